This is an optimization exercise on Yosys and OpenROAD, whose aim is small area and a short achievable clock period, not a production implementation.
RTL that was checked went through simulation tests only; none was proved equivalent to the original.
The runs stand in the order in which they began. Some may have run side by side, so a run need not build on the results above it, and the first need not be the original design.
The series may have gaps, and a smaller design here may also do less where the tests do not look.
Only the layout flow was run in runs 3 to 6, 8, 14, 15, 17, 19, 23, 27 and 33; the RTL was not checked for function there.
Power is estimated from default activity; no workload was simulated.

==> design/flow/design.v <==
`timescale 1ns/1ns
`default_nettype none
module bfp_product_array (
    input  logic                    i_clk,
    input  logic [(8 + 16 * (3 + 1))-1:0] i_act,
    input  logic [(8 + 16 * (3 + 1))-1:0] i_weight,
    output logic [111:0] o_t,
    output logic [15:0]             o_exp
);
    logic [15:0] sgn;
    logic [95:0] m;
    logic [95:0] nz;       
    for (genvar i = 0; i < 16; i++) begin : g_sgn
        assign sgn[i] = i_act[4*i+3] ^ i_weight[4*i+3];
    end
    for (genvar i = 0; i < 16; i++) begin : g_mul
        wire [5:0] x = {i_act[4*i +: 3], i_weight[4*i +: 3]};
        assign m[6*i+0] = (x == 6'd9) | (x == 6'd11) | (x == 6'd13) | (x == 6'd15) | (x == 6'd25) | (x == 6'd27) | (x == 6'd29) | (x == 6'd31) | (x == 6'd41) | (x == 6'd43) | (x == 6'd45) | (x == 6'd47) | (x == 6'd57) | (x == 6'd59) | (x == 6'd61) | (x == 6'd63);
        assign m[6*i+1] = (x == 6'd10) | (x == 6'd11) | (x == 6'd14) | (x == 6'd15) | (x == 6'd17) | (x == 6'd19) | (x == 6'd21) | (x == 6'd23) | (x == 6'd25) | (x == 6'd26) | (x == 6'd29) | (x == 6'd30) | (x == 6'd42) | (x == 6'd43) | (x == 6'd46) | (x == 6'd47) | (x == 6'd49) | (x == 6'd51) | (x == 6'd53) | (x == 6'd55) | (x == 6'd57) | (x == 6'd58) | (x == 6'd61) | (x == 6'd62);
        assign m[6*i+2] = (x == 6'd12) | (x == 6'd13) | (x == 6'd14) | (x == 6'd15) | (x == 6'd18) | (x == 6'd19) | (x == 6'd22) | (x == 6'd23) | (x == 6'd26) | (x == 6'd28) | (x == 6'd29) | (x == 6'd31) | (x == 6'd33) | (x == 6'd35) | (x == 6'd37) | (x == 6'd39) | (x == 6'd41) | (x == 6'd43) | (x == 6'd44) | (x == 6'd46) | (x == 6'd49) | (x == 6'd50) | (x == 6'd53) | (x == 6'd54) | (x == 6'd57) | (x == 6'd58) | (x == 6'd59) | (x == 6'd60);
        assign m[6*i+3] = (x == 6'd20) | (x == 6'd21) | (x == 6'd22) | (x == 6'd23) | (x == 6'd27) | (x == 6'd28) | (x == 6'd29) | (x == 6'd34) | (x == 6'd35) | (x == 6'd38) | (x == 6'd39) | (x == 6'd42) | (x == 6'd43) | (x == 6'd45) | (x == 6'd46) | (x == 6'd50) | (x == 6'd52) | (x == 6'd53) | (x == 6'd55) | (x == 6'd58) | (x == 6'd60) | (x == 6'd62);
        assign m[6*i+4] = (x == 6'd30) | (x == 6'd31) | (x == 6'd36) | (x == 6'd37) | (x == 6'd38) | (x == 6'd39) | (x == 6'd44) | (x == 6'd45) | (x == 6'd46) | (x == 6'd51) | (x == 6'd52) | (x == 6'd53) | (x == 6'd59) | (x == 6'd60) | (x == 6'd63);
        assign m[6*i+5] = (x == 6'd47) | (x == 6'd54) | (x == 6'd55) | (x == 6'd61) | (x == 6'd62) | (x == 6'd63);
    end
    for (genvar i = 0; i < 16; i++) begin : g_nz
        wire [2:0] a = i_act[4*i +: 3];
        wire [2:0] w = i_weight[4*i +: 3];
        assign nz[6*i+0] = (a[0] & w[0]);
        assign nz[6*i+1] = (a[0] & w[0]) | (a[0] & w[1]) | (a[1] & w[0]);
        assign nz[6*i+2] = (a[0] & w[0]) | (a[0] & w[1]) | (a[0] & w[2]) | (a[1] & w[0]) | (a[1] & w[1]) | (a[2] & w[0]);
        assign nz[6*i+3] = (a[0] & w[0]) | (a[0] & w[1]) | (a[0] & w[2]) | (a[1] & w[0]) | (a[1] & w[1]) | (a[1] & w[2]) | (a[2] & w[0]) | (a[2] & w[1]);
        assign nz[6*i+4] = (a[0] & w[0]) | (a[0] & w[1]) | (a[0] & w[2]) | (a[1] & w[0]) | (a[1] & w[1]) | (a[1] & w[2]) | (a[2] & w[0]) | (a[2] & w[1]) | (a[2] & w[2]);
        assign nz[6*i+5] = (a[0] & w[0]) | (a[0] & w[1]) | (a[0] & w[2]) | (a[1] & w[0]) | (a[1] & w[1]) | (a[1] & w[2]) | (a[2] & w[0]) | (a[2] & w[1]) | (a[2] & w[2]);
    end
    always_ff @(posedge i_clk) begin
        for (int i = 0; i < 16; i++) begin
            o_t[7*i]        <= m[6*i];
            for (int k = 1; k < 6; k++)
                o_t[7*i+k]  <= m[6*i+k] ^ (sgn[i] & nz[6*i+k-1]);
            o_t[7*i+6]      <= sgn[i] & nz[6*i+5];
        end
        o_exp <= {i_weight[71:64], i_act[71:64]};
    end
endmodule
`default_nettype wire
`timescale 1ns/1ns
`default_nettype none
module bfp_adder_tree (
    input  logic [111:0] i_t,
    output logic [16:0] o_cut
);
    wire bs1, bc2;
    assign bs1 = i_t[0] ^ i_t[7] ^ i_t[14];
    assign bc2 = (i_t[0] & i_t[7]) | (i_t[0] & i_t[14]) | (i_t[7] & i_t[14]);
    wire bs3, bc4;
    assign bs3 = i_t[21] ^ i_t[28] ^ i_t[35];
    assign bc4 = (i_t[21] & i_t[28]) | (i_t[21] & i_t[35]) | (i_t[28] & i_t[35]);
    wire bs5, bc6;
    assign bs5 = i_t[42] ^ i_t[49] ^ i_t[56];
    assign bc6 = (i_t[42] & i_t[49]) | (i_t[42] & i_t[56]) | (i_t[49] & i_t[56]);
    wire bs7, bc8;
    assign bs7 = i_t[63] ^ i_t[70] ^ i_t[77];
    assign bc8 = (i_t[63] & i_t[70]) | (i_t[63] & i_t[77]) | (i_t[70] & i_t[77]);
    wire bs9, bc10;
    assign bs9 = i_t[84] ^ i_t[91] ^ i_t[98];
    assign bc10 = (i_t[84] & i_t[91]) | (i_t[84] & i_t[98]) | (i_t[91] & i_t[98]);
    wire bs11, bc12;
    assign bs11 = i_t[105] ^ bs1 ^ bs3;
    assign bc12 = (i_t[105] & bs1) | (i_t[105] & bs3) | (bs1 & bs3);
    wire bs13, bc14;
    assign bs13 = bs5 ^ bs7 ^ bs9;
    assign bc14 = (bs5 & bs7) | (bs5 & bs9) | (bs7 & bs9);
    wire bs15, bc16;
    assign bs15 = i_t[1] ^ i_t[8] ^ i_t[15];
    assign bc16 = (i_t[1] & i_t[8]) | (i_t[1] & i_t[15]) | (i_t[8] & i_t[15]);
    wire bs17, bc18;
    assign bs17 = i_t[22] ^ i_t[29] ^ i_t[36];
    assign bc18 = (i_t[22] & i_t[29]) | (i_t[22] & i_t[36]) | (i_t[29] & i_t[36]);
    wire bs19, bc20;
    assign bs19 = i_t[43] ^ i_t[50] ^ i_t[57];
    assign bc20 = (i_t[43] & i_t[50]) | (i_t[43] & i_t[57]) | (i_t[50] & i_t[57]);
    wire bs21, bc22;
    assign bs21 = i_t[64] ^ i_t[71] ^ i_t[78];
    assign bc22 = (i_t[64] & i_t[71]) | (i_t[64] & i_t[78]) | (i_t[71] & i_t[78]);
    wire bs23, bc24;
    assign bs23 = i_t[85] ^ i_t[92] ^ i_t[99];
    assign bc24 = (i_t[85] & i_t[92]) | (i_t[85] & i_t[99]) | (i_t[92] & i_t[99]);
    wire bs25, bc26;
    assign bs25 = i_t[106] ^ bc2 ^ bc4;
    assign bc26 = (i_t[106] & bc2) | (i_t[106] & bc4) | (bc2 & bc4);
    wire bs27, bc28;
    assign bs27 = bc6 ^ bc8 ^ bc10;
    assign bc28 = (bc6 & bc8) | (bc6 & bc10) | (bc8 & bc10);
    wire bs29, bc30;
    assign bs29 = bs15 ^ bs17 ^ bs19;
    assign bc30 = (bs15 & bs17) | (bs15 & bs19) | (bs17 & bs19);
    wire bs31, bc32;
    assign bs31 = bs21 ^ bs23 ^ bc12;
    assign bc32 = (bs21 & bs23) | (bs21 & bc12) | (bs23 & bc12);
    wire bs33, bc34;
    assign bs33 = bc14 ^ bs25 ^ bs27;
    assign bc34 = (bc14 & bs25) | (bc14 & bs27) | (bs25 & bs27);
    wire bs35, bc36;
    assign bs35 = bs29 ^ bs31 ^ bs33;
    assign bc36 = (bs29 & bs31) | (bs29 & bs33) | (bs31 & bs33);
    wire bs37, bc38;
    assign bs37 = i_t[2] ^ i_t[9] ^ i_t[16];
    assign bc38 = (i_t[2] & i_t[9]) | (i_t[2] & i_t[16]) | (i_t[9] & i_t[16]);
    wire bs39, bc40;
    assign bs39 = i_t[23] ^ i_t[30] ^ i_t[37];
    assign bc40 = (i_t[23] & i_t[30]) | (i_t[23] & i_t[37]) | (i_t[30] & i_t[37]);
    wire bs41, bc42;
    assign bs41 = i_t[44] ^ i_t[51] ^ i_t[58];
    assign bc42 = (i_t[44] & i_t[51]) | (i_t[44] & i_t[58]) | (i_t[51] & i_t[58]);
    wire bs43, bc44;
    assign bs43 = i_t[65] ^ i_t[72] ^ i_t[79];
    assign bc44 = (i_t[65] & i_t[72]) | (i_t[65] & i_t[79]) | (i_t[72] & i_t[79]);
    wire bs45, bc46;
    assign bs45 = i_t[86] ^ i_t[93] ^ i_t[100];
    assign bc46 = (i_t[86] & i_t[93]) | (i_t[86] & i_t[100]) | (i_t[93] & i_t[100]);
    wire bs47, bc48;
    assign bs47 = i_t[107] ^ bc16 ^ bc18;
    assign bc48 = (i_t[107] & bc16) | (i_t[107] & bc18) | (bc16 & bc18);
    wire bs49, bc50;
    assign bs49 = bc20 ^ bc22 ^ bc24;
    assign bc50 = (bc20 & bc22) | (bc20 & bc24) | (bc22 & bc24);
    wire bs51, bc52;
    assign bs51 = bs37 ^ bs39 ^ bs41;
    assign bc52 = (bs37 & bs39) | (bs37 & bs41) | (bs39 & bs41);
    wire bs53, bc54;
    assign bs53 = bs43 ^ bs45 ^ bc26;
    assign bc54 = (bs43 & bs45) | (bs43 & bc26) | (bs45 & bc26);
    wire bs55, bc56;
    assign bs55 = bc28 ^ bc30 ^ bs47;
    assign bc56 = (bc28 & bc30) | (bc28 & bs47) | (bc30 & bs47);
    wire bs57, bc58;
    assign bs57 = bs49 ^ bs51 ^ bc32;
    assign bc58 = (bs49 & bs51) | (bs49 & bc32) | (bs51 & bc32);
    wire bs59, bc60;
    assign bs59 = bc34 ^ bs53 ^ bs55;
    assign bc60 = (bc34 & bs53) | (bc34 & bs55) | (bs53 & bs55);
    wire bs61, bc62;
    assign bs61 = bc36 ^ bs57 ^ bs59;
    assign bc62 = (bc36 & bs57) | (bc36 & bs59) | (bs57 & bs59);
    wire bs63, bc64;
    assign bs63 = i_t[3] ^ i_t[10] ^ i_t[17];
    assign bc64 = (i_t[3] & i_t[10]) | (i_t[3] & i_t[17]) | (i_t[10] & i_t[17]);
    wire bs65, bc66;
    assign bs65 = i_t[24] ^ i_t[31] ^ i_t[38];
    assign bc66 = (i_t[24] & i_t[31]) | (i_t[24] & i_t[38]) | (i_t[31] & i_t[38]);
    wire bs67, bc68;
    assign bs67 = i_t[45] ^ i_t[52] ^ i_t[59];
    assign bc68 = (i_t[45] & i_t[52]) | (i_t[45] & i_t[59]) | (i_t[52] & i_t[59]);
    wire bs69, bc70;
    assign bs69 = i_t[66] ^ i_t[73] ^ i_t[80];
    assign bc70 = (i_t[66] & i_t[73]) | (i_t[66] & i_t[80]) | (i_t[73] & i_t[80]);
    wire bs71, bc72;
    assign bs71 = i_t[87] ^ i_t[94] ^ i_t[101];
    assign bc72 = (i_t[87] & i_t[94]) | (i_t[87] & i_t[101]) | (i_t[94] & i_t[101]);
    wire bs73, bc74;
    assign bs73 = i_t[108] ^ bc38 ^ bc40;
    assign bc74 = (i_t[108] & bc38) | (i_t[108] & bc40) | (bc38 & bc40);
    wire bs75, bc76;
    assign bs75 = bc42 ^ bc44 ^ bc46;
    assign bc76 = (bc42 & bc44) | (bc42 & bc46) | (bc44 & bc46);
    wire bs77, bc78;
    assign bs77 = bs63 ^ bs65 ^ bs67;
    assign bc78 = (bs63 & bs65) | (bs63 & bs67) | (bs65 & bs67);
    wire bs79, bc80;
    assign bs79 = bs69 ^ bs71 ^ bc48;
    assign bc80 = (bs69 & bs71) | (bs69 & bc48) | (bs71 & bc48);
    wire bs81, bc82;
    assign bs81 = bc50 ^ bc52 ^ bs73;
    assign bc82 = (bc50 & bc52) | (bc50 & bs73) | (bc52 & bs73);
    wire bs83, bc84;
    assign bs83 = bs75 ^ bs77 ^ bc54;
    assign bc84 = (bs75 & bs77) | (bs75 & bc54) | (bs77 & bc54);
    wire bs85, bc86;
    assign bs85 = bc56 ^ bs79 ^ bs81;
    assign bc86 = (bc56 & bs79) | (bc56 & bs81) | (bs79 & bs81);
    wire bs87, bc88;
    assign bs87 = bc58 ^ bs83 ^ bc60;
    assign bc88 = (bc58 & bs83) | (bc58 & bc60) | (bs83 & bc60);
    wire bs89, bc90;
    assign bs89 = bs85 ^ bc62 ^ bs87;
    assign bc90 = (bs85 & bc62) | (bs85 & bs87) | (bc62 & bs87);
    wire bs91, bc92;
    assign bs91 = i_t[4] ^ i_t[11] ^ i_t[18];
    assign bc92 = (i_t[4] & i_t[11]) | (i_t[4] & i_t[18]) | (i_t[11] & i_t[18]);
    wire bs93, bc94;
    assign bs93 = i_t[25] ^ i_t[32] ^ i_t[39];
    assign bc94 = (i_t[25] & i_t[32]) | (i_t[25] & i_t[39]) | (i_t[32] & i_t[39]);
    wire bs95, bc96;
    assign bs95 = i_t[46] ^ i_t[53] ^ i_t[60];
    assign bc96 = (i_t[46] & i_t[53]) | (i_t[46] & i_t[60]) | (i_t[53] & i_t[60]);
    wire bs97, bc98;
    assign bs97 = i_t[67] ^ i_t[74] ^ i_t[81];
    assign bc98 = (i_t[67] & i_t[74]) | (i_t[67] & i_t[81]) | (i_t[74] & i_t[81]);
    wire bs99, bc100;
    assign bs99 = i_t[88] ^ i_t[95] ^ i_t[102];
    assign bc100 = (i_t[88] & i_t[95]) | (i_t[88] & i_t[102]) | (i_t[95] & i_t[102]);
    wire bs101, bc102;
    assign bs101 = i_t[109] ^ bc64 ^ bc66;
    assign bc102 = (i_t[109] & bc64) | (i_t[109] & bc66) | (bc64 & bc66);
    wire bs103, bc104;
    assign bs103 = bc68 ^ bc70 ^ bc72;
    assign bc104 = (bc68 & bc70) | (bc68 & bc72) | (bc70 & bc72);
    wire bs105, bc106;
    assign bs105 = bs91 ^ bs93 ^ bs95;
    assign bc106 = (bs91 & bs93) | (bs91 & bs95) | (bs93 & bs95);
    wire bs107, bc108;
    assign bs107 = bs97 ^ bs99 ^ bc74;
    assign bc108 = (bs97 & bs99) | (bs97 & bc74) | (bs99 & bc74);
    wire bs109, bc110;
    assign bs109 = bc76 ^ bc78 ^ bs101;
    assign bc110 = (bc76 & bc78) | (bc76 & bs101) | (bc78 & bs101);
    wire bs111, bc112;
    assign bs111 = bs103 ^ bs105 ^ bc80;
    assign bc112 = (bs103 & bs105) | (bs103 & bc80) | (bs105 & bc80);
    wire bs113, bc114;
    assign bs113 = bc82 ^ bs107 ^ bs109;
    assign bc114 = (bc82 & bs107) | (bc82 & bs109) | (bs107 & bs109);
    wire bs115, bc116;
    assign bs115 = bc84 ^ bs111 ^ bc86;
    assign bc116 = (bc84 & bs111) | (bc84 & bc86) | (bs111 & bc86);
    wire bs117, bc118;
    assign bs117 = bs113 ^ bc88 ^ bs115;
    assign bc118 = (bs113 & bc88) | (bs113 & bs115) | (bc88 & bs115);
    wire bs119, bc120;
    assign bs119 = i_t[5] ^ i_t[12] ^ i_t[19];
    assign bc120 = (i_t[5] & i_t[12]) | (i_t[5] & i_t[19]) | (i_t[12] & i_t[19]);
    wire bs121, bc122;
    assign bs121 = i_t[26] ^ i_t[33] ^ i_t[40];
    assign bc122 = (i_t[26] & i_t[33]) | (i_t[26] & i_t[40]) | (i_t[33] & i_t[40]);
    wire bs123, bc124;
    assign bs123 = i_t[47] ^ i_t[54] ^ i_t[61];
    assign bc124 = (i_t[47] & i_t[54]) | (i_t[47] & i_t[61]) | (i_t[54] & i_t[61]);
    wire bs125, bc126;
    assign bs125 = i_t[68] ^ i_t[75] ^ i_t[82];
    assign bc126 = (i_t[68] & i_t[75]) | (i_t[68] & i_t[82]) | (i_t[75] & i_t[82]);
    wire bs127, bc128;
    assign bs127 = i_t[89] ^ i_t[96] ^ i_t[103];
    assign bc128 = (i_t[89] & i_t[96]) | (i_t[89] & i_t[103]) | (i_t[96] & i_t[103]);
    wire bs129, bc130;
    assign bs129 = i_t[110] ^ bc92 ^ bc94;
    assign bc130 = (i_t[110] & bc92) | (i_t[110] & bc94) | (bc92 & bc94);
    wire bs131, bc132;
    assign bs131 = bc96 ^ bc98 ^ bc100;
    assign bc132 = (bc96 & bc98) | (bc96 & bc100) | (bc98 & bc100);
    wire bs133, bc134;
    assign bs133 = bs119 ^ bs121 ^ bs123;
    assign bc134 = (bs119 & bs121) | (bs119 & bs123) | (bs121 & bs123);
    wire bs135, bc136;
    assign bs135 = bs125 ^ bs127 ^ bc102;
    assign bc136 = (bs125 & bs127) | (bs125 & bc102) | (bs127 & bc102);
    wire bs137, bc138;
    assign bs137 = bc104 ^ bc106 ^ bs129;
    assign bc138 = (bc104 & bc106) | (bc104 & bs129) | (bc106 & bs129);
    wire bs139, bc140;
    assign bs139 = bs131 ^ bs133 ^ bc108;
    assign bc140 = (bs131 & bs133) | (bs131 & bc108) | (bs133 & bc108);
    wire bs141, bc142;
    assign bs141 = bc110 ^ bs135 ^ bs137;
    assign bc142 = (bc110 & bs135) | (bc110 & bs137) | (bs135 & bs137);
    wire bs143, bc144;
    assign bs143 = bc112 ^ bs139 ^ bc114;
    assign bc144 = (bc112 & bs139) | (bc112 & bc114) | (bs139 & bc114);
    wire bs145, bc146;
    assign bs145 = bs141 ^ bc116 ^ bs143;
    assign bc146 = (bs141 & bc116) | (bs141 & bs143) | (bc116 & bs143);
    wire bs147, bc148;
    assign bs147 = ~i_t[6] ^ ~i_t[13] ^ ~i_t[20];
    assign bc148 = (~i_t[6] & ~i_t[13]) | (~i_t[6] & ~i_t[20]) | (~i_t[13] & ~i_t[20]);
    wire bs149, bc150;
    assign bs149 = ~i_t[27] ^ ~i_t[34] ^ ~i_t[41];
    assign bc150 = (~i_t[27] & ~i_t[34]) | (~i_t[27] & ~i_t[41]) | (~i_t[34] & ~i_t[41]);
    wire bs151, bc152;
    assign bs151 = ~i_t[48] ^ ~i_t[55] ^ ~i_t[62];
    assign bc152 = (~i_t[48] & ~i_t[55]) | (~i_t[48] & ~i_t[62]) | (~i_t[55] & ~i_t[62]);
    wire bs153, bc154;
    assign bs153 = ~i_t[69] ^ ~i_t[76] ^ ~i_t[83];
    assign bc154 = (~i_t[69] & ~i_t[76]) | (~i_t[69] & ~i_t[83]) | (~i_t[76] & ~i_t[83]);
    wire bs155, bc156;
    assign bs155 = ~i_t[90] ^ ~i_t[97] ^ ~i_t[104];
    assign bc156 = (~i_t[90] & ~i_t[97]) | (~i_t[90] & ~i_t[104]) | (~i_t[97] & ~i_t[104]);
    wire bs157, bc158;
    assign bs157 = ~i_t[111] ^ bc120 ^ bc122;
    assign bc158 = (~i_t[111] & bc120) | (~i_t[111] & bc122) | (bc120 & bc122);
    wire bs159, bc160;
    assign bs159 = bc124 ^ bc126 ^ bc128;
    assign bc160 = (bc124 & bc126) | (bc124 & bc128) | (bc126 & bc128);
    wire bs161, bc162;
    assign bs161 = bs147 ^ bs149 ^ bs151;
    assign bc162 = (bs147 & bs149) | (bs147 & bs151) | (bs149 & bs151);
    wire bs163, bc164;
    assign bs163 = bs153 ^ bs155 ^ bc130;
    assign bc164 = (bs153 & bs155) | (bs153 & bc130) | (bs155 & bc130);
    wire bs165, bc166;
    assign bs165 = bc132 ^ bc134 ^ bs157;
    assign bc166 = (bc132 & bc134) | (bc132 & bs157) | (bc134 & bs157);
    wire bs167, bc168;
    assign bs167 = bs159 ^ bs161 ^ bc136;
    assign bc168 = (bs159 & bs161) | (bs159 & bc136) | (bs161 & bc136);
    wire bs169, bc170;
    assign bs169 = bc138 ^ bs163 ^ bs165;
    assign bc170 = (bc138 & bs163) | (bc138 & bs165) | (bs163 & bs165);
    wire bs171, bc172;
    assign bs171 = bc140 ^ bs167 ^ bc142;
    assign bc172 = (bc140 & bs167) | (bc140 & bc142) | (bs167 & bc142);
    wire bs173, bc174;
    assign bs173 = bs169 ^ bc144 ^ bs171;
    assign bc174 = (bs169 & bc144) | (bs169 & bs171) | (bc144 & bs171);
    wire bs175, bc176;
    assign bs175 = bc148 ^ bc150 ^ bc152;
    assign bc176 = (bc148 & bc150) | (bc148 & bc152) | (bc150 & bc152);
    wire bs177, bc178;
    assign bs177 = bc154 ^ bc156 ^ bc158;
    assign bc178 = (bc154 & bc156) | (bc154 & bc158) | (bc156 & bc158);
    wire bs179, bc180;
    assign bs179 = bc160 ^ bc162 ^ bs175;
    assign bc180 = (bc160 & bc162) | (bc160 & bs175) | (bc162 & bs175);
    wire bs181, bc182;
    assign bs181 = bc164 ^ bc166 ^ bs177;
    assign bc182 = (bc164 & bc166) | (bc164 & bs177) | (bc166 & bs177);
    wire bs183, bc184;
    assign bs183 = bs179 ^ bc168 ^ bc170;
    assign bc184 = (bs179 & bc168) | (bs179 & bc170) | (bc168 & bc170);
    wire bs185, bc186;
    assign bs185 = bs181 ^ bc172 ^ bs183;
    assign bc186 = (bs181 & bc172) | (bs181 & bs183) | (bc172 & bs183);
    wire bs187, bc188;
    assign bs187 = bc176 ^ bc178 ^ bc180;
    assign bc188 = (bc176 & bc178) | (bc176 & bc180) | (bc178 & bc180);
    wire bs189, bc190;
    assign bs189 = bc182 ^ bs187 ^ bc184;
    assign bc190 = (bc182 & bs187) | (bc182 & bc184) | (bs187 & bc184);
    assign o_cut = {bc190, bc188, bs189, bc186, bs185, bc174, bs173, bc146, bs145, bc118, bs117, bc90, bs89, bs61, bs35, bs13, bs11};
endmodule
`default_nettype wire
`timescale 1ns/1ns
`default_nettype none
module fp_normalize (
    input  logic [16:0] i_cut,
    input  logic [9:0]  i_e0,
    output logic [17:0] o_res
);
    logic [10:0] x, y;
    logic [10:0] pos, negv;
    logic        neg;
    logic [9:0]  mag;
    logic [9:0]  lz;           
    logic [3:0]  p;
    logic [8:0]  frac;
    logic [9:0]  flmask, ovmask;
    logic [7:0]  e;
    logic        zero, flush, ovf;
    assign x = {1'b0, i_cut[15], i_cut[13], i_cut[11], i_cut[9], i_cut[7], i_cut[5], i_cut[4], i_cut[3], i_cut[2], i_cut[0]};
    assign y = {1'b0, i_cut[16], i_cut[14], i_cut[12], i_cut[10], i_cut[8], i_cut[6], 1'b0, 1'b0, 1'b0, i_cut[1]};
    logic [10:0] g0, p0, cy;
    assign g0 = x & y;
    assign p0 = x ^ y;
    logic [10:0] g1, p1;
    assign g1[0] = g0[0];
    assign p1[0] = p0[0];
    assign g1[1] = g0[1] | (p0[1] & g0[0]);
    assign p1[1] = p0[1] & p0[0];
    assign g1[2] = g0[2] | (p0[2] & g0[1]);
    assign p1[2] = p0[2] & p0[1];
    assign g1[3] = g0[3] | (p0[3] & g0[2]);
    assign p1[3] = p0[3] & p0[2];
    assign g1[4] = g0[4] | (p0[4] & g0[3]);
    assign p1[4] = p0[4] & p0[3];
    assign g1[5] = g0[5] | (p0[5] & g0[4]);
    assign p1[5] = p0[5] & p0[4];
    assign g1[6] = g0[6] | (p0[6] & g0[5]);
    assign p1[6] = p0[6] & p0[5];
    assign g1[7] = g0[7] | (p0[7] & g0[6]);
    assign p1[7] = p0[7] & p0[6];
    assign g1[8] = g0[8] | (p0[8] & g0[7]);
    assign p1[8] = p0[8] & p0[7];
    assign g1[9] = g0[9] | (p0[9] & g0[8]);
    assign p1[9] = p0[9] & p0[8];
    assign g1[10] = g0[10] | (p0[10] & g0[9]);
    assign p1[10] = p0[10] & p0[9];
    logic [10:0] g2, p2;
    assign g2[0] = g1[0];
    assign p2[0] = p1[0];
    assign g2[1] = g1[1];
    assign p2[1] = p1[1];
    assign g2[2] = g1[2] | (p1[2] & g1[0]);
    assign p2[2] = p1[2] & p1[0];
    assign g2[3] = g1[3] | (p1[3] & g1[1]);
    assign p2[3] = p1[3] & p1[1];
    assign g2[4] = g1[4] | (p1[4] & g1[2]);
    assign p2[4] = p1[4] & p1[2];
    assign g2[5] = g1[5] | (p1[5] & g1[3]);
    assign p2[5] = p1[5] & p1[3];
    assign g2[6] = g1[6] | (p1[6] & g1[4]);
    assign p2[6] = p1[6] & p1[4];
    assign g2[7] = g1[7] | (p1[7] & g1[5]);
    assign p2[7] = p1[7] & p1[5];
    assign g2[8] = g1[8] | (p1[8] & g1[6]);
    assign p2[8] = p1[8] & p1[6];
    assign g2[9] = g1[9] | (p1[9] & g1[7]);
    assign p2[9] = p1[9] & p1[7];
    assign g2[10] = g1[10] | (p1[10] & g1[8]);
    assign p2[10] = p1[10] & p1[8];
    logic [10:0] g3, p3;
    assign g3[0] = g2[0];
    assign p3[0] = p2[0];
    assign g3[1] = g2[1];
    assign p3[1] = p2[1];
    assign g3[2] = g2[2];
    assign p3[2] = p2[2];
    assign g3[3] = g2[3];
    assign p3[3] = p2[3];
    assign g3[4] = g2[4] | (p2[4] & g2[0]);
    assign p3[4] = p2[4] & p2[0];
    assign g3[5] = g2[5] | (p2[5] & g2[1]);
    assign p3[5] = p2[5] & p2[1];
    assign g3[6] = g2[6] | (p2[6] & g2[2]);
    assign p3[6] = p2[6] & p2[2];
    assign g3[7] = g2[7] | (p2[7] & g2[3]);
    assign p3[7] = p2[7] & p2[3];
    assign g3[8] = g2[8] | (p2[8] & g2[4]);
    assign p3[8] = p2[8] & p2[4];
    assign g3[9] = g2[9] | (p2[9] & g2[5]);
    assign p3[9] = p2[9] & p2[5];
    assign g3[10] = g2[10] | (p2[10] & g2[6]);
    assign p3[10] = p2[10] & p2[6];
    logic [10:0] g4, p4;
    assign g4[0] = g3[0];
    assign p4[0] = p3[0];
    assign g4[1] = g3[1];
    assign p4[1] = p3[1];
    assign g4[2] = g3[2];
    assign p4[2] = p3[2];
    assign g4[3] = g3[3];
    assign p4[3] = p3[3];
    assign g4[4] = g3[4];
    assign p4[4] = p3[4];
    assign g4[5] = g3[5];
    assign p4[5] = p3[5];
    assign g4[6] = g3[6];
    assign p4[6] = p3[6];
    assign g4[7] = g3[7];
    assign p4[7] = p3[7];
    assign g4[8] = g3[8] | (p3[8] & g3[0]);
    assign p4[8] = p3[8] & p3[0];
    assign g4[9] = g3[9] | (p3[9] & g3[1]);
    assign p4[9] = p3[9] & p3[1];
    assign g4[10] = g3[10] | (p3[10] & g3[2]);
    assign p4[10] = p3[10] & p3[2];
    assign cy  = {g4[9:0], 1'b0};
    assign pos = p0 ^ cy;
    logic [9:0] zt, lowz;
    assign zt = p0[9:0] ^ {x[8:0] | y[8:0], 1'b0};
    always_comb begin
        lowz[0] = 1'b1;
        for (int i = 1; i < 10; i++) lowz[i] = lowz[i-1] & ~zt[i-1];
    end
    assign negv = {1'b0, pos[9:0] ^ ~lowz};
    assign neg  = ~pos[10];
    logic [9:0] lzp, lzn;
    always_comb begin
        for (int k = 0; k < 10; k++) begin
            lzp[k] = pos[k];
            lzn[k] = negv[k];
            for (int j = k + 1; j < 10; j++) begin
                lzp[k] = lzp[k] & ~pos[j];
                lzn[k] = lzn[k] & ~negv[j];
            end
        end
    end
    assign mag = neg ? negv[9:0] : pos[9:0];
    assign lz  = neg ? lzn : lzp;
    always_comb begin
        frac = '0;
        for (int k = 1; k < 10; k++)
            for (int j = 0; j < k; j++)
                frac[8-j] = frac[8-j] | (lz[k] & mag[k-1-j]);
    end
    always_comb begin
        p = '0;
        for (int k = 0; k < 10; k++) p = p | ({4{lz[k]}} & 4'(k));
    end
    logic ge255, near255, le0;
    logic [4:0] elo;
    logic [3:0] ehi1;
    assign ge255   = ~i_e0[9] & (i_e0[8] | (&i_e0[7:0]));
    assign near255 = ~i_e0[9] & ~i_e0[8] & (&i_e0[7:4]);        
    assign le0     = i_e0[9] | ~|i_e0;
    always_comb begin
        for (int k = 0; k < 10; k++) begin
            flmask[k] = le0 & (i_e0[9] ? (5'(k) + {2'b0, i_e0[2:0]} <= 5'd8) : (k == 0));
            ovmask[k] = ge255 | (near255 & (5'(k) + {1'b0, i_e0[3:0]} >= 5'd15));
        end
    end
    logic [4:0] elok [10];
    always_comb begin
        ehi1 = i_e0[7:4] + 4'd1;
        for (int k = 0; k < 10; k++) elok[k] = {1'b0, i_e0[3:0]} + 5'(k);
        elo = '0;
        for (int k = 0; k < 10; k++) elo = elo | ({5{lz[k]}} & elok[k]);
    end
    assign e     = {elo[4] ? ehi1 : i_e0[7:4], elo[3:0]};
    assign zero  = ~|lz;
    assign flush = |(lz & flmask);
    assign ovf   = |(lz & ovmask);
    always_comb begin
        if (zero || flush) o_res = '0;
        else if (ovf)      o_res = {neg, 8'hFF, 9'h0};
        else               o_res = {neg, e, frac};
    end
endmodule
`default_nettype wire
`timescale 1ns/1ns
`default_nettype none
module bfp_dot_product (
    input  logic                    i_clk,
    input  logic                    i_reset_n,
    input  logic                    i_valid,
    input  logic [(8 + 16 * (3 + 1))-1:0] i_act,
    input  logic [(8 + 16 * (3 + 1))-1:0] i_weight,
    output logic                    o_valid,
    output logic [(1 + 8 + 23)-1:0]        o_result
);
    logic        v1, v2;
    logic [111:0] s1_t;
    logic [15:0] s1_exp;
    logic [16:0] cut;
    logic [16:0] s2_cut;
    logic [9:0]  s2_e0;
    logic [17:0] res;
    logic [17:0] s3_res;
    always_ff @(posedge i_clk or negedge i_reset_n) begin
        if (!i_reset_n) begin
            v1      <= 1'b0;
            v2      <= 1'b0;
            o_valid <= 1'b0;
        end else begin
            v1      <= i_valid;
            v2      <= v1;
            o_valid <= v2;
        end
    end
    bfp_product_array bfp_product_array_inst (
        .i_clk    (i_clk),
        .i_act    (i_act),
        .i_weight (i_weight),
        .o_t      (s1_t),
        .o_exp    (s1_exp)
    );
    bfp_adder_tree bfp_adder_tree_inst (
        .i_t      (s1_t),
        .o_cut   (cut)
    );
    always_ff @(posedge i_clk) begin
        s2_cut <= cut;
        s2_e0  <= {2'b00, s1_exp[7:0]} + {2'b00, s1_exp[15:8]} - 10'd6;
    end
    fp_normalize fp_normalize_inst (
        .i_cut (s2_cut),
        .i_e0  (s2_e0),
        .o_res (res)
    );
    always_ff @(posedge i_clk) begin
        s3_res <= res;
    end
    assign o_result = {s3_res, 14'h0};
endmodule
`default_nettype wire
==> design/flow/flow/run.sh <==
#!/bin/bash
# Own layout flow: the standard ORFS flow, with these changes in how the layout is made:
#  - the port buffers are sky130_fd_sc_hd__buf_1 cells (buffer_ports picks a delay cell otherwise);
#  - synthesis skips the generic ABC pass inside Yosys's synth (SYNTH_ARGS=-noabc), so the
#    full adders are extracted from the design's own gates (fewer inverters); the script
#    is still synth_recipe.tcl, so registers keep their names and cell types;
#  - timing repair aims for extra setup slack (SETUP_SLACK_MARGIN), only on the worst endpoints.
# The clock period and constraints are the standard flow's, unchanged.
set -euo pipefail
export BUFFER_PORTS_ARGS="-buffer_cell sky130_fd_sc_hd__buf_1"
export SYNTH_ARGS="-noabc"
export SETUP_SLACK_MARGIN=${MARGIN:-7.2}
export TNS_END_PERCENT=${TNS:-5}
bash standard.sh > standard.log 2>&1
==> design/flow/standard.sh <==
#!/bin/bash
# synth_recipe.tcl (not shown) runs the flow's synth.tcl, then flattens the netlist and writes it again
# the make line also repeats each setting of config.mk as NAME=value (left out here)
make -C /OpenROAD-flow-scripts/flow DESIGN_CONFIG=/design/flow/config.mk WORK_HOME=/design/flow/orfs CLKGATE_MAP_FILE= SYNTH_SCRIPT=/design/flow/synth_recipe.tcl "${@:-finish}"
==> design/flow/config.mk <==
export PLATFORM = sky130hd
export DESIGN_NAME = bfp_dot_product
export DESIGN_NICKNAME = bfp_dot_product
export VERILOG_FILES = /design/flow/design.v
export SDC_FILE = /design/flow/constraint.sdc
export NUM_CORES = 4
export LEC_CHECK = 0
export CAP_MARGIN = 20
export CORE_MARGIN = 2
export CORE_UTILIZATION = 40
export SLEW_MARGIN = 20
==> design/flow/constraint.sdc <==
create_clock -name core_clock -period 10.5 [get_ports {i_clk}]
set_input_delay 2.1000 -clock core_clock [delete_from_list [all_inputs] [get_ports {i_clk}]]
set_output_delay 2.1000 -clock core_clock [all_outputs]
set_load 0.01 [all_outputs]
==> reports/metrics.yaml, run 1 <==
outcome:
  outcome: "no timing/DRC/antenna violations"
logic_synthesis:
  count_of_flip_flops_with_a_built_in_enable_after_synthesis: 0
  synth_largest_area_cell: "sky130_fd_sc_hd__dfxtp_1"
  synth_mux_area_frac: 0.00939
  synth_comb_area_leader: "compound AO/OA/AOI/OAI gates"
  synth_compound_gate_area_share: 0.262
  synth.lib_cells_used.distinct: 93
  synthCells: 1803
  synthesis.area_um2: 14800
  synth_fa_ha_area_frac: 0.176
  synth_area_per_cell_um2: 8.20
  synth.top_cell.area_share: 0.234
  postSynthRegisterBits: 176
  synth_xor_area_frac: 0.0844
  ys_top_cells_by_area: "sky130_fd_sc_hd__dfxtp_1 (23%), sky130_fd_sc_hd__fa_1 (13%), sky130_fd_sc_hd__xnor2_1 (5.7%), sky130_fd_sc_hd__a21oi_1 (5.1%), sky130_fd_sc_hd__nand2_1 (4.9%)"
  yosys.area_share.simple: 0.163
  ys.warnings.count: 4
  asyncSetResetFlopFracSynth: 0.0170
  synth_flop_cell: "sky130_fd_sc_hd__dfxtp_1"
  synth-seq-area-share: 0.239
layout:
  layout_common_cells: "sky130_fd_sc_hd__nand2_1 (194), sky130_fd_sc_hd__dfxtp_1 (168), sky130_fd_sc_hd__buf_1 (165)"
  areaGrowthSynthToFinish_pct: 13.4
  num-nets-final: 2197
  final_core_util: 0.459
  layout_commonest_cell: "sky130_fd_sc_hd__nand2_1"
  post_route_cells_drive_above_1_share: 0.0856
  post_layout_nonfiller_instances: 2384
placed_design:
  gp_congestion: 0.904
  placedCellCount: 2319
  placement.io_buffers: 165
  dpl.hpwl_um: 30500
sta:
  slew_headroom: 0.440
  finalSetupViolCount: 0
  period_utilization: 0.344
  final_report_max_slew_violation_count: 0
  rsz0062_at_grt: "true"
  fin_worst_skew_ns: 0.0242
  worst_hold_slack_ns: 0.365
  fmax_ghz: 0.277
  setup_tns_ns: 0
  worst-slew-pin-transition_ns: 0.834
  finalHoldViolations: 0
  layout_min_cycle_time_ns: 3.62
floorplanning:
  dieArea_um2: 38500
  die_x_um: 196
  initial_core_util: 0.405
  io-pin-count: 180
  core_area_um2: 36500
  num_rows: 70
  dieHeight_um: 196
clock_tree:
  cts.sinks: 176
  cts_root_buf: "sky130_fd_sc_hd__clkbuf_16"
  number_of_levels_in_the_clock_h_tree: 4
  clk_transition_reported_paths_ns: 0.08
  tritoncts: "done"
  clk_latency_ns: 0.45
  cts_inserted_buffers: 17
  cts-root-to-sink-buffers: 2
detailed_routing:
  postRouteWirelength_um: 39400
  route.vias.total: 13285
  drt_first_pass_iters: 6
  drc: 0
  drt_iter0_drc: 744
  routedWlPerCell_um: 16.5
  route.antenna.remaining_nets: 0
  avg_vias_per_cell: 5.57
critical_path:
  worst_setup_path_start_kind: "flip-flop"
  max_fo_critical_path: 13
  worst_r2r_path_depth: 14
  setup.reg_to_reg.worst_slack_ns: 6.88
  critical_path.reg2reg.endpoint: "s3_res[8]"
  cp.arrival_ns: 3.98
  critical_path.endpoint_type: "flip-flop"
  worst-setup-path-type: "reg2reg"
  critical_path.reg2reg.startpoint: "s2_cut[4]"
  worst-endpoint-required_ns: 10.87
grt:
  grt_max_degree: 23
  grt_pass1_wl_um: 63500
  globalRouteTotalUtil: 0.203
  antenna_found_initial: 2
  grt_pass1_vias: 12333
  grt.overflow.total: 0
run:
  number_of_max_capacitance_violations_reported: 0
min_path:
  min_path_cells: 0
  timing.hold.worst.class: "reg2reg"
  hold_path_startpoint: "v2"
  min_to: "o_valid"
## cell families (layout without fill, tap and decap cells)
family                     after synthesis  count (layout)
AOI/OAI and AO/OA                      576             577
and+or+nand+nor                        507             508
buffers and inverters                  239             336
DFF                                    176             176
adders and majority gates              151             151
xor gates and xnor gates               140             140
muxes                                   13              13
other                                    1              15
## critical path: stages (launching register included)
cell,delay [ns]
sky130_fd_sc_hd__dfxtp_1,0.45
sky130_fd_sc_hd__ha_1,0.32
sky130_fd_sc_hd__or4_4,0.55
sky130_fd_sc_hd__nor4_4,0.24
sky130_fd_sc_hd__buf_6,0.18
sky130_fd_sc_hd__nand2_4,0.07
sky130_fd_sc_hd__a211o_4,0.32
sky130_fd_sc_hd__a211oi_4,0.38
sky130_fd_sc_hd__buf_4,0.18
sky130_fd_sc_hd__a221o_1,0.19
sky130_fd_sc_hd__nor4_2,0.07
sky130_fd_sc_hd__nand2_1,0.11
sky130_fd_sc_hd__nand3_4,0.09
sky130_fd_sc_hd__buf_12,0.17
sky130_fd_sc_hd__a211oi_2,0.19
## metal layers
layer  up-vias  track usage  part of all wire
met5         -            0           0.00030
met4         2       0.0572             0.021
met3        58       0.0385             0.050
met2       365        0.342              0.48
met1      6271        0.266              0.45
li1       6589            -                 -
## metrics by stage
stage | setup slack (ns) | cell area (µm²)
after global routing | 6.76 | 16800
final | 6.88 | 16800
after detailed placement | 6.19 | 15500
after global placement | 6.27 | 15500
after CTS | 6.93 | 16600
after floorplan | 6.99 | 14900
## cells in the mapped netlist (all sizes together) (7+ instances only)
library cell,count
a311oi,8
o21bai,9
a21boi,7
a21o,10
or2,11
clkbuf,107
o21a,18
nor4,7
a22oi,10
a222oi,9
and2,16
nand2b,15
o21ai,121
a221o,16
nor3b,9
a221oi,12
nand2,195
xnor2,97
o22ai,47
dfxtp,173
a32o,17
nor3,27
ha,52
fa,96
xor2,42
buf,24
nor2b,20
inv,108
a31oi,28
o32a,11
a211oi,17
a21oi,152
and3,11
mux2,7
nand3,33
o211ai,12
o31ai,11
nor2,134
nand4,11
o221ai,13
## cell type report
type,count,area (µm²)
Fill cell,3595,19800
Multi-Input combinational cell,1403,10700
Sequential cell,176,3540
Timing Repair Buffer,196,883
Tap cell,468,586
Clock buffer,17,425
Inverter,108,409
Clock inverter,15,221
Antenna cell,1,2.50
## flip-flops by register name, indices dropped and copies added (netlist names)
name,count
s2_e0,10
s3_res,18
v1,1
v2,1
s2_cut,17
bfp_product_array_inst.o_t,112
o_valid,1
bfp_product_array_inst.o_exp,16
## repair_timing
| item | 4_1_cts | 5_1_grt |
|---|---|---|
| setup buffers | 23 | 7 |
| endpoints found under the setup margin | 29 | 43 |
| hold buffers | 0 | 0 |
| pin swaps | 20 | 2 |
| cloned | 2 | 0 |
| resized for setup | 45 | 23 |
## worst max path at each step
stage,from,to
CTS,s2_cut[6],s3_res[8]
finish,s2_cut[4],s3_res[8]
global route,s2_cut[7],s3_res[16]
detailed placement,s2_cut[0],s3_res[6]
global placement,s2_cut[0],s3_res[0]
floorplan,s2_cut[5],s3_res[3]
Power of run 1 is not shown: the default activity estimate is doubtful for this run.
==> inputs of run 2 (changes only) <==
==> design/flow/flow/run.sh (replaced) <==
#!/bin/bash
# Own layout flow: the standard ORFS flow, with two changes in how the layout is made:
#  - the port buffers are sky130_fd_sc_hd__buf_1 cells (buffer_ports picks a delay cell otherwise);
#  - timing repair aims for extra setup slack (SETUP_SLACK_MARGIN), only on the worst endpoints.
# The clock period and constraints are the standard flow's, unchanged.
set -euo pipefail
export BUFFER_PORTS_ARGS="-buffer_cell sky130_fd_sc_hd__buf_1"
export SETUP_SLACK_MARGIN=${MARGIN:-7.2}
export TNS_END_PERCENT=${TNS:-5}
bash standard.sh > standard.log 2>&1
==> reports/metrics.yaml, run 2 <==
critical_path:
  max_stage_delay_ns: 0.51  # -0.04 ns
  critical_path.n_buffers_inverters: 1  # -2
  worst_setup_path_start_kind: "flip-flop"
  cp_slowest_cell: "sky130_fd_sc_hd__or4b_4"
  worst-endpoint-required_ns: 10.88  # about the same
  cell_family_with_most_cp_delay: "simple AND/OR/NAND/NOR gates"
  critical_path.endpoint_type: "flip-flop"
  cell_breakdown_of_the_critical_path: "ha_4 -> ha_4 -> nand4_1 -> buf_4 -> a22o_1 -> a211o_1 -> nor3_4 -> or4b_4 -> o31ai_4 -> nor3_1 -> and4_4 -> or3_4 -> nor2_2"
  max_fo_critical_path: 8  # -5
  critical_path.most_common_cell: "sky130_fd_sc_hd__ha_4"
  worst-setup-path-type: "reg2reg"
  cp.arrival_ns: 4.00  # +0.02 ns
floorplanning:
  die_x_um: 202  # +2.9%
  dieArea_um2: 40800  # +5.8%
  initial_core_util: 0.405  # about the same
  dieHeight_um: 202  # +2.9%
  core_area_um2: 38600  # +5.8%
  io-pin-count: 180  # unchanged
  num_rows: 72  # +2.9%
logic_synthesis:
  synthCells: 2019  # +12%
  synth.top_cell.area_share: 0.221  # -0.0131
  synth.lib_cells_used.distinct: 98  # +5.4%
  postSynthRegisterBits: 176  # unchanged
  ys_top_cells_by_area: "sky130_fd_sc_hd__dfxtp_1 (22%), sky130_fd_sc_hd__fa_1 (12%), sky130_fd_sc_hd__a21oi_1 (6.2%), sky130_fd_sc_hd__inv_1 (5.7%), sky130_fd_sc_hd__xnor2_1 (5.6%)"
  count_of_flip_flops_with_a_built_in_enable_after_synthesis: 0  # unchanged
  synth_top_cells_by_count: "sky130_fd_sc_hd__inv_1 (238), sky130_fd_sc_hd__nor2_1 (200), sky130_fd_sc_hd__a21oi_1 (195), sky130_fd_sc_hd__dfxtp_1 (173), sky130_fd_sc_hd__nand2_1 (146)"
  ys.warnings.count: 4  # unchanged
  synth_area_per_cell_um2: 7.76  # -5.4%
  synthesis.area_um2: 15700  # +5.9%
  synth_largest_area_cell: "sky130_fd_sc_hd__dfxtp_1"
  synth_flop_cell: "sky130_fd_sc_hd__dfxtp_1"
  synth-seq-area-share: 0.226  # -0.0133
  asyncSetResetFlopFracSynth: 0.0170  # unchanged
  count_leader_synth: "sky130_fd_sc_hd__inv_1"
layout:
  largest_register: "bfp_product_array_inst.o_t"
  antenna_cells: 0  # -1
  num-nets-final: 2416  # +10%
  layout_commonest_cell: "sky130_fd_sc_hd__inv_1"
  layout_common_cells: "sky130_fd_sc_hd__inv_1 (236), sky130_fd_sc_hd__nor2_1 (200), sky130_fd_sc_hd__a21oi_1 (194)"
  areaGrowthSynthToFinish_pct: 13.3  # about the same
  post_route_cells_drive_above_1_share: 0.0835  # -0.00211
  nFillCells: 3738  # +4.0%
  reg_top3: "bfp_product_array_inst.o_t: 112 flops, s3_res: 18 flops, s2_cut: 17 flops"
  largest_register_ff_count: 112  # unchanged
clock_tree:
  cts_root_buf: "sky130_fd_sc_hd__clkbuf_16"
  clk_transition_reported_paths_ns: 0.07  # about the same
  clk_latency_ns: 0.45  # about the same
  tritoncts: "done"
  cts_inserted_buffers: 17  # unchanged
  number_of_levels_in_the_clock_h_tree: 4  # unchanged
  cts.sinks: 176  # unchanged
  postCtsHoldBufs: 0  # unchanged
  cts-root-to-sink-buffers: 2  # unchanged
sta:
  finalSetupViolCount: 0  # unchanged
  finalHoldViolations: 0  # unchanged
  rsz0062_at_grt: "true"
  setup_ws_ns: 6.88  # -0.00202 ns
  worst_hold_slack_ns: 0.367  # +0.00242 ns
  worst-slew-pin-transition_ns: 0.774  # -0.0600 ns
  fmax_ghz: 0.276  # about the same
  final_report_max_slew_violation_count: 0  # unchanged
  slew_headroom: 0.479  # +0.0383
  period_utilization: 0.345  # about the same
  layout_min_cycle_time_ns: 3.62  # +0.00202 ns
  fin_worst_skew_ns: 0.0101  # -0.0141 ns
  setup_tns_ns: 0  # unchanged
outcome:
  outcome: "no timing/DRC/antenna violations"
grt:
  grt_pass1_wl_um: 66800  # +5.1%
  grt_use_met3: 0.0234  # -0.0151
  grt.overflow.total: 0  # unchanged
  antenna_found_initial: 0  # -2
  gr-max-usage-layer: "met2"
  grt_pass1_vias: 13141  # +6.6%
  met2_usage: 0.350  # +0.00775
  grt_max_degree: 23  # unchanged
  use_met1: 0.258  # -0.00762
  globalRouteTotalUtil: 0.200  # -0.00362
run:
  number_of_max_capacitance_violations_reported: 0  # unchanged
detailed_routing:
  drt_first_pass_iters: 8  # +2
  drt_iter0_drc: 985  # +32%
  route.vias.total: 14193  # +6.8%
  postRouteWirelength_um: 41400  # +5.1%
  route.antenna.remaining_nets: 0  # unchanged
  routedWlPerCell_um: 15.6  # -5.4%
  avg_vias_per_cell: 5.36  # -3.9%
  drc: 0  # unchanged
placed_design:
  place_worst_setup_slack_ns: 5.99  # -0.195 ns
  dpl.hpwl_um: 32000  # +4.9%
  gp_congestion: 0.928  # +2.7%
  placement.io_buffers: 165  # unchanged
min_path:
  timing.hold.worst.class: "reg2reg"
run 2: cell types whose count changed in the layout (fill, tap and decap cells not counted), sizes merged, moves of 10 or more:
| cell | delta |
|---|---|
| nor2 | +74 |
| inv | +133 |
| o21a | -11 |
| a221o | -10 |
| nor3 | +19 |
| a21oi | +49 |
| o21ai | +11 |
| o32ai | +13 |
| nor2b | -12 |
| nand2 | -49 |
run 2: layout make-up:
type                       instances  area (µm²)  share of cell area
multi-input combinational       1478       11100               0.626
sequential                       176        3550               0.200
timing repair buffer             204         932              0.0525
inverter                         241         906              0.0511
tap                              518         648              0.0365
clock buffer                      18         429              0.0242
clock inverter                    14         165             0.00931
run 2: kinds of logic (layout without fill, tap and decap cells):
logic type	after synthesis	in the layout	share of synthesized area
mux	7	7	0.00551
other cells	1	14	0.000239
xor+xnor	156	156	0.0926
fa+ha+maj	151	151	0.167
simple gates	558	560	0.169
compound gates	590	590	0.242
flops	176	176	0.226
buf+inv	380	477	0.0976
run 2: worst paths after layout:
check	startpoint	end	slack (ns)	cells past startpoint
max in group asynchronous	i_reset_n	v2	8.90	1
max	s2_cut[0]	s3_res[7]	6.88	13
min in group asynchronous	i_reset_n	o_valid	1.45	1
min	v2	o_valid	0.37	0
min reg2reg	v2	o_valid	0.37	0
max reg2reg	s2_cut[0]	s3_res[7]	6.88	13
run 2: what timing repair did:
item	in CTS	in global routing
pin swaps	25	18
gates resized for setup	49	23
setup buffers	21	16
hold endpoints to repair	0	0
setup endpoints to repair	24	43
gates cloned	2	0
run 2: through the flow:
stage          cell area, µm²   util  std cells
2_1_floorplan           15800      -       2032
3_5_place_dp            16500  0.427       2578
5_1_grt                 17700  0.459       2649
4_1_cts                 17500  0.453       2633
6_report                17700  0.459       2649
3_3_place_gp            16500  0.427       2578
run 2: routing by layer:
metal	vias to the layer above	share of wire
met4	0	0.020
met1	6650	0.44
li1	7080	-
met3	58	0.041
met5	-	0
met2	405	0.50
Power of run 2 is not shown: the default activity estimate is doubtful for this run.
==> inputs of run 3 (changes only) <==
--- a/design/flow/design.v
+++ b/design/flow/design.v
@@ -47,7 +47,7 @@
 `default_nettype none
 module bfp_adder_tree (
     input  logic [111:0] i_t,
-    output logic [16:0] o_cut
+    output logic [21:0] o_cut
 );
     wire bs1, bc2;
     assign bs1 = i_t[0] ^ i_t[7] ^ i_t[14];
@@ -334,13 +334,35 @@
     wire bs189, bc190;
     assign bs189 = bc182 ^ bs187 ^ bc184;
     assign bc190 = (bc182 & bs187) | (bc182 & bc184) | (bs187 & bc184);
-    assign o_cut = {bc190, bc188, bs189, bc186, bs185, bc174, bs173, bc146, bs145, bc118, bs117, bc90, bs89, bs61, bs35, bs13, bs11};
+    wire pp0 = bs11 ^ bs13;
+    wire gg0 = bs11 & bs13;
+    wire pp1 = bs35 ^ 1'b0;
+    wire gg1 = bs35 & 1'b0;
+    wire pp2 = bs61 ^ 1'b0;
+    wire gg2 = bs61 & 1'b0;
+    wire pp3 = bs89 ^ 1'b0;
+    wire gg3 = bs89 & 1'b0;
+    wire pp4 = bc90 ^ bs117;
+    wire gg4 = bc90 & bs117;
+    wire pp5 = bc118 ^ bs145;
+    wire gg5 = bc118 & bs145;
+    wire pp6 = bc146 ^ bs173;
+    wire gg6 = bc146 & bs173;
+    wire pp7 = bc174 ^ bs185;
+    wire gg7 = bc174 & bs185;
+    wire pp8 = bc186 ^ bs189;
+    wire gg8 = bc186 & bs189;
+    wire pp9 = bc188 ^ bc190;
+    wire gg9 = bc188 & bc190;
+    wire pp10 = 1'b0 ^ 1'b0;
+    wire gg10 = 1'b0 & 1'b0;
+    assign o_cut = {gg10, gg9, gg8, gg7, gg6, gg5, gg4, gg3, gg2, gg1, gg0, pp10, pp9, pp8, pp7, pp6, pp5, pp4, pp3, pp2, pp1, pp0};
 endmodule
 `default_nettype wire
 `timescale 1ns/1ns
 `default_nettype none
 module fp_normalize (
-    input  logic [16:0] i_cut,
+    input  logic [21:0] i_cut,
     input  logic [9:0]  i_e0,
     output logic [17:0] o_res
 );
@@ -354,11 +376,9 @@
     logic [9:0]  flmask, ovmask;
     logic [7:0]  e;
     logic        zero, flush, ovf;
-    assign x = {1'b0, i_cut[15], i_cut[13], i_cut[11], i_cut[9], i_cut[7], i_cut[5], i_cut[4], i_cut[3], i_cut[2], i_cut[0]};
-    assign y = {1'b0, i_cut[16], i_cut[14], i_cut[12], i_cut[10], i_cut[8], i_cut[6], 1'b0, 1'b0, 1'b0, i_cut[1]};
     logic [10:0] g0, p0, cy;
-    assign g0 = x & y;
-    assign p0 = x ^ y;
+    assign p0 = i_cut[10:0];
+    assign g0 = i_cut[21:11];
     logic [10:0] g1, p1;
     assign g1[0] = g0[0];
     assign p1[0] = p0[0];
@@ -454,7 +474,7 @@
     assign cy  = {g4[9:0], 1'b0};
     assign pos = p0 ^ cy;
     logic [9:0] zt, lowz;
-    assign zt = p0[9:0] ^ {x[8:0] | y[8:0], 1'b0};
+    assign zt = p0[9:0] ^ {g0[8:0] | p0[8:0], 1'b0};
     always_comb begin
         lowz[0] = 1'b1;
         for (int i = 1; i < 10; i++) lowz[i] = lowz[i-1] & ~zt[i-1];
@@ -490,16 +510,82 @@
     assign ge255   = ~i_e0[9] & (i_e0[8] | (&i_e0[7:0]));
     assign near255 = ~i_e0[9] & ~i_e0[8] & (&i_e0[7:4]);        
     assign le0     = i_e0[9] | ~|i_e0;
-    always_comb begin
-        for (int k = 0; k < 10; k++) begin
-            flmask[k] = le0 & (i_e0[9] ? (5'(k) + {2'b0, i_e0[2:0]} <= 5'd8) : (k == 0));
-            ovmask[k] = ge255 | (near255 & (5'(k) + {1'b0, i_e0[3:0]} >= 5'd15));
-        end
-    end
     logic [4:0] elok [10];
+    assign flmask[0] = le0 & (i_e0[9] ? 1'b1 : 1'b1);
+    assign ovmask[0] = ge255 | (near255 & ((i_e0[3:0] == 4'd15)));
+    assign flmask[1] = le0 & (i_e0[9] ? 1'b1 : 1'b0);
+    assign ovmask[1] = ge255 | (near255 & ((i_e0[3:0] == 4'd14) | (i_e0[3:0] == 4'd15)));
+    assign flmask[2] = le0 & (i_e0[9] ? ((i_e0[2:0] == 3'd0) | (i_e0[2:0] == 3'd1) | (i_e0[2:0] == 3'd2) | (i_e0[2:0] == 3'd3) | (i_e0[2:0] == 3'd4) | (i_e0[2:0] == 3'd5) | (i_e0[2:0] == 3'd6)) : 1'b0);
+    assign ovmask[2] = ge255 | (near255 & ((i_e0[3:0] == 4'd13) | (i_e0[3:0] == 4'd14) | (i_e0[3:0] == 4'd15)));
+    assign flmask[3] = le0 & (i_e0[9] ? ((i_e0[2:0] == 3'd0) | (i_e0[2:0] == 3'd1) | (i_e0[2:0] == 3'd2) | (i_e0[2:0] == 3'd3) | (i_e0[2:0] == 3'd4) | (i_e0[2:0] == 3'd5)) : 1'b0);
+    assign ovmask[3] = ge255 | (near255 & ((i_e0[3:0] == 4'd12) | (i_e0[3:0] == 4'd13) | (i_e0[3:0] == 4'd14) | (i_e0[3:0] == 4'd15)));
+    assign flmask[4] = le0 & (i_e0[9] ? ((i_e0[2:0] == 3'd0) | (i_e0[2:0] == 3'd1) | (i_e0[2:0] == 3'd2) | (i_e0[2:0] == 3'd3) | (i_e0[2:0] == 3'd4)) : 1'b0);
+    assign ovmask[4] = ge255 | (near255 & ((i_e0[3:0] == 4'd11) | (i_e0[3:0] == 4'd12) | (i_e0[3:0] == 4'd13) | (i_e0[3:0] == 4'd14) | (i_e0[3:0] == 4'd15)));
+    assign flmask[5] = le0 & (i_e0[9] ? ((i_e0[2:0] == 3'd0) | (i_e0[2:0] == 3'd1) | (i_e0[2:0] == 3'd2) | (i_e0[2:0] == 3'd3)) : 1'b0);
+    assign ovmask[5] = ge255 | (near255 & ((i_e0[3:0] == 4'd10) | (i_e0[3:0] == 4'd11) | (i_e0[3:0] == 4'd12) | (i_e0[3:0] == 4'd13) | (i_e0[3:0] == 4'd14) | (i_e0[3:0] == 4'd15)));
+    assign flmask[6] = le0 & (i_e0[9] ? ((i_e0[2:0] == 3'd0) | (i_e0[2:0] == 3'd1) | (i_e0[2:0] == 3'd2)) : 1'b0);
+    assign ovmask[6] = ge255 | (near255 & ((i_e0[3:0] == 4'd9) | (i_e0[3:0] == 4'd10) | (i_e0[3:0] == 4'd11) | (i_e0[3:0] == 4'd12) | (i_e0[3:0] == 4'd13) | (i_e0[3:0] == 4'd14) | (i_e0[3:0] == 4'd15)));
+    assign flmask[7] = le0 & (i_e0[9] ? ((i_e0[2:0] == 3'd0) | (i_e0[2:0] == 3'd1)) : 1'b0);
+    assign ovmask[7] = ge255 | (near255 & ((i_e0[3:0] == 4'd8) | (i_e0[3:0] == 4'd9) | (i_e0[3:0] == 4'd10) | (i_e0[3:0] == 4'd11) | (i_e0[3:0] == 4'd12) | (i_e0[3:0] == 4'd13) | (i_e0[3:0] == 4'd14) | (i_e0[3:0] == 4'd15)));
+    assign flmask[8] = le0 & (i_e0[9] ? ((i_e0[2:0] == 3'd0)) : 1'b0);
+    assign ovmask[8] = ge255 | (near255 & ((i_e0[3:0] == 4'd7) | (i_e0[3:0] == 4'd8) | (i_e0[3:0] == 4'd9) | (i_e0[3:0] == 4'd10) | (i_e0[3:0] == 4'd11) | (i_e0[3:0] == 4'd12) | (i_e0[3:0] == 4'd13) | (i_e0[3:0] == 4'd14) | (i_e0[3:0] == 4'd15)));
+    assign flmask[9] = le0 & (i_e0[9] ? 1'b0 : 1'b0);
+    assign ovmask[9] = ge255 | (near255 & ((i_e0[3:0] == 4'd6) | (i_e0[3:0] == 4'd7) | (i_e0[3:0] == 4'd8) | (i_e0[3:0] == 4'd9) | (i_e0[3:0] == 4'd10) | (i_e0[3:0] == 4'd11) | (i_e0[3:0] == 4'd12) | (i_e0[3:0] == 4'd13) | (i_e0[3:0] == 4'd14) | (i_e0[3:0] == 4'd15)));
+    assign elok[0][0] = ((i_e0[3:0] == 4'd1) | (i_e0[3:0] == 4'd3) | (i_e0[3:0] == 4'd5) | (i_e0[3:0] == 4'd7) | (i_e0[3:0] == 4'd9) | (i_e0[3:0] == 4'd11) | (i_e0[3:0] == 4'd13) | (i_e0[3:0] == 4'd15));
+    assign elok[0][1] = ((i_e0[3:0] == 4'd2) | (i_e0[3:0] == 4'd3) | (i_e0[3:0] == 4'd6) | (i_e0[3:0] == 4'd7) | (i_e0[3:0] == 4'd10) | (i_e0[3:0] == 4'd11) | (i_e0[3:0] == 4'd14) | (i_e0[3:0] == 4'd15));
+    assign elok[0][2] = ((i_e0[3:0] == 4'd4) | (i_e0[3:0] == 4'd5) | (i_e0[3:0] == 4'd6) | (i_e0[3:0] == 4'd7) | (i_e0[3:0] == 4'd12) | (i_e0[3:0] == 4'd13) | (i_e0[3:0] == 4'd14) | (i_e0[3:0] == 4'd15));
+    assign elok[0][3] = ((i_e0[3:0] == 4'd8) | (i_e0[3:0] == 4'd9) | (i_e0[3:0] == 4'd10) | (i_e0[3:0] == 4'd11) | (i_e0[3:0] == 4'd12) | (i_e0[3:0] == 4'd13) | (i_e0[3:0] == 4'd14) | (i_e0[3:0] == 4'd15));
+    assign elok[0][4] = 1'b0;
+    assign elok[1][0] = ((i_e0[3:0] == 4'd0) | (i_e0[3:0] == 4'd2) | (i_e0[3:0] == 4'd4) | (i_e0[3:0] == 4'd6) | (i_e0[3:0] == 4'd8) | (i_e0[3:0] == 4'd10) | (i_e0[3:0] == 4'd12) | (i_e0[3:0] == 4'd14));
+    assign elok[1][1] = ((i_e0[3:0] == 4'd1) | (i_e0[3:0] == 4'd2) | (i_e0[3:0] == 4'd5) | (i_e0[3:0] == 4'd6) | (i_e0[3:0] == 4'd9) | (i_e0[3:0] == 4'd10) | (i_e0[3:0] == 4'd13) | (i_e0[3:0] == 4'd14));
+    assign elok[1][2] = ((i_e0[3:0] == 4'd3) | (i_e0[3:0] == 4'd4) | (i_e0[3:0] == 4'd5) | (i_e0[3:0] == 4'd6) | (i_e0[3:0] == 4'd11) | (i_e0[3:0] == 4'd12) | (i_e0[3:0] == 4'd13) | (i_e0[3:0] == 4'd14));
+    assign elok[1][3] = ((i_e0[3:0] == 4'd7) | (i_e0[3:0] == 4'd8) | (i_e0[3:0] == 4'd9) | (i_e0[3:0] == 4'd10) | (i_e0[3:0] == 4'd11) | (i_e0[3:0] == 4'd12) | (i_e0[3:0] == 4'd13) | (i_e0[3:0] == 4'd14));
+    assign elok[1][4] = ((i_e0[3:0] == 4'd15));
+    assign elok[2][0] = ((i_e0[3:0] == 4'd1) | (i_e0[3:0] == 4'd3) | (i_e0[3:0] == 4'd5) | (i_e0[3:0] == 4'd7) | (i_e0[3:0] == 4'd9) | (i_e0[3:0] == 4'd11) | (i_e0[3:0] == 4'd13) | (i_e0[3:0] == 4'd15));
+    assign elok[2][1] = ((i_e0[3:0] == 4'd0) | (i_e0[3:0] == 4'd1) | (i_e0[3:0] == 4'd4) | (i_e0[3:0] == 4'd5) | (i_e0[3:0] == 4'd8) | (i_e0[3:0] == 4'd9) | (i_e0[3:0] == 4'd12) | (i_e0[3:0] == 4'd13));
+    assign elok[2][2] = ((i_e0[3:0] == 4'd2) | (i_e0[3:0] == 4'd3) | (i_e0[3:0] == 4'd4) | (i_e0[3:0] == 4'd5) | (i_e0[3:0] == 4'd10) | (i_e0[3:0] == 4'd11) | (i_e0[3:0] == 4'd12) | (i_e0[3:0] == 4'd13));
+    assign elok[2][3] = ((i_e0[3:0] == 4'd6) | (i_e0[3:0] == 4'd7) | (i_e0[3:0] == 4'd8) | (i_e0[3:0] == 4'd9) | (i_e0[3:0] == 4'd10) | (i_e0[3:0] == 4'd11) | (i_e0[3:0] == 4'd12) | (i_e0[3:0] == 4'd13));
+    assign elok[2][4] = ((i_e0[3:0] == 4'd14) | (i_e0[3:0] == 4'd15));
+    assign elok[3][0] = ((i_e0[3:0] == 4'd0) | (i_e0[3:0] == 4'd2) | (i_e0[3:0] == 4'd4) | (i_e0[3:0] == 4'd6) | (i_e0[3:0] == 4'd8) | (i_e0[3:0] == 4'd10) | (i_e0[3:0] == 4'd12) | (i_e0[3:0] == 4'd14));
+    assign elok[3][1] = ((i_e0[3:0] == 4'd0) | (i_e0[3:0] == 4'd3) | (i_e0[3:0] == 4'd4) | (i_e0[3:0] == 4'd7) | (i_e0[3:0] == 4'd8) | (i_e0[3:0] == 4'd11) | (i_e0[3:0] == 4'd12) | (i_e0[3:0] == 4'd15));
+    assign elok[3][2] = ((i_e0[3:0] == 4'd1) | (i_e0[3:0] == 4'd2) | (i_e0[3:0] == 4'd3) | (i_e0[3:0] == 4'd4) | (i_e0[3:0] == 4'd9) | (i_e0[3:0] == 4'd10) | (i_e0[3:0] == 4'd11) | (i_e0[3:0] == 4'd12));
+    assign elok[3][3] = ((i_e0[3:0] == 4'd5) | (i_e0[3:0] == 4'd6) | (i_e0[3:0] == 4'd7) | (i_e0[3:0] == 4'd8) | (i_e0[3:0] == 4'd9) | (i_e0[3:0] == 4'd10) | (i_e0[3:0] == 4'd11) | (i_e0[3:0] == 4'd12));
+    assign elok[3][4] = ((i_e0[3:0] == 4'd13) | (i_e0[3:0] == 4'd14) | (i_e0[3:0] == 4'd15));
+    assign elok[4][0] = ((i_e0[3:0] == 4'd1) | (i_e0[3:0] == 4'd3) | (i_e0[3:0] == 4'd5) | (i_e0[3:0] == 4'd7) | (i_e0[3:0] == 4'd9) | (i_e0[3:0] == 4'd11) | (i_e0[3:0] == 4'd13) | (i_e0[3:0] == 4'd15));
+    assign elok[4][1] = ((i_e0[3:0] == 4'd2) | (i_e0[3:0] == 4'd3) | (i_e0[3:0] == 4'd6) | (i_e0[3:0] == 4'd7) | (i_e0[3:0] == 4'd10) | (i_e0[3:0] == 4'd11) | (i_e0[3:0] == 4'd14) | (i_e0[3:0] == 4'd15));
+    assign elok[4][2] = ((i_e0[3:0] == 4'd0) | (i_e0[3:0] == 4'd1) | (i_e0[3:0] == 4'd2) | (i_e0[3:0] == 4'd3) | (i_e0[3:0] == 4'd8) | (i_e0[3:0] == 4'd9) | (i_e0[3:0] == 4'd10) | (i_e0[3:0] == 4'd11));
+    assign elok[4][3] = ((i_e0[3:0] == 4'd4) | (i_e0[3:0] == 4'd5) | (i_e0[3:0] == 4'd6) | (i_e0[3:0] == 4'd7) | (i_e0[3:0] == 4'd8) | (i_e0[3:0] == 4'd9) | (i_e0[3:0] == 4'd10) | (i_e0[3:0] == 4'd11));
+    assign elok[4][4] = ((i_e0[3:0] == 4'd12) | (i_e0[3:0] == 4'd13) | (i_e0[3:0] == 4'd14) | (i_e0[3:0] == 4'd15));
+    assign elok[5][0] = ((i_e0[3:0] == 4'd0) | (i_e0[3:0] == 4'd2) | (i_e0[3:0] == 4'd4) | (i_e0[3:0] == 4'd6) | (i_e0[3:0] == 4'd8) | (i_e0[3:0] == 4'd10) | (i_e0[3:0] == 4'd12) | (i_e0[3:0] == 4'd14));
+    assign elok[5][1] = ((i_e0[3:0] == 4'd1) | (i_e0[3:0] == 4'd2) | (i_e0[3:0] == 4'd5) | (i_e0[3:0] == 4'd6) | (i_e0[3:0] == 4'd9) | (i_e0[3:0] == 4'd10) | (i_e0[3:0] == 4'd13) | (i_e0[3:0] == 4'd14));
+    assign elok[5][2] = ((i_e0[3:0] == 4'd0) | (i_e0[3:0] == 4'd1) | (i_e0[3:0] == 4'd2) | (i_e0[3:0] == 4'd7) | (i_e0[3:0] == 4'd8) | (i_e0[3:0] == 4'd9) | (i_e0[3:0] == 4'd10) | (i_e0[3:0] == 4'd15));
+    assign elok[5][3] = ((i_e0[3:0] == 4'd3) | (i_e0[3:0] == 4'd4) | (i_e0[3:0] == 4'd5) | (i_e0[3:0] == 4'd6) | (i_e0[3:0] == 4'd7) | (i_e0[3:0] == 4'd8) | (i_e0[3:0] == 4'd9) | (i_e0[3:0] == 4'd10));
+    assign elok[5][4] = ((i_e0[3:0] == 4'd11) | (i_e0[3:0] == 4'd12) | (i_e0[3:0] == 4'd13) | (i_e0[3:0] == 4'd14) | (i_e0[3:0] == 4'd15));
+    assign elok[6][0] = ((i_e0[3:0] == 4'd1) | (i_e0[3:0] == 4'd3) | (i_e0[3:0] == 4'd5) | (i_e0[3:0] == 4'd7) | (i_e0[3:0] == 4'd9) | (i_e0[3:0] == 4'd11) | (i_e0[3:0] == 4'd13) | (i_e0[3:0] == 4'd15));
+    assign elok[6][1] = ((i_e0[3:0] == 4'd0) | (i_e0[3:0] == 4'd1) | (i_e0[3:0] == 4'd4) | (i_e0[3:0] == 4'd5) | (i_e0[3:0] == 4'd8) | (i_e0[3:0] == 4'd9) | (i_e0[3:0] == 4'd12) | (i_e0[3:0] == 4'd13));
+    assign elok[6][2] = ((i_e0[3:0] == 4'd0) | (i_e0[3:0] == 4'd1) | (i_e0[3:0] == 4'd6) | (i_e0[3:0] == 4'd7) | (i_e0[3:0] == 4'd8) | (i_e0[3:0] == 4'd9) | (i_e0[3:0] == 4'd14) | (i_e0[3:0] == 4'd15));
+    assign elok[6][3] = ((i_e0[3:0] == 4'd2) | (i_e0[3:0] == 4'd3) | (i_e0[3:0] == 4'd4) | (i_e0[3:0] == 4'd5) | (i_e0[3:0] == 4'd6) | (i_e0[3:0] == 4'd7) | (i_e0[3:0] == 4'd8) | (i_e0[3:0] == 4'd9));
+    assign elok[6][4] = ((i_e0[3:0] == 4'd10) | (i_e0[3:0] == 4'd11) | (i_e0[3:0] == 4'd12) | (i_e0[3:0] == 4'd13) | (i_e0[3:0] == 4'd14) | (i_e0[3:0] == 4'd15));
+    assign elok[7][0] = ((i_e0[3:0] == 4'd0) | (i_e0[3:0] == 4'd2) | (i_e0[3:0] == 4'd4) | (i_e0[3:0] == 4'd6) | (i_e0[3:0] == 4'd8) | (i_e0[3:0] == 4'd10) | (i_e0[3:0] == 4'd12) | (i_e0[3:0] == 4'd14));
+    assign elok[7][1] = ((i_e0[3:0] == 4'd0) | (i_e0[3:0] == 4'd3) | (i_e0[3:0] == 4'd4) | (i_e0[3:0] == 4'd7) | (i_e0[3:0] == 4'd8) | (i_e0[3:0] == 4'd11) | (i_e0[3:0] == 4'd12) | (i_e0[3:0] == 4'd15));
+    assign elok[7][2] = ((i_e0[3:0] == 4'd0) | (i_e0[3:0] == 4'd5) | (i_e0[3:0] == 4'd6) | (i_e0[3:0] == 4'd7) | (i_e0[3:0] == 4'd8) | (i_e0[3:0] == 4'd13) | (i_e0[3:0] == 4'd14) | (i_e0[3:0] == 4'd15));
+    assign elok[7][3] = ((i_e0[3:0] == 4'd1) | (i_e0[3:0] == 4'd2) | (i_e0[3:0] == 4'd3) | (i_e0[3:0] == 4'd4) | (i_e0[3:0] == 4'd5) | (i_e0[3:0] == 4'd6) | (i_e0[3:0] == 4'd7) | (i_e0[3:0] == 4'd8));
+    assign elok[7][4] = ((i_e0[3:0] == 4'd9) | (i_e0[3:0] == 4'd10) | (i_e0[3:0] == 4'd11) | (i_e0[3:0] == 4'd12) | (i_e0[3:0] == 4'd13) | (i_e0[3:0] == 4'd14) | (i_e0[3:0] == 4'd15));
+    assign elok[8][0] = ((i_e0[3:0] == 4'd1) | (i_e0[3:0] == 4'd3) | (i_e0[3:0] == 4'd5) | (i_e0[3:0] == 4'd7) | (i_e0[3:0] == 4'd9) | (i_e0[3:0] == 4'd11) | (i_e0[3:0] == 4'd13) | (i_e0[3:0] == 4'd15));
+    assign elok[8][1] = ((i_e0[3:0] == 4'd2) | (i_e0[3:0] == 4'd3) | (i_e0[3:0] == 4'd6) | (i_e0[3:0] == 4'd7) | (i_e0[3:0] == 4'd10) | (i_e0[3:0] == 4'd11) | (i_e0[3:0] == 4'd14) | (i_e0[3:0] == 4'd15));
+    assign elok[8][2] = ((i_e0[3:0] == 4'd4) | (i_e0[3:0] == 4'd5) | (i_e0[3:0] == 4'd6) | (i_e0[3:0] == 4'd7) | (i_e0[3:0] == 4'd12) | (i_e0[3:0] == 4'd13) | (i_e0[3:0] == 4'd14) | (i_e0[3:0] == 4'd15));
+    assign elok[8][3] = ((i_e0[3:0] == 4'd0) | (i_e0[3:0] == 4'd1) | (i_e0[3:0] == 4'd2) | (i_e0[3:0] == 4'd3) | (i_e0[3:0] == 4'd4) | (i_e0[3:0] == 4'd5) | (i_e0[3:0] == 4'd6) | (i_e0[3:0] == 4'd7));
+    assign elok[8][4] = ((i_e0[3:0] == 4'd8) | (i_e0[3:0] == 4'd9) | (i_e0[3:0] == 4'd10) | (i_e0[3:0] == 4'd11) | (i_e0[3:0] == 4'd12) | (i_e0[3:0] == 4'd13) | (i_e0[3:0] == 4'd14) | (i_e0[3:0] == 4'd15));
+    assign elok[9][0] = ((i_e0[3:0] == 4'd0) | (i_e0[3:0] == 4'd2) | (i_e0[3:0] == 4'd4) | (i_e0[3:0] == 4'd6) | (i_e0[3:0] == 4'd8) | (i_e0[3:0] == 4'd10) | (i_e0[3:0] == 4'd12) | (i_e0[3:0] == 4'd14));
+    assign elok[9][1] = ((i_e0[3:0] == 4'd1) | (i_e0[3:0] == 4'd2) | (i_e0[3:0] == 4'd5) | (i_e0[3:0] == 4'd6) | (i_e0[3:0] == 4'd9) | (i_e0[3:0] == 4'd10) | (i_e0[3:0] == 4'd13) | (i_e0[3:0] == 4'd14));
+    assign elok[9][2] = ((i_e0[3:0] == 4'd3) | (i_e0[3:0] == 4'd4) | (i_e0[3:0] == 4'd5) | (i_e0[3:0] == 4'd6) | (i_e0[3:0] == 4'd11) | (i_e0[3:0] == 4'd12) | (i_e0[3:0] == 4'd13) | (i_e0[3:0] == 4'd14));
+    assign elok[9][3] = ((i_e0[3:0] == 4'd0) | (i_e0[3:0] == 4'd1) | (i_e0[3:0] == 4'd2) | (i_e0[3:0] == 4'd3) | (i_e0[3:0] == 4'd4) | (i_e0[3:0] == 4'd5) | (i_e0[3:0] == 4'd6) | (i_e0[3:0] == 4'd15));
+    assign elok[9][4] = ((i_e0[3:0] == 4'd7) | (i_e0[3:0] == 4'd8) | (i_e0[3:0] == 4'd9) | (i_e0[3:0] == 4'd10) | (i_e0[3:0] == 4'd11) | (i_e0[3:0] == 4'd12) | (i_e0[3:0] == 4'd13) | (i_e0[3:0] == 4'd14) | (i_e0[3:0] == 4'd15));
+    assign ehi1[0] = ((i_e0[7:4] == 4'd0) | (i_e0[7:4] == 4'd2) | (i_e0[7:4] == 4'd4) | (i_e0[7:4] == 4'd6) | (i_e0[7:4] == 4'd8) | (i_e0[7:4] == 4'd10) | (i_e0[7:4] == 4'd12) | (i_e0[7:4] == 4'd14));
+    assign ehi1[1] = ((i_e0[7:4] == 4'd1) | (i_e0[7:4] == 4'd2) | (i_e0[7:4] == 4'd5) | (i_e0[7:4] == 4'd6) | (i_e0[7:4] == 4'd9) | (i_e0[7:4] == 4'd10) | (i_e0[7:4] == 4'd13) | (i_e0[7:4] == 4'd14));
+    assign ehi1[2] = ((i_e0[7:4] == 4'd3) | (i_e0[7:4] == 4'd4) | (i_e0[7:4] == 4'd5) | (i_e0[7:4] == 4'd6) | (i_e0[7:4] == 4'd11) | (i_e0[7:4] == 4'd12) | (i_e0[7:4] == 4'd13) | (i_e0[7:4] == 4'd14));
+    assign ehi1[3] = ((i_e0[7:4] == 4'd7) | (i_e0[7:4] == 4'd8) | (i_e0[7:4] == 4'd9) | (i_e0[7:4] == 4'd10) | (i_e0[7:4] == 4'd11) | (i_e0[7:4] == 4'd12) | (i_e0[7:4] == 4'd13) | (i_e0[7:4] == 4'd14));
     always_comb begin
-        ehi1 = i_e0[7:4] + 4'd1;
-        for (int k = 0; k < 10; k++) elok[k] = {1'b0, i_e0[3:0]} + 5'(k);
         elo = '0;
         for (int k = 0; k < 10; k++) elo = elo | ({5{lz[k]}} & elok[k]);
     end
@@ -528,8 +614,8 @@
     logic        v1, v2;
     logic [111:0] s1_t;
     logic [15:0] s1_exp;
-    logic [16:0] cut;
-    logic [16:0] s2_cut;
+    logic [21:0] cut;
+    logic [21:0] s2_cut;
     logic [9:0]  s2_e0;
     logic [17:0] res;
     logic [17:0] s3_res;
==> design/flow/flow/run.sh (replaced) <==
#!/bin/bash
# Own layout flow: the standard ORFS flow, with these changes in how the layout is made:
#  - the port buffers are sky130_fd_sc_hd__buf_1 cells (buffer_ports picks a delay cell otherwise);
#  - synthesis skips the generic ABC pass inside Yosys's synth (SYNTH_ARGS=-noabc), so the
#    full adders are extracted from the design's own gates (fewer inverters); the script
#    is still synth_recipe.tcl, so registers keep their names and cell types;
#  - timing repair aims for extra setup slack (SETUP_SLACK_MARGIN), only on the worst endpoints.
# The clock period and constraints are the standard flow's, unchanged.
set -euo pipefail
export BUFFER_PORTS_ARGS="-buffer_cell sky130_fd_sc_hd__buf_1"
export SYNTH_ARGS="-noabc"
export SETUP_SLACK_MARGIN=${MARGIN:-7.2}
export TNS_END_PERCENT=${TNS:-5}
bash standard.sh > standard.log 2>&1
==> reports/metrics.yaml, run 3 <==
outcome:
  outcome: "no timing/DRC/antenna violations"
sta:
  final_report_max_slew_violation_count: 0  # unchanged
  setup_tns_ns: 0  # unchanged
  fmax_ghz: 0.278  # +0.48%
  worst-slew-pin-transition_ns: 0.752  # -0.0217 ns
  rsz0062_at_grt: "true"
  period_utilization: 0.343  # -0.00165
  slew_headroom: 0.499  # +0.0199
  finalHoldViolations: 0  # unchanged
  layout_min_cycle_time_ns: 3.60  # -0.0173 ns
  finalSetupViolCount: 0  # unchanged
  fin_worst_skew_ns: 0.0153  # +0.00517 ns
logic_synthesis:
  postSynthRegisterBits: 176  # unchanged
  synth.top_cell.area_share: 0.247  # +0.0256
  asyncSetResetFlopFracSynth: 0.0170  # unchanged
  synth_flop_cell: "sky130_fd_sc_hd__dfxtp_1"
  synth_top_cells_by_count: "sky130_fd_sc_hd__nand2_1 (212), sky130_fd_sc_hd__dfxtp_1 (173), sky130_fd_sc_hd__a21oi_1 (165), sky130_fd_sc_hd__nor2_1 (149), sky130_fd_sc_hd__o21ai_0 (123)"
  synth_largest_area_cell: "sky130_fd_sc_hd__dfxtp_1"
  ys_top_cells_by_area: "sky130_fd_sc_hd__dfxtp_1 (25%), sky130_fd_sc_hd__fa_1 (14%), sky130_fd_sc_hd__a21oi_1 (5.9%), sky130_fd_sc_hd__nand2_1 (5.7%), sky130_fd_sc_hd__xnor2_1 (5.6%)"
  count_leader_synth: "sky130_fd_sc_hd__nand2_1"
  synth-seq-area-share: 0.252  # +0.0262
  synthCells: 1750  # -13%
  synth_area_per_cell_um2: 8.02  # +3.4%
  synth.lib_cells_used.distinct: 91  # -7.1%
  synthesis.area_um2: 14000  # -10%
  count_of_flip_flops_with_a_built_in_enable_after_synthesis: 0  # unchanged
  ys.warnings.count: 4  # unchanged
grt:
  grt_pass1_vias: 11330  # -14%
  antenna_found_initial: 0  # unchanged
  globalRouteTotalUtil: 0.192  # -0.00770
  grt_max_degree: 21  # -8.7%
  grt_pass1_wl_um: 56900  # -15%
  grt.overflow.total: 0  # unchanged
power:
  irDropWorstVdd_v: 0.000277
  static-leakage-power_nw: 6.17
  powerDensity_nw_per_um2: 329
  power.total_mw: 5.26
placed_design:
  placedCellCount: 2254  # -13%
  placement.io_buffers: 165  # unchanged
  place_area_um2: 14900  # -9.8%
  gp_congestion: 0.877  # -5.4%
  dpl.hpwl_um: 27300  # -15%
layout:
  largest_register: "bfp_product_array_inst.o_t"
  areaGrowthSynthToFinish_pct: 13.9
  final_core_util: 0.463  # +0.00386
  reg_top3: "bfp_product_array_inst.o_t: 112 flops, s3_res: 18 flops, bfp_product_array_inst.o_exp: 16 flops"
  nFillCells: 3393  # -9.2%
  layout_common_cells: "sky130_fd_sc_hd__nand2_1 (210), sky130_fd_sc_hd__buf_1 (165), sky130_fd_sc_hd__a21oi_1 (163)"
  cell_area_after_layout_um2: 16000  # -9.9%
  post_route_cells_drive_above_1_share: 0.0924  # +0.00884
  num-nets-final: 2120  # -12%
  layout_commonest_cell: "sky130_fd_sc_hd__nand2_1"
  largest_register_ff_count: 112  # unchanged
  post_layout_nonfiller_instances: 2317  # -13%
  antenna_cells: 0  # unchanged
detailed_routing:
  route.antenna.remaining_nets: 0  # unchanged
  drt_iter0_drc: 1002  # +1.7%
  route.vias.total: 12740  # -10%
  drc: 0  # unchanged
  avg_vias_per_cell: 5.50  # +2.6%
  routedWlPerCell_um: 15.5  # -0.92%
  postRouteWirelength_um: 35900  # -13%
  drt_first_pass_iters: 7  # -1
floorplanning:
  core_area_um2: 34500  # -11%
  dieArea_um2: 36600  # -10%
  die_x_um: 191  # -5.2%
  initial_core_util: 0.406  # +0.00106
  num_rows: 68  # -5.6%
  io-pin-count: 180  # unchanged
  dieHeight_um: 191  # -5.2%
critical_path:
  worst_setup_path_start_kind: "flip-flop"
  max_fo_critical_path: 6  # -2
  setup.reg_to_reg.worst_slack_ns: 6.90  # +0.02 ns
  worst-setup-path-type: "reg2reg"
  worst_r2r_path_depth: 15  # +2
  setup.worst_path.start: "fp_normalize_inst.i_cut[3]"
  worst-endpoint-required_ns: 10.81  # -0.07 ns
  critical_path.endpoint_type: "flip-flop"
  cp.arrival_ns: 3.91  # -0.09 ns
  critical_path.reg2reg.startpoint: "fp_normalize_inst.i_cut[3]"
  critical_path.reg2reg.endpoint: "s3_res[10]"
  critical_path.endpoint: "s3_res[10]"
min_path:
  timing.hold.worst.class: "reg2reg"
clock_tree:
  clk_latency_ns: 0.44  # about the same
  tritoncts: "done"
  clk_transition_reported_paths_ns: 0.07  # about the same
  cts.sinks: 176  # unchanged
  cts_root_buf: "sky130_fd_sc_hd__clkbuf_16"
  cts_inserted_buffers: 17  # unchanged
  number_of_levels_in_the_clock_h_tree: 4  # unchanged
  cts-root-to-sink-buffers: 2  # unchanged
run:
  number_of_max_capacitance_violations_reported: 0  # unchanged
-- run 3: layout make-up --
| type | count | area, µm² | share of cell area |
|---|---|---|---|
| multi-input combinational | 1359 | 9990 | 0.625 |
| sequential | 176 | 3570 | 0.223 |
| timing repair buffer | 201 | 901 | 0.0563 |
| tap | 455 | 569 | 0.0356 |
| clock buffer | 17 | 425 | 0.0266 |
| inverter | 94 | 353 | 0.0221 |
| clock inverter | 15 | 184 | 0.0115 |
-- run 3: cell families after synthesis --
group,Yosys count,share of synthesized area
AO/OA/AOI/OAI,554,0.258
XOR/XNOR,135,0.0842
adder cells (fa/ha/maj),125,0.163
buffers and inverters,228,0.0669
flip-flops,176,0.252
multiplexers,7,0.00535
other,1,0.000267
AND/OR/NAND/NOR,524,0.171
-- run 3: worst max-delay path, cell delays in order (launching register included) --
cell,delay (ns)
sky130_fd_sc_hd__dfxtp_4,0.37
sky130_fd_sc_hd__ha_4,0.26
sky130_fd_sc_hd__nor4_4,0.34
sky130_fd_sc_hd__o211ai_4,0.19
sky130_fd_sc_hd__a311oi_2,0.37
sky130_fd_sc_hd__a32oi_4,0.11
sky130_fd_sc_hd__or3_4,0.38
sky130_fd_sc_hd__o41a_1,0.40
sky130_fd_sc_hd__buf_6,0.16
sky130_fd_sc_hd__nor3_1,0.19
sky130_fd_sc_hd__o32a_1,0.18
sky130_fd_sc_hd__o21ai_1,0.09
sky130_fd_sc_hd__nand4_4,0.17
sky130_fd_sc_hd__buf_6,0.14
sky130_fd_sc_hd__buf_6,0.09
sky130_fd_sc_hd__a31oi_1,0.03
-- run 3: how the worst min path moves through the flow --
stage | startpoint | end | slack (ns) | cells past startpoint
5_1_grt | v2 | o_valid | 0.35 | 0
3_5_place_dp | v2 | o_valid | 0.34 | 0
4_1_cts | v2 | o_valid | 0.35 | 0
6_report | v2 | o_valid | 0.35 | 0
3_3_place_gp | v1 | v2 | 0.34 | 0
2_1_floorplan | v2 | o_valid | 0.33 | 0
-- run 3: through the flow --
stage	worst slack, ns	hold slack (ns)
after global routing	6.80	0.347
after global placement	6.47	0.336
after CTS	6.94	0.349
after floorplan	7.13	0.331
after detailed placement	6.38	0.339
final	6.90	0.347
-- run 3: timing repair --
item / CTS / global route
setup buffers: 11 / 20
gates resized for setup: 29 / 34
hold buffers: 0 / 0
setup endpoints to repair: 31 / 52
pin swaps: 16 / 18
-- run 3: power by group --
| part | internal, mW | switching, mW | leakage, nW |
|---|---|---|---|
| sequential | 0.901 | 0.155 | 1.49 |
| combinational | 1.62 | 1.95 | 4.38 |
| clock | 0.325 | 0.313 | 0.296 |
-- run 3: routing by layer --
| metal | vias up | track usage | part of all wire |
|---|---|---|---|
| met4 | 0 | 0.0482 | 0.020 |
| met1 | 5921 | 0.266 | 0.45 |
| li1 | 6366 | - | - |
| met2 | 403 | 0.316 | 0.48 |
| met3 | 50 | 0.0240 | 0.042 |
| met5 | - | 0 | 0 |
==> inputs of run 4 (changes only) <==
--- a/design/flow/flow/run.sh
+++ b/design/flow/flow/run.sh
@@ -11,4 +11,5 @@
 export SYNTH_ARGS="-noabc"
 export SETUP_SLACK_MARGIN=${MARGIN:-7.2}
 export TNS_END_PERCENT=${TNS:-5}
+export ABC_AREA=1
 bash standard.sh > standard.log 2>&1
==> reports/metrics.yaml, run 4 <==
sta:
  final_report_max_slew_violation_count: 0  # unchanged
  worst_hold_slack_ns: 0.357  # +0.00966 ns
  slew_headroom: 0.451  # -0.0472
  setup_tns_ns: 0  # unchanged
  finalHoldViolations: 0  # unchanged
  setup_ws_ns: 7.00  # +0.0975 ns
  period_utilization: 0.334  # -0.00928
  worst-slew-pin-transition_ns: 0.815  # +0.0633 ns
  fin_worst_skew_ns: 0.0163  # +0.000991 ns
  layout_min_cycle_time_ns: 3.50  # -0.0975 ns
  rsz0062_at_grt: "true"
  finalSetupViolCount: 0  # unchanged
  fmax_ghz: 0.285  # +2.8%
power:
  powerDensity_nw_per_um2: 308  # -6.4%
  static-leakage-power_nw: 7.51  # +22%
  power.total_mw: 5.10  # -3.0%
  power.sequential.fraction: 0.204  # +0.003
  power.share.switching: 0.480  # +0.0211
  irDropWorstVdd_v: 0.000298  # +7.7%
  p_int_mw: 2.65  # -6.8%
  p_comb_frac: 0.667  # -0.011
  power_share_of_the_clock_group: 0.129  # +0.008
  total_switching_power_mw: 2.45  # +1.5%
floorplanning:
  dieHeight_um: 197  # +3.2%
  num_rows: 70  # +2.9%
  core_area_um2: 36700  # +6.2%
  io-pin-count: 180  # unchanged
  initial_core_util: 0.408  # +0.00158
  die_x_um: 197  # +3.2%
  dieArea_um2: 39000  # +6.5%
critical_path:
  critical_path.reg2reg.endpoint: "fp_normalize_inst.i_cut[5]"
  critical_path.reg2reg.startpoint: "bfp_product_array_inst.o_t[3]"
  cell_breakdown_of_the_critical_path: "fa_2 -> fa_2 -> fa_1 -> fa_2 -> fa_1 -> fa_1 -> ha_1"
  critical_path.endpoint_type: "flip-flop"
  cell_family_with_most_cp_delay: "adder cells"
  worst-endpoint-required_ns: 10.82  # about the same
  max_fo_critical_path: 1  # -5
  setup.worst_path.start: "bfp_product_array_inst.o_t[3]"
  max_stage_delay_ns: 0.51  # +0.11 ns
  cp_slowest_cell: "sky130_fd_sc_hd__fa_2"
  worst_path_depth: 7  # -8
  critical_path.endpoint: "fp_normalize_inst.i_cut[5]"
  setup.reg_to_reg.worst_slack_ns: 7.00  # +0.10 ns
  worst_r2r_path_depth: 7  # -8
  critical_path.n_buffers_inverters: 0  # -3
  worst_setup_path_start_kind: "flip-flop"
  cp.arrival_ns: 3.83  # -0.08 ns
  worst-setup-path-type: "reg2reg"
logic_synthesis:
  synth_flop_cell: "sky130_fd_sc_hd__dfxtp_1"
  count_leader_synth: "sky130_fd_sc_hd__nand2_1"
  synth_compound_gate_area_share: 0.139  # -0.118
  synth_mux_area_frac: 0  # -0.00535
  synth_area_per_cell_um2: 7.08  # -12%
  synth-seq-area-share: 0.236  # -0.0157
  yosys.area_share.simple: 0.299  # +0.128
  count_of_flip_flops_with_a_built_in_enable_after_synthesis: 0  # unchanged
  synth_xor_area_frac: 0.0724  # -0.0119
  postSynthRegisterBits: 176  # unchanged
  synth_largest_area_cell: "sky130_fd_sc_hd__dfxtp_1"
  synth_fa_ha_area_frac: 0.152  # -0.0108
  synth.lib_cells_used.distinct: 68  # -25%
  synthesis.area_um2: 15000  # +6.7%
  synth_comb_area_leader: "simple AND/OR/NAND/NOR gates"
  synth.top_cell.area_share: 0.231  # -0.0154
  asyncSetResetFlopFracSynth: 0.0170  # unchanged
  ys.warnings.count: 4  # unchanged
  synthCells: 2113  # +21%
  synth_top_cells_by_count: "sky130_fd_sc_hd__nand2_1 (441), sky130_fd_sc_hd__inv_1 (286), sky130_fd_sc_hd__nor2_1 (216), sky130_fd_sc_hd__dfxtp_1 (173), sky130_fd_sc_hd__nand3_1 (122)"
  ys_top_cells_by_area: "sky130_fd_sc_hd__dfxtp_1 (23%), sky130_fd_sc_hd__fa_1 (13%), sky130_fd_sc_hd__nand2_1 (11%), sky130_fd_sc_hd__inv_1 (7.2%), sky130_fd_sc_hd__nor2_1 (5.4%)"
grt:
  grt_pass1_vias: 13455  # +19%
  globalRouteTotalUtil: 0.203  # +0.0107
  grt.overflow.total: 0  # unchanged
  grt_pass1_wl_um: 64800  # +14%
  antenna_found_initial: 1  # +1
  grt_max_degree: 22  # +4.8%
layout:
  post_layout_nonfiller_instances: 2718  # +17%
  largest_register_ff_count: 112  # unchanged
  areaGrowthSynthToFinish_pct: 10.7
  layout_common_cells: "sky130_fd_sc_hd__nand2_1 (441), sky130_fd_sc_hd__inv_1 (286), sky130_fd_sc_hd__nor2_1 (216)"
  regArea_um2: 3540  # -0.70%
  nFillCells: 3681  # +8.5%
  largest_register: "bfp_product_array_inst.o_t"
  post_route_cells_drive_above_1_share: 0.0716  # -0.0208
  antenna_cells: 0  # unchanged
  layout_commonest_cell: "sky130_fd_sc_hd__nand2_1"
  num-nets-final: 2508  # +18%
  reg_top3: "bfp_product_array_inst.o_t: 112 flops, s3_res: 18 flops, bfp_product_array_inst.o_exp: 16 flops"
  multiInputGateArea_um2: 10000  # +0.50%
detailed_routing:
  drc: 0  # unchanged
  route.vias.total: 14316  # +12%
  drt_first_pass_iters: 5  # -2
  avg_vias_per_cell: 5.27  # -4.2%
  drt_iter0_drc: 977  # -2.5%
  postRouteWirelength_um: 39300  # +9.5%
  routedWlPerCell_um: 14.5  # -6.7%
  route.antenna.remaining_nets: 0  # unchanged
placed_design:
  dpl.hpwl_um: 32300  # +18%
  gp_congestion: 0.945  # +7.7%
  placedCellCount: 2686  # +19%
  placement.io_buffers: 165  # unchanged
  place_worst_setup_slack_ns: 6.72  # +0.343 ns
clock_tree:
  postcts_setup_bufs: 0  # -11
  cts_inserted_buffers: 17  # unchanged
  clk_transition_reported_paths_ns: 0.08  # about the same
  cts_root_buf: "sky130_fd_sc_hd__clkbuf_16"
  postCtsHoldBufs: 0  # unchanged
  tritoncts: "done"
  number_of_levels_in_the_clock_h_tree: 4  # unchanged
  cts-root-to-sink-buffers: 2  # unchanged
  clk_latency_ns: 0.44  # about the same
  cts.sinks: 176  # unchanged
min_path:
  timing.hold.worst.class: "reg2reg"
run:
  number_of_max_capacitance_violations_reported: 0  # unchanged
outcome:
  outcome: "no timing/DRC/antenna violations"
## run 4: cell types whose count changed in the layout (fill, tap and decap cells not counted), sizes merged, moves of 36 or more
cell,previous run,this run
nand2,212,463
inv,102,311
nand3,30,133
a21oi,165,71
nor2,151,245
xnor2,89,41
buf,201,165
nor3,31,67
## run 4: what timing repair did
action,CTS,global route
setup endpoints to repair,13,26
resized for setup,4,4
pin swaps,1,5
## run 4: how the worst min path moves through the flow
stage / start / end / slack, ns / cells after the start
after global placement: v1 / v2 / 0.33 / 0
after floorplan: v2 / o_valid / 0.33 / 0
after CTS: v1 / v2 / 0.35 / 0
final: v1 / v2 / 0.36 / 0
after detailed placement: v2 / o_valid / 0.34 / 0
after global routing: v1 / v2 / 0.37 / 0
## run 4: kinds of logic (layout without fill, tap and decap cells)
kind of cell / after synthesis / in the layout
other: 1 / 14
AO/OA/AOI/OAI: 327 / 327
XOR/XNOR: 122 / 122
adder cells (fa/ha/maj): 124 / 124
buffers and inverters: 379 / 503
AND/OR/NAND/NOR: 984 / 984
flip-flops: 176 / 176
## run 4: power groups by stage
| stage | Clock (mW) | Sequential (mW) | Combinational (mW) |
|---|---|---|---|
| after detailed placement | 0 | 1.06 | 3.40 |
| after CTS | 0.671 | 1.04 | 3.44 |
| final | 0.657 | 1.04 | 3.40 |
| after global placement | 0 | 1.06 | 3.37 |
| after floorplan | 0 | 1.02 | 2.67 |
| after global routing | 0.697 | 1.06 | 3.97 |
## run 4: metal layers
metal / part of all wire / vias to the layer above / GRT usage / wire length (µm)
met5: 0.00046 / - / 0 / 18
met4: 0.013 / 2 / 0.0409 / 500
met3: 0.052 / 50 / 0.0236 / 2040
met2: 0.50 / 563 / 0.366 / 19700
met1: 0.43 / 6508 / 0.260 / 17000
li1: - / 7193 / - / -
## run 4: final cells by class
type,count,area share
sequential,176,0.214
inverter,306,0.0698
tap,468,0.0353
timing repair buffer,165,0.0374
clock inverter,15,0.0119
clock buffer,17,0.0257
multi-input combinational,1571,0.606
## run 4: through the flow
| step | instance area, µm² | util |
|---|---|---|
| after detailed placement | 15900 | 0.434 |
| after floorplan | 15100 | - |
| after CTS | 16600 | 0.451 |
| final | 16600 | 0.451 |
| after global placement | 15900 | 0.434 |
| after global routing | 16600 | 0.451 |
==> inputs of run 5 (changes only) <==
--- a/design/flow/flow/run.sh
+++ b/design/flow/flow/run.sh
@@ -11,5 +11,6 @@
 export SYNTH_ARGS="-noabc"
 export SETUP_SLACK_MARGIN=${MARGIN:-7.2}
 export TNS_END_PERCENT=${TNS:-5}
-export ABC_AREA=1
+export CTS_BUF_LIST=sky130_fd_sc_hd__clkbuf_8
+export CTS_CLUSTER_SIZE=40
 bash standard.sh > standard.log 2>&1
==> reports/metrics.yaml, run 5 <==
outcome:
  outcome: "no timing/DRC/antenna violations"
layout:
  largest_register_ff_count: 112  # unchanged
  post_route_cells_drive_above_1_share: 0.0954  # +0.0238
  num-nets-final: 2124  # -15%
  layout_commonest_cell: "sky130_fd_sc_hd__nand2_1"
  final_core_util: 0.459  # +0.00780
  cell_area_after_layout_um2: 15900  # -4.2%
  reg_top3: "bfp_product_array_inst.o_t: 112 flops, s3_res: 18 flops, bfp_product_array_inst.o_exp: 16 flops"
  layout_common_cells: "sky130_fd_sc_hd__nand2_1 (210), sky130_fd_sc_hd__buf_1 (165), sky130_fd_sc_hd__a21oi_1 (162), sky130_fd_sc_hd__dfxtp_1 (162), sky130_fd_sc_hd__nor2_1 (149)"
  largest_register: "bfp_product_array_inst.o_t"
  areaGrowthSynthToFinish_pct: 13.0
  post_layout_nonfiller_instances: 2322  # -15%
clock_tree:
  tritoncts: "done"
  cts-root-to-sink-buffers: 2  # unchanged
  postCtsHoldBufs: 0  # unchanged
  cts.sinks: 176  # unchanged
  clk_latency_ns: 0.48  # +0.04 ns
  clk_transition_reported_paths_ns: 0.10  # +0.02 ns
  cts_inserted_buffers: 17  # unchanged
  cts_root_buf: "sky130_fd_sc_hd__clkbuf_8"
  number_of_levels_in_the_clock_h_tree: 4  # unchanged
placed_design:
  place_worst_setup_slack_ns: 6.38  # -0.343 ns
  gp_congestion: 0.877  # -7.1%
  dpl.hpwl_um: 27300  # -15%
  placement.io_buffers: 165  # unchanged
  placedCellCount: 2254  # -16%
  place_area_um2: 14900  # -6.6%
sta:
  finalSetupViolCount: 0  # unchanged
  fmax_ghz: 0.279  # -2.2%
  period_utilization: 0.341  # +0.00765
  slew_headroom: 0.489  # +0.0380
  setup_tns_ns: 0  # unchanged
  fin_worst_skew_ns: 0.0259  # +0.00958 ns
  layout_min_cycle_time_ns: 3.58  # +0.0803 ns
  setup_ws_ns: 6.92  # -0.0803 ns
  rsz0062_at_grt: "true"
  finalHoldViolations: 0  # unchanged
  worst-slew-pin-transition_ns: 0.766  # -0.0495 ns
  worst_hold_slack_ns: 0.350  # -0.00699 ns
  final_report_max_slew_violation_count: 0  # unchanged
detailed_routing:
  routedWlPerCell_um: 15.6  # +7.9%
  avg_vias_per_cell: 5.50  # +4.4%
  drt_first_pass_iters: 6  # +1
  postRouteWirelength_um: 36200  # -7.8%
  detail_route.wirelength.met1_um: 16300  # -4.0%
  route.antenna.remaining_nets: 0  # unchanged
  drt_iter0_drc: 1085  # +11%
  route.vias.total: 12763  # -11%
  drc: 0  # unchanged
  dr_wl_met2_um: 17700  # -10%
  dr.max_layer_used: "met4"
  met3RoutedLength_um: 1530  # -25%
power:
  static-leakage-power_nw: 6.10  # -19%
  powerDensity_nw_per_um2: 321  # +4.3%
  power.total_mw: 5.09  # -0.14%
  irDropWorstVdd_v: 0.000284  # -4.7%
logic_synthesis:
  synth_top_cells_by_count: "sky130_fd_sc_hd__nand2_1 (212), sky130_fd_sc_hd__dfxtp_1 (173), sky130_fd_sc_hd__a21oi_1 (165), sky130_fd_sc_hd__nor2_1 (149), sky130_fd_sc_hd__o21ai_0 (123)"
  count_leader_synth: "sky130_fd_sc_hd__nand2_1"
  count_of_flip_flops_with_a_built_in_enable_after_synthesis: 0  # unchanged
  ys.warnings.count: 4  # unchanged
  synthesis.area_um2: 14000  # -6.2%
  synthCells: 1750  # -17%
  synth_area_per_cell_um2: 8.02  # +13%
  synth-seq-area-share: 0.252  # +0.0157
  synth_largest_area_cell: "sky130_fd_sc_hd__dfxtp_1"
  synth.top_cell.area_share: 0.247  # +0.0154
  postSynthRegisterBits: 176  # unchanged
  synth.lib_cells_used.distinct: 91  # +34%
  synth_flop_cell: "sky130_fd_sc_hd__dfxtp_1"
  asyncSetResetFlopFracSynth: 0.0170  # unchanged
  ys_top_cells_by_area: "sky130_fd_sc_hd__dfxtp_1 (25%), sky130_fd_sc_hd__fa_1 (14%), sky130_fd_sc_hd__a21oi_1 (5.9%), sky130_fd_sc_hd__nand2_1 (5.7%), sky130_fd_sc_hd__xnor2_1 (5.6%)"
critical_path:
  critical_path.most_common_cell: "sky130_fd_sc_hd__nor4_4"
  worst-setup-path-type: "reg2reg"
  critical_path.reg2reg.endpoint: "s3_res[15]"
  cp_slowest_cell: "sky130_fd_sc_hd__o41a_1"
  worst_r2r_path_depth: 12  # +5
  setup.reg_to_reg.worst_slack_ns: 6.92  # -0.08 ns
  cp.arrival_ns: 3.98  # +0.15 ns
  critical_path.reg2reg.startpoint: "fp_normalize_inst.i_cut[3]"
  critical_path.endpoint_type: "flip-flop"
  worst_setup_path_start_kind: "flip-flop"
  cell_breakdown_of_the_critical_path: "ha_4 -> nor4_4 -> o211ai_4 -> a311oi_2 -> a32oi_4 -> or3_4 -> o41a_1 -> o31ai_4 -> and3_4 -> nor4_4 -> or3_1 -> a31oi_1"
  max_fo_critical_path: 6  # +5
  worst-endpoint-required_ns: 10.89  # +0.07 ns
  setup.worst_path.start: "fp_normalize_inst.i_cut[3]"
  max_stage_delay_ns: 0.39  # -0.12 ns
grt:
  antenna_found_initial: 0  # -1
  grt_pass1_wl_um: 57000  # -12%
  grt_max_degree: 21  # -4.5%
  globalRouteTotalUtil: 0.192  # -0.0106
  grt.overflow.total: 0  # unchanged
  grt_pass1_vias: 11311  # -16%
run:
  number_of_max_capacitance_violations_reported: 0  # unchanged
floorplanning:
  initial_core_util: 0.406  # -0.00158
  io-pin-count: 180  # unchanged
  die_x_um: 191  # -3.1%
  num_rows: 68  # -2.9%
  dieArea_um2: 36600  # -6.1%
  dieHeight_um: 191  # -3.1%
  core_area_um2: 34500  # -5.9%
min_path:
  timing.hold.worst.class: "reg2reg"
  hold_path_startpoint: "v2"
  min_to: "o_valid"
  min_path_cells: 0  # unchanged
-- run 5: final cells by class --
cell class                 count  area [µm²]
fill                        3414       18700
multi-input combinational   1360       10000
sequential                   176        3570
timing repair buffer         204         912
tap                          455         569
inverter                      94         353
clock buffer                  17         234
clock inverter                15         184
antenna                        1        2.50
-- run 5: worst max-delay path by stage --
stage               cells past startpoint    endpoint  slack (ns)
floorplan                              12  s3_res[13]        7.13
global placement                       11  s3_res[11]        6.47
detailed placement                     11  s3_res[11]        6.38
CTS                                    12  s3_res[15]        6.94
global route                           13  s3_res[15]        6.76
finish                                 12  s3_res[15]        6.92
-- run 5: cell families after synthesis --
logic type / share of synthesized area
simple gates: 0.171
compound gates: 0.258
flops: 0.252
fa+ha+maj: 0.163
other cells: 0.000267
xor+xnor: 0.0842
mux: 0.00535
buf+inv: 0.0669
-- run 5: routing by layer --
layer | vias up | GRT usage
met1 | 5982 | 0.265
met2 | 363 | 0.319
met4 | 0 | 0.0441
met3 | 50 | 0.0250
met5 | - | 0
li1 | 6368 | -
-- run 5: power breakdown --
part	switching, mW	total, mW	internal (mW)
Clock	0.292	0.477	0.185
Sequential	0.153	1.05	0.902
Combinational	1.95	3.56	1.61
Total	2.40	5.09	2.70
-- run 5: what timing repair did --
item | in CTS | in global routing
setup buffers | 11 | 23
cloned | 0 | 1
setup endpoints to repair | 31 | 39
pin swaps | 16 | 19
gates resized for setup | 34 | 32
-- run 5: critical path: cells and delay by family, from the launching register on --
kind / cells / cell delay, ns
AOI/OAI and AO/OA: 6 / 1.48
adders and majority gates: 1 / 0.26
DFF: 1 / 0.38
and+or+nand+nor: 5 / 1.38
==> inputs of run 6 (changes only) <==
--- a/design/flow/design.v
+++ b/design/flow/design.v
@@ -364,7 +364,7 @@
 module fp_normalize (
     input  logic [21:0] i_cut,
     input  logic [9:0]  i_e0,
-    output logic [17:0] o_res
+    output logic [19:0] o_res
 );
     logic [10:0] x, y;
     logic [10:0] pos, negv;
@@ -594,9 +594,7 @@
     assign flush = |(lz & flmask);
     assign ovf   = |(lz & ovmask);
     always_comb begin
-        if (zero || flush) o_res = '0;
-        else if (ovf)      o_res = {neg, 8'hFF, 9'h0};
-        else               o_res = {neg, e, frac};
+        o_res = {zero | flush, ovf, neg, e, frac};
     end
 endmodule
 `default_nettype wire
@@ -617,8 +615,8 @@
     logic [21:0] cut;
     logic [21:0] s2_cut;
     logic [9:0]  s2_e0;
-    logic [17:0] res;
-    logic [17:0] s3_res;
+    logic [19:0] res;
+    logic [19:0] s3_res;
     always_ff @(posedge i_clk or negedge i_reset_n) begin
         if (!i_reset_n) begin
             v1      <= 1'b0;
@@ -653,6 +651,12 @@
     always_ff @(posedge i_clk) begin
         s3_res <= res;
     end
-    assign o_result = {s3_res, 14'h0};
+    logic kill, inf;
+    assign kill     = s3_res[19];
+    assign inf      = s3_res[18];
+    assign o_result = {s3_res[17] & ~kill,
+                       (s3_res[16:9] | {8{inf}}) & ~{8{kill}},
+                       s3_res[8:0] & ~{9{kill | inf}},
+                       14'h0};
 endmodule
 `default_nettype wire
--- a/design/flow/flow/run.sh
+++ b/design/flow/flow/run.sh
@@ -12,5 +12,4 @@
 export SETUP_SLACK_MARGIN=${MARGIN:-7.2}
 export TNS_END_PERCENT=${TNS:-5}
 export CTS_BUF_LIST=sky130_fd_sc_hd__clkbuf_8
-export CTS_CLUSTER_SIZE=40
 bash standard.sh > standard.log 2>&1
==> reports/metrics.yaml, run 6 <==
critical_path:
  critical_path.most_common_cell: "sky130_fd_sc_hd__fa_1"
  worst_setup_path_start_kind: "flip-flop"
  max_fo_critical_path: 1  # -5
  cp_slowest_cell: "sky130_fd_sc_hd__fa_1"
  max_stage_delay_ns: 0.51  # +0.12 ns
  worst-setup-path-type: "reg2reg"
  worst-endpoint-required_ns: 10.85  # -0.04 ns
  cell_breakdown_of_the_critical_path: "fa_2 -> fa_1 -> fa_2 -> fa_1 -> fa_1 -> fa_1 -> ha_1"
  critical_path.endpoint_type: "flip-flop"
  cp.arrival_ns: 3.86  # -0.12 ns
clock_tree:
  cts_root_buf: "sky130_fd_sc_hd__clkbuf_8"
  cts_inserted_buffers: 17  # unchanged
  clk_transition_reported_paths_ns: 0.10  # about the same
  cts.sinks: 178  # +1.1%
  tritoncts: "done"
  cts-root-to-sink-buffers: 2  # unchanged
  clk_latency_ns: 0.48  # about the same
  postCtsHoldBufs: 0  # unchanged
  number_of_levels_in_the_clock_h_tree: 4  # unchanged
floorplanning:
  dieArea_um2: 37000  # +1.1%
  core_area_um2: 34700  # +0.49%
  die_x_um: 192  # +0.53%
  num_rows: 68  # unchanged
  dieHeight_um: 192  # +0.53%
  io-pin-count: 180  # unchanged
  initial_core_util: 0.409  # +0.00237
logic_synthesis:
  synthesis.area_um2: 14200  # +1.1%
  synth_area_per_cell_um2: 8.00  # -0.23%
  synth_largest_area_cell: "sky130_fd_sc_hd__dfxtp_1"
  synth-seq-area-share: 0.252  # about the same
  synth.lib_cells_used.distinct: 89  # -2.2%
  synth_flop_cell: "sky130_fd_sc_hd__dfxtp_1"
  postSynthRegisterBits: 178  # +1.1%
  ys.warnings.count: 4  # unchanged
  count_of_flip_flops_with_a_built_in_enable_after_synthesis: 0  # unchanged
  asyncSetResetFlopFracSynth: 0.0169  # -0.000192
  synthCells: 1773  # +1.3%
  synth_top_cells_by_count: "sky130_fd_sc_hd__nand2_1 (206), sky130_fd_sc_hd__dfxtp_1 (175), sky130_fd_sc_hd__nor2_1 (168), sky130_fd_sc_hd__a21oi_1 (158), sky130_fd_sc_hd__o21ai_0 (118)"
  ys_top_cells_by_area: "sky130_fd_sc_hd__dfxtp_1 (25%), sky130_fd_sc_hd__fa_1 (14%), sky130_fd_sc_hd__a21oi_1 (5.6%), sky130_fd_sc_hd__nand2_1 (5.5%), sky130_fd_sc_hd__xnor2_1 (5.3%)"
  synth.top_cell.area_share: 0.247  # about the same
  count_leader_synth: "sky130_fd_sc_hd__nand2_1"
layout:
  post_layout_nonfiller_instances: 2300  # -0.95%
  layout_commonest_cell: "sky130_fd_sc_hd__nand2_1"
  post_route_cells_drive_above_1_share: 0.0683  # -0.0271
  layout_common_cells: "sky130_fd_sc_hd__nand2_1 (206), sky130_fd_sc_hd__nor2_1 (167), sky130_fd_sc_hd__buf_1 (165)"
  num-nets-final: 2103  # -0.99%
  largest_register: "bfp_product_array_inst.o_t"
  reg_top3: "bfp_product_array_inst.o_t: 112 flops, s3_res: 20 flops, bfp_product_array_inst.o_exp: 16 flops"
  antenna_cells: 0  # -1
  cell_area_after_layout_um2: 15500  # -2.5%
  areaGrowthSynthToFinish_pct: 9.02
  largest_register_ff_count: 112  # unchanged
grt:
  grt_pass1_vias: 11184  # -1.1%
  gr-max-usage-layer: "met2"
  met2_usage: 0.316  # -0.00336
  grt_use_met3: 0.0276  # +0.00267
  use_met1: 0.260  # -0.00448
  grt_max_degree: 34  # +62%
  grt.overflow.total: 0  # unchanged
  antenna_found_initial: 0  # unchanged
  globalRouteTotalUtil: 0.191  # -0.00108
  grt_pass1_wl_um: 57100  # +0.19%
sta:
  rsz0062_at_grt: "true"
  slew_headroom: 0.472  # -0.0172
  fmax_ghz: 0.285  # +2.0%
  fin_worst_skew_ns: 0.0244  # -0.00146 ns
  setup_tns_ns: 0  # unchanged
  period_utilization: 0.334  # -0.00680
  finalSetupViolCount: 0  # unchanged
  worst-slew-pin-transition_ns: 0.790  # +0.0247 ns
  final_report_max_slew_violation_count: 0  # unchanged
  finalHoldViolations: 0  # unchanged
  setup_ws_ns: 6.99  # +0.0714 ns
  layout_min_cycle_time_ns: 3.51  # -0.0714 ns
placed_design:
  place_area_um2: 14900  # about the same
  placement.io_buffers: 165  # unchanged
  dpl.hpwl_um: 27700  # +1.5%
  gp_congestion: 0.882  # +0.56%
  placedCellCount: 2263  # +0.40%
  place_worst_setup_slack_ns: 6.42  # +0.0412 ns
power:
  power.total_mw: 4.76  # -6.5%
  static-leakage-power_nw: 6.00  # -1.7%
  irDropWorstVdd_v: 0.000291  # +2.6%
  powerDensity_nw_per_um2: 308  # -4.1%
detailed_routing:
  drt_first_pass_iters: 5  # -1
  drt_iter0_drc: 920  # -15%
  route.antenna.remaining_nets: 0  # unchanged
  drc: 0  # unchanged
  postRouteWirelength_um: 35700  # -1.3%
  route.vias.total: 12583  # -1.4%
  routedWlPerCell_um: 15.5  # -0.39%
  avg_vias_per_cell: 5.47  # -0.47%
min_path:
  timing.hold.worst.class: "reg2reg"
run:
  number_of_max_capacitance_violations_reported: 0  # unchanged
outcome:
  outcome: "no timing/DRC/antenna violations"
==> run 6: repair_timing <==
action | 4_1_cts | 5_1_grt
gates resized for setup | 42 | 8
cloned | 0 | 0
pin swaps | 4 | 9
endpoints found under the hold margin | 0 | 0
setup endpoints to repair | 46 | 49
setup buffers | 5 | 0
==> run 6: cell families after synthesis <==
logic type,after synthesis,share of synthesized area
compound gates,542,0.251
xor+xnor,138,0.0872
fa+ha+maj,128,0.163
buf+inv,237,0.0683
flops,178,0.252
mux,5,0.00370
other cells,1,0.000264
simple gates,544,0.175
==> run 6: power by group <==
part	switching [mW]	internal, mW	total, mW
registers	0.167	0.917	1.08
logic	1.77	1.43	3.21
clock network	0.290	0.180	0.470
total	2.23	2.53	4.76
==> run 6: metal layers <==
layer | vias up | share of wire
met5 | - | 0
li1 | 6308 | -
met2 | 352 | 0.48
met3 | 35 | 0.048
met1 | 5888 | 0.46
met4 | 0 | 0.017
==> run 6: layout make-up <==
type | count | area (µm²)
clock buffers | 17 | 234
clock inverters | 15 | 168
fillers | 3515 | 19200
inverters | 91 | 342
multi-input cells | 1371 | 9870
flip-flops and latches | 178 | 3600
well taps | 455 | 569
repair buffers | 173 | 679
==> run 6: worst max-delay path: cells and delay by family (launching register included) <==
| family | cells | cell delay (ns) |
|---|---|---|
| fa+ha+maj | 7 | 3.07 |
| flops | 1 | 0.33 |
==> run 6: worst paths after layout <==
check	start	end	slack (ns)	depth (start not counted)
setup reg to reg	bfp_product_array_inst.o_t[24]	fp_normalize_inst.i_cut[6]	6.99	7
hold / removal	v2	o_valid	0.37	0
min in group asynchronous	i_reset_n	v2	1.41	1
setup / recovery	bfp_product_array_inst.o_t[24]	fp_normalize_inst.i_cut[6]	6.99	7
max in group asynchronous	i_reset_n	o_valid	8.94	1
hold reg to reg	v2	o_valid	0.37	0
==> run 6: stage by stage <==
| step | hold slack (ns) | util |
|---|---|---|
| floorplan | 0.331 | - |
| CTS | 0.368 | 0.445 |
| global placement | 0.334 | 0.428 |
| finish | 0.365 | 0.446 |
| global route | 0.379 | 0.446 |
| detailed placement | 0.343 | 0.428 |
## Run 7: large edit since run 6, in outline
design/flow/design.v: 662 -> 1033 lines; modules unchanged: 0
  bfp_product_array: edited, 42 -> 493 lines, shown in part
  bfp_adder_tree: edited, 313 -> 228 lines, not shown
  fp_normalize: edited, 236 -> 241 lines
  bfp_dot_product: edited, 59 -> 59 lines
==> module bfp_product_array as of run 7, first 39 of 493 lines <==
module bfp_product_array (
    input  logic                    i_clk,
    input  logic [(8 + 16 * (3 + 1))-1:0] i_act,
    input  logic [(8 + 16 * (3 + 1))-1:0] i_weight,
    output logic [88:0] o_r,
    output logic [15:0]             o_exp
);
    wire s0 = i_act[3] ^ i_weight[3];
    wire pp0_00 = (i_act[0] & i_weight[0]) ^ s0;
    wire pp0_01 = (i_act[0] & i_weight[1]) ^ s0;
    wire pp0_02 = (i_act[0] & i_weight[2]) ^ s0;
    wire pp0_10 = (i_act[1] & i_weight[0]) ^ s0;
    wire pp0_11 = (i_act[1] & i_weight[1]) ^ s0;
    wire pp0_12 = (i_act[1] & i_weight[2]) ^ s0;
    wire pp0_20 = (i_act[2] & i_weight[0]) ^ s0;
    wire pp0_21 = (i_act[2] & i_weight[1]) ^ s0;
    wire pp0_22 = (i_act[2] & i_weight[2]) ^ s0;
    wire s1 = i_act[7] ^ i_weight[7];
    wire pp1_00 = (i_act[4] & i_weight[4]) ^ s1;
    wire pp1_01 = (i_act[4] & i_weight[5]) ^ s1;
    wire pp1_02 = (i_act[4] & i_weight[6]) ^ s1;
    wire pp1_10 = (i_act[5] & i_weight[4]) ^ s1;
    wire pp1_11 = (i_act[5] & i_weight[5]) ^ s1;
    wire pp1_12 = (i_act[5] & i_weight[6]) ^ s1;
    wire pp1_20 = (i_act[6] & i_weight[4]) ^ s1;
    wire pp1_21 = (i_act[6] & i_weight[5]) ^ s1;
    wire pp1_22 = (i_act[6] & i_weight[6]) ^ s1;
    wire s2 = i_act[11] ^ i_weight[11];
    wire pp2_00 = (i_act[8] & i_weight[8]) ^ s2;
    wire pp2_01 = (i_act[8] & i_weight[9]) ^ s2;
    wire pp2_02 = (i_act[8] & i_weight[10]) ^ s2;
    wire pp2_10 = (i_act[9] & i_weight[8]) ^ s2;
    wire pp2_11 = (i_act[9] & i_weight[9]) ^ s2;
    wire pp2_12 = (i_act[9] & i_weight[10]) ^ s2;
    wire pp2_20 = (i_act[10] & i_weight[8]) ^ s2;
    wire pp2_21 = (i_act[10] & i_weight[9]) ^ s2;
    wire pp2_22 = (i_act[10] & i_weight[10]) ^ s2;
    wire s3 = i_act[15] ^ i_weight[15];
    wire pp3_00 = (i_act[12] & i_weight[12]) ^ s3;
==> module fp_normalize, changes in run 7 <==
@@ -1,5 +1,5 @@
 module fp_normalize (
-    input  logic [21:0] i_cut,
+    input  logic [14:0] i_cut,
     input  logic [9:0]  i_e0,
     output logic [19:0] o_res
 );
@@ -13,9 +13,14 @@
     logic [9:0]  flmask, ovmask;
     logic [7:0]  e;
     logic        zero, flush, ovf;
+    wire cs1, cc2;
+    assign cs1 = i_cut[9] ^ i_cut[10];
+    assign cc2 = i_cut[9] & i_cut[10];
+    assign x = {1'b0, i_cut[13], i_cut[12], cs1, i_cut[8], i_cut[7], i_cut[5], i_cut[4], i_cut[3], i_cut[2], i_cut[0]};
+    assign y = {1'b0, i_cut[14], cc2, i_cut[11], 1'b0, 1'b0, i_cut[6], 1'b0, 1'b0, 1'b0, i_cut[1]};
     logic [10:0] g0, p0, cy;
-    assign p0 = i_cut[10:0];
-    assign g0 = i_cut[21:11];
+    assign g0 = x & y;
+    assign p0 = x ^ y;
     logic [10:0] g1, p1;
     assign g1[0] = g0[0];
     assign p1[0] = p0[0];
==> module bfp_dot_product, changes in run 7 <==
@@ -8,10 +8,10 @@
     output logic [(1 + 8 + 23)-1:0]        o_result
 );
     logic        v1, v2;
-    logic [111:0] s1_t;
+    logic [88:0] s1_r;
     logic [15:0] s1_exp;
-    logic [21:0] cut;
-    logic [21:0] s2_cut;
+    logic [14:0] cut;
+    logic [14:0] s2_cut;
     logic [9:0]  s2_e0;
     logic [19:0] res;
     logic [19:0] s3_res;
@@ -30,11 +30,11 @@
         .i_clk    (i_clk),
         .i_act    (i_act),
         .i_weight (i_weight),
-        .o_t      (s1_t),
+        .o_r      (s1_r),
         .o_exp    (s1_exp)
     );
     bfp_adder_tree bfp_adder_tree_inst (
-        .i_t      (s1_t),
+        .i_r      (s1_r),
         .o_cut   (cut)
     );
     always_ff @(posedge i_clk) begin
--- a/design/flow/flow/run.sh
+++ b/design/flow/flow/run.sh
@@ -11,5 +11,4 @@
 export SYNTH_ARGS="-noabc"
 export SETUP_SLACK_MARGIN=${MARGIN:-7.2}
 export TNS_END_PERCENT=${TNS:-5}
-export CTS_BUF_LIST=sky130_fd_sc_hd__clkbuf_8
 bash standard.sh > standard.log 2>&1
==> reports/metrics.yaml, run 7 <==
outcome:
  outcome: "no timing/DRC/antenna violations"
floorplanning:
  core_area_um2: 28800  # -17%
  dieHeight_um: 175  # -8.9%
  dieArea_um2: 30700  # -17%
  initial_core_util: 0.408  # -0.00104
  die_x_um: 175  # -8.9%
  num_rows: 62  # -8.8%
  io-pin-count: 180  # unchanged
sta:
  fin_worst_skew_ns: 0.0110  # -0.0134 ns
  setup_ws_ns: 6.94  # -0.0515 ns
  worst_hold_slack_ns: 0.352  # -0.0136 ns
  finalSetupViolCount: 0  # unchanged
  layout_min_cycle_time_ns: 3.56  # +0.0515 ns
  rsz0062_at_grt: "true"
  worst-slew-pin-transition_ns: 0.792  # +0.00148 ns
  fmax_ghz: 0.281  # -1.4%
  period_utilization: 0.339  # +0.00490
  slew_headroom: 0.471  # -0.000985
  final_report_max_slew_violation_count: 0  # unchanged
  setup_tns_ns: 0  # unchanged
  finalHoldViolations: 0  # unchanged
detailed_routing:
  drc: 0  # unchanged
  drt_iter0_drc: 570  # -38%
  route.vias.total: 8634  # -31%
  routedWlPerCell_um: 16.4  # +5.7%
  avg_vias_per_cell: 4.93  # -9.9%
  drt_first_pass_iters: 6  # +1
  route.antenna.remaining_nets: 0  # unchanged
  postRouteWirelength_um: 28800  # -19%
grt:
  globalRouteTotalUtil: 0.195  # +0.00415
  grt_pass1_vias: 9073  # -19%
  grt.overflow.total: 0  # unchanged
  grt_pass1_wl_um: 46200  # -19%
  grt_max_degree: 22  # -35%
  antenna_found_initial: 0  # unchanged
clock_tree:
  tritoncts: "done"
  cts_inserted_buffers: 17  # unchanged
  cts_root_buf: "sky130_fd_sc_hd__clkbuf_16"
  postCtsHoldBufs: 0  # unchanged
  number_of_levels_in_the_clock_h_tree: 4  # unchanged
  cts.sinks: 153  # -14%
  cts-root-to-sink-buffers: 2  # unchanged
  clk_latency_ns: 0.44  # -0.04 ns
  clk_transition_reported_paths_ns: 0.06  # -0.04 ns
min_path:
  timing.hold.worst.class: "reg2reg"
  min_path_cells: 0  # unchanged
logic_synthesis:
  synth_largest_area_cell: "sky130_fd_sc_hd__fa_1"
  synth_comb_area_leader: "adder cells"
  synth_mux_area_frac: 0.00192  # -0.00178
  synth-seq-area-share: 0.262  # +0.0101
  synth_flop_cell: "sky130_fd_sc_hd__dfxtp_1"
  count_leader_synth: "sky130_fd_sc_hd__fa_1"
  ys.warnings.count: 4  # unchanged
  synth_fa_ha_area_frac: 0.336  # +0.173
  synthCells: 1119  # -37%
  synth_compound_gate_area_share: 0.0966  # -0.154
  ys_top_cells_by_area: "sky130_fd_sc_hd__fa_1 (30%), sky130_fd_sc_hd__dfxtp_1 (26%), sky130_fd_sc_hd__xnor2_1 (12%), sky130_fd_sc_hd__nand2_1 (5.4%), sky130_fd_sc_hd__ha_1 (3.8%)"
  synth_area_per_cell_um2: 10.5  # +31%
  asyncSetResetFlopFracSynth: 0.0196  # +0.00275
  postSynthRegisterBits: 153  # -14%
  yosys.area_share.simple: 0.111  # -0.0631
  synth.lib_cells_used.distinct: 83  # -6.7%
  count_of_flip_flops_with_a_built_in_enable_after_synthesis: 0  # unchanged
  synth_xor_area_frac: 0.148  # +0.0605
  synthesis.area_um2: 11700  # -17%
  synth_top_cells_by_count: "sky130_fd_sc_hd__fa_1 (174), sky130_fd_sc_hd__nand2_1 (169), sky130_fd_sc_hd__xnor2_1 (162), sky130_fd_sc_hd__dfxtp_1 (150), sky130_fd_sc_hd__inv_1 (78)"
  synth.top_cell.area_share: 0.297  # +0.0500
critical_path:
  worst_r2r_path_depth: 7  # unchanged
  critical_path.endpoint_type: "flip-flop"
  worst-setup-path-type: "in2reg"
  cp_slowest_cell: "sky130_fd_sc_hd__fa_1"
  max_stage_delay_ns: 0.50  # about the same
  cell_breakdown_of_the_critical_path: "clkbuf_2 -> xor2_4 -> buf_12 -> xnor2_1 -> fa_1 -> fa_1"
  worst_setup_path_start_kind: "input pin"
  worst-endpoint-required_ns: 10.80  # -0.05 ns
  cell_family_with_most_cp_delay: "adder cells"
  max_fo_critical_path: 9  # +8
  critical_path.most_common_cell: "sky130_fd_sc_hd__fa_1"
  cp.arrival_ns: 3.87  # about the same
  critical_path.n_buffers_inverters: 2  # +2
  worst_path_depth: 6  # -1
run:
  number_of_max_capacitance_violations_reported: 0  # unchanged
placed_design:
  gp_congestion: 0.875  # -0.86%
  dpl.hpwl_um: 23200  # -16%
  place_worst_setup_slack_ns: 6.25  # -0.168 ns
  placement.io_buffers: 165  # unchanged
layout:
  largest_register_ff_count: 89  # -21%
  layout_commonest_cell: "sky130_fd_sc_hd__nand2_1"
  final_core_util: 0.520  # +0.0748
  layout_common_cells: "sky130_fd_sc_hd__nand2_1 (168), sky130_fd_sc_hd__buf_1 (160), sky130_fd_sc_hd__fa_1 (156)"
  areaGrowthSynthToFinish_pct: 27.6
  reg_top3: "bfp_product_array_inst.o_r: 89 flops, s3_res: 20 flops, bfp_product_array_inst.o_exp: 16 flops"
  antenna_cells: 0  # unchanged
  largest_register: "bfp_product_array_inst.o_r"
  post_route_cells_drive_above_1_share: 0.192  # +0.123
  num-nets-final: 1712  # -19%
run 7: area by class of cell:
class                      count  area (µm²)
clock buffer                  18         429
timing repair buffer         241        1430
sequential                   153        3100
inverter                      78         303
tap                          384         480
multi-input combinational    864        9100
clock inverter                14         129
fill                        2527       13800
run 7: routing by layer:
layer | track usage | up-vias | wire, µm
met5 | 0 | - | 0
met1 | 0.237 | 4236 | 11800
met3 | 0.0286 | 35 | 1110
met2 | 0.359 | 243 | 15300
li1 | - | 4120 | -
met4 | 0.0545 | 0 | 526
run 7: path summary, 6_finish.rpt:
kind / start / slack, ns / endpoint
min in group asynchronous: i_reset_n / 1.46 / v2
min: v2 / 0.35 / o_valid
max reg2reg: bfp_product_array_inst.o_r[45] / 6.95 / s2_cut[8]
min reg2reg: v2 / 0.35 / o_valid
max in group asynchronous: i_reset_n / 8.89 / o_valid
max: i_weight[19] / 6.94 / bfp_product_array_inst.o_r[2]
run 7: repair_timing:
action | in CTS | in global routing
cloned | 0 | 0
pin swaps | 78 | 51
setup buffers | 57 | 16
gates resized for setup | 98 | 50
endpoints found under the setup margin | 120 | 119
run 7: metrics by stage:
stage	cells	area, µm²
2_1_floorplan	1132	12100
3_3_place_gp	1647	13000
3_5_place_dp	1647	13000
4_1_cts	1736	14600
5_1_grt	1752	15000
6_report	1752	15000
run 7: cell families (layout without fill, tap and decap cells):
group / Yosys count / count (layout)
multiplexers: 2 / 2
AND/OR/NAND/NOR: 294 / 294
other: 1 / 14
adder cells (fa/ha/maj): 211 / 211
AO/OA/AOI/OAI: 150 / 150
buffers and inverters: 115 / 351
flip-flops: 153 / 153
XOR/XNOR: 193 / 193
Power of run 7 is not shown: the default activity estimate is doubtful for this run.
==> inputs of run 8 (changes only) <==
--- a/design/flow/design.v
+++ b/design/flow/design.v
@@ -498,7 +498,7 @@
 `default_nettype none
 module bfp_adder_tree (
     input  logic [88:0] i_r,
-    output logic [14:0] o_cut
+    output logic [13:0] o_cut
 );
     wire bs1, bc2;
     assign bs1 = i_r[0] ^ i_r[1] ^ i_r[2];
@@ -717,18 +717,21 @@
     assign bs143 = bc130 ^ bs141 ^ bc132;
     assign bc144 = (bc130 & bs141) | (bc130 & bc132) | (bs141 & bc132);
     wire bs145, bc146;
-    assign bs145 = i_r[88] ^ bc138 ^ bc140;
-    assign bc146 = (i_r[88] & bc138) | (i_r[88] & bc140) | (bc138 & bc140);
+    assign bs145 = bc134 ^ bs143 ^ bc136;
+    assign bc146 = (bc134 & bs143) | (bc134 & bc136) | (bs143 & bc136);
     wire bs147, bc148;
-    assign bs147 = bc142 ^ bs145 ^ bc144;
-    assign bc148 = (bc142 & bs145) | (bc142 & bc144) | (bs145 & bc144);
-    assign o_cut = {bc148, bc146, bs147, bc136, bs143, bc134, bs135, bs115, bs89, bc62, bs61, bs33, bs13, bs1, i_r[3]};
+    assign bs147 = i_r[88] ^ bc138 ^ bc140;
+    assign bc148 = (i_r[88] & bc138) | (i_r[88] & bc140) | (bc138 & bc140);
+    wire bs149, bc150;
+    assign bs149 = bc142 ^ bs147 ^ bc144;
+    assign bc150 = (bc142 & bs147) | (bc142 & bc144) | (bs147 & bc144);
+    assign o_cut = {bc150, bc148, bs149, bc146, bs145, bs135, bs115, bs89, bc62, bs61, bs33, bs13, bs1, i_r[3]};
 endmodule
 `default_nettype wire
 `timescale 1ns/1ns
 `default_nettype none
 module fp_normalize (
-    input  logic [14:0] i_cut,
+    input  logic [13:0] i_cut,
     input  logic [9:0]  i_e0,
     output logic [19:0] o_res
 );
@@ -742,11 +745,8 @@
     logic [9:0]  flmask, ovmask;
     logic [7:0]  e;
     logic        zero, flush, ovf;
-    wire cs1, cc2;
-    assign cs1 = i_cut[9] ^ i_cut[10];
-    assign cc2 = i_cut[9] & i_cut[10];
-    assign x = {1'b0, i_cut[13], i_cut[12], cs1, i_cut[8], i_cut[7], i_cut[5], i_cut[4], i_cut[3], i_cut[2], i_cut[0]};
-    assign y = {1'b0, i_cut[14], cc2, i_cut[11], 1'b0, 1'b0, i_cut[6], 1'b0, 1'b0, 1'b0, i_cut[1]};
+    assign x = {1'b0, i_cut[12], i_cut[10], i_cut[9], i_cut[8], i_cut[7], i_cut[5], i_cut[4], i_cut[3], i_cut[2], i_cut[0]};
+    assign y = {1'b0, i_cut[13], i_cut[11], 1'b0, 1'b0, 1'b0, i_cut[6], 1'b0, 1'b0, 1'b0, i_cut[1]};
     logic [10:0] g0, p0, cy;
     assign g0 = x & y;
     assign p0 = x ^ y;
@@ -983,8 +983,8 @@
     logic        v1, v2;
     logic [88:0] s1_r;
     logic [15:0] s1_exp;
-    logic [14:0] cut;
-    logic [14:0] s2_cut;
+    logic [13:0] cut;
+    logic [13:0] s2_cut;
     logic [9:0]  s2_e0;
     logic [19:0] res;
     logic [19:0] s3_res;
==> reports/metrics.yaml, run 8 <==
logic_synthesis:
  asyncSetResetFlopFracSynth: 0.0197  # +0.000129
  ys.warnings.count: 4  # unchanged
  ys_top_cells_by_area: "sky130_fd_sc_hd__fa_1 (30%), sky130_fd_sc_hd__dfxtp_1 (25%), sky130_fd_sc_hd__xnor2_1 (12%), sky130_fd_sc_hd__nand2_1 (5.6%), sky130_fd_sc_hd__ha_1 (3.6%)"
  synth.top_cell.area_share: 0.295  # -0.00179
  postSynthRegisterBits: 152  # -0.65%
  count_leader_synth: "sky130_fd_sc_hd__nand2_1"
  count_of_flip_flops_with_a_built_in_enable_after_synthesis: 0  # unchanged
  synthesis.area_um2: 11900  # +1.2%
  synth.lib_cells_used.distinct: 94  # +13%
  synth_flop_cell: "sky130_fd_sc_hd__dfxtp_1"
  synth-seq-area-share: 0.258  # -0.00476
  synth_largest_area_cell: "sky130_fd_sc_hd__fa_1"
  synth_area_per_cell_um2: 10.6  # +1.2%
  synthCells: 1119  # unchanged
  synth_top_cells_by_count: "sky130_fd_sc_hd__nand2_1 (177), sky130_fd_sc_hd__fa_1 (175), sky130_fd_sc_hd__xnor2_1 (165), sky130_fd_sc_hd__dfxtp_1 (149), sky130_fd_sc_hd__inv_1 (70)"
clock_tree:
  number_of_levels_in_the_clock_h_tree: 4  # unchanged
  cts.sinks: 152  # -0.65%
  cts-root-to-sink-buffers: 2  # unchanged
  cts_root_buf: "sky130_fd_sc_hd__clkbuf_16"
  clk_latency_ns: 0.43  # about the same
  postCtsHoldBufs: 0  # unchanged
  tritoncts: "done"
  cts_inserted_buffers: 17  # unchanged
  clk_transition_reported_paths_ns: 0.07  # about the same
detailed_routing:
  drt_first_pass_iters: 8  # +2
  route.antenna.remaining_nets: 0  # unchanged
  route.vias.total: 8686  # +0.60%
  drt_iter0_drc: 578  # +1.4%
  routedWlPerCell_um: 18.2  # +11%
  drc: 0  # unchanged
  avg_vias_per_cell: 5.00  # +1.5%
  postRouteWirelength_um: 31600  # +9.7%
sta:
  rsz0062_at_grt: "true"
  setup_tns_ns: 0  # unchanged
  worst-slew-pin-transition_ns: 0.699  # -0.0933 ns
  finalSetupViolCount: 0  # unchanged
  fin_worst_skew_ns: 0.0107  # -0.000301 ns
  finalHoldViolations: 0  # unchanged
  final_report_max_slew_violation_count: 0  # unchanged
  slew_headroom: 0.531  # +0.0596
  period_utilization: 0.372  # +0.0325
  layout_min_cycle_time_ns: 3.90  # +0.341 ns
  worst_hold_slack_ns: 0.357  # +0.00549 ns
  fmax_ghz: 0.256  # -8.7%
floorplanning:
  core_area_um2: 29400  # +2.2%
  dieArea_um2: 31100  # +1.2%
  initial_core_util: 0.404  # -0.00390
  io-pin-count: 180  # unchanged
  dieHeight_um: 176  # +0.58%
  num_rows: 63  # +1.6%
  die_x_um: 176  # +0.58%
run:
  number_of_max_capacitance_violations_reported: 0  # unchanged
min_path:
  hold_path_startpoint: "v1"
  timing.hold.worst.class: "reg2reg"
grt:
  grt_max_degree: 19  # -14%
  globalRouteTotalUtil: 0.209  # +0.0139
  grt_pass1_wl_um: 48900  # +5.9%
  grt_pass1_vias: 9043  # -0.33%
  antenna_found_initial: 1  # +1
  grt.overflow.total: 0  # unchanged
critical_path:
  worst-endpoint-required_ns: 10.81  # about the same
  critical_path.reg2reg.startpoint: "bfp_product_array_inst.o_r[33]"
  setup.worst_path.start: "bfp_product_array_inst.o_r[33]"
  max_fo_critical_path: 1  # -8
  critical_path.endpoint_type: "flip-flop"
  cp.arrival_ns: 4.21  # +0.34 ns
  worst_setup_path_start_kind: "flip-flop"
  worst-setup-path-type: "reg2reg"
placed_design:
  placement.io_buffers: 165  # unchanged
  dpl.hpwl_um: 25400  # +9.3%
  gp_congestion: 0.897  # +2.6%
outcome:
  outcome: "no timing/DRC/antenna violations"
layout:
  layout_common_cells: "sky130_fd_sc_hd__nand2_1 (176), sky130_fd_sc_hd__fa_1 (153), sky130_fd_sc_hd__buf_1 (152)"
  post_route_cells_drive_above_1_share: 0.178  # -0.0140
  reg_top3: "bfp_product_array_inst.o_r: 89 flops, s3_res: 20 flops, bfp_product_array_inst.o_exp: 16 flops"
  layout_commonest_cell: "sky130_fd_sc_hd__nand2_1"
  areaGrowthSynthToFinish_pct: 25.3
  antenna_cells: 0  # unchanged
  largest_register_ff_count: 89  # unchanged
  nFillCells: 2663  # +5.4%
  num-nets-final: 1689  # -1.3%
  largest_register: "bfp_product_array_inst.o_r"
==> run 8: changes by cell type in the layout (fill, tap and decap cells not counted), sizes merged, moves of 6 or more <==
cell,before,now
a211o,6,0
a21oi,28,12
a22oi,2,12
buf,236,212
clkbuf,23,17
nand2,169,180
o21ai,21,32
o22ai,8,1
==> run 8: layer usage <==
layer | GRT usage | up-vias | share of wire
li1 | - | 4088 | -
met2 | 0.372 | 257 | 0.52
met3 | 0.0327 | 51 | 0.043
met1 | 0.262 | 4290 | 0.42
met4 | 0.0623 | 0 | 0.024
met5 | 0 | - | 0
==> run 8: through the flow <==
step / setup WS, ns / cell area [µm²] / utilization / cells
after floorplan: 6.67 / 12300 / - / 1132
after global placement: 6.27 / 13200 / 0.450 / 1659
after detailed placement: 6.20 / 13200 / 0.450 / 1659
after CTS: 6.57 / 14400 / 0.490 / 1711
after global routing: 6.51 / 14900 / 0.506 / 1736
final: 6.60 / 14900 / 0.506 / 1736
==> run 8: final cells by class <==
class                      count  area [µm²]  area share
timing repair buffer         212        1140      0.0767
multi-input combinational    879        9290       0.625
inverter                      71         267      0.0179
clock inverter                15         183      0.0123
clock buffer                  17         425      0.0286
tap                          390         488      0.0328
sequential                   152        3070       0.207
==> run 8: cell families (layout without fill, tap and decap cells) <==
family | count (synthesis) | count (layout) | share of synthesized area
simple gates | 317 | 317 | 0.124
fa+ha+maj | 209 | 209 | 0.331
flops | 152 | 152 | 0.258
mux | 6 | 6 | 0.00727
buf+inv | 103 | 315 | 0.0387
compound gates | 141 | 143 | 0.0991
other cells | 1 | 14 | 0.000316
xor+xnor | 190 | 190 | 0.142
==> run 8: what timing repair did <==
action | CTS | global route
hold endpoints to repair | 0 | 0
endpoints found under the setup margin | 123 | 123
gates resized for setup | 69 | 53
setup buffers | 17 | 23
pin swaps | 26 | 22
gates cloned | 3 | 2
==> run 8: path summary, 6_finish.rpt <==
path / to / slack, ns / cells after the start
min in group asynchronous: v2 / 1.47 / 1
max in group asynchronous: v1 / 8.88 / 1
max reg2reg: s2_cut[9] / 6.60 / 8
max: s2_cut[9] / 6.60 / 8
min reg2reg: v2 / 0.36 / 0
min: v2 / 0.36 / 0
==> run 8: critical path: stages (launching register included) <==
cell and delay, ns:
sky130_fd_sc_hd__dfxtp_1 0.32, sky130_fd_sc_hd__fa_1 0.51, sky130_fd_sc_hd__fa_2 0.41, sky130_fd_sc_hd__fa_2 0.55, sky130_fd_sc_hd__fa_1 0.43, sky130_fd_sc_hd__fa_2 0.36, sky130_fd_sc_hd__fa_2 0.40, sky130_fd_sc_hd__fa_2 0.36
sky130_fd_sc_hd__fa_1 0.42
Power of run 8 is not shown: the default activity estimate is doubtful for this run.
==> inputs of run 9 (changes only) <==
==> design/flow/design.v: back to that of run 7 <==
--- a/design/flow/flow/run.sh
+++ b/design/flow/flow/run.sh
@@ -9,6 +9,6 @@
 set -euo pipefail
 export BUFFER_PORTS_ARGS="-buffer_cell sky130_fd_sc_hd__buf_1"
 export SYNTH_ARGS="-noabc"
-export SETUP_SLACK_MARGIN=${MARGIN:-7.2}
+export SETUP_SLACK_MARGIN=7.05
 export TNS_END_PERCENT=${TNS:-5}
 bash standard.sh > standard.log 2>&1
==> reports/metrics.yaml, run 9 <==
outcome:
  outcome: "no timing/DRC/antenna violations"
layout:
  layout_common_cells: "sky130_fd_sc_hd__nand2_1 (168), sky130_fd_sc_hd__buf_1 (154), sky130_fd_sc_hd__fa_1 (152)"
  largest_register: "bfp_product_array_inst.o_r"
  nFillCells: 2477  # -7.0%
  layout_commonest_cell: "sky130_fd_sc_hd__nand2_1"
  regArea_um2: 3100  # +0.86%
  reg_top3: "bfp_product_array_inst.o_r: 89 flops, s3_res: 20 flops, bfp_product_array_inst.o_exp: 16 flops"
  multiInputGateArea_um2: 9230  # -0.74%
  areaGrowthSynthToFinish_pct: 28.8
  antenna_cells: 0  # unchanged
  largest_register_ff_count: 89  # unchanged
  post_route_cells_drive_above_1_share: 0.201  # +0.0232
  num-nets-final: 1709  # +1.2%
  final_core_util: 0.525  # +0.0193
critical_path:
  critical_path.most_common_cell: "sky130_fd_sc_hd__fa_1"
  cell_breakdown_of_the_critical_path: "buf_1 -> xor2_4 -> buf_12 -> xnor2_1 -> fa_1 -> fa_1"
  worst_setup_path_start_kind: "input pin"
  max_stage_delay_ns: 0.50  # -0.05 ns
  max_fo_critical_path: 9  # +8
  cp.arrival_ns: 3.88  # -0.33 ns
  critical_path.endpoint_type: "flip-flop"
  cp_slowest_cell: "sky130_fd_sc_hd__fa_1"
  critical_path.n_buffers_inverters: 2  # +2
  worst-setup-path-type: "in2reg"
  cell_family_with_most_cp_delay: "adder cells"
  worst-endpoint-required_ns: 10.80  # about the same
clock_tree:
  clk_latency_ns: 0.43  # about the same
  cts_inserted_buffers: 17  # unchanged
  number_of_levels_in_the_clock_h_tree: 4  # unchanged
  cts.sinks: 153  # +0.66%
  cts_root_buf: "sky130_fd_sc_hd__clkbuf_16"
  cts-root-to-sink-buffers: 2  # unchanged
  clk_transition_reported_paths_ns: 0.06  # about the same
  postCtsHoldBufs: 0  # unchanged
  tritoncts: "done"
logic_synthesis:
  count_leader_synth: "sky130_fd_sc_hd__fa_1"
  synth.lib_cells_used.distinct: 83  # -12%
  synth_top_cells_by_count: "sky130_fd_sc_hd__fa_1 (174), sky130_fd_sc_hd__nand2_1 (169), sky130_fd_sc_hd__xnor2_1 (162), sky130_fd_sc_hd__dfxtp_1 (150), sky130_fd_sc_hd__inv_1 (78)"
  synth-seq-area-share: 0.262  # +0.00476
  postSynthRegisterBits: 153  # +0.66%
  synth_fa_ha_area_frac: 0.336  # +0.00520
  ys_top_cells_by_area: "sky130_fd_sc_hd__fa_1 (30%), sky130_fd_sc_hd__dfxtp_1 (26%), sky130_fd_sc_hd__xnor2_1 (12%), sky130_fd_sc_hd__nand2_1 (5.4%), sky130_fd_sc_hd__ha_1 (3.8%)"
  synth_mux_area_frac: 0.00192  # -0.00535
  synthesis.area_um2: 11700  # -1.2%
  yosys.area_share.simple: 0.111  # -0.0126
  synth_comb_area_leader: "adder cells"
  synthCells: 1119  # unchanged
  synth_largest_area_cell: "sky130_fd_sc_hd__fa_1"
  synth_compound_gate_area_share: 0.0966  # -0.00245
  asyncSetResetFlopFracSynth: 0.0196  # -0.000129
  synth.top_cell.area_share: 0.297  # +0.00179
  synth_xor_area_frac: 0.148  # +0.00563
  synth_area_per_cell_um2: 10.5  # -1.2%
  synth_flop_cell: "sky130_fd_sc_hd__dfxtp_1"
  ys.warnings.count: 4  # unchanged
  count_of_flip_flops_with_a_built_in_enable_after_synthesis: 0  # unchanged
sta:
  rsz0062_at_grt: "true"
  finalSetupViolCount: 0  # unchanged
  worst-slew-pin-transition_ns: 0.832  # +0.133 ns
  finalHoldViolations: 0  # unchanged
  period_utilization: 0.341  # -0.0303
  layout_min_cycle_time_ns: 3.59  # -0.319 ns
  fin_worst_skew_ns: 0.0132  # +0.00249 ns
  slew_headroom: 0.445  # -0.0863
  fmax_ghz: 0.279  # +8.9%
  final_report_max_slew_violation_count: 0  # unchanged
  setup_tns_ns: 0  # unchanged
grt:
  antenna_found_initial: 0  # -1
  grt_pass1_wl_um: 45500  # -7.0%
  grt.overflow.total: 0  # unchanged
  grt_pass1_vias: 8943  # -1.1%
  globalRouteTotalUtil: 0.192  # -0.0168
  grt_max_degree: 22  # +3
detailed_routing:
  drc: 0  # unchanged
  postRouteWirelength_um: 29200  # -7.7%
  routedWlPerCell_um: 16.7  # -8.4%
  route.antenna.remaining_nets: 0  # unchanged
  drt_iter0_drc: 643  # +11%
  route.vias.total: 8603  # -0.96%
  avg_vias_per_cell: 4.92  # -1.7%
  drt_first_pass_iters: 6  # -2
placed_design:
  gp_congestion: 0.875  # -2.5%
  dpl.hpwl_um: 23200  # -8.5%
  placement.io_buffers: 165  # unchanged
floorplanning:
  initial_core_util: 0.408  # +0.00390
  core_area_um2: 28800  # -2.1%
  num_rows: 62  # -1.6%
  dieArea_um2: 30700  # -1.1%
  io-pin-count: 180  # unchanged
  dieHeight_um: 175  # -0.57%
  die_x_um: 175  # -0.57%
min_path:
  timing.hold.worst.class: "reg2reg"
run:
  number_of_max_capacitance_violations_reported: 0  # unchanged
run 9: path summary, 6_finish.rpt:
kind | from | end | slack (ns) | cells past startpoint
hold reg to reg | v2 | o_valid | 0.35 | 0
setup reg to reg | bfp_product_array_inst.o_r[46] | s2_cut[8] | 6.92 | 7
max in group asynchronous | i_reset_n | o_valid | 8.88 | 1
min in group asynchronous | i_reset_n | v2 | 1.47 | 1
hold / removal | v2 | o_valid | 0.35 | 0
setup / recovery | i_weight[19] | bfp_product_array_inst.o_r[2] | 6.91 | 6
run 9: cells by family (layout without fill, tap and decap cells):
family,after synthesis,in the layout
simple gates,294,294
xor+xnor,193,193
flops,153,153
buf+inv,115,347
fa+ha+maj,211,211
other cells,1,14
mux,2,2
compound gates,150,151
run 9: per-layer routing:
layer / up-vias / global-route usage / share of wire
met5: - / 0 / 0
met4: 0 / 0.0611 / 0.020
met3: 41 / 0.0303 / 0.041
met2: 241 / 0.348 / 0.52
met1: 4209 / 0.234 / 0.42
li1: 4112 / - / -
run 9: what timing repair did:
action | CTS | global route
cloned | 0 | 2
setup buffers | 42 | 26
gates resized for setup | 61 | 109
pin swaps | 41 | 67
setup endpoints to repair | 99 | 109
run 9: cell type report:
class,instances,area share
multi-input cells,865,0.611
flip-flops and latches,153,0.205
repair buffers,237,0.0959
well taps,384,0.0318
clock buffers,18,0.0284
inverters,78,0.0199
clock inverters,14,0.00853
run 9: stage by stage:
step / instances / hold WS, ns / instance area, µm² / worst slack, ns
3_5_place_dp: 1647 / 0.340 / 13000 / 6.25
2_1_floorplan: 1132 / 0.310 / 12100 / 6.72
6_report: 1749 / 0.352 / 15100 / 6.91
5_1_grt: 1749 / 0.366 / 15100 / 6.80
3_3_place_gp: 1647 / 0.334 / 13000 / 6.28
4_1_cts: 1721 / 0.353 / 14300 / 6.82
Power of run 9 is not shown: the default activity estimate is doubtful for this run.
==> inputs of run 10 (changes only) <==
--- a/design/flow/flow/run.sh
+++ b/design/flow/flow/run.sh
@@ -9,6 +9,6 @@
 set -euo pipefail
 export BUFFER_PORTS_ARGS="-buffer_cell sky130_fd_sc_hd__buf_1"
 export SYNTH_ARGS="-noabc"
-export SETUP_SLACK_MARGIN=7.05
+export SETUP_SLACK_MARGIN=6.9
 export TNS_END_PERCENT=${TNS:-5}
 bash standard.sh > standard.log 2>&1
==> reports/metrics.yaml, run 10 <==
sta:
  slew_headroom: 0.495  # +0.0508
  fin_worst_skew_ns: 0.00837  # -0.00484 ns
  period_utilization: 0.348  # +0.00656
  worst-slew-pin-transition_ns: 0.756  # -0.0761 ns
  final_report_max_slew_violation_count: 0  # unchanged
  layout_min_cycle_time_ns: 3.65  # +0.0689 ns
  finalHoldViolations: 0  # unchanged
  finalSetupViolCount: 0  # unchanged
  fmax_ghz: 0.274  # -1.9%
  setup_tns_ns: 0  # unchanged
  rsz0062_at_grt: "true"
logic_synthesis:
  asyncSetResetFlopFracSynth: 0.0196  # unchanged
  count_of_flip_flops_with_a_built_in_enable_after_synthesis: 0  # unchanged
  ys.warnings.count: 4  # unchanged
  synth_area_per_cell_um2: 10.5  # unchanged
  ys_top_cells_by_area: "sky130_fd_sc_hd__fa_1 (30%), sky130_fd_sc_hd__dfxtp_1 (26%), sky130_fd_sc_hd__xnor2_1 (12%), sky130_fd_sc_hd__nand2_1 (5.4%), sky130_fd_sc_hd__ha_1 (3.8%)"
  synth_comb_area_leader: "adder cells"
  synth.lib_cells_used.distinct: 83  # unchanged
  synth.top_cell.area_share: 0.297  # unchanged
  synth_fa_ha_area_frac: 0.336  # unchanged
  synth_top_cells_by_count: "sky130_fd_sc_hd__fa_1 (174), sky130_fd_sc_hd__nand2_1 (169), sky130_fd_sc_hd__xnor2_1 (162), sky130_fd_sc_hd__dfxtp_1 (150), sky130_fd_sc_hd__inv_1 (78)"
  synth_mux_area_frac: 0.00192  # unchanged
  synthesis.area_um2: 11700  # unchanged
  yosys.area_share.simple: 0.111  # unchanged
  postSynthRegisterBits: 153  # unchanged
  synth-seq-area-share: 0.262  # unchanged
  synth_largest_area_cell: "sky130_fd_sc_hd__fa_1"
  synth_xor_area_frac: 0.148  # unchanged
  synth_compound_gate_area_share: 0.0966  # unchanged
  synthCells: 1119  # unchanged
  count_leader_synth: "sky130_fd_sc_hd__fa_1"
  synth_flop_cell: "sky130_fd_sc_hd__dfxtp_1"
critical_path:
  cell_family_with_most_cp_delay: "adder cells"
  critical_path.endpoint_type: "flip-flop"
  max_stage_delay_ns: 0.53  # +0.03 ns
  worst-endpoint-required_ns: 10.80  # about the same
  cp_slowest_cell: "sky130_fd_sc_hd__fa_1"
  worst_r2r_path_depth: 7  # unchanged
  critical_path.reg2reg.startpoint: "bfp_product_array_inst.o_r[34]"
  critical_path.reg2reg.endpoint: "s2_cut[8]"
  cp.arrival_ns: 3.95  # +0.07 ns
  cell_breakdown_of_the_critical_path: "buf_1 -> xor2_4 -> xnor2_1 -> fa_1 -> fa_1"
  worst_setup_path_start_kind: "input pin"
  worst-setup-path-type: "in2reg"
  max_fo_critical_path: 11  # +2
  critical_path.most_common_cell: "sky130_fd_sc_hd__fa_1"
  critical_path.n_buffers_inverters: 1  # -1
  setup.reg_to_reg.worst_slack_ns: 6.88  # -0.04 ns
clock_tree:
  cts_root_buf: "sky130_fd_sc_hd__clkbuf_16"
  cts_inserted_buffers: 17  # unchanged
  tritoncts: "done"
  clk_latency_ns: 0.43  # about the same
  cts-root-to-sink-buffers: 2  # unchanged
  clk_transition_reported_paths_ns: 0.06  # about the same
  postCtsHoldBufs: 0  # unchanged
  number_of_levels_in_the_clock_h_tree: 4  # unchanged
  cts.sinks: 153  # unchanged
layout:
  layout_common_cells: "sky130_fd_sc_hd__nand2_1 (169), sky130_fd_sc_hd__buf_1 (165), sky130_fd_sc_hd__fa_1 (161)"
  num-nets-final: 1700  # -0.53%
  largest_register: "bfp_product_array_inst.o_r"
  largest_register_ff_count: 89  # unchanged
  areaGrowthSynthToFinish_pct: 24.3
  post_route_cells_drive_above_1_share: 0.153  # -0.0481
  layout_commonest_cell: "sky130_fd_sc_hd__nand2_1"
  reg_top3: "bfp_product_array_inst.o_r: 89 flops, s3_res: 20 flops, bfp_product_array_inst.o_exp: 16 flops"
  antenna_cells: 0  # unchanged
detailed_routing:
  avg_vias_per_cell: 4.89  # -0.65%
  detail_route.wirelength.met1_um: 12100  # +0.13%
  drc: 0  # unchanged
  route.vias.total: 8503  # -1.2%
  drt_first_pass_iters: 6  # unchanged
  route.antenna.remaining_nets: 0  # unchanged
  drt_iter0_drc: 601  # -6.5%
  postRouteWirelength_um: 28800  # -1.1%
  dr.max_layer_used: "met4"
  dr_wl_met2_um: 15100  # -0.67%
  routedWlPerCell_um: 16.6  # -0.60%
  met3RoutedLength_um: 1130  # -5.2%
grt:
  grt_pass1_vias: 8769  # -1.9%
  grt_max_degree: 22  # unchanged
  globalRouteTotalUtil: 0.191  # -0.00172
  antenna_found_initial: 0  # unchanged
  grt.overflow.total: 0  # unchanged
  grt_pass1_wl_um: 45300  # -0.58%
min_path:
  min_path_cells: 0  # unchanged
  hold_path_startpoint: "v2"
  min_to: "o_valid"
  timing.hold.worst.class: "reg2reg"
floorplanning:
  initial_core_util: 0.408  # unchanged
  num_rows: 62  # unchanged
  io-pin-count: 180  # unchanged
  core_area_um2: 28800  # unchanged
  die_x_um: 175  # unchanged
  dieArea_um2: 30700  # unchanged
  dieHeight_um: 175  # unchanged
run:
  number_of_max_capacitance_violations_reported: 0  # unchanged
placed_design:
  placement.io_buffers: 165  # unchanged
  dpl.hpwl_um: 23300  # +0.35%
  gp_congestion: 0.872  # -0.31%
outcome:
  outcome: "no timing/DRC/antenna violations"
run 10: cells by family after synthesis:
logic type,after synthesis
other cells,1
flops,153
compound gates,150
xor+xnor,193
simple gates,294
mux,2
buf+inv,115
fa+ha+maj,211
run 10: worst max-delay path by stage:
stage	from	end	slack [ns]	depth (start not counted)
final	i_weight[35]	bfp_product_array_inst.o_r[14]	6.85	5
after floorplan	i_weight[63]	bfp_product_array_inst.o_r[30]	6.72	4
after global routing	i_act[27]	bfp_product_array_inst.o_r[64]	6.75	5
after detailed placement	i_weight[63]	bfp_product_array_inst.o_r[30]	6.23	5
after CTS	bfp_product_array_inst.o_r[46]	s2_cut[8]	6.71	7
after global placement	i_act[59]	bfp_product_array_inst.o_r[30]	6.26	5
run 10: area by class of cell:
class	count	area, µm²
clock inverter	12	129
sequential	153	3090
clock buffer	20	447
fill	2577	14200
multi-input combinational	866	8890
inverter	78	300
tap	384	480
timing repair buffer	227	1250
run 10: timing repair:
| item | in CTS | in global routing |
|---|---|---|
| endpoints found under the hold margin | 0 | 0 |
| setup buffers | 20 | 39 |
| gates resized for setup | 23 | 66 |
| endpoints found under the setup margin | 76 | 90 |
| gates cloned | 1 | 1 |
| pin swaps | 10 | 40 |
run 10: per-stage QoR:
stage / cells / setup slack, ns / utilization / hold WS, ns / instance area, µm²
floorplan: 1132 / 6.72 / - / 0.310 / 12100
global placement: 1647 / 6.26 / 0.451 / 0.335 / 13000
detailed placement: 1647 / 6.23 / 0.451 / 0.336 / 13000
CTS: 1700 / 6.71 / 0.482 / 0.350 / 13900
global route: 1740 / 6.75 / 0.507 / 0.367 / 14600
finish: 1740 / 6.85 / 0.507 / 0.349 / 14600
run 10: metal layers:
metal,GRT usage,up-vias
met5,0,-
met4,0.0493,0
met1,0.236,4132
li1,-,4098
met3,0.0255,35
met2,0.349,238
Power of run 10 is left out: the tool's default activity adds up to more than one toggle a clock period on the data nets, which glitch-free logic cannot reach.
==> inputs of run 11 (changes only) <==
--- a/design/flow/flow/run.sh
+++ b/design/flow/flow/run.sh
@@ -11,4 +11,6 @@
 export SYNTH_ARGS="-noabc"
 export SETUP_SLACK_MARGIN=6.9
 export TNS_END_PERCENT=${TNS:-5}
+export CTS_CLUSTER_SIZE=60
+export CTS_CLUSTER_DIAMETER=100
 bash standard.sh > standard.log 2>&1
==> reports/metrics.yaml, run 11 <==
sta:
  fin_worst_skew_ns: 0.00837  # unchanged
  finalHoldViolations: 0  # unchanged
  rsz0062_at_grt: "true"
  worst-slew-pin-transition_ns: 0.756  # unchanged
  final_report_max_slew_violation_count: 0  # unchanged
  period_utilization: 0.348  # unchanged
  layout_min_cycle_time_ns: 3.65  # unchanged
  finalSetupViolCount: 0  # unchanged
  slew_headroom: 0.495  # unchanged
  setup_tns_ns: 0  # unchanged
  fmax_ghz: 0.274  # unchanged
logic_synthesis:
  synth.top_cell.area_share: 0.297  # unchanged
  ys_top_cells_by_area: "sky130_fd_sc_hd__fa_1 (30%), sky130_fd_sc_hd__dfxtp_1 (26%), sky130_fd_sc_hd__xnor2_1 (12%), sky130_fd_sc_hd__nand2_1 (5.4%), sky130_fd_sc_hd__ha_1 (3.8%)"
  asyncSetResetFlopFracSynth: 0.0196  # unchanged
  ys.warnings.count: 4  # unchanged
  synth.lib_cells_used.distinct: 83  # unchanged
  synthCells: 1119  # unchanged
  synth-seq-area-share: 0.262  # unchanged
  synth_flop_cell: "sky130_fd_sc_hd__dfxtp_1"
  synthesis.area_um2: 11700  # unchanged
  synth_area_per_cell_um2: 10.5  # unchanged
  synth_top_cells_by_count: "sky130_fd_sc_hd__fa_1 (174), sky130_fd_sc_hd__nand2_1 (169), sky130_fd_sc_hd__xnor2_1 (162), sky130_fd_sc_hd__dfxtp_1 (150), sky130_fd_sc_hd__inv_1 (78)"
  count_leader_synth: "sky130_fd_sc_hd__fa_1"
  synth_largest_area_cell: "sky130_fd_sc_hd__fa_1"
  count_of_flip_flops_with_a_built_in_enable_after_synthesis: 0  # unchanged
  postSynthRegisterBits: 153  # unchanged
layout:
  antenna_cells: 0  # unchanged
  nFillCells: 2577  # unchanged
  num-nets-final: 1700  # unchanged
  layout_commonest_cell: "sky130_fd_sc_hd__nand2_1"
  post_route_cells_drive_above_1_share: 0.153  # unchanged
  layout_common_cells: "sky130_fd_sc_hd__nand2_1 (169), sky130_fd_sc_hd__buf_1 (165), sky130_fd_sc_hd__fa_1 (161)"
  reg_top3: "bfp_product_array_inst.o_r: 89 flops, s3_res: 20 flops, bfp_product_array_inst.o_exp: 16 flops"
  largest_register_ff_count: 89  # unchanged
  largest_register: "bfp_product_array_inst.o_r"
  areaGrowthSynthToFinish_pct: 24.3  # unchanged
clock_tree:
  number_of_levels_in_the_clock_h_tree: 4  # unchanged
  tritoncts: "done"
  cts.sinks: 153  # unchanged
  cts_inserted_buffers: 17  # unchanged
  clk_latency_ns: 0.43  # about the same
  cts-root-to-sink-buffers: 2  # unchanged
  cts_root_buf: "sky130_fd_sc_hd__clkbuf_16"
  clk_transition_reported_paths_ns: 0.06  # about the same
critical_path:
  cp.arrival_ns: 3.95  # about the same
  worst-setup-path-type: "in2reg"
  worst_r2r_path_depth: 7  # unchanged
  worst-endpoint-required_ns: 10.80  # about the same
  setup.reg_to_reg.worst_slack_ns: 6.88  # about the same
  max_fo_critical_path: 11  # unchanged
  critical_path.endpoint_type: "flip-flop"
  critical_path.reg2reg.startpoint: "bfp_product_array_inst.o_r[34]"
  critical_path.reg2reg.endpoint: "s2_cut[8]"
  worst_setup_path_start_kind: "input pin"
floorplanning:
  dieHeight_um: 175  # unchanged
  dieArea_um2: 30700  # unchanged
  num_rows: 62  # unchanged
  io-pin-count: 180  # unchanged
  initial_core_util: 0.408  # unchanged
  core_area_um2: 28800  # unchanged
  die_x_um: 175  # unchanged
grt:
  globalRouteTotalUtil: 0.191  # unchanged
  grt_pass1_vias: 8769  # unchanged
  grt.overflow.total: 0  # unchanged
  grt_max_degree: 22  # unchanged
  grt_pass1_wl_um: 45300  # unchanged
  antenna_found_initial: 0  # unchanged
placed_design:
  gp_congestion: 0.872  # unchanged
  dpl.hpwl_um: 23300  # unchanged
  placement.io_buffers: 165  # unchanged
detailed_routing:
  drc: 0  # unchanged
  drt_iter0_drc: 601  # unchanged
  drt_first_pass_iters: 6  # unchanged
  postRouteWirelength_um: 28800  # unchanged
  avg_vias_per_cell: 4.89  # unchanged
  route.vias.total: 8503  # unchanged
  route.antenna.remaining_nets: 0  # unchanged
  routedWlPerCell_um: 16.6  # unchanged
outcome:
  outcome: "no timing/DRC/antenna violations"
run:
  number_of_max_capacitance_violations_reported: 0  # unchanged
min_path:
  min_to: "o_valid"
  min_path_cells: 0  # unchanged
  hold_path_startpoint: "v2"
  timing.hold.worst.class: "reg2reg"
## run 11: cell counts in the layout (fill, tap and decap cells not counted)
No cell type changed its count.
## run 11: how the worst max path moves through the flow
stage / startpoint / end / slack [ns]
2_1_floorplan: i_weight[63] / bfp_product_array_inst.o_r[30] / 6.72
3_3_place_gp: i_act[59] / bfp_product_array_inst.o_r[30] / 6.26
3_5_place_dp: i_weight[63] / bfp_product_array_inst.o_r[30] / 6.23
4_1_cts: bfp_product_array_inst.o_r[46] / s2_cut[8] / 6.71
5_1_grt: i_act[27] / bfp_product_array_inst.o_r[64] / 6.75
6_report: i_weight[35] / bfp_product_array_inst.o_r[14] / 6.85
## run 11: area by class of cell
cell class / instances / area [µm²] / area share
Clock buffer: 20 / 447 / 0.0306
Clock inverter: 12 / 129 / 0.00884
Inverter: 78 / 300 / 0.0206
Multi-Input combinational cell: 866 / 8890 / 0.610
Sequential cell: 153 / 3090 / 0.212
Tap cell: 384 / 480 / 0.0329
Timing Repair Buffer: 227 / 1250 / 0.0855
## run 11: routing by layer
layer | part of all wire | global-route usage | vias to the layer above
li1 | - | - | 4098
met1 | 0.42 | 0.236 | 4132
met4 | 0.014 | 0.0493 | 0
met3 | 0.039 | 0.0255 | 35
met2 | 0.53 | 0.349 | 238
met5 | 0 | 0 | -
## run 11: through the flow
stage	hold slack, ns	setup WS [ns]	area (µm²)	cells	utilization
6_report	0.349	6.85	14600	1740	0.507
5_1_grt	0.367	6.75	14600	1740	0.507
4_1_cts	0.350	6.71	13900	1700	0.482
3_5_place_dp	0.336	6.23	13000	1647	0.451
3_3_place_gp	0.335	6.26	13000	1647	0.451
2_1_floorplan	0.310	6.72	12100	1132	-
## run 11: cell families after synthesis
group	Yosys count	share of synthesized area
AOI/OAI and AO/OA	150	0.0966
xor gates and xnor gates	193	0.148
adders and majority gates	211	0.336
buffers and inverters	115	0.0435
DFF	153	0.262
muxes	2	0.00192
other	1	0.000320
and+or+nand+nor	294	0.111
## run 11: worst max-delay path, stage by stage
cell	delay, ns
sky130_fd_sc_hd__buf_1	0.19
sky130_fd_sc_hd__xor2_4	0.44
sky130_fd_sc_hd__xnor2_1	0.18
sky130_fd_sc_hd__fa_1	0.53
sky130_fd_sc_hd__fa_1	0.51
## run 11: timing repair
action | 4_1_cts | 5_1_grt
setup buffers | 20 | 39
pin swaps | 10 | 40
hold buffers | 0 | 0
resized for setup | 23 | 66
gates cloned | 1 | 1
endpoints found under the setup margin | 76 | 90
Power of run 11 is left out for the same reason.
==> inputs of run 12 (changes only) <==
--- a/design/flow/flow/run.sh
+++ b/design/flow/flow/run.sh
@@ -11,6 +11,4 @@
 export SYNTH_ARGS="-noabc"
 export SETUP_SLACK_MARGIN=6.9
 export TNS_END_PERCENT=${TNS:-5}
-export CTS_CLUSTER_SIZE=60
-export CTS_CLUSTER_DIAMETER=100
 bash standard.sh > standard.log 2>&1
--- a/design/flow/config.mk
+++ b/design/flow/config.mk
@@ -7,5 +7,6 @@
 export LEC_CHECK = 0
 export CAP_MARGIN = 20
 export CORE_MARGIN = 2
-export CORE_UTILIZATION = 40
+export CORE_UTILIZATION = 60
+export PLACE_DENSITY = 0.7
 export SLEW_MARGIN = 20
==> reports/metrics.yaml, run 12 <==
critical_path:
  cp.arrival_ns: 4.00  # +0.05 ns
  worst-setup-path-type: "in2reg"
  critical_path.reg2reg.startpoint: "bfp_product_array_inst.o_r[34]"
  critical_path.endpoint_type: "flip-flop"
  setup.reg_to_reg.worst_slack_ns: 6.83  # -0.05 ns
  critical_path.reg2reg.endpoint: "s2_cut[8]"
  worst-endpoint-required_ns: 10.80  # about the same
  max_fo_critical_path: 11  # unchanged
  max_stage_delay_ns: 0.54  # about the same
  cp_slowest_cell: "sky130_fd_sc_hd__fa_1"
  cell_breakdown_of_the_critical_path: "buf_1 -> xor2_4 -> xnor2_1 -> fa_1 -> fa_1"
  worst_r2r_path_depth: 7  # unchanged
  worst_setup_path_start_kind: "input pin"
  critical_path.most_common_cell: "sky130_fd_sc_hd__fa_1"
  setup.worst_path.start: "i_act[15]"
  critical_path.endpoint: "bfp_product_array_inst.o_r[2]"
placed_design:
  placedCellCount: 1528  # -7.2%
  gp_congestion: 0.900  # +3.2%
  dpl.hpwl_um: 23300  # -0.20%
  placement.io_buffers: 165  # unchanged
  place_worst_setup_slack_ns: 6.29  # +0.0663 ns
logic_synthesis:
  asyncSetResetFlopFracSynth: 0.0196  # unchanged
  synthCells: 1119  # unchanged
  count_of_flip_flops_with_a_built_in_enable_after_synthesis: 0  # unchanged
  postSynthRegisterBits: 153  # unchanged
  synth_largest_area_cell: "sky130_fd_sc_hd__fa_1"
  synth_area_per_cell_um2: 10.5  # unchanged
  synth_top_cells_by_count: "sky130_fd_sc_hd__fa_1 (174), sky130_fd_sc_hd__nand2_1 (169), sky130_fd_sc_hd__xnor2_1 (162), sky130_fd_sc_hd__dfxtp_1 (150), sky130_fd_sc_hd__inv_1 (78)"
  count_leader_synth: "sky130_fd_sc_hd__fa_1"
  ys.warnings.count: 4  # unchanged
  synth.lib_cells_used.distinct: 83  # unchanged
  synthesis.area_um2: 11700  # unchanged
  ys_top_cells_by_area: "sky130_fd_sc_hd__fa_1 (30%), sky130_fd_sc_hd__dfxtp_1 (26%), sky130_fd_sc_hd__xnor2_1 (12%), sky130_fd_sc_hd__nand2_1 (5.4%), sky130_fd_sc_hd__ha_1 (3.8%)"
  synth_flop_cell: "sky130_fd_sc_hd__dfxtp_1"
  synth-seq-area-share: 0.262  # unchanged
  synth.top_cell.area_share: 0.297  # unchanged
detailed_routing:
  route.vias.total: 8671  # +2.0%
  avg_vias_per_cell: 5.39  # +10%
  drt_first_pass_iters: 7  # +1
  postRouteWirelength_um: 29400  # +1.9%
  route.antenna.remaining_nets: 0  # unchanged
  drt_iter0_drc: 439  # -27%
  routedWlPerCell_um: 18.3  # +10%
  drc: 0  # unchanged
layout:
  antenna_cells: 0  # unchanged
  layout_common_cells: "sky130_fd_sc_hd__nand2_1 (169), sky130_fd_sc_hd__buf_1 (165), sky130_fd_sc_hd__fa_1 (161)"
  post_layout_nonfiller_instances: 1608  # -7.6%
  post_route_cells_drive_above_1_share: 0.139  # -0.0134
  areaGrowthSynthToFinish_pct: 22.8
  largest_register_ff_count: 89  # unchanged
  reg_top3: "bfp_product_array_inst.o_r: 89 flops, s3_res: 20 flops, bfp_product_array_inst.o_exp: 16 flops"
  largest_register: "bfp_product_array_inst.o_r"
  layout_commonest_cell: "sky130_fd_sc_hd__nand2_1"
  num-nets-final: 1687  # -0.76%
clock_tree:
  clk_latency_ns: 0.42  # about the same
  tritoncts: "done"
  cts-root-to-sink-buffers: 2  # unchanged
  cts_root_buf: "sky130_fd_sc_hd__clkbuf_16"
  cts.sinks: 153  # unchanged
  number_of_levels_in_the_clock_h_tree: 4  # unchanged
  clk_transition_reported_paths_ns: 0.06  # about the same
  cts_inserted_buffers: 17  # unchanged
floorplanning:
  dieHeight_um: 144  # -18%
  dieArea_um2: 20700  # -33%
  io-pin-count: 180  # unchanged
  core_area_um2: 19300  # -33%
  num_rows: 51  # -18%
  die_x_um: 144  # -18%
  initial_core_util: 0.607  # +0.199
sta:
  final_report_max_slew_violation_count: 0  # unchanged
  setup_tns_ns: 0  # unchanged
  layout_min_cycle_time_ns: 3.69  # +0.0362 ns
  finalHoldViolations: 0  # unchanged
  setup_ws_ns: 6.81  # -0.0362 ns
  worst-slew-pin-transition_ns: 0.981  # +0.225 ns
  fin_worst_skew_ns: 0.00824  # -0.000127 ns
  fmax_ghz: 0.271  # -0.98%
  period_utilization: 0.352  # +0.00345
  slew_headroom: 0.344  # -0.152
  finalSetupViolCount: 0  # unchanged
  rsz0062_at_grt: "true"
grt:
  grt_pass1_wl_um: 45000  # -0.55%
  globalRouteTotalUtil: 0.293  # +0.103
  antenna_found_initial: 1  # +1
  grt.overflow.total: 0  # unchanged
  grt_pass1_vias: 8743  # -0.30%
  grt_max_degree: 22  # unchanged
min_path:
  timing.hold.worst.class: "reg2reg"
outcome:
  outcome: "no timing/DRC/antenna violations"
run:
  number_of_max_capacitance_violations_reported: 0  # unchanged
run 12: cell types whose count changed in the layout (fill, tap and decap cells not counted), sizes merged:
cell      previous run  this run
bufinv               1         5
or3                  5         4
a31o                 3         2
inv                 85        80
clkinvlp             3         2
clkinv               1         3
buf                227       216
run 12: worst min path at each step:
stage | start | to | depth (start not counted)
after floorplan | bfp_product_array_inst.o_r[3] | s2_cut[0] | 0
after global placement | bfp_product_array_inst.o_r[3] | s2_cut[0] | 0
after detailed placement | bfp_product_array_inst.o_r[3] | s2_cut[0] | 0
after CTS | bfp_product_array_inst.o_r[3] | s2_cut[0] | 0
after global routing | bfp_product_array_inst.o_r[3] | s2_cut[0] | 0
final | bfp_product_array_inst.o_r[3] | s2_cut[0] | 0
run 12: routing by layer:
layer,vias up,track usage,wire [µm]
met5,-,0,13
li1,4077,-,-
met3,50,0.0457,1330
met1,4276,0.359,11600
met2,266,0.530,15800
met4,2,0.0965,641
run 12: layout make-up:
type	count	area, µm²
multi-input cells	864	8870
fillers	1368	4930
flip-flops and latches	153	3090
repair buffers	216	1150
clock buffers	20	457
well taps	265	332
inverters	78	297
clock inverters	12	213
run 12: logic make-up after synthesis:
group / synth area share
flops: 0.262
other cells: 0.000320
mux: 0.00192
xor+xnor: 0.148
buf+inv: 0.0435
fa+ha+maj: 0.336
compound gates: 0.0966
simple gates: 0.111
run 12: stage by stage:
| stage | utilization | cell area (µm²) | hold slack [ns] |
|---|---|---|---|
| after detailed placement | 0.664 | 12800 | 0.338 |
| after global routing | 0.745 | 14400 | 0.351 |
| after CTS | 0.715 | 13800 | 0.352 |
| after global placement | 0.664 | 12800 | 0.335 |
| final | 0.745 | 14400 | 0.345 |
| after floorplan | - | 12100 | 0.310 |
run 12: repair_timing:
action	4_1_cts	5_1_grt
setup buffers	16	32
setup endpoints to repair	75	91
hold endpoints to repair	0	0
hold buffers	0	0
pin swaps	16	38
gates resized for setup	36	48
run 12: worst max-delay path: cells and delay by family:
| kind | cells | cell delay [ns] |
|---|---|---|
| xor gates and xnor gates | 2 | 0.68 |
| adders and majority gates | 2 | 1.03 |
| buffers and inverters | 1 | 0.19 |
Power of run 12 is left out for the same reason.
==> inputs of run 13 (changes only) <==
--- a/design/flow/flow/run.sh
+++ b/design/flow/flow/run.sh
@@ -11,4 +11,5 @@
 export SYNTH_ARGS="-noabc"
 export SETUP_SLACK_MARGIN=6.9
 export TNS_END_PERCENT=${TNS:-5}
+export ABC_AREA=1
 bash standard.sh > standard.log 2>&1
--- a/design/flow/config.mk
+++ b/design/flow/config.mk
@@ -7,6 +7,5 @@
 export LEC_CHECK = 0
 export CAP_MARGIN = 20
 export CORE_MARGIN = 2
-export CORE_UTILIZATION = 60
-export PLACE_DENSITY = 0.7
+export CORE_UTILIZATION = 40
 export SLEW_MARGIN = 20
==> reports/metrics.yaml, run 13 <==
layout:
  final_core_util: 0.486  # -0.260
  layout_commonest_cell: "sky130_fd_sc_hd__nand2_1"
  reg_top3: "bfp_product_array_inst.o_r: 89 flops, s3_res: 20 flops, bfp_product_array_inst.o_exp: 16 flops"
  areaGrowthSynthToFinish_pct: 20.5
  layout_common_cells: "sky130_fd_sc_hd__nand2_1 (306), sky130_fd_sc_hd__buf_1 (165), sky130_fd_sc_hd__fa_1 (160)"
  antenna_cells: 0  # unchanged
  largest_register: "bfp_product_array_inst.o_r"
  post_route_cells_drive_above_1_share: 0.109  # -0.0299
  num-nets-final: 1835  # +8.8%
  largest_register_ff_count: 89  # unchanged
critical_path:
  max_stage_delay_ns: 0.51  # -0.03 ns
  critical_path.reg2reg.endpoint: "s2_cut[8]"
  worst-setup-path-type: "in2reg"
  critical_path.endpoint_type: "flip-flop"
  critical_path.n_buffers_inverters: 1  # unchanged
  setup.worst_path.start: "i_act[15]"
  max_fo_critical_path: 11  # unchanged
  worst_setup_path_start_kind: "input pin"
  cell_breakdown_of_the_critical_path: "buf_1 -> xor2_4 -> xnor2_1 -> fa_1 -> fa_1"
  worst_r2r_path_depth: 7  # unchanged
  worst-endpoint-required_ns: 10.81  # about the same
  cell_family_with_most_cp_delay: "adder cells"
  critical_path.reg2reg.startpoint: "bfp_product_array_inst.o_r[39]"
  setup.reg_to_reg.worst_slack_ns: 6.84  # about the same
  critical_path.most_common_cell: "sky130_fd_sc_hd__fa_1"
  cp.arrival_ns: 3.99  # about the same
  cp_slowest_cell: "sky130_fd_sc_hd__fa_1"
logic_synthesis:
  synth_flop_cell: "sky130_fd_sc_hd__dfxtp_1"
  synthesis.area_um2: 11800  # +0.96%
  synth-seq-area-share: 0.260  # -0.00249
  synth.top_cell.area_share: 0.294  # -0.00282
  synth_top_cells_by_count: "sky130_fd_sc_hd__nand2_1 (308), sky130_fd_sc_hd__fa_1 (174), sky130_fd_sc_hd__dfxtp_1 (150), sky130_fd_sc_hd__xnor2_1 (142), sky130_fd_sc_hd__inv_1 (135)"
  synthCells: 1280  # +14%
  count_leader_synth: "sky130_fd_sc_hd__nand2_1"
  postSynthRegisterBits: 153  # unchanged
  ys.warnings.count: 4  # unchanged
  asyncSetResetFlopFracSynth: 0.0196  # unchanged
  ys_top_cells_by_area: "sky130_fd_sc_hd__fa_1 (29%), sky130_fd_sc_hd__dfxtp_1 (25%), sky130_fd_sc_hd__xnor2_1 (10%), sky130_fd_sc_hd__nand2_1 (9.8%), sky130_fd_sc_hd__inv_1 (4.3%)"
  synth_largest_area_cell: "sky130_fd_sc_hd__fa_1"
  count_of_flip_flops_with_a_built_in_enable_after_synthesis: 0  # unchanged
  synth_area_per_cell_um2: 9.25  # -12%
  synth.lib_cells_used.distinct: 41  # -51%
detailed_routing:
  routedWlPerCell_um: 14.9  # -18%
  route.antenna.remaining_nets: 0  # unchanged
  avg_vias_per_cell: 4.59  # -15%
  drt_iter0_drc: 403  # -8.2%
  drt_first_pass_iters: 5  # -2
  drc: 0  # unchanged
  route.vias.total: 8637  # -0.39%
  postRouteWirelength_um: 28100  # -4.3%
run:
  number_of_max_capacitance_violations_reported: 0  # unchanged
placed_design:
  dpl.hpwl_um: 24200  # +4.1%
  placement.io_buffers: 165  # unchanged
  gp_congestion: 0.867  # -3.7%
  place_worst_setup_slack_ns: 6.25  # -0.0432 ns
clock_tree:
  clk_latency_ns: 0.44  # +0.02 ns
  tritoncts: "done"
  cts_root_buf: "sky130_fd_sc_hd__clkbuf_16"
  number_of_levels_in_the_clock_h_tree: 4  # unchanged
  clk_transition_reported_paths_ns: 0.08  # +0.02 ns
  cts-root-to-sink-buffers: 2  # unchanged
  cts_inserted_buffers: 17  # unchanged
  cts.sinks: 153  # unchanged
grt:
  met2_usage: 0.363  # -0.167
  antenna_found_initial: 0  # -1
  grt_pass1_vias: 8904  # +1.8%
  globalRouteTotalUtil: 0.191  # -0.102
  grt_pass1_wl_um: 45200  # +0.52%
  grt_max_degree: 21  # -4.5%
  gr-max-usage-layer: "met2"
  use_met1: 0.215  # -0.144
  grt.overflow.total: 0  # unchanged
  grt_use_met3: 0.0323  # -0.0134
sta:
  fmax_ghz: 0.272  # +0.30%
  layout_min_cycle_time_ns: 3.68  # -0.0109 ns
  finalSetupViolCount: 0  # unchanged
  slew_headroom: 0.493  # +0.149
  final_report_max_slew_violation_count: 0  # unchanged
  period_utilization: 0.350  # -0.00104
  rsz0062_at_grt: "true"
  setup_ws_ns: 6.82  # +0.0109 ns
  worst-slew-pin-transition_ns: 0.753  # -0.228 ns
  fin_worst_skew_ns: 0.0150  # +0.00673 ns
  setup_tns_ns: 0  # unchanged
  finalHoldViolations: 0  # unchanged
floorplanning:
  core_area_um2: 29400  # +52%
  io-pin-count: 180  # unchanged
  die_x_um: 176  # +22%
  num_rows: 63  # +24%
  dieArea_um2: 31000  # +50%
  initial_core_util: 0.403  # -0.204
  dieHeight_um: 176  # +22%
min_path:
  min_path_cells: 0  # unchanged
  timing.hold.worst.class: "reg2reg"
  hold_path_startpoint: "bfp_product_array_inst.o_r[3]"
  min_to: "s2_cut[0]"
outcome:
  outcome: "no timing/DRC/antenna violations"
run 13: cell types whose count changed in the layout (fill, tap and decap cells not counted), sizes merged, moves of 8 or more:
cell | previous run | this run
nand4 | 5 | 14
nor2 | 52 | 97
xnor2 | 162 | 143
a31oi | 9 | 0
inv | 80 | 151
and3 | 9 | 0
buf | 216 | 189
o211ai | 9 | 1
and2 | 11 | 2
nand2 | 169 | 328
nand3 | 9 | 70
run 13: metrics by stage:
step	hold WS [ns]	cell area [µm²]	std cells
after floorplan	0.310	12400	1293
after global routing	0.358	14300	1881
after detailed placement	0.337	13300	1825
final	0.354	14300	1881
after CTS	0.357	14100	1863
after global placement	0.331	13300	1825
run 13: timing repair:
| action | CTS | global route |
|---|---|---|
| pin swaps | 11 | 7 |
| endpoints found under the setup margin | 55 | 96 |
| endpoints found under the hold margin | 0 | 0 |
| hold buffers | 0 | 0 |
| setup buffers | 6 | 18 |
| gates resized for setup | 25 | 0 |
run 13: logic make-up (layout without fill, tap and decap cells):
kind of cell             Yosys count  in the layout  share of synthesized area
AND/OR/NAND/NOR                  528            528                      0.196
adder cells (fa/ha/maj)          210            210                      0.332
XOR/XNOR                         170            170                      0.126
buffers and inverters            165            363                     0.0580
flip-flops                       153            153                      0.260
AO/OA/AOI/OAI                     53             53                     0.0269
other                              1             14                   0.000317
run 13: how the worst max path moves through the flow:
stage,cells past startpoint,slack (ns),to
finish,5,6.82,bfp_product_array_inst.o_r[2]
floorplan,7,6.71,bfp_product_array_inst.o_r[25]
CTS,5,6.81,bfp_product_array_inst.o_r[3]
global route,7,6.73,s2_cut[8]
global placement,5,6.29,bfp_product_array_inst.o_r[65]
detailed placement,8,6.25,bfp_product_array_inst.o_r[2]
run 13: area by class of cell:
type                    instances  area [µm²]
fillers                      2780       15100
multi-input cells             975        8620
flip-flops and latches        153        3090
repair buffers                189         900
inverters                     142         541
well taps                     390         488
clock buffers                  17         425
clock inverters                15         206
run 13: layer usage:
layer  up-vias  share of wire
li1       4283              -
met1      4140           0.40
met2       178           0.54
met3        36          0.030
met4         0          0.027
met5         -              0
Power of run 13 is not shown: the default activity estimate is doubtful for this run.
==> run 14: too many edits to list; what changed since run 13 <==
design/flow/design.v: 1033 -> 1072 lines; modules unchanged: 0
  bfp_product_array: edited, 493 -> 528 lines, shown in part
  bfp_adder_tree: edited, 228 -> 231 lines, not shown
  fp_normalize: edited, 241 -> 241 lines
  bfp_dot_product: edited, 59 -> 60 lines, not shown
==> module bfp_product_array, changes in run 14, first 35 of 843 lines <==
@@ -2,492 +2,527 @@
     input  logic                    i_clk,
     input  logic [(8 + 16 * (3 + 1))-1:0] i_act,
     input  logic [(8 + 16 * (3 + 1))-1:0] i_weight,
-    output logic [88:0] o_r,
-    output logic [15:0]             o_exp
+    output logic [89:0] o_r,
+    output logic [8:0]             o_exp
 );
     wire s0 = i_act[3] ^ i_weight[3];
-    wire pp0_00 = (i_act[0] & i_weight[0]) ^ s0;
     wire pp0_01 = (i_act[0] & i_weight[1]) ^ s0;
-    wire pp0_02 = (i_act[0] & i_weight[2]) ^ s0;
     wire pp0_10 = (i_act[1] & i_weight[0]) ^ s0;
-    wire pp0_11 = (i_act[1] & i_weight[1]) ^ s0;
     wire pp0_12 = (i_act[1] & i_weight[2]) ^ s0;
-    wire pp0_20 = (i_act[2] & i_weight[0]) ^ s0;
     wire pp0_21 = (i_act[2] & i_weight[1]) ^ s0;
-    wire pp0_22 = (i_act[2] & i_weight[2]) ^ s0;
+    wire q0_s = (i_act[0] & i_weight[2]) ^ (i_act[1] & i_weight[1]) ^ (i_act[2] & i_weight[0]);
+    wire q0_c = ((i_act[0] & i_weight[2]) & (i_act[1] & i_weight[1])) | ((i_act[0] & i_weight[2]) & (i_act[2] & i_weight[0])) | ((i_act[1] & i_weight[1]) & (i_act[2] & i_weight[0]));
+    wire q0_s2 = q0_s ^ s0;
+    wire q0_c3 = q0_c ^ s0;
+    wire p0_00 = i_act[0] & i_weight[0];
+    wire p0_22 = i_act[2] & i_weight[2];
     wire s1 = i_act[7] ^ i_weight[7];
-    wire pp1_00 = (i_act[4] & i_weight[4]) ^ s1;
     wire pp1_01 = (i_act[4] & i_weight[5]) ^ s1;
-    wire pp1_02 = (i_act[4] & i_weight[6]) ^ s1;
     wire pp1_10 = (i_act[5] & i_weight[4]) ^ s1;
-    wire pp1_11 = (i_act[5] & i_weight[5]) ^ s1;
     wire pp1_12 = (i_act[5] & i_weight[6]) ^ s1;
-    wire pp1_20 = (i_act[6] & i_weight[4]) ^ s1;
     wire pp1_21 = (i_act[6] & i_weight[5]) ^ s1;
-    wire pp1_22 = (i_act[6] & i_weight[6]) ^ s1;
==> module fp_normalize, changes in run 14 <==
@@ -1,7 +1,7 @@
 module fp_normalize (
     input  logic [14:0] i_cut,
     input  logic [9:0]  i_e0,
-    output logic [19:0] o_res
+    output logic [20:0] o_res
 );
     logic [10:0] x, y;
     logic [10:0] pos, negv;
@@ -14,10 +14,10 @@
     logic [7:0]  e;
     logic        zero, flush, ovf;
     wire cs1, cc2;
-    assign cs1 = i_cut[9] ^ i_cut[10];
-    assign cc2 = i_cut[9] & i_cut[10];
-    assign x = {1'b0, i_cut[13], i_cut[12], cs1, i_cut[8], i_cut[7], i_cut[5], i_cut[4], i_cut[3], i_cut[2], i_cut[0]};
-    assign y = {1'b0, i_cut[14], cc2, i_cut[11], 1'b0, 1'b0, i_cut[6], 1'b0, 1'b0, 1'b0, i_cut[1]};
+    assign cs1 = i_cut[10] ^ i_cut[11];
+    assign cc2 = i_cut[10] & i_cut[11];
+    assign x = {i_cut[14], i_cut[13], cs1, i_cut[9], i_cut[8], i_cut[6], i_cut[5], i_cut[4], i_cut[3], i_cut[2], i_cut[0]};
+    assign y = {1'b0, cc2, i_cut[12], 1'b0, 1'b0, i_cut[7], 1'b0, 1'b0, 1'b0, 1'b0, i_cut[1]};
     logic [10:0] g0, p0, cy;
     assign g0 = x & y;
     assign p0 = x ^ y;
@@ -236,6 +236,6 @@
     assign flush = |(lz & flmask);
     assign ovf   = |(lz & ovmask);
     always_comb begin
-        o_res = {zero | flush, ovf, neg, e, frac};
+        o_res = {zero | flush, zero | flush | ovf, ovf, neg, e, frac};
     end
 endmodule
==> reports/metrics.yaml, run 14 <==
outcome:
  outcome: "no timing/DRC/antenna violations"
placed_design:
  gp_congestion: 0.895  # +3.2%
  placement.io_buffers: 165  # unchanged
  dpl.hpwl_um: 26500  # +9.7%
run:
  number_of_max_capacitance_violations_reported: 0  # unchanged
sta:
  setup_tns_ns: 0  # unchanged
  finalSetupViolCount: 0  # unchanged
  period_utilization: 0.367  # +0.0165
  final_report_max_slew_violation_count: 0  # unchanged
  finalHoldViolations: 0  # unchanged
  rsz0062_at_grt: "true"
  fmax_ghz: 0.260  # -4.5%
  fin_worst_skew_ns: 0.0134  # -0.00159 ns
  slew_headroom: 0.591  # +0.0982
  layout_min_cycle_time_ns: 3.85  # +0.173 ns
  worst-slew-pin-transition_ns: 0.614  # -0.139 ns
layout:
  largest_register: "bfp_product_array_inst.o_r"
  reg_top3: "bfp_product_array_inst.o_r: 90 flops, s3_res: 21 flops, s2_cut: 15 flops"
  post_route_cells_drive_above_1_share: 0.102  # -0.00762
  antenna_cells: 0  # unchanged
  largest_register_ff_count: 90  # +1.1%
  num-nets-final: 1926  # +5.0%
  layout_common_cells: "sky130_fd_sc_hd__nand2_1 (315), sky130_fd_sc_hd__inv_1 (218), sky130_fd_sc_hd__buf_1 (165)"
  layout_commonest_cell: "sky130_fd_sc_hd__nand2_1"
  areaGrowthSynthToFinish_pct: 14.9
logic_synthesis:
  synthCells: 1397  # +9.1%
  synth_area_per_cell_um2: 8.67  # -6.3%
  ys_top_cells_by_area: "sky130_fd_sc_hd__fa_1 (29%), sky130_fd_sc_hd__dfxtp_1 (24%), sky130_fd_sc_hd__nand2_1 (10%), sky130_fd_sc_hd__inv_1 (6.8%), sky130_fd_sc_hd__xnor2_1 (4.9%)"
  synthesis.area_um2: 12100  # +2.3%
  synth-seq-area-share: 0.246  # -0.0140
  synth_top_cells_by_count: "sky130_fd_sc_hd__nand2_1 (331), sky130_fd_sc_hd__inv_1 (218), sky130_fd_sc_hd__fa_1 (178), sky130_fd_sc_hd__dfxtp_1 (145), sky130_fd_sc_hd__nor2_1 (121)"
  count_leader_synth: "sky130_fd_sc_hd__nand2_1"
  synth.lib_cells_used.distinct: 50  # +22%
  synth_flop_cell: "sky130_fd_sc_hd__dfxtp_1"
  count_of_flip_flops_with_a_built_in_enable_after_synthesis: 0  # unchanged
  ys.warnings.count: 4  # unchanged
  synth_largest_area_cell: "sky130_fd_sc_hd__fa_1"
  postSynthRegisterBits: 148  # -3.3%
  synth.top_cell.area_share: 0.294  # about the same
  asyncSetResetFlopFracSynth: 0.0203  # +0.000662
clock_tree:
  cts_inserted_buffers: 17  # unchanged
  tritoncts: "done"
  postCtsHoldBufs: 0  # unchanged
  cts_root_buf: "sky130_fd_sc_hd__clkbuf_16"
  clk_transition_reported_paths_ns: 0.06  # -0.02 ns
  postcts_setup_bufs: 0  # -6
  cts-root-to-sink-buffers: 2  # unchanged
  number_of_levels_in_the_clock_h_tree: 4  # unchanged
  cts.sinks: 148  # -3.3%
  clk_latency_ns: 0.43  # about the same
min_path:
  timing.hold.worst.class: "reg2reg"
detailed_routing:
  drt_first_pass_iters: 5  # unchanged
  drc: 0  # unchanged
  route.antenna.remaining_nets: 0  # unchanged
  route.vias.total: 9111  # +5.5%
  drt_iter0_drc: 498  # +24%
  routedWlPerCell_um: 15.5  # +4.0%
  postRouteWirelength_um: 30700  # +9.1%
  avg_vias_per_cell: 4.62  # +0.57%
floorplanning:
  initial_core_util: 0.408  # +0.00474
  dieHeight_um: 178  # +1.1%
  io-pin-count: 180  # unchanged
  dieArea_um2: 31700  # +2.2%
  die_x_um: 178  # +1.1%
  num_rows: 63  # unchanged
  core_area_um2: 29700  # +1.1%
grt:
  grt_pass1_wl_um: 49200  # +8.8%
  globalRouteTotalUtil: 0.206  # +0.0148
  grt_pass1_vias: 9523  # +7.0%
  grt.overflow.total: 0  # unchanged
  antenna_found_initial: 0  # unchanged
  grt_max_degree: 17  # -19%
critical_path:
  setup.reg_to_reg.worst_slack_ns: 6.65  # -0.19 ns
  worst-endpoint-required_ns: 10.80  # about the same
  critical_path.endpoint_type: "flip-flop"
  worst-setup-path-type: "reg2reg"
  cp.arrival_ns: 4.16  # +0.17 ns
  worst_setup_path_start_kind: "flip-flop"
  max_fo_critical_path: 1  # -10
==> run 14: final cells by class <==
type | instances | area (µm²)
Fill cell | 2881 | 15800
Multi-Input combinational cell | 1007 | 8370
Sequential cell | 148 | 2980
Inverter | 231 | 871
Timing Repair Buffer | 165 | 619
Tap cell | 390 | 488
Clock buffer | 18 | 429
Clock inverter | 14 | 161
==> run 14: worst max-delay path, stage by stage (launching register included) <==
cell	delay, ns
sky130_fd_sc_hd__dfxtp_1	0.41
sky130_fd_sc_hd__fa_1	0.49
sky130_fd_sc_hd__fa_2	0.41
sky130_fd_sc_hd__fa_2	0.46
sky130_fd_sc_hd__fa_2	0.37
sky130_fd_sc_hd__fa_2	0.38
sky130_fd_sc_hd__fa_2	0.41
sky130_fd_sc_hd__fa_2	0.39
sky130_fd_sc_hd__fa_1	0.42
==> run 14: what timing repair did <==
action | CTS | global route
resized for setup | 6 | 0
pin swaps | 3 | 0
endpoints found under the setup margin | 2 | 4
==> run 14: logic make-up (layout without fill, tap and decap cells) <==
family | after synthesis | count (layout) | synth area share
flops | 148 | 148 | 0.246
buf+inv | 255 | 428 | 0.0856
other cells | 1 | 14 | 0.000310
simple gates | 608 | 608 | 0.229
compound gates | 65 | 65 | 0.0320
xor+xnor | 111 | 111 | 0.0809
fa+ha+maj | 209 | 209 | 0.326
==> run 14: path summary, 6_finish.rpt <==
kind                                                      start   endpoint  depth (start not counted)
worst max-delay path             bfp_product_array_inst.o_r[15]  s2_cut[9]                          8
worst min-delay path            bfp_product_array_inst.o_exp[0]   s2_e0[0]                          0
worst max register to register   bfp_product_array_inst.o_r[15]  s2_cut[9]                          8
worst min register to register  bfp_product_array_inst.o_exp[0]   s2_e0[0]                          0
max in group asynchronous                             i_reset_n    o_valid                          1
min in group asynchronous                             i_reset_n         v1                          1
==> run 14: layer usage <==
layer | GRT usage | part of all wire
met1 | 0.253 | 0.43
met2 | 0.377 | 0.52
met3 | 0.0307 | 0.039
met4 | 0.0488 | 0.015
met5 | 0 | 0
==> run 14: per-stage QoR <==
stage | instances | hold slack (ns) | setup WS, ns | util | area [µm²]
6_report | 1973 | 0.330 | 6.65 | 0.468 | 13900
3_3_place_gp | 1941 | 0.313 | 6.50 | 0.448 | 13300
4_1_cts | 1973 | 0.334 | 6.64 | 0.468 | 13900
2_1_floorplan | 1410 | 0.310 | 6.75 | - | 12400
5_1_grt | 1973 | 0.343 | 6.57 | 0.468 | 13900
3_5_place_dp | 1941 | 0.312 | 6.48 | 0.448 | 13300
Power of run 14 is not shown: the default activity estimate is doubtful for this run.
==> run 15: too many edits to list; what changed since run 14 <==
design/flow/design.v: 1072 -> 1056 lines; modules unchanged: 0
  bfp_product_array: edited, 528 -> 494 lines, shown in part
  bfp_adder_tree: edited, 231 -> 246 lines, not shown
  fp_normalize: edited, 241 -> 244 lines
  bfp_dot_product: edited, 60 -> 60 lines
==> module bfp_product_array, changes in run 15, first 32 of 459 lines <==
@@ -2,183 +2,215 @@
     input  logic                    i_clk,
     input  logic [(8 + 16 * (3 + 1))-1:0] i_act,
     input  logic [(8 + 16 * (3 + 1))-1:0] i_weight,
-    output logic [89:0] o_r,
+    output logic [95:0] o_r,
     output logic [8:0]             o_exp
 );
     wire s0 = i_act[3] ^ i_weight[3];
     wire pp0_01 = (i_act[0] & i_weight[1]) ^ s0;
     wire pp0_10 = (i_act[1] & i_weight[0]) ^ s0;
-    wire pp0_12 = (i_act[1] & i_weight[2]) ^ s0;
-    wire pp0_21 = (i_act[2] & i_weight[1]) ^ s0;
     wire q0_s = (i_act[0] & i_weight[2]) ^ (i_act[1] & i_weight[1]) ^ (i_act[2] & i_weight[0]);
     wire q0_c = ((i_act[0] & i_weight[2]) & (i_act[1] & i_weight[1])) | ((i_act[0] & i_weight[2]) & (i_act[2] & i_weight[0])) | ((i_act[1] & i_weight[1]) & (i_act[2] & i_weight[0]));
     wire q0_s2 = q0_s ^ s0;
     wire q0_c3 = q0_c ^ s0;
+    wire u0_s = (i_act[2] & i_weight[1]) ^ (i_act[1] & i_weight[2]) ^ q0_c;
+    wire u0_c = ((i_act[2] & i_weight[1]) & (i_act[1] & i_weight[2])) | ((i_act[2] & i_weight[1]) & q0_c) | ((i_act[1] & i_weight[2]) & q0_c);
+    wire u0_s3 = u0_s ^ s0;
+    wire u0_c4 = u0_c ^ s0;
     wire p0_00 = i_act[0] & i_weight[0];
     wire p0_22 = i_act[2] & i_weight[2];
     wire s1 = i_act[7] ^ i_weight[7];
     wire pp1_01 = (i_act[4] & i_weight[5]) ^ s1;
     wire pp1_10 = (i_act[5] & i_weight[4]) ^ s1;
-    wire pp1_12 = (i_act[5] & i_weight[6]) ^ s1;
-    wire pp1_21 = (i_act[6] & i_weight[5]) ^ s1;
     wire q1_s = (i_act[4] & i_weight[6]) ^ (i_act[5] & i_weight[5]) ^ (i_act[6] & i_weight[4]);
     wire q1_c = ((i_act[4] & i_weight[6]) & (i_act[5] & i_weight[5])) | ((i_act[4] & i_weight[6]) & (i_act[6] & i_weight[4])) | ((i_act[5] & i_weight[5]) & (i_act[6] & i_weight[4]));
     wire q1_s2 = q1_s ^ s1;
     wire q1_c3 = q1_c ^ s1;
==> module fp_normalize, changes in run 15 <==
@@ -1,5 +1,5 @@
 module fp_normalize (
-    input  logic [14:0] i_cut,
+    input  logic [15:0] i_cut,
     input  logic [9:0]  i_e0,
     output logic [20:0] o_res
 );
@@ -14,10 +14,13 @@
     logic [7:0]  e;
     logic        zero, flush, ovf;
     wire cs1, cc2;
-    assign cs1 = i_cut[10] ^ i_cut[11];
-    assign cc2 = i_cut[10] & i_cut[11];
-    assign x = {i_cut[14], i_cut[13], cs1, i_cut[9], i_cut[8], i_cut[6], i_cut[5], i_cut[4], i_cut[3], i_cut[2], i_cut[0]};
-    assign y = {1'b0, cc2, i_cut[12], 1'b0, 1'b0, i_cut[7], 1'b0, 1'b0, 1'b0, 1'b0, i_cut[1]};
+    assign cs1 = i_cut[9] ^ i_cut[10];
+    assign cc2 = i_cut[9] & i_cut[10];
+    wire cs3, cc4;
+    assign cs3 = i_cut[12] ^ i_cut[13];
+    assign cc4 = i_cut[12] & i_cut[13];
+    assign x = {i_cut[15], i_cut[14], cs3, cs1, i_cut[8], i_cut[6], i_cut[5], i_cut[4], i_cut[3], i_cut[2], i_cut[0]};
+    assign y = {1'b0, cc4, cc2, i_cut[11], 1'b0, i_cut[7], 1'b0, 1'b0, 1'b0, 1'b0, i_cut[1]};
     logic [10:0] g0, p0, cy;
     assign g0 = x & y;
     assign p0 = x ^ y;
==> module bfp_dot_product, changes in run 15 <==
@@ -8,10 +8,10 @@
     output logic [(1 + 8 + 23)-1:0]        o_result
 );
     logic        v1, v2;
-    logic [89:0] s1_r;
+    logic [95:0] s1_r;
     logic [8:0] s1_exp;
-    logic [14:0] cut;
-    logic [14:0] s2_cut;
+    logic [15:0] cut;
+    logic [15:0] s2_cut;
     logic [9:0]  s2_e0;
     logic [20:0] res;
     logic [20:0] s3_res;
==> reports/metrics.yaml, run 15 <==
outcome:
  outcome: "no timing/DRC/antenna violations"
layout:
  layout_common_cells: "sky130_fd_sc_hd__nand2_1 (342), sky130_fd_sc_hd__inv_1 (247), sky130_fd_sc_hd__buf_1 (165)"
  post_route_cells_drive_above_1_share: 0.0970  # -0.00475
  cell_area_after_layout_um2: 14400  # +3.5%
  reg_top3: "bfp_product_array_inst.o_r: 96 flops, s3_res: 21 flops, s2_cut: 16 flops"
  antenna_cells: 0  # unchanged
  areaGrowthSynthToFinish_pct: 17.3
  layout_commonest_cell: "sky130_fd_sc_hd__nand2_1"
  num-nets-final: 1984  # +3.0%
  largest_register_ff_count: 96  # +6.7%
  largest_register: "bfp_product_array_inst.o_r"
critical_path:
  worst-setup-path-type: "reg2reg"
  critical_path.n_buffers_inverters: 0  # unchanged
  setup.worst_path.start: "bfp_product_array_inst.o_r[47]"
  cell_family_with_most_cp_delay: "adder cells"
  max_stage_delay_ns: 0.62  # +0.13 ns
  cell_breakdown_of_the_critical_path: "fa_2 -> fa_2 -> fa_2 -> fa_2 -> fa_1 -> fa_2 -> fa_1"
  worst_path_depth: 7  # -1
  worst_setup_path_start_kind: "flip-flop"
  critical_path.reg2reg.startpoint: "bfp_product_array_inst.o_r[47]"
  worst_r2r_path_depth: 7  # -1
  max_fo_critical_path: 1  # unchanged
  critical_path.endpoint_type: "flip-flop"
  cp_slowest_cell: "sky130_fd_sc_hd__fa_2"
  cp.arrival_ns: 3.91  # -0.25 ns
  worst-endpoint-required_ns: 10.81  # about the same
  critical_path.most_common_cell: "sky130_fd_sc_hd__fa_2"
sta:
  period_utilization: 0.343  # -0.0242
  finalHoldViolations: 0  # unchanged
  worst-slew-pin-transition_ns: 0.540  # -0.0743 ns
  fin_worst_skew_ns: 0.0142  # +0.000794 ns
  fmax_ghz: 0.278  # +7.1%
  setup_tns_ns: 0  # unchanged
  worst_hold_slack_ns: 0.328  # -0.00252 ns
  rsz0062_at_grt: "true"
  final_report_max_slew_violation_count: 0  # unchanged
  finalSetupViolCount: 0  # unchanged
  layout_min_cycle_time_ns: 3.60  # -0.255 ns
  slew_headroom: 0.638  # +0.0471
clock_tree:
  tritoncts: "done"
  cts_inserted_buffers: 17  # unchanged
  clk_transition_reported_paths_ns: 0.07  # about the same
  cts_root_buf: "sky130_fd_sc_hd__clkbuf_16"
  cts-root-to-sink-buffers: 2  # unchanged
  number_of_levels_in_the_clock_h_tree: 4  # unchanged
  cts.sinks: 155  # +4.7%
  postCtsHoldBufs: 0  # unchanged
  postcts_setup_bufs: 0  # unchanged
  clk_latency_ns: 0.43  # about the same
floorplanning:
  num_rows: 64  # +1.6%
  dieArea_um2: 32100  # +1.4%
  dieHeight_um: 179  # +0.67%
  core_area_um2: 30400  # +2.4%
  io-pin-count: 180  # unchanged
  initial_core_util: 0.404  # -0.00403
  die_x_um: 179  # +0.67%
grt:
  grt.overflow.total: 0  # unchanged
  grt_max_degree: 18  # +1
  antenna_found_initial: 0  # unchanged
  use_met1: 0.225  # -0.0289
  grt_pass1_vias: 9607  # +0.88%
  grt_pass1_wl_um: 47700  # -3.0%
  globalRouteTotalUtil: 0.196  # -0.00932
  met2_usage: 0.378  # +0.00111
  grt_use_met3: 0.0284  # -0.00228
  gr-max-usage-layer: "met2"
detailed_routing:
  routedWlPerCell_um: 14.5  # -6.7%
  postRouteWirelength_um: 29500  # -3.8%
  drt_first_pass_iters: 5  # unchanged
  avg_vias_per_cell: 4.57  # -1.1%
  drt_iter0_drc: 335  # -33%
  drc: 0  # unchanged
  route.antenna.remaining_nets: 0  # unchanged
  route.vias.total: 9301  # +2.1%
logic_synthesis:
  synth.top_cell.area_share: 0.289  # -0.00565
  synth-seq-area-share: 0.254  # +0.00805
  ys_top_cells_by_area: "sky130_fd_sc_hd__fa_1 (29%), sky130_fd_sc_hd__dfxtp_1 (25%), sky130_fd_sc_hd__nand2_1 (11%), sky130_fd_sc_hd__inv_1 (7.6%), sky130_fd_sc_hd__xor2_1 (4.4%)"
  count_of_flip_flops_with_a_built_in_enable_after_synthesis: 0  # unchanged
  synth_top_cells_by_count: "sky130_fd_sc_hd__nand2_1 (359), sky130_fd_sc_hd__inv_1 (248), sky130_fd_sc_hd__fa_1 (177), sky130_fd_sc_hd__dfxtp_1 (152), sky130_fd_sc_hd__nor2_1 (130)"
  synth_flop_cell: "sky130_fd_sc_hd__dfxtp_1"
  synth.lib_cells_used.distinct: 46  # -8.0%
  asyncSetResetFlopFracSynth: 0.0194  # -0.000915
  synthesis.area_um2: 12300  # +1.4%
  synth_area_per_cell_um2: 8.44  # -2.7%
  postSynthRegisterBits: 155  # +4.7%
  synthCells: 1455  # +4.2%
  ys.warnings.count: 4  # unchanged
  count_leader_synth: "sky130_fd_sc_hd__nand2_1"
  synth_largest_area_cell: "sky130_fd_sc_hd__fa_1"
placed_design:
  dpl.hpwl_um: 25500  # -4.0%
  gp_congestion: 0.866  # -3.2%
  place_area_um2: 13800  # +3.2%
  placement.io_buffers: 165  # unchanged
min_path:
  timing.hold.worst.class: "reg2reg"
  min_path_cells: 0  # unchanged
  hold_path_startpoint: "bfp_product_array_inst.o_exp[0]"
run:
  number_of_max_capacitance_violations_reported: 0  # unchanged
-- run 15: cell types whose count changed in the layout (fill, tap and decap cells not counted), moves of 11 or more --
cell	change
sky130_fd_sc_hd__xnor2_1	-53
sky130_fd_sc_hd__inv_1	+29
sky130_fd_sc_hd__nand2_1	+27
sky130_fd_sc_hd__xnor2_2	+22
sky130_fd_sc_hd__xor2_1	+19
sky130_fd_sc_hd__or2_2	-17
sky130_fd_sc_hd__or2_4	+16
sky130_fd_sc_hd__nor3_1	+12
sky130_fd_sc_hd__nand2_8	+11
-- run 15: what timing repair did --
| item | CTS | global route |
|---|---|---|
| endpoints found under the setup margin | 4 | 10 |
| hold endpoints to repair | 0 | 0 |
| resized for setup | 14 | 12 |
| pin swaps | 13 | 14 |
-- run 15: logic make-up (layout without fill, tap and decap cells) --
group	after synthesis	count (layout)	synth area share
xor+xnor	98	98	0.0699
flops	155	155	0.254
other cells	1	14	0.000305
buf+inv	280	452	0.0933
compound gates	62	62	0.0304
simple gates	649	649	0.230
fa+ha+maj	210	210	0.322
-- run 15: final cells by class --
class / count / area (µm²)
Fill cell: 3003 / 16000
Multi-Input combinational cell: 1033 / 8600
Sequential cell: 155 / 3130
Inverter: 254 / 965
Timing Repair Buffer: 166 / 627
Tap cell: 396 / 495
Clock buffer: 18 / 429
Clock inverter: 14 / 170
-- run 15: metal layers --
layer,share of wire,up-vias,routed length (µm)
li1,-,4690,-
met1,0.40,4383,11800
met2,0.55,194,16200
met3,0.031,34,924
met4,0.018,0,526
met5,0,-,0
-- run 15: worst paths after layout --
check                      slack [ns]         to
max reg2reg                      6.90  s2_cut[8]
max in group asynchronous        8.87         v1
min in group asynchronous        1.47    o_valid
min                              0.33   s2_e0[0]
max                              6.90  s2_cut[8]
min reg2reg                      0.33   s2_e0[0]
-- run 15: per-stage QoR --
stage / util / worst slack [ns] / instances
2_1_floorplan: - / 6.85 / 1468
3_3_place_gp: 0.452 / 6.57 / 2004
3_5_place_dp: 0.452 / 6.56 / 2004
4_1_cts: 0.473 / 6.83 / 2036
5_1_grt: 0.473 / 6.83 / 2036
6_report: 0.473 / 6.90 / 2036
Power of run 15 is not shown: the default activity estimate is doubtful for this run.
## Run 16: large edit since run 15, in outline
design/flow/design.v: 1056 -> 1072 lines; modules unchanged: 0
  bfp_product_array: edited, 494 -> 528 lines, shown in part
  bfp_adder_tree: edited, 246 -> 225 lines, not shown
  fp_normalize: edited, 244 -> 247 lines
  bfp_dot_product: edited, 60 -> 60 lines
==> module bfp_product_array, changes in run 16, first 32 of 459 lines <==
@@ -2,215 +2,183 @@
     input  logic                    i_clk,
     input  logic [(8 + 16 * (3 + 1))-1:0] i_act,
     input  logic [(8 + 16 * (3 + 1))-1:0] i_weight,
-    output logic [95:0] o_r,
+    output logic [89:0] o_r,
     output logic [8:0]             o_exp
 );
     wire s0 = i_act[3] ^ i_weight[3];
     wire pp0_01 = (i_act[0] & i_weight[1]) ^ s0;
     wire pp0_10 = (i_act[1] & i_weight[0]) ^ s0;
+    wire pp0_12 = (i_act[1] & i_weight[2]) ^ s0;
+    wire pp0_21 = (i_act[2] & i_weight[1]) ^ s0;
     wire q0_s = (i_act[0] & i_weight[2]) ^ (i_act[1] & i_weight[1]) ^ (i_act[2] & i_weight[0]);
     wire q0_c = ((i_act[0] & i_weight[2]) & (i_act[1] & i_weight[1])) | ((i_act[0] & i_weight[2]) & (i_act[2] & i_weight[0])) | ((i_act[1] & i_weight[1]) & (i_act[2] & i_weight[0]));
     wire q0_s2 = q0_s ^ s0;
     wire q0_c3 = q0_c ^ s0;
-    wire u0_s = (i_act[2] & i_weight[1]) ^ (i_act[1] & i_weight[2]) ^ q0_c;
-    wire u0_c = ((i_act[2] & i_weight[1]) & (i_act[1] & i_weight[2])) | ((i_act[2] & i_weight[1]) & q0_c) | ((i_act[1] & i_weight[2]) & q0_c);
-    wire u0_s3 = u0_s ^ s0;
-    wire u0_c4 = u0_c ^ s0;
     wire p0_00 = i_act[0] & i_weight[0];
     wire p0_22 = i_act[2] & i_weight[2];
     wire s1 = i_act[7] ^ i_weight[7];
     wire pp1_01 = (i_act[4] & i_weight[5]) ^ s1;
     wire pp1_10 = (i_act[5] & i_weight[4]) ^ s1;
+    wire pp1_12 = (i_act[5] & i_weight[6]) ^ s1;
+    wire pp1_21 = (i_act[6] & i_weight[5]) ^ s1;
     wire q1_s = (i_act[4] & i_weight[6]) ^ (i_act[5] & i_weight[5]) ^ (i_act[6] & i_weight[4]);
     wire q1_c = ((i_act[4] & i_weight[6]) & (i_act[5] & i_weight[5])) | ((i_act[4] & i_weight[6]) & (i_act[6] & i_weight[4])) | ((i_act[5] & i_weight[5]) & (i_act[6] & i_weight[4]));
     wire q1_s2 = q1_s ^ s1;
     wire q1_c3 = q1_c ^ s1;
==> module fp_normalize, changes in run 16 <==
@@ -1,5 +1,5 @@
 module fp_normalize (
-    input  logic [15:0] i_cut,
+    input  logic [16:0] i_cut,
     input  logic [9:0]  i_e0,
     output logic [20:0] o_res
 );
@@ -14,13 +14,16 @@
     logic [7:0]  e;
     logic        zero, flush, ovf;
     wire cs1, cc2;
-    assign cs1 = i_cut[9] ^ i_cut[10];
-    assign cc2 = i_cut[9] & i_cut[10];
+    assign cs1 = i_cut[8] ^ i_cut[9];
+    assign cc2 = i_cut[8] & i_cut[9];
     wire cs3, cc4;
-    assign cs3 = i_cut[12] ^ i_cut[13];
-    assign cc4 = i_cut[12] & i_cut[13];
-    assign x = {i_cut[15], i_cut[14], cs3, cs1, i_cut[8], i_cut[6], i_cut[5], i_cut[4], i_cut[3], i_cut[2], i_cut[0]};
-    assign y = {1'b0, cc4, cc2, i_cut[11], 1'b0, i_cut[7], 1'b0, 1'b0, 1'b0, 1'b0, i_cut[1]};
+    assign cs3 = i_cut[11] ^ i_cut[12];
+    assign cc4 = i_cut[11] & i_cut[12];
+    wire cs5, cc6;
+    assign cs5 = i_cut[13] ^ i_cut[14];
+    assign cc6 = i_cut[13] & i_cut[14];
+    assign x = {i_cut[16], i_cut[15], cs5, cs3, cs1, i_cut[6], i_cut[5], i_cut[4], i_cut[3], i_cut[2], i_cut[0]};
+    assign y = {1'b0, cc6, cc4, cc2, i_cut[10], i_cut[7], 1'b0, 1'b0, 1'b0, 1'b0, i_cut[1]};
     logic [10:0] g0, p0, cy;
     assign g0 = x & y;
     assign p0 = x ^ y;
==> module bfp_dot_product, changes in run 16 <==
@@ -8,10 +8,10 @@
     output logic [(1 + 8 + 23)-1:0]        o_result
 );
     logic        v1, v2;
-    logic [95:0] s1_r;
+    logic [89:0] s1_r;
     logic [8:0] s1_exp;
-    logic [15:0] cut;
-    logic [15:0] s2_cut;
+    logic [16:0] cut;
+    logic [16:0] s2_cut;
     logic [9:0]  s2_e0;
     logic [20:0] res;
     logic [20:0] s3_res;
--- a/design/flow/flow/run.sh
+++ b/design/flow/flow/run.sh
@@ -9,7 +9,7 @@
 set -euo pipefail
 export BUFFER_PORTS_ARGS="-buffer_cell sky130_fd_sc_hd__buf_1"
 export SYNTH_ARGS="-noabc"
-export SETUP_SLACK_MARGIN=6.9
+export SETUP_SLACK_MARGIN=7.2
 export TNS_END_PERCENT=${TNS:-5}
 export ABC_AREA=1
 bash standard.sh > standard.log 2>&1
==> reports/metrics.yaml, run 16 <==
sta:
  setup_ws_ns: 7.05  # +0.153 ns
  layout_min_cycle_time_ns: 3.45  # -0.153 ns
  rsz0062_at_grt: "true"
  final_report_max_slew_violation_count: 0  # unchanged
  fmax_ghz: 0.290  # +4.4%
  finalSetupViolCount: 0  # unchanged
  finalHoldViolations: 0  # unchanged
  period_utilization: 0.328  # -0.0146
  worst-slew-pin-transition_ns: 0.717  # +0.177 ns
  fin_worst_skew_ns: 0.0156  # +0.00138 ns
  slew_headroom: 0.517  # -0.121
  setup_tns_ns: 0  # unchanged
critical_path:
  worst-endpoint-required_ns: 10.80  # about the same
  worst-setup-path-type: "in2reg"
  critical_path.endpoint_type: "flip-flop"
  setup.worst_path.start: "i_weight[11]"
  max_fo_critical_path: 8  # +7
  worst_r2r_path_depth: 6  # -1
  critical_path.reg2reg.startpoint: "bfp_product_array_inst.o_r[28]"
  critical_path.reg2reg.endpoint: "s2_cut[7]"
  critical_path.endpoint: "bfp_product_array_inst.o_r[7]"
  cp.arrival_ns: 3.75  # -0.16 ns
  setup.reg_to_reg.worst_slack_ns: 7.15  # +0.25 ns
  worst_setup_path_start_kind: "input pin"
logic_synthesis:
  ys_top_cells_by_area: "sky130_fd_sc_hd__fa_1 (29%), sky130_fd_sc_hd__dfxtp_1 (24%), sky130_fd_sc_hd__nand2_1 (10%), sky130_fd_sc_hd__inv_1 (7.1%), sky130_fd_sc_hd__xnor2_1 (5.0%)"
  synth_area_per_cell_um2: 8.64  # +2.4%
  synth_flop_cell: "sky130_fd_sc_hd__dfxtp_1"
  synth.top_cell.area_share: 0.289  # +0.000431
  asyncSetResetFlopFracSynth: 0.0200  # +0.000645
  ys.warnings.count: 4  # unchanged
  synth_largest_area_cell: "sky130_fd_sc_hd__fa_1"
  count_leader_synth: "sky130_fd_sc_hd__nand2_1"
  synth-seq-area-share: 0.248  # -0.00639
  count_of_flip_flops_with_a_built_in_enable_after_synthesis: 0  # unchanged
  synth_top_cells_by_count: "sky130_fd_sc_hd__nand2_1 (325), sky130_fd_sc_hd__inv_1 (231), sky130_fd_sc_hd__fa_1 (176), sky130_fd_sc_hd__dfxtp_1 (147), sky130_fd_sc_hd__nor2_1 (124)"
  synthCells: 1411  # -3.0%
  postSynthRegisterBits: 150  # -3.2%
  synthesis.area_um2: 12200  # -0.71%
  synth.lib_cells_used.distinct: 50  # +8.7%
detailed_routing:
  avg_vias_per_cell: 4.61  # +0.80%
  route.antenna.remaining_nets: 0  # unchanged
  route.vias.total: 9210  # -0.98%
  drt_iter0_drc: 491  # +47%
  drt_first_pass_iters: 5  # unchanged
  drc: 0  # unchanged
  postRouteWirelength_um: 30700  # +4.0%
  routedWlPerCell_um: 15.3  # +5.9%
layout:
  antenna_cells: 0  # unchanged
  largest_register: "bfp_product_array_inst.o_r"
  post_route_cells_drive_above_1_share: 0.126  # +0.0291
  layout_common_cells: "sky130_fd_sc_hd__nand2_1 (304), sky130_fd_sc_hd__inv_1 (230), sky130_fd_sc_hd__fa_1 (165), sky130_fd_sc_hd__buf_1 (165), sky130_fd_sc_hd__dfxtp_1 (144)"
  layout_commonest_cell: "sky130_fd_sc_hd__nand2_1"
  multiInputGateArea_um2: 8870  # +3.2%
  post_layout_nonfiller_instances: 2000  # -1.8%
  final_core_util: 0.489  # +0.0154
  num-nets-final: 1955  # -1.5%
  nFillCells: 2881  # -4.1%
  areaGrowthSynthToFinish_pct: 19.5
  regArea_um2: 3020  # -3.3%
  reg_top3: "bfp_product_array_inst.o_r: 90 flops, s3_res: 21 flops, s2_cut: 17 flops"
  largest_register_ff_count: 90  # -6.3%
min_path:
  hold_path_startpoint: "bfp_product_array_inst.o_r[0]"
  timing.hold.worst.class: "reg2reg"
placed_design:
  place_worst_setup_slack_ns: 6.59  # +0.0354 ns
  dpl.hpwl_um: 26900  # +5.4%
  gp_congestion: 0.908  # +4.8%
  placement.io_buffers: 165  # unchanged
  placedCellCount: 1956  # -2.4%
clock_tree:
  cts_root_buf: "sky130_fd_sc_hd__clkbuf_16"
  cts-root-to-sink-buffers: 2  # unchanged
  postCtsHoldBufs: 0  # unchanged
  clk_latency_ns: 0.42  # about the same
  cts.sinks: 150  # -3.2%
  cts_inserted_buffers: 17  # unchanged
  clk_transition_reported_paths_ns: 0.07  # about the same
  number_of_levels_in_the_clock_h_tree: 4  # unchanged
  tritoncts: "done"
floorplanning:
  initial_core_util: 0.409  # +0.00564
  dieHeight_um: 179  # -0.35%
  core_area_um2: 29800  # -2.1%
  num_rows: 63  # -1.6%
  die_x_um: 179  # -0.35%
  dieArea_um2: 31900  # -0.70%
  io-pin-count: 180  # unchanged
grt:
  grt_use_met3: 0.0277  # -0.000707
  grt_pass1_wl_um: 49000  # +2.7%
  grt_pass1_vias: 9500  # -1.1%
  grt.overflow.total: 0  # unchanged
  met2_usage: 0.376  # -0.00240
  globalRouteTotalUtil: 0.204  # +0.00766
  grt_max_degree: 17  # -1
  use_met1: 0.253  # +0.0284
  antenna_found_initial: 0  # unchanged
  gr-max-usage-layer: "met2"
outcome:
  outcome: "no timing/DRC/antenna violations"
run:
  number_of_max_capacitance_violations_reported: 0  # unchanged
-- run 16: cells by family after synthesis --
| family | Yosys count | share of synthesized area |
|---|---|---|
| compound gates | 67 | 0.0348 |
| xor+xnor | 114 | 0.0825 |
| fa+ha+maj | 211 | 0.325 |
| buf+inv | 261 | 0.0869 |
| flops | 150 | 0.248 |
| other cells | 1 | 0.000308 |
| simple gates | 607 | 0.223 |
-- run 16: final cells by class --
type | instances | share of cell area
clock buffer | 18 | 0.0302
clock inverter | 14 | 0.00911
timing repair buffer | 177 | 0.0487
multi-input combinational | 1013 | 0.609
sequential | 150 | 0.207
tap | 390 | 0.0335
inverter | 238 | 0.0619
-- run 16: worst min path at each step --
stage / end / slack, ns / depth (start not counted)
2_1_floorplan: s2_cut[0] / 0.31 / 0
3_3_place_gp: s2_cut[0] / 0.31 / 0
3_5_place_dp: s2_e0[0] / 0.31 / 0
4_1_cts: s2_cut[0] / 0.33 / 0
5_1_grt: s2_cut[0] / 0.35 / 0
6_report: s2_cut[0] / 0.33 / 0
-- run 16: worst max-delay path, cell delays in order --
cell                      delay [ns]
sky130_fd_sc_hd__buf_1          0.07
sky130_fd_sc_hd__inv_1          0.05
sky130_fd_sc_hd__or2_4          0.26
sky130_fd_sc_hd__nand2_8        0.12
sky130_fd_sc_hd__xnor2_2        0.15
sky130_fd_sc_hd__fa_1           0.50
sky130_fd_sc_hd__fa_1           0.49
-- run 16: routing by layer --
layer / vias up / part of all wire
met5: - / 0
met4: 0 / 0.016
met3: 27 / 0.027
met2: 186 / 0.53
met1: 4384 / 0.43
li1: 4613 / -
-- run 16: repair_timing --
action | 4_1_cts | 5_1_grt
setup endpoints to repair | 60 | 94
setup buffers | 6 | 6
pin swaps | 19 | 15
gates resized for setup | 17 | 17
-- run 16: stage by stage --
step	cell area [µm²]	hold WS (ns)
floorplan	12800	0.310
finish	14600	0.326
CTS	14500	0.329
detailed placement	13800	0.313
global route	14600	0.349
global placement	13800	0.313
Power of run 16 is not shown: the default activity estimate is doubtful for this run.
==> run 17: too many edits to list; what changed since run 16 <==
design/flow/design.v: 1072 -> 1059 lines; modules unchanged: 0
  bfp_product_array: edited, 528 -> 494 lines, shown in part
  bfp_adder_tree: edited, 225 -> 240 lines, not shown
  fp_normalize: edited, 247 -> 253 lines
  bfp_dot_product: edited, 60 -> 60 lines
==> module bfp_product_array, changes in run 17, first 32 of 459 lines <==
@@ -2,183 +2,215 @@
     input  logic                    i_clk,
     input  logic [(8 + 16 * (3 + 1))-1:0] i_act,
     input  logic [(8 + 16 * (3 + 1))-1:0] i_weight,
-    output logic [89:0] o_r,
+    output logic [95:0] o_r,
     output logic [8:0]             o_exp
 );
     wire s0 = i_act[3] ^ i_weight[3];
     wire pp0_01 = (i_act[0] & i_weight[1]) ^ s0;
     wire pp0_10 = (i_act[1] & i_weight[0]) ^ s0;
-    wire pp0_12 = (i_act[1] & i_weight[2]) ^ s0;
-    wire pp0_21 = (i_act[2] & i_weight[1]) ^ s0;
     wire q0_s = (i_act[0] & i_weight[2]) ^ (i_act[1] & i_weight[1]) ^ (i_act[2] & i_weight[0]);
     wire q0_c = ((i_act[0] & i_weight[2]) & (i_act[1] & i_weight[1])) | ((i_act[0] & i_weight[2]) & (i_act[2] & i_weight[0])) | ((i_act[1] & i_weight[1]) & (i_act[2] & i_weight[0]));
     wire q0_s2 = q0_s ^ s0;
     wire q0_c3 = q0_c ^ s0;
+    wire u0_s = (i_act[2] & i_weight[1]) ^ (i_act[1] & i_weight[2]) ^ q0_c;
+    wire u0_c = ((i_act[2] & i_weight[1]) & (i_act[1] & i_weight[2])) | ((i_act[2] & i_weight[1]) & q0_c) | ((i_act[1] & i_weight[2]) & q0_c);
+    wire u0_s3 = u0_s ^ s0;
+    wire u0_c4 = u0_c ^ s0;
     wire p0_00 = i_act[0] & i_weight[0];
     wire p0_22 = i_act[2] & i_weight[2];
     wire s1 = i_act[7] ^ i_weight[7];
     wire pp1_01 = (i_act[4] & i_weight[5]) ^ s1;
     wire pp1_10 = (i_act[5] & i_weight[4]) ^ s1;
-    wire pp1_12 = (i_act[5] & i_weight[6]) ^ s1;
-    wire pp1_21 = (i_act[6] & i_weight[5]) ^ s1;
     wire q1_s = (i_act[4] & i_weight[6]) ^ (i_act[5] & i_weight[5]) ^ (i_act[6] & i_weight[4]);
     wire q1_c = ((i_act[4] & i_weight[6]) & (i_act[5] & i_weight[5])) | ((i_act[4] & i_weight[6]) & (i_act[6] & i_weight[4])) | ((i_act[5] & i_weight[5]) & (i_act[6] & i_weight[4]));
     wire q1_s2 = q1_s ^ s1;
     wire q1_c3 = q1_c ^ s1;
==> module fp_normalize, changes in run 17 <==
@@ -1,5 +1,5 @@
 module fp_normalize (
-    input  logic [16:0] i_cut,
+    input  logic [17:0] i_cut,
     input  logic [9:0]  i_e0,
     output logic [20:0] o_res
 );
@@ -14,16 +14,22 @@
     logic [7:0]  e;
     logic        zero, flush, ovf;
     wire cs1, cc2;
-    assign cs1 = i_cut[8] ^ i_cut[9];
-    assign cc2 = i_cut[8] & i_cut[9];
+    assign cs1 = i_cut[6] ^ i_cut[7];
+    assign cc2 = i_cut[6] & i_cut[7];
     wire cs3, cc4;
-    assign cs3 = i_cut[11] ^ i_cut[12];
-    assign cc4 = i_cut[11] & i_cut[12];
+    assign cs3 = cs1 ^ i_cut[8];
+    assign cc4 = cs1 & i_cut[8];
     wire cs5, cc6;
-    assign cs5 = i_cut[13] ^ i_cut[14];
-    assign cc6 = i_cut[13] & i_cut[14];
-    assign x = {i_cut[16], i_cut[15], cs5, cs3, cs1, i_cut[6], i_cut[5], i_cut[4], i_cut[3], i_cut[2], i_cut[0]};
-    assign y = {1'b0, cc6, cc4, cc2, i_cut[10], i_cut[7], 1'b0, 1'b0, 1'b0, 1'b0, i_cut[1]};
+    assign cs5 = i_cut[10] ^ i_cut[11] ^ cc2;
+    assign cc6 = (i_cut[10] & i_cut[11]) | (i_cut[10] & cc2) | (i_cut[11] & cc2);
+    wire cs7, cc8;
+    assign cs7 = i_cut[12] ^ i_cut[13];
+    assign cc8 = i_cut[12] & i_cut[13];
+    wire cs9, cc10;
+    assign cs9 = i_cut[14] ^ i_cut[15];
+    assign cc10 = i_cut[14] & i_cut[15];
+    assign x = {i_cut[17], i_cut[16], cs9, cs7, cs5, cs3, i_cut[5], i_cut[4], i_cut[3], i_cut[2], i_cut[0]};
+    assign y = {1'b0, cc10, cc8, cc6, cc4, i_cut[9], 1'b0, 1'b0, 1'b0, 1'b0, i_cut[1]};
     logic [10:0] g0, p0, cy;
     assign g0 = x & y;
     assign p0 = x ^ y;
==> module bfp_dot_product, changes in run 17 <==
@@ -8,10 +8,10 @@
     output logic [(1 + 8 + 23)-1:0]        o_result
 );
     logic        v1, v2;
-    logic [89:0] s1_r;
+    logic [95:0] s1_r;
     logic [8:0] s1_exp;
-    logic [16:0] cut;
-    logic [16:0] s2_cut;
+    logic [17:0] cut;
+    logic [17:0] s2_cut;
     logic [9:0]  s2_e0;
     logic [20:0] res;
     logic [20:0] s3_res;
==> reports/metrics.yaml, run 17 <==
layout:
  num-nets-final: 2017  # +3.2%
  largest_register_ff_count: 96  # +6.7%
  antenna_cells: 0  # unchanged
  cell_area_after_layout_um2: 15300  # +5.3%
  post_route_cells_drive_above_1_share: 0.165  # +0.0391
  areaGrowthSynthToFinish_pct: 23.5
  layout_commonest_cell: "sky130_fd_sc_hd__nand2_1"
  reg_top3: "bfp_product_array_inst.o_r: 96 flops, s3_res: 21 flops, s2_cut: 18 flops"
  layout_common_cells: "sky130_fd_sc_hd__nand2_1 (295), sky130_fd_sc_hd__inv_1 (244), sky130_fd_sc_hd__fa_1 (172)"
  largest_register: "bfp_product_array_inst.o_r"
logic_synthesis:
  synth_flop_cell: "sky130_fd_sc_hd__dfxtp_1"
  synthesis.area_um2: 12400  # +1.9%
  synth.lib_cells_used.distinct: 50  # unchanged
  ys.warnings.count: 4  # unchanged
  synth_largest_area_cell: "sky130_fd_sc_hd__fa_1"
  synth-seq-area-share: 0.254  # +0.00677
  synth.top_cell.area_share: 0.284  # -0.00527
  count_of_flip_flops_with_a_built_in_enable_after_synthesis: 0  # unchanged
  synth_area_per_cell_um2: 8.63  # -0.12%
  postSynthRegisterBits: 157  # +4.7%
  synthCells: 1439  # +2.0%
  count_leader_synth: "sky130_fd_sc_hd__nand2_1"
  asyncSetResetFlopFracSynth: 0.0191  # -0.000892
  ys_top_cells_by_area: "sky130_fd_sc_hd__fa_1 (28%), sky130_fd_sc_hd__dfxtp_1 (25%), sky130_fd_sc_hd__nand2_1 (9.9%), sky130_fd_sc_hd__inv_1 (7.6%), sky130_fd_sc_hd__xor2_1 (4.4%)"
  synth_top_cells_by_count: "sky130_fd_sc_hd__nand2_1 (327), sky130_fd_sc_hd__inv_1 (253), sky130_fd_sc_hd__fa_1 (176), sky130_fd_sc_hd__dfxtp_1 (154), sky130_fd_sc_hd__nor2_1 (119)"
detailed_routing:
  route.antenna.remaining_nets: 0  # unchanged
  postRouteWirelength_um: 30700  # +0.11%
  drc: 0  # unchanged
  routedWlPerCell_um: 14.9  # -3.1%
  avg_vias_per_cell: 4.64  # +0.78%
  route.vias.total: 9593  # +4.2%
  drt_iter0_drc: 452  # -7.9%
  drt_first_pass_iters: 5  # unchanged
sta:
  setup_tns_ns: 0  # unchanged
  worst-slew-pin-transition_ns: 0.671  # -0.0457 ns
  slew_headroom: 0.548  # +0.0308
  fin_worst_skew_ns: 0.0157  # +0.000153 ns
  final_report_max_slew_violation_count: 0  # unchanged
  period_utilization: 0.323  # -0.00469
  finalHoldViolations: 0  # unchanged
  layout_min_cycle_time_ns: 3.40  # -0.0492 ns
  setup_ws_ns: 7.10  # +0.0492 ns
  finalSetupViolCount: 0  # unchanged
  fmax_ghz: 0.294  # +1.4%
  rsz0062_at_grt: "true"
critical_path:
  worst-setup-path-type: "in2reg"
  cell_breakdown_of_the_critical_path: "buf_4 -> inv_8 -> or2_4 -> nand2_8 -> nor2_1 -> fa_1 -> fa_1"
  setup.worst_path.start: "i_weight[15]"
  worst_setup_path_start_kind: "input pin"
  max_fo_critical_path: 5  # -3
  cp_slowest_cell: "sky130_fd_sc_hd__fa_1"
  critical_path.reg2reg.endpoint: "s2_cut[5]"
  worst_r2r_path_depth: 6  # unchanged
  max_stage_delay_ns: 0.53  # +0.03 ns
  critical_path.reg2reg.startpoint: "bfp_product_array_inst.o_r[12]"
  setup.reg_to_reg.worst_slack_ns: 7.16  # about the same
  worst-endpoint-required_ns: 10.80  # about the same
  critical_path.most_common_cell: "sky130_fd_sc_hd__fa_1"
  cell_family_with_most_cp_delay: "adder cells"
  critical_path.endpoint_type: "flip-flop"
  cp.arrival_ns: 3.70  # -0.05 ns
  critical_path.n_buffers_inverters: 2  # unchanged
outcome:
  outcome: "no timing/DRC/antenna violations"
floorplanning:
  dieHeight_um: 180  # +0.90%
  initial_core_util: 0.406  # -0.00321
  core_area_um2: 30600  # +2.7%
  num_rows: 64  # +1.6%
  dieArea_um2: 32500  # +1.8%
  die_x_um: 180  # +0.90%
  io-pin-count: 180  # unchanged
placed_design:
  place_worst_setup_slack_ns: 6.55  # -0.0414 ns
  dpl.hpwl_um: 25900  # -3.8%
  placement.io_buffers: 165  # unchanged
  place_area_um2: 13900  # +0.98%
  gp_congestion: 0.874  # -3.6%
grt:
  grt_pass1_wl_um: 49000  # about the same
  grt_max_degree: 21  # +4
  globalRouteTotalUtil: 0.193  # -0.0114
  grt_pass1_vias: 9576  # +0.80%
  grt.overflow.total: 0  # unchanged
  antenna_found_initial: 0  # unchanged
clock_tree:
  cts_inserted_buffers: 17  # unchanged
  number_of_levels_in_the_clock_h_tree: 4  # unchanged
  cts-root-to-sink-buffers: 2  # unchanged
  postCtsHoldBufs: 0  # unchanged
  clk_transition_reported_paths_ns: 0.07  # about the same
  cts_root_buf: "sky130_fd_sc_hd__clkbuf_16"
  tritoncts: "done"
  clk_latency_ns: 0.44  # +0.02 ns
  cts.sinks: 157  # +4.7%
min_path:
  hold_path_startpoint: "bfp_product_array_inst.o_exp[0]"
  min_to: "s2_e0[0]"
  min_path_cells: 0  # unchanged
  timing.hold.worst.class: "reg2reg"
run:
  number_of_max_capacitance_violations_reported: 0  # unchanged
==> run 17: cell types whose count changed after synthesis, moves of 3 or more <==
cell,delta
sky130_fd_sc_hd__dfxtp_1,+7
sky130_fd_sc_hd__nor2_4,+4
sky130_fd_sc_hd__inv_1,+22
sky130_fd_sc_hd__a21oi_1,-5
sky130_fd_sc_hd__nand4_1,+6
sky130_fd_sc_hd__nand2_2,+9
sky130_fd_sc_hd__o21ai_0,+11
sky130_fd_sc_hd__xor2_1,+18
sky130_fd_sc_hd__nand3_1,-5
sky130_fd_sc_hd__inv_2,+3
sky130_fd_sc_hd__nand2_4,-5
sky130_fd_sc_hd__xnor2_1,-32
sky130_fd_sc_hd__nor2_1,-5
==> run 17: worst reg2reg max path, stage by stage (launching register included) <==
cell and delay, ns:
sky130_fd_sc_hd__dfxtp_1 0.38, sky130_fd_sc_hd__fa_1 0.47, sky130_fd_sc_hd__fa_1 0.46, sky130_fd_sc_hd__fa_1 0.52, sky130_fd_sc_hd__fa_2 0.41, sky130_fd_sc_hd__fa_1 0.51, sky130_fd_sc_hd__fa_1 0.48
==> run 17: worst max path at each step <==
stage	to	slack (ns)	cells after the start
after floorplan	bfp_product_array_inst.o_r[9]	6.85	6
after CTS	bfp_product_array_inst.o_r[9]	7.11	7
after global placement	bfp_product_array_inst.o_r[9]	6.59	7
after detailed placement	bfp_product_array_inst.o_r[8]	6.55	7
after global routing	bfp_product_array_inst.o_r[9]	7.07	7
final	bfp_product_array_inst.o_r[6]	7.10	7
==> run 17: final cells by class <==
class                   instances  area [µm²]
fillers                      2954       15200
multi-input cells            1008        9030
flip-flops and latches        157        3160
inverters                     264        1030
repair buffers                210         996
well taps                     396         495
clock buffers                  17         425
clock inverters                15         204
==> run 17: logic make-up (layout without fill, tap and decap cells) <==
kind of cell	count (synthesis)	in the layout	synth area share
AND/OR/NAND/NOR	615	617	0.227
buffers and inverters	289	506	0.0962
other	1	14	0.000302
AO/OA/AOI/OAI	64	64	0.0299
flip-flops	157	157	0.254
XOR/XNOR	101	101	0.0724
adder cells (fa/ha/maj)	212	212	0.320
==> run 17: per-stage QoR <==
step,hold WS [ns],cells,util
2_1_floorplan,0.310,1452,-
3_3_place_gp,0.313,1988,0.454
3_5_place_dp,0.313,1988,0.454
4_1_cts,0.330,2039,0.482
5_1_grt,0.332,2067,0.502
6_report,0.325,2067,0.502
==> run 17: metal layers <==
metal	track usage	part of all wire	vias to the layer above
met5	0	0	-
met4	0.0623	0.028	0
met3	0.0289	0.029	39
met2	0.361	0.54	191
met1	0.224	0.40	4630
li1	-	-	4733
==> run 17: repair_timing <==
action / 4_1_cts / 5_1_grt
pin swaps: 23 / 58
resized for setup: 24 / 78
setup endpoints to repair: 63 / 71
setup buffers: 18 / 27
cloned: 1 / 1
Power of run 17 is not shown: the default activity estimate is doubtful for this run.
==> inputs of run 18 (changes only) <==
==> design/flow/design.v: back to that of run 16 <==
--- a/design/flow/flow/run.sh
+++ b/design/flow/flow/run.sh
@@ -9,7 +9,7 @@
 set -euo pipefail
 export BUFFER_PORTS_ARGS="-buffer_cell sky130_fd_sc_hd__buf_1"
 export SYNTH_ARGS="-noabc"
-export SETUP_SLACK_MARGIN=7.2
+export SETUP_SLACK_MARGIN=6.9
 export TNS_END_PERCENT=${TNS:-5}
 export ABC_AREA=1
 bash standard.sh > standard.log 2>&1
==> reports/metrics.yaml, run 18 <==
outcome:
  outcome: "no timing/DRC/antenna violations"
sta:
  fmax_ghz: 0.285  # -3.2%
  rsz0062_at_grt: "false"
  final_report_max_slew_violation_count: 0  # unchanged
  finalHoldViolations: 0  # unchanged
  period_utilization: 0.334  # +0.0108
  setup_tns_ns: 0  # unchanged
  fin_worst_skew_ns: 0.0159  # +0.000139 ns
  finalSetupViolCount: 0  # unchanged
  slew_headroom: 0.501  # -0.0467
  layout_min_cycle_time_ns: 3.51  # +0.113 ns
  worst-slew-pin-transition_ns: 0.740  # +0.0693 ns
placed_design:
  placement.io_buffers: 165  # unchanged
  dpl.hpwl_um: 26900  # +4.1%
  place_area_um2: 13800  # -0.97%
  gp_congestion: 0.857  # -2.0%
grt:
  grt_max_degree: 17  # -19%
  use_met1: 0.240  # +0.0161
  met2_usage: 0.372  # +0.0113
  globalRouteTotalUtil: 0.201  # +0.00862
  grt_pass1_vias: 9566  # -0.10%
  grt.overflow.total: 0  # unchanged
  gr-max-usage-layer: "met2"
  antenna_found_initial: 0  # unchanged
  grt_pass1_wl_um: 48400  # -1.4%
  grt_use_met3: 0.0311  # +0.00222
critical_path:
  critical_path.most_common_cell: "sky130_fd_sc_hd__fa_1"
  worst-setup-path-type: "in2reg"
  worst_setup_path_start_kind: "input pin"
  cp.arrival_ns: 3.81  # +0.11 ns
  cell_breakdown_of_the_critical_path: "buf_1 -> inv_1 -> or2_4 -> nand2_8 -> nor2_1 -> fa_1 -> fa_1"
  max_fo_critical_path: 8  # +3
  worst-endpoint-required_ns: 10.80  # about the same
  worst_r2r_path_depth: 6  # unchanged
  cp_slowest_cell: "sky130_fd_sc_hd__fa_1"
  critical_path.endpoint_type: "flip-flop"
  max_stage_delay_ns: 0.70  # +0.17 ns
clock_tree:
  number_of_levels_in_the_clock_h_tree: 4  # unchanged
  clk_latency_ns: 0.43  # about the same
  cts_repair_resize_count: 0  # -100%
  cts_inserted_buffers: 17  # unchanged
  cts_root_buf: "sky130_fd_sc_hd__clkbuf_16"
  clk_transition_reported_paths_ns: 0.07  # about the same
  postcts_setup_bufs: 0  # -18
  cts-root-to-sink-buffers: 2  # unchanged
  tritoncts: "done"
  postCtsHoldBufs: 0  # unchanged
  cts.sinks: 150  # -4.5%
logic_synthesis:
  asyncSetResetFlopFracSynth: 0.0200  # +0.000892
  synth_mux_area_frac: 0  # unchanged
  synth_fa_ha_area_frac: 0.325  # +0.00492
  synth_area_per_cell_um2: 8.64  # +0.12%
  count_of_flip_flops_with_a_built_in_enable_after_synthesis: 0  # unchanged
  synth_flop_cell: "sky130_fd_sc_hd__dfxtp_1"
  synth_compound_gate_area_share: 0.0348  # +0.00487
  synth_comb_area_leader: "adder cells"
  synthesis.area_um2: 12200  # -1.8%
  synth_xor_area_frac: 0.0825  # +0.0101
  count_leader_synth: "sky130_fd_sc_hd__nand2_1"
  yosys.area_share.simple: 0.223  # -0.00379
  synth.top_cell.area_share: 0.289  # +0.00527
  ys_top_cells_by_area: "sky130_fd_sc_hd__fa_1 (29%), sky130_fd_sc_hd__dfxtp_1 (24%), sky130_fd_sc_hd__nand2_1 (10%), sky130_fd_sc_hd__inv_1 (7.1%), sky130_fd_sc_hd__xnor2_1 (5.0%)"
  postSynthRegisterBits: 150  # -4.5%
  synth_top_cells_by_count: "sky130_fd_sc_hd__nand2_1 (325), sky130_fd_sc_hd__inv_1 (231), sky130_fd_sc_hd__fa_1 (176), sky130_fd_sc_hd__dfxtp_1 (147), sky130_fd_sc_hd__nor2_1 (124)"
  synth_largest_area_cell: "sky130_fd_sc_hd__fa_1"
  synth-seq-area-share: 0.248  # -0.00677
  ys.warnings.count: 4  # unchanged
  synthCells: 1411  # -1.9%
  synth.lib_cells_used.distinct: 50  # unchanged
layout:
  largest_register_ff_count: 90  # -6.3%
  nFillCells: 2955  # +0.034%
  post_route_cells_drive_above_1_share: 0.0995  # -0.0657
  cell_area_after_layout_um2: 14400  # -6.3%
  layout_common_cells: "sky130_fd_sc_hd__nand2_1 (309), sky130_fd_sc_hd__inv_1 (231), sky130_fd_sc_hd__fa_1 (176)"
  num-nets-final: 1943  # -3.7%
  antenna_cells: 0  # unchanged
  layout_commonest_cell: "sky130_fd_sc_hd__nand2_1"
  reg_top3: "bfp_product_array_inst.o_r: 90 flops, s3_res: 21 flops, s2_cut: 17 flops"
  largest_register: "bfp_product_array_inst.o_r"
  areaGrowthSynthToFinish_pct: 17.9
detailed_routing:
  postRouteWirelength_um: 30600  # -0.32%
  routedWlPerCell_um: 15.4  # +3.6%
  drt_first_pass_iters: 5  # unchanged
  route.antenna.remaining_nets: 0  # unchanged
  route.vias.total: 9235  # -3.7%
  drt_iter0_drc: 525  # +16%
  avg_vias_per_cell: 4.65  # about the same
  drc: 0  # unchanged
floorplanning:
  num_rows: 63  # -1.6%
  initial_core_util: 0.409  # +0.00321
  dieArea_um2: 31900  # -1.8%
  core_area_um2: 29800  # -2.6%
  io-pin-count: 180  # unchanged
  dieHeight_um: 179  # -0.90%
  die_x_um: 179  # -0.90%
min_path:
  timing.hold.worst.class: "reg2reg"
  min_path_cells: 0  # unchanged
run:
  number_of_max_capacitance_violations_reported: 0  # unchanged
==> run 18: cell count changes in the layout (fill, tap and decap cells not counted), sizes merged, moves of 14 or more <==
cell   delta
buf      -44
inv      -21
o21ai    -14
xnor2    +31
xor2     -18
==> run 18: cell type report <==
type                       count  area, µm²  share of cell area
clock buffer                  19        453              0.0315
multi-input combinational   1013       8730               0.607
sequential                   150       3020               0.210
clock inverter                13        174              0.0121
tap                          390        488              0.0339
timing repair buffer         165        619              0.0431
inverter                     238        901              0.0627
==> run 18: kinds of logic after synthesis <==
group,Yosys count
AO/OA/AOI/OAI,67
XOR/XNOR,114
adder cells (fa/ha/maj),211
buffers and inverters,261
flip-flops,150
other,1
AND/OR/NAND/NOR,607
==> run 18: metal layers <==
metal / up-vias / share of wire
met5: - / 0
met4: 0 / 0.024
met3: 45 / 0.038
met2: 225 / 0.52
met1: 4377 / 0.42
li1: 4588 / -
==> run 18: through the flow <==
step                hold slack, ns  utilization  std cells  worst slack [ns]
finish                       0.327        0.483       1988              6.99
floorplan                    0.310            -       1424              6.84
global placement             0.312        0.462       1956              6.61
global route                 0.335        0.483       1988              6.97
CTS                          0.329        0.483       1988              7.01
detailed placement           0.313        0.462       1956              6.56
==> run 18: final timing paths <==
kind	to	slack, ns	startpoint
worst min-delay path	s2_cut[0]	0.33	bfp_product_array_inst.o_r[0]
worst max-delay path	bfp_product_array_inst.o_r[6]	6.99	i_weight[47]
min in group asynchronous	v2	1.47	i_reset_n
worst min register to register	s2_cut[0]	0.33	bfp_product_array_inst.o_r[0]
max in group asynchronous	o_valid	8.88	i_reset_n
worst max register to register	s2_cut[5]	7.07	bfp_product_array_inst.o_r[12]
==> run 18: worst max-delay path: cells and delay by family <==
kind	cells	cell delay [ns]
adders and majority gates	2	1.15
and+or+nand+nor	3	0.44
buffers and inverters	2	0.10
Power of run 18 is not shown: the default activity estimate is doubtful for this run.
==> inputs of run 19 (changes only) <==
--- a/design/flow/design.v
+++ b/design/flow/design.v
@@ -533,7 +533,7 @@
 `default_nettype none
 module bfp_adder_tree (
     input  logic [89:0] i_r,
-    output logic [16:0] o_cut
+    output logic [21:0] o_cut
 );
     wire bs1, bc2;
     assign bs1 = i_r[2] ^ i_r[3] ^ i_r[4];
@@ -665,102 +665,87 @@
     assign bs85 = bc54 ^ bs81 ^ bc56;
     assign bc86 = (bc54 & bs81) | (bc54 & bc56) | (bs81 & bc56);
     wire bs87, bc88;
-    assign bs87 = bs83 ^ bc58 ^ bs85;
-    assign bc88 = (bs83 & bc58) | (bs83 & bs85) | (bc58 & bs85);
+    assign bs87 = i_r[65] ^ i_r[66] ^ i_r[67];
+    assign bc88 = (i_r[65] & i_r[66]) | (i_r[65] & i_r[67]) | (i_r[66] & i_r[67]);
     wire bs89, bc90;
-    assign bs89 = i_r[65] ^ i_r[66] ^ i_r[67];
-    assign bc90 = (i_r[65] & i_r[66]) | (i_r[65] & i_r[67]) | (i_r[66] & i_r[67]);
+    assign bs89 = i_r[68] ^ i_r[69] ^ i_r[70];
+    assign bc90 = (i_r[68] & i_r[69]) | (i_r[68] & i_r[70]) | (i_r[69] & i_r[70]);
     wire bs91, bc92;
-    assign bs91 = i_r[68] ^ i_r[69] ^ i_r[70];
-    assign bc92 = (i_r[68] & i_r[69]) | (i_r[68] & i_r[70]) | (i_r[69] & i_r[70]);
+    assign bs91 = i_r[71] ^ i_r[72] ^ i_r[73];
+    assign bc92 = (i_r[71] & i_r[72]) | (i_r[71] & i_r[73]) | (i_r[72] & i_r[73]);
     wire bs93, bc94;
-    assign bs93 = i_r[71] ^ i_r[72] ^ i_r[73];
-    assign bc94 = (i_r[71] & i_r[72]) | (i_r[71] & i_r[73]) | (i_r[72] & i_r[73]);
+    assign bs93 = bc60 ^ bc62 ^ bc64;
+    assign bc94 = (bc60 & bc62) | (bc60 & bc64) | (bc62 & bc64);
     wire bs95, bc96;
-    assign bs95 = bc60 ^ bc62 ^ bc64;
-    assign bc96 = (bc60 & bc62) | (bc60 & bc64) | (bc62 & bc64);
+    assign bs95 = bc66 ^ bc68 ^ bs87;
+    assign bc96 = (bc66 & bc68) | (bc66 & bs87) | (bc68 & bs87);
     wire bs97, bc98;
-    assign bs97 = bc66 ^ bc68 ^ bs89;
-    assign bc98 = (bc66 & bc68) | (bc66 & bs89) | (bc68 & bs89);
+    assign bs97 = bs89 ^ bs91 ^ bc70;
+    assign bc98 = (bs89 & bs91) | (bs89 & bc70) | (bs91 & bc70);
     wire bs99, bc100;
-    assign bs99 = bs91 ^ bs93 ^ bc70;
-    assign bc100 = (bs91 & bs93) | (bs91 & bc70) | (bs93 & bc70);
+    assign bs99 = bc72 ^ bc74 ^ bc76;
+    assign bc100 = (bc72 & bc74) | (bc72 & bc76) | (bc74 & bc76);
     wire bs101, bc102;
-    assign bs101 = bc72 ^ bc74 ^ bc76;
-    assign bc102 = (bc72 & bc74) | (bc72 & bc76) | (bc74 & bc76);
+    assign bs101 = bs93 ^ bs95 ^ bc78;
+    assign bc102 = (bs93 & bs95) | (bs93 & bc78) | (bs95 & bc78);
     wire bs103, bc104;
-    assign bs103 = bs95 ^ bs97 ^ bc78;
-    assign bc104 = (bs95 & bs97) | (bs95 & bc78) | (bs97 & bc78);
+    assign bs103 = bc80 ^ bs97 ^ bs99;
+    assign bc104 = (bc80 & bs97) | (bc80 & bs99) | (bs97 & bs99);
     wire bs105, bc106;
-    assign bs105 = bc80 ^ bs99 ^ bs101;
-    assign bc106 = (bc80 & bs99) | (bc80 & bs101) | (bs99 & bs101);
+    assign bs105 = bc82 ^ bc84 ^ bs101;
+    assign bc106 = (bc82 & bc84) | (bc82 & bs101) | (bc84 & bs101);
     wire bs107, bc108;
-    assign bs107 = bc82 ^ bc84 ^ bs103;
-    assign bc108 = (bc82 & bc84) | (bc82 & bs103) | (bc84 & bs103);
+    assign bs107 = i_r[74] ^ i_r[75] ^ i_r[76];
+    assign bc108 = (i_r[74] & i_r[75]) | (i_r[74] & i_r[76]) | (i_r[75] & i_r[76]);
     wire bs109, bc110;
-    assign bs109 = bs105 ^ bc86 ^ bs107;
-    assign bc110 = (bs105 & bc86) | (bs105 & bs107) | (bc86 & bs107);
+    assign bs109 = i_r[77] ^ i_r[78] ^ i_r[79];
+    assign bc110 = (i_r[77] & i_r[78]) | (i_r[77] & i_r[79]) | (i_r[78] & i_r[79]);
     wire bs111, bc112;
-    assign bs111 = i_r[74] ^ i_r[75] ^ i_r[76];
-    assign bc112 = (i_r[74] & i_r[75]) | (i_r[74] & i_r[76]) | (i_r[75] & i_r[76]);
+    assign bs111 = i_r[80] ^ i_r[81] ^ bc88;
+    assign bc112 = (i_r[80] & i_r[81]) | (i_r[80] & bc88) | (i_r[81] & bc88);
     wire bs113, bc114;
-    assign bs113 = i_r[77] ^ i_r[78] ^ i_r[79];
-    assign bc114 = (i_r[77] & i_r[78]) | (i_r[77] & i_r[79]) | (i_r[78] & i_r[79]);
+    assign bs113 = bc90 ^ bc92 ^ bs107;
+    assign bc114 = (bc90 & bc92) | (bc90 & bs107) | (bc92 & bs107);
     wire bs115, bc116;
-    assign bs115 = i_r[80] ^ i_r[81] ^ bc90;
-    assign bc116 = (i_r[80] & i_r[81]) | (i_r[80] & bc90) | (i_r[81] & bc90);
+    assign bs115 = bs109 ^ bc94 ^ bc96;
+    assign bc116 = (bs109 & bc94) | (bs109 & bc96) | (bc94 & bc96);
     wire bs117, bc118;
-    assign bs117 = bc92 ^ bc94 ^ bs111;
-    assign bc118 = (bc92 & bc94) | (bc92 & bs111) | (bc94 & bs111);
+    assign bs117 = bs111 ^ bs113 ^ bc98;
+    assign bc118 = (bs111 & bs113) | (bs111 & bc98) | (bs113 & bc98);
     wire bs119, bc120;
-    assign bs119 = bs113 ^ bc96 ^ bc98;
-    assign bc120 = (bs113 & bc96) | (bs113 & bc98) | (bc96 & bc98);
+    assign bs119 = bc100 ^ bs115 ^ bc102;
+    assign bc120 = (bc100 & bs115) | (bc100 & bc102) | (bs115 & bc102);
     wire bs121, bc122;
-    assign bs121 = bs115 ^ bs117 ^ bc100;
-    assign bc122 = (bs115 & bs117) | (bs115 & bc100) | (bs117 & bc100);
+    assign bs121 = i_r[82] ^ i_r[83] ^ i_r[84];
+    assign bc122 = (i_r[82] & i_r[83]) | (i_r[82] & i_r[84]) | (i_r[83] & i_r[84]);
     wire bs123, bc124;
-    assign bs123 = bc102 ^ bs119 ^ bc104;
-    assign bc124 = (bc102 & bs119) | (bc102 & bc104) | (bs119 & bc104);
+    assign bs123 = i_r[85] ^ i_r[86] ^ i_r[87];
+    assign bc124 = (i_r[85] & i_r[86]) | (i_r[85] & i_r[87]) | (i_r[86] & i_r[87]);
     wire bs125, bc126;
-    assign bs125 = bs121 ^ bc106 ^ bc108;
-    assign bc126 = (bs121 & bc106) | (bs121 & bc108) | (bc106 & bc108);
+    assign bs125 = bc108 ^ bc110 ^ bs121;
+    assign bc126 = (bc108 & bc110) | (bc108 & bs121) | (bc110 & bs121);
     wire bs127, bc128;
-    assign bs127 = i_r[82] ^ i_r[83] ^ i_r[84];
-    assign bc128 = (i_r[82] & i_r[83]) | (i_r[82] & i_r[84]) | (i_r[83] & i_r[84]);
+    assign bs127 = bs123 ^ bc112 ^ bc114;
+    assign bc128 = (bs123 & bc112) | (bs123 & bc114) | (bc112 & bc114);
     wire bs129, bc130;
-    assign bs129 = i_r[85] ^ i_r[86] ^ i_r[87];
-    assign bc130 = (i_r[85] & i_r[86]) | (i_r[85] & i_r[87]) | (i_r[86] & i_r[87]);
+    assign bs129 = bs125 ^ bc116 ^ bs127;
+    assign bc130 = (bs125 & bc116) | (bs125 & bs127) | (bc116 & bs127);
     wire bs131, bc132;
-    assign bs131 = bc112 ^ bc114 ^ bs127;
-    assign bc132 = (bc112 & bc114) | (bc112 & bs127) | (bc114 & bs127);
+    assign bs131 = i_r[88] ^ i_r[89] ^ bc122;
+    assign bc132 = (i_r[88] & i_r[89]) | (i_r[88] & bc122) | (i_r[89] & bc122);
     wire bs133, bc134;
-    assign bs133 = bs129 ^ bc116 ^ bc118;
-    assign bc134 = (bs129 & bc116) | (bs129 & bc118) | (bc116 & bc118);
+    assign bs133 = bc124 ^ bc126 ^ bs131;
+    assign bc134 = (bc124 & bc126) | (bc124 & bs131) | (bc126 & bs131);
     wire bs135, bc136;
-    assign bs135 = bs131 ^ bc120 ^ bs133;
-    assign bc136 = (bs131 & bc120) | (bs131 & bs133) | (bc120 & bs133);
-    wire bs137, bc138;
-    assign bs137 = bc122 ^ bs135 ^ bc124;
-    assign bc138 = (bc122 & bs135) | (bc122 & bc124) | (bs135 & bc124);
-    wire bs139, bc140;
-    assign bs139 = i_r[88] ^ i_r[89] ^ bc128;
-    assign bc140 = (i_r[88] & i_r[89]) | (i_r[88] & bc128) | (i_r[89] & bc128);
-    wire bs141, bc142;
-    assign bs141 = bc130 ^ bc132 ^ bs139;
-    assign bc142 = (bc130 & bc132) | (bc130 & bs139) | (bc132 & bs139);
-    wire bs143, bc144;
-    assign bs143 = bc134 ^ bs141 ^ bc136;
-    assign bc144 = (bc134 & bs141) | (bc134 & bc136) | (bs141 & bc136);
-    wire bs145, bc146;
-    assign bs145 = bc140 ^ bc142 ^ bc144;
-    assign bc146 = (bc140 & bc142) | (bc140 & bc144) | (bc142 & bc144);
-    assign o_cut = {bc146, bs145, bs143, bc138, bs137, bc126, bs125, bc110, bs123, bs109, bc88, bs87, bs57, bs27, bs7, i_r[1], i_r[0]};
+    assign bs135 = bc128 ^ bs133 ^ bc130;
+    assign bc136 = (bc128 & bs133) | (bc128 & bc130) | (bs133 & bc130);
+    assign o_cut = {bc136, bc134, bc132, bs135, bc120, bs129, bc118, bs119, bc106, bc104, bs117, bs105, bc86, bs103, bs85, bc58, bs83, bs57, bs27, bs7, i_r[1], i_r[0]};
 endmodule
 `default_nettype wire
 `timescale 1ns/1ns
 `default_nettype none
 module fp_normalize (
-    input  logic [16:0] i_cut,
+    input  logic [21:0] i_cut,
     input  logic [9:0]  i_e0,
     output logic [20:0] o_res
 );
@@ -775,16 +760,31 @@
     logic [7:0]  e;
     logic        zero, flush, ovf;
     wire cs1, cc2;
-    assign cs1 = i_cut[8] ^ i_cut[9];
-    assign cc2 = i_cut[8] & i_cut[9];
+    assign cs1 = i_cut[11] ^ i_cut[12];
+    assign cc2 = i_cut[11] & i_cut[12];
     wire cs3, cc4;
-    assign cs3 = i_cut[11] ^ i_cut[12];
-    assign cc4 = i_cut[11] & i_cut[12];
+    assign cs3 = i_cut[15] ^ i_cut[16];
+    assign cc4 = i_cut[15] & i_cut[16];
     wire cs5, cc6;
-    assign cs5 = i_cut[13] ^ i_cut[14];
-    assign cc6 = i_cut[13] & i_cut[14];
-    assign x = {i_cut[16], i_cut[15], cs5, cs3, cs1, i_cut[6], i_cut[5], i_cut[4], i_cut[3], i_cut[2], i_cut[0]};
-    assign y = {1'b0, cc6, cc4, cc2, i_cut[10], i_cut[7], 1'b0, 1'b0, 1'b0, 1'b0, i_cut[1]};
+    assign cs5 = i_cut[5] ^ i_cut[6];
+    assign cc6 = i_cut[5] & i_cut[6];
+    wire cs7, cc8;
+    assign cs7 = i_cut[8] ^ i_cut[9] ^ i_cut[10];
+    assign cc8 = (i_cut[8] & i_cut[9]) | (i_cut[8] & i_cut[10]) | (i_cut[9] & i_cut[10]);
+    wire cs9, cc10;
+    assign cs9 = cs1 ^ i_cut[13] ^ i_cut[14];
+    assign cc10 = (cs1 & i_cut[13]) | (cs1 & i_cut[14]) | (i_cut[13] & i_cut[14]);
+    wire cs11, cc12;
+    assign cs11 = cs3 ^ i_cut[17] ^ cc2;
+    assign cc12 = (cs3 & i_cut[17]) | (cs3 & cc2) | (i_cut[17] & cc2);
+    wire cs13, cc14;
+    assign cs13 = i_cut[18] ^ cc4;
+    assign cc14 = i_cut[18] & cc4;
+    wire cs15, cc16;
+    assign cs15 = i_cut[19] ^ i_cut[20] ^ i_cut[21];
+    assign cc16 = (i_cut[19] & i_cut[20]) | (i_cut[19] & i_cut[21]) | (i_cut[20] & i_cut[21]);
+    assign x = {cc16, cs15, cs13, cs11, cs9, cs7, cs5, i_cut[4], i_cut[3], i_cut[2], i_cut[0]};
+    assign y = {1'b0, cc14, cc12, cc10, cc8, cc6, i_cut[7], 1'b0, 1'b0, 1'b0, i_cut[1]};
     logic [10:0] g0, p0, cy;
     assign g0 = x & y;
     assign p0 = x ^ y;
@@ -1021,8 +1021,8 @@
     logic        v1, v2;
     logic [89:0] s1_r;
     logic [8:0] s1_exp;
-    logic [16:0] cut;
-    logic [16:0] s2_cut;
+    logic [21:0] cut;
+    logic [21:0] s2_cut;
     logic [9:0]  s2_e0;
     logic [20:0] res;
     logic [20:0] s3_res;
--- a/design/flow/flow/run.sh
+++ b/design/flow/flow/run.sh
@@ -9,7 +9,7 @@
 set -euo pipefail
 export BUFFER_PORTS_ARGS="-buffer_cell sky130_fd_sc_hd__buf_1"
 export SYNTH_ARGS="-noabc"
-export SETUP_SLACK_MARGIN=6.9
+export SETUP_SLACK_MARGIN=7.0
 export TNS_END_PERCENT=${TNS:-5}
 export ABC_AREA=1
 bash standard.sh > standard.log 2>&1
==> reports/metrics.yaml, run 19 <==
detailed_routing:
  drt_iter0_drc: 479  # -8.8%
  route.antenna.remaining_nets: 0  # unchanged
  routedWlPerCell_um: 15.8  # +2.6%
  avg_vias_per_cell: 4.72  # +1.7%
  drt_first_pass_iters: 5  # unchanged
  postRouteWirelength_um: 32300  # +5.6%
  route.vias.total: 9667  # +4.7%
  drc: 0  # unchanged
grt:
  grt_use_met3: 0.0265  # -0.00458
  grt_pass1_wl_um: 50800  # +5.0%
  antenna_found_initial: 0  # unchanged
  grt.overflow.total: 0  # unchanged
  gr-max-usage-layer: "met2"
  globalRouteTotalUtil: 0.203  # +0.00168
  use_met1: 0.251  # +0.0104
  grt_max_degree: 17  # unchanged
  grt_pass1_vias: 9806  # +2.5%
  met2_usage: 0.359  # -0.0136
clock_tree:
  clk_latency_ns: 0.44  # about the same
  number_of_levels_in_the_clock_h_tree: 4  # unchanged
  clk_transition_reported_paths_ns: 0.07  # about the same
  cts_inserted_buffers: 17  # unchanged
  tritoncts: "done"
  cts-root-to-sink-buffers: 2  # unchanged
  cts_root_buf: "sky130_fd_sc_hd__clkbuf_16"
  postCtsHoldBufs: 0  # unchanged
  cts.sinks: 155  # +3.3%
logic_synthesis:
  postSynthRegisterBits: 155  # +3.3%
  synth.top_cell.area_share: 0.284  # -0.00525
  synth_area_per_cell_um2: 8.55  # -1.1%
  synth_top_cells_by_count: "sky130_fd_sc_hd__nand2_1 (330), sky130_fd_sc_hd__inv_1 (224), sky130_fd_sc_hd__fa_1 (175), sky130_fd_sc_hd__dfxtp_1 (152), sky130_fd_sc_hd__nor2_1 (143)"
  synthesis.area_um2: 12300  # +1.3%
  synth_largest_area_cell: "sky130_fd_sc_hd__fa_1"
  count_of_flip_flops_with_a_built_in_enable_after_synthesis: 0  # unchanged
  count_leader_synth: "sky130_fd_sc_hd__nand2_1"
  ys_top_cells_by_area: "sky130_fd_sc_hd__fa_1 (28%), sky130_fd_sc_hd__dfxtp_1 (25%), sky130_fd_sc_hd__nand2_1 (10%), sky130_fd_sc_hd__inv_1 (6.8%), sky130_fd_sc_hd__xnor2_1 (4.9%)"
  synth.lib_cells_used.distinct: 51  # +2.0%
  synth-seq-area-share: 0.253  # +0.00500
  synth_flop_cell: "sky130_fd_sc_hd__dfxtp_1"
  ys.warnings.count: 4  # unchanged
  asyncSetResetFlopFracSynth: 0.0194  # -0.000645
  synthCells: 1445  # +2.4%
floorplanning:
  dieArea_um2: 32300  # +1.2%
  core_area_um2: 30500  # +2.4%
  dieHeight_um: 180  # +0.62%
  die_x_um: 180  # +0.62%
  initial_core_util: 0.405  # -0.00448
  num_rows: 64  # +1.6%
  io-pin-count: 180  # unchanged
layout:
  areaGrowthSynthToFinish_pct: 20.4
  post_route_cells_drive_above_1_share: 0.122  # +0.0229
  num-nets-final: 1997  # +2.8%
  largest_register_ff_count: 90  # unchanged
  reg_top3: "bfp_product_array_inst.o_r: 90 flops, s2_cut: 22 flops, s3_res: 21 flops"
  largest_register: "bfp_product_array_inst.o_r"
  layout_commonest_cell: "sky130_fd_sc_hd__nand2_1"
  antenna_cells: 0  # unchanged
  layout_common_cells: "sky130_fd_sc_hd__nand2_1 (310), sky130_fd_sc_hd__inv_1 (222), sky130_fd_sc_hd__fa_1 (175)"
  nFillCells: 2891  # -2.2%
critical_path:
  critical_path.reg2reg.startpoint: "s2_cut[15]"
  critical_path.endpoint_type: "flip-flop"
  worst_setup_path_start_kind: "input pin"
  critical_path.reg2reg.endpoint: "s3_res[19]"
  worst-setup-path-type: "in2reg"
  cp.arrival_ns: 3.76  # -0.05 ns
  worst-endpoint-required_ns: 10.79  # about the same
  max_fo_critical_path: 8  # unchanged
  setup.reg_to_reg.worst_slack_ns: 7.12  # +0.05 ns
  worst_r2r_path_depth: 22  # +16
placed_design:
  placement.io_buffers: 165  # unchanged
  gp_congestion: 0.870  # +1.4%
  dpl.hpwl_um: 27800  # +3.0%
outcome:
  outcome: "no timing/DRC/antenna violations"
min_path:
  min_path_cells: 0  # unchanged
  timing.hold.worst.class: "reg2reg"
  min_to: "s2_cut[1]"
  hold_path_startpoint: "bfp_product_array_inst.o_r[1]"
sta:
  setup_tns_ns: 0  # unchanged
  final_report_max_slew_violation_count: 0  # unchanged
  fin_worst_skew_ns: 0.0181  # +0.00221 ns
  finalSetupViolCount: 0  # unchanged
  rsz0062_at_grt: "true"
  slew_headroom: 0.613  # +0.111
  finalHoldViolations: 0  # unchanged
  worst-slew-pin-transition_ns: 0.580  # -0.160 ns
  period_utilization: 0.331  # -0.00307
  layout_min_cycle_time_ns: 3.48  # -0.0323 ns
  fmax_ghz: 0.288  # +0.93%
run:
  number_of_max_capacitance_violations_reported: 0  # unchanged
## run 19: cell types whose count changed in the layout (fill, tap and decap cells not counted), sizes merged, moves of 3 or more
cell	delta
nand3	+8
nor2	+14
o21ai	+8
buf	+21
a31oi	+3
dfxtp	+5
a21oi	-5
## run 19: final cells by class
cell class	instances	area (µm²)	area share
clock buffer	18	439	0.0295
clock inverter	14	173	0.0116
inverter	236	903	0.0608
multi-input combinational	1042	8950	0.602
sequential	155	3120	0.210
tap	396	495	0.0333
timing repair buffer	186	790	0.0531
## run 19: logic make-up after synthesis
kind of cell / synth area share
adder cells (fa/ha/maj): 0.321
buffers and inverters: 0.0862
AND/OR/NAND/NOR: 0.222
flip-flops: 0.253
XOR/XNOR: 0.0829
other: 0.000304
AO/OA/AOI/OAI: 0.0354
## run 19: stage by stage
step | hold slack (ns) | area, µm² | instances | setup WS, ns | util
2_1_floorplan | 0.310 | 13000 | 1458 | 6.84 | -
3_3_place_gp | 0.313 | 13900 | 1993 | 6.56 | 0.456
3_5_place_dp | 0.315 | 13900 | 1993 | 6.57 | 0.456
4_1_cts | 0.333 | 14600 | 2030 | 6.94 | 0.479
5_1_grt | 0.335 | 14900 | 2047 | 6.95 | 0.487
6_report | 0.330 | 14900 | 2047 | 7.02 | 0.487
## run 19: metal layers
layer / share of wire / wire length (µm)
met5: 0 / 0
met4: 0.036 / 1170
met3: 0.036 / 1170
met2: 0.50 / 16300
met1: 0.42 / 13700
## run 19: what timing repair did
item                                    CTS  global route
gates cloned                              0             1
gates resized for setup                   8            33
endpoints found under the setup margin   16            20
pin swaps                                 1            21
setup buffers                             5            16
## run 19: worst max-delay path: stages
cell and delay [ns]:
sky130_fd_sc_hd__buf_1 0.06, sky130_fd_sc_hd__inv_1 0.04, sky130_fd_sc_hd__or2_4 0.25, sky130_fd_sc_hd__nand2_8 0.12, sky130_fd_sc_hd__nor2_1 0.07, sky130_fd_sc_hd__fa_1 0.58
sky130_fd_sc_hd__fa_1 0.52
## run 19: worst max-delay path by stage
stage	startpoint	end	slack, ns	cells after the start
after CTS	s2_cut[11]	s3_res[14]	6.94	22
final	i_weight[47]	bfp_product_array_inst.o_r[12]	7.02	7
after global routing	s2_cut[8]	s3_res[16]	6.95	21
after detailed placement	i_weight[47]	bfp_product_array_inst.o_r[12]	6.57	7
after global placement	i_weight[47]	bfp_product_array_inst.o_r[12]	6.56	7
after floorplan	i_weight[15]	bfp_product_array_inst.o_r[45]	6.84	6
Power of run 19 is not shown: default switching activity piles up to over one toggle a cycle in this logic, so the estimate is an artifact.
==> inputs of run 20 (changes only) <==
==> design/flow/design.v: back to that of run 16 <==
--- a/design/flow/flow/run.sh
+++ b/design/flow/flow/run.sh
@@ -9,7 +9,6 @@
 set -euo pipefail
 export BUFFER_PORTS_ARGS="-buffer_cell sky130_fd_sc_hd__buf_1"
 export SYNTH_ARGS="-noabc"
-export SETUP_SLACK_MARGIN=7.0
+export SETUP_SLACK_MARGIN=6.9
 export TNS_END_PERCENT=${TNS:-5}
-export ABC_AREA=1
 bash standard.sh > standard.log 2>&1
==> reports/metrics.yaml, run 20 <==
grt:
  grt_max_degree: 26  # +9
  globalRouteTotalUtil: 0.207  # +0.00419
  antenna_found_initial: 1  # +1
  grt.overflow.total: 0  # unchanged
  grt_pass1_wl_um: 49900  # -1.7%
  grt_pass1_vias: 9138  # -6.8%
floorplanning:
  io-pin-count: 180  # unchanged
  initial_core_util: 0.408  # +0.00312
  core_area_um2: 29700  # -2.6%
  dieHeight_um: 178  # -0.91%
  dieArea_um2: 31700  # -1.8%
  num_rows: 63  # -1.6%
  die_x_um: 178  # -0.91%
critical_path:
  cp_slowest_cell: "sky130_fd_sc_hd__a2111oi_0"
  max_fo_critical_path: 4  # -4
  cp.arrival_ns: 3.93  # +0.17 ns
  cell_breakdown_of_the_critical_path: "inv_1 -> ha_4 -> ha_4 -> a311oi_4 -> nor3_4 -> nor4_4 -> buf_4 -> nor2_4 -> buf_4 -> nor2_1 -> xnor2_1 -> a2111oi_0 -> o22ai_1 -> o2111ai_1"
  worst_setup_path_start_kind: "flip-flop"
  worst-endpoint-required_ns: 10.83  # +0.04 ns
  critical_path.endpoint_type: "flip-flop"
  worst-setup-path-type: "reg2reg"
  max_stage_delay_ns: 0.60  # +0.02 ns
layout:
  post_layout_nonfiller_instances: 1834  # -10%
  largest_register: "bfp_product_array_inst.o_r"
  largest_register_ff_count: 90  # unchanged
  reg_top3: "bfp_product_array_inst.o_r: 90 flops, s3_res: 21 flops, s2_cut: 17 flops"
  areaGrowthSynthToFinish_pct: 25.4
  nFillCells: 2697  # -6.7%
  final_core_util: 0.512  # +0.0242
  antenna_cells: 0  # unchanged
  layout_common_cells: "sky130_fd_sc_hd__fa_1 (175), sky130_fd_sc_hd__buf_1 (165), sky130_fd_sc_hd__dfxtp_1 (140)"
  num-nets-final: 1789  # -10%
  post_route_cells_drive_above_1_share: 0.157  # +0.0342
  layout_commonest_cell: "sky130_fd_sc_hd__fa_1"
logic_synthesis:
  synthCells: 1200  # -17%
  ys.warnings.count: 4  # unchanged
  postSynthRegisterBits: 150  # -3.2%
  synth_flop_cell: "sky130_fd_sc_hd__dfxtp_1"
  synth.lib_cells_used.distinct: 91  # +78%
  synth_top_cells_by_count: "sky130_fd_sc_hd__fa_1 (176), sky130_fd_sc_hd__dfxtp_1 (147), sky130_fd_sc_hd__nand2_1 (129), sky130_fd_sc_hd__nor2_1 (89), sky130_fd_sc_hd__inv_1 (88)"
  count_of_flip_flops_with_a_built_in_enable_after_synthesis: 0  # unchanged
  ys_top_cells_by_area: "sky130_fd_sc_hd__fa_1 (29%), sky130_fd_sc_hd__dfxtp_1 (24%), sky130_fd_sc_hd__xnor2_1 (6.1%), sky130_fd_sc_hd__xor2_1 (4.3%), sky130_fd_sc_hd__nand2_1 (4.0%)"
  synth-seq-area-share: 0.249  # -0.00351
  synth_largest_area_cell: "sky130_fd_sc_hd__fa_1"
  synth_area_per_cell_um2: 10.1  # +18%
  asyncSetResetFlopFracSynth: 0.0200  # +0.000645
  count_leader_synth: "sky130_fd_sc_hd__fa_1"
  synth.top_cell.area_share: 0.291  # +0.00698
  synthesis.area_um2: 12100  # -1.8%
detailed_routing:
  postRouteWirelength_um: 32700  # +1.1%
  routedWlPerCell_um: 17.8  # +13%
  drc: 0  # unchanged
  drt_iter0_drc: 592  # +24%
  route.antenna.remaining_nets: 0  # unchanged
  avg_vias_per_cell: 5.09  # +7.8%
  drt_first_pass_iters: 7  # +2
  route.vias.total: 9335  # -3.4%
sta:
  final_report_max_slew_violation_count: 0  # unchanged
  finalSetupViolCount: 0  # unchanged
  setup_tns_ns: 0  # unchanged
  layout_min_cycle_time_ns: 3.60  # +0.124 ns
  slew_headroom: 0.429  # -0.183
  worst-slew-pin-transition_ns: 0.855  # +0.275 ns
  fin_worst_skew_ns: 0.00993  # -0.00813 ns
  period_utilization: 0.343  # +0.0118
  finalHoldViolations: 0  # unchanged
  fmax_ghz: 0.278  # -3.4%
  rsz0062_at_grt: "true"
placed_design:
  dpl.hpwl_um: 26400  # -4.9%
  placement.io_buffers: 165  # unchanged
  gp_congestion: 0.894  # +2.9%
  placedCellCount: 1732  # -13%
clock_tree:
  tritoncts: "done"
  number_of_levels_in_the_clock_h_tree: 4  # unchanged
  cts.sinks: 150  # -3.2%
  clk_transition_reported_paths_ns: 0.07  # about the same
  clk_latency_ns: 0.43  # about the same
  cts-root-to-sink-buffers: 2  # unchanged
  postCtsHoldBufs: 0  # unchanged
  cts_inserted_buffers: 17  # unchanged
  cts_root_buf: "sky130_fd_sc_hd__clkbuf_16"
min_path:
  timing.hold.worst.class: "reg2reg"
run:
  number_of_max_capacitance_violations_reported: 0  # unchanged
outcome:
  outcome: "no timing/DRC/antenna violations"
[run 20: cell count changes in the layout (fill, tap and decap cells not counted), moves of 15 or more]
cell / change
sky130_fd_sc_hd__or2_4: -15
sky130_fd_sc_hd__xnor2_2: -37
sky130_fd_sc_hd__nand3_1: -54
sky130_fd_sc_hd__nand2_1: -182
sky130_fd_sc_hd__xor2_4: +15
sky130_fd_sc_hd__inv_1: -135
sky130_fd_sc_hd__and2_1: +53
sky130_fd_sc_hd__nand2_8: -15
sky130_fd_sc_hd__nor2b_1: +15
sky130_fd_sc_hd__nor2_1: -56
sky130_fd_sc_hd__buf_4: +44
sky130_fd_sc_hd__xnor2_1: +52
[run 20: worst paths after layout]
kind / start / endpoint / slack [ns] / cells past startpoint
worst max-delay path: s2_cut[6] / s3_res[8] / 6.90 / 14
worst min-delay path: bfp_product_array_inst.o_exp[0] / s2_e0[0] / 0.33 / 0
worst max register to register: s2_cut[6] / s3_res[8] / 6.90 / 14
worst min register to register: bfp_product_array_inst.o_exp[0] / s2_e0[0] / 0.33 / 0
max in group asynchronous: i_reset_n / v1 / 8.88 / 1
min in group asynchronous: i_reset_n / o_valid / 1.47 / 1
[run 20: per-stage QoR]
step / setup WS (ns) / area [µm²] / hold slack (ns)
4_1_cts: 6.89 / 14700 / 0.332
5_1_grt: 6.70 / 15200 / 0.338
3_3_place_gp: 6.05 / 13400 / 0.311
6_report: 6.90 / 15200 / 0.330
2_1_floorplan: 6.87 / 12500 / 0.310
3_5_place_dp: 5.99 / 13400 / 0.318
[run 20: logic make-up (layout without fill, tap and decap cells)]
group           after synthesis  in the layout  share of synthesized area
buf+inv                     126            357                     0.0443
mux                           7              7                    0.00681
simple gates                407            407                      0.168
xor+xnor                    147            147                      0.108
flops                       150            150                      0.249
compound gates              150            150                     0.0960
other cells                   1             14                   0.000309
fa+ha+maj                   212            212                      0.328
[run 20: layout make-up]
type | instances | area [µm²] | share of cell area
Clock buffer | 17 | 425 | 0.0280
Clock inverter | 15 | 181 | 0.0119
Inverter | 89 | 337 | 0.0221
Multi-Input combinational cell | 937 | 9530 | 0.627
Sequential cell | 150 | 3030 | 0.199
Tap cell | 390 | 488 | 0.0321
Timing Repair Buffer | 236 | 1210 | 0.0798
[run 20: worst max-delay path: cells and delay by family (launching register included)]
kind	cells	cell delay, ns
AOI/OAI and AO/OA	4	1.43
xor gates and xnor gates	1	0.14
adders and majority gates	2	0.43
buffers and inverters	3	0.41
DFF	1	0.33
and+or+nand+nor	4	0.77
[run 20: timing repair]
item / 4_1_cts / 5_1_grt
pin swaps: 27 / 36
endpoints found under the setup margin: 22 / 25
setup buffers: 37 / 33
gates resized for setup: 72 / 48
[run 20: metal layers]
layer | up-vias | global-route usage | wire (µm)
met5 | - | 0 | 0
met4 | 0 | 0.0423 | 579
met3 | 39 | 0.0377 | 1980
met2 | 325 | 0.313 | 14900
met1 | 4594 | 0.311 | 15300
li1 | 4377 | - | -
Power of run 20 is left out for the same reason.
==> inputs of run 21 (changes only) <==
--- a/design/flow/design.v
+++ b/design/flow/design.v
@@ -4,7 +4,7 @@
     input  logic                    i_clk,
     input  logic [(8 + 16 * (3 + 1))-1:0] i_act,
     input  logic [(8 + 16 * (3 + 1))-1:0] i_weight,
-    output logic [89:0] o_r,
+    output logic [90:0] o_r,
     output logic [8:0]             o_exp
 );
     wire s0 = i_act[3] ^ i_weight[3];
@@ -374,157 +374,154 @@
     assign as79 = q11_s2 ^ q12_s2 ^ q13_s2;
     assign ac80 = (q11_s2 & q12_s2) | (q11_s2 & q13_s2) | (q12_s2 & q13_s2);
     wire as81, ac82;
-    assign as81 = q14_s2 ^ q15_s2 ^ ac48;
-    assign ac82 = (q14_s2 & q15_s2) | (q14_s2 & ac48) | (q15_s2 & ac48);
+    assign as81 = pp0_12 ^ pp0_21 ^ pp1_12;
+    assign ac82 = (pp0_12 & pp0_21) | (pp0_12 & pp1_12) | (pp0_21 & pp1_12);
     wire as83, ac84;
-    assign as83 = pp0_12 ^ pp0_21 ^ pp1_12;
-    assign ac84 = (pp0_12 & pp0_21) | (pp0_12 & pp1_12) | (pp0_21 & pp1_12);
+    assign as83 = pp1_21 ^ pp2_12 ^ pp2_21;
+    assign ac84 = (pp1_21 & pp2_12) | (pp1_21 & pp2_21) | (pp2_12 & pp2_21);
     wire as85, ac86;
-    assign as85 = pp1_21 ^ pp2_12 ^ pp2_21;
-    assign ac86 = (pp1_21 & pp2_12) | (pp1_21 & pp2_21) | (pp2_12 & pp2_21);
+    assign as85 = pp3_12 ^ pp3_21 ^ pp4_12;
+    assign ac86 = (pp3_12 & pp3_21) | (pp3_12 & pp4_12) | (pp3_21 & pp4_12);
     wire as87, ac88;
-    assign as87 = pp3_12 ^ pp3_21 ^ pp4_12;
-    assign ac88 = (pp3_12 & pp3_21) | (pp3_12 & pp4_12) | (pp3_21 & pp4_12);
+    assign as87 = pp4_21 ^ pp5_12 ^ pp5_21;
+    assign ac88 = (pp4_21 & pp5_12) | (pp4_21 & pp5_21) | (pp5_12 & pp5_21);
     wire as89, ac90;
-    assign as89 = pp4_21 ^ pp5_12 ^ pp5_21;
-    assign ac90 = (pp4_21 & pp5_12) | (pp4_21 & pp5_21) | (pp5_12 & pp5_21);
+    assign as89 = pp6_12 ^ pp6_21 ^ pp7_12;
+    assign ac90 = (pp6_12 & pp6_21) | (pp6_12 & pp7_12) | (pp6_21 & pp7_12);
     wire as91, ac92;
-    assign as91 = pp6_12 ^ pp6_21 ^ pp7_12;
-    assign ac92 = (pp6_12 & pp6_21) | (pp6_12 & pp7_12) | (pp6_21 & pp7_12);
+    assign as91 = pp7_21 ^ pp8_12 ^ pp8_21;
+    assign ac92 = (pp7_21 & pp8_12) | (pp7_21 & pp8_21) | (pp8_12 & pp8_21);
     wire as93, ac94;
-    assign as93 = pp7_21 ^ pp8_12 ^ pp8_21;
-    assign ac94 = (pp7_21 & pp8_12) | (pp7_21 & pp8_21) | (pp8_12 & pp8_21);
+    assign as93 = pp9_12 ^ pp9_21 ^ pp10_12;
+    assign ac94 = (pp9_12 & pp9_21) | (pp9_12 & pp10_12) | (pp9_21 & pp10_12);
     wire as95, ac96;
-    assign as95 = pp9_12 ^ pp9_21 ^ pp10_12;
-    assign ac96 = (pp9_12 & pp9_21) | (pp9_12 & pp10_12) | (pp9_21 & pp10_12);
+    assign as95 = pp10_21 ^ pp11_12 ^ pp11_21;
+    assign ac96 = (pp10_21 & pp11_12) | (pp10_21 & pp11_21) | (pp11_12 & pp11_21);
     wire as97, ac98;
-    assign as97 = pp10_21 ^ pp11_12 ^ pp11_21;
-    assign ac98 = (pp10_21 & pp11_12) | (pp10_21 & pp11_21) | (pp11_12 & pp11_21);
+    assign as97 = pp12_12 ^ pp12_21 ^ pp13_12;
+    assign ac98 = (pp12_12 & pp12_21) | (pp12_12 & pp13_12) | (pp12_21 & pp13_12);
     wire as99, ac100;
-    assign as99 = pp12_12 ^ pp12_21 ^ pp13_12;
-    assign ac100 = (pp12_12 & pp12_21) | (pp12_12 & pp13_12) | (pp12_21 & pp13_12);
+    assign as99 = pp13_21 ^ pp14_12 ^ pp14_21;
+    assign ac100 = (pp13_21 & pp14_12) | (pp13_21 & pp14_21) | (pp14_12 & pp14_21);
     wire as101, ac102;
-    assign as101 = pp13_21 ^ pp14_12 ^ pp14_21;
-    assign ac102 = (pp13_21 & pp14_12) | (pp13_21 & pp14_21) | (pp14_12 & pp14_21);
+    assign as101 = pp15_12 ^ pp15_21 ^ q0_c3;
+    assign ac102 = (pp15_12 & pp15_21) | (pp15_12 & q0_c3) | (pp15_21 & q0_c3);
     wire as103, ac104;
-    assign as103 = pp15_12 ^ pp15_21 ^ q0_c3;
-    assign ac104 = (pp15_12 & pp15_21) | (pp15_12 & q0_c3) | (pp15_21 & q0_c3);
+    assign as103 = q1_c3 ^ q2_c3 ^ q3_c3;
+    assign ac104 = (q1_c3 & q2_c3) | (q1_c3 & q3_c3) | (q2_c3 & q3_c3);
     wire as105, ac106;
-    assign as105 = q1_c3 ^ q2_c3 ^ q3_c3;
-    assign ac106 = (q1_c3 & q2_c3) | (q1_c3 & q3_c3) | (q2_c3 & q3_c3);
+    assign as105 = q4_c3 ^ q5_c3 ^ q6_c3;
+    assign ac106 = (q4_c3 & q5_c3) | (q4_c3 & q6_c3) | (q5_c3 & q6_c3);
     wire as107, ac108;
-    assign as107 = q4_c3 ^ q5_c3 ^ q6_c3;
-    assign ac108 = (q4_c3 & q5_c3) | (q4_c3 & q6_c3) | (q5_c3 & q6_c3);
+    assign as107 = q7_c3 ^ q8_c3 ^ q9_c3;
+    assign ac108 = (q7_c3 & q8_c3) | (q7_c3 & q9_c3) | (q8_c3 & q9_c3);
     wire as109, ac110;
-    assign as109 = q7_c3 ^ q8_c3 ^ q9_c3;
-    assign ac110 = (q7_c3 & q8_c3) | (q7_c3 & q9_c3) | (q8_c3 & q9_c3);
+    assign as109 = q10_c3 ^ q11_c3 ^ q12_c3;
+    assign ac110 = (q10_c3 & q11_c3) | (q10_c3 & q12_c3) | (q11_c3 & q12_c3);
     wire as111, ac112;
-    assign as111 = q10_c3 ^ q11_c3 ^ q12_c3;
-    assign ac112 = (q10_c3 & q11_c3) | (q10_c3 & q12_c3) | (q11_c3 & q12_c3);
+    assign as111 = q13_c3 ^ q14_c3 ^ q15_c3;
+    assign ac112 = (q13_c3 & q14_c3) | (q13_c3 & q15_c3) | (q14_c3 & q15_c3);
     wire as113, ac114;
-    assign as113 = q13_c3 ^ q14_c3 ^ q15_c3;
-    assign ac114 = (q13_c3 & q14_c3) | (q13_c3 & q15_c3) | (q14_c3 & q15_c3);
+    assign as113 = as81 ^ as83 ^ as85;
+    assign ac114 = (as81 & as83) | (as81 & as85) | (as83 & as85);
     wire as115, ac116;
-    assign as115 = as83 ^ as85 ^ as87;
-    assign ac116 = (as83 & as85) | (as83 & as87) | (as85 & as87);
+    assign as115 = as87 ^ as89 ^ as91;
+    assign ac116 = (as87 & as89) | (as87 & as91) | (as89 & as91);
     wire as117, ac118;
-    assign as117 = as89 ^ as91 ^ as93;
-    assign ac118 = (as89 & as91) | (as89 & as93) | (as91 & as93);
+    assign as117 = as93 ^ as95 ^ as97;
+    assign ac118 = (as93 & as95) | (as93 & as97) | (as95 & as97);
     wire as119, ac120;
-    assign as119 = as95 ^ as97 ^ as99;
-    assign ac120 = (as95 & as97) | (as95 & as99) | (as97 & as99);
+    assign as119 = 1'b1 ^ ~p0_22 ^ ~p1_22;
+    assign ac120 = (1'b1 & ~p0_22) | (1'b1 & ~p1_22) | (~p0_22 & ~p1_22);
     wire as121, ac122;
-    assign as121 = 1'b1 ^ ~p0_22 ^ ~p1_22;
-    assign ac122 = (1'b1 & ~p0_22) | (1'b1 & ~p1_22) | (~p0_22 & ~p1_22);
+    assign as121 = ~p2_22 ^ ~p3_22 ^ ~p4_22;
+    assign ac122 = (~p2_22 & ~p3_22) | (~p2_22 & ~p4_22) | (~p3_22 & ~p4_22);
     wire as123, ac124;
-    assign as123 = ~p2_22 ^ ~p3_22 ^ ~p4_22;
-    assign ac124 = (~p2_22 & ~p3_22) | (~p2_22 & ~p4_22) | (~p3_22 & ~p4_22);
+    assign as123 = ~p5_22 ^ ~p6_22 ^ ~p7_22;
+    assign ac124 = (~p5_22 & ~p6_22) | (~p5_22 & ~p7_22) | (~p6_22 & ~p7_22);
     wire as125, ac126;
-    assign as125 = ~p5_22 ^ ~p6_22 ^ ~p7_22;
-    assign ac126 = (~p5_22 & ~p6_22) | (~p5_22 & ~p7_22) | (~p6_22 & ~p7_22);
+    assign as125 = ~p8_22 ^ ~p9_22 ^ ~p10_22;
+    assign ac126 = (~p8_22 & ~p9_22) | (~p8_22 & ~p10_22) | (~p9_22 & ~p10_22);
     wire as127, ac128;
-    assign as127 = ~p8_22 ^ ~p9_22 ^ ~p10_22;
-    assign ac128 = (~p8_22 & ~p9_22) | (~p8_22 & ~p10_22) | (~p9_22 & ~p10_22);
+    assign as127 = ~p11_22 ^ ~p12_22 ^ ~p13_22;
+    assign ac128 = (~p11_22 & ~p12_22) | (~p11_22 & ~p13_22) | (~p12_22 & ~p13_22);
     wire as129, ac130;
-    assign as129 = ~p11_22 ^ ~p12_22 ^ ~p13_22;
-    assign ac130 = (~p11_22 & ~p12_22) | (~p11_22 & ~p13_22) | (~p12_22 & ~p13_22);
+    assign as129 = ~p14_22 ^ ~p15_22 ^ as119;
+    assign ac130 = (~p14_22 & ~p15_22) | (~p14_22 & as119) | (~p15_22 & as119);
     wire as131, ac132;
-    assign as131 = ~p14_22 ^ ~p15_22 ^ as121;
-    assign ac132 = (~p14_22 & ~p15_22) | (~p14_22 & as121) | (~p15_22 & as121);
+    assign as131 = as121 ^ as123 ^ as125;
+    assign ac132 = (as121 & as123) | (as121 & as125) | (as123 & as125);
     wire as133, ac134;
-    assign as133 = as123 ^ as125 ^ as127;
-    assign ac134 = (as123 & as125) | (as123 & as127) | (as125 & as127);
+    assign as133 = as127 ^ ac82 ^ ac84;
+    assign ac134 = (as127 & ac82) | (as127 & ac84) | (ac82 & ac84);
     wire as135, ac136;
-    assign as135 = as129 ^ ac84 ^ ac86;
-    assign ac136 = (as129 & ac84) | (as129 & ac86) | (ac84 & ac86);
+    assign as135 = ac86 ^ ac88 ^ ac90;
+    assign ac136 = (ac86 & ac88) | (ac86 & ac90) | (ac88 & ac90);
     wire as137, ac138;
-    assign as137 = ac88 ^ ac90 ^ ac92;
-    assign ac138 = (ac88 & ac90) | (ac88 & ac92) | (ac90 & ac92);
+    assign as137 = ac92 ^ ac94 ^ ac96;
+    assign ac138 = (ac92 & ac94) | (ac92 & ac96) | (ac94 & ac96);
     wire as139, ac140;
-    assign as139 = ac94 ^ ac96 ^ ac98;
-    assign ac140 = (ac94 & ac96) | (ac94 & ac98) | (ac96 & ac98);
+    assign as139 = 1'b1 ^ ~(s0 | p0_22) ^ ~(s1 | p1_22);
+    assign ac140 = (1'b1 & ~(s0 | p0_22)) | (1'b1 & ~(s1 | p1_22)) | (~(s0 | p0_22) & ~(s1 | p1_22));
     wire as141, ac142;
-    assign as141 = 1'b1 ^ ~(s0 | p0_22) ^ ~(s1 | p1_22);
-    assign ac142 = (1'b1 & ~(s0 | p0_22)) | (1'b1 & ~(s1 | p1_22)) | (~(s0 | p0_22) & ~(s1 | p1_22));
+    assign as141 = ~(s2 | p2_22) ^ ~(s3 | p3_22) ^ ~(s4 | p4_22);
+    assign ac142 = (~(s2 | p2_22) & ~(s3 | p3_22)) | (~(s2 | p2_22) & ~(s4 | p4_22)) | (~(s3 | p3_22) & ~(s4 | p4_22));
     wire as143, ac144;
-    assign as143 = ~(s2 | p2_22) ^ ~(s3 | p3_22) ^ ~(s4 | p4_22);
-    assign ac144 = (~(s2 | p2_22) & ~(s3 | p3_22)) | (~(s2 | p2_22) & ~(s4 | p4_22)) | (~(s3 | p3_22) & ~(s4 | p4_22));
+    assign as143 = ~(s5 | p5_22) ^ ~(s6 | p6_22) ^ ~(s7 | p7_22);
+    assign ac144 = (~(s5 | p5_22) & ~(s6 | p6_22)) | (~(s5 | p5_22) & ~(s7 | p7_22)) | (~(s6 | p6_22) & ~(s7 | p7_22));
     wire as145, ac146;
-    assign as145 = ~(s5 | p5_22) ^ ~(s6 | p6_22) ^ ~(s7 | p7_22);
-    assign ac146 = (~(s5 | p5_22) & ~(s6 | p6_22)) | (~(s5 | p5_22) & ~(s7 | p7_22)) | (~(s6 | p6_22) & ~(s7 | p7_22));
+    assign as145 = ~(s8 | p8_22) ^ ~(s9 | p9_22) ^ ~(s10 | p10_22);
+    assign ac146 = (~(s8 | p8_22) & ~(s9 | p9_22)) | (~(s8 | p8_22) & ~(s10 | p10_22)) | (~(s9 | p9_22) & ~(s10 | p10_22));
     wire as147, ac148;
-    assign as147 = ~(s8 | p8_22) ^ ~(s9 | p9_22) ^ ~(s10 | p10_22);
-    assign ac148 = (~(s8 | p8_22) & ~(s9 | p9_22)) | (~(s8 | p8_22) & ~(s10 | p10_22)) | (~(s9 | p9_22) & ~(s10 | p10_22));
+    assign as147 = ~(s11 | p11_22) ^ ~(s12 | p12_22) ^ ~(s13 | p13_22);
+    assign ac148 = (~(s11 | p11_22) & ~(s12 | p12_22)) | (~(s11 | p11_22) & ~(s13 | p13_22)) | (~(s12 | p12_22) & ~(s13 | p13_22));
     wire as149, ac150;
-    assign as149 = ~(s11 | p11_22) ^ ~(s12 | p12_22) ^ ~(s13 | p13_22);
-    assign ac150 = (~(s11 | p11_22) & ~(s12 | p12_22)) | (~(s11 | p11_22) & ~(s13 | p13_22)) | (~(s12 | p12_22) & ~(s13 | p13_22));
+    assign as149 = ~(s14 | p14_22) ^ ~(s15 | p15_22) ^ ac120;
+    assign ac150 = (~(s14 | p14_22) & ~(s15 | p15_22)) | (~(s14 | p14_22) & ac120) | (~(s15 | p15_22) & ac120);
     wire as151, ac152;
-    assign as151 = ~(s14 | p14_22) ^ ~(s15 | p15_22) ^ ac122;
-    assign ac152 = (~(s14 | p14_22) & ~(s15 | p15_22)) | (~(s14 | p14_22) & ac122) | (~(s15 | p15_22) & ac122);
+    assign as151 = ac122 ^ ac124 ^ ac126;
+    assign ac152 = (ac122 & ac124) | (ac122 & ac126) | (ac124 & ac126);
     wire as153, ac154;
-    assign as153 = ac124 ^ ac126 ^ ac128;
-    assign ac154 = (ac124 & ac126) | (ac124 & ac128) | (ac126 & ac128);
+    assign as153 = ac128 ^ as139 ^ as141;
+    assign ac154 = (ac128 & as139) | (ac128 & as141) | (as139 & as141);
     wire as155, ac156;
-    assign as155 = ac130 ^ as141 ^ as143;
-    assign ac156 = (ac130 & as141) | (ac130 & as143) | (as141 & as143);
+    assign as155 = as143 ^ as145 ^ as147;
+    assign ac156 = (as143 & as145) | (as143 & as147) | (as145 & as147);
     wire as157, ac158;
-    assign as157 = as145 ^ as147 ^ as149;
-    assign ac158 = (as145 & as147) | (as145 & as149) | (as147 & as149);
+    assign as157 = 1'b1 ^ (~s0 & p0_22) ^ (~s1 & p1_22);
+    assign ac158 = (1'b1 & (~s0 & p0_22)) | (1'b1 & (~s1 & p1_22)) | ((~s0 & p0_22) & (~s1 & p1_22));
     wire as159, ac160;
-    assign as159 = 1'b1 ^ (~s0 & p0_22) ^ (~s1 & p1_22);
-    assign ac160 = (1'b1 & (~s0 & p0_22)) | (1'b1 & (~s1 & p1_22)) | ((~s0 & p0_22) & (~s1 & p1_22));
+    assign as159 = (~s2 & p2_22) ^ (~s3 & p3_22) ^ (~s4 & p4_22);
+    assign ac160 = ((~s2 & p2_22) & (~s3 & p3_22)) | ((~s2 & p2_22) & (~s4 & p4_22)) | ((~s3 & p3_22) & (~s4 & p4_22));
     wire as161, ac162;
-    assign as161 = (~s2 & p2_22) ^ (~s3 & p3_22) ^ (~s4 & p4_22);
-    assign ac162 = ((~s2 & p2_22) & (~s3 & p3_22)) | ((~s2 & p2_22) & (~s4 & p4_22)) | ((~s3 & p3_22) & (~s4 & p4_22));
+    assign as161 = (~s5 & p5_22) ^ (~s6 & p6_22) ^ (~s7 & p7_22);
+    assign ac162 = ((~s5 & p5_22) & (~s6 & p6_22)) | ((~s5 & p5_22) & (~s7 & p7_22)) | ((~s6 & p6_22) & (~s7 & p7_22));
     wire as163, ac164;
-    assign as163 = (~s5 & p5_22) ^ (~s6 & p6_22) ^ (~s7 & p7_22);
-    assign ac164 = ((~s5 & p5_22) & (~s6 & p6_22)) | ((~s5 & p5_22) & (~s7 & p7_22)) | ((~s6 & p6_22) & (~s7 & p7_22));
+    assign as163 = (~s8 & p8_22) ^ (~s9 & p9_22) ^ (~s10 & p10_22);
+    assign ac164 = ((~s8 & p8_22) & (~s9 & p9_22)) | ((~s8 & p8_22) & (~s10 & p10_22)) | ((~s9 & p9_22) & (~s10 & p10_22));
     wire as165, ac166;
-    assign as165 = (~s8 & p8_22) ^ (~s9 & p9_22) ^ (~s10 & p10_22);
-    assign ac166 = ((~s8 & p8_22) & (~s9 & p9_22)) | ((~s8 & p8_22) & (~s10 & p10_22)) | ((~s9 & p9_22) & (~s10 & p10_22));
+    assign as165 = (~s11 & p11_22) ^ (~s12 & p12_22) ^ (~s13 & p13_22);
+    assign ac166 = ((~s11 & p11_22) & (~s12 & p12_22)) | ((~s11 & p11_22) & (~s13 & p13_22)) | ((~s12 & p12_22) & (~s13 & p13_22));
     wire as167, ac168;
-    assign as167 = (~s11 & p11_22) ^ (~s12 & p12_22) ^ (~s13 & p13_22);
-    assign ac168 = ((~s11 & p11_22) & (~s12 & p12_22)) | ((~s11 & p11_22) & (~s13 & p13_22)) | ((~s12 & p12_22) & (~s13 & p13_22));
+    assign as167 = (~s14 & p14_22) ^ (~s15 & p15_22) ^ ac140;
+    assign ac168 = ((~s14 & p14_22) & (~s15 & p15_22)) | ((~s14 & p14_22) & ac140) | ((~s15 & p15_22) & ac140);
     wire as169, ac170;
-    assign as169 = (~s14 & p14_22) ^ (~s15 & p15_22) ^ ac142;
-    assign ac170 = ((~s14 & p14_22) & (~s15 & p15_22)) | ((~s14 & p14_22) & ac142) | ((~s15 & p15_22) & ac142);
+    assign as169 = ac142 ^ ac144 ^ ac146;
+    assign ac170 = (ac142 & ac144) | (ac142 & ac146) | (ac144 & ac146);
     wire as171, ac172;
-    assign as171 = ac144 ^ ac146 ^ ac148;
-    assign ac172 = (ac144 & ac146) | (ac144 & ac148) | (ac146 & ac148);
+    assign as171 = ac148 ^ as157 ^ as159;
+    assign ac172 = (ac148 & as157) | (ac148 & as159) | (as157 & as159);
     wire as173, ac174;
-    assign as173 = ac150 ^ as159 ^ as161;
-    assign ac174 = (ac150 & as159) | (ac150 & as161) | (as159 & as161);
+    assign as173 = as161 ^ as163 ^ as165;
+    assign ac174 = (as161 & as163) | (as161 & as165) | (as163 & as165);
     wire as175, ac176;
-    assign as175 = as163 ^ as165 ^ as167;
-    assign ac176 = (as163 & as165) | (as163 & as167) | (as165 & as167);
+    assign as175 = 1'b1 ^ ac158 ^ ac160;
+    assign ac176 = (1'b1 & ac158) | (1'b1 & ac160) | (ac158 & ac160);
     wire as177, ac178;
-    assign as177 = 1'b1 ^ ac160 ^ ac162;
-    assign ac178 = (1'b1 & ac160) | (1'b1 & ac162) | (ac160 & ac162);
-    wire as179, ac180;
-    assign as179 = ac164 ^ ac166 ^ ac168;
-    assign ac180 = (ac164 & ac166) | (ac164 & ac168) | (ac166 & ac168);
+    assign as177 = ac162 ^ ac164 ^ ac166;
+    assign ac178 = (ac162 & ac164) | (ac162 & ac166) | (ac164 & ac166);
     always_ff @(posedge i_clk) begin
-        o_r   <= {ac180, ac178, as179, as177, ac176, ac174, ac172, ac170, as175, as173, as171, as169, ac158, ac156, ac154, ac152, as157, as155, ac140, ac138, ac136, as153, as151, ac134, ac132, as139, as137, as135, ac120, ac118, ac116, as133, as131, ac114, ac112, ac110, ac108, ac106, ac104, ac102, ac100, ac82, as119, as117, as115, as113, as111, as109, as107, as105, as103, ac80, ac78, ac76, ac74, ac72, ac70, ac68, ac66, ac64, ac62, as101, as81, as79, as77, as75, as73, as71, as69, as67, as65, as63, ac60, ac58, ac56, ac54, as61, ac52, ac50, as59, as57, as55, as53, as51, as49, as47, ac14, ac12, as13, as11};
+        o_r   <= {ac178, ac176, as177, as175, ac174, ac172, ac170, ac168, as173, as171, as169, as167, ac156, ac154, ac152, ac150, as155, as153, ac138, ac136, ac134, as151, as149, ac132, ac130, as137, as135, as133, ac118, ac116, ac114, as131, as129, ac112, ac110, ac108, ac106, ac104, ac102, ac100, ac98, as117, as115, as113, as111, as109, as107, as105, as103, as101, ac80, ac78, ac76, ac74, ac72, ac70, ac68, ac66, ac64, ac62, as99, as79, as77, as75, as73, as71, as69, as67, as65, as63, ac60, ac58, ac56, ac54, as61, ac52, ac50, ac48, q15_s2, q14_s2, as59, as57, as55, as53, as51, as49, as47, ac14, ac12, as13, as11};
         o_exp <= ex_s;
     end
 endmodule
@@ -532,7 +529,7 @@
 `timescale 1ns/1ns
 `default_nettype none
 module bfp_adder_tree (
-    input  logic [89:0] i_r,
+    input  logic [90:0] i_r,
     output logic [16:0] o_cut
 );
     wire bs1, bc2;
@@ -563,198 +560,201 @@
     assign bs17 = i_r[23] ^ i_r[24] ^ i_r[25];
     assign bc18 = (i_r[23] & i_r[24]) | (i_r[23] & i_r[25]) | (i_r[24] & i_r[25]);
     wire bs19, bc20;
-    assign bs19 = i_r[26] ^ i_r[27] ^ bc2;
-    assign bc20 = (i_r[26] & i_r[27]) | (i_r[26] & bc2) | (i_r[27] & bc2);
+    assign bs19 = i_r[26] ^ i_r[27] ^ i_r[28];
+    assign bc20 = (i_r[26] & i_r[27]) | (i_r[26] & i_r[28]) | (i_r[27] & i_r[28]);
     wire bs21, bc22;
-    assign bs21 = bc4 ^ bc6 ^ bs9;
-    assign bc22 = (bc4 & bc6) | (bc4 & bs9) | (bc6 & bs9);
+    assign bs21 = i_r[29] ^ bc2 ^ bc4;
+    assign bc22 = (i_r[29] & bc2) | (i_r[29] & bc4) | (bc2 & bc4);
     wire bs23, bc24;
-    assign bs23 = bs11 ^ bs13 ^ bs15;
-    assign bc24 = (bs11 & bs13) | (bs11 & bs15) | (bs13 & bs15);
+    assign bs23 = bc6 ^ bs9 ^ bs11;
+    assign bc24 = (bc6 & bs9) | (bc6 & bs11) | (bs9 & bs11);
     wire bs25, bc26;
-    assign bs25 = bs17 ^ bc8 ^ bs19;
-    assign bc26 = (bs17 & bc8) | (bs17 & bs19) | (bc8 & bs19);
+    assign bs25 = bs13 ^ bs15 ^ bs17;
+    assign bc26 = (bs13 & bs15) | (bs13 & bs17) | (bs15 & bs17);
     wire bs27, bc28;
-    assign bs27 = bs21 ^ bs23 ^ bs25;
-    assign bc28 = (bs21 & bs23) | (bs21 & bs25) | (bs23 & bs25);
+    assign bs27 = bs19 ^ bc8 ^ bs21;
+    assign bc28 = (bs19 & bc8) | (bs19 & bs21) | (bc8 & bs21);
     wire bs29, bc30;
-    assign bs29 = i_r[28] ^ i_r[29] ^ i_r[30];
-    assign bc30 = (i_r[28] & i_r[29]) | (i_r[28] & i_r[30]) | (i_r[29] & i_r[30]);
+    assign bs29 = bs23 ^ bs25 ^ bs27;
+    assign bc30 = (bs23 & bs25) | (bs23 & bs27) | (bs25 & bs27);
     wire bs31, bc32;
-    assign bs31 = i_r[31] ^ i_r[32] ^ i_r[33];
-    assign bc32 = (i_r[31] & i_r[32]) | (i_r[31] & i_r[33]) | (i_r[32] & i_r[33]);
+    assign bs31 = i_r[30] ^ i_r[31] ^ i_r[32];
+    assign bc32 = (i_r[30] & i_r[31]) | (i_r[30] & i_r[32]) | (i_r[31] & i_r[32]);
     wire bs33, bc34;
-    assign bs33 = i_r[34] ^ i_r[35] ^ i_r[36];
-    assign bc34 = (i_r[34] & i_r[35]) | (i_r[34] & i_r[36]) | (i_r[35] & i_r[36]);
+    assign bs33 = i_r[33] ^ i_r[34] ^ i_r[35];
+    assign bc34 = (i_r[33] & i_r[34]) | (i_r[33] & i_r[35]) | (i_r[34] & i_r[35]);
     wire bs35, bc36;
-    assign bs35 = i_r[37] ^ i_r[38] ^ i_r[39];
-    assign bc36 = (i_r[37] & i_r[38]) | (i_r[37] & i_r[39]) | (i_r[38] & i_r[39]);
+    assign bs35 = i_r[36] ^ i_r[37] ^ i_r[38];
+    assign bc36 = (i_r[36] & i_r[37]) | (i_r[36] & i_r[38]) | (i_r[37] & i_r[38]);
     wire bs37, bc38;
-    assign bs37 = i_r[40] ^ i_r[41] ^ i_r[42];
-    assign bc38 = (i_r[40] & i_r[41]) | (i_r[40] & i_r[42]) | (i_r[41] & i_r[42]);
+    assign bs37 = i_r[39] ^ i_r[40] ^ i_r[41];
+    assign bc38 = (i_r[39] & i_r[40]) | (i_r[39] & i_r[41]) | (i_r[40] & i_r[41]);
     wire bs39, bc40;
-    assign bs39 = i_r[43] ^ i_r[44] ^ i_r[45];
-    assign bc40 = (i_r[43] & i_r[44]) | (i_r[43] & i_r[45]) | (i_r[44] & i_r[45]);
+    assign bs39 = i_r[42] ^ i_r[43] ^ i_r[44];
+    assign bc40 = (i_r[42] & i_r[43]) | (i_r[42] & i_r[44]) | (i_r[43] & i_r[44]);
     wire bs41, bc42;
-    assign bs41 = i_r[46] ^ i_r[47] ^ i_r[48];
-    assign bc42 = (i_r[46] & i_r[47]) | (i_r[46] & i_r[48]) | (i_r[47] & i_r[48]);
+    assign bs41 = i_r[45] ^ i_r[46] ^ i_r[47];
+    assign bc42 = (i_r[45] & i_r[46]) | (i_r[45] & i_r[47]) | (i_r[46] & i_r[47]);
     wire bs43, bc44;
-    assign bs43 = bc10 ^ bc12 ^ bc14;
-    assign bc44 = (bc10 & bc12) | (bc10 & bc14) | (bc12 & bc14);
+    assign bs43 = i_r[48] ^ i_r[49] ^ bc10;
+    assign bc44 = (i_r[48] & i_r[49]) | (i_r[48] & bc10) | (i_r[49] & bc10);
     wire bs45, bc46;
-    assign bs45 = bc16 ^ bc18 ^ bs29;
-    assign bc46 = (bc16 & bc18) | (bc16 & bs29) | (bc18 & bs29);
+    assign bs45 = bc12 ^ bc14 ^ bc16;
+    assign bc46 = (bc12 & bc14) | (bc12 & bc16) | (bc14 & bc16);
     wire bs47, bc48;
-    assign bs47 = bs31 ^ bs33 ^ bs35;
-    assign bc48 = (bs31 & bs33) | (bs31 & bs35) | (bs33 & bs35);
+    assign bs47 = bc18 ^ bc20 ^ bs31;
+    assign bc48 = (bc18 & bc20) | (bc18 & bs31) | (bc20 & bs31);
     wire bs49, bc50;
-    assign bs49 = bs37 ^ bs39 ^ bs41;
-    assign bc50 = (bs37 & bs39) | (bs37 & bs41) | (bs39 & bs41);
+    assign bs49 = bs33 ^ bs35 ^ bs37;
+    assign bc50 = (bs33 & bs35) | (bs33 & bs37) | (bs35 & bs37);
     wire bs51, bc52;
-    assign bs51 = bc20 ^ bc22 ^ bc24;
-    assign bc52 = (bc20 & bc22) | (bc20 & bc24) | (bc22 & bc24);
+    assign bs51 = bs39 ^ bs41 ^ bc22;
+    assign bc52 = (bs39 & bs41) | (bs39 & bc22) | (bs41 & bc22);
     wire bs53, bc54;
-    assign bs53 = bs43 ^ bs45 ^ bs47;
-    assign bc54 = (bs43 & bs45) | (bs43 & bs47) | (bs45 & bs47);
+    assign bs53 = bc24 ^ bc26 ^ bs43;
+    assign bc54 = (bc24 & bc26) | (bc24 & bs43) | (bc26 & bs43);
     wire bs55, bc56;
-    assign bs55 = bs49 ^ bc26 ^ bs51;
-    assign bc56 = (bs49 & bc26) | (bs49 & bs51) | (bc26 & bs51);
+    assign bs55 = bs45 ^ bs47 ^ bs49;
+    assign bc56 = (bs45 & bs47) | (bs45 & bs49) | (bs47 & bs49);
     wire bs57, bc58;
-    assign bs57 = bs53 ^ bc28 ^ bs55;
-    assign bc58 = (bs53 & bc28) | (bs53 & bs55) | (bc28 & bs55);
+    assign bs57 = bc28 ^ bs51 ^ bs53;
+    assign bc58 = (bc28 & bs51) | (bc28 & bs53) | (bs51 & bs53);
     wire bs59, bc60;
-    assign bs59 = i_r[49] ^ i_r[50] ^ i_r[51];
-    assign bc60 = (i_r[49] & i_r[50]) | (i_r[49] & i_r[51]) | (i_r[50] & i_r[51]);
+    assign bs59 = bs55 ^ bc30 ^ bs57;
+    assign bc60 = (bs55 & bc30) | (bs55 & bs57) | (bc30 & bs57);
     wire bs61, bc62;
-    assign bs61 = i_r[52] ^ i_r[53] ^ i_r[54];
-    assign bc62 = (i_r[52] & i_r[53]) | (i_r[52] & i_r[54]) | (i_r[53] & i_r[54]);
+    assign bs61 = i_r[50] ^ i_r[51] ^ i_r[52];
+    assign bc62 = (i_r[50] & i_r[51]) | (i_r[50] & i_r[52]) | (i_r[51] & i_r[52]);
     wire bs63, bc64;
-    assign bs63 = i_r[55] ^ i_r[56] ^ i_r[57];
-    assign bc64 = (i_r[55] & i_r[56]) | (i_r[55] & i_r[57]) | (i_r[56] & i_r[57]);
+    assign bs63 = i_r[53] ^ i_r[54] ^ i_r[55];
+    assign bc64 = (i_r[53] & i_r[54]) | (i_r[53] & i_r[55]) | (i_r[54] & i_r[55]);
     wire bs65, bc66;
-    assign bs65 = i_r[58] ^ i_r[59] ^ i_r[60];
-    assign bc66 = (i_r[58] & i_r[59]) | (i_r[58] & i_r[60]) | (i_r[59] & i_r[60]);
+    assign bs65 = i_r[56] ^ i_r[57] ^ i_r[58];
+    assign bc66 = (i_r[56] & i_r[57]) | (i_r[56] & i_r[58]) | (i_r[57] & i_r[58]);
     wire bs67, bc68;
-    assign bs67 = i_r[61] ^ i_r[62] ^ i_r[63];
-    assign bc68 = (i_r[61] & i_r[62]) | (i_r[61] & i_r[63]) | (i_r[62] & i_r[63]);
+    assign bs67 = i_r[59] ^ i_r[60] ^ i_r[61];
+    assign bc68 = (i_r[59] & i_r[60]) | (i_r[59] & i_r[61]) | (i_r[60] & i_r[61]);
     wire bs69, bc70;
-    assign bs69 = i_r[64] ^ bc30 ^ bc32;
-    assign bc70 = (i_r[64] & bc30) | (i_r[64] & bc32) | (bc30 & bc32);
+    assign bs69 = i_r[62] ^ i_r[63] ^ i_r[64];
+    assign bc70 = (i_r[62] & i_r[63]) | (i_r[62] & i_r[64]) | (i_r[63] & i_r[64]);
     wire bs71, bc72;
-    assign bs71 = bc34 ^ bc36 ^ bc38;
-    assign bc72 = (bc34 & bc36) | (bc34 & bc38) | (bc36 & bc38);
+    assign bs71 = i_r[65] ^ bc32 ^ bc34;
+    assign bc72 = (i_r[65] & bc32) | (i_r[65] & bc34) | (bc32 & bc34);
     wire bs73, bc74;
-    assign bs73 = bc40 ^ bc42 ^ bs59;
-    assign bc74 = (bc40 & bc42) | (bc40 & bs59) | (bc42 & bs59);
+    assign bs73 = bc36 ^ bc38 ^ bc40;
+    assign bc74 = (bc36 & bc38) | (bc36 & bc40) | (bc38 & bc40);
     wire bs75, bc76;
-    assign bs75 = bs61 ^ bs63 ^ bs65;
-    assign bc76 = (bs61 & bs63) | (bs61 & bs65) | (bs63 & bs65);
+    assign bs75 = bc42 ^ bs61 ^ bs63;
+    assign bc76 = (bc42 & bs61) | (bc42 & bs63) | (bs61 & bs63);
     wire bs77, bc78;
-    assign bs77 = bs67 ^ bc44 ^ bc46;
-    assign bc78 = (bs67 & bc44) | (bs67 & bc46) | (bc44 & bc46);
+    assign bs77 = bs65 ^ bs67 ^ bs69;
+    assign bc78 = (bs65 & bs67) | (bs65 & bs69) | (bs67 & bs69);
     wire bs79, bc80;
-    assign bs79 = bc48 ^ bc50 ^ bs69;
-    assign bc80 = (bc48 & bc50) | (bc48 & bs69) | (bc50 & bs69);
+    assign bs79 = bc44 ^ bc46 ^ bc48;
+    assign bc80 = (bc44 & bc46) | (bc44 & bc48) | (bc46 & bc48);
     wire bs81, bc82;
-    assign bs81 = bs71 ^ bs73 ^ bs75;
-    assign bc82 = (bs71 & bs73) | (bs71 & bs75) | (bs73 & bs75);
+    assign bs81 = bc50 ^ bs71 ^ bs73;
+    assign bc82 = (bc50 & bs71) | (bc50 & bs73) | (bs71 & bs73);
     wire bs83, bc84;
-    assign bs83 = bc52 ^ bs77 ^ bs79;
-    assign bc84 = (bc52 & bs77) | (bc52 & bs79) | (bs77 & bs79);
+    assign bs83 = bs75 ^ bs77 ^ bc52;
+    assign bc84 = (bs75 & bs77) | (bs75 & bc52) | (bs77 & bc52);
     wire bs85, bc86;
-    assign bs85 = bc54 ^ bs81 ^ bc56;
-    assign bc86 = (bc54 & bs81) | (bc54 & bc56) | (bs81 & bc56);
+    assign bs85 = bc54 ^ bs79 ^ bs81;
+    assign bc86 = (bc54 & bs79) | (bc54 & bs81) | (bs79 & bs81);
     wire bs87, bc88;
-    assign bs87 = bs83 ^ bc58 ^ bs85;
-    assign bc88 = (bs83 & bc58) | (bs83 & bs85) | (bc58 & bs85);
+    assign bs87 = bc56 ^ bs83 ^ bc58;
+    assign bc88 = (bc56 & bs83) | (bc56 & bc58) | (bs83 & bc58);
     wire bs89, bc90;
-    assign bs89 = i_r[65] ^ i_r[66] ^ i_r[67];
-    assign bc90 = (i_r[65] & i_r[66]) | (i_r[65] & i_r[67]) | (i_r[66] & i_r[67]);
+    assign bs89 = bs85 ^ bc60 ^ bs87;
+    assign bc90 = (bs85 & bc60) | (bs85 & bs87) | (bc60 & bs87);
     wire bs91, bc92;
-    assign bs91 = i_r[68] ^ i_r[69] ^ i_r[70];
-    assign bc92 = (i_r[68] & i_r[69]) | (i_r[68] & i_r[70]) | (i_r[69] & i_r[70]);
+    assign bs91 = i_r[66] ^ i_r[67] ^ i_r[68];
+    assign bc92 = (i_r[66] & i_r[67]) | (i_r[66] & i_r[68]) | (i_r[67] & i_r[68]);
     wire bs93, bc94;
-    assign bs93 = i_r[71] ^ i_r[72] ^ i_r[73];
-    assign bc94 = (i_r[71] & i_r[72]) | (i_r[71] & i_r[73]) | (i_r[72] & i_r[73]);
+    assign bs93 = i_r[69] ^ i_r[70] ^ i_r[71];
+    assign bc94 = (i_r[69] & i_r[70]) | (i_r[69] & i_r[71]) | (i_r[70] & i_r[71]);
     wire bs95, bc96;
-    assign bs95 = bc60 ^ bc62 ^ bc64;
-    assign bc96 = (bc60 & bc62) | (bc60 & bc64) | (bc62 & bc64);
+    assign bs95 = i_r[72] ^ i_r[73] ^ i_r[74];
+    assign bc96 = (i_r[72] & i_r[73]) | (i_r[72] & i_r[74]) | (i_r[73] & i_r[74]);
     wire bs97, bc98;
-    assign bs97 = bc66 ^ bc68 ^ bs89;
-    assign bc98 = (bc66 & bc68) | (bc66 & bs89) | (bc68 & bs89);
+    assign bs97 = bc62 ^ bc64 ^ bc66;
+    assign bc98 = (bc62 & bc64) | (bc62 & bc66) | (bc64 & bc66);
     wire bs99, bc100;
-    assign bs99 = bs91 ^ bs93 ^ bc70;
-    assign bc100 = (bs91 & bs93) | (bs91 & bc70) | (bs93 & bc70);
+    assign bs99 = bc68 ^ bc70 ^ bs91;
+    assign bc100 = (bc68 & bc70) | (bc68 & bs91) | (bc70 & bs91);
     wire bs101, bc102;
-    assign bs101 = bc72 ^ bc74 ^ bc76;
-    assign bc102 = (bc72 & bc74) | (bc72 & bc76) | (bc74 & bc76);
+    assign bs101 = bs93 ^ bs95 ^ bc72;
+    assign bc102 = (bs93 & bs95) | (bs93 & bc72) | (bs95 & bc72);
     wire bs103, bc104;
-    assign bs103 = bs95 ^ bs97 ^ bc78;
-    assign bc104 = (bs95 & bs97) | (bs95 & bc78) | (bs97 & bc78);
+    assign bs103 = bc74 ^ bc76 ^ bc78;
+    assign bc104 = (bc74 & bc76) | (bc74 & bc78) | (bc76 & bc78);
     wire bs105, bc106;
-    assign bs105 = bc80 ^ bs99 ^ bs101;
-    assign bc106 = (bc80 & bs99) | (bc80 & bs101) | (bs99 & bs101);
+    assign bs105 = bs97 ^ bs99 ^ bc80;
+    assign bc106 = (bs97 & bs99) | (bs97 & bc80) | (bs99 & bc80);
     wire bs107, bc108;
-    assign bs107 = bc82 ^ bc84 ^ bs103;
-    assign bc108 = (bc82 & bc84) | (bc82 & bs103) | (bc84 & bs103);
+    assign bs107 = bc82 ^ bs101 ^ bs103;
+    assign bc108 = (bc82 & bs101) | (bc82 & bs103) | (bs101 & bs103);
     wire bs109, bc110;
-    assign bs109 = bs105 ^ bc86 ^ bs107;
-    assign bc110 = (bs105 & bc86) | (bs105 & bs107) | (bc86 & bs107);
+    assign bs109 = bc84 ^ bc86 ^ bs105;
+    assign bc110 = (bc84 & bc86) | (bc84 & bs105) | (bc86 & bs105);
     wire bs111, bc112;
-    assign bs111 = i_r[74] ^ i_r[75] ^ i_r[76];
-    assign bc112 = (i_r[74] & i_r[75]) | (i_r[74] & i_r[76]) | (i_r[75] & i_r[76]);
+    assign bs111 = bs107 ^ bc88 ^ bs109;
+    assign bc112 = (bs107 & bc88) | (bs107 & bs109) | (bc88 & bs109);
     wire bs113, bc114;
-    assign bs113 = i_r[77] ^ i_r[78] ^ i_r[79];
-    assign bc114 = (i_r[77] & i_r[78]) | (i_r[77] & i_r[79]) | (i_r[78] & i_r[79]);
+    assign bs113 = i_r[75] ^ i_r[76] ^ i_r[77];
+    assign bc114 = (i_r[75] & i_r[76]) | (i_r[75] & i_r[77]) | (i_r[76] & i_r[77]);
     wire bs115, bc116;
-    assign bs115 = i_r[80] ^ i_r[81] ^ bc90;
-    assign bc116 = (i_r[80] & i_r[81]) | (i_r[80] & bc90) | (i_r[81] & bc90);
+    assign bs115 = i_r[78] ^ i_r[79] ^ i_r[80];
+    assign bc116 = (i_r[78] & i_r[79]) | (i_r[78] & i_r[80]) | (i_r[79] & i_r[80]);
     wire bs117, bc118;
-    assign bs117 = bc92 ^ bc94 ^ bs111;
-    assign bc118 = (bc92 & bc94) | (bc92 & bs111) | (bc94 & bs111);
+    assign bs117 = i_r[81] ^ i_r[82] ^ bc92;
+    assign bc118 = (i_r[81] & i_r[82]) | (i_r[81] & bc92) | (i_r[82] & bc92);
     wire bs119, bc120;
-    assign bs119 = bs113 ^ bc96 ^ bc98;
-    assign bc120 = (bs113 & bc96) | (bs113 & bc98) | (bc96 & bc98);
+    assign bs119 = bc94 ^ bc96 ^ bs113;
+    assign bc120 = (bc94 & bc96) | (bc94 & bs113) | (bc96 & bs113);
     wire bs121, bc122;
-    assign bs121 = bs115 ^ bs117 ^ bc100;
-    assign bc122 = (bs115 & bs117) | (bs115 & bc100) | (bs117 & bc100);
+    assign bs121 = bs115 ^ bc98 ^ bc100;
+    assign bc122 = (bs115 & bc98) | (bs115 & bc100) | (bc98 & bc100);
     wire bs123, bc124;
-    assign bs123 = bc102 ^ bs119 ^ bc104;
-    assign bc124 = (bc102 & bs119) | (bc102 & bc104) | (bs119 & bc104);
+    assign bs123 = bs117 ^ bs119 ^ bc102;
+    assign bc124 = (bs117 & bs119) | (bs117 & bc102) | (bs119 & bc102);
     wire bs125, bc126;
-    assign bs125 = bs121 ^ bc106 ^ bc108;
-    assign bc126 = (bs121 & bc106) | (bs121 & bc108) | (bc106 & bc108);
+    assign bs125 = bc104 ^ bs121 ^ bc106;
+    assign bc126 = (bc104 & bs121) | (bc104 & bc106) | (bs121 & bc106);
     wire bs127, bc128;
-    assign bs127 = i_r[82] ^ i_r[83] ^ i_r[84];
-    assign bc128 = (i_r[82] & i_r[83]) | (i_r[82] & i_r[84]) | (i_r[83] & i_r[84]);
+    assign bs127 = bs123 ^ bc108 ^ bc110;
+    assign bc128 = (bs123 & bc108) | (bs123 & bc110) | (bc108 & bc110);
     wire bs129, bc130;
-    assign bs129 = i_r[85] ^ i_r[86] ^ i_r[87];
-    assign bc130 = (i_r[85] & i_r[86]) | (i_r[85] & i_r[87]) | (i_r[86] & i_r[87]);
+    assign bs129 = i_r[83] ^ i_r[84] ^ i_r[85];
+    assign bc130 = (i_r[83] & i_r[84]) | (i_r[83] & i_r[85]) | (i_r[84] & i_r[85]);
     wire bs131, bc132;
-    assign bs131 = bc112 ^ bc114 ^ bs127;
-    assign bc132 = (bc112 & bc114) | (bc112 & bs127) | (bc114 & bs127);
+    assign bs131 = i_r[86] ^ i_r[87] ^ i_r[88];
+    assign bc132 = (i_r[86] & i_r[87]) | (i_r[86] & i_r[88]) | (i_r[87] & i_r[88]);
     wire bs133, bc134;
-    assign bs133 = bs129 ^ bc116 ^ bc118;
-    assign bc134 = (bs129 & bc116) | (bs129 & bc118) | (bc116 & bc118);
+    assign bs133 = bc114 ^ bc116 ^ bs129;
+    assign bc134 = (bc114 & bc116) | (bc114 & bs129) | (bc116 & bs129);
     wire bs135, bc136;
-    assign bs135 = bs131 ^ bc120 ^ bs133;
-    assign bc136 = (bs131 & bc120) | (bs131 & bs133) | (bc120 & bs133);
+    assign bs135 = bs131 ^ bc118 ^ bc120;
+    assign bc136 = (bs131 & bc118) | (bs131 & bc120) | (bc118 & bc120);
     wire bs137, bc138;
-    assign bs137 = bc122 ^ bs135 ^ bc124;
-    assign bc138 = (bc122 & bs135) | (bc122 & bc124) | (bs135 & bc124);
+    assign bs137 = bs133 ^ bc122 ^ bs135;
+    assign bc138 = (bs133 & bc122) | (bs133 & bs135) | (bc122 & bs135);
     wire bs139, bc140;
-    assign bs139 = i_r[88] ^ i_r[89] ^ bc128;
-    assign bc140 = (i_r[88] & i_r[89]) | (i_r[88] & bc128) | (i_r[89] & bc128);
+    assign bs139 = bc124 ^ bs137 ^ bc126;
+    assign bc140 = (bc124 & bs137) | (bc124 & bc126) | (bs137 & bc126);
     wire bs141, bc142;
-    assign bs141 = bc130 ^ bc132 ^ bs139;
-    assign bc142 = (bc130 & bc132) | (bc130 & bs139) | (bc132 & bs139);
+    assign bs141 = i_r[89] ^ i_r[90] ^ bc130;
+    assign bc142 = (i_r[89] & i_r[90]) | (i_r[89] & bc130) | (i_r[90] & bc130);
     wire bs143, bc144;
-    assign bs143 = bc134 ^ bs141 ^ bc136;
-    assign bc144 = (bc134 & bs141) | (bc134 & bc136) | (bs141 & bc136);
+    assign bs143 = bc132 ^ bc134 ^ bs141;
+    assign bc144 = (bc132 & bc134) | (bc132 & bs141) | (bc134 & bs141);
     wire bs145, bc146;
-    assign bs145 = bc140 ^ bc142 ^ bc144;
-    assign bc146 = (bc140 & bc142) | (bc140 & bc144) | (bc142 & bc144);
-    assign o_cut = {bc146, bs145, bs143, bc138, bs137, bc126, bs125, bc110, bs123, bs109, bc88, bs87, bs57, bs27, bs7, i_r[1], i_r[0]};
+    assign bs145 = bc136 ^ bs143 ^ bc138;
+    assign bc146 = (bc136 & bs143) | (bc136 & bc138) | (bs143 & bc138);
+    wire bs147, bc148;
+    assign bs147 = bc142 ^ bc144 ^ bc146;
+    assign bc148 = (bc142 & bc144) | (bc142 & bc146) | (bc144 & bc146);
+    assign o_cut = {bc148, bs147, bs145, bc140, bs139, bc128, bs127, bc112, bs125, bs111, bc90, bs89, bs59, bs29, bs7, i_r[1], i_r[0]};
 endmodule
 `default_nettype wire
 `timescale 1ns/1ns
@@ -1019,7 +1019,7 @@
     output logic [(1 + 8 + 23)-1:0]        o_result
 );
     logic        v1, v2;
-    logic [89:0] s1_r;
+    logic [90:0] s1_r;
     logic [8:0] s1_exp;
     logic [16:0] cut;
     logic [16:0] s2_cut;
--- a/design/flow/flow/run.sh
+++ b/design/flow/flow/run.sh
@@ -9,6 +9,7 @@
 set -euo pipefail
 export BUFFER_PORTS_ARGS="-buffer_cell sky130_fd_sc_hd__buf_1"
 export SYNTH_ARGS="-noabc"
-export SETUP_SLACK_MARGIN=6.9
-export TNS_END_PERCENT=${TNS:-5}
+export SETUP_SLACK_MARGIN=7.1
+export TNS_END_PERCENT=20
+export ABC_AREA=1
 bash standard.sh > standard.log 2>&1
==> reports/metrics.yaml, run 21 <==
critical_path:
  worst_setup_path_start_kind: "input pin"
  worst_r2r_path_depth: 6  # -8
  setup.worst_path.start: "i_weight[3]"
  cp_slowest_cell: "sky130_fd_sc_hd__fa_1"
  setup.reg_to_reg.worst_slack_ns: 7.13  # +0.23 ns
  critical_path.endpoint_type: "flip-flop"
  critical_path.reg2reg.startpoint: "bfp_product_array_inst.o_r[30]"
  max_fo_critical_path: 8  # +4
  max_stage_delay_ns: 0.60  # about the same
  worst-setup-path-type: "in2reg"
  cell_breakdown_of_the_critical_path: "buf_2 -> inv_4 -> or2_4 -> nand2_8 -> xnor2_2 -> fa_1 -> fa_1"
  worst-endpoint-required_ns: 10.81  # -0.02 ns
  critical_path.most_common_cell: "sky130_fd_sc_hd__fa_1"
  critical_path.reg2reg.endpoint: "s2_cut[7]"
  cp.arrival_ns: 3.73  # -0.20 ns
layout:
  post_route_cells_drive_above_1_share: 0.132  # -0.0245
  antenna_cells: 0  # unchanged
  num-nets-final: 1958  # +9.4%
  layout_common_cells: "sky130_fd_sc_hd__nand2_1 (321), sky130_fd_sc_hd__inv_1 (213), sky130_fd_sc_hd__fa_1 (167)"
  largest_register: "bfp_product_array_inst.o_r"
  largest_register_ff_count: 91  # +1.1%
  cell_area_after_layout_um2: 14700  # -3.5%
  reg_top3: "bfp_product_array_inst.o_r: 91 flops, s3_res: 21 flops, s2_cut: 17 flops"
  nFillCells: 2852  # +5.7%
  layout_commonest_cell: "sky130_fd_sc_hd__nand2_1"
  areaGrowthSynthToFinish_pct: 20.2
logic_synthesis:
  ys.warnings.count: 4  # unchanged
  asyncSetResetFlopFracSynth: 0.0199  # -0.000132
  synthCells: 1411  # +18%
  synth_area_per_cell_um2: 8.64  # -14%
  synth_largest_area_cell: "sky130_fd_sc_hd__fa_1"
  postSynthRegisterBits: 151  # +0.67%
  synthesis.area_um2: 12200  # +0.63%
  synth_top_cells_by_count: "sky130_fd_sc_hd__nand2_1 (343), sky130_fd_sc_hd__inv_1 (216), sky130_fd_sc_hd__fa_1 (176), sky130_fd_sc_hd__dfxtp_1 (148), sky130_fd_sc_hd__nor2_1 (124)"
  synth.top_cell.area_share: 0.289  # -0.00182
  synth.lib_cells_used.distinct: 52  # -43%
  count_leader_synth: "sky130_fd_sc_hd__nand2_1"
  count_of_flip_flops_with_a_built_in_enable_after_synthesis: 0  # unchanged
  ys_top_cells_by_area: "sky130_fd_sc_hd__fa_1 (29%), sky130_fd_sc_hd__dfxtp_1 (24%), sky130_fd_sc_hd__nand2_1 (11%), sky130_fd_sc_hd__inv_1 (6.6%), sky130_fd_sc_hd__xnor2_1 (5.0%)"
  synth_flop_cell: "sky130_fd_sc_hd__dfxtp_1"
  synth-seq-area-share: 0.249  # about the same
grt:
  grt.overflow.total: 0  # unchanged
  grt_pass1_vias: 9710  # +6.3%
  antenna_found_initial: 1  # unchanged
  globalRouteTotalUtil: 0.210  # +0.00272
  grt_pass1_wl_um: 50000  # +0.21%
  grt_max_degree: 17  # -35%
clock_tree:
  cts-root-to-sink-buffers: 2  # unchanged
  cts_root_buf: "sky130_fd_sc_hd__clkbuf_16"
  clk_transition_reported_paths_ns: 0.07  # about the same
  number_of_levels_in_the_clock_h_tree: 4  # unchanged
  clk_latency_ns: 0.43  # about the same
  postCtsHoldBufs: 0  # unchanged
  tritoncts: "done"
  cts.sinks: 151  # +0.67%
  cts_inserted_buffers: 17  # unchanged
placed_design:
  placement.io_buffers: 165  # unchanged
  place_worst_setup_slack_ns: 6.58  # +0.590 ns
  gp_congestion: 0.913  # +2.0%
  place_area_um2: 13800  # +3.0%
  dpl.hpwl_um: 27500  # +4.2%
detailed_routing:
  route.vias.total: 9285  # -0.54%
  drc: 0  # unchanged
  postRouteWirelength_um: 31300  # -4.3%
  route.antenna.remaining_nets: 0  # unchanged
  drt_first_pass_iters: 5  # -2
  avg_vias_per_cell: 4.64  # -8.9%
  routedWlPerCell_um: 15.6  # -12%
  drt_iter0_drc: 442  # -25%
floorplanning:
  initial_core_util: 0.409  # +0.00148
  dieArea_um2: 31900  # +0.62%
  core_area_um2: 29800  # +0.27%
  io-pin-count: 180  # unchanged
  num_rows: 63  # unchanged
  dieHeight_um: 179  # +0.31%
  die_x_um: 179  # +0.31%
outcome:
  outcome: "no timing/DRC/antenna violations"
sta:
  worst-slew-pin-transition_ns: 0.568  # -0.287 ns
  fin_worst_skew_ns: 0.0118  # +0.00190 ns
  setup_ws_ns: 7.08  # +0.179 ns
  final_report_max_slew_violation_count: 0  # unchanged
  finalHoldViolations: 0  # unchanged
  rsz0062_at_grt: "true"
  period_utilization: 0.326  # -0.0170
  setup_tns_ns: 0  # unchanged
  slew_headroom: 0.621  # +0.192
  finalSetupViolCount: 0  # unchanged
  fmax_ghz: 0.292  # +5.2%
  layout_min_cycle_time_ns: 3.42  # -0.179 ns
run:
  number_of_max_capacitance_violations_reported: 0  # unchanged
min_path:
  min_to: "s2_e0[0]"
  timing.hold.worst.class: "reg2reg"
  min_path_cells: 0  # unchanged
  hold_path_startpoint: "bfp_product_array_inst.o_exp[0]"
==> run 21: how the worst max path moves through the flow <==
stage          depth (start not counted)                        endpoint  slack [ns]
2_1_floorplan                          6  bfp_product_array_inst.o_r[10]        6.84
3_3_place_gp                           7   bfp_product_array_inst.o_r[6]        6.59
3_5_place_dp                           7   bfp_product_array_inst.o_r[6]        6.58
4_1_cts                                6                       s2_cut[7]        7.08
5_1_grt                                7   bfp_product_array_inst.o_r[8]        7.03
6_report                               7  bfp_product_array_inst.o_r[47]        7.08
==> run 21: logic make-up (layout without fill, tap and decap cells) <==
| kind of cell | after synthesis | after routing | synth area share |
|---|---|---|---|
| AO/OA/AOI/OAI | 66 | 66 | 0.0343 |
| XOR/XNOR | 117 | 117 | 0.0852 |
| adder cells (fa/ha/maj) | 211 | 211 | 0.325 |
| buffers and inverters | 250 | 439 | 0.0825 |
| flip-flops | 151 | 151 | 0.249 |
| other | 1 | 14 | 0.000307 |
| AND/OR/NAND/NOR | 615 | 615 | 0.224 |
==> run 21: per-stage QoR <==
| stage | std cells | hold WS [ns] | util |
|---|---|---|---|
| floorplan | 1424 | 0.310 | - |
| global route | 2003 | 0.333 | 0.492 |
| finish | 2003 | 0.328 | 0.492 |
| global placement | 1957 | 0.311 | 0.463 |
| detailed placement | 1957 | 0.312 | 0.463 |
| CTS | 1994 | 0.331 | 0.486 |
==> run 21: routing by layer <==
metal,track usage,share of wire,vias to the layer above
met1,0.244,0.41,4389
met3,0.0277,0.029,51
li1,-,-,4618
met5,0,0.00032,-
met2,0.391,0.54,225
met4,0.0769,0.029,2
==> run 21: final cells by class <==
| cell class | instances | area, µm² | share of cell area |
|---|---|---|---|
| Sequential cell | 151 | 3040 | 0.207 |
| Clock buffer | 18 | 439 | 0.0299 |
| Timing Repair Buffer | 179 | 727 | 0.0496 |
| Tap cell | 390 | 488 | 0.0333 |
| Clock inverter | 14 | 155 | 0.0106 |
| Inverter | 228 | 867 | 0.0591 |
| Multi-Input combinational cell | 1023 | 8950 | 0.610 |
==> run 21: critical path: cells and delay by family <==
kind,cells,cell delay (ns)
buf+inv,2,0.13
xor+xnor,1,0.09
fa+ha+maj,2,1.03
simple gates,2,0.37
==> run 21: repair_timing <==
action                                  in CTS  in global routing
setup buffers                                5                  9
pin swaps                                    6                 25
endpoints found under the setup margin      11                 41
gates cloned                                 0                  0
gates resized for setup                      8                 27
Power of run 21 is not shown: the default activity estimate is doubtful for this run.
==> inputs of run 22 (changes only) <==
--- a/design/flow/flow/run.sh
+++ b/design/flow/flow/run.sh
@@ -9,7 +9,7 @@
 set -euo pipefail
 export BUFFER_PORTS_ARGS="-buffer_cell sky130_fd_sc_hd__buf_1"
 export SYNTH_ARGS="-noabc"
-export SETUP_SLACK_MARGIN=7.1
-export TNS_END_PERCENT=20
+export SETUP_SLACK_MARGIN=7.0
+export TNS_END_PERCENT=${TNS:-5}
 export ABC_AREA=1
 bash standard.sh > standard.log 2>&1
==> reports/metrics.yaml, run 22 <==
logic_synthesis:
  synth.lib_cells_used.distinct: 52  # unchanged
  synth.top_cell.area_share: 0.289  # unchanged
  ys.warnings.count: 4  # unchanged
  synth-seq-area-share: 0.249  # unchanged
  postSynthRegisterBits: 151  # unchanged
  count_leader_synth: "sky130_fd_sc_hd__nand2_1"
  synthesis.area_um2: 12200  # unchanged
  synth_top_cells_by_count: "sky130_fd_sc_hd__nand2_1 (343), sky130_fd_sc_hd__inv_1 (216), sky130_fd_sc_hd__fa_1 (176), sky130_fd_sc_hd__dfxtp_1 (148), sky130_fd_sc_hd__nor2_1 (124)"
  asyncSetResetFlopFracSynth: 0.0199  # unchanged
  ys_top_cells_by_area: "sky130_fd_sc_hd__fa_1 (29%), sky130_fd_sc_hd__dfxtp_1 (24%), sky130_fd_sc_hd__nand2_1 (11%), sky130_fd_sc_hd__inv_1 (6.6%), sky130_fd_sc_hd__xnor2_1 (5.0%)"
  count_of_flip_flops_with_a_built_in_enable_after_synthesis: 0  # unchanged
  synth_area_per_cell_um2: 8.64  # unchanged
  synthCells: 1411  # unchanged
  synth_flop_cell: "sky130_fd_sc_hd__dfxtp_1"
  synth_largest_area_cell: "sky130_fd_sc_hd__fa_1"
critical_path:
  worst-endpoint-required_ns: 10.80  # about the same
  worst-setup-path-type: "in2reg"
  max_fo_critical_path: 8  # unchanged
  critical_path.endpoint_type: "flip-flop"
  cp.arrival_ns: 3.75  # +0.02 ns
  worst_setup_path_start_kind: "input pin"
clock_tree:
  cts_root_buf: "sky130_fd_sc_hd__clkbuf_16"
  cts_repair_resize_count: 0  # -8
  cts_inserted_buffers: 17  # unchanged
  clk_latency_ns: 0.43  # about the same
  postcts_setup_bufs: 0  # -5
  postCtsHoldBufs: 0  # unchanged
  tritoncts: "done"
  cts-root-to-sink-buffers: 2  # unchanged
  clk_transition_reported_paths_ns: 0.07  # about the same
  number_of_levels_in_the_clock_h_tree: 4  # unchanged
  cts.sinks: 151  # unchanged
detailed_routing:
  drt_first_pass_iters: 7  # +2
  route.antenna.remaining_nets: 0  # unchanged
  avg_vias_per_cell: 4.62  # -0.37%
  postRouteWirelength_um: 31100  # -0.75%
  route.vias.total: 9186  # -1.1%
  drt_iter0_drc: 433  # -2.0%
  routedWlPerCell_um: 15.6  # about the same
  drc: 0  # unchanged
layout:
  regArea_um2: 3040  # -0.12%
  antenna_cells: 0  # unchanged
  largest_register_ff_count: 91  # unchanged
  layout_commonest_cell: "sky130_fd_sc_hd__nand2_1"
  largest_register: "bfp_product_array_inst.o_r"
  areaGrowthSynthToFinish_pct: 18.0
  reg_top3: "bfp_product_array_inst.o_r: 91 flops, s3_res: 21 flops, s2_cut: 17 flops"
  final_core_util: 0.483  # -0.00928
  post_route_cells_drive_above_1_share: 0.101  # -0.0314
  multiInputGateArea_um2: 8780  # -1.9%
  num-nets-final: 1944  # -0.72%
  layout_common_cells: "sky130_fd_sc_hd__nand2_1 (326), sky130_fd_sc_hd__inv_1 (216), sky130_fd_sc_hd__fa_1 (175)"
  nFillCells: 2903  # +1.8%
floorplanning:
  initial_core_util: 0.409  # unchanged
  dieHeight_um: 179  # unchanged
  die_x_um: 179  # unchanged
  core_area_um2: 29800  # unchanged
  num_rows: 63  # unchanged
  dieArea_um2: 31900  # unchanged
  io-pin-count: 180  # unchanged
sta:
  fmax_ghz: 0.290  # -0.64%
  setup_ws_ns: 7.06  # -0.0219 ns
  final_report_max_slew_violation_count: 0  # unchanged
  period_utilization: 0.328  # +0.00209
  fin_worst_skew_ns: 0.0159  # +0.00404 ns
  layout_min_cycle_time_ns: 3.44  # +0.0219 ns
  finalHoldViolations: 0  # unchanged
  worst_hold_slack_ns: 0.327  # -0.00129 ns
  setup_tns_ns: 0  # unchanged
  worst-slew-pin-transition_ns: 0.539  # -0.0293 ns
  finalSetupViolCount: 0  # unchanged
  slew_headroom: 0.637  # +0.0157
  rsz0062_at_grt: "true"
placed_design:
  placement.io_buffers: 165  # unchanged
  place_worst_setup_slack_ns: 6.60  # +0.0224 ns
  gp_congestion: 0.869  # -4.7%
  dpl.hpwl_um: 27100  # -1.3%
grt:
  grt_pass1_wl_um: 49900  # -0.18%
  grt_pass1_vias: 9629  # -0.83%
  grt.overflow.total: 0  # unchanged
  antenna_found_initial: 0  # -1
  use_met1: 0.253  # +0.00840
  globalRouteTotalUtil: 0.209  # -0.00115
  grt_max_degree: 17  # unchanged
  gr-max-usage-layer: "met2"
  grt_use_met3: 0.0313  # +0.00362
  met2_usage: 0.376  # -0.0150
run:
  number_of_max_capacitance_violations_reported: 0  # unchanged
min_path:
  timing.hold.worst.class: "reg2reg"
outcome:
  outcome: "no timing/DRC/antenna violations"
## run 22: cell counts after synthesis
Identical to the previous run, type by type.
## run 22: metrics by stage
| step | cell area (µm²) | instances |
|---|---|---|
| after global placement | 13800 | 1957 |
| final | 14400 | 1989 |
| after floorplan | 12800 | 1424 |
| after detailed placement | 13800 | 1957 |
| after CTS | 14400 | 1989 |
| after global routing | 14400 | 1989 |
## run 22: path summary, 6_finish.rpt
path / start / end / slack, ns / cells past startpoint
setup / recovery: i_weight[47] / bfp_product_array_inst.o_r[19] / 7.06 / 7
max in group asynchronous: i_reset_n / v1 / 8.89 / 1
hold reg to reg: bfp_product_array_inst.o_exp[0] / s2_e0[0] / 0.33 / 0
min in group asynchronous: i_reset_n / v2 / 1.46 / 1
setup reg to reg: bfp_product_array_inst.o_r[30] / s2_cut[7] / 7.09 / 6
hold / removal: bfp_product_array_inst.o_exp[0] / s2_e0[0] / 0.33 / 0
## run 22: layer usage
layer  routed length (µm)  up-vias
met5                    0        -
met4                  908        0
met3                 1140       42
met2                16000      210
met1                13000     4342
li1                     -     4592
## run 22: worst max-delay path, stage by stage
cell and delay [ns]:
sky130_fd_sc_hd__buf_1 0.06, sky130_fd_sc_hd__inv_1 0.04, sky130_fd_sc_hd__or2_4 0.25, sky130_fd_sc_hd__nand2_8 0.12, sky130_fd_sc_hd__xnor2_2 0.08, sky130_fd_sc_hd__fa_1 0.58, sky130_fd_sc_hd__fa_1 0.50
## run 22: cell families after synthesis
| kind of cell | count (synthesis) | share of synthesized area |
|---|---|---|
| buffers and inverters | 250 | 0.0825 |
| DFF | 151 | 0.249 |
| and+or+nand+nor | 615 | 0.224 |
| other | 1 | 0.000307 |
| AOI/OAI and AO/OA | 66 | 0.0343 |
| xor gates and xnor gates | 117 | 0.0852 |
| adders and majority gates | 211 | 0.325 |
## run 22: cell type report
cell class / instances / area share
multi-input combinational: 1023 / 0.610
sequential: 151 / 0.211
inverter: 228 / 0.0599
timing repair buffer: 165 / 0.0430
tap: 390 / 0.0339
clock buffer: 19 / 0.0308
clock inverter: 13 / 0.0113
Power of run 22 is not shown: the default activity estimate is doubtful for this run.
==> inputs of run 23 (changes only) <==
--- a/design/flow/design.v
+++ b/design/flow/design.v
@@ -12,10 +12,13 @@
     wire pp0_10 = (i_act[1] & i_weight[0]) ^ s0;
     wire pp0_12 = (i_act[1] & i_weight[2]) ^ s0;
     wire pp0_21 = (i_act[2] & i_weight[1]) ^ s0;
-    wire q0_s = (i_act[0] & i_weight[2]) ^ (i_act[1] & i_weight[1]) ^ (i_act[2] & i_weight[0]);
-    wire q0_c = ((i_act[0] & i_weight[2]) & (i_act[1] & i_weight[1])) | ((i_act[0] & i_weight[2]) & (i_act[2] & i_weight[0])) | ((i_act[1] & i_weight[1]) & (i_act[2] & i_weight[0]));
-    wire q0_s2 = q0_s ^ s0;
-    wire q0_c3 = q0_c ^ s0;
+    wire n0_0 = ~(i_act[0] & i_weight[2]);
+    wire n0_1 = ~(i_act[1] & i_weight[1]);
+    wire n0_2 = ~(i_act[2] & i_weight[0]);
+    wire q0_s = n0_0 ^ n0_1 ^ n0_2;
+    wire q0_c = (n0_0 & n0_1) | (n0_0 & n0_2) | (n0_1 & n0_2);
+    wire q0_s2 = q0_s ^ ~s0;
+    wire q0_c3 = q0_c ^ ~s0;
     wire p0_00 = i_act[0] & i_weight[0];
     wire p0_22 = i_act[2] & i_weight[2];
     wire s1 = i_act[7] ^ i_weight[7];
@@ -23,10 +26,13 @@
     wire pp1_10 = (i_act[5] & i_weight[4]) ^ s1;
     wire pp1_12 = (i_act[5] & i_weight[6]) ^ s1;
     wire pp1_21 = (i_act[6] & i_weight[5]) ^ s1;
-    wire q1_s = (i_act[4] & i_weight[6]) ^ (i_act[5] & i_weight[5]) ^ (i_act[6] & i_weight[4]);
-    wire q1_c = ((i_act[4] & i_weight[6]) & (i_act[5] & i_weight[5])) | ((i_act[4] & i_weight[6]) & (i_act[6] & i_weight[4])) | ((i_act[5] & i_weight[5]) & (i_act[6] & i_weight[4]));
-    wire q1_s2 = q1_s ^ s1;
-    wire q1_c3 = q1_c ^ s1;
+    wire n1_0 = ~(i_act[4] & i_weight[6]);
+    wire n1_1 = ~(i_act[5] & i_weight[5]);
+    wire n1_2 = ~(i_act[6] & i_weight[4]);
+    wire q1_s = n1_0 ^ n1_1 ^ n1_2;
+    wire q1_c = (n1_0 & n1_1) | (n1_0 & n1_2) | (n1_1 & n1_2);
+    wire q1_s2 = q1_s ^ ~s1;
+    wire q1_c3 = q1_c ^ ~s1;
     wire p1_00 = i_act[4] & i_weight[4];
     wire p1_22 = i_act[6] & i_weight[6];
     wire s2 = i_act[11] ^ i_weight[11];
@@ -34,10 +40,13 @@
     wire pp2_10 = (i_act[9] & i_weight[8]) ^ s2;
     wire pp2_12 = (i_act[9] & i_weight[10]) ^ s2;
     wire pp2_21 = (i_act[10] & i_weight[9]) ^ s2;
-    wire q2_s = (i_act[8] & i_weight[10]) ^ (i_act[9] & i_weight[9]) ^ (i_act[10] & i_weight[8]);
-    wire q2_c = ((i_act[8] & i_weight[10]) & (i_act[9] & i_weight[9])) | ((i_act[8] & i_weight[10]) & (i_act[10] & i_weight[8])) | ((i_act[9] & i_weight[9]) & (i_act[10] & i_weight[8]));
-    wire q2_s2 = q2_s ^ s2;
-    wire q2_c3 = q2_c ^ s2;
+    wire n2_0 = ~(i_act[8] & i_weight[10]);
+    wire n2_1 = ~(i_act[9] & i_weight[9]);
+    wire n2_2 = ~(i_act[10] & i_weight[8]);
+    wire q2_s = n2_0 ^ n2_1 ^ n2_2;
+    wire q2_c = (n2_0 & n2_1) | (n2_0 & n2_2) | (n2_1 & n2_2);
+    wire q2_s2 = q2_s ^ ~s2;
+    wire q2_c3 = q2_c ^ ~s2;
     wire p2_00 = i_act[8] & i_weight[8];
     wire p2_22 = i_act[10] & i_weight[10];
     wire s3 = i_act[15] ^ i_weight[15];
@@ -45,10 +54,13 @@
     wire pp3_10 = (i_act[13] & i_weight[12]) ^ s3;
     wire pp3_12 = (i_act[13] & i_weight[14]) ^ s3;
     wire pp3_21 = (i_act[14] & i_weight[13]) ^ s3;
-    wire q3_s = (i_act[12] & i_weight[14]) ^ (i_act[13] & i_weight[13]) ^ (i_act[14] & i_weight[12]);
-    wire q3_c = ((i_act[12] & i_weight[14]) & (i_act[13] & i_weight[13])) | ((i_act[12] & i_weight[14]) & (i_act[14] & i_weight[12])) | ((i_act[13] & i_weight[13]) & (i_act[14] & i_weight[12]));
-    wire q3_s2 = q3_s ^ s3;
-    wire q3_c3 = q3_c ^ s3;
+    wire n3_0 = ~(i_act[12] & i_weight[14]);
+    wire n3_1 = ~(i_act[13] & i_weight[13]);
+    wire n3_2 = ~(i_act[14] & i_weight[12]);
+    wire q3_s = n3_0 ^ n3_1 ^ n3_2;
+    wire q3_c = (n3_0 & n3_1) | (n3_0 & n3_2) | (n3_1 & n3_2);
+    wire q3_s2 = q3_s ^ ~s3;
+    wire q3_c3 = q3_c ^ ~s3;
     wire p3_00 = i_act[12] & i_weight[12];
     wire p3_22 = i_act[14] & i_weight[14];
     wire s4 = i_act[19] ^ i_weight[19];
@@ -56,10 +68,13 @@
     wire pp4_10 = (i_act[17] & i_weight[16]) ^ s4;
     wire pp4_12 = (i_act[17] & i_weight[18]) ^ s4;
     wire pp4_21 = (i_act[18] & i_weight[17]) ^ s4;
-    wire q4_s = (i_act[16] & i_weight[18]) ^ (i_act[17] & i_weight[17]) ^ (i_act[18] & i_weight[16]);
-    wire q4_c = ((i_act[16] & i_weight[18]) & (i_act[17] & i_weight[17])) | ((i_act[16] & i_weight[18]) & (i_act[18] & i_weight[16])) | ((i_act[17] & i_weight[17]) & (i_act[18] & i_weight[16]));
-    wire q4_s2 = q4_s ^ s4;
-    wire q4_c3 = q4_c ^ s4;
+    wire n4_0 = ~(i_act[16] & i_weight[18]);
+    wire n4_1 = ~(i_act[17] & i_weight[17]);
+    wire n4_2 = ~(i_act[18] & i_weight[16]);
+    wire q4_s = n4_0 ^ n4_1 ^ n4_2;
+    wire q4_c = (n4_0 & n4_1) | (n4_0 & n4_2) | (n4_1 & n4_2);
+    wire q4_s2 = q4_s ^ ~s4;
+    wire q4_c3 = q4_c ^ ~s4;
     wire p4_00 = i_act[16] & i_weight[16];
     wire p4_22 = i_act[18] & i_weight[18];
     wire s5 = i_act[23] ^ i_weight[23];
@@ -67,10 +82,13 @@
     wire pp5_10 = (i_act[21] & i_weight[20]) ^ s5;
     wire pp5_12 = (i_act[21] & i_weight[22]) ^ s5;
     wire pp5_21 = (i_act[22] & i_weight[21]) ^ s5;
-    wire q5_s = (i_act[20] & i_weight[22]) ^ (i_act[21] & i_weight[21]) ^ (i_act[22] & i_weight[20]);
-    wire q5_c = ((i_act[20] & i_weight[22]) & (i_act[21] & i_weight[21])) | ((i_act[20] & i_weight[22]) & (i_act[22] & i_weight[20])) | ((i_act[21] & i_weight[21]) & (i_act[22] & i_weight[20]));
-    wire q5_s2 = q5_s ^ s5;
-    wire q5_c3 = q5_c ^ s5;
+    wire n5_0 = ~(i_act[20] & i_weight[22]);
+    wire n5_1 = ~(i_act[21] & i_weight[21]);
+    wire n5_2 = ~(i_act[22] & i_weight[20]);
+    wire q5_s = n5_0 ^ n5_1 ^ n5_2;
+    wire q5_c = (n5_0 & n5_1) | (n5_0 & n5_2) | (n5_1 & n5_2);
+    wire q5_s2 = q5_s ^ ~s5;
+    wire q5_c3 = q5_c ^ ~s5;
     wire p5_00 = i_act[20] & i_weight[20];
     wire p5_22 = i_act[22] & i_weight[22];
     wire s6 = i_act[27] ^ i_weight[27];
@@ -78,10 +96,13 @@
     wire pp6_10 = (i_act[25] & i_weight[24]) ^ s6;
     wire pp6_12 = (i_act[25] & i_weight[26]) ^ s6;
     wire pp6_21 = (i_act[26] & i_weight[25]) ^ s6;
-    wire q6_s = (i_act[24] & i_weight[26]) ^ (i_act[25] & i_weight[25]) ^ (i_act[26] & i_weight[24]);
-    wire q6_c = ((i_act[24] & i_weight[26]) & (i_act[25] & i_weight[25])) | ((i_act[24] & i_weight[26]) & (i_act[26] & i_weight[24])) | ((i_act[25] & i_weight[25]) & (i_act[26] & i_weight[24]));
-    wire q6_s2 = q6_s ^ s6;
-    wire q6_c3 = q6_c ^ s6;
+    wire n6_0 = ~(i_act[24] & i_weight[26]);
+    wire n6_1 = ~(i_act[25] & i_weight[25]);
+    wire n6_2 = ~(i_act[26] & i_weight[24]);
+    wire q6_s = n6_0 ^ n6_1 ^ n6_2;
+    wire q6_c = (n6_0 & n6_1) | (n6_0 & n6_2) | (n6_1 & n6_2);
+    wire q6_s2 = q6_s ^ ~s6;
+    wire q6_c3 = q6_c ^ ~s6;
     wire p6_00 = i_act[24] & i_weight[24];
     wire p6_22 = i_act[26] & i_weight[26];
     wire s7 = i_act[31] ^ i_weight[31];
@@ -89,10 +110,13 @@
     wire pp7_10 = (i_act[29] & i_weight[28]) ^ s7;
     wire pp7_12 = (i_act[29] & i_weight[30]) ^ s7;
     wire pp7_21 = (i_act[30] & i_weight[29]) ^ s7;
-    wire q7_s = (i_act[28] & i_weight[30]) ^ (i_act[29] & i_weight[29]) ^ (i_act[30] & i_weight[28]);
-    wire q7_c = ((i_act[28] & i_weight[30]) & (i_act[29] & i_weight[29])) | ((i_act[28] & i_weight[30]) & (i_act[30] & i_weight[28])) | ((i_act[29] & i_weight[29]) & (i_act[30] & i_weight[28]));
-    wire q7_s2 = q7_s ^ s7;
-    wire q7_c3 = q7_c ^ s7;
+    wire n7_0 = ~(i_act[28] & i_weight[30]);
+    wire n7_1 = ~(i_act[29] & i_weight[29]);
+    wire n7_2 = ~(i_act[30] & i_weight[28]);
+    wire q7_s = n7_0 ^ n7_1 ^ n7_2;
+    wire q7_c = (n7_0 & n7_1) | (n7_0 & n7_2) | (n7_1 & n7_2);
+    wire q7_s2 = q7_s ^ ~s7;
+    wire q7_c3 = q7_c ^ ~s7;
     wire p7_00 = i_act[28] & i_weight[28];
     wire p7_22 = i_act[30] & i_weight[30];
     wire s8 = i_act[35] ^ i_weight[35];
@@ -100,10 +124,13 @@
     wire pp8_10 = (i_act[33] & i_weight[32]) ^ s8;
     wire pp8_12 = (i_act[33] & i_weight[34]) ^ s8;
     wire pp8_21 = (i_act[34] & i_weight[33]) ^ s8;
-    wire q8_s = (i_act[32] & i_weight[34]) ^ (i_act[33] & i_weight[33]) ^ (i_act[34] & i_weight[32]);
-    wire q8_c = ((i_act[32] & i_weight[34]) & (i_act[33] & i_weight[33])) | ((i_act[32] & i_weight[34]) & (i_act[34] & i_weight[32])) | ((i_act[33] & i_weight[33]) & (i_act[34] & i_weight[32]));
-    wire q8_s2 = q8_s ^ s8;
-    wire q8_c3 = q8_c ^ s8;
+    wire n8_0 = ~(i_act[32] & i_weight[34]);
+    wire n8_1 = ~(i_act[33] & i_weight[33]);
+    wire n8_2 = ~(i_act[34] & i_weight[32]);
+    wire q8_s = n8_0 ^ n8_1 ^ n8_2;
+    wire q8_c = (n8_0 & n8_1) | (n8_0 & n8_2) | (n8_1 & n8_2);
+    wire q8_s2 = q8_s ^ ~s8;
+    wire q8_c3 = q8_c ^ ~s8;
     wire p8_00 = i_act[32] & i_weight[32];
     wire p8_22 = i_act[34] & i_weight[34];
     wire s9 = i_act[39] ^ i_weight[39];
@@ -111,10 +138,13 @@
     wire pp9_10 = (i_act[37] & i_weight[36]) ^ s9;
     wire pp9_12 = (i_act[37] & i_weight[38]) ^ s9;
     wire pp9_21 = (i_act[38] & i_weight[37]) ^ s9;
-    wire q9_s = (i_act[36] & i_weight[38]) ^ (i_act[37] & i_weight[37]) ^ (i_act[38] & i_weight[36]);
-    wire q9_c = ((i_act[36] & i_weight[38]) & (i_act[37] & i_weight[37])) | ((i_act[36] & i_weight[38]) & (i_act[38] & i_weight[36])) | ((i_act[37] & i_weight[37]) & (i_act[38] & i_weight[36]));
-    wire q9_s2 = q9_s ^ s9;
-    wire q9_c3 = q9_c ^ s9;
+    wire n9_0 = ~(i_act[36] & i_weight[38]);
+    wire n9_1 = ~(i_act[37] & i_weight[37]);
+    wire n9_2 = ~(i_act[38] & i_weight[36]);
+    wire q9_s = n9_0 ^ n9_1 ^ n9_2;
+    wire q9_c = (n9_0 & n9_1) | (n9_0 & n9_2) | (n9_1 & n9_2);
+    wire q9_s2 = q9_s ^ ~s9;
+    wire q9_c3 = q9_c ^ ~s9;
     wire p9_00 = i_act[36] & i_weight[36];
     wire p9_22 = i_act[38] & i_weight[38];
     wire s10 = i_act[43] ^ i_weight[43];
@@ -122,10 +152,13 @@
     wire pp10_10 = (i_act[41] & i_weight[40]) ^ s10;
     wire pp10_12 = (i_act[41] & i_weight[42]) ^ s10;
     wire pp10_21 = (i_act[42] & i_weight[41]) ^ s10;
-    wire q10_s = (i_act[40] & i_weight[42]) ^ (i_act[41] & i_weight[41]) ^ (i_act[42] & i_weight[40]);
-    wire q10_c = ((i_act[40] & i_weight[42]) & (i_act[41] & i_weight[41])) | ((i_act[40] & i_weight[42]) & (i_act[42] & i_weight[40])) | ((i_act[41] & i_weight[41]) & (i_act[42] & i_weight[40]));
-    wire q10_s2 = q10_s ^ s10;
-    wire q10_c3 = q10_c ^ s10;
+    wire n10_0 = ~(i_act[40] & i_weight[42]);
+    wire n10_1 = ~(i_act[41] & i_weight[41]);
+    wire n10_2 = ~(i_act[42] & i_weight[40]);
+    wire q10_s = n10_0 ^ n10_1 ^ n10_2;
+    wire q10_c = (n10_0 & n10_1) | (n10_0 & n10_2) | (n10_1 & n10_2);
+    wire q10_s2 = q10_s ^ ~s10;
+    wire q10_c3 = q10_c ^ ~s10;
     wire p10_00 = i_act[40] & i_weight[40];
     wire p10_22 = i_act[42] & i_weight[42];
     wire s11 = i_act[47] ^ i_weight[47];
@@ -133,10 +166,13 @@
     wire pp11_10 = (i_act[45] & i_weight[44]) ^ s11;
     wire pp11_12 = (i_act[45] & i_weight[46]) ^ s11;
     wire pp11_21 = (i_act[46] & i_weight[45]) ^ s11;
-    wire q11_s = (i_act[44] & i_weight[46]) ^ (i_act[45] & i_weight[45]) ^ (i_act[46] & i_weight[44]);
-    wire q11_c = ((i_act[44] & i_weight[46]) & (i_act[45] & i_weight[45])) | ((i_act[44] & i_weight[46]) & (i_act[46] & i_weight[44])) | ((i_act[45] & i_weight[45]) & (i_act[46] & i_weight[44]));
-    wire q11_s2 = q11_s ^ s11;
-    wire q11_c3 = q11_c ^ s11;
+    wire n11_0 = ~(i_act[44] & i_weight[46]);
+    wire n11_1 = ~(i_act[45] & i_weight[45]);
+    wire n11_2 = ~(i_act[46] & i_weight[44]);
+    wire q11_s = n11_0 ^ n11_1 ^ n11_2;
+    wire q11_c = (n11_0 & n11_1) | (n11_0 & n11_2) | (n11_1 & n11_2);
+    wire q11_s2 = q11_s ^ ~s11;
+    wire q11_c3 = q11_c ^ ~s11;
     wire p11_00 = i_act[44] & i_weight[44];
     wire p11_22 = i_act[46] & i_weight[46];
     wire s12 = i_act[51] ^ i_weight[51];
@@ -144,10 +180,13 @@
     wire pp12_10 = (i_act[49] & i_weight[48]) ^ s12;
     wire pp12_12 = (i_act[49] & i_weight[50]) ^ s12;
     wire pp12_21 = (i_act[50] & i_weight[49]) ^ s12;
-    wire q12_s = (i_act[48] & i_weight[50]) ^ (i_act[49] & i_weight[49]) ^ (i_act[50] & i_weight[48]);
-    wire q12_c = ((i_act[48] & i_weight[50]) & (i_act[49] & i_weight[49])) | ((i_act[48] & i_weight[50]) & (i_act[50] & i_weight[48])) | ((i_act[49] & i_weight[49]) & (i_act[50] & i_weight[48]));
-    wire q12_s2 = q12_s ^ s12;
-    wire q12_c3 = q12_c ^ s12;
+    wire n12_0 = ~(i_act[48] & i_weight[50]);
+    wire n12_1 = ~(i_act[49] & i_weight[49]);
+    wire n12_2 = ~(i_act[50] & i_weight[48]);
+    wire q12_s = n12_0 ^ n12_1 ^ n12_2;
+    wire q12_c = (n12_0 & n12_1) | (n12_0 & n12_2) | (n12_1 & n12_2);
+    wire q12_s2 = q12_s ^ ~s12;
+    wire q12_c3 = q12_c ^ ~s12;
     wire p12_00 = i_act[48] & i_weight[48];
     wire p12_22 = i_act[50] & i_weight[50];
     wire s13 = i_act[55] ^ i_weight[55];
@@ -155,10 +194,13 @@
     wire pp13_10 = (i_act[53] & i_weight[52]) ^ s13;
     wire pp13_12 = (i_act[53] & i_weight[54]) ^ s13;
     wire pp13_21 = (i_act[54] & i_weight[53]) ^ s13;
-    wire q13_s = (i_act[52] & i_weight[54]) ^ (i_act[53] & i_weight[53]) ^ (i_act[54] & i_weight[52]);
-    wire q13_c = ((i_act[52] & i_weight[54]) & (i_act[53] & i_weight[53])) | ((i_act[52] & i_weight[54]) & (i_act[54] & i_weight[52])) | ((i_act[53] & i_weight[53]) & (i_act[54] & i_weight[52]));
-    wire q13_s2 = q13_s ^ s13;
-    wire q13_c3 = q13_c ^ s13;
+    wire n13_0 = ~(i_act[52] & i_weight[54]);
+    wire n13_1 = ~(i_act[53] & i_weight[53]);
+    wire n13_2 = ~(i_act[54] & i_weight[52]);
+    wire q13_s = n13_0 ^ n13_1 ^ n13_2;
+    wire q13_c = (n13_0 & n13_1) | (n13_0 & n13_2) | (n13_1 & n13_2);
+    wire q13_s2 = q13_s ^ ~s13;
+    wire q13_c3 = q13_c ^ ~s13;
     wire p13_00 = i_act[52] & i_weight[52];
     wire p13_22 = i_act[54] & i_weight[54];
     wire s14 = i_act[59] ^ i_weight[59];
@@ -166,10 +208,13 @@
     wire pp14_10 = (i_act[57] & i_weight[56]) ^ s14;
     wire pp14_12 = (i_act[57] & i_weight[58]) ^ s14;
     wire pp14_21 = (i_act[58] & i_weight[57]) ^ s14;
-    wire q14_s = (i_act[56] & i_weight[58]) ^ (i_act[57] & i_weight[57]) ^ (i_act[58] & i_weight[56]);
-    wire q14_c = ((i_act[56] & i_weight[58]) & (i_act[57] & i_weight[57])) | ((i_act[56] & i_weight[58]) & (i_act[58] & i_weight[56])) | ((i_act[57] & i_weight[57]) & (i_act[58] & i_weight[56]));
-    wire q14_s2 = q14_s ^ s14;
-    wire q14_c3 = q14_c ^ s14;
+    wire n14_0 = ~(i_act[56] & i_weight[58]);
+    wire n14_1 = ~(i_act[57] & i_weight[57]);
+    wire n14_2 = ~(i_act[58] & i_weight[56]);
+    wire q14_s = n14_0 ^ n14_1 ^ n14_2;
+    wire q14_c = (n14_0 & n14_1) | (n14_0 & n14_2) | (n14_1 & n14_2);
+    wire q14_s2 = q14_s ^ ~s14;
+    wire q14_c3 = q14_c ^ ~s14;
     wire p14_00 = i_act[56] & i_weight[56];
     wire p14_22 = i_act[58] & i_weight[58];
     wire s15 = i_act[63] ^ i_weight[63];
@@ -177,10 +222,13 @@
     wire pp15_10 = (i_act[61] & i_weight[60]) ^ s15;
     wire pp15_12 = (i_act[61] & i_weight[62]) ^ s15;
     wire pp15_21 = (i_act[62] & i_weight[61]) ^ s15;
-    wire q15_s = (i_act[60] & i_weight[62]) ^ (i_act[61] & i_weight[61]) ^ (i_act[62] & i_weight[60]);
-    wire q15_c = ((i_act[60] & i_weight[62]) & (i_act[61] & i_weight[61])) | ((i_act[60] & i_weight[62]) & (i_act[62] & i_weight[60])) | ((i_act[61] & i_weight[61]) & (i_act[62] & i_weight[60]));
-    wire q15_s2 = q15_s ^ s15;
-    wire q15_c3 = q15_c ^ s15;
+    wire n15_0 = ~(i_act[60] & i_weight[62]);
+    wire n15_1 = ~(i_act[61] & i_weight[61]);
+    wire n15_2 = ~(i_act[62] & i_weight[60]);
+    wire q15_s = n15_0 ^ n15_1 ^ n15_2;
+    wire q15_c = (n15_0 & n15_1) | (n15_0 & n15_2) | (n15_1 & n15_2);
+    wire q15_s2 = q15_s ^ ~s15;
+    wire q15_c3 = q15_c ^ ~s15;
     wire p15_00 = i_act[60] & i_weight[60];
     wire p15_22 = i_act[62] & i_weight[62];
     logic [7:0] ex_g0, ex_p0;
==> reports/metrics.yaml, run 23 <==
logic_synthesis:
  ys.warnings.count: 4  # unchanged
  synth_largest_area_cell: "sky130_fd_sc_hd__fa_1"
  synthCells: 1421  # +0.71%
  synth.top_cell.area_share: 0.291  # +0.00185
  synth-seq-area-share: 0.251  # +0.00159
  postSynthRegisterBits: 151  # unchanged
  synthesis.area_um2: 12100  # -0.64%
  count_leader_synth: "sky130_fd_sc_hd__nand2_1"
  count_of_flip_flops_with_a_built_in_enable_after_synthesis: 0  # unchanged
  ys_top_cells_by_area: "sky130_fd_sc_hd__fa_1 (29%), sky130_fd_sc_hd__dfxtp_1 (24%), sky130_fd_sc_hd__nand2_1 (11%), sky130_fd_sc_hd__inv_1 (7.1%), sky130_fd_sc_hd__xnor2_1 (5.1%)"
  synth.lib_cells_used.distinct: 45  # -13%
  synth_top_cells_by_count: "sky130_fd_sc_hd__nand2_1 (340), sky130_fd_sc_hd__inv_1 (228), sky130_fd_sc_hd__fa_1 (176), sky130_fd_sc_hd__dfxtp_1 (148), sky130_fd_sc_hd__nor2_1 (130)"
  synth_area_per_cell_um2: 8.53  # -1.3%
  synth_flop_cell: "sky130_fd_sc_hd__dfxtp_1"
  asyncSetResetFlopFracSynth: 0.0199  # unchanged
detailed_routing:
  routedWlPerCell_um: 15.5  # -0.41%
  met3RoutedLength_um: 1160  # +1.5%
  dr_wl_met2_um: 16400  # +2.5%
  route.antenna.remaining_nets: 0  # unchanged
  postRouteWirelength_um: 31100  # about the same
  avg_vias_per_cell: 4.64  # +0.43%
  route.vias.total: 9272  # +0.94%
  dr.max_layer_used: "met4"
  drt_iter0_drc: 507  # +17%
  detail_route.wirelength.met1_um: 12900  # -0.42%
  drt_first_pass_iters: 7  # unchanged
  drc: 0  # unchanged
grt:
  grt_pass1_wl_um: 49300  # -1.2%
  grt.overflow.total: 0  # unchanged
  antenna_found_initial: 0  # unchanged
  grt_pass1_vias: 9519  # -1.1%
  grt_max_degree: 17  # unchanged
  globalRouteTotalUtil: 0.207  # -0.00145
clock_tree:
  cts_inserted_buffers: 17  # unchanged
  cts_root_buf: "sky130_fd_sc_hd__clkbuf_16"
  clk_latency_ns: 0.43  # about the same
  clk_transition_reported_paths_ns: 0.07  # about the same
  tritoncts: "done"
  cts-root-to-sink-buffers: 2  # unchanged
  number_of_levels_in_the_clock_h_tree: 4  # unchanged
  postCtsHoldBufs: 0  # unchanged
  cts.sinks: 151  # unchanged
critical_path:
  worst-endpoint-required_ns: 10.81  # about the same
  worst-setup-path-type: "in2reg"
  max_fo_critical_path: 8  # unchanged
  cp.arrival_ns: 3.77  # +0.02 ns
  worst_setup_path_start_kind: "input pin"
  critical_path.endpoint_type: "flip-flop"
placed_design:
  place_area_um2: 13700  # -0.64%
  gp_congestion: 0.864  # -0.61%
  dpl.hpwl_um: 26900  # -0.93%
  placement.io_buffers: 165  # unchanged
layout:
  multiInputGateArea_um2: 8660  # -1.4%
  num-nets-final: 1955  # +0.57%
  largest_register: "bfp_product_array_inst.o_r"
  layout_commonest_cell: "sky130_fd_sc_hd__nand2_1"
  areaGrowthSynthToFinish_pct: 18.2
  post_route_cells_drive_above_1_share: 0.0895  # -0.0112
  regArea_um2: 3040  # unchanged
  nFillCells: 2832  # -2.4%
  reg_top3: "bfp_product_array_inst.o_r: 91 flops, s3_res: 21 flops, s2_cut: 17 flops"
  antenna_cells: 0  # unchanged
  largest_register_ff_count: 91  # unchanged
  layout_common_cells: "sky130_fd_sc_hd__nand2_1 (323), sky130_fd_sc_hd__inv_1 (228), sky130_fd_sc_hd__fa_1 (176)"
  cell_area_after_layout_um2: 14300  # -0.41%
sta:
  rsz0062_at_grt: "true"
  finalHoldViolations: 0  # unchanged
  layout_min_cycle_time_ns: 3.47  # +0.0239 ns
  worst-slew-pin-transition_ns: 0.675  # +0.136 ns
  finalSetupViolCount: 0  # unchanged
  setup_tns_ns: 0  # unchanged
  fin_worst_skew_ns: 0.0158  # -0.0000945 ns
  slew_headroom: 0.545  # -0.0919
  final_report_max_slew_violation_count: 0  # unchanged
  period_utilization: 0.330  # +0.00228
  fmax_ghz: 0.288  # -0.69%
outcome:
  outcome: "no timing/DRC/antenna violations"
floorplanning:
  dieArea_um2: 31700  # -0.63%
  core_area_um2: 29700  # -0.26%
  dieHeight_um: 178  # -0.31%
  initial_core_util: 0.408  # -0.00152
  num_rows: 63  # unchanged
  io-pin-count: 180  # unchanged
  die_x_um: 178  # -0.31%
min_path:
  timing.hold.worst.class: "reg2reg"
run:
  number_of_max_capacitance_violations_reported: 0  # unchanged
==> run 23: cell types whose count changed in the layout (fill, tap and decap cells not counted), sizes merged, moves of 3 or more <==
| cell | delta |
|---|---|
| o221ai | +3 |
| nand3 | +14 |
| nand2 | -9 |
| nand3b | -5 |
| or2 | +4 |
| nor3 | +3 |
| inv | +9 |
| a31oi | -3 |
| a21oi | -3 |
==> run 23: final cells by class <==
cell class | count | area share
clock inverter | 13 | 0.0128
sequential | 151 | 0.212
inverter | 236 | 0.0622
multi-input combinational | 1024 | 0.604
clock buffer | 18 | 0.0306
timing repair buffer | 167 | 0.0443
tap | 390 | 0.0341
==> run 23: worst max-delay path, cell delays in order <==
cell and delay, ns:
sky130_fd_sc_hd__buf_1 0.06, sky130_fd_sc_hd__inv_1 0.04, sky130_fd_sc_hd__or2_4 0.25, sky130_fd_sc_hd__nand2_8 0.12, sky130_fd_sc_hd__nor2_1 0.07, sky130_fd_sc_hd__fa_1 0.70, sky130_fd_sc_hd__fa_1 0.43
==> run 23: per-layer routing <==
layer  track usage  vias up
li1              -     4623
met1         0.250     4375
met3        0.0292       35
met4        0.0543        0
met2         0.385      239
met5             0        -
==> run 23: stage by stage <==
stage	hold WS, ns	util	setup slack [ns]	cells
2_1_floorplan	0.310	-	6.84	1434
3_3_place_gp	0.311	0.460	6.59	1966
3_5_place_dp	0.312	0.460	6.58	1966
4_1_cts	0.328	0.482	7.03	1997
5_1_grt	0.337	0.482	6.95	1999
6_report	0.329	0.482	7.03	1999
==> run 23: logic make-up (layout without fill, tap and decap cells) <==
kind of cell,after synthesis,after routing,synth area share
adders and majority gates,211,211,0.327
DFF,151,151,0.251
xor gates and xnor gates,115,115,0.0831
other,1,14,0.000309
AOI/OAI and AO/OA,62,62,0.0308
buffers and inverters,259,434,0.0863
and+or+nand+nor,622,622,0.222
==> run 23: path summary, 6_finish.rpt <==
check	start	to	slack, ns	cells past startpoint
setup / recovery	i_weight[47]	bfp_product_array_inst.o_r[6]	7.03	7
hold / removal	bfp_product_array_inst.o_exp[0]	s2_e0[0]	0.33	0
setup reg to reg	bfp_product_array_inst.o_r[30]	s2_cut[7]	7.09	6
hold reg to reg	bfp_product_array_inst.o_exp[0]	s2_e0[0]	0.33	0
max in group asynchronous	i_reset_n	v1	8.88	1
min in group asynchronous	i_reset_n	o_valid	1.47	1
==> run 23: timing repair <==
action	CTS	global route
endpoints found under the setup margin	4	7
gates resized for setup	1	1
pin swaps	0	1
setup buffers	0	2
Power of run 23 is not shown: the default activity estimate is doubtful for this run.
==> inputs of run 24 (changes only) <==
==> design/flow/design.v: back to that of run 21 <==
--- a/design/flow/flow/run.sh
+++ b/design/flow/flow/run.sh
@@ -12,4 +12,5 @@
 export SETUP_SLACK_MARGIN=7.0
 export TNS_END_PERCENT=${TNS:-5}
 export ABC_AREA=1
+export CTS_ARGS="-sink_clustering_enable -repair_clock_nets -dont_use_dummy_load"
 bash standard.sh > standard.log 2>&1
==> reports/metrics.yaml, run 24 <==
clock_tree:
  cts_inserted_buffers: 17  # unchanged
  clk_latency_ns: 0.43  # about the same
  postCtsHoldBufs: 0  # unchanged
  number_of_levels_in_the_clock_h_tree: 4  # unchanged
  tritoncts: "done"
  postcts_setup_bufs: 0  # unchanged
  clk_transition_reported_paths_ns: 0.06  # about the same
  cts-root-to-sink-buffers: 2  # unchanged
  cts_root_buf: "sky130_fd_sc_hd__clkbuf_16"
  cts.sinks: 151  # unchanged
outcome:
  outcome: "no timing/DRC/antenna violations"
sta:
  setup_tns_ns: 0  # unchanged
  layout_min_cycle_time_ns: 3.45  # -0.0142 ns
  setup_ws_ns: 7.05  # +0.0142 ns
  fmax_ghz: 0.289  # +0.41%
  fin_worst_skew_ns: 0.0278  # +0.0120 ns
  rsz0062_at_grt: "true"
  final_report_max_slew_violation_count: 0  # unchanged
  finalHoldViolations: 0  # unchanged
  slew_headroom: 0.659  # +0.114
  finalSetupViolCount: 0  # unchanged
  period_utilization: 0.329  # -0.00135
  worst-slew-pin-transition_ns: 0.508  # -0.167 ns
logic_synthesis:
  synth_largest_area_cell: "sky130_fd_sc_hd__fa_1"
  synthCells: 1411  # -0.70%
  asyncSetResetFlopFracSynth: 0.0199  # unchanged
  count_leader_synth: "sky130_fd_sc_hd__nand2_1"
  ys_top_cells_by_area: "sky130_fd_sc_hd__fa_1 (29%), sky130_fd_sc_hd__dfxtp_1 (24%), sky130_fd_sc_hd__nand2_1 (11%), sky130_fd_sc_hd__inv_1 (6.6%), sky130_fd_sc_hd__xnor2_1 (5.0%)"
  synth.lib_cells_used.distinct: 52  # +16%
  synth_flop_cell: "sky130_fd_sc_hd__dfxtp_1"
  synth_top_cells_by_count: "sky130_fd_sc_hd__nand2_1 (343), sky130_fd_sc_hd__inv_1 (216), sky130_fd_sc_hd__fa_1 (176), sky130_fd_sc_hd__dfxtp_1 (148), sky130_fd_sc_hd__nor2_1 (124)"
  synthesis.area_um2: 12200  # +0.64%
  synth-seq-area-share: 0.249  # -0.00159
  synth_area_per_cell_um2: 8.64  # +1.4%
  ys.warnings.count: 4  # unchanged
  postSynthRegisterBits: 151  # unchanged
  synth.top_cell.area_share: 0.289  # -0.00185
  count_of_flip_flops_with_a_built_in_enable_after_synthesis: 0  # unchanged
layout:
  largest_register_ff_count: 91  # unchanged
  largest_register: "bfp_product_array_inst.o_r"
  antenna_cells: 0  # unchanged
  multiInputGateArea_um2: 8780  # +1.4%
  areaGrowthSynthToFinish_pct: 16.5
  layout_common_cells: "sky130_fd_sc_hd__nand2_1 (326), sky130_fd_sc_hd__inv_1 (216), sky130_fd_sc_hd__fa_1 (175)"
  post_route_cells_drive_above_1_share: 0.0928  # +0.00331
  regArea_um2: 3040  # unchanged
  num-nets-final: 1944  # -0.56%
  post_layout_nonfiller_instances: 1974  # -1.3%
  reg_top3: "bfp_product_array_inst.o_r: 91 flops, s3_res: 21 flops, s2_cut: 17 flops"
  layout_commonest_cell: "sky130_fd_sc_hd__nand2_1"
  nFillCells: 2914  # +2.9%
floorplanning:
  initial_core_util: 0.409  # +0.00152
  io-pin-count: 180  # unchanged
  core_area_um2: 29800  # +0.27%
  die_x_um: 179  # +0.31%
  num_rows: 63  # unchanged
  dieArea_um2: 31900  # +0.63%
  dieHeight_um: 179  # +0.31%
critical_path:
  worst_setup_path_start_kind: "input pin"
  setup.reg_to_reg.worst_slack_ns: 7.09  # about the same
  critical_path.endpoint_type: "flip-flop"
  cell_breakdown_of_the_critical_path: "buf_1 -> inv_1 -> or2_4 -> nand2_8 -> xnor2_1 -> fa_1 -> fa_1"
  cp.arrival_ns: 3.75  # -0.02 ns
  cp_slowest_cell: "sky130_fd_sc_hd__fa_1"
  critical_path.most_common_cell: "sky130_fd_sc_hd__fa_1"
  max_fo_critical_path: 8  # unchanged
  worst-endpoint-required_ns: 10.79  # -0.02 ns
  critical_path.n_buffers_inverters: 2  # unchanged
  worst-setup-path-type: "in2reg"
  cell_family_with_most_cp_delay: "adder cells"
  max_stage_delay_ns: 0.50  # -0.20 ns
detailed_routing:
  drt_first_pass_iters: 5  # -2
  avg_vias_per_cell: 4.64  # about the same
  drt_iter0_drc: 441  # -13%
  routedWlPerCell_um: 15.7  # +0.66%
  drc: 0  # unchanged
  route.vias.total: 9150  # -1.3%
  route.antenna.remaining_nets: 0  # unchanged
  postRouteWirelength_um: 30900  # -0.60%
grt:
  grt_pass1_vias: 9580  # +0.64%
  grt_max_degree: 17  # unchanged
  grt.overflow.total: 0  # unchanged
  globalRouteTotalUtil: 0.208  # +0.000601
  antenna_found_initial: 0  # unchanged
  grt_pass1_wl_um: 49700  # +0.73%
placed_design:
  placedCellCount: 1957  # -0.46%
  dpl.hpwl_um: 27100  # +0.94%
  gp_congestion: 0.869  # +0.61%
  placement.io_buffers: 165  # unchanged
  place_worst_setup_slack_ns: 6.60  # +0.0164 ns
run:
  number_of_max_capacitance_violations_reported: 0  # unchanged
min_path:
  timing.hold.worst.class: "reg2reg"
==> run 24: cell count changes after synthesis, moves of 5 or more <==
| cell | previous run | this run |
|---|---|---|
| sky130_fd_sc_hd__inv_1 | 228 | 216 |
| sky130_fd_sc_hd__nand2_2 | 11 | 16 |
| sky130_fd_sc_hd__nor2_1 | 130 | 124 |
| sky130_fd_sc_hd__o21ai_0 | 28 | 21 |
| sky130_fd_sc_hd__nand3_1 | 69 | 55 |
| sky130_fd_sc_hd__o21ai_1 | 0 | 5 |
==> run 24: final cells by class <==
cell class	instances	share of cell area
Clock buffer	17	0.0299
Timing Repair Buffer	165	0.0436
Inverter	228	0.0607
Tap cell	390	0.0343
Sequential cell	151	0.214
Multi-Input combinational cell	1023	0.618
==> run 24: cell families (layout without fill, tap and decap cells) <==
logic type / count (synthesis) / count (layout) / share of synthesized area
fa+ha+maj: 211 / 211 / 0.325
flops: 151 / 151 / 0.249
other cells: 1 / 14 / 0.000307
simple gates: 615 / 615 / 0.224
buf+inv: 250 / 410 / 0.0825
compound gates: 66 / 66 / 0.0343
xor+xnor: 117 / 117 / 0.0852
==> run 24: timing repair <==
item | in CTS | in global routing
hold endpoints to repair | 0 | 0
setup endpoints to repair | 0 | 7
gates resized for setup | 0 | 3
==> run 24: path summary, 6_finish.rpt <==
path,start,to,cells after the start
max,i_weight[19],bfp_product_array_inst.o_r[8],7
min,bfp_product_array_inst.o_exp[0],s2_e0[0],0
max reg2reg,bfp_product_array_inst.o_r[30],s2_cut[7],6
min reg2reg,bfp_product_array_inst.o_exp[0],s2_e0[0],0
max in group asynchronous,i_reset_n,o_valid,1
min in group asynchronous,i_reset_n,v1,1
==> run 24: per-stage QoR <==
stage / hold slack [ns] / util / instance area [µm²]
CTS: 0.328 / 0.476 / 14200
detailed placement: 0.314 / 0.462 / 13800
global route: 0.336 / 0.477 / 14200
floorplan: 0.310 / - / 12800
global placement: 0.312 / 0.462 / 13800
finish: 0.320 / 0.477 / 14200
==> run 24: routing by layer <==
layer  vias to the layer above  global-route usage  wire length (µm)
li1                       4574                   -                 -
met1                      4314               0.252             12800
met2                       215               0.375             15900
met3                        47              0.0332              1250
met4                         0              0.0688               920
met5                         -                   0                 0
Power of run 24 is not shown: the default activity estimate is doubtful for this run.
==> inputs of run 25 (changes only) <==
--- a/design/flow/flow/run.sh
+++ b/design/flow/flow/run.sh
@@ -4,7 +4,9 @@
 #  - synthesis skips the generic ABC pass inside Yosys's synth (SYNTH_ARGS=-noabc), so the
 #    full adders are extracted from the design's own gates (fewer inverters); the script
 #    is still synth_recipe.tcl, so registers keep their names and cell types;
-#  - timing repair aims for extra setup slack (SETUP_SLACK_MARGIN), only on the worst endpoints.
+#  - timing repair aims for extra setup slack (SETUP_SLACK_MARGIN), only on the worst endpoints;
+#  - ABC maps for area (ABC_AREA=1), leaving speed to the timing repair;
+#  - clock tree synthesis inserts no dummy loads (CTS_ARGS, otherwise ORFS's own arguments).
 # The clock period and constraints are the standard flow's, unchanged.
 set -euo pipefail
 export BUFFER_PORTS_ARGS="-buffer_cell sky130_fd_sc_hd__buf_1"
==> reports/metrics.yaml, run 25 <==
grt:
  globalRouteTotalUtil: 0.208  # unchanged
  antenna_found_initial: 0  # unchanged
  grt_pass1_wl_um: 49700  # unchanged
  grt.overflow.total: 0  # unchanged
  grt_max_degree: 17  # unchanged
  grt_pass1_vias: 9580  # unchanged
critical_path:
  cell_breakdown_of_the_critical_path: "buf_1 -> inv_1 -> or2_4 -> nand2_8 -> xnor2_1 -> fa_1 -> fa_1"
  worst-setup-path-type: "in2reg"
  cp_slowest_cell: "sky130_fd_sc_hd__fa_1"
  worst_setup_path_start_kind: "input pin"
  cp.arrival_ns: 3.75  # about the same
  critical_path.most_common_cell: "sky130_fd_sc_hd__fa_1"
  critical_path.endpoint_type: "flip-flop"
  max_fo_critical_path: 8  # unchanged
  critical_path.n_buffers_inverters: 2  # unchanged
  worst-endpoint-required_ns: 10.79  # about the same
  cell_family_with_most_cp_delay: "adder cells"
  max_stage_delay_ns: 0.50  # about the same
logic_synthesis:
  synth.lib_cells_used.distinct: 52  # unchanged
  asyncSetResetFlopFracSynth: 0.0199  # unchanged
  ys.warnings.count: 4  # unchanged
  ys_top_cells_by_area: "sky130_fd_sc_hd__fa_1 (29%), sky130_fd_sc_hd__dfxtp_1 (24%), sky130_fd_sc_hd__nand2_1 (11%), sky130_fd_sc_hd__inv_1 (6.6%), sky130_fd_sc_hd__xnor2_1 (5.0%)"
  synthCells: 1411  # unchanged
  synth.top_cell.area_share: 0.289  # unchanged
  postSynthRegisterBits: 151  # unchanged
  synth_flop_cell: "sky130_fd_sc_hd__dfxtp_1"
  synth_area_per_cell_um2: 8.64  # unchanged
  count_leader_synth: "sky130_fd_sc_hd__nand2_1"
  count_of_flip_flops_with_a_built_in_enable_after_synthesis: 0  # unchanged
  synth-seq-area-share: 0.249  # unchanged
  synthesis.area_um2: 12200  # unchanged
  synth_largest_area_cell: "sky130_fd_sc_hd__fa_1"
  synth_top_cells_by_count: "sky130_fd_sc_hd__nand2_1 (343), sky130_fd_sc_hd__inv_1 (216), sky130_fd_sc_hd__fa_1 (176), sky130_fd_sc_hd__dfxtp_1 (148), sky130_fd_sc_hd__nor2_1 (124)"
detailed_routing:
  route.antenna.remaining_nets: 0  # unchanged
  postRouteWirelength_um: 30900  # unchanged
  avg_vias_per_cell: 4.64  # unchanged
  route.vias.total: 9150  # unchanged
  drc: 0  # unchanged
  drt_iter0_drc: 441  # unchanged
  routedWlPerCell_um: 15.7  # unchanged
  drt_first_pass_iters: 5  # unchanged
sta:
  finalSetupViolCount: 0  # unchanged
  setup_ws_ns: 7.05  # unchanged
  final_report_max_slew_violation_count: 0  # unchanged
  finalHoldViolations: 0  # unchanged
  layout_min_cycle_time_ns: 3.45  # unchanged
  period_utilization: 0.329  # unchanged
  fmax_ghz: 0.289  # unchanged
  setup_tns_ns: 0  # unchanged
  fin_worst_skew_ns: 0.0278  # unchanged
  rsz0062_at_grt: "true"
  worst-slew-pin-transition_ns: 0.508  # unchanged
  slew_headroom: 0.659  # unchanged
layout:
  final_core_util: 0.477  # unchanged
  layout_commonest_cell: "sky130_fd_sc_hd__nand2_1"
  layout_common_cells: "sky130_fd_sc_hd__nand2_1 (326), sky130_fd_sc_hd__inv_1 (216), sky130_fd_sc_hd__fa_1 (175)"
  antenna_cells: 0  # unchanged
  nFillCells: 2914  # unchanged
  multiInputGateArea_um2: 8780  # unchanged
  areaGrowthSynthToFinish_pct: 16.5  # unchanged
  largest_register: "bfp_product_array_inst.o_r"
  post_route_cells_drive_above_1_share: 0.0928  # unchanged
  reg_top3: "bfp_product_array_inst.o_r: 91 flops, s3_res: 21 flops, s2_cut: 17 flops"
  regArea_um2: 3040  # unchanged
  num-nets-final: 1944  # unchanged
  post_layout_nonfiller_instances: 1974  # unchanged
  largest_register_ff_count: 91  # unchanged
clock_tree:
  number_of_levels_in_the_clock_h_tree: 4  # unchanged
  postCtsHoldBufs: 0  # unchanged
  tritoncts: "done"
  clk_transition_reported_paths_ns: 0.06  # about the same
  cts_root_buf: "sky130_fd_sc_hd__clkbuf_16"
  cts.sinks: 151  # unchanged
  cts_inserted_buffers: 17  # unchanged
  cts-root-to-sink-buffers: 2  # unchanged
  clk_latency_ns: 0.43  # about the same
min_path:
  timing.hold.worst.class: "reg2reg"
outcome:
  outcome: "no timing/DRC/antenna violations"
floorplanning:
  core_area_um2: 29800  # unchanged
  dieArea_um2: 31900  # unchanged
  die_x_um: 179  # unchanged
  dieHeight_um: 179  # unchanged
  initial_core_util: 0.409  # unchanged
  io-pin-count: 180  # unchanged
  num_rows: 63  # unchanged
placed_design:
  placement.io_buffers: 165  # unchanged
  dpl.hpwl_um: 27100  # unchanged
  place_worst_setup_slack_ns: 6.60  # unchanged
  gp_congestion: 0.869  # unchanged
  placedCellCount: 1957  # unchanged
run:
  number_of_max_capacitance_violations_reported: 0  # unchanged
==> run 25: cell counts after synthesis <==
No cell type changed its count.
==> run 25: per-stage QoR <==
stage	hold WS [ns]	area, µm²
after global routing	0.336	14200
final	0.320	14200
after global placement	0.312	13800
after floorplan	0.310	12800
after detailed placement	0.314	13800
after CTS	0.328	14200
==> run 25: cell type report <==
cell class	count	share of cell area
repair buffers	165	0.0436
inverters	228	0.0607
flip-flops and latches	151	0.214
multi-input cells	1023	0.618
well taps	390	0.0343
clock buffers	17	0.0299
==> run 25: repair_timing <==
| item | 4_1_cts | 5_1_grt |
|---|---|---|
| setup endpoints to repair | 0 | 7 |
| resized for setup | 0 | 3 |
| setup buffers | 0 | 0 |
==> run 25: metal layers <==
layer / share of wire / wire length [µm] / global-route usage / vias to the layer above
li1: - / - / - / 4574
met5: 0 / 0 / 0 / -
met3: 0.041 / 1250 / 0.0332 / 47
met4: 0.030 / 920 / 0.0688 / 0
met1: 0.41 / 12800 / 0.252 / 4314
met2: 0.52 / 15900 / 0.375 / 215
==> run 25: worst paths after layout <==
| path | to | startpoint | slack, ns | cells after the start |
|---|---|---|---|---|
| max in group asynchronous | o_valid | i_reset_n | 8.88 | 1 |
| min in group asynchronous | v1 | i_reset_n | 1.47 | 1 |
| setup / recovery | bfp_product_array_inst.o_r[8] | i_weight[19] | 7.05 | 7 |
| hold / removal | s2_e0[0] | bfp_product_array_inst.o_exp[0] | 0.32 | 0 |
| hold reg to reg | s2_e0[0] | bfp_product_array_inst.o_exp[0] | 0.32 | 0 |
| setup reg to reg | s2_cut[7] | bfp_product_array_inst.o_r[30] | 7.09 | 6 |
==> run 25: kinds of logic after synthesis <==
group,count (synthesis),synth area share
and+or+nand+nor,615,0.224
xor gates and xnor gates,117,0.0852
adders and majority gates,211,0.325
buffers and inverters,250,0.0825
DFF,151,0.249
AOI/OAI and AO/OA,66,0.0343
other,1,0.000307
Power of run 25 is not shown: the default activity estimate is doubtful for this run.
==> inputs of run 26 (changes only) <==
--- a/design/flow/flow/run.sh
+++ b/design/flow/flow/run.sh
@@ -11,7 +11,7 @@
 set -euo pipefail
 export BUFFER_PORTS_ARGS="-buffer_cell sky130_fd_sc_hd__buf_1"
 export SYNTH_ARGS="-noabc"
-export SETUP_SLACK_MARGIN=7.0
+export SETUP_SLACK_MARGIN=7.15
 export TNS_END_PERCENT=${TNS:-5}
 export ABC_AREA=1
 export CTS_ARGS="-sink_clustering_enable -repair_clock_nets -dont_use_dummy_load"
==> reports/metrics.yaml, run 26 <==
logic_synthesis:
  synth_xor_area_frac: 0.0852  # unchanged
  count_leader_synth: "sky130_fd_sc_hd__nand2_1"
  postSynthRegisterBits: 151  # unchanged
  synth_largest_area_cell: "sky130_fd_sc_hd__fa_1"
  synthCells: 1411  # unchanged
  synth_area_per_cell_um2: 8.64  # unchanged
  synth.top_cell.area_share: 0.289  # unchanged
  ys.warnings.count: 4  # unchanged
  count_of_flip_flops_with_a_built_in_enable_after_synthesis: 0  # unchanged
  synth_top_cells_by_count: "sky130_fd_sc_hd__nand2_1 (343), sky130_fd_sc_hd__inv_1 (216), sky130_fd_sc_hd__fa_1 (176), sky130_fd_sc_hd__dfxtp_1 (148), sky130_fd_sc_hd__nor2_1 (124)"
  ys_top_cells_by_area: "sky130_fd_sc_hd__fa_1 (29%), sky130_fd_sc_hd__dfxtp_1 (24%), sky130_fd_sc_hd__nand2_1 (11%), sky130_fd_sc_hd__inv_1 (6.6%), sky130_fd_sc_hd__xnor2_1 (5.0%)"
  synth.lib_cells_used.distinct: 52  # unchanged
  synth_compound_gate_area_share: 0.0343  # unchanged
  synth_flop_cell: "sky130_fd_sc_hd__dfxtp_1"
  synth_fa_ha_area_frac: 0.325  # unchanged
  synthesis.area_um2: 12200  # unchanged
  synth-seq-area-share: 0.249  # unchanged
  synth_mux_area_frac: 0  # unchanged
  asyncSetResetFlopFracSynth: 0.0199  # unchanged
  synth_comb_area_leader: "adder cells"
  yosys.area_share.simple: 0.224  # unchanged
grt:
  grt_pass1_vias: 9638  # +0.61%
  grt_pass1_wl_um: 49500  # -0.46%
  globalRouteTotalUtil: 0.207  # -0.000623
  antenna_found_initial: 0  # unchanged
  grt_max_degree: 17  # unchanged
  grt.overflow.total: 0  # unchanged
layout:
  nFillCells: 2889  # -0.86%
  largest_register_ff_count: 91  # unchanged
  num-nets-final: 1948  # +0.21%
  antenna_cells: 0  # unchanged
  post_route_cells_drive_above_1_share: 0.106  # +0.0136
  reg_top3: "bfp_product_array_inst.o_r: 91 flops, s3_res: 21 flops, s2_cut: 17 flops"
  layout_commonest_cell: "sky130_fd_sc_hd__nand2_1"
  areaGrowthSynthToFinish_pct: 17.3
  layout_common_cells: "sky130_fd_sc_hd__nand2_1 (326), sky130_fd_sc_hd__inv_1 (216), sky130_fd_sc_hd__fa_1 (166)"
  largest_register: "bfp_product_array_inst.o_r"
critical_path:
  max_fo_critical_path: 8  # unchanged
  critical_path.reg2reg.endpoint: "s2_cut[7]"
  worst-setup-path-type: "in2reg"
  cp_slowest_cell: "sky130_fd_sc_hd__fa_1"
  cp.arrival_ns: 3.73  # -0.02 ns
  critical_path.most_common_cell: "sky130_fd_sc_hd__fa_1"
  worst_r2r_path_depth: 6  # unchanged
  worst-endpoint-required_ns: 10.78  # about the same
  setup.worst_path.start: "i_weight[35]"
  max_stage_delay_ns: 0.61  # +0.11 ns
  worst_setup_path_start_kind: "input pin"
  cell_breakdown_of_the_critical_path: "buf_1 -> inv_1 -> or2_4 -> nand2_8 -> xnor2_2 -> fa_1 -> fa_1"
  critical_path.endpoint: "bfp_product_array_inst.o_r[48]"
  critical_path.reg2reg.startpoint: "bfp_product_array_inst.o_r[40]"
  critical_path.endpoint_type: "flip-flop"
  setup.reg_to_reg.worst_slack_ns: 7.09  # about the same
sta:
  fmax_ghz: 0.289  # about the same
  rsz0062_at_grt: "true"
  setup_tns_ns: 0  # unchanged
  fin_worst_skew_ns: 0.0322  # +0.00446 ns
  final_report_max_slew_violation_count: 0  # unchanged
  worst-slew-pin-transition_ns: 0.535  # +0.0273 ns
  layout_min_cycle_time_ns: 3.46  # +0.00156 ns
  period_utilization: 0.329  # about the same
  slew_headroom: 0.641  # -0.0183
  finalHoldViolations: 0  # unchanged
  finalSetupViolCount: 0  # unchanged
detailed_routing:
  dr.max_layer_used: "met4"
  route.vias.total: 9216  # +0.72%
  drt_first_pass_iters: 5  # unchanged
  avg_vias_per_cell: 4.66  # +0.52%
  routedWlPerCell_um: 15.7  # +0.50%
  dr_wl_met2_um: 16400  # +3.0%
  postRouteWirelength_um: 31100  # +0.70%
  detail_route.wirelength.met1_um: 12800  # +0.46%
  drc: 0  # unchanged
  route.antenna.remaining_nets: 0  # unchanged
  met3RoutedLength_um: 922  # -26%
  drt_iter0_drc: 455  # +3.2%
floorplanning:
  initial_core_util: 0.409  # unchanged
  core_area_um2: 29800  # unchanged
  io-pin-count: 180  # unchanged
  dieHeight_um: 179  # unchanged
  dieArea_um2: 31900  # unchanged
  num_rows: 63  # unchanged
  die_x_um: 179  # unchanged
min_path:
  timing.hold.worst.class: "reg2reg"
placed_design:
  dpl.hpwl_um: 27200  # about the same
  placement.io_buffers: 165  # unchanged
  gp_congestion: 0.872  # +0.32%
clock_tree:
  tritoncts: "done"
  cts_inserted_buffers: 17  # unchanged
  postCtsHoldBufs: 0  # unchanged
  clk_transition_reported_paths_ns: 0.05  # about the same
  cts.sinks: 151  # unchanged
  cts_root_buf: "sky130_fd_sc_hd__clkbuf_16"
  cts-root-to-sink-buffers: 2  # unchanged
  number_of_levels_in_the_clock_h_tree: 4  # unchanged
  clk_latency_ns: 0.43  # about the same
outcome:
  outcome: "no timing/DRC/antenna violations"
run:
  number_of_max_capacitance_violations_reported: 0  # unchanged
run 26: cell counts after synthesis:
Identical to the previous run, type by type.
run 26: cell type report:
| cell class | count | area (µm²) | share of cell area |
|---|---|---|---|
| inverters | 228 | 862 | 0.0602 |
| multi-input cells | 1023 | 8840 | 0.618 |
| repair buffers | 169 | 649 | 0.0454 |
| well taps | 390 | 488 | 0.0341 |
| flip-flops and latches | 151 | 3040 | 0.213 |
| clock buffers | 17 | 425 | 0.0297 |
run 26: repair_timing:
action,CTS,global route
setup buffers,1,3
resized for setup,5,18
endpoints found under the hold margin,0,0
pin swaps,8,11
setup endpoints to repair,36,73
run 26: metal layers:
layer / vias up / GRT usage
li1: 4602 / -
met1: 4363 / 0.247
met2: 203 / 0.380
met3: 48 / 0.0290
met4: 0 / 0.0738
met5: - / 0
run 26: logic make-up after synthesis:
family / Yosys count
xor+xnor: 117
fa+ha+maj: 211
other cells: 1
compound gates: 66
buf+inv: 250
flops: 151
simple gates: 615
run 26: through the flow:
step,hold slack [ns],setup slack [ns],instance area (µm²),utilization,instances
after detailed placement,0.313,6.57,13800,0.462,1957
after floorplan,0.310,6.84,12800,-,1424
after global routing,0.343,6.98,14300,0.480,1978
after CTS,0.330,7.05,14200,0.477,1975
final,0.326,7.04,14300,0.480,1978
after global placement,0.313,6.60,13800,0.462,1957
run 26: worst min path at each step:
stage / startpoint / to / slack, ns / depth (start not counted)
final: bfp_product_array_inst.o_exp[0] / s2_e0[0] / 0.33 / 0
after global routing: bfp_product_array_inst.o_exp[0] / s2_e0[0] / 0.34 / 0
after CTS: bfp_product_array_inst.o_exp[0] / s2_e0[0] / 0.33 / 0
after detailed placement: bfp_product_array_inst.o_r[0] / s2_cut[0] / 0.31 / 0
after global placement: bfp_product_array_inst.o_r[1] / s2_cut[1] / 0.31 / 0
after floorplan: bfp_product_array_inst.o_r[0] / s2_cut[0] / 0.31 / 0
run 26: critical path: cells and delay by family:
kind                       cells  cell delay, ns
buffers and inverters          2            0.12
and+or+nand+nor                2            0.36
adders and majority gates      2            1.07
xor gates and xnor gates       1            0.08
Power of run 26 is not shown: the default activity estimate is doubtful for this run.
==> inputs of run 27 (changes only) <==
--- a/design/flow/design.v
+++ b/design/flow/design.v
@@ -530,7 +530,7 @@
 `default_nettype none
 module bfp_adder_tree (
     input  logic [90:0] i_r,
-    output logic [16:0] o_cut
+    output logic [18:0] o_cut
 );
     wire bs1, bc2;
     assign bs1 = i_r[2] ^ i_r[3] ^ i_r[4];
@@ -665,102 +665,96 @@
     assign bs87 = bc56 ^ bs83 ^ bc58;
     assign bc88 = (bc56 & bs83) | (bc56 & bc58) | (bs83 & bc58);
     wire bs89, bc90;
-    assign bs89 = bs85 ^ bc60 ^ bs87;
-    assign bc90 = (bs85 & bc60) | (bs85 & bs87) | (bc60 & bs87);
+    assign bs89 = i_r[66] ^ i_r[67] ^ i_r[68];
+    assign bc90 = (i_r[66] & i_r[67]) | (i_r[66] & i_r[68]) | (i_r[67] & i_r[68]);
     wire bs91, bc92;
-    assign bs91 = i_r[66] ^ i_r[67] ^ i_r[68];
-    assign bc92 = (i_r[66] & i_r[67]) | (i_r[66] & i_r[68]) | (i_r[67] & i_r[68]);
+    assign bs91 = i_r[69] ^ i_r[70] ^ i_r[71];
+    assign bc92 = (i_r[69] & i_r[70]) | (i_r[69] & i_r[71]) | (i_r[70] & i_r[71]);
     wire bs93, bc94;
-    assign bs93 = i_r[69] ^ i_r[70] ^ i_r[71];
-    assign bc94 = (i_r[69] & i_r[70]) | (i_r[69] & i_r[71]) | (i_r[70] & i_r[71]);
+    assign bs93 = i_r[72] ^ i_r[73] ^ i_r[74];
+    assign bc94 = (i_r[72] & i_r[73]) | (i_r[72] & i_r[74]) | (i_r[73] & i_r[74]);
     wire bs95, bc96;
-    assign bs95 = i_r[72] ^ i_r[73] ^ i_r[74];
-    assign bc96 = (i_r[72] & i_r[73]) | (i_r[72] & i_r[74]) | (i_r[73] & i_r[74]);
+    assign bs95 = bc62 ^ bc64 ^ bc66;
+    assign bc96 = (bc62 & bc64) | (bc62 & bc66) | (bc64 & bc66);
     wire bs97, bc98;
-    assign bs97 = bc62 ^ bc64 ^ bc66;
-    assign bc98 = (bc62 & bc64) | (bc62 & bc66) | (bc64 & bc66);
+    assign bs97 = bc68 ^ bc70 ^ bs89;
+    assign bc98 = (bc68 & bc70) | (bc68 & bs89) | (bc70 & bs89);
     wire bs99, bc100;
-    assign bs99 = bc68 ^ bc70 ^ bs91;
-    assign bc100 = (bc68 & bc70) | (bc68 & bs91) | (bc70 & bs91);
+    assign bs99 = bs91 ^ bs93 ^ bc72;
+    assign bc100 = (bs91 & bs93) | (bs91 & bc72) | (bs93 & bc72);
     wire bs101, bc102;
-    assign bs101 = bs93 ^ bs95 ^ bc72;
-    assign bc102 = (bs93 & bs95) | (bs93 & bc72) | (bs95 & bc72);
+    assign bs101 = bc74 ^ bc76 ^ bc78;
+    assign bc102 = (bc74 & bc76) | (bc74 & bc78) | (bc76 & bc78);
     wire bs103, bc104;
-    assign bs103 = bc74 ^ bc76 ^ bc78;
-    assign bc104 = (bc74 & bc76) | (bc74 & bc78) | (bc76 & bc78);
+    assign bs103 = bs95 ^ bs97 ^ bc80;
+    assign bc104 = (bs95 & bs97) | (bs95 & bc80) | (bs97 & bc80);
     wire bs105, bc106;
-    assign bs105 = bs97 ^ bs99 ^ bc80;
-    assign bc106 = (bs97 & bs99) | (bs97 & bc80) | (bs99 & bc80);
+    assign bs105 = bc82 ^ bs99 ^ bs101;
+    assign bc106 = (bc82 & bs99) | (bc82 & bs101) | (bs99 & bs101);
     wire bs107, bc108;
-    assign bs107 = bc82 ^ bs101 ^ bs103;
-    assign bc108 = (bc82 & bs101) | (bc82 & bs103) | (bs101 & bs103);
+    assign bs107 = bc84 ^ bc86 ^ bs103;
+    assign bc108 = (bc84 & bc86) | (bc84 & bs103) | (bc86 & bs103);
     wire bs109, bc110;
-    assign bs109 = bc84 ^ bc86 ^ bs105;
-    assign bc110 = (bc84 & bc86) | (bc84 & bs105) | (bc86 & bs105);
+    assign bs109 = i_r[75] ^ i_r[76] ^ i_r[77];
+    assign bc110 = (i_r[75] & i_r[76]) | (i_r[75] & i_r[77]) | (i_r[76] & i_r[77]);
     wire bs111, bc112;
-    assign bs111 = bs107 ^ bc88 ^ bs109;
-    assign bc112 = (bs107 & bc88) | (bs107 & bs109) | (bc88 & bs109);
+    assign bs111 = i_r[78] ^ i_r[79] ^ i_r[80];
+    assign bc112 = (i_r[78] & i_r[79]) | (i_r[78] & i_r[80]) | (i_r[79] & i_r[80]);
     wire bs113, bc114;
-    assign bs113 = i_r[75] ^ i_r[76] ^ i_r[77];
-    assign bc114 = (i_r[75] & i_r[76]) | (i_r[75] & i_r[77]) | (i_r[76] & i_r[77]);
+    assign bs113 = i_r[81] ^ i_r[82] ^ bc90;
+    assign bc114 = (i_r[81] & i_r[82]) | (i_r[81] & bc90) | (i_r[82] & bc90);
     wire bs115, bc116;
-    assign bs115 = i_r[78] ^ i_r[79] ^ i_r[80];
-    assign bc116 = (i_r[78] & i_r[79]) | (i_r[78] & i_r[80]) | (i_r[79] & i_r[80]);
+    assign bs115 = bc92 ^ bc94 ^ bs109;
+    assign bc116 = (bc92 & bc94) | (bc92 & bs109) | (bc94 & bs109);
     wire bs117, bc118;
-    assign bs117 = i_r[81] ^ i_r[82] ^ bc92;
-    assign bc118 = (i_r[81] & i_r[82]) | (i_r[81] & bc92) | (i_r[82] & bc92);
+    assign bs117 = bs111 ^ bc96 ^ bc98;
+    assign bc118 = (bs111 & bc96) | (bs111 & bc98) | (bc96 & bc98);
     wire bs119, bc120;
-    assign bs119 = bc94 ^ bc96 ^ bs113;
-    assign bc120 = (bc94 & bc96) | (bc94 & bs113) | (bc96 & bs113);
+    assign bs119 = bs113 ^ bs115 ^ bc100;
+    assign bc120 = (bs113 & bs115) | (bs113 & bc100) | (bs115 & bc100);
     wire bs121, bc122;
-    assign bs121 = bs115 ^ bc98 ^ bc100;
-    assign bc122 = (bs115 & bc98) | (bs115 & bc100) | (bc98 & bc100);
+    assign bs121 = bc102 ^ bs117 ^ bc104;
+    assign bc122 = (bc102 & bs117) | (bc102 & bc104) | (bs117 & bc104);
     wire bs123, bc124;
-    assign bs123 = bs117 ^ bs119 ^ bc102;
-    assign bc124 = (bs117 & bs119) | (bs117 & bc102) | (bs119 & bc102);
+    assign bs123 = bs119 ^ bc106 ^ bc108;
+    assign bc124 = (bs119 & bc106) | (bs119 & bc108) | (bc106 & bc108);
     wire bs125, bc126;
-    assign bs125 = bc104 ^ bs121 ^ bc106;
-    assign bc126 = (bc104 & bs121) | (bc104 & bc106) | (bs121 & bc106);
+    assign bs125 = i_r[83] ^ i_r[84] ^ i_r[85];
+    assign bc126 = (i_r[83] & i_r[84]) | (i_r[83] & i_r[85]) | (i_r[84] & i_r[85]);
     wire bs127, bc128;
-    assign bs127 = bs123 ^ bc108 ^ bc110;
-    assign bc128 = (bs123 & bc108) | (bs123 & bc110) | (bc108 & bc110);
+    assign bs127 = i_r[86] ^ i_r[87] ^ i_r[88];
+    assign bc128 = (i_r[86] & i_r[87]) | (i_r[86] & i_r[88]) | (i_r[87] & i_r[88]);
     wire bs129, bc130;
-    assign bs129 = i_r[83] ^ i_r[84] ^ i_r[85];
-    assign bc130 = (i_r[83] & i_r[84]) | (i_r[83] & i_r[85]) | (i_r[84] & i_r[85]);
+    assign bs129 = bc110 ^ bc112 ^ bs125;
+    assign bc130 = (bc110 & bc112) | (bc110 & bs125) | (bc112 & bs125);
     wire bs131, bc132;
-    assign bs131 = i_r[86] ^ i_r[87] ^ i_r[88];
-    assign bc132 = (i_r[86] & i_r[87]) | (i_r[86] & i_r[88]) | (i_r[87] & i_r[88]);
+    assign bs131 = bs127 ^ bc114 ^ bc116;
+    assign bc132 = (bs127 & bc114) | (bs127 & bc116) | (bc114 & bc116);
     wire bs133, bc134;
-    assign bs133 = bc114 ^ bc116 ^ bs129;
-    assign bc134 = (bc114 & bc116) | (bc114 & bs129) | (bc116 & bs129);
+    assign bs133 = bs129 ^ bc118 ^ bs131;
+    assign bc134 = (bs129 & bc118) | (bs129 & bs131) | (bc118 & bs131);
     wire bs135, bc136;
-    assign bs135 = bs131 ^ bc118 ^ bc120;
-    assign bc136 = (bs131 & bc118) | (bs131 & bc120) | (bc118 & bc120);
+    assign bs135 = bc120 ^ bs133 ^ bc122;
+    assign bc136 = (bc120 & bs133) | (bc120 & bc122) | (bs133 & bc122);
     wire bs137, bc138;
-    assign bs137 = bs133 ^ bc122 ^ bs135;
-    assign bc138 = (bs133 & bc122) | (bs133 & bs135) | (bc122 & bs135);
+    assign bs137 = i_r[89] ^ i_r[90] ^ bc126;
+    assign bc138 = (i_r[89] & i_r[90]) | (i_r[89] & bc126) | (i_r[90] & bc126);
     wire bs139, bc140;
-    assign bs139 = bc124 ^ bs137 ^ bc126;
-    assign bc140 = (bc124 & bs137) | (bc124 & bc126) | (bs137 & bc126);
+    assign bs139 = bc128 ^ bc130 ^ bs137;
+    assign bc140 = (bc128 & bc130) | (bc128 & bs137) | (bc130 & bs137);
     wire bs141, bc142;
-    assign bs141 = i_r[89] ^ i_r[90] ^ bc130;
-    assign bc142 = (i_r[89] & i_r[90]) | (i_r[89] & bc130) | (i_r[90] & bc130);
+    assign bs141 = bc132 ^ bs139 ^ bc134;
+    assign bc142 = (bc132 & bs139) | (bc132 & bc134) | (bs139 & bc134);
     wire bs143, bc144;
-    assign bs143 = bc132 ^ bc134 ^ bs141;
-    assign bc144 = (bc132 & bc134) | (bc132 & bs141) | (bc134 & bs141);
-    wire bs145, bc146;
-    assign bs145 = bc136 ^ bs143 ^ bc138;
-    assign bc146 = (bc136 & bs143) | (bc136 & bc138) | (bs143 & bc138);
-    wire bs147, bc148;
-    assign bs147 = bc142 ^ bc144 ^ bc146;
-    assign bc148 = (bc142 & bc144) | (bc142 & bc146) | (bc144 & bc146);
-    assign o_cut = {bc148, bs147, bs145, bc140, bs139, bc128, bs127, bc112, bs125, bs111, bc90, bs89, bs59, bs29, bs7, i_r[1], i_r[0]};
+    assign bs143 = bc138 ^ bc140 ^ bc142;
+    assign bc144 = (bc138 & bc140) | (bc138 & bc142) | (bc140 & bc142);
+    assign o_cut = {bc144, bs143, bs141, bc136, bs135, bc124, bs123, bs121, bs107, bc88, bs105, bs87, bc60, bs85, bs59, bs29, bs7, i_r[1], i_r[0]};
 endmodule
 `default_nettype wire
 `timescale 1ns/1ns
 `default_nettype none
 module fp_normalize (
-    input  logic [16:0] i_cut,
+    input  logic [18:0] i_cut,
     input  logic [9:0]  i_e0,
     output logic [20:0] o_res
 );
@@ -775,16 +769,22 @@
     logic [7:0]  e;
     logic        zero, flush, ovf;
     wire cs1, cc2;
-    assign cs1 = i_cut[8] ^ i_cut[9];
-    assign cc2 = i_cut[8] & i_cut[9];
+    assign cs1 = i_cut[5] ^ i_cut[6];
+    assign cc2 = i_cut[5] & i_cut[6];
     wire cs3, cc4;
-    assign cs3 = i_cut[11] ^ i_cut[12];
-    assign cc4 = i_cut[11] & i_cut[12];
+    assign cs3 = i_cut[8] ^ i_cut[9] ^ i_cut[10];
+    assign cc4 = (i_cut[8] & i_cut[9]) | (i_cut[8] & i_cut[10]) | (i_cut[9] & i_cut[10]);
     wire cs5, cc6;
-    assign cs5 = i_cut[13] ^ i_cut[14];
-    assign cc6 = i_cut[13] & i_cut[14];
-    assign x = {i_cut[16], i_cut[15], cs5, cs3, cs1, i_cut[6], i_cut[5], i_cut[4], i_cut[3], i_cut[2], i_cut[0]};
-    assign y = {1'b0, cc6, cc4, cc2, i_cut[10], i_cut[7], 1'b0, 1'b0, 1'b0, 1'b0, i_cut[1]};
+    assign cs5 = i_cut[11] ^ i_cut[12];
+    assign cc6 = i_cut[11] & i_cut[12];
+    wire cs7, cc8;
+    assign cs7 = i_cut[13] ^ i_cut[14];
+    assign cc8 = i_cut[13] & i_cut[14];
+    wire cs9, cc10;
+    assign cs9 = i_cut[15] ^ i_cut[16];
+    assign cc10 = i_cut[15] & i_cut[16];
+    assign x = {i_cut[18], i_cut[17], cs9, cs7, cs5, cs3, cs1, i_cut[4], i_cut[3], i_cut[2], i_cut[0]};
+    assign y = {1'b0, cc10, cc8, cc6, cc4, cc2, i_cut[7], 1'b0, 1'b0, 1'b0, i_cut[1]};
     logic [10:0] g0, p0, cy;
     assign g0 = x & y;
     assign p0 = x ^ y;
@@ -1021,8 +1021,8 @@
     logic        v1, v2;
     logic [90:0] s1_r;
     logic [8:0] s1_exp;
-    logic [16:0] cut;
-    logic [16:0] s2_cut;
+    logic [18:0] cut;
+    logic [18:0] s2_cut;
     logic [9:0]  s2_e0;
     logic [20:0] res;
     logic [20:0] s3_res;
--- a/design/flow/flow/run.sh
+++ b/design/flow/flow/run.sh
@@ -11,7 +11,7 @@
 set -euo pipefail
 export BUFFER_PORTS_ARGS="-buffer_cell sky130_fd_sc_hd__buf_1"
 export SYNTH_ARGS="-noabc"
-export SETUP_SLACK_MARGIN=7.15
+export SETUP_SLACK_MARGIN=7.0
 export TNS_END_PERCENT=${TNS:-5}
 export ABC_AREA=1
 export CTS_ARGS="-sink_clustering_enable -repair_clock_nets -dont_use_dummy_load"
==> reports/metrics.yaml, run 27 <==
grt:
  antenna_found_initial: 0  # unchanged
  grt.overflow.total: 0  # unchanged
  grt_pass1_wl_um: 49900  # +0.96%
  grt_pass1_vias: 9574  # -0.66%
  globalRouteTotalUtil: 0.207  # about the same
  grt_max_degree: 20  # +3
critical_path:
  critical_path.reg2reg.endpoint: "s2_cut[17]"
  worst-endpoint-required_ns: 10.79  # about the same
  cp_slowest_cell: "sky130_fd_sc_hd__fa_1"
  worst-setup-path-type: "in2reg"
  cp.arrival_ns: 3.78  # +0.05 ns
  critical_path.reg2reg.startpoint: "bfp_product_array_inst.o_r[75]"
  critical_path.most_common_cell: "sky130_fd_sc_hd__fa_1"
  critical_path.endpoint: "bfp_product_array_inst.o_r[6]"
  max_fo_critical_path: 8  # unchanged
  setup.worst_path.start: "i_weight[47]"
  setup.reg_to_reg.worst_slack_ns: 7.06  # -0.03 ns
  max_stage_delay_ns: 0.69  # +0.08 ns
  critical_path.endpoint_type: "flip-flop"
  cell_breakdown_of_the_critical_path: "buf_1 -> inv_1 -> or2_4 -> nand2_8 -> nor2_1 -> fa_1 -> fa_1"
  worst_setup_path_start_kind: "input pin"
  worst_r2r_path_depth: 6  # unchanged
logic_synthesis:
  synthesis.area_um2: 12300  # +0.71%
  postSynthRegisterBits: 153  # +1.3%
  count_of_flip_flops_with_a_built_in_enable_after_synthesis: 0  # unchanged
  synth_flop_cell: "sky130_fd_sc_hd__dfxtp_1"
  synth_largest_area_cell: "sky130_fd_sc_hd__fa_1"
  synth_area_per_cell_um2: 8.62  # -0.28%
  ys.warnings.count: 4  # unchanged
  count_leader_synth: "sky130_fd_sc_hd__nand2_1"
  synth.top_cell.area_share: 0.285  # -0.00366
  synthCells: 1425  # +0.99%
  synth_top_cells_by_count: "sky130_fd_sc_hd__nand2_1 (326), sky130_fd_sc_hd__inv_1 (228), sky130_fd_sc_hd__fa_1 (175), sky130_fd_sc_hd__dfxtp_1 (150), sky130_fd_sc_hd__nor2_1 (127)"
  ys_top_cells_by_area: "sky130_fd_sc_hd__fa_1 (29%), sky130_fd_sc_hd__dfxtp_1 (24%), sky130_fd_sc_hd__nand2_1 (10%), sky130_fd_sc_hd__inv_1 (7.0%), sky130_fd_sc_hd__xnor2_1 (4.9%)"
  synth.lib_cells_used.distinct: 51  # -1.9%
  asyncSetResetFlopFracSynth: 0.0196  # -0.000260
  synth-seq-area-share: 0.251  # +0.00151
layout:
  final_core_util: 0.470  # -0.00995
  nFillCells: 2987  # +3.4%
  areaGrowthSynthToFinish_pct: 16.5
  post_route_cells_drive_above_1_share: 0.0970  # -0.00943
  reg_top3: "bfp_product_array_inst.o_r: 91 flops, s3_res: 21 flops, s2_cut: 19 flops"
  layout_common_cells: "sky130_fd_sc_hd__nand2_1 (310), sky130_fd_sc_hd__inv_1 (228), sky130_fd_sc_hd__fa_1 (174)"
  largest_register_ff_count: 91  # unchanged
  layout_commonest_cell: "sky130_fd_sc_hd__nand2_1"
  cell_area_after_layout_um2: 14300  # about the same
  num-nets-final: 1959  # +0.56%
  regArea_um2: 3080  # +1.2%
  multiInputGateArea_um2: 8760  # -0.96%
  largest_register: "bfp_product_array_inst.o_r"
  antenna_cells: 0  # unchanged
sta:
  fin_worst_skew_ns: 0.0269  # -0.00534 ns
  layout_min_cycle_time_ns: 3.49  # +0.0364 ns
  final_report_max_slew_violation_count: 0  # unchanged
  fmax_ghz: 0.286  # -1.0%
  setup_tns_ns: 0  # unchanged
  period_utilization: 0.333  # +0.00347
  slew_headroom: 0.541  # -0.0999
  setup_ws_ns: 7.01  # -0.0364 ns
  finalSetupViolCount: 0  # unchanged
  rsz0062_at_grt: "true"
  finalHoldViolations: 0  # unchanged
  worst-slew-pin-transition_ns: 0.681  # +0.146 ns
clock_tree:
  clk_transition_reported_paths_ns: 0.05  # about the same
  cts_root_buf: "sky130_fd_sc_hd__clkbuf_16"
  postCtsHoldBufs: 0  # unchanged
  cts.sinks: 153  # +1.3%
  cts-root-to-sink-buffers: 2  # unchanged
  clk_latency_ns: 0.43  # about the same
  cts_inserted_buffers: 17  # unchanged
  tritoncts: "done"
  number_of_levels_in_the_clock_h_tree: 4  # unchanged
detailed_routing:
  avg_vias_per_cell: 4.65  # -0.23%
  routedWlPerCell_um: 15.7  # -0.43%
  route.vias.total: 9269  # +0.58%
  drt_first_pass_iters: 5  # unchanged
  route.antenna.remaining_nets: 0  # unchanged
  drc: 0  # unchanged
  drt_iter0_drc: 476  # +4.6%
  postRouteWirelength_um: 31200  # +0.37%
floorplanning:
  initial_core_util: 0.404  # -0.00568
  dieArea_um2: 32100  # +0.69%
  core_area_um2: 30400  # +2.1%
  die_x_um: 179  # +0.34%
  dieHeight_um: 179  # +0.34%
  num_rows: 64  # +1.6%
  io-pin-count: 180  # unchanged
outcome:
  outcome: "no timing/DRC/antenna violations"
min_path:
  timing.hold.worst.class: "reg2reg"
  min_path_cells: 0  # unchanged
placed_design:
  gp_congestion: 0.898  # +2.9%
  placement.io_buffers: 165  # unchanged
  dpl.hpwl_um: 27500  # +1.1%
  place_area_um2: 13800  # +0.39%
  place_worst_setup_slack_ns: 6.55  # -0.0240 ns
run:
  number_of_max_capacitance_violations_reported: 0  # unchanged
## run 27: changes by cell type after synthesis, sizes merged, moves of 5 or more
| cell | before | now |
|---|---|---|
| a22oi | 1 | 7 |
| nand3 | 57 | 72 |
| inv | 227 | 239 |
| o21ai | 30 | 23 |
| nand2 | 364 | 347 |
| nor2 | 137 | 142 |
| nand3b | 8 | 0 |
## run 27: stage by stage
stage	hold WS, ns	instances
after floorplan	0.310	1438
after global placement	0.313	1973
after detailed placement	0.318	1973
after CTS	0.330	1990
after global routing	0.335	1994
final	0.325	1994
## run 27: worst max-delay path: cells and delay by family
family	cells	cell delay [ns]
buffers and inverters	2	0.10
adders and majority gates	2	1.12
and+or+nand+nor	3	0.45
## run 27: cell type report
type,count,area share
clock buffers,17,0.0297
inverters,239,0.0632
multi-input cells,1020,0.612
flip-flops and latches,153,0.215
well taps,396,0.0346
repair buffers,169,0.0454
## run 27: how the worst min path moves through the flow
stage / slack (ns) / end / from
6_report: 0.32 / s2_e0[0] / bfp_product_array_inst.o_exp[0]
5_1_grt: 0.33 / s2_cut[1] / bfp_product_array_inst.o_r[1]
4_1_cts: 0.33 / s2_cut[0] / bfp_product_array_inst.o_r[0]
3_5_place_dp: 0.32 / s2_e0[0] / bfp_product_array_inst.o_exp[0]
3_3_place_gp: 0.31 / s2_e0[0] / bfp_product_array_inst.o_exp[0]
2_1_floorplan: 0.31 / s2_cut[0] / bfp_product_array_inst.o_r[0]
## run 27: what timing repair did
item,CTS,global route
cloned,0,0
resized for setup,1,5
setup buffers,0,4
pin swaps,0,1
endpoints found under the setup margin,1,18
## run 27: routing by layer
| layer | vias to the layer above | GRT usage | wire (µm) |
|---|---|---|---|
| li1 | 4626 | - | - |
| met1 | 4400 | 0.255 | 13300 |
| met2 | 206 | 0.380 | 16200 |
| met3 | 37 | 0.0286 | 1080 |
| met4 | 0 | 0.0538 | 586 |
| met5 | - | 0 | 0 |
## run 27: cell families after synthesis
family / Yosys count / share of synthesized area
XOR/XNOR: 115 / 0.0826
adder cells (fa/ha/maj): 212 / 0.323
AND/OR/NAND/NOR: 606 / 0.218
flip-flops: 153 / 0.251
other: 1 / 0.000305
buffers and inverters: 265 / 0.0886
AO/OA/AOI/OAI: 73 / 0.0374
Power of run 27 is not shown: the default activity estimate is doubtful for this run.
## Run 28: large edit since run 27, in outline
design/flow/design.v: 1072 -> 1072 lines; modules unchanged: 1
  bfp_product_array: edited, 525 -> 504 lines, shown in part
  bfp_adder_tree: edited, 222 -> 243 lines, not shown
  bfp_dot_product: edited, 60 -> 60 lines
==> module bfp_product_array, changes in run 28, first 41 of 319 lines <==
@@ -2,7 +2,7 @@
     input  logic                    i_clk,
     input  logic [(8 + 16 * (3 + 1))-1:0] i_act,
     input  logic [(8 + 16 * (3 + 1))-1:0] i_weight,
-    output logic [90:0] o_r,
+    output logic [97:0] o_r,
     output logic [8:0]             o_exp
 );
     wire s0 = i_act[3] ^ i_weight[3];
@@ -330,196 +330,175 @@
     assign as51 = as17 ^ as19 ^ as21;
     assign ac52 = (as17 & as19) | (as17 & as21) | (as19 & as21);
     wire as53, ac54;
-    assign as53 = as23 ^ as25 ^ as27;
-    assign ac54 = (as23 & as25) | (as23 & as27) | (as25 & as27);
+    assign as53 = ac16 ^ ac18 ^ ac20;
+    assign ac54 = (ac16 & ac18) | (ac16 & ac20) | (ac18 & ac20);
     wire as55, ac56;
-    assign as55 = as29 ^ as31 ^ as33;
-    assign ac56 = (as29 & as31) | (as29 & as33) | (as31 & as33);
+    assign as55 = ac22 ^ ac24 ^ ac26;
+    assign ac56 = (ac22 & ac24) | (ac22 & ac26) | (ac24 & ac26);
     wire as57, ac58;
-    assign as57 = as35 ^ as37 ^ as39;
-    assign ac58 = (as35 & as37) | (as35 & as39) | (as37 & as39);
+    assign as57 = ac28 ^ ac30 ^ ac32;
+    assign ac58 = (ac28 & ac30) | (ac28 & ac32) | (ac30 & ac32);
     wire as59, ac60;
-    assign as59 = as41 ^ as43 ^ as45;
-    assign ac60 = (as41 & as43) | (as41 & as45) | (as43 & as45);
+    assign as59 = ac34 ^ ac36 ^ ac38;
+    assign ac60 = (ac34 & ac36) | (ac34 & ac38) | (ac36 & ac38);
     wire as61, ac62;
-    assign as61 = ac16 ^ ac18 ^ ac20;
-    assign ac62 = (ac16 & ac18) | (ac16 & ac20) | (ac18 & ac20);
+    assign as61 = ac40 ^ ac42 ^ ac44;
+    assign ac62 = (ac40 & ac42) | (ac40 & ac44) | (ac42 & ac44);
     wire as63, ac64;
-    assign as63 = ac22 ^ ac24 ^ ac26;
-    assign ac64 = (ac22 & ac24) | (ac22 & ac26) | (ac24 & ac26);
+    assign as63 = ac46 ^ q0_s2 ^ q1_s2;
==> module bfp_dot_product, changes in run 28 <==
@@ -8,7 +8,7 @@
     output logic [(1 + 8 + 23)-1:0]        o_result
 );
     logic        v1, v2;
-    logic [90:0] s1_r;
+    logic [97:0] s1_r;
     logic [8:0] s1_exp;
     logic [18:0] cut;
     logic [18:0] s2_cut;
==> reports/metrics.yaml, run 28 <==
floorplanning:
  initial_core_util: 0.405  # +0.00127
  core_area_um2: 30400  # unchanged
  dieHeight_um: 180  # +0.15%
  die_x_um: 180  # +0.15%
  io-pin-count: 180  # unchanged
  num_rows: 64  # unchanged
  dieArea_um2: 32200  # +0.31%
clock_tree:
  cts_repair_resize_count: 0  # -1
  cts_root_buf: "sky130_fd_sc_hd__clkbuf_16"
  cts_inserted_buffers: 17  # unchanged
  cts.sinks: 160  # +4.6%
  number_of_levels_in_the_clock_h_tree: 4  # unchanged
  postCtsHoldBufs: 0  # unchanged
  clk_latency_ns: 0.43  # about the same
  postcts_setup_bufs: 0  # unchanged
  tritoncts: "done"
  cts-root-to-sink-buffers: 2  # unchanged
  clk_transition_reported_paths_ns: 0.06  # about the same
detailed_routing:
  routedWlPerCell_um: 15.6  # -0.70%
  drt_first_pass_iters: 5  # unchanged
  postRouteWirelength_um: 30900  # -0.95%
  drt_iter0_drc: 472  # -0.84%
  route.antenna.remaining_nets: 0  # unchanged
  drc: 0  # unchanged
  route.vias.total: 9263  # -0.065%
  avg_vias_per_cell: 4.66  # +0.19%
layout:
  antenna_cells: 0  # unchanged
  areaGrowthSynthToFinish_pct: 14.0
  largest_register_ff_count: 98  # +7.7%
  layout_common_cells: "sky130_fd_sc_hd__nand2_1 (312), sky130_fd_sc_hd__inv_1 (218), sky130_fd_sc_hd__fa_1 (167)"
  post_route_cells_drive_above_1_share: 0.0810  # -0.0160
  post_layout_nonfiller_instances: 1989  # -0.25%
  layout_commonest_cell: "sky130_fd_sc_hd__nand2_1"
  nFillCells: 2985  # -0.067%
  num-nets-final: 1954  # -0.26%
  reg_top3: "bfp_product_array_inst.o_r: 98 flops, s3_res: 21 flops, s2_cut: 19 flops"
  largest_register: "bfp_product_array_inst.o_r"
logic_synthesis:
  count_leader_synth: "sky130_fd_sc_hd__nand2_1"
  synthCells: 1423  # -0.14%
  synth_fa_ha_area_frac: 0.322  # -0.00102
  ys_top_cells_by_area: "sky130_fd_sc_hd__fa_1 (28%), sky130_fd_sc_hd__dfxtp_1 (26%), sky130_fd_sc_hd__nand2_1 (10%), sky130_fd_sc_hd__inv_1 (6.7%), sky130_fd_sc_hd__xnor2_1 (4.9%)"
  synth_comb_area_leader: "adder cells"
  synth_largest_area_cell: "sky130_fd_sc_hd__fa_1"
  synth_xor_area_frac: 0.0825  # -0.000159
  synth.top_cell.area_share: 0.284  # -0.000898
  synth_compound_gate_area_share: 0.0336  # -0.00377
  synth_area_per_cell_um2: 8.66  # +0.46%
  ys.warnings.count: 4  # unchanged
  yosys.area_share.simple: 0.216  # -0.00180
  synth_mux_area_frac: 0  # unchanged
  count_of_flip_flops_with_a_built_in_enable_after_synthesis: 0  # unchanged
  postSynthRegisterBits: 160  # +4.6%
  synthesis.area_um2: 12300  # +0.32%
  synth_flop_cell: "sky130_fd_sc_hd__dfxtp_1"
  asyncSetResetFlopFracSynth: 0.0188  # -0.000858
  synth.lib_cells_used.distinct: 50  # -2.0%
  synth_top_cells_by_count: "sky130_fd_sc_hd__nand2_1 (329), sky130_fd_sc_hd__inv_1 (219), sky130_fd_sc_hd__fa_1 (175), sky130_fd_sc_hd__dfxtp_1 (157), sky130_fd_sc_hd__nor2_1 (136)"
  synth-seq-area-share: 0.261  # +0.0106
grt:
  grt_use_met3: 0.0288  # +0.000142
  gr-max-usage-layer: "met2"
  grt.overflow.total: 0  # unchanged
  grt_pass1_vias: 9762  # +2.0%
  antenna_found_initial: 1  # +1
  use_met1: 0.237  # -0.0174
  grt_pass1_wl_um: 49800  # -0.35%
  grt_max_degree: 21  # +5.0%
  met2_usage: 0.362  # -0.0186
  globalRouteTotalUtil: 0.198  # -0.00988
critical_path:
  critical_path.most_common_cell: "sky130_fd_sc_hd__fa_1"
  max_fo_critical_path: 8  # unchanged
  critical_path.endpoint_type: "flip-flop"
  worst_setup_path_start_kind: "input pin"
  max_stage_delay_ns: 0.59  # -0.10 ns
  critical_path.reg2reg.startpoint: "bfp_product_array_inst.o_r[82]"
  cell_family_with_most_cp_delay: "adder cells"
  cp.arrival_ns: 3.78  # about the same
  cell_breakdown_of_the_critical_path: "buf_1 -> inv_1 -> or2_4 -> nand2_4 -> nor2_1 -> fa_1 -> fa_1"
  cp_slowest_cell: "sky130_fd_sc_hd__fa_1"
  worst-endpoint-required_ns: 10.79  # about the same
  critical_path.n_buffers_inverters: 2  # unchanged
  setup.worst_path.start: "i_weight[7]"
  worst-setup-path-type: "in2reg"
sta:
  layout_min_cycle_time_ns: 3.49  # -0.00182 ns
  finalHoldViolations: 0  # unchanged
  setup_tns_ns: 0  # unchanged
  worst_hold_slack_ns: 0.314  # -0.0104 ns
  slew_headroom: 0.612  # +0.0706
  worst-slew-pin-transition_ns: 0.581  # -0.100 ns
  finalSetupViolCount: 0  # unchanged
  final_report_max_slew_violation_count: 0  # unchanged
  fmax_ghz: 0.286  # about the same
  fin_worst_skew_ns: 0.0353  # +0.00835 ns
  rsz0062_at_grt: "true"
  period_utilization: 0.332  # about the same
placed_design:
  gp_congestion: 0.889  # -1.0%
  placement.io_buffers: 165  # unchanged
  placedCellCount: 1972  # -0.051%
  dpl.hpwl_um: 26800  # -2.2%
run:
  number_of_max_capacitance_violations_reported: 0  # unchanged
min_path:
  timing.hold.worst.class: "reg2reg"
  hold_path_startpoint: "bfp_product_array_inst.o_r[0]"
outcome:
  outcome: "no timing/DRC/antenna violations"
run 28: final cells by class:
cell class / count / area (µm²) / share of cell area
Multi-Input combinational cell: 1020 / 8410 / 0.599
Tap cell: 396 / 495 / 0.0353
Inverter: 231 / 877 / 0.0625
Clock buffer: 17 / 425 / 0.0303
Sequential cell: 160 / 3220 / 0.229
Timing Repair Buffer: 165 / 619 / 0.0441
run 28: through the flow:
stage               area, µm²  utilization  setup WS, ns
finish                  14000        0.461          7.01
global route            14000        0.461          6.97
CTS                     14000        0.461          7.03
detailed placement      13600        0.447          6.59
global placement        13600        0.447          6.63
floorplan               12700            -          6.89
run 28: final timing paths:
path	end	slack, ns	depth (start not counted)
setup / recovery	bfp_product_array_inst.o_r[17]	7.01	7
min in group asynchronous	v1	1.48	1
setup reg to reg	s2_cut[17]	7.13	6
hold reg to reg	s2_cut[0]	0.31	0
hold / removal	s2_cut[0]	0.31	0
max in group asynchronous	v2	8.86	1
run 28: kinds of logic (layout without fill, tap and decap cells):
kind of cell             count (synthesis)  after routing
AO/OA/AOI/OAI                           66             66
adder cells (fa/ha/maj)                212            212
buffers and inverters                  256            413
other                                    1             14
flip-flops                             160            160
XOR/XNOR                               116            116
AND/OR/NAND/NOR                        612            612
run 28: routing by layer:
| layer | wire length (µm) | up-vias |
|---|---|---|
| li1 | - | 4598 |
| met1 | 12800 | 4380 |
| met2 | 16200 | 237 |
| met3 | 1080 | 46 |
| met4 | 857 | 2 |
| met5 | 15 | - |
Power of run 28 is not shown: the default activity estimate is doubtful for this run.
==> inputs of run 29 (changes only) <==
--- a/design/flow/flow/run.sh
+++ b/design/flow/flow/run.sh
@@ -11,7 +11,7 @@
 set -euo pipefail
 export BUFFER_PORTS_ARGS="-buffer_cell sky130_fd_sc_hd__buf_1"
 export SYNTH_ARGS="-noabc"
-export SETUP_SLACK_MARGIN=7.0
+export SETUP_SLACK_MARGIN=6.7
 export TNS_END_PERCENT=${TNS:-5}
 export ABC_AREA=1
 export CTS_ARGS="-sink_clustering_enable -repair_clock_nets -dont_use_dummy_load"
==> reports/metrics.yaml, run 29 <==
detailed_routing:
  drc: 0  # unchanged
  route.vias.total: 9263  # unchanged
  avg_vias_per_cell: 4.66  # unchanged
  routedWlPerCell_um: 15.4  # -1.2%
  drt_first_pass_iters: 5  # unchanged
  postRouteWirelength_um: 30600  # -1.2%
  drt_iter0_drc: 395  # -16%
  route.antenna.remaining_nets: 0  # unchanged
critical_path:
  critical_path.n_buffers_inverters: 2  # unchanged
  max_stage_delay_ns: 0.57  # -0.02 ns
  critical_path.most_common_cell: "sky130_fd_sc_hd__fa_1"
  worst-setup-path-type: "in2reg"
  critical_path.reg2reg.endpoint: "s2_cut[17]"
  worst_setup_path_start_kind: "input pin"
  max_fo_critical_path: 8  # unchanged
  worst_path_depth: 7  # unchanged
  cp_slowest_cell: "sky130_fd_sc_hd__fa_1"
  cell_family_with_most_cp_delay: "adder cells"
  critical_path.reg2reg.startpoint: "bfp_product_array_inst.o_r[82]"
  cell_breakdown_of_the_critical_path: "buf_1 -> inv_1 -> or2_2 -> nand2_1 -> nor2_1 -> fa_1 -> fa_1"
  setup.worst_path.start: "i_weight[51]"
  setup.reg_to_reg.worst_slack_ns: 7.04  # -0.09 ns
  cp.arrival_ns: 3.99  # +0.21 ns
  worst-endpoint-required_ns: 10.79  # about the same
  critical_path.endpoint_type: "flip-flop"
  worst_r2r_path_depth: 6  # unchanged
  critical_path.endpoint: "bfp_product_array_inst.o_r[89]"
min_path:
  min_path_cells: 0  # unchanged
  timing.hold.worst.class: "reg2reg"
  hold_path_startpoint: "bfp_product_array_inst.o_exp[0]"
clock_tree:
  cts.sinks: 160  # unchanged
  postcts_setup_bufs: 0  # unchanged
  cts_inserted_buffers: 17  # unchanged
  tritoncts: "done"
  clk_latency_ns: 0.44  # about the same
  cts_root_buf: "sky130_fd_sc_hd__clkbuf_16"
  clk_transition_reported_paths_ns: 0.06  # about the same
  cts_repair_resize_count: 0  # unchanged
  postCtsHoldBufs: 0  # unchanged
  cts-root-to-sink-buffers: 2  # unchanged
  number_of_levels_in_the_clock_h_tree: 4  # unchanged
logic_synthesis:
  ys_top_cells_by_area: "sky130_fd_sc_hd__fa_1 (28%), sky130_fd_sc_hd__dfxtp_1 (26%), sky130_fd_sc_hd__nand2_1 (10%), sky130_fd_sc_hd__inv_1 (6.7%), sky130_fd_sc_hd__xnor2_1 (4.9%)"
  synth.lib_cells_used.distinct: 50  # unchanged
  asyncSetResetFlopFracSynth: 0.0188  # unchanged
  postSynthRegisterBits: 160  # unchanged
  count_leader_synth: "sky130_fd_sc_hd__nand2_1"
  synth_flop_cell: "sky130_fd_sc_hd__dfxtp_1"
  synth_top_cells_by_count: "sky130_fd_sc_hd__nand2_1 (329), sky130_fd_sc_hd__inv_1 (219), sky130_fd_sc_hd__fa_1 (175), sky130_fd_sc_hd__dfxtp_1 (157), sky130_fd_sc_hd__nor2_1 (136)"
  synth_largest_area_cell: "sky130_fd_sc_hd__fa_1"
  synth-seq-area-share: 0.261  # unchanged
  ys.warnings.count: 4  # unchanged
  synthesis.area_um2: 12300  # unchanged
  synth.top_cell.area_share: 0.284  # unchanged
  synthCells: 1423  # unchanged
  synth_area_per_cell_um2: 8.66  # unchanged
  count_of_flip_flops_with_a_built_in_enable_after_synthesis: 0  # unchanged
placed_design:
  placement.io_buffers: 165  # unchanged
  place_area_um2: 13300  # -2.0%
  placedCellCount: 1972  # unchanged
  gp_congestion: 0.911  # +2.5%
  dpl.hpwl_um: 26700  # -0.47%
layout:
  areaGrowthSynthToFinish_pct: 11.7
  final_core_util: 0.452  # -0.00929
  post_layout_nonfiller_instances: 1989  # unchanged
  num-nets-final: 1954  # unchanged
  post_route_cells_drive_above_1_share: 0.0590  # -0.0220
  cell_area_after_layout_um2: 13800  # -2.0%
  antenna_cells: 0  # unchanged
  largest_register: "bfp_product_array_inst.o_r"
  largest_register_ff_count: 98  # unchanged
  layout_commonest_cell: "sky130_fd_sc_hd__nand2_1"
  nFillCells: 3035  # +1.7%
  layout_common_cells: "sky130_fd_sc_hd__nand2_1 (322), sky130_fd_sc_hd__inv_1 (219), sky130_fd_sc_hd__fa_1 (175)"
  reg_top3: "bfp_product_array_inst.o_r: 98 flops, s3_res: 21 flops, s2_cut: 19 flops"
floorplanning:
  num_rows: 64  # unchanged
  initial_core_util: 0.405  # unchanged
  core_area_um2: 30400  # unchanged
  die_x_um: 180  # unchanged
  dieHeight_um: 180  # unchanged
  io-pin-count: 180  # unchanged
  dieArea_um2: 32200  # unchanged
sta:
  final_report_max_slew_violation_count: 0  # unchanged
  setup_tns_ns: 0  # unchanged
  period_utilization: 0.352  # +0.0197
  finalSetupViolCount: 0  # unchanged
  finalHoldViolations: 0  # unchanged
  fmax_ghz: 0.270  # -5.6%
  worst-slew-pin-transition_ns: 0.656  # +0.0744 ns
  layout_min_cycle_time_ns: 3.70  # +0.207 ns
  fin_worst_skew_ns: 0.0446  # +0.00932 ns
  rsz0062_at_grt: "false"
  slew_headroom: 0.563  # -0.0489
grt:
  grt_max_degree: 21  # unchanged
  globalRouteTotalUtil: 0.195  # -0.00201
  antenna_found_initial: 0  # -1
  grt_pass1_wl_um: 49300  # -1.0%
  grt_pass1_vias: 9691  # -0.73%
  grt.overflow.total: 0  # unchanged
outcome:
  outcome: "no timing/DRC/antenna violations"
run:
  number_of_max_capacitance_violations_reported: 0  # unchanged
run 29: cell count changes in the layout (fill, tap and decap cells not counted), moves of 3 or more:
cell,before,now
sky130_fd_sc_hd__fa_1,167,175
sky130_fd_sc_hd__xnor2_2,4,0
sky130_fd_sc_hd__or2_2,1,16
sky130_fd_sc_hd__xnor2_1,65,69
sky130_fd_sc_hd__fa_2,8,0
sky130_fd_sc_hd__nand2_2,12,18
sky130_fd_sc_hd__or2_4,16,1
sky130_fd_sc_hd__nand2_8,4,0
sky130_fd_sc_hd__nand2_1,312,322
sky130_fd_sc_hd__nand2_4,17,5
sky130_fd_sc_hd__nor2_4,6,3
sky130_fd_sc_hd__nor2_1,125,136
sky130_fd_sc_hd__nor2_2,15,7
run 29: logic make-up after synthesis:
family          after synthesis  synth area share
compound gates               66            0.0336
other cells                   1          0.000304
simple gates                612             0.216
flops                       160             0.261
fa+ha+maj                   212             0.322
buf+inv                     256            0.0848
xor+xnor                    116            0.0825
run 29: worst reg2reg max path, delay by kind of cell (launching register included):
kind	cells	cell delay, ns
fa+ha+maj	6	2.94
flops	1	0.33
run 29: worst min-delay path by stage:
| stage | endpoint | slack [ns] |
|---|---|---|
| after floorplan | s2_cut[0] | 0.31 |
| after global placement | s2_cut[0] | 0.31 |
| after detailed placement | s2_e0[0] | 0.31 |
| after CTS | s2_e0[0] | 0.33 |
| after global routing | s2_e0[0] | 0.33 |
| final | s2_e0[0] | 0.33 |
run 29: metal layers:
metal | up-vias | track usage | part of all wire
met4 | 0 | 0.0455 | 0.013
met3 | 20 | 0.0235 | 0.026
met1 | 4473 | 0.234 | 0.42
li1 | 4587 | - | -
met2 | 183 | 0.372 | 0.54
met5 | - | 0 | 0
run 29: final cells by class:
class / count / area [µm²] / share of cell area
clock buffers: 17 / 425 / 0.0309
flip-flops and latches: 160 / 3220 / 0.234
well taps: 396 / 495 / 0.0360
inverters: 231 / 875 / 0.0636
multi-input cells: 1020 / 8130 / 0.591
repair buffers: 165 / 619 / 0.0450
run 29: stage by stage:
step	hold WS [ns]	worst slack (ns)
after CTS	0.327	6.77
after global placement	0.313	6.39
final	0.326	6.80
after floorplan	0.310	6.68
after global routing	0.330	6.71
after detailed placement	0.312	6.34
Power of run 29 is not shown: the default activity estimate is doubtful for this run.
==> inputs of run 30 (changes only) <==
--- a/design/flow/flow/run.sh
+++ b/design/flow/flow/run.sh
@@ -11,7 +11,7 @@
 set -euo pipefail
 export BUFFER_PORTS_ARGS="-buffer_cell sky130_fd_sc_hd__buf_1"
 export SYNTH_ARGS="-noabc"
-export SETUP_SLACK_MARGIN=6.7
+export SETUP_SLACK_MARGIN=6.5
 export TNS_END_PERCENT=${TNS:-5}
 export ABC_AREA=1
 export CTS_ARGS="-sink_clustering_enable -repair_clock_nets -dont_use_dummy_load"
==> reports/metrics.yaml, run 30 <==
floorplanning:
  dieHeight_um: 180  # unchanged
  io-pin-count: 180  # unchanged
  initial_core_util: 0.405  # unchanged
  core_area_um2: 30400  # unchanged
  num_rows: 64  # unchanged
  die_x_um: 180  # unchanged
  dieArea_um2: 32200  # unchanged
layout:
  largest_register_ff_count: 98  # unchanged
  largest_register: "bfp_product_array_inst.o_r"
  post_route_cells_drive_above_1_share: 0.0546  # -0.00439
  antenna_cells: 0  # unchanged
  layout_commonest_cell: "sky130_fd_sc_hd__nand2_1"
  layout_common_cells: "sky130_fd_sc_hd__nand2_1 (329), sky130_fd_sc_hd__inv_1 (219), sky130_fd_sc_hd__fa_1 (175)"
  reg_top3: "bfp_product_array_inst.o_r: 98 flops, s3_res: 21 flops, s2_cut: 19 flops"
  areaGrowthSynthToFinish_pct: 11.5
  num-nets-final: 1954  # unchanged
critical_path:
  critical_path.endpoint_type: "flip-flop"
  critical_path.most_common_cell: "sky130_fd_sc_hd__fa_1"
  cell_breakdown_of_the_critical_path: "buf_1 -> inv_1 -> or2_2 -> nand2_1 -> nor2_1 -> fa_1 -> fa_1"
  critical_path.reg2reg.startpoint: "bfp_product_array_inst.o_r[82]"
  setup.reg_to_reg.worst_slack_ns: 7.09  # +0.05 ns
  max_stage_delay_ns: 0.72  # +0.15 ns
  cp_slowest_cell: "sky130_fd_sc_hd__fa_1"
  worst-setup-path-type: "in2reg"
  critical_path.reg2reg.endpoint: "s2_cut[17]"
  worst_setup_path_start_kind: "input pin"
  setup.worst_path.start: "i_weight[55]"
  worst-endpoint-required_ns: 10.79  # about the same
  max_fo_critical_path: 8  # unchanged
  cp.arrival_ns: 4.06  # +0.07 ns
  worst_r2r_path_depth: 6  # unchanged
logic_synthesis:
  synth.lib_cells_used.distinct: 50  # unchanged
  asyncSetResetFlopFracSynth: 0.0188  # unchanged
  postSynthRegisterBits: 160  # unchanged
  ys.warnings.count: 4  # unchanged
  synthCells: 1423  # unchanged
  synth-seq-area-share: 0.261  # unchanged
  synth_largest_area_cell: "sky130_fd_sc_hd__fa_1"
  synth.top_cell.area_share: 0.284  # unchanged
  synth_flop_cell: "sky130_fd_sc_hd__dfxtp_1"
  count_of_flip_flops_with_a_built_in_enable_after_synthesis: 0  # unchanged
  synthesis.area_um2: 12300  # unchanged
  synth_area_per_cell_um2: 8.66  # unchanged
  ys_top_cells_by_area: "sky130_fd_sc_hd__fa_1 (28%), sky130_fd_sc_hd__dfxtp_1 (26%), sky130_fd_sc_hd__nand2_1 (10%), sky130_fd_sc_hd__inv_1 (6.7%), sky130_fd_sc_hd__xnor2_1 (4.9%)"
  synth_top_cells_by_count: "sky130_fd_sc_hd__nand2_1 (329), sky130_fd_sc_hd__inv_1 (219), sky130_fd_sc_hd__fa_1 (175), sky130_fd_sc_hd__dfxtp_1 (157), sky130_fd_sc_hd__nor2_1 (136)"
  count_leader_synth: "sky130_fd_sc_hd__nand2_1"
sta:
  finalSetupViolCount: 0  # unchanged
  rsz0062_at_grt: "false"
  final_report_max_slew_violation_count: 0  # unchanged
  layout_min_cycle_time_ns: 3.77  # +0.0733 ns
  slew_headroom: 0.564  # +0.000884
  worst-slew-pin-transition_ns: 0.654  # -0.00133 ns
  setup_tns_ns: 0  # unchanged
  period_utilization: 0.359  # +0.00698
  worst_hold_slack_ns: 0.319  # -0.00711 ns
  finalHoldViolations: 0  # unchanged
  fmax_ghz: 0.265  # -1.9%
  fin_worst_skew_ns: 0.0291  # -0.0154 ns
clock_tree:
  cts_repair_resize_count: 0  # unchanged
  clk_latency_ns: 0.43  # about the same
  postcts_setup_bufs: 0  # unchanged
  number_of_levels_in_the_clock_h_tree: 4  # unchanged
  tritoncts: "done"
  cts_root_buf: "sky130_fd_sc_hd__clkbuf_16"
  cts-root-to-sink-buffers: 2  # unchanged
  cts_inserted_buffers: 17  # unchanged
  cts.sinks: 160  # unchanged
  clk_transition_reported_paths_ns: 0.06  # about the same
  postCtsHoldBufs: 0  # unchanged
min_path:
  hold_path_startpoint: "bfp_product_array_inst.o_exp[0]"
  min_to: "s2_e0[0]"
  timing.hold.worst.class: "reg2reg"
  min_path_cells: 0  # unchanged
grt:
  grt_pass1_wl_um: 48600  # -1.3%
  grt_pass1_vias: 9684  # -0.072%
  antenna_found_initial: 0  # unchanged
  grt_max_degree: 20  # -4.8%
  grt.overflow.total: 0  # unchanged
  globalRouteTotalUtil: 0.192  # -0.00346
detailed_routing:
  drc: 0  # unchanged
  routedWlPerCell_um: 15.1  # -1.9%
  drt_iter0_drc: 453  # +15%
  route.vias.total: 9200  # -0.68%
  route.antenna.remaining_nets: 0  # unchanged
  avg_vias_per_cell: 4.63  # -0.68%
  postRouteWirelength_um: 30000  # -1.9%
  drt_first_pass_iters: 5  # unchanged
placed_design:
  gp_congestion: 0.917  # +0.67%
  dpl.hpwl_um: 26300  # -1.7%
  placement.io_buffers: 165  # unchanged
run:
  number_of_max_capacitance_violations_reported: 0  # unchanged
outcome:
  outcome: "no timing/DRC/antenna violations"
==> run 30: cell counts after synthesis <==
No cell type changed its count.
==> run 30: final cells by class <==
type                       count  area (µm²)
tap                          396         495
sequential                   160        3220
timing repair buffer         165         619
fill                        3022       16700
multi-input combinational   1020        8110
inverter                     231         875
clock buffer                  17         425
==> run 30: kinds of logic after synthesis <==
kind of cell | after synthesis | share of synthesized area
simple gates | 612 | 0.216
buf+inv | 256 | 0.0848
fa+ha+maj | 212 | 0.322
flops | 160 | 0.261
xor+xnor | 116 | 0.0825
compound gates | 66 | 0.0336
other cells | 1 | 0.000304
==> run 30: worst max-delay path: cells and delay by family <==
kind / cells / cell delay (ns)
adder cells (fa/ha/maj): 2 / 1.15
AND/OR/NAND/NOR: 3 / 0.71
buffers and inverters: 2 / 0.11
==> run 30: how the worst max path moves through the flow <==
stage | to | slack, ns | depth (start not counted)
2_1_floorplan | bfp_product_array_inst.o_r[18] | 6.65 | 6
3_3_place_gp | bfp_product_array_inst.o_r[89] | 6.31 | 7
3_5_place_dp | bfp_product_array_inst.o_r[89] | 6.31 | 7
4_1_cts | bfp_product_array_inst.o_r[89] | 6.74 | 7
5_1_grt | bfp_product_array_inst.o_r[89] | 6.61 | 7
6_report | bfp_product_array_inst.o_r[89] | 6.73 | 7
==> run 30: stage by stage <==
stage	setup slack [ns]	util	cells	instance area, µm²
2_1_floorplan	6.65	-	1436	12400
3_3_place_gp	6.31	0.438	1972	13300
3_5_place_dp	6.31	0.438	1972	13300
4_1_cts	6.74	0.452	1989	13700
5_1_grt	6.61	0.452	1989	13700
6_report	6.73	0.452	1989	13700
==> run 30: metal layers <==
layer	track usage	vias to the layer above	part of all wire
li1	-	4588	-
met1	0.223	4323	0.41
met2	0.354	235	0.52
met3	0.0326	54	0.041
met4	0.0693	0	0.033
met5	0	-	0
Power of run 30 is not shown: the default activity estimate is doubtful for this run.
==> inputs of run 31 (changes only) <==
--- a/design/flow/flow/run.sh
+++ b/design/flow/flow/run.sh
@@ -11,7 +11,7 @@
 set -euo pipefail
 export BUFFER_PORTS_ARGS="-buffer_cell sky130_fd_sc_hd__buf_1"
 export SYNTH_ARGS="-noabc"
-export SETUP_SLACK_MARGIN=6.5
+export SETUP_SLACK_MARGIN=6.85
 export TNS_END_PERCENT=${TNS:-5}
 export ABC_AREA=1
 export CTS_ARGS="-sink_clustering_enable -repair_clock_nets -dont_use_dummy_load"
==> reports/metrics.yaml, run 31 <==
layout:
  layout_common_cells: "sky130_fd_sc_hd__nand2_1 (313), sky130_fd_sc_hd__inv_1 (219), sky130_fd_sc_hd__fa_1 (175)"
  layout_commonest_cell: "sky130_fd_sc_hd__nand2_1"
  multiInputGateArea_um2: 8260  # +1.9%
  largest_register: "bfp_product_array_inst.o_r"
  num-nets-final: 1954  # unchanged
  areaGrowthSynthToFinish_pct: 12.8
  reg_top3: "bfp_product_array_inst.o_r: 98 flops, s3_res: 21 flops, s2_cut: 19 flops"
  nFillCells: 3020  # -0.066%
  regArea_um2: 3220  # unchanged
  post_route_cells_drive_above_1_share: 0.0653  # +0.0107
  largest_register_ff_count: 98  # unchanged
  antenna_cells: 0  # unchanged
detailed_routing:
  drt_first_pass_iters: 5  # unchanged
  postRouteWirelength_um: 30700  # +2.5%
  drc: 0  # unchanged
  route.vias.total: 9135  # -0.71%
  drt_iter0_drc: 392  # -13%
  routedWlPerCell_um: 15.4  # +2.5%
  avg_vias_per_cell: 4.59  # -0.71%
  route.antenna.remaining_nets: 0  # unchanged
sta:
  finalHoldViolations: 0  # unchanged
  final_report_max_slew_violation_count: 0  # unchanged
  worst-slew-pin-transition_ns: 0.594  # -0.0603 ns
  period_utilization: 0.332  # -0.0273
  setup_tns_ns: 0  # unchanged
  layout_min_cycle_time_ns: 3.48  # -0.287 ns
  finalSetupViolCount: 0  # unchanged
  fin_worst_skew_ns: 0.0380  # +0.00890 ns
  fmax_ghz: 0.287  # +8.2%
  rsz0062_at_grt: "false"
  slew_headroom: 0.603  # +0.0395
clock_tree:
  cts-root-to-sink-buffers: 2  # unchanged
  cts.sinks: 160  # unchanged
  cts_root_buf: "sky130_fd_sc_hd__clkbuf_16"
  cts_inserted_buffers: 17  # unchanged
  clk_latency_ns: 0.45  # +0.02 ns
  postCtsHoldBufs: 0  # unchanged
  number_of_levels_in_the_clock_h_tree: 4  # unchanged
  clk_transition_reported_paths_ns: 0.05  # about the same
  tritoncts: "done"
floorplanning:
  io-pin-count: 180  # unchanged
  core_area_um2: 30400  # unchanged
  initial_core_util: 0.405  # unchanged
  dieArea_um2: 32200  # unchanged
  num_rows: 64  # unchanged
  die_x_um: 180  # unchanged
  dieHeight_um: 180  # unchanged
critical_path:
  worst-setup-path-type: "in2reg"
  critical_path.most_common_cell: "sky130_fd_sc_hd__fa_1"
  worst_setup_path_start_kind: "input pin"
  cp_slowest_cell: "sky130_fd_sc_hd__fa_1"
  cell_breakdown_of_the_critical_path: "buf_1 -> inv_1 -> or2_4 -> nand2_4 -> nor2_1 -> fa_1 -> fa_1"
  critical_path.n_buffers_inverters: 2  # unchanged
  cell_family_with_most_cp_delay: "adder cells"
  cp.arrival_ns: 3.78  # -0.28 ns
  critical_path.endpoint_type: "flip-flop"
  max_fo_critical_path: 8  # unchanged
  max_stage_delay_ns: 0.58  # -0.14 ns
  worst-endpoint-required_ns: 10.80  # about the same
logic_synthesis:
  synth_comb_area_leader: "adder cells"
  synth_mux_area_frac: 0  # unchanged
  synth-seq-area-share: 0.261  # unchanged
  synth_fa_ha_area_frac: 0.322  # unchanged
  count_of_flip_flops_with_a_built_in_enable_after_synthesis: 0  # unchanged
  synthesis.area_um2: 12300  # unchanged
  synth_flop_cell: "sky130_fd_sc_hd__dfxtp_1"
  synth_xor_area_frac: 0.0825  # unchanged
  count_leader_synth: "sky130_fd_sc_hd__nand2_1"
  asyncSetResetFlopFracSynth: 0.0188  # unchanged
  postSynthRegisterBits: 160  # unchanged
  synth_compound_gate_area_share: 0.0336  # unchanged
  synth.lib_cells_used.distinct: 50  # unchanged
  synth_top_cells_by_count: "sky130_fd_sc_hd__nand2_1 (329), sky130_fd_sc_hd__inv_1 (219), sky130_fd_sc_hd__fa_1 (175), sky130_fd_sc_hd__dfxtp_1 (157), sky130_fd_sc_hd__nor2_1 (136)"
  synth_largest_area_cell: "sky130_fd_sc_hd__fa_1"
  ys.warnings.count: 4  # unchanged
  ys_top_cells_by_area: "sky130_fd_sc_hd__fa_1 (28%), sky130_fd_sc_hd__dfxtp_1 (26%), sky130_fd_sc_hd__nand2_1 (10%), sky130_fd_sc_hd__inv_1 (6.7%), sky130_fd_sc_hd__xnor2_1 (4.9%)"
  synth_area_per_cell_um2: 8.66  # unchanged
  synth.top_cell.area_share: 0.284  # unchanged
  yosys.area_share.simple: 0.216  # unchanged
  synthCells: 1423  # unchanged
grt:
  grt_max_degree: 20  # unchanged
  globalRouteTotalUtil: 0.196  # +0.00379
  grt_pass1_wl_um: 49200  # +1.3%
  grt_pass1_vias: 9514  # -1.8%
  grt.overflow.total: 0  # unchanged
  antenna_found_initial: 0  # unchanged
min_path:
  timing.hold.worst.class: "reg2reg"
placed_design:
  placement.io_buffers: 165  # unchanged
  gp_congestion: 0.910  # -0.75%
  dpl.hpwl_um: 26600  # +1.4%
outcome:
  outcome: "no timing/DRC/antenna violations"
run:
  number_of_max_capacitance_violations_reported: 0  # unchanged
[run 31: cells by family (layout without fill, tap and decap cells)]
| logic type | count (synthesis) | count (layout) |
|---|---|---|
| simple gates | 612 | 612 |
| buf+inv | 256 | 413 |
| fa+ha+maj | 212 | 212 |
| flops | 160 | 160 |
| xor+xnor | 116 | 116 |
| compound gates | 66 | 66 |
| other cells | 1 | 14 |
[run 31: routing by layer]
layer,part of all wire,vias up,GRT usage
li1,-,4587,-
met1,0.43,4328,0.240
met2,0.51,185,0.354
met3,0.027,35,0.0227
met4,0.028,0,0.0706
met5,0,-,0
[run 31: what timing repair did]
action                     4_1_cts  5_1_grt
resized for setup                0        2
setup endpoints to repair        0       10
setup buffers                    0        0
[run 31: final timing paths]
| check | from | to | slack [ns] | depth (start not counted) |
|---|---|---|---|---|
| setup / recovery | i_weight[47] | bfp_product_array_inst.o_r[89] | 7.02 | 7 |
| hold / removal | bfp_product_array_inst.o_r[1] | s2_cut[1] | 0.32 | 0 |
| setup reg to reg | bfp_product_array_inst.o_r[82] | s2_cut[17] | 7.06 | 6 |
| hold reg to reg | bfp_product_array_inst.o_r[1] | s2_cut[1] | 0.32 | 0 |
| max in group asynchronous | i_reset_n | v2 | 8.88 | 1 |
| min in group asynchronous | i_reset_n | o_valid | 1.47 | 1 |
[run 31: layout make-up]
type | instances | area share
timing repair buffer | 165 | 0.0446
sequential | 160 | 0.232
clock buffer | 17 | 0.0306
inverter | 231 | 0.0630
multi-input combinational | 1020 | 0.595
tap | 396 | 0.0357
[run 31: metrics by stage]
step / setup WS [ns] / instances / hold WS, ns / area [µm²] / utilization
after floorplan: 6.82 / 1436 / 0.310 / 12500 / -
after global placement: 6.60 / 1972 / 0.313 / 13500 / 0.442
after detailed placement: 6.58 / 1972 / 0.313 / 13500 / 0.442
after CTS: 7.03 / 1989 / 0.325 / 13900 / 0.456
after global routing: 6.88 / 1989 / 0.329 / 13900 / 0.457
final: 7.02 / 1989 / 0.325 / 13900 / 0.457
Power of run 31 is not shown: the default activity estimate is doubtful for this run.
==> inputs of run 32 (changes only) <==
--- a/design/flow/flow/run.sh
+++ b/design/flow/flow/run.sh
@@ -11,7 +11,7 @@
 set -euo pipefail
 export BUFFER_PORTS_ARGS="-buffer_cell sky130_fd_sc_hd__buf_1"
 export SYNTH_ARGS="-noabc"
-export SETUP_SLACK_MARGIN=6.85
+export SETUP_SLACK_MARGIN=6.9
 export TNS_END_PERCENT=${TNS:-5}
 export ABC_AREA=1
 export CTS_ARGS="-sink_clustering_enable -repair_clock_nets -dont_use_dummy_load"
==> reports/metrics.yaml, run 32 <==
sta:
  rsz0062_at_grt: "false"
  worst-slew-pin-transition_ns: 0.590  # -0.00391 ns
  fin_worst_skew_ns: 0.0352  # -0.00288 ns
  layout_min_cycle_time_ns: 3.46  # -0.0290 ns
  fmax_ghz: 0.289  # +0.84%
  setup_tns_ns: 0  # unchanged
  slew_headroom: 0.606  # +0.00261
  final_report_max_slew_violation_count: 0  # unchanged
  finalHoldViolations: 0  # unchanged
  finalSetupViolCount: 0  # unchanged
  period_utilization: 0.329  # -0.00276
layout:
  final_core_util: 0.459  # +0.00218
  num-nets-final: 1956  # +0.10%
  reg_top3: "bfp_product_array_inst.o_r: 98 flops, s3_res: 21 flops, s2_cut: 19 flops"
  largest_register: "bfp_product_array_inst.o_r"
  areaGrowthSynthToFinish_pct: 13.3
  antenna_cells: 0  # unchanged
  post_layout_nonfiller_instances: 1991  # +0.10%
  largest_register_ff_count: 98  # unchanged
  post_route_cells_drive_above_1_share: 0.0740  # +0.00870
  layout_common_cells: "sky130_fd_sc_hd__nand2_1 (313), sky130_fd_sc_hd__inv_1 (218), sky130_fd_sc_hd__fa_1 (171)"
  layout_commonest_cell: "sky130_fd_sc_hd__nand2_1"
placed_design:
  dpl.hpwl_um: 26700  # +0.40%
  placement.io_buffers: 165  # unchanged
  placedCellCount: 1972  # unchanged
  gp_congestion: 0.916  # +0.71%
critical_path:
  critical_path.endpoint_type: "flip-flop"
  critical_path.reg2reg.endpoint: "s2_cut[17]"
  cell_family_with_most_cp_delay: "adder cells"
  critical_path.n_buffers_inverters: 1  # -1
  critical_path.reg2reg.startpoint: "bfp_product_array_inst.o_r[82]"
  critical_path.most_common_cell: "sky130_fd_sc_hd__fa_1"
  cp_slowest_cell: "sky130_fd_sc_hd__fa_1"
  worst_setup_path_start_kind: "input pin"
  worst-endpoint-required_ns: 10.78  # -0.02 ns
  max_fo_critical_path: 8  # unchanged
  setup.reg_to_reg.worst_slack_ns: 7.05  # about the same
  worst_r2r_path_depth: 6  # unchanged
  cell_breakdown_of_the_critical_path: "buf_1 -> or2_4 -> nand2_4 -> xnor2_1 -> fa_1 -> fa_1"
  max_stage_delay_ns: 0.51  # -0.07 ns
  cp.arrival_ns: 3.74  # -0.04 ns
  worst-setup-path-type: "in2reg"
clock_tree:
  cts-root-to-sink-buffers: 2  # unchanged
  cts_root_buf: "sky130_fd_sc_hd__clkbuf_16"
  number_of_levels_in_the_clock_h_tree: 4  # unchanged
  cts_inserted_buffers: 17  # unchanged
  clk_transition_reported_paths_ns: 0.06  # about the same
  cts.sinks: 160  # unchanged
  tritoncts: "done"
  postCtsHoldBufs: 0  # unchanged
  clk_latency_ns: 0.44  # about the same
detailed_routing:
  drt_iter0_drc: 435  # +11%
  routedWlPerCell_um: 15.7  # +1.3%
  drc: 0  # unchanged
  route.antenna.remaining_nets: 0  # unchanged
  route.vias.total: 9358  # +2.4%
  drt_first_pass_iters: 5  # unchanged
  postRouteWirelength_um: 31200  # +1.4%
  avg_vias_per_cell: 4.70  # +2.3%
grt:
  grt.overflow.total: 0  # unchanged
  grt_pass1_wl_um: 50700  # +3.0%
  grt_max_degree: 21  # +5.0%
  grt_pass1_vias: 9865  # +3.7%
  globalRouteTotalUtil: 0.201  # +0.00557
  antenna_found_initial: 0  # unchanged
logic_synthesis:
  ys.warnings.count: 4  # unchanged
  synth.top_cell.area_share: 0.284  # unchanged
  synth_top_cells_by_count: "sky130_fd_sc_hd__nand2_1 (329), sky130_fd_sc_hd__inv_1 (219), sky130_fd_sc_hd__fa_1 (175), sky130_fd_sc_hd__dfxtp_1 (157), sky130_fd_sc_hd__nor2_1 (136)"
  synth_largest_area_cell: "sky130_fd_sc_hd__fa_1"
  synth_area_per_cell_um2: 8.66  # unchanged
  ys_top_cells_by_area: "sky130_fd_sc_hd__fa_1 (28%), sky130_fd_sc_hd__dfxtp_1 (26%), sky130_fd_sc_hd__nand2_1 (10%), sky130_fd_sc_hd__inv_1 (6.7%), sky130_fd_sc_hd__xnor2_1 (4.9%)"
  synth-seq-area-share: 0.261  # unchanged
  postSynthRegisterBits: 160  # unchanged
  synth_flop_cell: "sky130_fd_sc_hd__dfxtp_1"
  synthesis.area_um2: 12300  # unchanged
  synthCells: 1423  # unchanged
  asyncSetResetFlopFracSynth: 0.0188  # unchanged
  synth.lib_cells_used.distinct: 50  # unchanged
  count_of_flip_flops_with_a_built_in_enable_after_synthesis: 0  # unchanged
  count_leader_synth: "sky130_fd_sc_hd__nand2_1"
min_path:
  hold_path_startpoint: "bfp_product_array_inst.o_exp[0]"
  timing.hold.worst.class: "reg2reg"
  min_to: "s2_e0[0]"
  min_path_cells: 0  # unchanged
run:
  number_of_max_capacitance_violations_reported: 0  # unchanged
floorplanning:
  dieHeight_um: 180  # unchanged
  core_area_um2: 30400  # unchanged
  io-pin-count: 180  # unchanged
  num_rows: 64  # unchanged
  dieArea_um2: 32200  # unchanged
  initial_core_util: 0.405  # unchanged
  die_x_um: 180  # unchanged
outcome:
  outcome: "no timing/DRC/antenna violations"
[run 32: repair_timing]
| action | CTS | global route |
|---|---|---|
| setup buffers | 0 | 2 |
| endpoints found under the hold margin | 0 | 0 |
| setup endpoints to repair | 0 | 11 |
| resized for setup | 0 | 4 |
[run 32: cells by family after synthesis]
logic type | synth area share
buf+inv | 0.0848
xor+xnor | 0.0825
compound gates | 0.0336
other cells | 0.000304
simple gates | 0.216
flops | 0.261
fa+ha+maj | 0.322
[run 32: area by class of cell]
type,count,area [µm²]
repair buffers,167,634
inverters,231,881
flip-flops and latches,160,3220
well taps,396,495
fillers,3020,16500
multi-input cells,1020,8310
clock buffers,17,425
[run 32: worst max path at each step]
stage / from / to / slack (ns) / cells past startpoint
2_1_floorplan: i_weight[63] / bfp_product_array_inst.o_r[29] / 6.86 / 6
3_3_place_gp: i_weight[51] / bfp_product_array_inst.o_r[89] / 6.65 / 7
3_5_place_dp: i_weight[51] / bfp_product_array_inst.o_r[89] / 6.64 / 7
4_1_cts: bfp_product_array_inst.o_r[82] / s2_cut[17] / 7.03 / 6
5_1_grt: s2_cut[8] / s3_res[19] / 6.90 / 18
6_report: i_act[47] / bfp_product_array_inst.o_r[72] / 7.04 / 6
[run 32: stage by stage]
step / hold slack (ns) / area [µm²] / setup slack, ns
finish: 0.329 / 14000 / 7.04
global route: 0.336 / 14000 / 6.90
CTS: 0.329 / 13900 / 7.03
detailed placement: 0.312 / 13500 / 6.64
global placement: 0.313 / 13500 / 6.65
floorplan: 0.310 / 12600 / 6.86
[run 32: routing by layer]
| layer | wire (µm) | part of all wire | up-vias | global-route usage |
|---|---|---|---|---|
| met5 | 0 | 0 | - | 0 |
| met4 | 984 | 0.032 | 0 | 0.0751 |
| met3 | 1170 | 0.038 | 40 | 0.0265 |
| met2 | 16300 | 0.52 | 244 | 0.370 |
| met1 | 12700 | 0.41 | 4483 | 0.239 |
| li1 | - | - | 4591 | - |
Power of run 32 is not shown: the default activity estimate is doubtful for this run.
==> inputs of run 33 (changes only) <==
--- a/design/flow/design.v
+++ b/design/flow/design.v
@@ -509,7 +509,7 @@
 `default_nettype none
 module bfp_adder_tree (
     input  logic [97:0] i_r,
-    output logic [18:0] o_cut
+    output logic [16:0] o_cut
 );
     wire bs1, bc2;
     assign bs1 = i_r[2] ^ i_r[3] ^ i_r[4];
@@ -665,96 +665,102 @@
     assign bs101 = bc70 ^ bs97 ^ bc72;
     assign bc102 = (bc70 & bs97) | (bc70 & bc72) | (bs97 & bc72);
     wire bs103, bc104;
-    assign bs103 = i_r[73] ^ i_r[74] ^ i_r[75];
-    assign bc104 = (i_r[73] & i_r[74]) | (i_r[73] & i_r[75]) | (i_r[74] & i_r[75]);
+    assign bs103 = bs99 ^ bc74 ^ bs101;
+    assign bc104 = (bs99 & bc74) | (bs99 & bs101) | (bc74 & bs101);
     wire bs105, bc106;
-    assign bs105 = i_r[76] ^ i_r[77] ^ i_r[78];
-    assign bc106 = (i_r[76] & i_r[77]) | (i_r[76] & i_r[78]) | (i_r[77] & i_r[78]);
+    assign bs105 = i_r[73] ^ i_r[74] ^ i_r[75];
+    assign bc106 = (i_r[73] & i_r[74]) | (i_r[73] & i_r[75]) | (i_r[74] & i_r[75]);
     wire bs107, bc108;
-    assign bs107 = i_r[79] ^ i_r[80] ^ i_r[81];
-    assign bc108 = (i_r[79] & i_r[80]) | (i_r[79] & i_r[81]) | (i_r[80] & i_r[81]);
+    assign bs107 = i_r[76] ^ i_r[77] ^ i_r[78];
+    assign bc108 = (i_r[76] & i_r[77]) | (i_r[76] & i_r[78]) | (i_r[77] & i_r[78]);
     wire bs109, bc110;
-    assign bs109 = bc76 ^ bc78 ^ bc80;
-    assign bc110 = (bc76 & bc78) | (bc76 & bc80) | (bc78 & bc80);
+    assign bs109 = i_r[79] ^ i_r[80] ^ i_r[81];
+    assign bc110 = (i_r[79] & i_r[80]) | (i_r[79] & i_r[81]) | (i_r[80] & i_r[81]);
     wire bs111, bc112;
-    assign bs111 = bc82 ^ bs103 ^ bs105;
-    assign bc112 = (bc82 & bs103) | (bc82 & bs105) | (bs103 & bs105);
+    assign bs111 = bc76 ^ bc78 ^ bc80;
+    assign bc112 = (bc76 & bc78) | (bc76 & bc80) | (bc78 & bc80);
     wire bs113, bc114;
-    assign bs113 = bs107 ^ bc84 ^ bc86;
-    assign bc114 = (bs107 & bc84) | (bs107 & bc86) | (bc84 & bc86);
+    assign bs113 = bc82 ^ bs105 ^ bs107;
+    assign bc114 = (bc82 & bs105) | (bc82 & bs107) | (bs105 & bs107);
     wire bs115, bc116;
-    assign bs115 = bc88 ^ bc90 ^ bs109;
-    assign bc116 = (bc88 & bc90) | (bc88 & bs109) | (bc90 & bs109);
+    assign bs115 = bs109 ^ bc84 ^ bc86;
+    assign bc116 = (bs109 & bc84) | (bs109 & bc86) | (bc84 & bc86);
     wire bs117, bc118;
-    assign bs117 = bs111 ^ bc92 ^ bc94;
-    assign bc118 = (bs111 & bc92) | (bs111 & bc94) | (bc92 & bc94);
+    assign bs117 = bc88 ^ bc90 ^ bs111;
+    assign bc118 = (bc88 & bc90) | (bc88 & bs111) | (bc90 & bs111);
     wire bs119, bc120;
-    assign bs119 = bc96 ^ bs113 ^ bs115;
-    assign bc120 = (bc96 & bs113) | (bc96 & bs115) | (bs113 & bs115);
+    assign bs119 = bs113 ^ bc92 ^ bc94;
+    assign bc120 = (bs113 & bc92) | (bs113 & bc94) | (bc92 & bc94);
     wire bs121, bc122;
-    assign bs121 = bc98 ^ bs117 ^ bc100;
-    assign bc122 = (bc98 & bs117) | (bc98 & bc100) | (bs117 & bc100);
+    assign bs121 = bc96 ^ bs115 ^ bs117;
+    assign bc122 = (bc96 & bs115) | (bc96 & bs117) | (bs115 & bs117);
     wire bs123, bc124;
-    assign bs123 = i_r[82] ^ i_r[83] ^ i_r[84];
-    assign bc124 = (i_r[82] & i_r[83]) | (i_r[82] & i_r[84]) | (i_r[83] & i_r[84]);
+    assign bs123 = bc98 ^ bs119 ^ bc100;
+    assign bc124 = (bc98 & bs119) | (bc98 & bc100) | (bs119 & bc100);
     wire bs125, bc126;
-    assign bs125 = i_r[85] ^ i_r[86] ^ i_r[87];
-    assign bc126 = (i_r[85] & i_r[86]) | (i_r[85] & i_r[87]) | (i_r[86] & i_r[87]);
+    assign bs125 = bs121 ^ bc102 ^ bs123;
+    assign bc126 = (bs121 & bc102) | (bs121 & bs123) | (bc102 & bs123);
     wire bs127, bc128;
-    assign bs127 = i_r[88] ^ i_r[89] ^ bc104;
-    assign bc128 = (i_r[88] & i_r[89]) | (i_r[88] & bc104) | (i_r[89] & bc104);
+    assign bs127 = i_r[82] ^ i_r[83] ^ i_r[84];
+    assign bc128 = (i_r[82] & i_r[83]) | (i_r[82] & i_r[84]) | (i_r[83] & i_r[84]);
     wire bs129, bc130;
-    assign bs129 = bc106 ^ bc108 ^ bs123;
-    assign bc130 = (bc106 & bc108) | (bc106 & bs123) | (bc108 & bs123);
+    assign bs129 = i_r[85] ^ i_r[86] ^ i_r[87];
+    assign bc130 = (i_r[85] & i_r[86]) | (i_r[85] & i_r[87]) | (i_r[86] & i_r[87]);
     wire bs131, bc132;
-    assign bs131 = bs125 ^ bc110 ^ bc112;
-    assign bc132 = (bs125 & bc110) | (bs125 & bc112) | (bc110 & bc112);
+    assign bs131 = i_r[88] ^ i_r[89] ^ bc106;
+    assign bc132 = (i_r[88] & i_r[89]) | (i_r[88] & bc106) | (i_r[89] & bc106);
     wire bs133, bc134;
-    assign bs133 = bs127 ^ bs129 ^ bc114;
-    assign bc134 = (bs127 & bs129) | (bs127 & bc114) | (bs129 & bc114);
+    assign bs133 = bc108 ^ bc110 ^ bs127;
+    assign bc134 = (bc108 & bc110) | (bc108 & bs127) | (bc110 & bs127);
     wire bs135, bc136;
-    assign bs135 = bc116 ^ bs131 ^ bc118;
-    assign bc136 = (bc116 & bs131) | (bc116 & bc118) | (bs131 & bc118);
+    assign bs135 = bs129 ^ bc112 ^ bc114;
+    assign bc136 = (bs129 & bc112) | (bs129 & bc114) | (bc112 & bc114);
     wire bs137, bc138;
-    assign bs137 = bs133 ^ bc120 ^ bs135;
-    assign bc138 = (bs133 & bc120) | (bs133 & bs135) | (bc120 & bs135);
+    assign bs137 = bs131 ^ bs133 ^ bc116;
+    assign bc138 = (bs131 & bs133) | (bs131 & bc116) | (bs133 & bc116);
     wire bs139, bc140;
-    assign bs139 = i_r[90] ^ i_r[91] ^ i_r[92];
-    assign bc140 = (i_r[90] & i_r[91]) | (i_r[90] & i_r[92]) | (i_r[91] & i_r[92]);
+    assign bs139 = bc118 ^ bs135 ^ bc120;
+    assign bc140 = (bc118 & bs135) | (bc118 & bc120) | (bs135 & bc120);
     wire bs141, bc142;
-    assign bs141 = i_r[93] ^ i_r[94] ^ i_r[95];
-    assign bc142 = (i_r[93] & i_r[94]) | (i_r[93] & i_r[95]) | (i_r[94] & i_r[95]);
+    assign bs141 = bs137 ^ bc122 ^ bs139;
+    assign bc142 = (bs137 & bc122) | (bs137 & bs139) | (bc122 & bs139);
     wire bs143, bc144;
-    assign bs143 = bc124 ^ bc126 ^ bs139;
-    assign bc144 = (bc124 & bc126) | (bc124 & bs139) | (bc126 & bs139);
+    assign bs143 = i_r[90] ^ i_r[91] ^ i_r[92];
+    assign bc144 = (i_r[90] & i_r[91]) | (i_r[90] & i_r[92]) | (i_r[91] & i_r[92]);
     wire bs145, bc146;
-    assign bs145 = bs141 ^ bc128 ^ bc130;
-    assign bc146 = (bs141 & bc128) | (bs141 & bc130) | (bc128 & bc130);
+    assign bs145 = i_r[93] ^ i_r[94] ^ i_r[95];
+    assign bc146 = (i_r[93] & i_r[94]) | (i_r[93] & i_r[95]) | (i_r[94] & i_r[95]);
     wire bs147, bc148;
-    assign bs147 = bs143 ^ bc132 ^ bs145;
-    assign bc148 = (bs143 & bc132) | (bs143 & bs145) | (bc132 & bs145);
+    assign bs147 = bc128 ^ bc130 ^ bs143;
+    assign bc148 = (bc128 & bc130) | (bc128 & bs143) | (bc130 & bs143);
     wire bs149, bc150;
-    assign bs149 = bc134 ^ bs147 ^ bc136;
-    assign bc150 = (bc134 & bs147) | (bc134 & bc136) | (bs147 & bc136);
+    assign bs149 = bs145 ^ bc132 ^ bc134;
+    assign bc150 = (bs145 & bc132) | (bs145 & bc134) | (bc132 & bc134);
     wire bs151, bc152;
-    assign bs151 = i_r[96] ^ i_r[97] ^ bc140;
-    assign bc152 = (i_r[96] & i_r[97]) | (i_r[96] & bc140) | (i_r[97] & bc140);
+    assign bs151 = bs147 ^ bc136 ^ bs149;
+    assign bc152 = (bs147 & bc136) | (bs147 & bs149) | (bc136 & bs149);
     wire bs153, bc154;
-    assign bs153 = bc142 ^ bc144 ^ bs151;
-    assign bc154 = (bc142 & bc144) | (bc142 & bs151) | (bc144 & bs151);
+    assign bs153 = bc138 ^ bs151 ^ bc140;
+    assign bc154 = (bc138 & bs151) | (bc138 & bc140) | (bs151 & bc140);
     wire bs155, bc156;
-    assign bs155 = bc146 ^ bs153 ^ bc148;
-    assign bc156 = (bc146 & bs153) | (bc146 & bc148) | (bs153 & bc148);
+    assign bs155 = i_r[96] ^ i_r[97] ^ bc144;
+    assign bc156 = (i_r[96] & i_r[97]) | (i_r[96] & bc144) | (i_r[97] & bc144);
     wire bs157, bc158;
-    assign bs157 = bc152 ^ bc154 ^ bc156;
-    assign bc158 = (bc152 & bc154) | (bc152 & bc156) | (bc154 & bc156);
-    assign o_cut = {bc158, bs157, bs155, bc150, bs149, bc138, bs137, bc122, bs121, bc102, bs119, bs101, bc74, bs99, bs73, bs37, bs15, i_r[1], i_r[0]};
+    assign bs157 = bc146 ^ bc148 ^ bs155;
+    assign bc158 = (bc146 & bc148) | (bc146 & bs155) | (bc148 & bs155);
+    wire bs159, bc160;
+    assign bs159 = bc150 ^ bs157 ^ bc152;
+    assign bc160 = (bc150 & bs157) | (bc150 & bc152) | (bs157 & bc152);
+    wire bs161, bc162;
+    assign bs161 = bc156 ^ bc158 ^ bc160;
+    assign bc162 = (bc156 & bc158) | (bc156 & bc160) | (bc158 & bc160);
+    assign o_cut = {bc162, bs161, bs159, bc154, bs153, bc142, bc126, bs141, bc124, bs125, bc104, bs103, bs73, bs37, bs15, i_r[1], i_r[0]};
 endmodule
 `default_nettype wire
 `timescale 1ns/1ns
 `default_nettype none
 module fp_normalize (
-    input  logic [18:0] i_cut,
+    input  logic [16:0] i_cut,
     input  logic [9:0]  i_e0,
     output logic [20:0] o_res
 );
@@ -769,22 +775,16 @@
     logic [7:0]  e;
     logic        zero, flush, ovf;
     wire cs1, cc2;
-    assign cs1 = i_cut[5] ^ i_cut[6];
-    assign cc2 = i_cut[5] & i_cut[6];
+    assign cs1 = i_cut[8] ^ i_cut[9];
+    assign cc2 = i_cut[8] & i_cut[9];
     wire cs3, cc4;
-    assign cs3 = i_cut[8] ^ i_cut[9] ^ i_cut[10];
-    assign cc4 = (i_cut[8] & i_cut[9]) | (i_cut[8] & i_cut[10]) | (i_cut[9] & i_cut[10]);
+    assign cs3 = i_cut[11] ^ i_cut[12];
+    assign cc4 = i_cut[11] & i_cut[12];
     wire cs5, cc6;
-    assign cs5 = i_cut[11] ^ i_cut[12];
-    assign cc6 = i_cut[11] & i_cut[12];
-    wire cs7, cc8;
-    assign cs7 = i_cut[13] ^ i_cut[14];
-    assign cc8 = i_cut[13] & i_cut[14];
-    wire cs9, cc10;
-    assign cs9 = i_cut[15] ^ i_cut[16];
-    assign cc10 = i_cut[15] & i_cut[16];
-    assign x = {i_cut[18], i_cut[17], cs9, cs7, cs5, cs3, cs1, i_cut[4], i_cut[3], i_cut[2], i_cut[0]};
-    assign y = {1'b0, cc10, cc8, cc6, cc4, cc2, i_cut[7], 1'b0, 1'b0, 1'b0, i_cut[1]};
+    assign cs5 = i_cut[13] ^ i_cut[14];
+    assign cc6 = i_cut[13] & i_cut[14];
+    assign x = {i_cut[16], i_cut[15], cs5, cs3, cs1, i_cut[6], i_cut[5], i_cut[4], i_cut[3], i_cut[2], i_cut[0]};
+    assign y = {1'b0, cc6, cc4, cc2, i_cut[10], i_cut[7], 1'b0, 1'b0, 1'b0, 1'b0, i_cut[1]};
     logic [10:0] g0, p0, cy;
     assign g0 = x & y;
     assign p0 = x ^ y;
@@ -1021,8 +1021,8 @@
     logic        v1, v2;
     logic [97:0] s1_r;
     logic [8:0] s1_exp;
-    logic [18:0] cut;
-    logic [18:0] s2_cut;
+    logic [16:0] cut;
+    logic [16:0] s2_cut;
     logic [9:0]  s2_e0;
     logic [20:0] res;
     logic [20:0] s3_res;
--- a/design/flow/flow/run.sh
+++ b/design/flow/flow/run.sh
@@ -11,7 +11,7 @@
 set -euo pipefail
 export BUFFER_PORTS_ARGS="-buffer_cell sky130_fd_sc_hd__buf_1"
 export SYNTH_ARGS="-noabc"
-export SETUP_SLACK_MARGIN=6.9
+export SETUP_SLACK_MARGIN=6.85
 export TNS_END_PERCENT=${TNS:-5}
 export ABC_AREA=1
 export CTS_ARGS="-sink_clustering_enable -repair_clock_nets -dont_use_dummy_load"
==> reports/metrics.yaml, run 33 <==
outcome:
  outcome: "no timing/DRC/antenna violations"
grt:
  globalRouteTotalUtil: 0.201  # -0.000535
  grt_max_degree: 21  # unchanged
  grt.overflow.total: 0  # unchanged
  antenna_found_initial: 0  # unchanged
  grt_pass1_wl_um: 50600  # -0.18%
  grt_pass1_vias: 9689  # -1.8%
placed_design:
  dpl.hpwl_um: 27000  # +1.0%
  gp_congestion: 0.915  # -0.19%
  place_area_um2: 13500  # +0.17%
  placement.io_buffers: 165  # unchanged
clock_tree:
  cts.sinks: 158  # -1.3%
  postCtsHoldBufs: 0  # unchanged
  cts_root_buf: "sky130_fd_sc_hd__clkbuf_16"
  cts_inserted_buffers: 17  # unchanged
  cts_repair_resize_count: 0  # unchanged
  number_of_levels_in_the_clock_h_tree: 4  # unchanged
  clk_transition_reported_paths_ns: 0.06  # about the same
  postcts_setup_bufs: 0  # unchanged
  tritoncts: "done"
  cts-root-to-sink-buffers: 2  # unchanged
  clk_latency_ns: 0.44  # about the same
sta:
  rsz0062_at_grt: "false"
  period_utilization: 0.335  # +0.00616
  final_report_max_slew_violation_count: 0  # unchanged
  setup_tns_ns: 0  # unchanged
  layout_min_cycle_time_ns: 3.52  # +0.0646 ns
  fmax_ghz: 0.284  # -1.8%
  finalHoldViolations: 0  # unchanged
  finalSetupViolCount: 0  # unchanged
  worst_hold_slack_ns: 0.320  # -0.00852 ns
  fin_worst_skew_ns: 0.0353  # +0.000106 ns
min_path:
  timing.hold.worst.class: "reg2reg"
  min_to: "s2_e0[0]"
  min_path_cells: 0  # unchanged
  hold_path_startpoint: "bfp_product_array_inst.o_exp[0]"
layout:
  nFillCells: 2999  # -0.70%
  num-nets-final: 1969  # +0.66%
  layout_commonest_cell: "sky130_fd_sc_hd__nand2_1"
  final_core_util: 0.459  # about the same
  antenna_cells: 0  # unchanged
  cell_area_after_layout_um2: 14000  # +0.24%
  largest_register: "bfp_product_array_inst.o_r"
  areaGrowthSynthToFinish_pct: 13.1
  post_route_cells_drive_above_1_share: 0.0671  # -0.00686
  reg_top3: "bfp_product_array_inst.o_r: 98 flops, s3_res: 21 flops, s2_cut: 17 flops"
  largest_register_ff_count: 98  # unchanged
  layout_common_cells: "sky130_fd_sc_hd__nand2_1 (329), sky130_fd_sc_hd__inv_1 (225), sky130_fd_sc_hd__fa_1 (176)"
logic_synthesis:
  synth_flop_cell: "sky130_fd_sc_hd__dfxtp_1"
  count_of_flip_flops_with_a_built_in_enable_after_synthesis: 0  # unchanged
  asyncSetResetFlopFracSynth: 0.0190  # +0.000237
  synth_top_cells_by_count: "sky130_fd_sc_hd__nand2_1 (345), sky130_fd_sc_hd__inv_1 (225), sky130_fd_sc_hd__fa_1 (176), sky130_fd_sc_hd__dfxtp_1 (155), sky130_fd_sc_hd__nor2_1 (125)"
  synthCells: 1432  # +0.63%
  synth_area_per_cell_um2: 8.64  # -0.23%
  synth_largest_area_cell: "sky130_fd_sc_hd__fa_1"
  count_leader_synth: "sky130_fd_sc_hd__nand2_1"
  synth-seq-area-share: 0.257  # -0.00427
  synth.top_cell.area_share: 0.285  # +0.000497
  ys_top_cells_by_area: "sky130_fd_sc_hd__fa_1 (28%), sky130_fd_sc_hd__dfxtp_1 (25%), sky130_fd_sc_hd__nand2_1 (10%), sky130_fd_sc_hd__inv_1 (6.8%), sky130_fd_sc_hd__xnor2_1 (4.9%)"
  synth.lib_cells_used.distinct: 48  # -4.0%
  ys.warnings.count: 4  # unchanged
  postSynthRegisterBits: 158  # -1.3%
  synthesis.area_um2: 12400  # +0.40%
critical_path:
  worst_r2r_path_depth: 6  # unchanged
  critical_path.endpoint_type: "flip-flop"
  setup.reg_to_reg.worst_slack_ns: 6.98  # -0.07 ns
  worst_setup_path_start_kind: "flip-flop"
  worst-setup-path-type: "reg2reg"
  cp.arrival_ns: 3.81  # +0.07 ns
  critical_path.reg2reg.startpoint: "bfp_product_array_inst.o_r[37]"
  worst-endpoint-required_ns: 10.79  # about the same
  critical_path.reg2reg.endpoint: "s2_cut[5]"
  max_fo_critical_path: 1  # -7
detailed_routing:
  route.vias.total: 9284  # -0.79%
  drt_first_pass_iters: 5  # unchanged
  drt_iter0_drc: 387  # -11%
  avg_vias_per_cell: 4.63  # -1.5%
  drc: 0  # unchanged
  routedWlPerCell_um: 15.6  # -0.43%
  postRouteWirelength_um: 31200  # +0.27%
  route.antenna.remaining_nets: 0  # unchanged
floorplanning:
  dieHeight_um: 180  # +0.19%
  initial_core_util: 0.405  # +0.000537
  dieArea_um2: 32300  # +0.39%
  core_area_um2: 30500  # +0.26%
  die_x_um: 180  # +0.19%
  io-pin-count: 180  # unchanged
  num_rows: 64  # unchanged
run:
  number_of_max_capacitance_violations_reported: 0  # unchanged
[run 33: worst max-delay path by stage]
stage / from / to / slack [ns] / cells past startpoint
6_report: bfp_product_array_inst.o_r[37] / s2_cut[5] / 6.98 / 6
5_1_grt: bfp_product_array_inst.o_r[37] / s2_cut[5] / 6.86 / 6
4_1_cts: bfp_product_array_inst.o_r[37] / s2_cut[5] / 6.93 / 6
3_5_place_dp: i_weight[55] / bfp_product_array_inst.o_r[89] / 6.57 / 7
3_3_place_gp: i_weight[55] / bfp_product_array_inst.o_r[89] / 6.60 / 7
2_1_floorplan: i_weight[15] / bfp_product_array_inst.o_r[88] / 6.82 / 6
[run 33: metrics by stage]
step	std cells	worst slack, ns
4_1_cts	2001	6.93
3_5_place_dp	1984	6.57
6_report	2005	6.98
2_1_floorplan	1445	6.82
3_3_place_gp	1984	6.60
5_1_grt	2005	6.86
[run 33: cells by family after synthesis]
logic type,after synthesis,synth area share
buffers and inverters,255,0.0837
AOI/OAI and AO/OA,59,0.0311
xor gates and xnor gates,115,0.0835
adders and majority gates,211,0.320
other,1,0.000303
and+or+nand+nor,632,0.223
muxes,1,0.000809
DFF,158,0.257
[run 33: final cells by class]
class,count,area (µm²),area share
Tap cell,396,495,0.0354
Inverter,233,885,0.0632
Timing Repair Buffer,169,662,0.0473
Sequential cell,158,3180,0.227
Clock buffer,17,425,0.0304
Multi-Input combinational cell,1032,8350,0.597
[run 33: worst max-delay path: stages (launching register included)]
cell                      delay (ns)
sky130_fd_sc_hd__dfxtp_1        0.34
sky130_fd_sc_hd__fa_1           0.56
sky130_fd_sc_hd__fa_1           0.55
sky130_fd_sc_hd__fa_1           0.53
sky130_fd_sc_hd__fa_1           0.46
sky130_fd_sc_hd__fa_1           0.49
sky130_fd_sc_hd__fa_1           0.47
[run 33: metal layers]
metal,up-vias,global-route usage,share of wire,wire [µm]
li1,4622,-,-,-
met1,4444,0.247,0.43,13300
met2,179,0.362,0.52,16200
met3,39,0.0255,0.028,879
met4,0,0.0673,0.026,828
met5,-,0,0,0
Power of run 33 is not shown: the default activity estimate is doubtful for this run.
==> inputs of run 34 (changes only) <==
==> design/flow/design.v: back to that of run 28 <==
--- a/design/flow/flow/run.sh
+++ b/design/flow/flow/run.sh
@@ -12,7 +12,7 @@
 export BUFFER_PORTS_ARGS="-buffer_cell sky130_fd_sc_hd__buf_1"
 export SYNTH_ARGS="-noabc"
 export SETUP_SLACK_MARGIN=6.85
-export TNS_END_PERCENT=${TNS:-5}
+export TNS_END_PERCENT=1
 export ABC_AREA=1
 export CTS_ARGS="-sink_clustering_enable -repair_clock_nets -dont_use_dummy_load"
 bash standard.sh > standard.log 2>&1
==> reports/metrics.yaml, run 34 <==
outcome:
  outcome: "no timing/DRC/antenna violations"
critical_path:
  critical_path.endpoint_type: "flip-flop"
  worst_setup_path_start_kind: "input pin"
  critical_path.reg2reg.endpoint: "s2_cut[17]"
  worst-setup-path-type: "in2reg"
  setup.reg_to_reg.worst_slack_ns: 7.06  # +0.08 ns
  cp.arrival_ns: 3.78  # -0.03 ns
  critical_path.reg2reg.startpoint: "bfp_product_array_inst.o_r[82]"
  worst-endpoint-required_ns: 10.80  # about the same
  max_fo_critical_path: 8  # +7
  worst_r2r_path_depth: 6  # unchanged
floorplanning:
  dieHeight_um: 180  # -0.19%
  dieArea_um2: 32200  # -0.39%
  die_x_um: 180  # -0.19%
  num_rows: 64  # unchanged
  initial_core_util: 0.405  # -0.000537
  core_area_um2: 30400  # -0.26%
  io-pin-count: 180  # unchanged
layout:
  layout_common_cells: "sky130_fd_sc_hd__nand2_1 (313), sky130_fd_sc_hd__inv_1 (219), sky130_fd_sc_hd__fa_1 (175)"
  antenna_cells: 0  # unchanged
  post_route_cells_drive_above_1_share: 0.0653  # -0.00184
  layout_commonest_cell: "sky130_fd_sc_hd__nand2_1"
  post_layout_nonfiller_instances: 1989  # -0.80%
  num-nets-final: 1954  # -0.76%
  areaGrowthSynthToFinish_pct: 12.8
  regArea_um2: 3220  # +1.3%
  nFillCells: 3020  # +0.70%
  multiInputGateArea_um2: 8260  # -1.0%
  largest_register_ff_count: 98  # unchanged
  reg_top3: "bfp_product_array_inst.o_r: 98 flops, s3_res: 21 flops, s2_cut: 19 flops"
  largest_register: "bfp_product_array_inst.o_r"
detailed_routing:
  route.antenna.remaining_nets: 0  # unchanged
  drt_iter0_drc: 392  # +1.3%
  route.vias.total: 9135  # -1.6%
  avg_vias_per_cell: 4.59  # -0.81%
  drt_first_pass_iters: 5  # unchanged
  drc: 0  # unchanged
  routedWlPerCell_um: 15.4  # -0.90%
  postRouteWirelength_um: 30700  # -1.7%
placed_design:
  placement.io_buffers: 165  # unchanged
  gp_congestion: 0.910  # -0.52%
  dpl.hpwl_um: 26600  # -1.4%
  placedCellCount: 1972  # -0.60%
sta:
  finalSetupViolCount: 0  # unchanged
  slew_headroom: 0.603
  rsz0062_at_grt: "false"
  fin_worst_skew_ns: 0.0380  # +0.00277 ns
  layout_min_cycle_time_ns: 3.48  # -0.0356 ns
  setup_tns_ns: 0  # unchanged
  worst-slew-pin-transition_ns: 0.594
  final_report_max_slew_violation_count: 0  # unchanged
  period_utilization: 0.332  # -0.00340
  fmax_ghz: 0.287  # +1.0%
  finalHoldViolations: 0  # unchanged
grt:
  antenna_found_initial: 0  # unchanged
  globalRouteTotalUtil: 0.196  # -0.00504
  grt.overflow.total: 0  # unchanged
  grt_pass1_wl_um: 49200  # -2.8%
  grt_max_degree: 20  # -4.8%
  grt_pass1_vias: 9514  # -1.8%
logic_synthesis:
  synthesis.area_um2: 12300  # -0.39%
  synth.lib_cells_used.distinct: 50  # +4.2%
  synth_flop_cell: "sky130_fd_sc_hd__dfxtp_1"
  postSynthRegisterBits: 160  # +1.3%
  ys_top_cells_by_area: "sky130_fd_sc_hd__fa_1 (28%), sky130_fd_sc_hd__dfxtp_1 (26%), sky130_fd_sc_hd__nand2_1 (10%), sky130_fd_sc_hd__inv_1 (6.7%), sky130_fd_sc_hd__xnor2_1 (4.9%)"
  asyncSetResetFlopFracSynth: 0.0188  # -0.000237
  count_of_flip_flops_with_a_built_in_enable_after_synthesis: 0  # unchanged
  synth-seq-area-share: 0.261  # +0.00427
  synth.top_cell.area_share: 0.284  # -0.000497
  count_leader_synth: "sky130_fd_sc_hd__nand2_1"
  ys.warnings.count: 4  # unchanged
  synthCells: 1423  # -0.63%
  synth_area_per_cell_um2: 8.66  # +0.24%
  synth_largest_area_cell: "sky130_fd_sc_hd__fa_1"
  synth_top_cells_by_count: "sky130_fd_sc_hd__nand2_1 (329), sky130_fd_sc_hd__inv_1 (219), sky130_fd_sc_hd__fa_1 (175), sky130_fd_sc_hd__dfxtp_1 (157), sky130_fd_sc_hd__nor2_1 (136)"
clock_tree:
  cts.sinks: 160  # +1.3%
  clk_transition_reported_paths_ns: 0.05  # about the same
  clk_latency_ns: 0.45  # about the same
  tritoncts: "done"
  cts-root-to-sink-buffers: 2  # unchanged
  number_of_levels_in_the_clock_h_tree: 4  # unchanged
  cts_root_buf: "sky130_fd_sc_hd__clkbuf_16"
  postCtsHoldBufs: 0  # unchanged
  postcts_setup_bufs: 0  # unchanged
  cts_repair_resize_count: 0  # unchanged
  cts_inserted_buffers: 17  # unchanged
min_path:
  hold_path_startpoint: "bfp_product_array_inst.o_r[1]"
  timing.hold.worst.class: "reg2reg"
  min_path_cells: 0  # unchanged
  min_to: "s2_cut[1]"
run:
  number_of_max_capacitance_violations_reported: 0  # unchanged
[run 34: final cells by class]
class / count / area share
Sequential cell: 160 / 0.232
Tap cell: 396 / 0.0357
Timing Repair Buffer: 165 / 0.0446
Multi-Input combinational cell: 1020 / 0.595
Inverter: 231 / 0.0630
Clock buffer: 17 / 0.0306
[run 34: cell families after synthesis]
kind of cell / share of synthesized area
adders and majority gates: 0.322
and+or+nand+nor: 0.216
DFF: 0.261
AOI/OAI and AO/OA: 0.0336
other: 0.000304
buffers and inverters: 0.0848
xor gates and xnor gates: 0.0825
[run 34: worst max-delay path by stage]
stage | startpoint | endpoint | slack, ns | cells after the start
after CTS | i_weight[47] | bfp_product_array_inst.o_r[89] | 7.03 | 7
final | i_weight[47] | bfp_product_array_inst.o_r[89] | 7.02 | 7
after floorplan | i_weight[15] | bfp_product_array_inst.o_r[88] | 6.82 | 6
after detailed placement | i_weight[47] | bfp_product_array_inst.o_r[89] | 6.58 | 7
after global routing | s2_cut[8] | s3_res[19] | 6.88 | 18
after global placement | i_weight[47] | bfp_product_array_inst.o_r[89] | 6.60 | 7
[run 34: worst max-delay path, stage by stage]
cell	delay, ns
sky130_fd_sc_hd__buf_1	0.07
sky130_fd_sc_hd__inv_1	0.05
sky130_fd_sc_hd__or2_4	0.24
sky130_fd_sc_hd__nand2_4	0.15
sky130_fd_sc_hd__nor2_1	0.08
sky130_fd_sc_hd__fa_1	0.58
sky130_fd_sc_hd__fa_1	0.51
[run 34: stage by stage]
step | setup WS, ns | hold slack [ns] | utilization | area (µm²)
after floorplan | 6.82 | 0.310 | - | 12500
after global placement | 6.60 | 0.313 | 0.442 | 13500
after detailed placement | 6.58 | 0.313 | 0.442 | 13500
after CTS | 7.03 | 0.325 | 0.456 | 13900
after global routing | 6.88 | 0.329 | 0.457 | 13900
final | 7.02 | 0.325 | 0.457 | 13900
[run 34: per-layer routing]
metal	share of wire	vias up	GRT usage
li1	-	4587	-
met1	0.43	4328	0.240
met2	0.51	185	0.354
met3	0.027	35	0.0227
met4	0.028	0	0.0706
met5	0	-	0
Power of run 34 is not shown: the default activity estimate is doubtful for this run.

## afterwards: timing with drivers on the ports
No port has a modelled driver above. Below, the same layouts with a new extraction and two added sets of constraints.
Step 1 assumes that a clkbuf_16 drives the clock port and a buf_2 every other input.
Step 2 times the ports against the registers' clock, not the clock port: input delays grow and output delays shrink by t, the midpoint of the rising clock arrivals with the driver on.
Slacks: no drivers / after step 1 / after step 2; pairs: no drivers / after step 1.
| run | t (ns) | setup WS [ns] | pins driven straight from the clock port |
|---|---|---|---|
| run 1 | 0.487 | 6.884 / 6.884 / 6.757 | 1 |
| run 2 | 0.491 | 6.882 / 6.882 / 6.771 | 1 |
| run 3 | 0.481 | 6.900 / 6.900 / 6.767 | 1 |
| run 4 | 0.477 | 6.997 / 6.997 / 6.715 | 1 |
| run 5 | 0.517 | 6.917 / 6.917 / 6.769 | 1 |
| run 6 | 0.509 | 6.988 / 6.988 / 6.757 | 1 |
| run 7 | 0.481 | 6.937 / 6.953 / 6.485 | 1 |
| run 8 | 0.481 | 6.596 / 6.596 / 6.294 | 1 |
| run 9 | 0.477 | 6.914 / 6.918 / 6.468 | 1 |
| run 10 | 0.480 | 6.845 / 6.842 / 6.395 | 1 |
| run 11 | 0.480 | 6.845 / 6.842 / 6.395 | 1 |
| run 12 | 0.466 | 6.809 / 6.830 / 6.364 | 1 |
| run 13 | 0.481 | 6.820 / 6.836 / 6.365 | 1 |
| run 14 | 0.473 | 6.647 / 6.647 / 6.468 | 1 |
| run 15 | 0.476 | 6.901 / 6.901 / 6.571 | 1 |
| run 16 | 0.461 | 7.054 / 7.077 / 6.616 | 1 |
| run 17 | 0.475 | 7.103 / 7.111 / 6.636 | 1 |
| run 18 | 0.464 | 6.991 / 7.012 / 6.549 | 1 |
| run 19 | 0.474 | 7.023 / 7.045 / 6.572 | 1 |
| run 20 | 0.467 | 6.899 / 6.899 / 6.453 | 1 |
| run 21 | 0.479 | 7.077 / 7.107 / 6.628 | 1 |
| run 22 | 0.471 | 7.055 / 7.079 / 6.608 | 1 |
| run 23 | 0.473 | 7.031 / 7.056 / 6.583 | 1 |
| run 24 | 0.463 | 7.046 / 7.069 / 6.606 | 1 |
| run 25 | 0.463 | 7.046 / 7.069 / 6.606 | 1 |
| run 26 | 0.468 | 7.044 / 7.072 / 6.604 | 1 |
| run 27 | 0.467 | 7.008 / 7.033 / 6.566 | 1 |
| run 28 | 0.462 | 7.009 / 7.034 / 6.572 | 1 |
| run 29 | 0.465 | 6.802 / 6.830 / 6.365 | 1 |
| run 30 | 0.465 | 6.729 / 6.753 / 6.288 | 1 |
| run 31 | 0.480 | 7.016 / 7.042 / 6.562 | 1 |
| run 32 | 0.468 | 7.045 / 7.047 / 6.605 | 1 |
| run 33 | 0.465 | 6.980 / 6.980 / 6.546 | 1 |
| run 34 | 0.480 | 7.016 / 7.042 / 6.562 | 1 |
After both steps setup and hold are still met in every run listed. The setup slack of run 17, which loses most, moves by +0.008 ns with the drivers and by -0.467 ns with both steps.
